Background: an optimization exercise with open tools, aiming at small area. Do not read the settings as production practice. Where RTL was checked, it was by simulation tests only, not by an equivalence proof against the original. Order is by start time. A run may have started before the one above it ended, and the first run may already hold edits. The series may have gaps, and a smaller design here may also do less where the tests do not look. Function not checked in runs 3, 4, 7, 8, 10 to 13, 15 to 18, 20 and 22 to 24: the RTL went through the layout flow alone. Power figures rest on the tool's default switching activity, not on a simulated workload.

==> design/flow/design.v <==
package mips_isa_pkg;
    localparam int IMM_W       = 16;                 
    localparam int INDEX_W     = 26;                 
    localparam int PC_REGION_W = 32 - INDEX_W - 2;  
    typedef logic [32-1:0]       word_t;
    typedef logic [5-1:0] reg_addr_t;
    typedef logic [5:0]             opcode_t;
    typedef logic [5:0]             funct_t;
    typedef logic [4:0]             shamt_t;
    typedef logic [IMM_W-1:0]       imm16_t;
    typedef logic [INDEX_W-1:0]     index_t;
    typedef struct packed {
        opcode_t   opcode;
        reg_addr_t rs;
        reg_addr_t rt;
        reg_addr_t rd;
        shamt_t    shamt;
        funct_t    funct;
    } r_fmt_t;
    typedef struct packed {
        opcode_t   opcode;
        reg_addr_t rs;
        reg_addr_t rt;
        imm16_t    imm;
    } i_fmt_t;
    typedef struct packed {
        opcode_t opcode;
        index_t  index;
    } j_fmt_t;
    localparam opcode_t OPC_RTYPE = 6'b000000;
    localparam opcode_t OPC_J     = 6'b000010;
    localparam opcode_t OPC_JAL   = 6'b000011;
    localparam opcode_t OPC_BEQ   = 6'b000100;
    localparam opcode_t OPC_BNE   = 6'b000101;
    localparam opcode_t OPC_ADDI  = 6'b001000;
    localparam opcode_t OPC_ADDIU = 6'b001001;
    localparam opcode_t OPC_SLTI  = 6'b001010;
    localparam opcode_t OPC_SLTIU = 6'b001011;
    localparam opcode_t OPC_ANDI  = 6'b001100;
    localparam opcode_t OPC_ORI   = 6'b001101;
    localparam opcode_t OPC_XORI  = 6'b001110;
    localparam opcode_t OPC_LUI   = 6'b001111;
    localparam opcode_t OPC_LW    = 6'b100011;
    localparam opcode_t OPC_SW    = 6'b101011;
    localparam logic [3:0] FUNCT_SHIFT_GRP = 4'b0000;  
    localparam logic [2:0] FUNCT_JUMP_GRP  = 3'b001;   
endpackage
package decode_pkg;
    typedef logic [2:0] command_t;
    typedef logic [5:0] control_t;
    typedef logic [2:0] imm_kind_t;
    typedef logic [1:0] target_kind_t;
    typedef logic [1:0] dest_kind_t;
    localparam command_t CMD_NONE        = 3'd0;
    localparam command_t CMD_ALU         = 3'd1;
    localparam command_t CMD_JUMP_BRANCH = 3'd2;
    localparam command_t CMD_LOAD        = 3'd3;
    localparam command_t CMD_STORE       = 3'd7;
    localparam control_t CTRL_NONE = 6'b000000;
    localparam control_t CTRL_ADD  = 6'b100000;
    localparam control_t CTRL_AND  = 6'b100100;
    localparam control_t CTRL_OR   = 6'b100101;
    localparam control_t CTRL_XOR  = 6'b100110;
    localparam control_t CTRL_SLT  = 6'b101010;
    localparam control_t CTRL_LUI  = 6'b111111;
    localparam control_t CTRL_BEQ  = 6'd1;
    localparam control_t CTRL_BNE  = 6'd2;
    localparam control_t CTRL_J    = 6'd3;
    localparam control_t CTRL_JAL  = 6'd4;
    localparam imm_kind_t IMM_NONE    = 3'd0;
    localparam imm_kind_t IMM_SHAMT   = 3'd1;  
    localparam imm_kind_t IMM_SEXT16  = 3'd2;
    localparam imm_kind_t IMM_ZEXT16  = 3'd3;
    localparam imm_kind_t IMM_UPPER16 = 3'd4;  
    localparam imm_kind_t IMM_LINK    = 3'd5;  
    localparam target_kind_t TGT_NONE   = 2'd0;
    localparam target_kind_t TGT_NEXT   = 2'd1;
    localparam target_kind_t TGT_BRANCH = 2'd2;
    localparam target_kind_t TGT_JUMP   = 2'd3;
    localparam dest_kind_t DEST_NONE = 2'd0;
    localparam dest_kind_t DEST_RD   = 2'd1;
    localparam dest_kind_t DEST_RT   = 2'd2;
endpackage
import mips_isa_pkg::*;
module decode_stage_reg (
    input  logic                           clock,
    input  logic                           reset,
    input  logic                           clear,
    input  logic                           stall,
    input  logic [4*32-1:0] instructions,
    input  logic [4*32-1:0] pcs,
    output logic [4*32-1:0] slot_words,
    output logic [4*32-1:0] slot_pcs
);
    always_ff @(posedge clock) begin
        if (reset) begin
            slot_words <= '0;
            slot_pcs   <= '0;
        end else if (!stall) begin
            if (clear) begin
                slot_words <= '0;  
                slot_pcs   <= '0;
            end else begin
                slot_words <= instructions;
                slot_pcs   <= pcs;
            end
        end
    end
endmodule
import mips_isa_pkg::*;
import decode_pkg::*;
module slot_decoder (
    input  mips_isa_pkg::word_t               word,
    output decode_pkg::imm_kind_t           ctrl_imm_kind,     
    output decode_pkg::target_kind_t        ctrl_target_kind,  
    output decode_pkg::dest_kind_t          ctrl_dest_kind,    
    output logic                ctrl_rs_used,
    output logic                ctrl_rt_used,
    output decode_pkg::command_t            command,
    output decode_pkg::control_t            control_signal,
    output logic                sel_imm
);
    mips_isa_pkg::r_fmt_t fields;
    assign fields = mips_isa_pkg::r_fmt_t'(word);
    always_comb begin
        command          = CMD_NONE;  
        control_signal   = CTRL_NONE;
        sel_imm          = 1'b0;
        ctrl_imm_kind = IMM_NONE;
        ctrl_target_kind = TGT_NONE;
        ctrl_dest_kind = DEST_NONE;
        ctrl_rs_used = 1'b0;
        ctrl_rt_used = 1'b0;
        case (fields.opcode)
            OPC_RTYPE: begin
                control_signal   = decode_pkg::control_t'(fields.funct);
                sel_imm          = (fields.funct[5:2] == FUNCT_SHIFT_GRP);
                command          = (fields.funct[5:3] == FUNCT_JUMP_GRP) ? CMD_JUMP_BRANCH
                                                                         : CMD_ALU;
                ctrl_imm_kind = IMM_SHAMT;
                ctrl_target_kind = TGT_NEXT;
                ctrl_dest_kind = DEST_RD;
                ctrl_rs_used = 1'b1;
                ctrl_rt_used = 1'b1;
            end
            OPC_ADDI, OPC_ADDIU, OPC_ANDI, OPC_ORI,
            OPC_XORI, OPC_LUI, OPC_SLTI, OPC_SLTIU: begin
                command        = CMD_ALU;
                sel_imm        = 1'b1;
                ctrl_dest_kind = DEST_RT;  
                ctrl_rs_used = 1'b1;
                case (fields.opcode)
                    OPC_ADDI, OPC_ADDIU: control_signal = CTRL_ADD;
                    OPC_ANDI:            control_signal = CTRL_AND;
                    OPC_ORI:             control_signal = CTRL_OR;
                    OPC_XORI:            control_signal = CTRL_XOR;
                    OPC_LUI:             control_signal = CTRL_LUI;
                    default:             control_signal = CTRL_SLT;  
                endcase
                if (fields.opcode == OPC_ADDI || fields.opcode == OPC_SLTI) begin
                    ctrl_imm_kind = IMM_SEXT16;
                end else if (fields.opcode == OPC_LUI) begin
                    ctrl_imm_kind = IMM_UPPER16;
                end else begin
                    ctrl_imm_kind = IMM_ZEXT16;
                end
            end
            OPC_LW, OPC_SW: begin
                command        = (fields.opcode == OPC_SW) ? CMD_STORE : CMD_LOAD;
                sel_imm        = 1'b1;
                ctrl_imm_kind = IMM_SEXT16;  
                ctrl_dest_kind = DEST_RT;
                ctrl_rs_used = 1'b1;
            end
            OPC_BEQ, OPC_BNE: begin
                command          = CMD_JUMP_BRANCH;
                control_signal   = (fields.opcode == OPC_BEQ) ? CTRL_BEQ : CTRL_BNE;
                ctrl_target_kind = TGT_BRANCH;
                ctrl_rs_used = 1'b1;
                ctrl_rt_used = 1'b1;
            end
            OPC_J, OPC_JAL: begin
                command          = CMD_JUMP_BRANCH;
                control_signal   = (fields.opcode == OPC_JAL) ? CTRL_JAL : CTRL_J;
                sel_imm          = (fields.opcode == OPC_JAL);  
                ctrl_imm_kind = (fields.opcode == OPC_JAL) ? IMM_LINK : IMM_NONE;
                ctrl_target_kind = TGT_JUMP;
            end
            default: begin
            end
        endcase
    end
endmodule
import mips_isa_pkg::*;
import decode_pkg::*;
module operand_former (
    input  mips_isa_pkg::word_t               word,
    input  mips_isa_pkg::word_t               pc,
    input  decode_pkg::imm_kind_t           ctrl_imm_kind,
    input  decode_pkg::target_kind_t        ctrl_target_kind,
    input  decode_pkg::dest_kind_t          ctrl_dest_kind,
    input  logic                ctrl_rs_used,
    input  logic                ctrl_rt_used,
    output mips_isa_pkg::reg_addr_t           rd,
    output mips_isa_pkg::reg_addr_t           rs,
    output mips_isa_pkg::reg_addr_t           rt,
    output mips_isa_pkg::word_t               imm,
    output mips_isa_pkg::word_t               target_pc
);
    mips_isa_pkg::r_fmt_t r_fields;
    mips_isa_pkg::i_fmt_t i_fields;
    mips_isa_pkg::j_fmt_t j_fields;
    mips_isa_pkg::word_t  pc_plus4;
    mips_isa_pkg::word_t  branch_offset;
    assign r_fields = mips_isa_pkg::r_fmt_t'(word);
    assign i_fields = mips_isa_pkg::i_fmt_t'(word);
    assign j_fields = mips_isa_pkg::j_fmt_t'(word);
    assign pc_plus4      = pc + mips_isa_pkg::word_t'(4);
    assign branch_offset = {{(32-IMM_W-2){i_fields.imm[IMM_W-1]}}, i_fields.imm, 2'b00};
    assign rs = ctrl_rs_used ? r_fields.rs : '0;
    assign rt = ctrl_rt_used ? r_fields.rt : '0;
    always_comb begin
        case (ctrl_dest_kind)
            DEST_RD: rd = r_fields.rd;
            DEST_RT: rd = r_fields.rt;
            default: rd = '0;
        endcase
    end
    always_comb begin
        case (ctrl_imm_kind)
            IMM_SHAMT:   imm = mips_isa_pkg::word_t'(r_fields.shamt);
            IMM_SEXT16:  imm = {{(32-IMM_W){i_fields.imm[IMM_W-1]}}, i_fields.imm};
            IMM_ZEXT16:  imm = mips_isa_pkg::word_t'(i_fields.imm);
            IMM_UPPER16: imm = {i_fields.imm, {(32-IMM_W){1'b0}}};
            IMM_LINK:    imm = pc_plus4;
            default:     imm = '0;
        endcase
    end
    always_comb begin
        case (ctrl_target_kind)
            TGT_NEXT:   target_pc = pc_plus4;
            TGT_BRANCH: target_pc = pc_plus4 + branch_offset;
            TGT_JUMP:   target_pc = {pc[32-1 -: PC_REGION_W], j_fields.index, 2'b00};
            default:    target_pc = '0;
        endcase
    end
endmodule
import mips_isa_pkg::*;
import decode_pkg::*;
module decode_stage (
    input  logic                                 clock,
    input  logic                                 reset,
    input  logic                                 clear,
    input  logic                                 stall,
    input  logic [4*32-1:0]       instructions,
    input  logic [4*32-1:0]       pcs,
    output logic [4*5-1:0] rd,
    output logic [4*5-1:0] rs,
    output logic [4*5-1:0] rt,
    output logic [4*3-1:0]           command,
    output logic [4*6-1:0]           control_signal,
    output logic [4-1:0]             sel_imm,
    output logic [4*32-1:0]       imm,
    output logic [4*32-1:0]       target_pc,
    output logic [4*32-1:0]       out_pcs
);
    logic [4*32-1:0] slot_words;
    logic [4*32-1:0] slot_pcs;
    decode_stage_reg stage_reg_i (
        .clock        (clock),
        .reset        (reset),
        .clear        (clear),
        .stall        (stall),
        .instructions (instructions),
        .pcs          (pcs),
        .slot_words   (slot_words),
        .slot_pcs     (slot_pcs)
    );
    for (genvar i = 0; i < 4; i++) begin : g_slot
        decode_pkg::imm_kind_t    ctrl_imm_kind;
        decode_pkg::target_kind_t ctrl_target_kind;
        decode_pkg::dest_kind_t   ctrl_dest_kind;
        logic         ctrl_rs_used;
        logic         ctrl_rt_used;
        slot_decoder decoder_i (
            .word             (slot_words[i*32 +: 32]),
            .ctrl_imm_kind    (ctrl_imm_kind),
            .ctrl_target_kind (ctrl_target_kind),
            .ctrl_dest_kind   (ctrl_dest_kind),
            .ctrl_rs_used     (ctrl_rs_used),
            .ctrl_rt_used     (ctrl_rt_used),
            .command          (command[i*3 +: 3]),
            .control_signal   (control_signal[i*6 +: 6]),
            .sel_imm          (sel_imm[i])
        );
        operand_former former_i (
            .word             (slot_words[i*32 +: 32]),
            .pc               (slot_pcs[i*32 +: 32]),
            .ctrl_imm_kind    (ctrl_imm_kind),
            .ctrl_target_kind (ctrl_target_kind),
            .ctrl_dest_kind   (ctrl_dest_kind),
            .ctrl_rs_used     (ctrl_rs_used),
            .ctrl_rt_used     (ctrl_rt_used),
            .rd               (rd[i*5 +: 5]),
            .rs               (rs[i*5 +: 5]),
            .rt               (rt[i*5 +: 5]),
            .imm              (imm[i*32 +: 32]),
            .target_pc        (target_pc[i*32 +: 32])
        );
        assign out_pcs[i*32 +: 32] = slot_pcs[i*32 +: 32];
    end
endmodule
==> design/flow/run.sh <==
#!/bin/bash
# synth_recipe.tcl (not shown) runs the flow's synth.tcl, then flattens the netlist and writes it again
# the make line also repeats each setting of config.mk as NAME=value (left out here)
make -C /OpenROAD-flow-scripts/flow DESIGN_CONFIG=/design/flow/config.mk WORK_HOME=/design/flow/orfs CLKGATE_MAP_FILE= SYNTH_SCRIPT=/design/flow/synth_recipe.tcl finish
==> design/flow/config.mk <==
export PLATFORM = sky130hd
export DESIGN_NAME = decode_stage
export DESIGN_NICKNAME = decode_stage
export VERILOG_FILES = /design/flow/design.v
export SDC_FILE = /design/flow/constraint.sdc
export NUM_CORES = 4
export LEC_CHECK = 0
export CAP_MARGIN = 20
export CORE_MARGIN = 2
export CORE_UTILIZATION = 30
export PLACE_DENSITY = 0.5
export SLEW_MARGIN = 20
==> design/flow/constraint.sdc <==
create_clock -name core_clock -period 7.0 [get_ports {clock}]
set_input_delay 1.4000 -clock core_clock [delete_from_list [all_inputs] [get_ports {clock}]]
set_output_delay 1.4000 -clock core_clock [all_outputs]
set_load 0.01 [all_outputs]
==> reports/results.ini, run 1 <==
[run_status]
status = finished clean

[logic_synthesis]
synth_seq_cells = 256
synth_flop_cell = dfxtp_1
yosys_warnings = 3
synthDistinctLibCells = 90
syn_area_per_cell_sq_um = 7.41
ys_async_sr_fraction_pct = 0
ys_top_cells_by_area = dfxtp_1 (23%), a22oi_1 (11%), ha_1 (8.3%)
syn_inst = 2977
yosysSeqAreaShare_pct = 23.2
synth_enable_flop_cells = 0
synth.cell_area_sq_um = 22000
synth_area_leader_cell = dfxtp_1
synth_nets = 3388
yosysTopAreaCellShare_pct = 23.2

[place]
placed_area_sq_um = 30400
io_buffers = 743
globalplace.congestion = 1.01
hpwl_microns = 97900
pre_cts_slack_ns = 0.585

[global_route]
grt_max_degree = 136
grt_overflow = 0
grt_pass1_wl_microns = 176000
grt_use_total_pct = 31.0
met2_usage_pct = 53.1
grt_pass1_vias = 25300
antenna_found_initial = 14
busiest_layer = met2
use_met1_pct = 38.4
grt_use_met3_pct = 6.00

[detailed_routing]
wl_per_cell_microns = 26.9
drc = 0
drt_first_pass_iters = 6
num_vias = 26700
ant_nets = 0
wl_microns = 124000
drt-initial-drc-count = 2489
viasPerCell = 5.80

[timing]
fmax_mhz = 148
fin_crit_ns = 6.75
fin_crit_sh_pct = 96.4
setup_viol = 0
rsz0062_at_grt = true
slew_violations = 0
setup_slack_ns = 0.251
fin_skew_ns = 0
worst_pin_slew_ns = 1.00
report.final.hold_viol_count = 0
slew_headroom_pct = 32.9
setup_tns_ns = 0
hold_ws_ns = 0.544

[die]
fp.coreArea_sq_um = 72800
initial_core_util_pct = 30.3
ios = 744
die_h_microns = 275
die-area_sq_um = 75700
rows = 99
die_width_microns = 275

[final_layout]
finalNetCount = 4031
drive_gt1_share_pct = 4.99
nFillCells = 7358
fin_area_sq_um = 31700
final_core_util_pct = 43.5
areaGrowthSynthToFinish_pct = 43.7

[min_path]
hold-path-endpoint = stage_reg_i.slot_words[56]$_SDFFE_PP0N_
hp-class = register to register
min_path_cells = 2
min_from = stage_reg_i.slot_words[56]$_SDFFE_PP0N_

[pwr]
p_per_area_nw_per_um2 = 148
combPwrFrac_pct = 25.4
power.switching_uw = 1560
leakagePower_uw = 0.0125
swShare_pct = 33.3
power_frac_clock_pct = 39.6
seq_power_share_pct = 35.0
peakVddDrop_mv = 0.184
internal-power_uw = 3140

[setup_path]
rr_worst_depth = 3
r2r_start = stage_reg_i.slot_words[111]$_SDFFE_PP0N_
crit_arrival_ns = 5.35
critPathKind = register to output pin
critPathSlowestCell = clkdlybuf4s50_1
path_buf_inv = 2
worstPathMaxFanout = 7
crit_path_max_incr_delay_ns = 0.65
worst_setup_path_start_kind = register
worstPathCellList = ha_1, nand2_1, or3_1, nor2b_1, xnor2_1, inv_1, ha_1, nand4_1, a2111oi_1, nor4b_4, a211oi_2, a21oi_1, o21ai_1, xnor2_1, o221ai_1, clkdlybuf4s50_1
cp_top_family = compound AO/OA/AOI/OAI gates
critPathCaptureType = output pin
reg2reg_to = stage_reg_i.slot_words[111]$_SDFFE_PP0N_
crit_required_ns = 5.60
ff2ff_setup_slack_ns = 5.61

[clock_network]
cts_made_buffers = 35
htreeDepth = 2
clockBufferDepth = 3
clock_latency_ns = 0.57
root_buffer = clkbuf_16
cts_tree = done
cts.sinks = 256
clk_pin_slew_ns = 0.06

[run]
maxCapViolations = 0

## through the flow
step / std cells / power (uW)
after floorplan: 2977 / 2190
after global placement: 4542 / 2850
after detailed placement: 4542 / 2850
after CTS: 4603 / 4740
after global routing: 4607 / 4880
final: 4608 / 4700
## power groups by stage
stage               Clock (uW)  Sequential (uW)  Combinational, uW
global placement             0             1670               1170
CTS                       1910             1640               1190
global route              1960             1650               1270
detailed placement           0             1670               1180
finish                    1860             1640               1190
floorplan                    0             1620                571
## registers in the layout (all words and copies together) (netlist names)
name / flops
stage_reg_i.slot_words: 128
stage_reg_i.slot_pcs: 128
## synthesized netlist by cell type (all sizes together) (5+ instances only)
master  number
a211o        5
a211oi      12
a21o        61
a21oi      144
a221o       73
a221oi       6
a222oi      17
a22o         5
a22oi      334
a311oi       7
a31o         7
a31oi       28
and2        44
and3        35
and4        11
buf         19
clkbuf     174
dfxtp      256
ha         147
inv        125
mux2i        9
nand2      244
nand2b      20
nand3       82
nand4       26
nor2       421
nor2b       39
nor3        38
nor3b        9
nor4        16
o211ai       8
o21a        14
o21ai      194
o21bai      20
o221ai      44
o22ai        5
o31ai        5
or2         10
or3         11
xnor2      104
xor2       104
## worst reg2reg max path: cells and delay by family, from the launching register on
kind / cells / cell delay (ns)
simple gates: 1 / 0.15
compound gates: 1 / 0.11
flops: 1 / 0.73
buf+inv: 1 / 0.32
## how the worst max path moves through the flow
stage,from,endpoint,slack (ns),depth (start not counted)
6_report,stage_reg_i.slot_pcs[66]$_SDFFE_PP0N_,target_pc[94],0.25,16
5_1_grt,stage_reg_i.slot_pcs[66]$_SDFFE_PP0N_,target_pc[94],-0.0007,16
4_1_cts,stage_reg_i.slot_pcs[66]$_SDFFE_PP0N_,target_pc[94],0.09,16
3_5_place_dp,stage_reg_i.slot_pcs[34]$_SDFFE_PP0N_,target_pc[63],0.59,18
3_3_place_gp,stage_reg_i.slot_pcs[34]$_SDFFE_PP0N_,target_pc[63],0.57,18
2_1_floorplan,stage_reg_i.slot_pcs[66]$_SDFFE_PP0N_,target_pc[95],1.82,18
## layer usage
layer	vias up	wire length (microns)
met4	16	5110
met3	238	8830
met5	-	99
li1	12300	-
met1	13100	50700
met2	1148	59400
## cells in the final DEF, fill, tap and decap left out, types with 55 or more instances in the layout
cell type	n
buf_4	55
clkdlybuf4s50_1	741
inv_1	123
a21o_1	59
xnor2_1	101
ha_1	147
nand2_1	244
a21oi_1	142
xor2_1	102
nand3_1	82
nor2_1	414
o21ai_0	162
a22oi_1	334
dfxtp_1	256
a221o_1	73
## final cells by class
cell class | count | area [sq um] | area share, %
multi-input combinational | 2402 | 15800 | 50.0
timing repair buffer | 799 | 7880 | 24.9
sequential | 256 | 5120 | 16.2
tap | 959 | 1200 | 3.79
clock buffer | 42 | 952 | 3.01
inverter | 126 | 473 | 1.49
clock inverter | 19 | 200 | 0.632
antenna | 5 | 12.5 | 0.0395
## kinds of logic (layout without fill, tap and decap cells)
| family | after synthesis | count (layout) | synth area share [%] |
|---|---|---|---|
| other | 0 | 5 | 0 |
| multiplexers | 10 | 10 | 0.460 |
| AO/OA/AOI/OAI | 1015 | 1015 | 32.5 |
| adder cells (fa/ha/maj) | 151 | 151 | 8.71 |
| buffers and inverters | 319 | 986 | 5.66 |
| AND/OR/NAND/NOR | 1018 | 1018 | 21.2 |
| flip-flops | 256 | 256 | 23.2 |
| XOR/XNOR | 208 | 208 | 8.26 |
## repair_timing
action                                  CTS  global route
setup buffers                             0             0
pin swaps                                 0             0
hold buffers                              0             0
endpoints found under the setup margin    5            13
gates resized for setup                   3            15
==> run 2, diff against run 1 <==
==> design/flow/design.v (replaced) <==
package mips_isa_pkg;
    localparam int IMM_W       = 16;                 
    localparam int INDEX_W     = 26;                 
    localparam int PC_REGION_W = 32 - INDEX_W - 2;  
    typedef logic [32-1:0]       word_t;
    typedef logic [5-1:0] reg_addr_t;
    typedef logic [5:0]             opcode_t;
    typedef logic [5:0]             funct_t;
    typedef logic [4:0]             shamt_t;
    typedef logic [IMM_W-1:0]       imm16_t;
    typedef logic [INDEX_W-1:0]     index_t;
    typedef struct packed {
        opcode_t   opcode;
        reg_addr_t rs;
        reg_addr_t rt;
        reg_addr_t rd;
        shamt_t    shamt;
        funct_t    funct;
    } r_fmt_t;
    typedef struct packed {
        opcode_t   opcode;
        reg_addr_t rs;
        reg_addr_t rt;
        imm16_t    imm;
    } i_fmt_t;
    typedef struct packed {
        opcode_t opcode;
        index_t  index;
    } j_fmt_t;
    localparam opcode_t OPC_RTYPE = 6'b000000;
    localparam opcode_t OPC_J     = 6'b000010;
    localparam opcode_t OPC_JAL   = 6'b000011;
    localparam opcode_t OPC_BEQ   = 6'b000100;
    localparam opcode_t OPC_BNE   = 6'b000101;
    localparam opcode_t OPC_ADDI  = 6'b001000;
    localparam opcode_t OPC_ADDIU = 6'b001001;
    localparam opcode_t OPC_SLTI  = 6'b001010;
    localparam opcode_t OPC_SLTIU = 6'b001011;
    localparam opcode_t OPC_ANDI  = 6'b001100;
    localparam opcode_t OPC_ORI   = 6'b001101;
    localparam opcode_t OPC_XORI  = 6'b001110;
    localparam opcode_t OPC_LUI   = 6'b001111;
    localparam opcode_t OPC_LW    = 6'b100011;
    localparam opcode_t OPC_SW    = 6'b101011;
    localparam logic [3:0] FUNCT_SHIFT_GRP = 4'b0000;  
    localparam logic [2:0] FUNCT_JUMP_GRP  = 3'b001;   
endpackage
package decode_pkg;
    typedef logic [2:0] command_t;
    typedef logic [5:0] control_t;
    typedef logic [2:0] imm_kind_t;
    typedef logic [1:0] target_kind_t;
    typedef logic [1:0] dest_kind_t;
    localparam command_t CMD_NONE        = 3'd0;
    localparam command_t CMD_ALU         = 3'd1;
    localparam command_t CMD_JUMP_BRANCH = 3'd2;
    localparam command_t CMD_LOAD        = 3'd3;
    localparam command_t CMD_STORE       = 3'd7;
    localparam control_t CTRL_NONE = 6'b000000;
    localparam control_t CTRL_ADD  = 6'b100000;
    localparam control_t CTRL_AND  = 6'b100100;
    localparam control_t CTRL_OR   = 6'b100101;
    localparam control_t CTRL_XOR  = 6'b100110;
    localparam control_t CTRL_SLT  = 6'b101010;
    localparam control_t CTRL_LUI  = 6'b111111;
    localparam control_t CTRL_BEQ  = 6'd1;
    localparam control_t CTRL_BNE  = 6'd2;
    localparam control_t CTRL_J    = 6'd3;
    localparam control_t CTRL_JAL  = 6'd4;
    localparam imm_kind_t IMM_NONE    = 3'd0;
    localparam imm_kind_t IMM_SHAMT   = 3'd1;  
    localparam imm_kind_t IMM_SEXT16  = 3'd2;
    localparam imm_kind_t IMM_ZEXT16  = 3'd3;
    localparam imm_kind_t IMM_UPPER16 = 3'd4;  
    localparam imm_kind_t IMM_LINK    = 3'd5;  
    localparam target_kind_t TGT_NONE   = 2'd0;
    localparam target_kind_t TGT_NEXT   = 2'd1;
    localparam target_kind_t TGT_BRANCH = 2'd2;
    localparam target_kind_t TGT_JUMP   = 2'd3;
    localparam dest_kind_t DEST_NONE = 2'd0;
    localparam dest_kind_t DEST_RD   = 2'd1;
    localparam dest_kind_t DEST_RT   = 2'd2;
endpackage
import mips_isa_pkg::*;
module decode_stage_reg (
    input  logic                           clock,
    input  logic                           reset,
    input  logic                           clear,
    input  logic                           stall,
    input  logic [4*32-1:0] instructions,
    input  logic [4*32-1:0] pcs,
    output logic [4*32-1:0] slot_words,
    output logic [4*32-1:0] slot_pcs
);
    logic hold, load;
    assign hold = !reset && stall;
    assign load = !reset && !stall && !clear;
    always_ff @(posedge clock) begin
        slot_words <= ({(4*32){hold}} & slot_words)
                    | ({(4*32){load}} & instructions);
        slot_pcs   <= ({(4*32){hold}} & slot_pcs)
                    | ({(4*32){load}} & pcs);
    end
endmodule
import mips_isa_pkg::*;
import decode_pkg::*;
module slot_decoder (
    input  mips_isa_pkg::word_t  word,
    output logic                 is_rtype,
    output logic                 is_ialu,
    output logic                 is_mem,
    output logic                 is_branch,
    output logic                 is_jump,
    output logic                 is_jal,
    output decode_pkg::command_t command,
    output decode_pkg::control_t control_signal,
    output logic                 sel_imm
);
    logic [5:0] op;
    logic [5:0] funct;
    logic       is_sw, jgrp;
    assign op    = word[31:26];
    assign funct = word[5:0];
    assign is_rtype  = (op == 6'h00);
    assign is_ialu   = (op[5:3] == 3'b001);
    assign is_mem    = (op == 6'h23) || (op == 6'h2b);
    assign is_sw     = (op == 6'h2b);
    assign is_branch = (op[5:1] == 5'b00010);
    assign is_jump   = (op[5:1] == 5'b00001);
    assign is_jal    = (op == 6'h03);
    assign jgrp      = (funct[5:3] == 3'b001);
    assign command[0] = (is_rtype && !jgrp) || is_ialu || is_mem;
    assign command[1] = (is_rtype && jgrp) || is_branch || is_jump || is_mem;
    assign command[2] = is_sw;
    always_comb begin
        control_signal = 6'd0;
        if (is_rtype) control_signal = funct;
        else if (is_ialu) begin
            case (op[2:0])
                3'b000, 3'b001: control_signal = CTRL_ADD;
                3'b010, 3'b011: control_signal = CTRL_SLT;
                3'b100:         control_signal = CTRL_AND;
                3'b101:         control_signal = CTRL_OR;
                3'b110:         control_signal = CTRL_XOR;
                default:        control_signal = CTRL_LUI;
            endcase
        end
        else if (is_branch) control_signal = op[0] ? CTRL_BNE : CTRL_BEQ;
        else if (is_jump)   control_signal = op[0] ? CTRL_JAL : CTRL_J;
    end
    assign sel_imm = (is_rtype && funct[5:2] == 4'b0000) || is_ialu || is_mem || is_jal;
endmodule
import mips_isa_pkg::*;
import decode_pkg::*;
module operand_former (
    input  mips_isa_pkg::word_t      word,
    input  mips_isa_pkg::word_t      pc,
    input  logic                     is_rtype,
    input  logic                     is_ialu,
    input  logic                     is_mem,
    input  logic                     is_branch,
    input  logic                     is_jump,
    input  logic                     is_jal,
    output mips_isa_pkg::reg_addr_t  rd,
    output mips_isa_pkg::reg_addr_t  rs,
    output mips_isa_pkg::reg_addr_t  rt,
    output mips_isa_pkg::word_t      imm,
    output mips_isa_pkg::word_t      target_pc
);
    logic [5:0]  op;
    logic [15:0] imm16;
    logic        sext, zext, upper;
    logic [29:0] offset;
    logic [29:0] sum;
    logic [31:0] next_or_branch;
    assign op    = word[31:26];
    assign imm16 = word[15:0];
    assign rs = (is_rtype || is_ialu || is_mem || is_branch) ? word[25:21] : 5'd0;
    assign rt = (is_rtype || is_branch) ? word[20:16] : 5'd0;
    assign rd = is_rtype ? word[15:11] : (is_ialu || is_mem) ? word[20:16] : 5'd0;
    assign offset = is_branch ? {{14{imm16[15]}}, imm16} : 30'd0;
    assign sum    = pc[31:2] + offset + 30'd1;
    assign next_or_branch = {sum, pc[1:0]};
    assign sext  = (is_ialu && op[2:1] == 2'b00 && !op[0]) || (is_ialu && op[2:0] == 3'b010) || is_mem;
    assign upper = is_ialu && op[2:0] == 3'b111;
    assign zext  = is_ialu && !sext && !upper;
    always_comb begin
        imm = 32'd0;
        if (is_rtype)           imm = {27'd0, word[10:6]};
        else if (sext)          imm = {{16{imm16[15]}}, imm16};
        else if (zext)          imm = {16'd0, imm16};
        else if (upper)         imm = {imm16, 16'd0};
        else if (is_jal)        imm = next_or_branch;
    end
    always_comb begin
        target_pc = 32'd0;
        if (is_rtype || is_branch) target_pc = next_or_branch;
        else if (is_jump)          target_pc = {pc[31:28], word[25:0], 2'b00};
    end
endmodule
import mips_isa_pkg::*;
import decode_pkg::*;
module decode_stage (
    input  logic                                 clock,
    input  logic                                 reset,
    input  logic                                 clear,
    input  logic                                 stall,
    input  logic [4*32-1:0]       instructions,
    input  logic [4*32-1:0]       pcs,
    output logic [4*5-1:0] rd,
    output logic [4*5-1:0] rs,
    output logic [4*5-1:0] rt,
    output logic [4*3-1:0]           command,
    output logic [4*6-1:0]           control_signal,
    output logic [4-1:0]             sel_imm,
    output logic [4*32-1:0]       imm,
    output logic [4*32-1:0]       target_pc,
    output logic [4*32-1:0]       out_pcs
);
    logic [4*32-1:0] slot_words;
    logic [4*32-1:0] slot_pcs;
    decode_stage_reg stage_reg_i (
        .clock        (clock),
        .reset        (reset),
        .clear        (clear),
        .stall        (stall),
        .instructions (instructions),
        .pcs          (pcs),
        .slot_words   (slot_words),
        .slot_pcs     (slot_pcs)
    );
    for (genvar i = 0; i < 4; i++) begin : g_slot
        logic is_rtype, is_ialu, is_mem, is_branch, is_jump, is_jal;
        slot_decoder decoder_i (
            .word           (slot_words[i*32 +: 32]),
            .is_rtype       (is_rtype),
            .is_ialu        (is_ialu),
            .is_mem         (is_mem),
            .is_branch      (is_branch),
            .is_jump        (is_jump),
            .is_jal         (is_jal),
            .command        (command[i*3 +: 3]),
            .control_signal (control_signal[i*6 +: 6]),
            .sel_imm        (sel_imm[i])
        );
        operand_former former_i (
            .word      (slot_words[i*32 +: 32]),
            .pc        (slot_pcs[i*32 +: 32]),
            .is_rtype  (is_rtype),
            .is_ialu   (is_ialu),
            .is_mem    (is_mem),
            .is_branch (is_branch),
            .is_jump   (is_jump),
            .is_jal    (is_jal),
            .rd        (rd[i*5 +: 5]),
            .rs        (rs[i*5 +: 5]),
            .rt        (rt[i*5 +: 5]),
            .imm       (imm[i*32 +: 32]),
            .target_pc (target_pc[i*32 +: 32])
        );
        assign out_pcs[i*32 +: 32] = slot_pcs[i*32 +: 32];
    end
endmodule
==> design/flow/flow/run.sh (new file) <==
#!/bin/bash
# Standard layout, with the smallest buffer on every input and output port.
set -euo pipefail
bash standard.sh 'BUFFER_PORTS_ARGS=-buffer_cell sky130_fd_sc_hd__buf_1' finish > make_finish.log 2>&1
==> design/flow/standard.sh (new file) <==
#!/bin/bash
# synth_recipe.tcl (not shown) runs the flow's synth.tcl, then flattens the netlist and writes it again
# the make line also repeats each setting of config.mk as NAME=value (left out here)
make -C /OpenROAD-flow-scripts/flow DESIGN_CONFIG=/design/flow/config.mk WORK_HOME=/design/flow/orfs CLKGATE_MAP_FILE= SYNTH_SCRIPT=/design/flow/synth_recipe.tcl "${@:-finish}"
removed: design/flow/run.sh
==> run 2 against run 1 <==
Effect of this change: synthesized cell count fell by 23%; maximum frequency is 2.9% higher; die area fell by 15%; critical path depth is 3 lower; utilization fell by 5.9 points; largest cell class unchanged.
==> reports/results.ini, run 2 <==
[run_status]
status = finished clean

[logic_synthesis]
synth_common_cells = a22o_1 (411), dfxtp_1 (256), clkbuf_1 (188), nor2_1 (168), nand2_1 (125)
synth_enable_flop_cells = 0
synth_nets = 2629
synthDistinctLibCells = 93
synth_area_leader_cell = dfxtp_1
synth.cell_area_sq_um = 18800
syn_area_per_cell_sq_um = 8.15
synth.most_common_cell = a22o_1
yosysTopAreaCellShare_pct = 27.3
yosys_warnings = 3
ys_top_cells_by_area = dfxtp_1 (27%), a22o_1 (19%), ha_1 (4.3%)
ys_async_sr_fraction_pct = 0
syn_inst = 2301
synth_flop_cell = dfxtp_1
yosysSeqAreaShare_pct = 27.3
synth_seq_cells = 256

[clock_network]
clockBufferDepth = 3
cts_made_buffers = 31
cts.sinks = 256
post-cts-setup-buffers = 0
clk_pin_slew_ns = 0.07
clock_latency_ns = 0.59
cts_tree = done
root_buffer = clkbuf_16
htreeDepth = 1

[pwr]
swShare_pct = 31.6
seq_power_share_pct = 39.2
combPwrFrac_pct = 17.9
leakagePower_uw = 0.00905
peakVddDrop_mv = 0.202
power_frac_clock_pct = 42.9
internal-power_uw = 2870
power.switching_uw = 1330
p_per_area_nw_per_um2 = 181
finalPower_uw = 4200

[final_layout]
final_cell_mix = buf_1 (743), a22o_1 (411), dfxtp_1 (256)
layout_commonest_cell = buf_1
areaGrowthSynthToFinish_pct = 23.5
largest_registers = stage_reg_i.slot_pcs: 128 flops, stage_reg_i.slot_words: 128 flops
drive_gt1_share_pct = 5.11
finalNetCount = 3222

[timing]
fin_crit_ns = 6.56
worst_pin_slew_ns = 1.07
fin_crit_sh_pct = 93.6
slew_violations = 0
setup_viol = 0
rsz0062_at_grt = false
setup_tns_ns = 0
slew_headroom_pct = 28.6
fmax_mhz = 153
fin_skew_ns = 0
report.final.hold_viol_count = 0

[die]
initial_core_util_pct = 30.4
die_width_microns = 254
die-area_sq_um = 64500
ios = 744
fp.coreArea_sq_um = 61700
rows = 91
die_h_microns = 254

[place]
io_buffers = 743
hpwl_microns = 68300
globalplace.congestion = 0.945

[setup_path]
crit_path_frequent_cell = o21ai_2
critPathSlowestCell = dfxtp_1
path_buf_inv = 1
worst_setup_path_start_kind = register
worstPathMaxFanout = 17
crit_required_ns = 5.60
critPathCaptureType = output pin
crit_arrival_ns = 5.16
worstPathCellList = nor3b_4, and3_1, ha_1, a211oi_2, o21ai_2, a2111oi_4, o31ai_2, a311o_4, or4_4, o21ai_2, xor2_1, a221o_1, buf_1
cp_top_family = compound AO/OA/AOI/OAI gates
critPathKind = register to output pin
crit_path_max_incr_delay_ns = 0.64

[global_route]
antenna_found_initial = 10
grt_pass1_wl_microns = 131000
grt_overflow = 0
grt_max_degree = 149
grt_use_total_pct = 26.1
grt_pass1_vias = 20700

[detailed_routing]
ant_nets = 0
drt_first_pass_iters = 7
viasPerCell = 5.93
wl_microns = 90500
num_vias = 22300
wl_per_cell_microns = 24.1
drc = 0
drt-initial-drc-count = 2284

[min_path]
hp-class = register to register

[run]
maxCapViolations = 0

-- run 2: power by group through the flow --
stage | Sequential (uW) | Clock [uW] | Combinational (uW)
after floorplan | 1610 | 0 | 476
after global placement | 1670 | 0 | 738
after detailed placement | 1670 | 0 | 739
after CTS | 1640 | 1840 | 744
after global routing | 1650 | 1880 | 808
final | 1650 | 1800 | 752
-- run 2: through the flow --
stage | std cells | worst slack [ns] | util (%) | area [sq um] | hold slack (ns)
global route | 3759 | 0.127 | 37.5 | 23200 | 0.520
global placement | 3698 | 0.995 | 35.7 | 22000 | 0.480
detailed placement | 3698 | 0.898 | 35.7 | 22000 | 0.482
finish | 3761 | 0.445 | 37.6 | 23200 | 0.500
floorplan | 2301 | 1.69 | - | 18800 | 0.456
CTS | 3753 | 0.200 | 37.5 | 23100 | 0.496
-- run 2: path summary, 6_finish.rpt --
path                                        from  slack (ns)                                  end  cells after the start
min           stage_reg_i.slot_words[87]$_DFF_P_        0.50   stage_reg_i.slot_words[87]$_DFF_P_                      1
max reg2reg  stage_reg_i.slot_words[124]$_DFF_P_        5.96  stage_reg_i.slot_words[124]$_DFF_P_                      1
max           stage_reg_i.slot_words[60]$_DFF_P_        0.44                              imm[54]                     13
min reg2reg   stage_reg_i.slot_words[87]$_DFF_P_        0.50   stage_reg_i.slot_words[87]$_DFF_P_                      1
-- run 2: timing repair --
item	4_1_cts	5_1_grt
hold buffers	0	0
resized for setup	0	1
endpoints found under the setup margin	0	3
-- run 2: logic make-up (layout without fill, tap and decap cells) --
logic type,count (synthesis),after routing,share of synthesized area (%)
flops,256,256,27.3
mux,18,18,0.960
fa+ha+maj,68,68,4.70
xor+xnor,105,105,4.90
buf+inv,274,889,6.02
compound gates,900,900,37.4
other cells,0,8,0
simple gates,680,680,18.7
-- run 2: final cells by class --
| class | count | area (sq um) |
|---|---|---|
| Timing Repair Buffer | 780 | 3090 |
| Fill cell | 6705 | 38500 |
| Clock inverter | 14 | 236 |
| Clock buffer | 41 | 873 |
| Tap cell | 837 | 1050 |
| Inverter | 54 | 203 |
| Sequential cell | 256 | 5120 |
| Multi-Input combinational cell | 1771 | 12600 |
| Antenna cell | 8 | 20.0 |
-- run 2: metal layers --
| metal | vias to the layer above | track usage [%] | routed length [microns] |
|---|---|---|---|
| met5 | - | 0 | 32 |
| met4 | 6 | 8.94 | 3110 |
| met3 | 176 | 5.06 | 7790 |
| met1 | 10800 | 33.2 | 36600 |
| li1 | 10000 | - | - |
| met2 | 1267 | 43.7 | 42900 |
==> run 3, diff against run 2 <==
--- a/design/flow/design.v
+++ b/design/flow/design.v
@@ -90,8 +90,13 @@
     input  logic [4*32-1:0] instructions,
     input  logic [4*32-1:0] pcs,
     output logic [4*32-1:0] slot_words,
-    output logic [4*32-1:0] slot_pcs
-);
+    output logic [4*32-1:0] slot_pcs,
+    output logic [4-1:0]       slot_branch
+);
+    logic [4-1:0] branch_in;
+    for (genvar i = 0; i < 4; i++) begin : g_pre
+        assign branch_in[i] = (instructions[i*32+27 +: 5] == 5'b00010);
+    end
     logic hold, load;
     assign hold = !reset && stall;
     assign load = !reset && !stall && !clear;
@@ -100,6 +105,8 @@
                     | ({(4*32){load}} & instructions);
         slot_pcs   <= ({(4*32){hold}} & slot_pcs)
                     | ({(4*32){load}} & pcs);
+        slot_branch <= ({4{hold}} & slot_branch)
+                     | ({4{load}} & branch_in);
     end
 endmodule
 import mips_isa_pkg::*;
@@ -109,7 +116,7 @@
     output logic                 is_rtype,
     output logic                 is_ialu,
     output logic                 is_mem,
-    output logic                 is_branch,
+    input  logic                 is_branch,  
     output logic                 is_jump,
     output logic                 is_jal,
     output decode_pkg::command_t command,
@@ -125,7 +132,6 @@
     assign is_ialu   = (op[5:3] == 3'b001);
     assign is_mem    = (op == 6'h23) || (op == 6'h2b);
     assign is_sw     = (op == 6'h2b);
-    assign is_branch = (op[5:1] == 5'b00010);
     assign is_jump   = (op[5:1] == 5'b00001);
     assign is_jal    = (op == 6'h03);
     assign jgrp      = (funct[5:3] == 3'b001);
@@ -152,7 +158,9 @@
 endmodule
 import mips_isa_pkg::*;
 import decode_pkg::*;
-module operand_former (
+module operand_former #(
+    parameter int R = 4  
+) (
     input  mips_isa_pkg::word_t      word,
     input  mips_isa_pkg::word_t      pc,
     input  logic                     is_rtype,
@@ -179,7 +187,12 @@
     assign rt = (is_rtype || is_branch) ? word[20:16] : 5'd0;
     assign rd = is_rtype ? word[15:11] : (is_ialu || is_mem) ? word[20:16] : 5'd0;
     assign offset = is_branch ? {{14{imm16[15]}}, imm16} : 30'd0;
-    assign sum    = pc[31:2] + offset + 30'd1;
+    pc_adder #(.R(R)) adder_i (
+        .a   (pc[31:2]),
+        .b   (offset[15:0]),
+        .sg  (offset[29]),
+        .sum (sum)
+    );
     assign next_or_branch = {sum, pc[1:0]};
     assign sext  = (is_ialu && op[2:1] == 2'b00 && !op[0]) || (is_ialu && op[2:0] == 3'b010) || is_mem;
     assign upper = is_ialu && op[2:0] == 3'b111;
@@ -196,6 +209,57 @@
         target_pc = 32'd0;
         if (is_rtype || is_branch) target_pc = next_or_branch;
         else if (is_jump)          target_pc = {pc[31:28], word[25:0], 2'b00};
+    end
+endmodule
+module pc_adder #(
+    parameter int R = 4
+) (
+    input  logic [29:0] a,
+    input  logic [15:0] b,
+    input  logic        sg,
+    output logic [29:0] sum
+);
+    localparam int N = 16 - R;
+    logic [R:0] c;
+    assign c[0] = 1'b1;
+    for (genvar i = 0; i < R; i++) begin : g_ripple
+        assign sum[i] = a[i] ^ b[i] ^ c[i];
+        assign c[i+1] = (a[i] & b[i]) | (a[i] & c[i]) | (b[i] & c[i]);
+    end
+    logic [N-1:0] gg [0:4];
+    logic [N-1:0] pp [0:4];
+    logic [N-1:0] p;
+    logic [16:R]  cin;  
+    assign p     = a[15:R] ^ b[15:R];
+    assign gg[0] = a[15:R] & b[15:R];
+    assign pp[0] = p;
+    for (genvar l = 0; l < 4; l++) begin : g_lvl
+        for (genvar i = 0; i < N; i++) begin : g_node
+            if ((i >> l) & 1) begin : g_join
+                localparam int J = ((i >> l) << l) - 1;
+                assign gg[l+1][i] = gg[l][i] | (pp[l][i] & gg[l][J]);
+                assign pp[l+1][i] = pp[l][i] & pp[l][J];
+            end else begin : g_pass
+                assign gg[l+1][i] = gg[l][i];
+                assign pp[l+1][i] = pp[l][i];
+            end
+        end
+    end
+    assign cin[R] = c[R];
+    for (genvar i = 0; i < N; i++) begin : g_sum
+        assign cin[R+i+1] = gg[4][i] | (pp[4][i] & c[R]);
+        assign sum[R+i]   = p[i] ^ cin[R+i];
+    end
+    logic [30:16] all1, all0;  
+    logic         up, down;
+    assign all1[16] = 1'b1;
+    assign all0[16] = 1'b1;
+    assign up   = cin[16] & !sg;
+    assign down = !cin[16] & sg;
+    for (genvar i = 16; i < 30; i++) begin : g_high
+        assign all1[i+1] = all1[i] & a[i];
+        assign all0[i+1] = all0[i] & !a[i];
+        assign sum[i]    = a[i] ^ ((up & all1[i]) | (down & all0[i]));
     end
 endmodule
 import mips_isa_pkg::*;
@@ -219,6 +283,7 @@
 );
     logic [4*32-1:0] slot_words;
     logic [4*32-1:0] slot_pcs;
+    logic [4-1:0]       slot_branch;
     decode_stage_reg stage_reg_i (
         .clock        (clock),
         .reset        (reset),
@@ -227,10 +292,12 @@
         .instructions (instructions),
         .pcs          (pcs),
         .slot_words   (slot_words),
-        .slot_pcs     (slot_pcs)
+        .slot_pcs     (slot_pcs),
+        .slot_branch  (slot_branch)
     );
     for (genvar i = 0; i < 4; i++) begin : g_slot
         logic is_rtype, is_ialu, is_mem, is_branch, is_jump, is_jal;
+        assign is_branch = slot_branch[i];
         slot_decoder decoder_i (
             .word           (slot_words[i*32 +: 32]),
             .is_rtype       (is_rtype),
==> design/flow/flow/run.sh (replaced) <==
#!/bin/bash
# Standard layout, with the smallest buffer on every port and a clock tree of small buffers.
set -euo pipefail
bash standard.sh 'BUFFER_PORTS_ARGS=-buffer_cell sky130_fd_sc_hd__buf_1' \
  'CTS_ARGS=-sink_clustering_enable -repair_clock_nets -dont_use_dummy_load -buf_list sky130_fd_sc_hd__clkbuf_8' \
  finish > make_finish.log 2>&1
==> run 3 against run 2 <==
Effect of this change: still clean on timing, DRC and antenna; die area is 9.2% lower; sequential cell count is 4 higher; register-to-register slack better by 0.08 ns; non-clock buffer count is 2 higher; power is 14% lower; first-iteration DRC count is 24% lower; cell count is 6.9% lower; maximum frequency is 2.7% lower; via count is 11% lower; critical path type unchanged; largest cell class unchanged.
==> reports/results.ini, run 3 <==
[logic_synthesis]
yosysSeqAreaShare_pct = 30.6
synthDistinctLibCells = 73
synth_area_leader_cell = dfxtp_1
synth_comb_area_leader = compound AO/OA/AOI/OAI gates
synth-simple-area-share_pct = 20.1
yosysTopAreaCellShare_pct = 30.6
synth_flop_cell = dfxtp_1
ys_async_sr_fraction_pct = 0
synth_common_cells = a22o_1 (289), dfxtp_1 (260), nand2_1 (199), clkbuf_1 (164), o21ai_0 (125)
synthMuxAreaShare_pct = 0.655
syn_area_per_cell_sq_um = 8.08
yosys.area_share.xor_xnor_pct = 4.23
synth.most_common_cell = a22o_1
synth.cell_area_sq_um = 17000
synth_nets = 2443
yosys.area_share.adder_pct = 6.60
synth-compound-area-share_pct = 31.8
synth_seq_cells = 260
yosys_warnings = 6
ys_top_cells_by_area = dfxtp_1 (31%), a22o_1 (15%), ha_1 (4.7%)
synth_enable_flop_cells = 0
syn_inst = 2103

[setup_path]
critPathCaptureType = output pin
critPathKind = register to output pin
crit_arrival_ns = 5.34
path_buf_inv = 3
cp_top_family = simple AND/OR/NAND/NOR gates
worst_setup_path_start_kind = register
rr_worst_depth = 2
worstPathCellList = nand2_1, ha_1, fa_1, inv_1, fa_1, inv_1, fa_1, nor2b_2, o2111ai_2, a211o_1, a311oi_2, o21a_1, nor2_1, ha_1, or4b_4, or4_4, nor4_4, mux2i_2, or3_1, nand3_1, buf_1
crit_path_max_incr_delay_ns = 0.49
crit_path_frequent_cell = fa_1
worstPathMaxFanout = 6
critPathSlowestCell = or4b_4
path_depth = 21
crit_required_ns = 5.60

[clock_network]
htreeDepth = 2
cts_made_buffers = 49
hold_buffers = 0
clock_latency_ns = 0.59
cts_tree = done
cts.sinks = 260
root_buffer = clkbuf_8
clockBufferDepth = 3
clk_pin_slew_ns = 0.05

[global_route]
use_met1_pct = 34.4
grt_use_met3_pct = 6.04
grt_pass1_wl_microns = 124000
busiest_layer = met2
grt_max_degree = 133
grt_overflow = 0
met2_usage_pct = 44.7
grt_use_total_pct = 27.3
grt_pass1_vias = 18800
antenna_found_initial = 8

[die]
fp.coreArea_sq_um = 56200
ios = 744
die-area_sq_um = 58600
die_width_microns = 242
rows = 87
die_h_microns = 242
initial_core_util_pct = 30.3

[place]
hpwl_microns = 64700
io_buffers = 743
placed_area_sq_um = 20300
globalplace.congestion = 0.978

[detailed_routing]
wl_microns = 84800
viasPerCell = 5.69
num_vias = 19900
wl_per_cell_microns = 24.2
drt_first_pass_iters = 8
drc = 0
ant_nets = 0
drt-initial-drc-count = 1746

[pwr]
power.switching_uw = 1210
power_frac_clock_pct = 34.2
peakVddDrop_mv = 0.128
internal-power_uw = 2390
combPwrFrac_pct = 19.7
p_per_area_nw_per_um2 = 170
swShare_pct = 33.6
seq_power_share_pct = 46.1
leakagePower_uw = 0.00820

[run]
maxCapViolations = 0

[timing]
fin_skew_ns = 0
worst_pin_slew_ns = 1.19
slew_violations = 0
setup_viol = 0
slew_headroom_pct = 19.9
report.final.hold_viol_count = 0
fmax_mhz = 148
setup_tns_ns = 0
hold_ws_ns = 0.483
fin_crit_sh_pct = 96.2
fin_crit_ns = 6.74

[min_path]
hp-class = register to register
min_path_cells = 1

[final_layout]
fin_area_sq_um = 21200
finalNetCount = 3084
final_cell_mix = buf_1 (742), a22o_1 (289), dfxtp_1 (254)
drive_gt1_share_pct = 5.84
areaGrowthSynthToFinish_pct = 24.7
final_core_util_pct = 37.7
layout_commonest_cell = buf_1
largest_registers = stage_reg_i.slot_pcs: 128 flops, stage_reg_i.slot_words: 128 flops, stage_reg_i.slot_branch: 4 flops

[run_status]
status = finished clean

[run 3: cell types whose count changed after synthesis, moves of 48 or more]
cell     delta
nand3_1    +65
and3_1     -55
and2_1     +55
o21ai_0    +48
a22o_1    -122
nor2_1     -53
nand2_1    +74
[run 3: repair_timing]
item | CTS | global route
pin swaps | 0 | 9
endpoints found under the setup margin | 26 | 57
setup buffers | 0 | 9
resized for setup | 6 | 39
hold endpoints to repair | 0 | 0
[run 3: per-stage QoR]
step	instances	total power (uW)	setup slack, ns
2_1_floorplan	2103	2050	0.963
3_3_place_gp	3439	2380	0.657
3_5_place_dp	3440	2380	0.557
4_1_cts	3489	3630	0.00493
5_1_grt	3501	3760	-0.0258
6_report	3503	3600	0.264
[run 3: cells by family after synthesis]
family                   after synthesis
AO/OA/AOI/OAI                        729
AND/OR/NAND/NOR                      683
flip-flops                           260
buffers and inverters                258
XOR/XNOR                              82
adder cells (fa/ha/maj)               80
multiplexers                          11
[run 3: area by class of cell]
type,instances,area (sq um)
well taps,756,946
repair buffers,782,3110
clock buffers,49,674
multi-input cells,1585,11000
diodes,5,12.5
fillers,6054,35000
inverters,66,248
flip-flops and latches,260,5220
[run 3: final timing paths]
check / startpoint / endpoint / slack (ns)
max: stage_reg_i.slot_words[64]$_DFF_P_ / imm[95] / 0.26
min: stage_reg_i.slot_words[120]$_DFF_P_ / stage_reg_i.slot_words[120]$_DFF_P_ / 0.48
max reg2reg: stage_reg_i.slot_branch[3]$_DFF_P_ / stage_reg_i.slot_branch[3]$_DFF_P_ / 6.04
min reg2reg: stage_reg_i.slot_words[120]$_DFF_P_ / stage_reg_i.slot_words[120]$_DFF_P_ / 0.48
[run 3: routing by layer]
metal / wire (microns) / share of wire (%)
met5: 41 / 0.048
met2: 39500 / 47
met3: 7290 / 8.6
met1: 34200 / 40
met4: 3770 / 4.4
[run 3: power groups by stage]
stage	combinational, uW	sequential (uW)	clock [uW]
3_3_place_gp	696	1680	0
5_1_grt	757	1660	1340
6_report	708	1660	1230
2_1_floorplan	412	1630	0
4_1_cts	700	1650	1280
3_5_place_dp	697	1680	0
==> run 4, diff against run 3 <==
==> design/flow/flow/run.sh (replaced) <==
#!/bin/bash
# Standard layout, with the smallest buffer on every port and a clock tree of small buffers.
set -euo pipefail
bash standard.sh 'BUFFER_PORTS_ARGS=-buffer_cell sky130_fd_sc_hd__buf_1' \
  'CTS_ARGS=-sink_clustering_enable -repair_clock_nets -dont_use_dummy_load -buf_list sky130_fd_sc_hd__clkbuf_4' \
  finish > make_finish.log 2>&1
==> run 4 against run 3 <==
Effect of this change: sequential cell count is the same; via count rose by 1.5%; synthesized cell count is the same; hold slack better by 0.0073 ns; maximum frequency shrank 2.7%; critical path depth grew 1; clock skew unchanged; first-iteration DRC count decreased by 0.34%; largest power group unchanged.
==> reports/results.ini, run 4 <==
[min_path]
min_path_cells = 1
min_from = stage_reg_i.slot_pcs[98]$_DFF_P_
hp-class = register to register
hold-path-endpoint = stage_reg_i.slot_pcs[98]$_DFF_P_

[timing]
setup_viol = 0
fmax_mhz = 144
fin_skew_ns = 0
fin_crit_ns = 6.92
hold_ws_ns = 0.490
setup_tns_ns = 0
rsz0062_at_grt = true
setup_slack_ns = 0.0793
fin_crit_sh_pct = 98.9
worst_pin_slew_ns = 1.17
slew_violations = 0
report.final.hold_viol_count = 0
slew_headroom_pct = 21.3

[logic_synthesis]
synth.cell_area_sq_um = 17000
synth_flop_cell = dfxtp_1
synth.most_common_cell = a22o_1
synth_enable_flop_cells = 0
synth_seq_cells = 260
ys_top_cells_by_area = dfxtp_1 (31%), a22o_1 (15%), ha_1 (4.7%)
synth_area_leader_cell = dfxtp_1
syn_area_per_cell_sq_um = 8.08
yosysTopAreaCellShare_pct = 30.6
syn_inst = 2103
synth_common_cells = a22o_1 (289), dfxtp_1 (260), nand2_1 (199), clkbuf_1 (164), o21ai_0 (125)
synthDistinctLibCells = 73
yosysSeqAreaShare_pct = 30.6
yosys_warnings = 6
synth_nets = 2443
ys_async_sr_fraction_pct = 0

[detailed_routing]
drc = 0
viasPerCell = 5.68
wl_microns = 85400
wl_per_cell_microns = 24.0
drt_first_pass_iters = 8
drt-initial-drc-count = 1740
num_vias = 20200
ant_nets = 0

[final_layout]
multi_input_area_sq_um = 11200
finalNetCount = 3136
layout_commonest_cell = buf_1
drive_gt1_share_pct = 9.23
final_cell_mix = buf_1 (731), a22o_1 (289), dfxtp_1 (249)
largest_registers = stage_reg_i.slot_pcs: 128 flops, stage_reg_i.slot_words: 128 flops, stage_reg_i.slot_branch: 4 flops
areaGrowthSynthToFinish_pct = 26.6
final_core_util_pct = 38.3
seqCellArea_sq_um = 5240
nFillCells = 6077

[setup_path]
crit_path_max_incr_delay_ns = 0.59
crit_path_frequent_cell = fa_2
worstPathMaxFanout = 6
worstPathCellList = nand2_4, ha_4, fa_2, inv_2, fa_2, inv_2, fa_2, nor2b_4, o2111ai_4, a211o_1, a311oi_2, o21a_1, buf_6, nor2_4, ha_2, or4b_4, or4_4, nor4_4, mux2i_2, or3_1, nand3_2, buf_6
crit_arrival_ns = 5.52
ff2ff_setup_slack_ns = 5.93
critPathSlowestCell = or4_4
path_buf_inv = 4
cp_top_family = simple AND/OR/NAND/NOR gates
reg2reg_to = stage_reg_i.slot_branch[2]$_DFF_P_
critPathKind = register to output pin
worst_setup_path_start_kind = register
crit_required_ns = 5.60
r2r_start = stage_reg_i.slot_branch[2]$_DFF_P_
critPathCaptureType = output pin
rr_worst_depth = 3

[clock_network]
hold_buffers = 0
clock_latency_ns = 0.76
htreeDepth = 3
cts_made_buffers = 77
cts.sinks = 260
root_buffer = clkbuf_4
clk_pin_slew_ns = 0.06
cts_tree = done
clockBufferDepth = 3

[pwr]
leakagePower_uw = 0.00843
finalPower_uw = 3480
p_per_area_nw_per_um2 = 162
peakVddDrop_mv = 0.105

[die]
die_h_microns = 242
ios = 744
initial_core_util_pct = 30.3
die_width_microns = 242
fp.coreArea_sq_um = 56200
rows = 87
die-area_sq_um = 58600

[global_route]
grt_pass1_wl_microns = 125000
grt_use_total_pct = 27.5
grt_overflow = 0
antenna_found_initial = 8
grt_pass1_vias = 19000
grt_max_degree = 133

[place]
globalplace.congestion = 0.978
io_buffers = 743
hpwl_microns = 64700
pre_cts_slack_ns = 0.557

[run]
maxCapViolations = 0

[run_status]
status = finished clean

==> run 4: worst max-delay path by stage <==
stage                                            start        endpoint  cells past startpoint
floorplan           stage_reg_i.slot_branch[3]$_DFF_P_  target_pc[126]                     21
global placement    stage_reg_i.slot_branch[1]$_DFF_P_         imm[62]                     21
detailed placement  stage_reg_i.slot_branch[1]$_DFF_P_         imm[62]                     21
CTS                 stage_reg_i.slot_branch[2]$_DFF_P_   target_pc[93]                     21
global route        stage_reg_i.slot_branch[2]$_DFF_P_         imm[95]                     22
finish              stage_reg_i.slot_branch[2]$_DFF_P_         imm[95]                     22
==> run 4: metal layers <==
layer	wire length, microns	vias to the layer above	track usage, %
met2	40200	1119	45.1
met5	40	-	0
met4	3460	6	11.6
met1	34400	9726	34.6
li1	-	9175	-
met3	7320	187	6.59
==> run 4: what timing repair did <==
action,in CTS,in global routing
resized for setup,24,97
setup buffers,3,30
pin swaps,3,37
setup endpoints to repair,62,68
==> run 4: cells by family after synthesis <==
logic type	share of synthesized area, %
adders and majority gates	6.60
AOI/OAI and AO/OA	31.8
buffers and inverters	6.01
DFF	30.6
and+or+nand+nor	20.1
xor gates and xnor gates	4.23
muxes	0.655
==> run 4: final cells by class <==
cell class                 instances  area share (%)
multi-input combinational       1585            51.9
sequential                       260            24.3
timing repair buffer             806            15.5
tap                              756            4.40
clock buffer                      77            2.69
inverter                          66            1.15
antenna                            8          0.0930
==> run 4: power by group <==
group / total (uW) / internal [uW] / leakage, uW / switching [uW]
logic: 715 / 239 / 0.00595 / 475
clock network: 1110 / 495 / 0.000354 / 612
registers: 1660 / 1540 / 0.00213 / 119
total: 3480 / 2270 / 0.00843 / 1210
==> run 4: stage by stage <==
| stage | cells | cell area (sq um) |
|---|---|---|
| floorplan | 2103 | 17000 |
| CTS | 3520 | 20900 |
| finish | 3558 | 21500 |
| detailed placement | 3440 | 20300 |
| global placement | 3439 | 20300 |
| global route | 3557 | 21500 |
==> run 5, diff against run 4 <==
--- a/design/flow/design.v
+++ b/design/flow/design.v
@@ -93,48 +93,100 @@
     output logic [4*32-1:0] slot_pcs,
     output logic [4-1:0]       slot_branch
 );
+    localparam int W = 4 * 32;
+    logic hold, load;
+    assign hold = !reset && stall;
+    assign load = !reset && !stall && !clear;
     logic [4-1:0] branch_in;
     for (genvar i = 0; i < 4; i++) begin : g_pre
         assign branch_in[i] = (instructions[i*32+27 +: 5] == 5'b00010);
     end
-    logic hold, load;
-    assign hold = !reset && stall;
-    assign load = !reset && !stall && !clear;
+    logic [W-1:0]            words_next, pcs_next;
+    logic [4-1:0] branch_next;
+    for (genvar i = 0; i < W; i++) begin : g_next
+        ao22 word_i (.a1(hold), .a2(slot_words[i]), .b1(load), .b2(instructions[i]), .x(words_next[i]));
+        ao22 pc_i   (.a1(hold), .a2(slot_pcs[i]),   .b1(load), .b2(pcs[i]),          .x(pcs_next[i]));
+    end
+    for (genvar i = 0; i < 4; i++) begin : g_branch_next
+        ao22 branch_i (.a1(hold), .a2(slot_branch[i]), .b1(load), .b2(branch_in[i]), .x(branch_next[i]));
+    end
     always_ff @(posedge clock) begin
-        slot_words <= ({(4*32){hold}} & slot_words)
-                    | ({(4*32){load}} & instructions);
-        slot_pcs   <= ({(4*32){hold}} & slot_pcs)
-                    | ({(4*32){load}} & pcs);
-        slot_branch <= ({4{hold}} & slot_branch)
-                     | ({4{load}} & branch_in);
+        slot_words  <= words_next;
+        slot_pcs    <= pcs_next;
+        slot_branch <= branch_next;
     end
 endmodule
+module ao22 (
+    input  logic a1,
+    input  logic a2,
+    input  logic b1,
+    input  logic b2,
+    output logic x
+);
+    assign x = (a1 & a2) | (b1 & b2);
+endmodule
+module ao221 (
+    input  logic a1,
+    input  logic a2,
+    input  logic b1,
+    input  logic b2,
+    input  logic c1,
+    output logic x
+);
+    assign x = (a1 & a2) | (b1 & b2) | c1;
+endmodule
+module ao222 (
+    input  logic a1,
+    input  logic a2,
+    input  logic b1,
+    input  logic b2,
+    input  logic c1,
+    input  logic c2,
+    output logic x
+);
+    assign x = (a1 & a2) | (b1 & b2) | (c1 & c2);
+endmodule
+module and2 (
+    input  logic a,
+    input  logic b,
+    output logic x
+);
+    assign x = a & b;
+endmodule
 import mips_isa_pkg::*;
 import decode_pkg::*;
 module slot_decoder (
     input  mips_isa_pkg::word_t  word,
-    output logic                 is_rtype,
-    output logic                 is_ialu,
-    output logic                 is_mem,
-    input  logic                 is_branch,  
-    output logic                 is_jump,
-    output logic                 is_jal,
+    input  logic                 is_branch,    
     output decode_pkg::command_t command,
     output decode_pkg::control_t control_signal,
-    output logic                 sel_imm
+    output logic                 sel_imm,
+    output logic                 rs_used,      
+    output logic                 rt_used,      
+    output logic                 rd_from_rd,   
+    output logic                 rd_from_rt,   
+    output logic                 imm_shamt,    
+    output logic                 imm_low,      
+    output logic                 imm_upper,    
+    output logic                 imm_sign,     
+    output logic                 imm_link,     
+    output logic                 tgt_sum,      
+    output logic                 tgt_jump      
 );
     logic [5:0] op;
     logic [5:0] funct;
-    logic       is_sw, jgrp;
+    logic       is_rtype, is_ialu, is_mem, is_sw, is_jump, is_jal, is_lui, sext, jgrp;
     assign op    = word[31:26];
     assign funct = word[5:0];
-    assign is_rtype  = (op == 6'h00);
-    assign is_ialu   = (op[5:3] == 3'b001);
-    assign is_mem    = (op == 6'h23) || (op == 6'h2b);
-    assign is_sw     = (op == 6'h2b);
-    assign is_jump   = (op[5:1] == 5'b00001);
-    assign is_jal    = (op == 6'h03);
-    assign jgrp      = (funct[5:3] == 3'b001);
+    assign is_rtype = (op == 6'h00);
+    assign is_ialu  = (op[5:3] == 3'b001);
+    assign is_mem   = (op == 6'h23) || (op == 6'h2b);
+    assign is_sw    = (op == 6'h2b);
+    assign is_jump  = (op[5:1] == 5'b00001);
+    assign is_jal   = (op == 6'h03);
+    assign is_lui   = is_ialu && (op[2:0] == 3'b111);
+    assign sext     = (is_ialu && !op[2] && !op[0]) || is_mem;
+    assign jgrp     = (funct[5:3] == 3'b001);
     assign command[0] = (is_rtype && !jgrp) || is_ialu || is_mem;
     assign command[1] = (is_rtype && jgrp) || is_branch || is_jump || is_mem;
     assign command[2] = is_sw;
@@ -155,71 +207,88 @@
         else if (is_jump)   control_signal = op[0] ? CTRL_JAL : CTRL_J;
     end
     assign sel_imm = (is_rtype && funct[5:2] == 4'b0000) || is_ialu || is_mem || is_jal;
+    assign rs_used    = is_rtype || is_ialu || is_mem || is_branch;
+    assign rt_used    = is_rtype || is_branch;
+    assign rd_from_rd = is_rtype;
+    assign rd_from_rt = is_ialu || is_mem;
+    assign imm_shamt  = is_rtype;
+    assign imm_low    = (is_ialu && !is_lui) || is_mem;
+    assign imm_upper  = is_lui;
+    assign imm_sign   = sext && word[15];
+    assign imm_link   = is_jal;
+    assign tgt_sum    = is_rtype || is_branch;
+    assign tgt_jump   = is_jump;
 endmodule
 import mips_isa_pkg::*;
 import decode_pkg::*;
-module operand_former #(
-    parameter int R = 4  
-) (
+module operand_former (
     input  mips_isa_pkg::word_t      word,
     input  mips_isa_pkg::word_t      pc,
-    input  logic                     is_rtype,
-    input  logic                     is_ialu,
-    input  logic                     is_mem,
     input  logic                     is_branch,
-    input  logic                     is_jump,
-    input  logic                     is_jal,
+    input  logic                     rs_used,
+    input  logic                     rt_used,
+    input  logic                     rd_from_rd,
+    input  logic                     rd_from_rt,
+    input  logic                     imm_shamt,
+    input  logic                     imm_low,
+    input  logic                     imm_upper,
+    input  logic                     imm_sign,
+    input  logic                     imm_link,
+    input  logic                     tgt_sum,
+    input  logic                     tgt_jump,
     output mips_isa_pkg::reg_addr_t  rd,
     output mips_isa_pkg::reg_addr_t  rs,
     output mips_isa_pkg::reg_addr_t  rt,
     output mips_isa_pkg::word_t      imm,
     output mips_isa_pkg::word_t      target_pc
 );
-    logic [5:0]  op;
-    logic [15:0] imm16;
-    logic        sext, zext, upper;
-    logic [29:0] offset;
-    logic [29:0] sum;
-    logic [31:0] next_or_branch;
-    assign op    = word[31:26];
-    assign imm16 = word[15:0];
-    assign rs = (is_rtype || is_ialu || is_mem || is_branch) ? word[25:21] : 5'd0;
-    assign rt = (is_rtype || is_branch) ? word[20:16] : 5'd0;
-    assign rd = is_rtype ? word[15:11] : (is_ialu || is_mem) ? word[20:16] : 5'd0;
-    assign offset = is_branch ? {{14{imm16[15]}}, imm16} : 30'd0;
-    pc_adder #(.R(R)) adder_i (
-        .a   (pc[31:2]),
-        .b   (offset[15:0]),
-        .sg  (offset[29]),
-        .sum (sum)
+    mips_isa_pkg::word_t next_pc;
+    pc_adder adder_i (
+        .a         (pc[31:2]),
+        .w         (word[15:0]),
+        .is_branch (is_branch),
+        .sum       (next_pc[31:2])
     );
-    assign next_or_branch = {sum, pc[1:0]};
-    assign sext  = (is_ialu && op[2:1] == 2'b00 && !op[0]) || (is_ialu && op[2:0] == 3'b010) || is_mem;
-    assign upper = is_ialu && op[2:0] == 3'b111;
-    assign zext  = is_ialu && !sext && !upper;
-    always_comb begin
-        imm = 32'd0;
-        if (is_rtype)           imm = {27'd0, word[10:6]};
-        else if (sext)          imm = {{16{imm16[15]}}, imm16};
-        else if (zext)          imm = {16'd0, imm16};
-        else if (upper)         imm = {imm16, 16'd0};
-        else if (is_jal)        imm = next_or_branch;
+    assign next_pc[1:0] = pc[1:0];
+    for (genvar k = 0; k < 5; k++) begin : g_reg
+        and2 rs_i (.a(rs_used), .b(word[21+k]), .x(rs[k]));
+        and2 rt_i (.a(rt_used), .b(word[16+k]), .x(rt[k]));
+        ao22 rd_i (.a1(rd_from_rd), .a2(word[11+k]), .b1(rd_from_rt), .b2(word[16+k]), .x(rd[k]));
     end
-    always_comb begin
-        target_pc = 32'd0;
-        if (is_rtype || is_branch) target_pc = next_or_branch;
-        else if (is_jump)          target_pc = {pc[31:28], word[25:0], 2'b00};
+    for (genvar k = 0; k < 5; k++) begin : g_imm_shamt
+        ao222 imm_i (.a1(imm_shamt), .a2(word[6+k]), .b1(imm_low), .b2(word[k]),
+                     .c1(imm_link), .c2(next_pc[k]), .x(imm[k]));
+    end
+    for (genvar k = 5; k < 16; k++) begin : g_imm_low
+        ao22 imm_i (.a1(imm_low), .a2(word[k]), .b1(imm_link), .b2(next_pc[k]), .x(imm[k]));
+    end
+    for (genvar k = 16; k < 32; k++) begin : g_imm_high
+        ao221 imm_i (.a1(imm_upper), .a2(word[k-16]), .b1(imm_link), .b2(next_pc[k]),
+                     .c1(imm_sign), .x(imm[k]));
+    end
+    for (genvar k = 0; k < 2; k++) begin : g_tgt_align
+        and2 tgt_i (.a(tgt_sum), .b(pc[k]), .x(target_pc[k]));
+    end
+    for (genvar k = 2; k < 28; k++) begin : g_tgt_index
+        ao22 tgt_i (.a1(tgt_sum), .a2(next_pc[k]), .b1(tgt_jump), .b2(word[k-2]), .x(target_pc[k]));
+    end
+    for (genvar k = 28; k < 32; k++) begin : g_tgt_region
+        ao22 tgt_i (.a1(tgt_sum), .a2(next_pc[k]), .b1(tgt_jump), .b2(pc[k]), .x(target_pc[k]));
     end
 endmodule
 module pc_adder #(
     parameter int R = 4
 ) (
     input  logic [29:0] a,
-    input  logic [15:0] b,
-    input  logic        sg,
+    input  logic [15:0] w,
+    input  logic        is_branch,
     output logic [29:0] sum
 );
     localparam int N = 16 - R;
+    logic [15:0] b;
+    logic        sg;
+    assign b  = is_branch ? w : 16'd0;
+    assign sg = is_branch & w[15];
     logic [R:0] c;
     assign c[0] = 1'b1;
     for (genvar i = 0; i < R; i++) begin : g_ripple
@@ -296,34 +365,46 @@
         .slot_branch  (slot_branch)
     );
     for (genvar i = 0; i < 4; i++) begin : g_slot
-        logic is_rtype, is_ialu, is_mem, is_branch, is_jump, is_jal;
-        assign is_branch = slot_branch[i];
+        logic rs_used, rt_used, rd_from_rd, rd_from_rt;
+        logic imm_shamt, imm_low, imm_upper, imm_sign, imm_link, tgt_sum, tgt_jump;
         slot_decoder decoder_i (
             .word           (slot_words[i*32 +: 32]),
-            .is_rtype       (is_rtype),
-            .is_ialu        (is_ialu),
-            .is_mem         (is_mem),
-            .is_branch      (is_branch),
-            .is_jump        (is_jump),
-            .is_jal         (is_jal),
+            .is_branch      (slot_branch[i]),
             .command        (command[i*3 +: 3]),
             .control_signal (control_signal[i*6 +: 6]),
-            .sel_imm        (sel_imm[i])
+            .sel_imm        (sel_imm[i]),
+            .rs_used        (rs_used),
+            .rt_used        (rt_used),
+            .rd_from_rd     (rd_from_rd),
+            .rd_from_rt     (rd_from_rt),
+            .imm_shamt      (imm_shamt),
+            .imm_low        (imm_low),
+            .imm_upper      (imm_upper),
+            .imm_sign       (imm_sign),
+            .imm_link       (imm_link),
+            .tgt_sum        (tgt_sum),
+            .tgt_jump       (tgt_jump)
         );
         operand_former former_i (
-            .word      (slot_words[i*32 +: 32]),
-            .pc        (slot_pcs[i*32 +: 32]),
-            .is_rtype  (is_rtype),
-            .is_ialu   (is_ialu),
-            .is_mem    (is_mem),
-            .is_branch (is_branch),
-            .is_jump   (is_jump),
-            .is_jal    (is_jal),
-            .rd        (rd[i*5 +: 5]),
-            .rs        (rs[i*5 +: 5]),
-            .rt        (rt[i*5 +: 5]),
-            .imm       (imm[i*32 +: 32]),
-            .target_pc (target_pc[i*32 +: 32])
+            .word       (slot_words[i*32 +: 32]),
+            .pc         (slot_pcs[i*32 +: 32]),
+            .is_branch  (slot_branch[i]),
+            .rs_used    (rs_used),
+            .rt_used    (rt_used),
+            .rd_from_rd (rd_from_rd),
+            .rd_from_rt (rd_from_rt),
+            .imm_shamt  (imm_shamt),
+            .imm_low    (imm_low),
+            .imm_upper  (imm_upper),
+            .imm_sign   (imm_sign),
+            .imm_link   (imm_link),
+            .tgt_sum    (tgt_sum),
+            .tgt_jump   (tgt_jump),
+            .rd         (rd[i*5 +: 5]),
+            .rs         (rs[i*5 +: 5]),
+            .rt         (rt[i*5 +: 5]),
+            .imm        (imm[i*32 +: 32]),
+            .target_pc  (target_pc[i*32 +: 32])
         );
         assign out_pcs[i*32 +: 32] = slot_pcs[i*32 +: 32];
     end
==> design/flow/flow/run.sh (replaced) <==
#!/bin/bash
# Standard layout, with the smallest buffer on every port and a clock tree of small buffers.
set -euo pipefail
bash standard.sh 'BUFFER_PORTS_ARGS=-buffer_cell sky130_fd_sc_hd__buf_1' \
  'CTS_ARGS=-sink_clustering_enable -repair_clock_nets -dont_use_dummy_load -buf_list sky130_fd_sc_hd__clkbuf_8' \
  finish > make_finish.log 2>&1
--- a/design/flow/config.mk
+++ b/design/flow/config.mk
@@ -10,3 +10,4 @@
 export CORE_UTILIZATION = 30
 export PLACE_DENSITY = 0.5
 export SLEW_MARGIN = 20
+export SYNTH_HIERARCHICAL = 1
==> run 5 against run 4 <==
Effect of this change: still clean; global-route usage down 0.84 points; cell count decreased by 11%; clock skew unchanged; via count decreased by 9.2%; synthesized cell count decreased by 22%; maximum frequency rose by 1.6%; area after synthesis down 6.2%; sequential cell count stayed put; non-clock buffer count shrank 13; setup slack improved by 0.11 ns; sequential share of layout area rose by 0.64 points; largest cell class unchanged; largest power group unchanged; highest routed layer unchanged.
==> reports/results.ini, run 5 <==
[setup_path]
critPathCaptureType = output pin
crit_path_frequent_cell = fa_2
ff2ff_setup_slack_ns = 5.98
worstPathCellList = nand2_4, ha_4, inv_2, fa_2, inv_2, fa_2, fa_2, nor2b_2, o2111ai_2, a32o_2, o21ai_2, or2_4, a21oi_4, ha_2, or4b_4, nor4_4, nor3b_4, nand3b_4, o31ai_4, xor2_2, a221o_1, buf_2
r2r_start = stage_reg_i.slot_branch[1]$_DFF_P_
rr_worst_depth = 3
crit_path_max_incr_delay_ns = 0.50
critPathKind = register to output pin
critPathSlowestCell = or4b_4
crit_required_ns = 5.60
worst_setup_path_start_kind = register
reg2reg_to = stage_reg_i.slot_branch[1]$_DFF_P_
crit_arrival_ns = 5.41
worstPathMaxFanout = 4

[place]
io_buffers = 743
hpwl_microns = 60100
globalplace.congestion = 0.916

[logic_synthesis]
synth_nets = 1986
synth_enable_flop_cells = 0
synth.most_common_cell = a22o_1
yosys_warnings = 11
ys_top_cells_by_area = dfxtp_1 (33%), a22o_1 (24%), ha_1 (5.0%)
synth_seq_cells = 260
syn_area_per_cell_sq_um = 9.69
synth_flop_cell = dfxtp_1
ys_async_sr_fraction_pct = 0
synth.cell_area_sq_um = 15900
synth_area_leader_cell = dfxtp_1
yosysTopAreaCellShare_pct = 32.7
synthDistinctLibCells = 56
syn_inst = 1646
synth_common_cells = a22o_1 (444), dfxtp_1 (260), and2_1 (104), inv_1 (88), nor2_1 (84)
yosysSeqAreaShare_pct = 32.7

[timing]
report.final.hold_viol_count = 0
hold_ws_ns = 0.507
rsz0062_at_grt = true
fin_skew_ns = 0
worst_pin_slew_ns = 1.09
fin_crit_ns = 6.81
setup_viol = 0
slew_violations = 0
fin_crit_sh_pct = 97.3
setup_tns_ns = 0
slew_headroom_pct = 27.0
fmax_mhz = 147

[pwr]
swShare_pct = 32.2
power_frac_clock_pct = 36.4
leakagePower_uw = 0.00836
p_per_area_nw_per_um2 = 170
internal-power_uw = 2410
seq_power_share_pct = 46.7
peakVddDrop_mv = 0.103
finalPower_uw = 3550
combPwrFrac_pct = 16.9
power.switching_uw = 1140

[die]
die-area_sq_um = 55000
rows = 84
fp.coreArea_sq_um = 52600
initial_core_util_pct = 30.3
ios = 744
die_width_microns = 235
die_h_microns = 235

[global_route]
antenna_found_initial = 13
grt_pass1_wl_microns = 111000
grt_pass1_vias = 17100
grt_overflow = 0
grt_max_degree = 167
grt_use_total_pct = 26.7

[detailed_routing]
drc = 0
viasPerCell = 5.80
wl_per_cell_microns = 25.3
num_vias = 18400
drt_first_pass_iters = 9
ant_nets = 0
drt-initial-drc-count = 1542
wl_microns = 79900

[final_layout]
layout_commonest_cell = buf_1
finalNetCount = 2805
final_cell_mix = buf_1 (738), a22o_1 (444), dfxtp_1 (253)
areaGrowthSynthToFinish_pct = 31.2
drive_gt1_share_pct = 8.89
largest_registers = stage_reg_i.slot_pcs: 128 flops, stage_reg_i.slot_words: 128 flops, stage_reg_i.slot_branch: 4 flops

[clock_network]
clock_latency_ns = 0.62
root_buffer = clkbuf_8
clockBufferDepth = 3
cts_tree = done
clk_pin_slew_ns = 0.05
cts.sinks = 260
hold_buffers = 0
cts_made_buffers = 52
htreeDepth = 2

[min_path]
min_from = stage_reg_i.slot_words[118]$_DFF_P_
hold-path-endpoint = stage_reg_i.slot_words[118]$_DFF_P_
min_path_cells = 1
hp-class = register to register

[run_status]
status = finished clean

[run]
maxCapViolations = 0

-- run 5: cell types whose count changed after synthesis, moves of 23 or more --
cell,delta
clkbuf_1,-152
inv_1,+23
a22o_1,+155
a221o_1,+47
nand2_1,-143
nand3_1,-86
o21ai_0,-93
nor2_1,-31
a21oi_1,-70
-- run 5: cell families (layout without fill, tap and decap cells) --
family / after synthesis / in the layout / synth area share [%]
xor+xnor: 80 / 80 / 4.40
compound gates: 684 / 684 / 36.2
mux: 20 / 20 / 1.29
fa+ha+maj: 80 / 80 / 7.03
flops: 260 / 260 / 32.7
other cells: 0 / 12 / 0
simple gates: 406 / 406 / 15.2
buf+inv: 116 / 933 / 3.20
-- run 5: area by class of cell --
class                   count  area, sq um
diodes                     12         30.0
clock buffers              52          716
fillers                  5544        31600
inverters                  88          330
multi-input cells        1270        10600
flip-flops and latches    260         5220
well taps                 688          861
repair buffers            793         3200
-- run 5: repair_timing --
item / 4_1_cts / 5_1_grt
endpoints found under the setup margin: 14 / 49
setup buffers: 0 / 23
gates resized for setup: 6 / 77
pin swaps: 0 / 37
-- run 5: power groups by stage --
stage               combinational (uW)  clock, uW  sequential [uW]
floorplan                          327          0             1640
CTS                                590       1330             1650
global placement                   585          0             1680
finish                             601       1290             1660
detailed placement                 586          0             1680
global route                       640       1380             1660
-- run 5: how the worst max path moves through the flow --
stage	startpoint	end	slack, ns
after floorplan	stall	stage_reg_i.slot_branch[0]$_DFF_P_	0.07
after global placement	stage_reg_i.slot_branch[1]$_DFF_P_	imm[63]	0.57
after detailed placement	stage_reg_i.slot_branch[1]$_DFF_P_	imm[63]	0.50
after CTS	stage_reg_i.slot_branch[1]$_DFF_P_	imm[63]	-0.03
after global routing	stage_reg_i.slot_branch[1]$_DFF_P_	imm[63]	-0.07
final	stage_reg_i.slot_branch[1]$_DFF_P_	imm[63]	0.19
-- run 5: worst max-delay path: cells and delay by family (launching register included) --
kind	cells	cell delay (ns)
compound gates	6	1.39
buf+inv	3	0.26
simple gates	7	1.58
flops	1	0.36
fa+ha+maj	5	1.09
xor+xnor	1	0.14
-- run 5: stage by stage --
| step | setup slack (ns) | instance area, sq um | utilization [%] | std cells |
|---|---|---|---|---|
| after floorplan | 0.0719 | 16000 | - | 1646 |
| after global placement | 0.573 | 19700 | 37.4 | 3076 |
| after detailed placement | 0.495 | 19700 | 37.4 | 3076 |
| after CTS | -0.0333 | 20400 | 38.9 | 3128 |
| after global routing | -0.0662 | 20900 | 39.8 | 3158 |
| final | 0.186 | 20900 | 39.8 | 3163 |
-- run 5: per-layer routing --
layer  vias to the layer above  GRT usage (%)  routed length [microns]
met5                         -              0                       69
met4                        10           11.1                     2950
met3                       183           6.13                     6870
met2                       946           43.5                    37900
met1                      9028           33.8                    32100
li1                       8191              -                        -
-- run 5: modules after synthesis (local to each module, per instance), a selection --
module,times used,flops+latches,cell area [sq um]
ao22,444,0,8.76
decode_stage_reg,1,260,5290
and2,48,0,6.26
ao221,64,0,10.0
ao222,20,0,13.8
slot_decoder,4,0,318
pc_adder,4,0,1070
==> run 6, diff against run 5 <==
==> design/flow/flow/run.sh (replaced) <==
#!/bin/bash
# Standard layout, with the smallest buffer on every port and a clock tree of few, large clusters.
set -euo pipefail
bash standard.sh 'BUFFER_PORTS_ARGS=-buffer_cell sky130_fd_sc_hd__buf_1' \
  'CTS_ARGS=-sink_clustering_enable -repair_clock_nets -dont_use_dummy_load -buf_list sky130_fd_sc_hd__clkbuf_16 -sink_clustering_size 24 -sink_clustering_max_diameter 120' \
  finish > make_finish.log 2>&1
==> run 6 against run 5 <==
Effect of this change: still clean on timing, DRC and antenna; sequential power barely moved; synthesized cell count did not move; register-to-register slack barely moved; critical path type unchanged; critical endpoint unchanged.
==> reports/results.ini, run 6 <==
[detailed_routing]
drt_first_pass_iters = 6
num_vias = 18100
ant_nets = 0
drc = 0
viasPerCell = 5.81
wl_microns = 79200
wl_per_cell_microns = 25.4
drt-initial-drc-count = 1670

[logic_synthesis]
synth_nets = 1986
syn_area_per_cell_sq_um = 9.69
synthDistinctLibCells = 56
syn_inst = 1646
synth.cell_area_sq_um = 15900
synth.most_common_cell = a22o_1
ys_async_sr_fraction_pct = 0
yosys_warnings = 11
synth_enable_flop_cells = 0
synth_flop_cell = dfxtp_1
synth_area_leader_cell = dfxtp_1
synth_seq_cells = 260
synth_common_cells = a22o_1 (444), dfxtp_1 (260), and2_1 (104), inv_1 (88), nor2_1 (84)
yosysSeqAreaShare_pct = 32.7
yosysTopAreaCellShare_pct = 32.7
ys_top_cells_by_area = dfxtp_1 (33%), a22o_1 (24%), ha_1 (5.0%)

[global_route]
grt_overflow = 0
grt_max_degree = 167
grt_use_total_pct = 26.4
antenna_found_initial = 12
grt_pass1_vias = 16700
grt_pass1_wl_microns = 111000

[timing]
report.final.hold_viol_count = 0
slew_violations = 0
fin_skew_ns = 0
rsz0062_at_grt = true
setup_viol = 0
fmax_mhz = 148
worst_pin_slew_ns = 1.07
slew_headroom_pct = 28.4
fin_crit_ns = 6.75
fin_crit_sh_pct = 96.5

[min_path]
hp-class = register to register

[pwr]
p_per_area_nw_per_um2 = 156
peakVddDrop_mv = 0.141
leakagePower_uw = 0.00808

[clock_network]
cts.sinks = 260
cts_made_buffers = 15
hold_buffers = 0
root_buffer = clkbuf_16
clk_pin_slew_ns = 0.10
htreeDepth = 1
clockBufferDepth = 3
cts_tree = done
clock_latency_ns = 0.51

[place]
globalplace.congestion = 0.916
io_buffers = 743
hpwl_microns = 60100
placed_cells = 3076

[die]
initial_core_util_pct = 30.3
die-area_sq_um = 55000
rows = 84
ios = 744
die_h_microns = 235
die_width_microns = 235
fp.coreArea_sq_um = 52600

[setup_path]
worstPathMaxFanout = 4
crit_required_ns = 5.60
crit_arrival_ns = 5.35
worst_setup_path_start_kind = register
critPathCaptureType = output pin
critPathKind = register to output pin

[final_layout]
final_core_util_pct = 38.8
largest_registers = stage_reg_i.slot_pcs: 128 flops, stage_reg_i.slot_words: 128 flops, stage_reg_i.slot_branch: 4 flops
areaGrowthSynthToFinish_pct = 27.9
layout_commonest_cell = buf_1
finalNetCount = 2757
drive_gt1_share_pct = 6.34
final_cell_mix = buf_1 (738), a22o_1 (444), dfxtp_1 (255)
final_cells = 3112
nFillCells = 5566

[run]
maxCapViolations = 0

[run_status]
status = finished clean

==> run 6: cell types whose count changed in the layout (fill, tap and decap cells not counted), sizes merged <==
cell	change
clkbuf	-36
buf	-12
diode	-3
==> run 6: path summary, 6_finish.rpt <==
path                                         end  slack [ns]                                start  cells after the start
max                                      imm[63]        0.25   stage_reg_i.slot_branch[1]$_DFF_P_                     22
min          stage_reg_i.slot_words[120]$_DFF_P_        0.52  stage_reg_i.slot_words[120]$_DFF_P_                      1
max reg2reg   stage_reg_i.slot_branch[1]$_DFF_P_        5.99   stage_reg_i.slot_branch[1]$_DFF_P_                      3
min reg2reg  stage_reg_i.slot_words[120]$_DFF_P_        0.52  stage_reg_i.slot_words[120]$_DFF_P_                      1
==> run 6: logic make-up after synthesis <==
family	after synthesis	share of synthesized area (%)
compound gates	684	36.2
simple gates	406	15.2
flops	260	32.7
buf+inv	116	3.20
xor+xnor	80	4.40
fa+ha+maj	80	7.03
mux	20	1.29
==> run 6: critical path, cell delays in order (launching register included) <==
cell and delay (ns):
dfxtp_4 0.36, nand2_1 0.06, ha_1 0.14, inv_1 0.05
fa_2 0.33, inv_2 0.07, fa_2 0.22, fa_2 0.21
nor2b_1 0.07, o2111ai_2 0.24, a32o_2 0.22, o21ai_1 0.09
or2_4 0.30, a21oi_4 0.14, ha_2 0.19, or4b_4 0.50
nor4_4 0.24, nor3b_4 0.29, nand3b_4 0.13, o31ai_4 0.36
xor2_2 0.13, a221o_1 0.35, buf_2 0.15
==> run 6: stage by stage <==
step                      cell area (sq um)  TNS, ns  hold WS (ns)  setup slack (ns)  power [uW]
after floorplan                       16000        0         0.447            0.0719        1970
after global placement                19700        0         0.482             0.573        2270
after detailed placement              19700        0         0.490             0.495        2270
after CTS                             20100        0         0.516            0.0771        3210
after global routing                  20400  -0.0585         0.533           -0.0336        3300
final                                 20400        0         0.518             0.248        3190
==> run 6: power breakdown <==
part / internal, uW / switching, uW / leakage (uW)
clock: 387 / 549 / 0.000185
sequential: 1540 / 115 / 0.00212
combinational: 216 / 382 / 0.00577
==> run 6: what timing repair did <==
action,in CTS,in global routing
setup endpoints to repair,4,42
cloned,0,0
resized for setup,3,55
pin swaps,0,22
setup buffers,0,12
==> run 6: layout make-up <==
type                            count  area (sq um)  area share, %
Sequential cell                   260          5220           25.6
Multi-Input combinational cell   1270         10500           51.4
Clock buffer                       15           375           1.84
Timing Repair Buffer              782          3110           15.3
Tap cell                          688           861           4.22
Antenna cell                        9          22.5          0.110
Inverter                           88           330           1.62
==> run 6: metal layers <==
metal	GRT usage (%)	routed length [microns]	vias up
met5	0	64	-
met4	9.08	2840	10
met3	5.34	6540	146
met2	43.9	37800	935
met1	33.8	32000	8891
li1	-	-	8087
==> run 6: per-module statistics from Yosys, one instance, submodules excluded, a selection <==
module	copies in the design	area, sq um	cells
decode_stage_reg	1	5290	270
ao221	64	10.0	1
slot_decoder	4	318	50
ao22	444	8.76	1
pc_adder	4	1070	145
ao222	20	13.8	2
and2	48	6.26	1
==> run 7, diff against run 6 <==
--- a/design/flow/design.v
+++ b/design/flow/design.v
@@ -153,6 +153,75 @@
 );
     assign x = a & b;
 endmodule
+module or2 (
+    input  logic a,
+    input  logic b,
+    output logic x
+);
+    assign x = a | b;
+endmodule
+module xor2 (
+    input  logic a,
+    input  logic b,
+    output logic x
+);
+    assign x = a ^ b;
+endmodule
+module xnor2 (
+    input  logic a,
+    input  logic b,
+    output logic x
+);
+    assign x = !(a ^ b);
+endmodule
+module nand2 (
+    input  logic a,
+    input  logic b,
+    output logic y
+);
+    assign y = !(a & b);
+endmodule
+module nand2b (
+    input  logic a_n,
+    input  logic b,
+    output logic y
+);
+    assign y = a_n | !b;
+endmodule
+module nor2 (
+    input  logic a,
+    input  logic b,
+    output logic y
+);
+    assign y = !(a | b);
+endmodule
+module ao21 (
+    input  logic a1,
+    input  logic a2,
+    input  logic b1,
+    output logic x
+);
+    assign x = (a1 & a2) | b1;
+endmodule
+module ha (
+    input  logic a,
+    input  logic b,
+    output logic s,
+    output logic co
+);
+    assign s  = a ^ b;
+    assign co = a & b;
+endmodule
+module fa (
+    input  logic a,
+    input  logic b,
+    input  logic c,
+    output logic s,
+    output logic co
+);
+    assign s  = a ^ b ^ c;
+    assign co = (a & b) | (a & c) | (b & c);
+endmodule
 import mips_isa_pkg::*;
 import decode_pkg::*;
 module slot_decoder (
@@ -276,59 +345,59 @@
         ao22 tgt_i (.a1(tgt_sum), .a2(next_pc[k]), .b1(tgt_jump), .b2(pc[k]), .x(target_pc[k]));
     end
 endmodule
-module pc_adder #(
-    parameter int R = 4
-) (
+module pc_adder (
     input  logic [29:0] a,
     input  logic [15:0] w,
     input  logic        is_branch,
     output logic [29:0] sum
 );
-    localparam int N = 16 - R;
-    logic [15:0] b;
-    logic        sg;
-    assign b  = is_branch ? w : 16'd0;
-    assign sg = is_branch & w[15];
-    logic [R:0] c;
-    assign c[0] = 1'b1;
-    for (genvar i = 0; i < R; i++) begin : g_ripple
-        assign sum[i] = a[i] ^ b[i] ^ c[i];
-        assign c[i+1] = (a[i] & b[i]) | (a[i] & c[i]) | (b[i] & c[i]);
-    end
-    logic [N-1:0] gg [0:4];
-    logic [N-1:0] pp [0:4];
-    logic [N-1:0] p;
-    logic [16:R]  cin;  
-    assign p     = a[15:R] ^ b[15:R];
-    assign gg[0] = a[15:R] & b[15:R];
-    assign pp[0] = p;
-    for (genvar l = 0; l < 4; l++) begin : g_lvl
-        for (genvar i = 0; i < N; i++) begin : g_node
-            if ((i >> l) & 1) begin : g_join
-                localparam int J = ((i >> l) << l) - 1;
-                assign gg[l+1][i] = gg[l][i] | (pp[l][i] & gg[l][J]);
-                assign pp[l+1][i] = pp[l][i] & pp[l][J];
-            end else begin : g_pass
-                assign gg[l+1][i] = gg[l][i];
-                assign pp[l+1][i] = pp[l][i];
-            end
+    logic [15:0] b;   
+    logic [16:0] c;   
+    logic [15:0] t;   
+    logic [16:0] k;   
+    logic [16:0] ones;  
+    logic [15:0] n;   
+    for (genvar i = 0; i < 16; i++) begin : g_gate
+        and2 b_i (.a(is_branch), .b(w[i]), .x(b[i]));
+    end
+    xnor2 s0_i (.a(a[0]), .b(b[0]), .x(sum[0]));
+    or2   c1_i (.a(a[0]), .b(b[0]), .x(c[1]));
+    for (genvar i = 1; i < 6; i++) begin : g_ripple
+        fa fa_i (.a(a[i]), .b(b[i]), .c(c[i]), .s(sum[i]), .co(c[i+1]));
+    end
+    for (genvar blk = 0; blk < 2; blk++) begin : g_blk
+        localparam int S = 6 + 5 * blk;
+        ha ha_i (.a(a[S]), .b(b[S]), .s(t[S]), .co(k[S+1]));
+        xor2 s_i (.a(t[S]), .b(c[S]), .x(sum[S]));
+        assign ones[S+1] = t[S];
+        for (genvar i = S + 1; i < S + 5; i++) begin : g_bit
+            fa    fa_i   (.a(a[i]), .b(b[i]), .c(k[i]), .s(t[i]), .co(k[i+1]));
+            and2  ones_i (.a(ones[i]), .b(t[i]), .x(ones[i+1]));
+            nand2 n_i    (.a(c[S]), .b(ones[i]), .y(n[i]));
+            xnor2 s_i    (.a(t[i]), .b(n[i]), .x(sum[i]));
         end
+        ao21 c_i (.a1(ones[S+5]), .a2(c[S]), .b1(k[S+5]), .x(c[S+5]));
     end
-    assign cin[R] = c[R];
-    for (genvar i = 0; i < N; i++) begin : g_sum
-        assign cin[R+i+1] = gg[4][i] | (pp[4][i] & c[R]);
-        assign sum[R+i]   = p[i] ^ cin[R+i];
-    end
-    logic [30:16] all1, all0;  
-    logic         up, down;
-    assign all1[16] = 1'b1;
-    assign all0[16] = 1'b1;
-    assign up   = cin[16] & !sg;
-    assign down = !cin[16] & sg;
-    for (genvar i = 16; i < 30; i++) begin : g_high
-        assign all1[i+1] = all1[i] & a[i];
-        assign all0[i+1] = all0[i] & !a[i];
-        assign sum[i]    = a[i] ^ ((up & all1[i]) | (down & all0[i]));
+    logic         nsg, up, ndown, x16;
+    logic [29:17] all1;   
+    logic [29:17] any1;   
+    logic [29:17] dn;     
+    logic [29:17] flip;
+    nand2  nsg_i   (.a(is_branch), .b(w[15]), .y(nsg));
+    and2   up_i    (.a(c[16]), .b(nsg), .x(up));
+    nand2b ndown_i (.a_n(c[16]), .b(b[15]), .y(ndown));
+    xor2   x16_i   (.a(c[16]), .b(b[15]), .x(x16));
+    xor2   s16_i   (.a(a[16]), .b(x16), .x(sum[16]));
+    assign all1[17] = a[16];
+    assign any1[17] = a[16];
+    for (genvar i = 18; i < 30; i++) begin : g_chain
+        and2 all1_i (.a(all1[i-1]), .b(a[i-1]), .x(all1[i]));
+        or2  any1_i (.a(any1[i-1]), .b(a[i-1]), .x(any1[i]));
+    end
+    for (genvar i = 17; i < 30; i++) begin : g_high
+        nor2 dn_i   (.a(ndown), .b(any1[i]), .y(dn[i]));
+        ao21 flip_i (.a1(up), .a2(all1[i]), .b1(dn[i]), .x(flip[i]));
+        xor2 sum_i  (.a(a[i]), .b(flip[i]), .x(sum[i]));
     end
 endmodule
 import mips_isa_pkg::*;
==> run 7 against run 6 <==
Effect of this change: critical path depth fell by 7; non-clock buffer count fell by 10; clock skew unchanged; critical path type unchanged.
==> reports/results.ini, run 7 <==
[logic_synthesis]
syn_inst = 1582
yosys_warnings = 8
synth_flop_cell = dfxtp_1
synth_nets = 1902
ys_async_sr_fraction_pct = 0
synth.most_common_cell = a22o_1
yosysSeqAreaShare_pct = 33.0
synth.cell_area_sq_um = 15800
yosysTopAreaCellShare_pct = 33.0
synth_area_leader_cell = dfxtp_1
ys_top_cells_by_area = dfxtp_1 (33%), a22o_1 (25%), and2_1 (8.1%)
synthDistinctLibCells = 42
synth_seq_cells = 260
syn_area_per_cell_sq_um = 9.97
synth_enable_flop_cells = 0
synth_common_cells = a22o_1 (444), dfxtp_1 (260), and2_1 (204), nor2_1 (80), a21o_1 (72)

[clock_network]
post-cts-setup-buffers = 0
hold_buffers = 0
cts-resized-gates = 0
root_buffer = clkbuf_16
clk_pin_slew_ns = 0.11
cts_tree = done
cts_made_buffers = 15
htreeDepth = 1
cts.sinks = 260
clockBufferDepth = 3
clock_latency_ns = 0.49

[place]
placed_area_sq_um = 19600
globalplace.congestion = 0.994
io_buffers = 743
hpwl_microns = 58000
placed_cells = 3021

[final_layout]
fin_area_sq_um = 20000
finalNetCount = 2671
areaGrowthSynthToFinish_pct = 26.8
final_cells = 3047
largest_registers = stage_reg_i.slot_pcs: 128 flops, stage_reg_i.slot_words: 128 flops, stage_reg_i.slot_branch: 4 flops
layout_commonest_cell = buf_1
final_cell_mix = buf_1 (743), a22o_1 (444), dfxtp_1 (260)
nFillCells = 5575
drive_gt1_share_pct = 3.11

[timing]
rsz0062_at_grt = false
hold_ws_ns = 0.523
fmax_mhz = 148
setup_tns_ns = 0
slew_violations = 0
fin_skew_ns = 0
fin_crit_ns = 6.76
setup_viol = 0
slew_headroom_pct = 31.5
fin_crit_sh_pct = 96.6
worst_pin_slew_ns = 1.03
report.final.hold_viol_count = 0

[global_route]
grt_pass1_vias = 16400
grt_use_total_pct = 26.1
antenna_found_initial = 14
grt_overflow = 0
grt_max_degree = 186
grt_pass1_wl_microns = 108000

[detailed_routing]
drt_first_pass_iters = 10
drt-initial-drc-count = 1762
viasPerCell = 5.70
wl_per_cell_microns = 25.0
ant_nets = 0
num_vias = 17400
wl_microns = 76200
drc = 0

[setup_path]
critPathCaptureType = output pin
worst_setup_path_start_kind = register
crit_arrival_ns = 5.36
critPathKind = register to output pin
worstPathMaxFanout = 13
crit_required_ns = 5.60

[run]
maxCapViolations = 0

[pwr]
leakagePower_uw = 0.00868
p_per_area_nw_per_um2 = 159
peakVddDrop_mv = 0.121

[die]
rows = 84
ios = 744
die-area_sq_um = 54400
die_h_microns = 233
fp.coreArea_sq_um = 52200
die_width_microns = 233
initial_core_util_pct = 30.2

[min_path]
hp-class = register to register

[run_status]
status = finished clean

## run 7: changes by cell type after synthesis, moves of 28 or more
cell,before,now
fa_1,16,52
xor2_1,28,68
and2_1,104,204
inv_1,88,32
o21ai_0,32,4
a21oi_1,40,8
or2_1,0,52
a21o_1,24,72
ha_1,64,8
## run 7: metrics by stage
step	setup WS [ns]	total power (uW)	utilization (%)
2_1_floorplan	0.0719	1980	-
3_3_place_gp	0.843	2280	37.5
3_5_place_dp	0.772	2280	37.5
4_1_cts	0.188	3210	38.2
5_1_grt	0.0117	3320	38.3
6_report	0.239	3190	38.3
## run 7: metal layers
layer	routed length [microns]	global-route usage [%]	vias up
met5	23	0	-
met4	3210	11.3	4
met3	6590	5.26	157
met2	36200	43.3	952
met1	30100	32.7	8528
li1	-	-	7723
## run 7: path summary, 6_finish.rpt
kind | from | end | slack, ns | cells past startpoint
worst min-delay path | stage_reg_i.slot_words[25]$_DFF_P_ | stage_reg_i.slot_words[25]$_DFF_P_ | 0.52 | 1
worst min register to register | stage_reg_i.slot_words[25]$_DFF_P_ | stage_reg_i.slot_words[25]$_DFF_P_ | 0.52 | 1
worst max register to register | stage_reg_i.slot_words[79]$_DFF_P_ | stage_reg_i.slot_words[79]$_DFF_P_ | 6.10 | 1
worst max-delay path | stage_reg_i.slot_words[96]$_DFF_P_ | target_pc[121] | 0.24 | 15
## run 7: final cells by class
cell class,count,area (sq um),area share [%]
Sequential cell,260,5200,26.0
Multi-Input combinational cell,1270,10400,51.8
Antenna cell,10,25.0,0.125
Clock buffer,15,375,1.88
Tap cell,688,861,4.30
Timing Repair Buffer,772,3050,15.3
Inverter,32,120,0.600
## run 7: cells by family (layout without fill, tap and decap cells)
| family | Yosys count | after routing | synth area share, % |
|---|---|---|---|
| AOI/OAI and AO/OA | 640 | 640 | 35.3 |
| and+or+nand+nor | 458 | 458 | 16.6 |
| DFF | 260 | 260 | 33.0 |
| xor gates and xnor gates | 104 | 104 | 5.77 |
| adders and majority gates | 60 | 60 | 7.23 |
| buffers and inverters | 52 | 819 | 1.52 |
| muxes | 8 | 8 | 0.539 |
| other | 0 | 10 | 0 |
## run 7: report_power, final
group	switching [uW]	internal, uW
clock network	543	387
registers	112	1540
logic	380	229
total	1030	2150
## run 7: per-module statistics from Yosys, one instance, submodules excluded, excerpt
module,cell area (sq um),cells,flops+latches,copies in the design
nand2,3.75,1,0,36
decode_stage_reg,5290,270,260,1
and2,6.26,1,0,196
or2,6.26,1,0,52
ha,12.5,1,0,8
nand2b,6.26,1,0,4
ao221,10.0,1,0,64
nor2,3.75,1,0,52
## run 7: worst max-delay path, stage by stage (launching register included)
cell     delay, ns
dfxtp_1       0.37
and2_1        0.18
or2_1         0.25
fa_1          0.39
fa_1          0.40
fa_1          0.40
fa_1          0.39
fa_1          0.50
a21o_1        0.29
a21o_1        0.21
and2_1        0.32
a21o_1        0.25
xor2_1        0.19
buf_4         0.18
a22o_1        0.34
buf_1         0.19
==> run 8, diff against run 7 <==
--- a/design/flow/design.v
+++ b/design/flow/design.v
@@ -90,30 +90,20 @@
     input  logic [4*32-1:0] instructions,
     input  logic [4*32-1:0] pcs,
     output logic [4*32-1:0] slot_words,
-    output logic [4*32-1:0] slot_pcs,
-    output logic [4-1:0]       slot_branch
+    output logic [4*32-1:0] slot_pcs
 );
     localparam int W = 4 * 32;
     logic hold, load;
     assign hold = !reset && stall;
     assign load = !reset && !stall && !clear;
-    logic [4-1:0] branch_in;
-    for (genvar i = 0; i < 4; i++) begin : g_pre
-        assign branch_in[i] = (instructions[i*32+27 +: 5] == 5'b00010);
-    end
-    logic [W-1:0]            words_next, pcs_next;
-    logic [4-1:0] branch_next;
+    logic [W-1:0] words_next, pcs_next;
     for (genvar i = 0; i < W; i++) begin : g_next
         ao22 word_i (.a1(hold), .a2(slot_words[i]), .b1(load), .b2(instructions[i]), .x(words_next[i]));
         ao22 pc_i   (.a1(hold), .a2(slot_pcs[i]),   .b1(load), .b2(pcs[i]),          .x(pcs_next[i]));
     end
-    for (genvar i = 0; i < 4; i++) begin : g_branch_next
-        ao22 branch_i (.a1(hold), .a2(slot_branch[i]), .b1(load), .b2(branch_in[i]), .x(branch_next[i]));
-    end
     always_ff @(posedge clock) begin
-        slot_words  <= words_next;
-        slot_pcs    <= pcs_next;
-        slot_branch <= branch_next;
+        slot_words <= words_next;
+        slot_pcs   <= pcs_next;
     end
 endmodule
 module ao22 (
@@ -226,10 +216,10 @@
 import decode_pkg::*;
 module slot_decoder (
     input  mips_isa_pkg::word_t  word,
-    input  logic                 is_branch,    
     output decode_pkg::command_t command,
     output decode_pkg::control_t control_signal,
     output logic                 sel_imm,
+    output logic                 is_branch,    
     output logic                 rs_used,      
     output logic                 rt_used,      
     output logic                 rd_from_rd,   
@@ -243,51 +233,136 @@
     output logic                 tgt_jump      
 );
     logic [5:0] op;
-    logic [5:0] funct;
-    logic       is_rtype, is_ialu, is_mem, is_sw, is_jump, is_jal, is_lui, sext, jgrp;
-    assign op    = word[31:26];
-    assign funct = word[5:0];
-    assign is_rtype = (op == 6'h00);
-    assign is_ialu  = (op[5:3] == 3'b001);
-    assign is_mem   = (op == 6'h23) || (op == 6'h2b);
-    assign is_sw    = (op == 6'h2b);
-    assign is_jump  = (op[5:1] == 5'b00001);
-    assign is_jal   = (op == 6'h03);
-    assign is_lui   = is_ialu && (op[2:0] == 3'b111);
-    assign sext     = (is_ialu && !op[2] && !op[0]) || is_mem;
-    assign jgrp     = (funct[5:3] == 3'b001);
-    assign command[0] = (is_rtype && !jgrp) || is_ialu || is_mem;
-    assign command[1] = (is_rtype && jgrp) || is_branch || is_jump || is_mem;
+    logic [5:0] f;
+    assign op = word[31:26];
+    assign f  = word[5:0];
+    logic n54, op_lo, n3lo, is_rtype, is_ialu, o32, is_jump, is_jal, n42, is_mem, is_sw;
+    logic nlui, is_lui, n31, rtype_or_branch, ialu_or_mem;
+    nor2  n54_i   (.a(op[5]), .b(op[4]), .y(n54));                        
+    or3   oplo_i  (.a(op[2]), .b(op[1]), .c(op[0]), .x(op_lo));           
+    nor2  n3lo_i  (.a(op[3]), .b(op_lo), .y(n3lo));                       
+    and2  rtype_i (.a(n54), .b(n3lo), .x(is_rtype));                      
+    and2  ialu_i  (.a(n54), .b(op[3]), .x(is_ialu));                      
+    or2   o32_i   (.a(op[3]), .b(op[2]), .x(o32));
+    and3b jump_i  (.a_n(o32), .b(n54), .c(op[1]), .x(is_jump));           
+    and2  jal_i   (.a(is_jump), .b(op[0]), .x(is_jal));                   
+    nor2  n42_i   (.a(op[4]), .b(op[2]), .y(n42));
+    and4  mem_i   (.a(op[5]), .b(n42), .c(op[1]), .d(op[0]), .x(is_mem));  
+    and2  sw_i    (.a(is_mem), .b(op[3]), .x(is_sw));                     
+    nand3 nlui_i  (.a(op[2]), .b(op[1]), .c(op[0]), .y(nlui));
+    and4  lui_i   (.a(is_ialu), .b(op[2]), .c(op[1]), .d(op[0]), .x(is_lui));
+    nor2  n31_i   (.a(op[3]), .b(op[1]), .y(n31));
+    and3  br_i    (.a(n54), .b(op[2]), .c(n31), .x(is_branch));           
+    or2   rb_i    (.a(is_rtype), .b(is_branch), .x(rtype_or_branch));
+    or2   im_i    (.a(is_ialu), .b(is_mem), .x(ialu_or_mem));
+    logic nf54, nf32, jgrp, shgrp, rjump, nrd;
+    nor2  nf54_i  (.a(f[5]), .b(f[4]), .y(nf54));
+    nor2  nf32_i  (.a(f[3]), .b(f[2]), .y(nf32));
+    and2  jgrp_i  (.a(nf54), .b(f[3]), .x(jgrp));                         
+    and2  shgrp_i (.a(nf54), .b(nf32), .x(shgrp));                        
+    and2  rjump_i (.a(is_rtype), .b(jgrp), .x(rjump));
+    nor2  nrd_i   (.a(is_rtype), .b(ialu_or_mem), .y(nrd));
+    nor2  cmd0_i  (.a(nrd), .b(rjump), .y(command[0]));
+    or4   cmd1_i  (.a(rjump), .b(is_branch), .c(is_jump), .d(is_mem), .x(command[1]));
     assign command[2] = is_sw;
-    always_comb begin
-        control_signal = 6'd0;
-        if (is_rtype) control_signal = funct;
-        else if (is_ialu) begin
-            case (op[2:0])
-                3'b000, 3'b001: control_signal = CTRL_ADD;
-                3'b010, 3'b011: control_signal = CTRL_SLT;
-                3'b100:         control_signal = CTRL_AND;
-                3'b101:         control_signal = CTRL_OR;
-                3'b110:         control_signal = CTRL_XOR;
-                default:        control_signal = CTRL_LUI;
-            endcase
-        end
-        else if (is_branch) control_signal = op[0] ? CTRL_BNE : CTRL_BEQ;
-        else if (is_jump)   control_signal = op[0] ? CTRL_JAL : CTRL_J;
-    end
-    assign sel_imm = (is_rtype && funct[5:2] == 4'b0000) || is_ialu || is_mem || is_jal;
-    assign rs_used    = is_rtype || is_ialu || is_mem || is_branch;
-    assign rt_used    = is_rtype || is_branch;
+    logic ctl3_i_term, nbj, beq_or_j, ctl0_i_term, nop0_13, j_only, bne_or_j;
+    ao21  ctl5_i  (.a1(is_rtype), .a2(f[5]), .b1(is_ialu), .x(control_signal[5]));
+    ao21  ctl4_i  (.a1(is_rtype), .a2(f[4]), .b1(is_lui), .x(control_signal[4]));
+    and3b ctl3t_i (.a_n(op[2]), .b(is_ialu), .c(op[1]), .x(ctl3_i_term));  
+    ao211 ctl3_i  (.a1(is_rtype), .a2(f[3]), .b1(ctl3_i_term), .c1(is_lui), .x(control_signal[3]));
+    ao221 ctl2_i  (.a1(is_rtype), .a2(f[2]), .b1(is_ialu), .b2(op[2]), .c1(is_jal), .x(control_signal[2]));
+    nor2  nop0_i  (.a(op[0]), .b(o32), .y(nop0_13));                      
+    and3  jonly_i (.a(n54), .b(op[1]), .c(nop0_13), .x(j_only));          
+    ao21  bnej_i  (.a1(is_branch), .a2(op[0]), .b1(j_only), .x(bne_or_j));
+    ao221 ctl1_i  (.a1(is_rtype), .a2(f[1]), .b1(is_ialu), .b2(op[1]), .c1(bne_or_j), .x(control_signal[1]));
+    nor2  nbj_i   (.a(is_branch), .b(is_jump), .y(nbj));
+    nor2  beqj_i  (.a(op[0]), .b(nbj), .y(beq_or_j));                     
+    and3  ctl0t_i (.a(is_ialu), .b(op[2]), .c(op[0]), .x(ctl0_i_term));   
+    ao211 ctl0_i  (.a1(is_rtype), .a2(f[0]), .b1(ctl0_i_term), .c1(beq_or_j), .x(control_signal[0]));
+    ao211 sel_i   (.a1(is_rtype), .a2(shgrp), .b1(ialu_or_mem), .c1(is_jal), .x(sel_imm));
+    logic n20;
+    or2   rs_i    (.a(rtype_or_branch), .b(ialu_or_mem), .x(rs_used));
+    assign rt_used    = rtype_or_branch;
     assign rd_from_rd = is_rtype;
-    assign rd_from_rt = is_ialu || is_mem;
+    assign rd_from_rt = ialu_or_mem;
     assign imm_shamt  = is_rtype;
-    assign imm_low    = (is_ialu && !is_lui) || is_mem;
+    ao21  low_i   (.a1(is_ialu), .a2(nlui), .b1(is_mem), .x(imm_low));
     assign imm_upper  = is_lui;
-    assign imm_sign   = sext && word[15];
+    nor2  n20_i   (.a(op[2]), .b(op[0]), .y(n20));                        
+    ao32  sign_i  (.a1(is_ialu), .a2(n20), .a3(word[15]), .b1(is_mem), .b2(word[15]), .x(imm_sign));
     assign imm_link   = is_jal;
-    assign tgt_sum    = is_rtype || is_branch;
+    assign tgt_sum    = rtype_or_branch;
     assign tgt_jump   = is_jump;
 endmodule
+module and3b (
+    input  logic a_n,
+    input  logic b,
+    input  logic c,
+    output logic x
+);
+    assign x = !a_n & b & c;
+endmodule
+module and3 (
+    input  logic a,
+    input  logic b,
+    input  logic c,
+    output logic x
+);
+    assign x = a & b & c;
+endmodule
+module and4 (
+    input  logic a,
+    input  logic b,
+    input  logic c,
+    input  logic d,
+    output logic x
+);
+    assign x = a & b & c & d;
+endmodule
+module or3 (
+    input  logic a,
+    input  logic b,
+    input  logic c,
+    output logic x
+);
+    assign x = a | b | c;
+endmodule
+module or4 (
+    input  logic a,
+    input  logic b,
+    input  logic c,
+    input  logic d,
+    output logic x
+);
+    assign x = a | b | c | d;
+endmodule
+module nand3 (
+    input  logic a,
+    input  logic b,
+    input  logic c,
+    output logic y
+);
+    assign y = !(a & b & c);
+endmodule
+module ao211 (
+    input  logic a1,
+    input  logic a2,
+    input  logic b1,
+    input  logic c1,
+    output logic x
+);
+    assign x = (a1 & a2) | b1 | c1;
+endmodule
+module ao32 (
+    input  logic a1,
+    input  logic a2,
+    input  logic a3,
+    input  logic b1,
+    input  logic b2,
+    output logic x
+);
+    assign x = (a1 & a2 & a3) | (b1 & b2);
+endmodule
 import mips_isa_pkg::*;
 import decode_pkg::*;
 module operand_former (
@@ -421,7 +496,6 @@
 );
     logic [4*32-1:0] slot_words;
     logic [4*32-1:0] slot_pcs;
-    logic [4-1:0]       slot_branch;
     decode_stage_reg stage_reg_i (
         .clock        (clock),
         .reset        (reset),
@@ -430,15 +504,14 @@
         .instructions (instructions),
         .pcs          (pcs),
         .slot_words   (slot_words),
-        .slot_pcs     (slot_pcs),
-        .slot_branch  (slot_branch)
+        .slot_pcs     (slot_pcs)
     );
     for (genvar i = 0; i < 4; i++) begin : g_slot
-        logic rs_used, rt_used, rd_from_rd, rd_from_rt;
+        logic is_branch, rs_used, rt_used, rd_from_rd, rd_from_rt;
         logic imm_shamt, imm_low, imm_upper, imm_sign, imm_link, tgt_sum, tgt_jump;
         slot_decoder decoder_i (
             .word           (slot_words[i*32 +: 32]),
-            .is_branch      (slot_branch[i]),
+            .is_branch      (is_branch),
             .command        (command[i*3 +: 3]),
             .control_signal (control_signal[i*6 +: 6]),
             .sel_imm        (sel_imm[i]),
@@ -457,7 +530,7 @@
         operand_former former_i (
             .word       (slot_words[i*32 +: 32]),
             .pc         (slot_pcs[i*32 +: 32]),
-            .is_branch  (slot_branch[i]),
+            .is_branch  (is_branch),
             .rs_used    (rs_used),
             .rt_used    (rt_used),
             .rd_from_rd (rd_from_rd),
==> run 8 against run 7 <==
Effect of this change: largest power group unchanged; combinational power increased by 4.9%; critical path depth is 1 higher; clock power decreased by 4.7%; maximum frequency down 0.43%; register-to-register slack is essentially flat; still clean on timing, DRC and antenna.
==> reports/results.ini, run 8 <==
[timing]
slew_violations = 0
setup_tns_ns = 0
setup_viol = 0
worst_pin_slew_ns = 1.04
rsz0062_at_grt = false
report.final.hold_viol_count = 0
slew_headroom_pct = 30.5
fmax_mhz = 147
fin_skew_ns = 0
fin_crit_ns = 6.79
fin_crit_sh_pct = 97.0

[setup_path]
crit_required_ns = 5.60
critPathCaptureType = output pin
worst_setup_path_start_kind = register
path_depth = 16
rr_worst_depth = 1
crit_path_frequent_cell = fa_1
path_buf_inv = 1
crit_path_max_incr_delay_ns = 0.45
cp_top_family = adder cells
crit_arrival_ns = 5.39
critPathSlowestCell = fa_2
worstPathMaxFanout = 13
critPathKind = register to output pin
worstPathCellList = nor2_1, and3_2, and2_1, or2_1, fa_1, fa_1, fa_1, fa_1, fa_2, a21o_1, a21o_1, and2_2, a21o_1, xor2_1, a221o_1, buf_1

[pwr]
peakVddDrop_mv = 0.180
p_per_area_nw_per_um2 = 158
leakagePower_uw = 0.00886

[global_route]
busiest_layer = met2
grt_overflow = 0
grt_use_met3_pct = 5.33
antenna_found_initial = 18
use_met1_pct = 33.1
grt_max_degree = 133
met2_usage_pct = 44.8
grt_pass1_wl_microns = 108000
grt_pass1_vias = 16300
grt_use_total_pct = 26.4

[logic_synthesis]
synth_seq_cells = 256
synth_enable_flop_cells = 0
synthDistinctLibCells = 26
ys_top_cells_by_area = dfxtp_1 (33%), a22o_1 (25%), and2_1 (9.0%)
synth_area_leader_cell = dfxtp_1
synth.cell_area_sq_um = 15500
syn_area_per_cell_sq_um = 10.0
synth_common_cells = a22o_1 (440), dfxtp_1 (256), and2_1 (224), nor2_1 (100), a21o_1 (76)
yosys_warnings = 7
yosysSeqAreaShare_pct = 33.1
synth_nets = 1870
synth.most_common_cell = a22o_1
synth_flop_cell = dfxtp_1
ys_async_sr_fraction_pct = 0
syn_inst = 1550
yosysTopAreaCellShare_pct = 33.1

[die]
rows = 83
initial_core_util_pct = 30.3
die_h_microns = 231
die_width_microns = 231
ios = 744
die-area_sq_um = 53500
fp.coreArea_sq_um = 51200

[place]
placed_cells = 2988
hpwl_microns = 57300
io_buffers = 743
globalplace.congestion = 0.947

[detailed_routing]
wl_per_cell_microns = 25.0
drt_first_pass_iters = 7
wl_microns = 75300
drt-initial-drc-count = 1312
ant_nets = 0
drc = 0
num_vias = 17000
viasPerCell = 5.62

[final_layout]
finalNetCount = 2646
areaGrowthSynthToFinish_pct = 28.3
largest_registers = stage_reg_i.slot_pcs: 128 flops, stage_reg_i.slot_words: 128 flops
final_cells = 3018
final_cell_mix = buf_1 (742), a22o_1 (440), dfxtp_1 (249)
layout_commonest_cell = buf_1
drive_gt1_share_pct = 3.61
nFillCells = 5480

[clock_network]
hold_buffers = 0
htreeDepth = 1
clk_pin_slew_ns = 0.11
clock_latency_ns = 0.52
cts_made_buffers = 14
root_buffer = clkbuf_16
clockBufferDepth = 3
cts_tree = done
cts.sinks = 256

[run]
maxCapViolations = 0

[min_path]
hp-class = register to register
min_path_cells = 1

[run_status]
status = finished clean

## run 8: cell types whose count changed after synthesis, sizes merged, moves of 16 or more
cell,previous run,this run
or2,52,68
nor2,80,100
and2,208,224
nand2,56,36
## run 8: cell families (layout without fill, tap and decap cells)
logic type / Yosys count / in the layout / synth area share (%)
AOI/OAI and AO/OA: 624 / 624 / 35.4
and+or+nand+nor: 474 / 474 / 17.2
DFF: 256 / 256 / 33.1
xor gates and xnor gates: 104 / 104 / 5.88
adders and majority gates: 60 / 60 / 7.36
buffers and inverters: 32 / 806 / 1.07
other: 0 / 14 / 0
## run 8: Yosys stat by module (local to each module, per instance), excerpt
module	copies in the design	cells	flip-flops and latches
ao21	76	1	0
xnor2	36	1	0
nor2	100	1	0
ao22	440	1	0
nand2b	4	1	0
ao211	12	1	0
ao221	72	1	0
nand2	36	1	0
and3b	8	1	0
and4	8	1	0
## run 8: final cells by class
type | count | area (sq um) | area share (%)
clock buffers | 14 | 350 | 1.76
inverters | 20 | 75.1 | 0.378
repair buffers | 772 | 3030 | 15.3
flip-flops and latches | 256 | 5140 | 25.9
multi-input cells | 1262 | 10400 | 52.3
well taps | 680 | 851 | 4.28
diodes | 14 | 35.0 | 0.176
## run 8: power by group
part | switching (uW) | leakage [uW] | internal, uW
combinational | 399 | 0.00659 | 240
sequential | 101 | 0.00209 | 1510
clock | 524 | 0.000173 | 362
## run 8: metal layers
metal | share of wire (%) | up-vias
li1 | - | 7603
met1 | 41 | 8424
met2 | 49 | 774
met3 | 7.0 | 140
met4 | 3.4 | 14
met5 | 0.13 | -
## run 8: repair_timing
item	4_1_cts	5_1_grt
pin swaps	0	2
gates resized for setup	14	33
setup buffers	0	2
endpoints found under the hold margin	0	0
setup endpoints to repair	75	104
## run 8: final timing paths
path | from | slack (ns) | to
worst max-delay path | stage_reg_i.slot_words[127]$_DFF_P_ | 0.21 | imm[122]
worst min-delay path | stage_reg_i.slot_words[95]$_DFF_P_ | 0.52 | stage_reg_i.slot_words[95]$_DFF_P_
worst max register to register | stage_reg_i.slot_words[111]$_DFF_P_ | 6.09 | stage_reg_i.slot_words[111]$_DFF_P_
worst min register to register | stage_reg_i.slot_words[95]$_DFF_P_ | 0.52 | stage_reg_i.slot_words[95]$_DFF_P_
## run 8: stage by stage
| step | utilization, % | setup slack [ns] | area, sq um | power, uW | hold WS (ns) |
|---|---|---|---|---|---|
| after floorplan | - | 0.152 | 15500 | 1970 | 0.465 |
| after global placement | 37.7 | 0.405 | 19300 | 2270 | 0.482 |
| after detailed placement | 37.7 | 0.339 | 19300 | 2280 | 0.487 |
| after CTS | 38.5 | 0.00796 | 19700 | 3170 | 0.519 |
| after global routing | 38.8 | 0.00942 | 19900 | 3280 | 0.543 |
| final | 38.8 | 0.210 | 19900 | 3140 | 0.520 |
==> run 9, diff against run 8 <==
--- a/design/flow/design.v
+++ b/design/flow/design.v
@@ -90,20 +90,30 @@
     input  logic [4*32-1:0] instructions,
     input  logic [4*32-1:0] pcs,
     output logic [4*32-1:0] slot_words,
-    output logic [4*32-1:0] slot_pcs
+    output logic [4*32-1:0] slot_pcs,
+    output logic [4-1:0]       slot_branch
 );
     localparam int W = 4 * 32;
     logic hold, load;
     assign hold = !reset && stall;
     assign load = !reset && !stall && !clear;
-    logic [W-1:0] words_next, pcs_next;
+    logic [4-1:0] branch_in;
+    for (genvar i = 0; i < 4; i++) begin : g_pre
+        assign branch_in[i] = (instructions[i*32+27 +: 5] == 5'b00010);
+    end
+    logic [W-1:0]            words_next, pcs_next;
+    logic [4-1:0] branch_next;
     for (genvar i = 0; i < W; i++) begin : g_next
         ao22 word_i (.a1(hold), .a2(slot_words[i]), .b1(load), .b2(instructions[i]), .x(words_next[i]));
         ao22 pc_i   (.a1(hold), .a2(slot_pcs[i]),   .b1(load), .b2(pcs[i]),          .x(pcs_next[i]));
     end
+    for (genvar i = 0; i < 4; i++) begin : g_branch_next
+        ao22 branch_i (.a1(hold), .a2(slot_branch[i]), .b1(load), .b2(branch_in[i]), .x(branch_next[i]));
+    end
     always_ff @(posedge clock) begin
-        slot_words <= words_next;
-        slot_pcs   <= pcs_next;
+        slot_words  <= words_next;
+        slot_pcs    <= pcs_next;
+        slot_branch <= branch_next;
     end
 endmodule
 module ao22 (
@@ -216,10 +226,10 @@
 import decode_pkg::*;
 module slot_decoder (
     input  mips_isa_pkg::word_t  word,
+    input  logic                 is_branch,    
     output decode_pkg::command_t command,
     output decode_pkg::control_t control_signal,
     output logic                 sel_imm,
-    output logic                 is_branch,    
     output logic                 rs_used,      
     output logic                 rt_used,      
     output logic                 rd_from_rd,   
@@ -237,7 +247,7 @@
     assign op = word[31:26];
     assign f  = word[5:0];
     logic n54, op_lo, n3lo, is_rtype, is_ialu, o32, is_jump, is_jal, n42, is_mem, is_sw;
-    logic nlui, is_lui, n31, rtype_or_branch, ialu_or_mem;
+    logic nlui, is_lui, rtype_or_branch, ialu_or_mem;
     nor2  n54_i   (.a(op[5]), .b(op[4]), .y(n54));                        
     or3   oplo_i  (.a(op[2]), .b(op[1]), .c(op[0]), .x(op_lo));           
     nor2  n3lo_i  (.a(op[3]), .b(op_lo), .y(n3lo));                       
@@ -251,8 +261,6 @@
     and2  sw_i    (.a(is_mem), .b(op[3]), .x(is_sw));                     
     nand3 nlui_i  (.a(op[2]), .b(op[1]), .c(op[0]), .y(nlui));
     and4  lui_i   (.a(is_ialu), .b(op[2]), .c(op[1]), .d(op[0]), .x(is_lui));
-    nor2  n31_i   (.a(op[3]), .b(op[1]), .y(n31));
-    and3  br_i    (.a(n54), .b(op[2]), .c(n31), .x(is_branch));           
     or2   rb_i    (.a(is_rtype), .b(is_branch), .x(rtype_or_branch));
     or2   im_i    (.a(is_ialu), .b(is_mem), .x(ialu_or_mem));
     logic nf54, nf32, jgrp, shgrp, rjump, nrd;
@@ -496,6 +504,7 @@
 );
     logic [4*32-1:0] slot_words;
     logic [4*32-1:0] slot_pcs;
+    logic [4-1:0]       slot_branch;
     decode_stage_reg stage_reg_i (
         .clock        (clock),
         .reset        (reset),
@@ -504,14 +513,15 @@
         .instructions (instructions),
         .pcs          (pcs),
         .slot_words   (slot_words),
-        .slot_pcs     (slot_pcs)
+        .slot_pcs     (slot_pcs),
+        .slot_branch  (slot_branch)
     );
     for (genvar i = 0; i < 4; i++) begin : g_slot
-        logic is_branch, rs_used, rt_used, rd_from_rd, rd_from_rt;
+        logic rs_used, rt_used, rd_from_rd, rd_from_rt;
         logic imm_shamt, imm_low, imm_upper, imm_sign, imm_link, tgt_sum, tgt_jump;
         slot_decoder decoder_i (
             .word           (slot_words[i*32 +: 32]),
-            .is_branch      (is_branch),
+            .is_branch      (slot_branch[i]),
             .command        (command[i*3 +: 3]),
             .control_signal (control_signal[i*6 +: 6]),
             .sel_imm        (sel_imm[i]),
@@ -530,7 +540,7 @@
         operand_former former_i (
             .word       (slot_words[i*32 +: 32]),
             .pc         (slot_pcs[i*32 +: 32]),
-            .is_branch  (is_branch),
+            .is_branch  (slot_branch[i]),
             .rs_used    (rs_used),
             .rt_used    (rt_used),
             .rd_from_rd (rd_from_rd),
==> run 9 against run 8 <==
Effect of this change: hold slack got worse by 0.0090 ns; critical path depth is 1 lower; combinational power shrank 5.8%; synthesized cell count grew 0.52%; non-clock buffer count decreased by 6; highest routed layer unchanged.
==> reports/results.ini, run 9 <==
[run_status]
status = finished clean

[final_layout]
final_cell_mix = buf_1 (743), a22o_1 (444), dfxtp_1 (260)
areaGrowthSynthToFinish_pct = 26.4
drive_gt1_share_pct = 1.89
multi_input_area_sq_um = 10300
layout_commonest_cell = buf_1
finalNetCount = 2649
seqCellArea_sq_um = 5200
largest_registers = stage_reg_i.slot_pcs: 128 flops, stage_reg_i.slot_words: 128 flops, stage_reg_i.slot_branch: 4 flops
nFillCells = 5448

[detailed_routing]
drt_first_pass_iters = 5
viasPerCell = 5.69
drt-initial-drc-count = 1419
wl_per_cell_microns = 24.4
ant_nets = 0
drc = 0
num_vias = 17100
wl_microns = 73400

[clock_network]
hold_buffers = 0
clockBufferDepth = 3
cts-resized-gates = 0
root_buffer = clkbuf_16
clock_latency_ns = 0.50
post-cts-setup-buffers = 0
htreeDepth = 1
cts.sinks = 260
clk_pin_slew_ns = 0.10
cts_tree = done
cts_made_buffers = 15

[logic_synthesis]
yosysTopAreaCellShare_pct = 33.3
ys_async_sr_fraction_pct = 0
syn_inst = 1558
synth_enable_flop_cells = 0
synth_area_leader_cell = dfxtp_1
synth.most_common_cell = a22o_1
synth_common_cells = a22o_1 (444), dfxtp_1 (260), and2_1 (224), nor2_1 (96), a21o_1 (76)
ys_top_cells_by_area = dfxtp_1 (33%), a22o_1 (25%), and2_1 (9.0%)
synth_nets = 1878
synth_flop_cell = dfxtp_1
synth_seq_cells = 260
synth.cell_area_sq_um = 15600
yosys_warnings = 7
syn_area_per_cell_sq_um = 10.0
yosysSeqAreaShare_pct = 33.3
synthDistinctLibCells = 27

[pwr]
swShare_pct = 32.2
internal-power_uw = 2150
combPwrFrac_pct = 19.0
finalPower_uw = 3170
leakagePower_uw = 0.00887
power_frac_clock_pct = 29.3
peakVddDrop_mv = 0.161
power.switching_uw = 1020
p_per_area_nw_per_um2 = 160
seq_power_share_pct = 51.7

[global_route]
grt_pass1_vias = 16300
grt_max_degree = 131
grt_use_total_pct = 25.4
antenna_found_initial = 9
grt_pass1_wl_microns = 106000
grt_overflow = 0

[die]
die_width_microns = 232
die_h_microns = 232
initial_core_util_pct = 30.4
fp.coreArea_sq_um = 51400
die-area_sq_um = 54000
rows = 83
ios = 744

[timing]
fin_skew_ns = 0
slew_headroom_pct = 39.4
rsz0062_at_grt = false
setup_tns_ns = 0
slew_violations = 0
fmax_mhz = 150
fin_crit_ns = 6.66
worst_pin_slew_ns = 0.909
setup_viol = 0
report.final.hold_viol_count = 0
fin_crit_sh_pct = 95.1

[setup_path]
worstPathMaxFanout = 13
critPathKind = register to output pin
crit_required_ns = 5.60
critPathCaptureType = output pin
worstPathCellList = and2_1, or2_1, fa_1, fa_1, fa_1, fa_1, fa_1, a21o_1, a21o_1, nand2b_1, nor2_1, a21o_1, xor2_1, a221o_1, buf_1
rr_worst_depth = 1
crit_arrival_ns = 5.26
crit_path_max_incr_delay_ns = 0.52
critPathSlowestCell = fa_1
crit_path_frequent_cell = fa_1
worst_setup_path_start_kind = register

[place]
globalplace.congestion = 0.918
io_buffers = 743
hpwl_microns = 55000

[run]
maxCapViolations = 0

[min_path]
hp-class = register to register
min_path_cells = 1

==> run 9: changes by cell type in the layout (fill, tap and decap cells not counted), moves of 5 or more <==
cell | previous run | this run
nand2b_1 | 0 | 8
xor2_2 | 16 | 0
diode_2 | 14 | 3
buf_4 | 27 | 22
xor2_1 | 52 | 68
dfxtp_1 | 249 | 260
==> run 9: power by group through the flow <==
stage	Sequential, uW	Clock, uW	Combinational (uW)
finish	1640	931	602
floorplan	1640	0	337
global route	1650	1010	645
detailed placement	1670	0	594
CTS	1640	969	597
global placement	1670	0	595
==> run 9: critical path: cells and delay by family (launching register included) <==
family	cells	cell delay (ns)
AO/OA/AOI/OAI	4	0.87
XOR/XNOR	1	0.28
adder cells (fa/ha/maj)	5	2.07
buffers and inverters	1	0.18
flip-flops	1	0.37
AND/OR/NAND/NOR	4	0.99
==> run 9: area by class of cell <==
class                   instances  area share [%]
multi-input cells            1266            52.0
flip-flops and latches        260            26.3
repair buffers                766            15.0
well taps                     680            4.30
clock buffers                  15            1.90
inverters                      20           0.379
diodes                          3          0.0379
==> run 9: path summary, 6_finish.rpt <==
kind                                  startpoint                             endpoint  slack (ns)
max            stage_reg_i.slot_words[0]$_DFF_P_                              imm[22]        0.34
min           stage_reg_i.slot_words[54]$_DFF_P_   stage_reg_i.slot_words[54]$_DFF_P_        0.51
max reg2reg  stage_reg_i.slot_words[106]$_DFF_P_  stage_reg_i.slot_words[106]$_DFF_P_        6.10
min reg2reg   stage_reg_i.slot_words[54]$_DFF_P_   stage_reg_i.slot_words[54]$_DFF_P_        0.51
==> run 9: logic make-up (layout without fill, tap and decap cells) <==
logic type | after synthesis | count (layout) | synth area share (%)
other | 0 | 3 | 0
adders and majority gates | 60 | 60 | 7.29
and+or+nand+nor | 474 | 474 | 17.2
AOI/OAI and AO/OA | 628 | 628 | 35.3
buffers and inverters | 32 | 801 | 1.06
DFF | 260 | 260 | 33.3
xor gates and xnor gates | 104 | 104 | 5.82
==> run 9: metal layers <==
metal	up-vias	global-route usage, %	wire length [microns]
li1	7619	-	-
met3	118	5.00	5430
met4	12	6.61	2080
met5	-	0	92
met2	805	42.9	35400
met1	8573	32.9	30400
==> run 9: Yosys stat by module (local to each module, per instance), a selection <==
module / times used / flip-flops and latches / cell area, sq um / cells inside
or3: 4 / 0 / 6.26 / 1
ao32: 4 / 0 / 10.0 / 1
ha: 8 / 0 / 12.5 / 1
xor2: 68 / 0 / 8.76 / 1
and3b: 8 / 0 / 8.76 / 1
slot_decoder: 4 / 0 / 22.5 / 3
==> run 9: stage by stage <==
stage / utilization (%) / area (sq um) / hold WS [ns] / setup slack [ns] / instances
after floorplan: - / 15700 / 0.465 / 0.0719 / 1558
after global placement: 37.7 / 19400 / 0.483 / 0.995 / 2992
after detailed placement: 37.7 / 19400 / 0.483 / 0.930 / 2992
after CTS: 38.5 / 19800 / 0.510 / 0.352 / 3007
after global routing: 38.5 / 19800 / 0.535 / 0.0605 / 3009
final: 38.5 / 19800 / 0.511 / 0.344 / 3010
==> run 10, diff against run 9 <==
--- a/design/flow/design.v
+++ b/design/flow/design.v
@@ -461,26 +461,22 @@
         end
         ao21 c_i (.a1(ones[S+5]), .a2(c[S]), .b1(k[S+5]), .x(c[S+5]));
     end
-    logic         nsg, up, ndown, x16;
-    logic [29:17] all1;   
-    logic [29:17] any1;   
-    logic [29:17] dn;     
-    logic [29:17] flip;
-    nand2  nsg_i   (.a(is_branch), .b(w[15]), .y(nsg));
-    and2   up_i    (.a(c[16]), .b(nsg), .x(up));
-    nand2b ndown_i (.a_n(c[16]), .b(b[15]), .y(ndown));
-    xor2   x16_i   (.a(c[16]), .b(b[15]), .x(x16));
-    xor2   s16_i   (.a(a[16]), .b(x16), .x(sum[16]));
-    assign all1[17] = a[16];
-    assign any1[17] = a[16];
-    for (genvar i = 18; i < 30; i++) begin : g_chain
-        and2 all1_i (.a(all1[i-1]), .b(a[i-1]), .x(all1[i]));
-        or2  any1_i (.a(any1[i-1]), .b(a[i-1]), .x(any1[i]));
+    logic         x16;
+    logic [28:16] e;
+    logic [29:17] run;   
+    logic [29:17] nflip;
+    xor2 x16_i (.a(c[16]), .b(b[15]), .x(x16));
+    xor2 s16_i (.a(a[16]), .b(x16), .x(sum[16]));
+    for (genvar i = 16; i < 29; i++) begin : g_e
+        xor2 e_i (.a(a[i]), .b(b[15]), .x(e[i]));
+    end
+    assign run[17] = e[16];
+    for (genvar i = 18; i < 30; i++) begin : g_run
+        and2 run_i (.a(run[i-1]), .b(e[i-1]), .x(run[i]));
     end
     for (genvar i = 17; i < 30; i++) begin : g_high
-        nor2 dn_i   (.a(ndown), .b(any1[i]), .y(dn[i]));
-        ao21 flip_i (.a1(up), .a2(all1[i]), .b1(dn[i]), .x(flip[i]));
-        xor2 sum_i  (.a(a[i]), .b(flip[i]), .x(sum[i]));
+        nand2 nflip_i (.a(x16), .b(run[i]), .y(nflip[i]));
+        xnor2 sum_i   (.a(a[i]), .b(nflip[i]), .x(sum[i]));
     end
 endmodule
 import mips_isa_pkg::*;
==> run 10 against run 9 <==
Effect of this change: non-clock buffer count up 6; power fell by 0.94%; clock skew did not move; utilization up 0.29 points; final area decreased by 1.3%; sequential power about the same; hold slack better by 0.0022 ns; global-route usage increased by 0.69 points; combinational power shrank 5.1%; largest cell class unchanged.
==> reports/results.ini, run 10 <==
[timing]
fmax_mhz = 151
setup_viol = 0
rsz0062_at_grt = false
fin_skew_ns = 0
report.final.hold_viol_count = 0
slew_violations = 0
slew_headroom_pct = 32.7
setup_tns_ns = 0
fin_crit_ns = 6.62
worst_pin_slew_ns = 1.01
fin_crit_sh_pct = 94.6

[setup_path]
critPathSlowestCell = dfxtp_1
crit_path_frequent_cell = fa_1
critPathKind = register to output pin
path_buf_inv = 2
worstPathCellList = and2_1, or2_1, fa_1, fa_1, fa_1, fa_1, fa_1, a21o_1, a21o_1, xor2_1, buf_4, nand2_1, xnor2_1, a221o_1, buf_1
crit_path_max_incr_delay_ns = 0.54
worstPathMaxFanout = 21
path_depth = 15
crit_arrival_ns = 5.22
cp_top_family = adder cells
worst_setup_path_start_kind = register
crit_required_ns = 5.60
critPathCaptureType = output pin
rr_worst_depth = 1

[logic_synthesis]
synth_enable_flop_cells = 0
yosysSeqAreaShare_pct = 33.9
syn_inst = 1498
yosysTopAreaCellShare_pct = 33.9
syn_area_per_cell_sq_um = 10.2
synth.cell_area_sq_um = 15300
synth_common_cells = a22o_1 (444), dfxtp_1 (260), and2_1 (220), xnor2_1 (88), nand2_1 (84)
synth_flop_cell = dfxtp_1
ys_top_cells_by_area = dfxtp_1 (34%), a22o_1 (25%), and2_1 (9.0%)
synth_area_leader_cell = dfxtp_1
synth_seq_cells = 260
ys_async_sr_fraction_pct = 0
synth.most_common_cell = a22o_1
yosys_warnings = 7
synthDistinctLibCells = 27
synth_nets = 1818

[clock_network]
cts-resized-gates = 0
root_buffer = clkbuf_16
clockBufferDepth = 3
clock_latency_ns = 0.52
htreeDepth = 1
cts.sinks = 260
hold_buffers = 0
cts_tree = done
clk_pin_slew_ns = 0.11
cts_made_buffers = 15
post-cts-setup-buffers = 0

[detailed_routing]
drt-initial-drc-count = 1407
viasPerCell = 5.61
wl_per_cell_microns = 25.0
drt_first_pass_iters = 7
drc = 0
num_vias = 16600
wl_microns = 74000
ant_nets = 0

[place]
placed_area_sq_um = 19100
hpwl_microns = 56100
io_buffers = 743
globalplace.congestion = 0.935

[die]
initial_core_util_pct = 30.5
die-area_sq_um = 53000
fp.coreArea_sq_um = 50400
die_h_microns = 230
die_width_microns = 230
rows = 82
ios = 744

[final_layout]
layout_commonest_cell = buf_1
finalNetCount = 2595
seqCellArea_sq_um = 5200
fin_area_sq_um = 19500
nFillCells = 5363
drive_gt1_share_pct = 2.20
final_cell_mix = buf_1 (743), a22o_1 (444), dfxtp_1 (260)
multi_input_area_sq_um = 9990
largest_registers = stage_reg_i.slot_pcs: 128 flops, stage_reg_i.slot_words: 128 flops, stage_reg_i.slot_branch: 4 flops
areaGrowthSynthToFinish_pct = 27.3

[run]
maxCapViolations = 0

[pwr]
p_per_area_nw_per_um2 = 161
peakVddDrop_mv = 0.114
finalPower_uw = 3140
leakagePower_uw = 0.00814

[global_route]
grt_overflow = 0
grt_max_degree = 147
grt_pass1_vias = 15900
grt_use_total_pct = 26.1
antenna_found_initial = 12
grt_pass1_wl_microns = 106000

[min_path]
hp-class = register to register
min_path_cells = 1

[run_status]
status = finished clean

## run 10: cell count changes in the layout (fill, tap and decap cells not counted)
cell,before,now
or2_1,68,20
xnor2_1,36,88
and2_1,224,220
a21o_1,76,24
diode_2,3,9
nand2b_1,8,4
buf_4,22,28
nor2_1,96,44
nand2_1,36,84
## run 10: modules after synthesis (local to each module, per instance), excerpt
module / cell area, sq um / flip-flops and latches / cells
decode_stage_reg: 5290 / 260 / 270
slot_decoder: 22.5 / 0 / 3
ao222: 13.8 / 0 / 2
ha: 12.5 / 0 / 1
ao221: 10.0 / 0 / 1
and4: 8.76 / 0 / 1
ao211: 8.76 / 0 / 1
xnor2: 8.76 / 0 / 1
xor2: 8.76 / 0 / 1
and3b: 8.76 / 0 / 1
or4: 7.51 / 0 / 1
or2: 6.26 / 0 / 1
and3: 6.26 / 0 / 1
nand3: 5.00 / 0 / 1
nor2: 3.75 / 0 / 1
## run 10: path summary, 6_finish.rpt
kind	to	startpoint	slack [ns]
worst min-delay path	stage_reg_i.slot_words[95]$_DFF_P_	stage_reg_i.slot_words[95]$_DFF_P_	0.51
worst max register to register	stage_reg_i.slot_branch[0]$_DFF_P_	stage_reg_i.slot_branch[0]$_DFF_P_	5.94
worst max-delay path	imm[30]	stage_reg_i.slot_branch[0]$_DFF_P_	0.38
worst min register to register	stage_reg_i.slot_words[95]$_DFF_P_	stage_reg_i.slot_words[95]$_DFF_P_	0.51
## run 10: power breakdown
| part | switching [uW] | internal [uW] | total [uW] |
|---|---|---|---|
| combinational | 356 | 215 | 571 |
| clock | 542 | 387 | 930 |
| sequential | 104 | 1540 | 1640 |
## run 10: area by class of cell
type	count	share of cell area, %
clock buffer	15	1.92
sequential	260	26.6
multi-input combinational	1206	51.2
antenna	9	0.115
inverter	20	0.384
timing repair buffer	772	15.5
tap	672	4.30
## run 10: logic make-up (layout without fill, tap and decap cells)
family | Yosys count | in the layout | synth area share (%)
AO/OA/AOI/OAI | 576 | 576 | 33.5
AND/OR/NAND/NOR | 414 | 414 | 15.2
flip-flops | 260 | 260 | 33.9
XOR/XNOR | 156 | 156 | 8.90
adder cells (fa/ha/maj) | 60 | 60 | 7.44
buffers and inverters | 32 | 807 | 1.08
other | 0 | 9 | 0
## run 10: per-stage QoR
stage	instances	util, %	setup slack [ns]	hold slack (ns)
6_report	2954	38.8	0.376	0.513
5_1_grt	2953	38.8	0.0853	0.542
3_5_place_dp	2930	38.0	0.949	0.491
3_3_place_gp	2930	38.0	0.974	0.485
2_1_floorplan	1498	-	0.0719	0.465
4_1_cts	2945	38.7	0.353	0.515
## run 10: routing by layer
layer / routed length [microns] / share of wire [%] / track usage, %
met1: 30000 / 41 / 32.6
met2: 36300 / 49 / 45.2
met3: 4900 / 6.6 / 4.46
met4: 2670 / 3.6 / 8.89
met5: 52 / 0.070 / 0
==> run 11, diff against run 10 <==
--- a/design/flow/design.v
+++ b/design/flow/design.v
@@ -90,30 +90,20 @@
     input  logic [4*32-1:0] instructions,
     input  logic [4*32-1:0] pcs,
     output logic [4*32-1:0] slot_words,
-    output logic [4*32-1:0] slot_pcs,
-    output logic [4-1:0]       slot_branch
+    output logic [4*32-1:0] slot_pcs
 );
     localparam int W = 4 * 32;
     logic hold, load;
     assign hold = !reset && stall;
     assign load = !reset && !stall && !clear;
-    logic [4-1:0] branch_in;
-    for (genvar i = 0; i < 4; i++) begin : g_pre
-        assign branch_in[i] = (instructions[i*32+27 +: 5] == 5'b00010);
-    end
-    logic [W-1:0]            words_next, pcs_next;
-    logic [4-1:0] branch_next;
+    logic [W-1:0] words_next, pcs_next;
     for (genvar i = 0; i < W; i++) begin : g_next
         ao22 word_i (.a1(hold), .a2(slot_words[i]), .b1(load), .b2(instructions[i]), .x(words_next[i]));
         ao22 pc_i   (.a1(hold), .a2(slot_pcs[i]),   .b1(load), .b2(pcs[i]),          .x(pcs_next[i]));
     end
-    for (genvar i = 0; i < 4; i++) begin : g_branch_next
-        ao22 branch_i (.a1(hold), .a2(slot_branch[i]), .b1(load), .b2(branch_in[i]), .x(branch_next[i]));
-    end
     always_ff @(posedge clock) begin
-        slot_words  <= words_next;
-        slot_pcs    <= pcs_next;
-        slot_branch <= branch_next;
+        slot_words <= words_next;
+        slot_pcs   <= pcs_next;
     end
 endmodule
 module ao22 (
@@ -226,10 +216,10 @@
 import decode_pkg::*;
 module slot_decoder (
     input  mips_isa_pkg::word_t  word,
-    input  logic                 is_branch,    
     output decode_pkg::command_t command,
     output decode_pkg::control_t control_signal,
     output logic                 sel_imm,
+    output logic                 is_branch,    
     output logic                 rs_used,      
     output logic                 rt_used,      
     output logic                 rd_from_rd,   
@@ -247,7 +237,7 @@
     assign op = word[31:26];
     assign f  = word[5:0];
     logic n54, op_lo, n3lo, is_rtype, is_ialu, o32, is_jump, is_jal, n42, is_mem, is_sw;
-    logic nlui, is_lui, rtype_or_branch, ialu_or_mem;
+    logic nlui, is_lui, n31, rtype_or_branch, ialu_or_mem;
     nor2  n54_i   (.a(op[5]), .b(op[4]), .y(n54));                        
     or3   oplo_i  (.a(op[2]), .b(op[1]), .c(op[0]), .x(op_lo));           
     nor2  n3lo_i  (.a(op[3]), .b(op_lo), .y(n3lo));                       
@@ -261,6 +251,8 @@
     and2  sw_i    (.a(is_mem), .b(op[3]), .x(is_sw));                     
     nand3 nlui_i  (.a(op[2]), .b(op[1]), .c(op[0]), .y(nlui));
     and4  lui_i   (.a(is_ialu), .b(op[2]), .c(op[1]), .d(op[0]), .x(is_lui));
+    nor2  n31_i   (.a(op[3]), .b(op[1]), .y(n31));
+    and3  br_i    (.a(n54), .b(op[2]), .c(n31), .x(is_branch));           
     or2   rb_i    (.a(is_rtype), .b(is_branch), .x(rtype_or_branch));
     or2   im_i    (.a(is_ialu), .b(is_mem), .x(ialu_or_mem));
     logic nf54, nf32, jgrp, shgrp, rjump, nrd;
@@ -500,7 +492,6 @@
 );
     logic [4*32-1:0] slot_words;
     logic [4*32-1:0] slot_pcs;
-    logic [4-1:0]       slot_branch;
     decode_stage_reg stage_reg_i (
         .clock        (clock),
         .reset        (reset),
@@ -509,15 +500,14 @@
         .instructions (instructions),
         .pcs          (pcs),
         .slot_words   (slot_words),
-        .slot_pcs     (slot_pcs),
-        .slot_branch  (slot_branch)
+        .slot_pcs     (slot_pcs)
     );
     for (genvar i = 0; i < 4; i++) begin : g_slot
-        logic rs_used, rt_used, rd_from_rd, rd_from_rt;
+        logic is_branch, rs_used, rt_used, rd_from_rd, rd_from_rt;
         logic imm_shamt, imm_low, imm_upper, imm_sign, imm_link, tgt_sum, tgt_jump;
         slot_decoder decoder_i (
             .word           (slot_words[i*32 +: 32]),
-            .is_branch      (slot_branch[i]),
+            .is_branch      (is_branch),
             .command        (command[i*3 +: 3]),
             .control_signal (control_signal[i*6 +: 6]),
             .sel_imm        (sel_imm[i]),
@@ -536,7 +526,7 @@
         operand_former former_i (
             .word       (slot_words[i*32 +: 32]),
             .pc         (slot_pcs[i*32 +: 32]),
-            .is_branch  (slot_branch[i]),
+            .is_branch  (is_branch),
             .rs_used    (rs_used),
             .rt_used    (rt_used),
             .rd_from_rd (rd_from_rd),
==> run 11 against run 10 <==
Effect of this change: routed wire length down 1.6%; area after synthesis down 0.93%; die area down 0.91%; still clean on timing, DRC and antenna; clock skew unchanged; global-route usage down 0.14 points; sequential share of layout area down 0.25 points; combinational power up 4.0%; first-iteration DRC count up 11%; maximum frequency down 1.8%.
==> reports/results.ini, run 11 <==
[timing]
fin_crit_ns = 6.74
report.final.hold_viol_count = 0
fin_skew_ns = 0
hold_ws_ns = 0.519
worst_pin_slew_ns = 1.11
setup_viol = 0
setup_slack_ns = 0.258
fmax_mhz = 148
fin_crit_sh_pct = 96.3
slew_violations = 0
rsz0062_at_grt = false
setup_tns_ns = 0
slew_headroom_pct = 26.2

[setup_path]
critPathSlowestCell = fa_1
crit_path_max_incr_delay_ns = 0.49
critPathKind = register to output pin
crit_required_ns = 5.60
reg2reg_to = stage_reg_i.slot_words[74]$_DFF_P_
worstPathMaxFanout = 10
worst_setup_path_start_kind = register
rr_worst_depth = 1
ff2ff_setup_slack_ns = 6.11
critPathCaptureType = output pin
crit_arrival_ns = 5.34
crit_path_frequent_cell = fa_1
worstPathCellList = nor2_1, and3_1, and2_1, or2_1, fa_1, fa_1, fa_1, fa_1, fa_1, a21o_1, a21o_1, xor2_4, buf_4, nand2_1, xnor2_1, a22o_1, buf_1
r2r_start = stage_reg_i.slot_words[74]$_DFF_P_

[clock_network]
clk_pin_slew_ns = 0.10
root_buffer = clkbuf_16
cts.sinks = 256
post-cts-setup-buffers = 0
cts_tree = done
clock_latency_ns = 0.53
cts_made_buffers = 15
htreeDepth = 1
clockBufferDepth = 3
hold_buffers = 0

[logic_synthesis]
yosysSeqAreaShare_pct = 33.7
ys_top_cells_by_area = dfxtp_1 (34%), a22o_1 (25%), and2_1 (9.1%)
synth_enable_flop_cells = 0
synth_flop_cell = dfxtp_1
synthDistinctLibCells = 25
ys_async_sr_fraction_pct = 0
synth_common_cells = a22o_1 (440), dfxtp_1 (256), and2_1 (220), xnor2_1 (88), nand2_1 (84)
synth_area_leader_cell = dfxtp_1
synth.cell_area_sq_um = 15200
syn_area_per_cell_sq_um = 10.2
yosys_warnings = 7
synth_seq_cells = 256
syn_inst = 1490
yosysTopAreaCellShare_pct = 33.7
synth.most_common_cell = a22o_1
synth_nets = 1810

[die]
rows = 82
die_width_microns = 229
ios = 744
fp.coreArea_sq_um = 50100
initial_core_util_pct = 30.4
die-area_sq_um = 52500
die_h_microns = 229

[detailed_routing]
viasPerCell = 5.58
drt-initial-drc-count = 1565
ant_nets = 0
wl_per_cell_microns = 24.7
drc = 0
num_vias = 16400
drt_first_pass_iters = 8
wl_microns = 72700

[final_layout]
final_cell_mix = buf_1 (743), a22o_1 (440), dfxtp_1 (252)
layout_commonest_cell = buf_1
nFillCells = 5363
multi_input_area_sq_um = 9960
largest_registers = stage_reg_i.slot_pcs: 128 flops, stage_reg_i.slot_words: 128 flops
drive_gt1_share_pct = 2.43
final_core_util_pct = 38.8
seqCellArea_sq_um = 5130
areaGrowthSynthToFinish_pct = 27.8
finalNetCount = 2588

[global_route]
grt_use_total_pct = 25.9
antenna_found_initial = 7
grt_pass1_wl_microns = 106000
grt_overflow = 0
grt_pass1_vias = 15900
grt_max_degree = 155

[pwr]
peakVddDrop_mv = 0.164
p_per_area_nw_per_um2 = 161
leakagePower_uw = 0.00813

[run]
maxCapViolations = 0

[place]
hpwl_microns = 54900
globalplace.congestion = 0.979
pre_cts_slack_ns = 0.598
io_buffers = 743

[min_path]
min_from = stage_reg_i.slot_words[120]$_DFF_P_
hp-class = register to register
hold-path-endpoint = stage_reg_i.slot_words[120]$_DFF_P_
min_path_cells = 1

[run_status]
status = finished clean

-- run 11: changes by cell type in the layout (fill, tap and decap cells not counted), moves of 4 or more --
cell / previous run / this run
and3_1: 8 / 12
nor4_2: 4 / 0
nand2b_1: 4 / 0
nor2_1: 44 / 48
dfxtp_1: 260 / 252
diode_2: 9 / 4
a22o_1: 444 / 440
dfxtp_2: 0 / 4
-- run 11: routing by layer --
metal | global-route usage, % | routed length (microns) | vias to the layer above
li1 | - | - | 7365
met1 | 32.5 | 30000 | 8217
met2 | 45.2 | 35600 | 727
met3 | 5.05 | 5020 | 97
met4 | 7.16 | 2120 | 6
met5 | 0 | 36 | -
-- run 11: power by group --
part           switching, uW  leakage (uW)  internal [uW]  total [uW]
sequential               103       0.00209           1510        1620
clock                    536      0.000185            387         922
combinational            370       0.00586            224         594
-- run 11: logic make-up (layout without fill, tap and decap cells) --
family | count (synthesis) | in the layout | synth area share (%)
AOI/OAI and AO/OA | 572 | 572 | 33.5
and+or+nand+nor | 414 | 414 | 15.2
buffers and inverters | 32 | 808 | 1.09
other | 0 | 4 | 0
adders and majority gates | 60 | 60 | 7.51
DFF | 256 | 256 | 33.7
xor gates and xnor gates | 156 | 156 | 8.99
-- run 11: what timing repair did --
action / in CTS / in global routing
resized for setup: 1 / 8
cloned: 0 / 0
endpoints found under the setup margin: 4 / 62
-- run 11: how the worst max path moves through the flow --
stage,from,end,slack [ns],cells past startpoint
floorplan,stall,stage_reg_i.slot_pcs[0]$_DFF_P_,0.15,2
global placement,stage_reg_i.slot_words[123]$_DFF_P_,imm[116],0.69,17
detailed placement,stage_reg_i.slot_words[123]$_DFF_P_,target_pc[116],0.60,17
CTS,stage_reg_i.slot_words[123]$_DFF_P_,target_pc[116],0.10,17
global route,stage_reg_i.slot_words[123]$_DFF_P_,target_pc[127],0.008,17
finish,stage_reg_i.slot_words[123]$_DFF_P_,target_pc[116],0.26,17
-- run 11: area by class of cell --
class                      instances  area share, %
multi-input combinational       1202           51.3
sequential                       256           26.4
timing repair buffer             773           15.6
tap                              672           4.33
clock buffer                      15           1.93
inverter                          20          0.386
antenna                            4         0.0515
-- run 11: worst max-delay path: cells and delay by family, from the launching register on --
kind	cells	cell delay [ns]
adder cells (fa/ha/maj)	5	2.05
flip-flops	1	0.42
XOR/XNOR	2	0.48
buffers and inverters	2	0.37
AO/OA/AOI/OAI	3	0.72
AND/OR/NAND/NOR	5	0.75
-- run 11: per-stage QoR --
stage	power, uW	instances	cell area (sq um)
3_3_place_gp	2240	2923	19000
4_1_cts	3180	2938	19400
6_report	3130	2942	19400
2_1_floorplan	1950	1490	15200
5_1_grt	3260	2941	19400
3_5_place_dp	2240	2923	19000
-- run 11: per-module statistics from Yosys (local to each module, per instance), excerpt --
module	cells inside	copies in the design	flip-flops and latches
nor2	1	48	0
and3b	1	8	0
nand2	1	84	0
ao22	1	440	0
or3	1	4	0
and2	1	220	0
==> run 12, diff against run 11 <==
==> design/flow/design.v: back to that of run 10 <==
==> design/flow/flow/run.sh (replaced) <==
#!/bin/bash
# Standard layout, with the smallest buffer on every port and a clock tree of few, large clusters.
set -euo pipefail
bash standard.sh 'BUFFER_PORTS_ARGS=-buffer_cell sky130_fd_sc_hd__buf_1' \
  'CTS_ARGS=-sink_clustering_enable -repair_clock_nets -dont_use_dummy_load -buf_list sky130_fd_sc_hd__clkbuf_8 -sink_clustering_size 16 -sink_clustering_max_diameter 80' \
  finish > make_finish.log 2>&1
==> run 12 against run 11 <==
Effect of this change: area after synthesis increased by 0.94%; largest power group unchanged; clock-buffer cell count is 9 higher; hold slack worse by 0.0087 ns; cell count is 0.75% higher; clock power fell by 6.2%; register-to-register slack got worse by 0.06 ns; utilization decreased by 0.12 points.
==> reports/results.ini, run 12 <==
[logic_synthesis]
synth_seq_cells = 260
yosys_warnings = 7
yosysSeqAreaShare_pct = 33.9
synth.cell_area_sq_um = 15300
yosysTopAreaCellShare_pct = 33.9
synth_common_cells = a22o_1 (444), dfxtp_1 (260), and2_1 (220), xnor2_1 (88), nand2_1 (84)
synth_nets = 1818
synthDistinctLibCells = 27
synth.most_common_cell = a22o_1
synth_area_leader_cell = dfxtp_1
syn_inst = 1498
synth_flop_cell = dfxtp_1
syn_area_per_cell_sq_um = 10.2
synth_enable_flop_cells = 0
ys_async_sr_fraction_pct = 0
ys_top_cells_by_area = dfxtp_1 (34%), a22o_1 (25%), and2_1 (9.0%)

[pwr]
finalPower_uw = 3080
p_per_area_nw_per_um2 = 158
peakVddDrop_mv = 0.145
leakagePower_uw = 0.00813

[final_layout]
largest_registers = stage_reg_i.slot_pcs: 128 flops, stage_reg_i.slot_words: 128 flops, stage_reg_i.slot_branch: 4 flops
final_cells = 2964
fin_area_sq_um = 19500
final_cell_mix = buf_1 (743), a22o_1 (444), dfxtp_1 (259)
drive_gt1_share_pct = 2.63
areaGrowthSynthToFinish_pct = 27.0
layout_commonest_cell = buf_1
nFillCells = 5376
finalNetCount = 2604
final_core_util_pct = 38.7

[die]
die_width_microns = 230
die_h_microns = 230
initial_core_util_pct = 30.5
rows = 82
fp.coreArea_sq_um = 50400
die-area_sq_um = 53000
ios = 744

[setup_path]
crit_required_ns = 5.60
worstPathMaxFanout = 14
ff2ff_setup_slack_ns = 6.05
reg2reg_to = stage_reg_i.slot_words[79]$_DFF_P_
critPathSlowestCell = fa_1
crit_path_frequent_cell = fa_1
critPathKind = register to output pin
worstPathCellList = and2_1, or2_1, fa_1, fa_1, fa_1, fa_1, fa_1, a21o_1, a21o_1, xor2_1, buf_4, nand2_1, xnor2_1, a221o_1, buf_1
crit_arrival_ns = 5.27
worst_setup_path_start_kind = register
critPathCaptureType = output pin
rr_worst_depth = 1
r2r_start = stage_reg_i.slot_words[79]$_DFF_P_
crit_path_max_incr_delay_ns = 0.50

[detailed_routing]
highest_layer = met5
viasPerCell = 5.61
wl_microns = 74200
wl_met3_microns = 5400
wl_met1_microns = 29800
ant_nets = 0
drc = 0
drt_first_pass_iters = 7
route.met2.wl_microns = 36300
num_vias = 16600
wl_per_cell_microns = 25.0
drt-initial-drc-count = 1479

[timing]
fin_skew_ns = 0
slew_violations = 0
rsz0062_at_grt = false
report.final.hold_viol_count = 0
slew_headroom_pct = 32.4
fin_crit_ns = 6.67
setup_tns_ns = 0
fmax_mhz = 150
setup_viol = 0
worst_pin_slew_ns = 1.01
fin_crit_sh_pct = 95.3

[global_route]
grt_overflow = 0
grt_pass1_wl_microns = 107000
grt_max_degree = 147
grt_pass1_vias = 15900
antenna_found_initial = 13
grt_use_total_pct = 26.1

[min_path]
min_path_cells = 1
min_from = stage_reg_i.slot_words[62]$_DFF_P_
hp-class = register to register
hold-path-endpoint = stage_reg_i.slot_words[62]$_DFF_P_

[run]
maxCapViolations = 0

[place]
placed_area_sq_um = 19100
placed_cells = 2930
hpwl_microns = 56100
io_buffers = 743
globalplace.congestion = 0.935

[clock_network]
cts_made_buffers = 24
htreeDepth = 1
clk_pin_slew_ns = 0.11
root_buffer = clkbuf_8
clock_latency_ns = 0.61
cts.sinks = 260
post-cts-setup-buffers = 0
clockBufferDepth = 3
cts_tree = done

[run_status]
status = finished clean

-- run 12: cell families after synthesis --
group / after synthesis / synth area share [%]
flops: 260 / 33.9
fa+ha+maj: 60 / 7.44
compound gates: 576 / 33.5
xor+xnor: 156 / 8.90
buf+inv: 32 / 1.08
simple gates: 414 / 15.2
-- run 12: how the worst max path moves through the flow --
stage,start,slack [ns],endpoint
global route,stage_reg_i.slot_words[64]$_DFF_P_,0.1,imm[90]
finish,stage_reg_i.slot_words[64]$_DFF_P_,0.33,imm[90]
floorplan,stall,0.07,stage_reg_i.slot_branch[0]$_DFF_P_
detailed placement,stage_reg_i.slot_branch[0]$_DFF_P_,0.95,target_pc[23]
CTS,stage_reg_i.slot_branch[0]$_DFF_P_,0.25,imm[23]
global placement,stage_reg_i.slot_branch[3]$_DFF_P_,0.97,target_pc[120]
-- run 12: repair_timing --
action / in CTS / in global routing
gates resized for setup: 0 / 1
endpoints found under the setup margin: 0 / 4
hold buffers: 0 / 0
-- run 12: cell type report --
type | count | area (sq um) | share of cell area (%)
Tap cell | 672 | 841 | 4.31
Sequential cell | 260 | 5210 | 26.7
Clock buffer | 24 | 330 | 1.69
Antenna cell | 10 | 25.0 | 0.128
Timing Repair Buffer | 772 | 3020 | 15.5
Multi-Input combinational cell | 1206 | 9990 | 51.3
Inverter | 20 | 75.1 | 0.385
-- run 12: metal layers --
| metal | track usage (%) | vias up |
|---|---|---|
| met2 | 44.8 | 837 |
| met5 | 0 | - |
| met3 | 5.07 | 143 |
| met4 | 9.52 | 8 |
| li1 | - | 7410 |
| met1 | 32.4 | 8234 |
-- run 12: modules after synthesis (local to each module, per instance), a selection --
module	cells	times used	cell area [sq um]
ha	1	8	12.5
ao221	1	72	10.0
ao32	1	4	10.0
and4	1	8	8.76
ao22	1	444	8.76
and3b	1	8	8.76
or4	1	4	7.51
or3	1	4	6.26
or2	1	20	6.26
and3	1	8	6.26
nand2	1	84	3.75
-- run 12: stage by stage --
step,hold WS [ns],worst slack (ns)
2_1_floorplan,0.465,0.0719
3_3_place_gp,0.485,0.974
3_5_place_dp,0.491,0.949
4_1_cts,0.516,0.252
5_1_grt,0.548,0.0997
6_report,0.511,0.326
-- run 12: worst max-delay path: cells and delay by family (launching register included) --
family                     cells  cell delay (ns)
xor gates and xnor gates       2             0.52
DFF                            1             0.39
adders and majority gates      5             2.10
AOI/OAI and AO/OA              3             0.68
and+or+nand+nor                3             0.52
buffers and inverters          2             0.40
-- run 12: power by group --
| part | internal [uW] | switching (uW) | total (uW) |
|---|---|---|---|
| combinational | 215 | 356 | 571 |
| sequential | 1540 | 105 | 1640 |
| clock | 305 | 559 | 865 |
| total | 2060 | 1020 | 3080 |
==> run 13, diff against run 12 <==
==> design/flow/design.v: back to that of run 11 <==
==> design/flow/flow/run.sh (replaced) <==
#!/bin/bash
# Standard layout, with the smallest buffer on every port and a clock tree of few, large clusters.
set -euo pipefail
bash standard.sh 'BUFFER_PORTS_ARGS=-buffer_cell sky130_fd_sc_hd__buf_1' \
  'CTS_ARGS=-sink_clustering_enable -repair_clock_nets -dont_use_dummy_load -buf_list sky130_fd_sc_hd__clkbuf_16 -sink_clustering_size 24 -sink_clustering_max_diameter 120' \
  finish > make_finish.log 2>&1
--- a/design/flow/config.mk
+++ b/design/flow/config.mk
@@ -7,7 +7,7 @@
 export LEC_CHECK = 0
 export CAP_MARGIN = 20
 export CORE_MARGIN = 2
-export CORE_UTILIZATION = 30
-export PLACE_DENSITY = 0.5
+export CORE_UTILIZATION = 45
+export PLACE_DENSITY = 0.65
 export SLEW_MARGIN = 20
 export SYNTH_HIERARCHICAL = 1
==> run 13 against run 12 <==
Effect of this change: the flow now stops in I/O pin placement; area after synthesis is 0.93% lower; synthesized cell count down 0.53%.
==> reports/results.ini, run 13 <==
[logic_synthesis]
syn_area_per_cell_sq_um = 10.2
synthMuxAreaShare_pct = 0
synth_seq_cells = 256
yosys.area_share.adder_pct = 7.51
synth.most_common_cell = a22o_1
ys_async_sr_fraction_pct = 0
synth_enable_flop_cells = 0
synth_nets = 1810
syn_inst = 1490
yosys_warnings = 7
yosysSeqAreaShare_pct = 33.7
synth.cell_area_sq_um = 15200
synth_area_leader_cell = dfxtp_1
synthDistinctLibCells = 25
ys_top_cells_by_area = dfxtp_1 (34%), a22o_1 (25%), and2_1 (9.1%)
synth_flop_cell = dfxtp_1
synth_comb_area_leader = compound AO/OA/AOI/OAI gates
synth-compound-area-share_pct = 33.5
synth-simple-area-share_pct = 15.2
yosysTopAreaCellShare_pct = 33.7
yosys.area_share.xor_xnor_pct = 8.99
synth_common_cells = a22o_1 (440), dfxtp_1 (256), and2_1 (220), xnor2_1 (88), nand2_1 (84)

[run_status]
status = aborted with a tool error
stop_error = [ERROR PPL-0024] Number of IO pins (744) exceeds maximum number of available positions (672). Increase the die perimeter from 751.22um to 1011.84um.
lastStage = I/O pin placement

[die]
initial_core_util_pct = 45.6
rows = 67
die_h_microns = 188
die_width_microns = 188

[run 13: Yosys stat by module, one instance, submodules excluded, excerpt]
| module | flip-flops and latches | copies in the design |
|---|---|---|
| ao22 | 0 | 440 |
| or3 | 0 | 4 |
| slot_decoder | 0 | 4 |
| and3b | 0 | 8 |
| fa | 0 | 52 |
| or4 | 0 | 4 |
| ao32 | 0 | 4 |
| decode_stage_reg | 256 | 1 |
| nand3 | 0 | 4 |
| ao222 | 0 | 20 |
| xnor2 | 0 | 88 |
| nand2 | 0 | 84 |
| xor2 | 0 | 68 |
| ha | 0 | 8 |
[run 13: logic make-up after synthesis]
| group | Yosys count |
|---|---|
| and+or+nand+nor | 414 |
| xor gates and xnor gates | 156 |
| buffers and inverters | 32 |
| AOI/OAI and AO/OA | 572 |
| DFF | 256 |
| adders and majority gates | 60 |
==> run 14, diff against run 13 <==
--- a/design/flow/design.v
+++ b/design/flow/design.v
@@ -255,12 +255,10 @@
     and3  br_i    (.a(n54), .b(op[2]), .c(n31), .x(is_branch));           
     or2   rb_i    (.a(is_rtype), .b(is_branch), .x(rtype_or_branch));
     or2   im_i    (.a(is_ialu), .b(is_mem), .x(ialu_or_mem));
-    logic nf54, nf32, jgrp, shgrp, rjump, nrd;
+    logic nf54, nf32, rjump, nrd;
     nor2  nf54_i  (.a(f[5]), .b(f[4]), .y(nf54));
     nor2  nf32_i  (.a(f[3]), .b(f[2]), .y(nf32));
-    and2  jgrp_i  (.a(nf54), .b(f[3]), .x(jgrp));                         
-    and2  shgrp_i (.a(nf54), .b(nf32), .x(shgrp));                        
-    and2  rjump_i (.a(is_rtype), .b(jgrp), .x(rjump));
+    and3  rjump_i (.a(is_rtype), .b(nf54), .c(f[3]), .x(rjump));          
     nor2  nrd_i   (.a(is_rtype), .b(ialu_or_mem), .y(nrd));
     nor2  cmd0_i  (.a(nrd), .b(rjump), .y(command[0]));
     or4   cmd1_i  (.a(rjump), .b(is_branch), .c(is_jump), .d(is_mem), .x(command[1]));
@@ -279,7 +277,7 @@
     nor2  beqj_i  (.a(op[0]), .b(nbj), .y(beq_or_j));                     
     and3  ctl0t_i (.a(is_ialu), .b(op[2]), .c(op[0]), .x(ctl0_i_term));   
     ao211 ctl0_i  (.a1(is_rtype), .a2(f[0]), .b1(ctl0_i_term), .c1(beq_or_j), .x(control_signal[0]));
-    ao211 sel_i   (.a1(is_rtype), .a2(shgrp), .b1(ialu_or_mem), .c1(is_jal), .x(sel_imm));
+    ao311 sel_i   (.a1(is_rtype), .a2(nf54), .a3(nf32), .b1(ialu_or_mem), .c1(is_jal), .x(sel_imm));
     logic n20;
     or2   rs_i    (.a(rtype_or_branch), .b(ialu_or_mem), .x(rs_used));
     assign rt_used    = rtype_or_branch;
@@ -363,6 +361,16 @@
 );
     assign x = (a1 & a2 & a3) | (b1 & b2);
 endmodule
+module ao311 (
+    input  logic a1,
+    input  logic a2,
+    input  logic a3,
+    input  logic b1,
+    input  logic c1,
+    output logic x
+);
+    assign x = (a1 & a2 & a3) | b1 | c1;
+endmodule
 import mips_isa_pkg::*;
 import decode_pkg::*;
 module operand_former (
--- a/design/flow/config.mk
+++ b/design/flow/config.mk
@@ -7,7 +7,7 @@
 export LEC_CHECK = 0
 export CAP_MARGIN = 20
 export CORE_MARGIN = 2
-export CORE_UTILIZATION = 45
-export PLACE_DENSITY = 0.65
+export CORE_UTILIZATION = 30
+export PLACE_DENSITY = 0.5
 export SLEW_MARGIN = 20
 export SYNTH_HIERARCHICAL = 1
==> run 14 against run 13 <==
Effect of this change: now clean on timing, DRC and antenna; synthesized cell count fell by 0.54%; area after synthesis fell by 0.30%.
==> reports/results.ini, run 14 <==
[die]
rows = 82
ios = 744
die_h_microns = 229
die_width_microns = 229
initial_core_util_pct = 30.3
die-area_sq_um = 52300
fp.coreArea_sq_um = 50100

[logic_synthesis]
synth_enable_flop_cells = 0
syn_area_per_cell_sq_um = 10.2
synth.cell_area_sq_um = 15200
synth_nets = 1802
synth_seq_cells = 256
syn_inst = 1482
yosys_warnings = 7
ys_top_cells_by_area = dfxtp_1 (34%), a22o_1 (25%), and2_1 (8.6%)
synth.most_common_cell = a22o_1
synth_area_leader_cell = dfxtp_1
yosysTopAreaCellShare_pct = 33.8
yosysSeqAreaShare_pct = 33.8
synthDistinctLibCells = 26
synth_common_cells = a22o_1 (440), dfxtp_1 (256), and2_1 (208), xnor2_1 (88), nand2_1 (84)
ys_async_sr_fraction_pct = 0
synth_flop_cell = dfxtp_1

[final_layout]
layout_commonest_cell = buf_1
areaGrowthSynthToFinish_pct = 28.1
finalNetCount = 2578
largest_registers = stage_reg_i.slot_pcs: 128 flops, stage_reg_i.slot_words: 128 flops
final_cell_mix = buf_1 (743), a22o_1 (440), dfxtp_1 (252)
drive_gt1_share_pct = 2.62
fin_area_sq_um = 19400

[clock_network]
clockBufferDepth = 3
clock_latency_ns = 0.51
cts_made_buffers = 14
htreeDepth = 1
cts.sinks = 256
cts_tree = done
root_buffer = clkbuf_16
post-cts-setup-buffers = 0
clk_pin_slew_ns = 0.11

[timing]
setup_slack_ns = 0.217
setup_viol = 0
fin_crit_sh_pct = 96.9
slew_violations = 0
slew_headroom_pct = 29.6
fin_skew_ns = 0
rsz0062_at_grt = false
report.final.hold_viol_count = 0
worst_pin_slew_ns = 1.06
fmax_mhz = 147
setup_tns_ns = 0
fin_crit_ns = 6.78

[setup_path]
crit_path_max_incr_delay_ns = 0.50
crit_required_ns = 5.60
crit_arrival_ns = 5.38
crit_path_frequent_cell = fa_1
critPathSlowestCell = fa_1
worst_setup_path_start_kind = register
critPathCaptureType = output pin
worstPathCellList = nor2_1, and3_1, buf_4, and2_1, fa_1, fa_1, fa_1, fa_1, fa_1, a21o_1, a21o_1, xor2_1, buf_4, nand2_1, xnor2_2, a221o_1, buf_1
critPathKind = register to output pin
worstPathMaxFanout = 19

[place]
placed_area_sq_um = 19000
globalplace.congestion = 1.00
hpwl_microns = 55800
pre_cts_slack_ns = 0.605
io_buffers = 743

[pwr]
p_per_area_nw_per_um2 = 160
leakagePower_uw = 0.00814
peakVddDrop_mv = 0.166
finalPower_uw = 3110

[detailed_routing]
wl_microns = 74100
viasPerCell = 5.59
drt_first_pass_iters = 6
num_vias = 16400
wl_per_cell_microns = 25.2
drt-initial-drc-count = 1380
ant_nets = 0
drc = 0

[run]
maxCapViolations = 0

[global_route]
antenna_found_initial = 18
grt_use_total_pct = 26.4
grt_max_degree = 201
grt_overflow = 0
grt_pass1_wl_microns = 107000
grt_pass1_vias = 15800

[run_status]
status = finished clean

[min_path]
hp-class = register to register

run 14: per-stage QoR:
stage | utilization, % | instances | hold slack (ns)
3_5_place_dp | 37.9 | 2914 | 0.494
4_1_cts | 38.6 | 2928 | 0.519
6_report | 38.8 | 2944 | 0.516
3_3_place_gp | 37.9 | 2914 | 0.490
5_1_grt | 38.8 | 2939 | 0.538
2_1_floorplan | - | 1482 | 0.465
run 14: worst max-delay path, delay by kind of cell (launching register included):
family | cells | cell delay, ns
adder cells (fa/ha/maj) | 5 | 2.13
AO/OA/AOI/OAI | 3 | 0.67
AND/OR/NAND/NOR | 4 | 0.56
buffers and inverters | 3 | 0.56
XOR/XNOR | 2 | 0.49
flip-flops | 1 | 0.43
run 14: area by class of cell:
| cell class | instances | area [sq um] |
|---|---|---|
| fill | 5309 | 30700 |
| multi-input combinational | 1194 | 9950 |
| sequential | 256 | 5130 |
| timing repair buffer | 772 | 3030 |
| tap | 672 | 841 |
| clock buffer | 14 | 350 |
| inverter | 20 | 75.1 |
| antenna | 16 | 40.0 |
run 14: per-module statistics from Yosys, one instance, submodules excluded, a selection:
module            copies in the design  cells  flops+latches
decode_stage_reg                     1    258            256
slot_decoder                         4      3              0
ao222                               20      2              0
ao221                               72      1              0
ao32                                 4      1              0
or2                                 20      1              0
run 14: path summary, 6_finish.rpt:
kind,slack (ns),cells past startpoint,from,end
max,0.22,17,stage_reg_i.slot_words[27]$_DFF_P_,imm[24]
min,0.52,1,stage_reg_i.slot_words[86]$_DFF_P_,stage_reg_i.slot_words[86]$_DFF_P_
max reg2reg,6.12,1,stage_reg_i.slot_words[15]$_DFF_P_,stage_reg_i.slot_words[15]$_DFF_P_
min reg2reg,0.52,1,stage_reg_i.slot_words[86]$_DFF_P_,stage_reg_i.slot_words[86]$_DFF_P_
run 14: metal layers:
layer | GRT usage [%] | wire, microns | part of all wire, % | vias up
met2 | 45.4 | 36300 | 49 | 790
met4 | 7.81 | 1870 | 2.5 | 6
li1 | - | - | - | 7358
met1 | 33.9 | 30800 | 42 | 8182
met5 | 0 | 38 | 0.051 | -
met3 | 4.34 | 5130 | 6.9 | 108
run 14: cells by family (layout without fill, tap and decap cells):
logic type      count (synthesis)  in the layout  share of synthesized area (%)
xor+xnor                      156            156                           9.01
compound gates                572            572                           33.7
fa+ha+maj                      60             60                           7.53
other cells                     0             16                              0
flops                         256            256                           33.8
simple gates                  406            406                           14.9
buf+inv                        32            806                           1.09
run 14: where the power goes:
group	total [uW]	leakage, uW	internal (uW)	switching [uW]
combinational	601	0.00588	224	378
clock	891	0.000173	363	528
sequential	1620	0.00209	1510	103
run 14: what timing repair did:
item	in CTS	in global routing
hold buffers	0	0
hold endpoints to repair	0	0
gates resized for setup	0	14
endpoints found under the setup margin	0	69
==> run 15, diff against run 14 <==
--- a/design/flow/design.v
+++ b/design/flow/design.v
@@ -461,22 +461,36 @@
         end
         ao21 c_i (.a1(ones[S+5]), .a2(c[S]), .b1(k[S+5]), .x(c[S+5]));
     end
-    logic         x16;
-    logic [28:16] e;
-    logic [29:17] run;   
-    logic [29:17] nflip;
-    xor2 x16_i (.a(c[16]), .b(b[15]), .x(x16));
-    xor2 s16_i (.a(a[16]), .b(x16), .x(sum[16]));
+    logic         x16, nx16;
+    logic [28:16] e;      
+    logic [29:17] run;    
+    logic [29:17] fl;     
+    xor2  x16_i  (.a(c[16]), .b(b[15]), .x(x16));
+    xnor2 nx16_i (.a(c[16]), .b(b[15]), .x(nx16));
+    xor2  s16_i  (.a(a[16]), .b(x16), .x(sum[16]));
     for (genvar i = 16; i < 29; i++) begin : g_e
-        xor2 e_i (.a(a[i]), .b(b[15]), .x(e[i]));
+        if (i % 2 == 1 || i == 16) begin : g_true
+            xor2  e_i (.a(a[i]), .b(b[15]), .x(e[i]));
+        end else begin : g_inv
+            xnor2 e_i (.a(a[i]), .b(b[15]), .x(e[i]));
+        end
     end
     assign run[17] = e[16];
     for (genvar i = 18; i < 30; i++) begin : g_run
-        and2 run_i (.a(run[i-1]), .b(e[i-1]), .x(run[i]));
+        if (i % 2 == 0) begin : g_nand
+            nand2 run_i (.a(run[i-1]), .b(e[i-1]), .y(run[i]));
+        end else begin : g_nor
+            nor2  run_i (.a(run[i-1]), .b(e[i-1]), .y(run[i]));
+        end
     end
     for (genvar i = 17; i < 30; i++) begin : g_high
-        nand2 nflip_i (.a(x16), .b(run[i]), .y(nflip[i]));
-        xnor2 sum_i   (.a(a[i]), .b(nflip[i]), .x(sum[i]));
+        if (i % 2 == 1) begin : g_odd
+            nand2 fl_i  (.a(x16), .b(run[i]), .y(fl[i]));
+            xnor2 sum_i (.a(a[i]), .b(fl[i]), .x(sum[i]));
+        end else begin : g_even
+            nor2  fl_i  (.a(nx16), .b(run[i]), .y(fl[i]));
+            xor2  sum_i (.a(a[i]), .b(fl[i]), .x(sum[i]));
+        end
     end
 endmodule
 import mips_isa_pkg::*;
==> run 15 against run 14 <==
Effect of this change: setup slack got worse by 0.027 ns; register-to-register slack lost 0.07 ns; routed wire length down 1.1%; sequential share of layout area shrank 0.073 points.
==> reports/results.ini, run 15 <==
[global_route]
grt_pass1_wl_microns = 105000
grt_max_degree = 134
use_met1_pct = 32.2
antenna_found_initial = 15
busiest_layer = met2
met2_usage_pct = 43.2
grt_overflow = 0
grt_use_total_pct = 26.1
grt_use_met3_pct = 6.40
grt_pass1_vias = 15800

[clock_network]
cts_made_buffers = 14
htreeDepth = 1
clock_latency_ns = 0.51
cts_tree = done
root_buffer = clkbuf_16
clk_pin_slew_ns = 0.10
hold_buffers = 0
clockBufferDepth = 3
cts.sinks = 256

[logic_synthesis]
syn_area_per_cell_sq_um = 10.1
synth_seq_cells = 256
synth.cell_area_sq_um = 15100
synth_common_cells = a22o_1 (440), dfxtp_1 (256), and2_1 (160), nor2_1 (96), xnor2_1 (92)
ys_top_cells_by_area = dfxtp_1 (34%), a22o_1 (26%), fa_1 (6.9%)
synthDistinctLibCells = 26
ys_async_sr_fraction_pct = 0
synth_flop_cell = dfxtp_1
yosysTopAreaCellShare_pct = 34.0
syn_inst = 1486
yosys_warnings = 7
synth_nets = 1806
synth_area_leader_cell = dfxtp_1
yosysSeqAreaShare_pct = 34.0
synth_enable_flop_cells = 0
synth.most_common_cell = a22o_1

[die]
initial_core_util_pct = 30.2
die_h_microns = 228
die-area_sq_um = 52100
ios = 744
rows = 82
die_width_microns = 228
fp.coreArea_sq_um = 49900

[final_layout]
layout_commonest_cell = buf_1
largest_registers = stage_reg_i.slot_pcs: 128 flops, stage_reg_i.slot_words: 128 flops
final_cell_mix = buf_1 (742), a22o_1 (440), dfxtp_1 (253)
drive_gt1_share_pct = 3.09
areaGrowthSynthToFinish_pct = 29.1
finalNetCount = 2586
final_core_util_pct = 39.0

[timing]
slew_violations = 0
setup_slack_ns = 0.190
setup_tns_ns = 0
fin_skew_ns = 0
report.final.hold_viol_count = 0
fin_crit_sh_pct = 97.3
setup_viol = 0
hold_ws_ns = 0.516
worst_pin_slew_ns = 1.06
slew_headroom_pct = 29.4
rsz0062_at_grt = false
fin_crit_ns = 6.81
fmax_mhz = 147

[detailed_routing]
wl_per_cell_microns = 24.9
drc = 0
wl_microns = 73400
num_vias = 16600
drt_first_pass_iters = 8
drt-initial-drc-count = 1475
ant_nets = 0
viasPerCell = 5.64

[setup_path]
worstPathCellList = nor2_1, and3_1, and2_1, or2_1, fa_1, fa_1, fa_1, fa_1, fa_1, a21o_1, a21o_1, xor2_4, nand2_1, xnor2_1, a221o_1, buf_1
critPathCaptureType = output pin
crit_required_ns = 5.60
r2r_start = stage_reg_i.slot_pcs[30]$_DFF_P_
worst_setup_path_start_kind = register
crit_arrival_ns = 5.41
crit_path_frequent_cell = fa_1
worstPathMaxFanout = 8
crit_start = stage_reg_i.slot_words[125]$_DFF_P_
ff2ff_setup_slack_ns = 6.05
crit_path_max_incr_delay_ns = 0.51
critPathKind = register to output pin
critPathSlowestCell = fa_1

[place]
globalplace.congestion = 0.938
pre_cts_slack_ns = 0.296
hpwl_microns = 55800
io_buffers = 743

[pwr]
p_per_area_nw_per_um2 = 159
leakagePower_uw = 0.00799
peakVddDrop_mv = 0.184

[min_path]
min_from = stage_reg_i.slot_words[127]$_DFF_P_
hp-class = register to register

[run_status]
status = finished clean

[run]
maxCapViolations = 0

-- run 15: kinds of logic after synthesis --
| kind of cell | count (synthesis) | synth area share [%] |
|---|---|---|
| flops | 256 | 34.0 |
| simple gates | 406 | 14.2 |
| xor+xnor | 160 | 9.30 |
| buf+inv | 32 | 1.10 |
| compound gates | 572 | 33.9 |
| fa+ha+maj | 60 | 7.57 |
-- run 15: layer usage --
metal / share of wire [%] / wire length [microns]
met2: 47 / 34800
met3: 7.8 / 5750
met1: 40 / 29600
met5: 0.018 / 13
met4: 4.4 / 3210
-- run 15: Yosys stat by module, one instance, submodules excluded, a selection --
module,area (sq um),flops+latches,cells
decode_stage_reg,5140,256,258
ao222,13.8,0,2
xor2,8.76,0,1
ao211,8.76,0,1
or4,7.51,0,1
and2,6.26,0,1
-- run 15: critical path, delay by kind of cell, from the launching register on --
kind	cells	cell delay (ns)
buf+inv	1	0.16
simple gates	5	0.77
xor+xnor	2	0.69
fa+ha+maj	5	2.09
flops	1	0.41
compound gates	3	0.78
-- run 15: power breakdown --
group	switching, uW	leakage (uW)	internal, uW	total [uW]
combinational	375	0.00573	226	601
clock	518	0.000173	362	880
sequential	104	0.00209	1510	1620
-- run 15: cell type report --
class	instances	area, sq um
Antenna cell	12	30.0
Clock buffer	14	350
Fill cell	5322	30400
Inverter	20	75.1
Multi-Input combinational cell	1198	9970
Sequential cell	256	5130
Tap cell	672	841
Timing Repair Buffer	776	3070
-- run 15: timing repair --
item / in CTS / in global routing
endpoints found under the setup margin: 34 / 86
setup buffers: 0 / 2
gates resized for setup: 4 / 22
-- run 15: final timing paths --
kind,end,depth (start not counted)
max,imm[121],16
min,stage_reg_i.slot_words[127]$_DFF_P_,1
max reg2reg,stage_reg_i.slot_pcs[30]$_DFF_P_,1
min reg2reg,stage_reg_i.slot_words[127]$_DFF_P_,1
-- run 15: per-stage QoR --
stage | std cells | total power, uW | cell area (sq um)
4_1_cts | 2933 | 3130 | 19200
6_report | 2948 | 3100 | 19500
2_1_floorplan | 1486 | 1950 | 15100
3_3_place_gp | 2919 | 2240 | 18900
5_1_grt | 2948 | 3220 | 19500
3_5_place_dp | 2919 | 2240 | 18900
==> run 16, diff against run 15 <==
==> design/flow/flow/run.sh (replaced) <==
#!/bin/bash
# Standard layout, with the smallest buffer on every port and a clock tree of few, large clusters.
set -euo pipefail
bash standard.sh 'BUFFER_PORTS_ARGS=-buffer_cell sky130_fd_sc_hd__buf_1' \
  'CTS_ARGS=-sink_clustering_enable -repair_clock_nets -dont_use_dummy_load -buf_list sky130_fd_sc_hd__clkbuf_8 -sink_clustering_size 16 -sink_clustering_max_diameter 80' \
  finish > make_finish.log 2>&1
==> run 16 against run 15 <==
Effect of this change: largest cell class unchanged; power down 0.51%; cell count increased by 0.34%; clock skew is the same; clock power shrank 2%; die area unchanged; combinational power barely moved; global-route usage rose by 0.18 points; area after synthesis unchanged; critical path type unchanged; utilization is 0.15 points higher; hold slack worse by 0.0053 ns; final area up 0.37%; sequential cell count did not move.
==> reports/results.ini, run 16 <==
[run_status]
status = finished clean

[place]
placed_area_sq_um = 18900
pre_cts_slack_ns = 0.296
hpwl_microns = 55800
globalplace.congestion = 0.938
io_buffers = 743
placed_cells = 2919

[pwr]
p_per_area_nw_per_um2 = 158
leakagePower_uw = 0.00802
peakVddDrop_mv = 0.119

[clock_network]
htreeDepth = 1
root_buffer = clkbuf_8
cts_tree = done
cts.sinks = 256
cts_made_buffers = 25
clock_latency_ns = 0.60
clockBufferDepth = 3
clk_pin_slew_ns = 0.09
hold_buffers = 0

[detailed_routing]
drt_first_pass_iters = 6
drt-initial-drc-count = 1591
num_vias = 16500
wl_per_cell_microns = 24.9
drc = 0
viasPerCell = 5.59
wl_microns = 73800
ant_nets = 0

[die]
ios = 744
rows = 82
fp.coreArea_sq_um = 49900
die-area_sq_um = 52100
die_width_microns = 228
die_h_microns = 228
initial_core_util_pct = 30.2

[setup_path]
crit_path_max_incr_delay_ns = 0.43
crit_arrival_ns = 5.41
cp_top_family = adder cells
reg2reg_to = stage_reg_i.slot_pcs[30]$_DFF_P_
worstPathMaxFanout = 8
crit_path_frequent_cell = fa_1
worstPathCellList = nor2_1, and3_1, and2_1, or2_1, fa_1, fa_1, fa_1, fa_1, fa_2, a21o_1, a21o_2, xor2_4, nand2_1, xnor2_2, a22o_1, buf_1
critPathSlowestCell = fa_2
critPathKind = register to output pin
worst_setup_path_start_kind = register
ff2ff_setup_slack_ns = 6.10
critPathCaptureType = output pin
path_buf_inv = 1
crit_required_ns = 5.60
r2r_start = stage_reg_i.slot_pcs[30]$_DFF_P_
rr_worst_depth = 1

[global_route]
antenna_found_initial = 14
grt_overflow = 0
grt_pass1_wl_microns = 106000
grt_pass1_vias = 15900
grt_use_total_pct = 26.3
grt_max_degree = 134

[timing]
slew_violations = 0
report.final.hold_viol_count = 0
fmax_mhz = 147
setup_viol = 0
fin_crit_ns = 6.81
rsz0062_at_grt = false
fin_skew_ns = 0
worst_pin_slew_ns = 1.15
fin_crit_sh_pct = 97.2
setup_slack_ns = 0.193
slew_headroom_pct = 23.1

[final_layout]
largest_registers = stage_reg_i.slot_pcs: 128 flops, stage_reg_i.slot_words: 128 flops
final_core_util_pct = 39.2
layout_commonest_cell = buf_1
final_cell_mix = buf_1 (742), a22o_1 (440), dfxtp_1 (253)
drive_gt1_share_pct = 4.13
finalNetCount = 2597
final_cells = 2958
areaGrowthSynthToFinish_pct = 29.6
fin_area_sq_um = 19500

[logic_synthesis]
yosysSeqAreaShare_pct = 34.0
yosysTopAreaCellShare_pct = 34.0
synth_nets = 1806
synth.cell_area_sq_um = 15100
synth_enable_flop_cells = 0
syn_area_per_cell_sq_um = 10.1
synth_area_leader_cell = dfxtp_1
ys_async_sr_fraction_pct = 0
synthDistinctLibCells = 26
syn_inst = 1486
ys_top_cells_by_area = dfxtp_1 (34%), a22o_1 (26%), fa_1 (6.9%)
synth_flop_cell = dfxtp_1
synth.most_common_cell = a22o_1
yosys_warnings = 7
synth_common_cells = a22o_1 (440), dfxtp_1 (256), and2_1 (160), nor2_1 (96), xnor2_1 (92)
synth_seq_cells = 256

[min_path]
min_from = stage_reg_i.slot_words[53]$_DFF_P_
min_path_cells = 1
hp-class = register to register
hold-path-endpoint = stage_reg_i.slot_words[53]$_DFF_P_

[run]
maxCapViolations = 0

[run 16: repair_timing]
item,CTS,global route
setup buffers,0,2
endpoints found under the hold margin,0,0
gates resized for setup,13,27
pin swaps,0,0
endpoints found under the setup margin,80,88
[run 16: stage by stage]
stage	TNS, ns	power [uW]	hold slack [ns]
2_1_floorplan	0	1950	0.465
3_3_place_gp	0	2240	0.483
3_5_place_dp	0	2240	0.490
4_1_cts	-1.75	3110	0.513
5_1_grt	0	3210	0.544
6_report	0	3080	0.510
[run 16: final cells by class]
class	instances	area, sq um
antenna	11	27.5
tap	672	841
multi-input combinational	1198	10100
clock buffer	25	344
timing repair buffer	776	3070
fill	5288	30300
inverter	20	75.1
sequential	256	5130
[run 16: routing by layer]
layer / wire length [microns] / up-vias / track usage, %
met5: 13 / - / 0
met4: 2980 / 2 / 11.7
met3: 6030 / 140 / 6.53
met2: 35400 / 832 / 43.5
met1: 29400 / 8182 / 32.4
li1: - / 7376 / -
[run 16: kinds of logic after synthesis]
| kind of cell | after synthesis | share of synthesized area (%) |
|---|---|---|
| AND/OR/NAND/NOR | 406 | 14.2 |
| flip-flops | 256 | 34.0 |
| AO/OA/AOI/OAI | 572 | 33.9 |
| buffers and inverters | 32 | 1.10 |
| XOR/XNOR | 160 | 9.30 |
| adder cells (fa/ha/maj) | 60 | 7.57 |
[run 16: worst max-delay path by stage]
stage | from | end | slack, ns | cells past startpoint
global route | stage_reg_i.slot_words[91]$_DFF_P_ | target_pc[88] | 0.0008 | 17
global placement | stage_reg_i.slot_words[91]$_DFF_P_ | imm[91] | 0.46 | 16
CTS | stage_reg_i.slot_words[59]$_DFF_P_ | imm[57] | -0.16 | 16
floorplan | stall | stage_reg_i.slot_pcs[0]$_DFF_P_ | 0.15 | 2
finish | stage_reg_i.slot_words[125]$_DFF_P_ | target_pc[119] | 0.19 | 16
detailed placement | stage_reg_i.slot_words[91]$_DFF_P_ | imm[91] | 0.30 | 16
[run 16: modules after synthesis, one instance, submodules excluded, a selection]
module  cells inside  flip-flops and latches  times used  area, sq um
ao222              2                       0          20         13.8
ao211              1                       0           8         8.76
nor2               1                       0          96         3.75
nand3              1                       0           4         5.00
and3b              1                       0           8         8.76
nand2              1                       0          84         3.75
or3                1                       0           4         6.26
fa                 1                       0          52         20.0
ao32               1                       0           4         10.0
[run 16: power by group]
part	switching, uW	internal (uW)
logic	377	227
clock network	544	317
registers	104	1510
total	1030	2060
==> run 17, diff against run 16 <==
--- a/design/flow/config.mk
+++ b/design/flow/config.mk
@@ -5,9 +5,9 @@
 export SDC_FILE = /design/flow/constraint.sdc
 export NUM_CORES = 4
 export LEC_CHECK = 0
-export CAP_MARGIN = 20
+export CAP_MARGIN = 0
 export CORE_MARGIN = 2
 export CORE_UTILIZATION = 30
 export PLACE_DENSITY = 0.5
-export SLEW_MARGIN = 20
+export SLEW_MARGIN = 0
 export SYNTH_HIERARCHICAL = 1
==> run 17 against run 16 <==
Effect of this change: still clean; first-iteration DRC count rose by 4.5%; global-route usage did not move; maximum frequency rose by 0.21%; critical path type unchanged; largest cell class unchanged.
==> reports/results.ini, run 17 <==
[final_layout]
drive_gt1_share_pct = 4.05
largest_registers = stage_reg_i.slot_pcs: 128 flops, stage_reg_i.slot_words: 128 flops
final_cells = 2957
fin_area_sq_um = 19500
finalNetCount = 2596
nFillCells = 5292
final_cell_mix = buf_1 (742), a22o_1 (440), dfxtp_1 (253)
layout_commonest_cell = buf_1
areaGrowthSynthToFinish_pct = 29.4

[setup_path]
critPathKind = register to output pin
rr_worst_depth = 1
critPathSlowestCell = fa_2
worstPathCellList = nor2_1, and3_1, and2_1, or2_1, fa_1, fa_1, fa_1, fa_1, fa_2, a21o_1, a21o_2, xor2_4, nand2_1, xnor2_2, a22o_1, buf_1
path_buf_inv = 1
worstPathMaxFanout = 8
crit_required_ns = 5.60
crit_path_frequent_cell = fa_1
cp_top_family = adder cells
path_depth = 16
crit_arrival_ns = 5.39
crit_path_max_incr_delay_ns = 0.43
critPathCaptureType = output pin
worst_setup_path_start_kind = register

[logic_synthesis]
ys_async_sr_fraction_pct = 0
synth_seq_cells = 256
synth.cell_area_sq_um = 15100
synth_area_leader_cell = dfxtp_1
syn_inst = 1486
synthDistinctLibCells = 26
synth_common_cells = a22o_1 (440), dfxtp_1 (256), and2_1 (160), nor2_1 (96), xnor2_1 (92)
ys_top_cells_by_area = dfxtp_1 (34%), a22o_1 (26%), fa_1 (6.9%)
yosysSeqAreaShare_pct = 34.0
yosysTopAreaCellShare_pct = 34.0
synth.most_common_cell = a22o_1
synth_flop_cell = dfxtp_1
yosys_warnings = 7
synth_enable_flop_cells = 0
synth_nets = 1806
syn_area_per_cell_sq_um = 10.1

[place]
globalplace.congestion = 0.938
placed_cells = 2919
hpwl_microns = 55800
placed_area_sq_um = 18900
io_buffers = 743

[timing]
fin_crit_ns = 6.79
slew_headroom_pct = 18.8
slew_violations = 0
report.final.hold_viol_count = 0
rsz0062_at_grt = false
fmax_mhz = 147
setup_viol = 0
setup_tns_ns = 0
fin_skew_ns = 0
worst_pin_slew_ns = 1.22
fin_crit_sh_pct = 97.0

[clock_network]
hold_buffers = 0
root_buffer = clkbuf_8
cts_made_buffers = 25
cts.sinks = 256
clock_latency_ns = 0.60
clockBufferDepth = 3
clk_pin_slew_ns = 0.09
cts_tree = done
htreeDepth = 1

[pwr]
peakVddDrop_mv = 0.119
swShare_pct = 33.3
combPwrFrac_pct = 19.6
power.switching_uw = 1030
seq_power_share_pct = 52.5
leakagePower_uw = 0.00801
power_frac_clock_pct = 28.0
p_per_area_nw_per_um2 = 158
internal-power_uw = 2060

[min_path]
hp-class = register to register
min_path_cells = 1

[detailed_routing]
num_vias = 16600
drt-initial-drc-count = 1662
wl_microns = 73800
ant_nets = 0
drc = 0
viasPerCell = 5.63
drt_first_pass_iters = 6
wl_per_cell_microns = 24.9

[die]
fp.coreArea_sq_um = 49900
rows = 82
die-area_sq_um = 52100
die_width_microns = 228
ios = 744
initial_core_util_pct = 30.2
die_h_microns = 228

[global_route]
grt_use_total_pct = 26.3
grt_pass1_wl_microns = 106000
grt_overflow = 0
grt_max_degree = 134
grt_pass1_vias = 15900
antenna_found_initial = 14

[run_status]
status = finished clean

[run]
maxCapViolations = 0

[run 17: metrics by stage]
stage | setup WS, ns | total power (uW) | utilization, % | hold slack (ns)
CTS | -0.159 | 3110 | 38.7 | 0.513
detailed placement | 0.296 | 2240 | 37.8 | 0.490
finish | 0.207 | 3080 | 39.1 | 0.510
global route | 0.000813 | 3210 | 39.1 | 0.544
floorplan | 0.152 | 1950 | - | 0.465
global placement | 0.462 | 2240 | 37.8 | 0.483
[run 17: path summary, 6_finish.rpt]
kind | start | end | slack [ns]
hold reg to reg | stage_reg_i.slot_words[53]$_DFF_P_ | stage_reg_i.slot_words[53]$_DFF_P_ | 0.51
setup reg to reg | stage_reg_i.slot_pcs[30]$_DFF_P_ | stage_reg_i.slot_pcs[30]$_DFF_P_ | 6.11
hold / removal | stage_reg_i.slot_words[53]$_DFF_P_ | stage_reg_i.slot_words[53]$_DFF_P_ | 0.51
setup / recovery | stage_reg_i.slot_words[125]$_DFF_P_ | target_pc[119] | 0.21
[run 17: logic make-up (layout without fill, tap and decap cells)]
logic type | count (synthesis) | count (layout) | synth area share [%]
AOI/OAI and AO/OA | 572 | 572 | 33.9
and+or+nand+nor | 406 | 406 | 14.2
DFF | 256 | 256 | 34.0
xor gates and xnor gates | 160 | 160 | 9.30
adders and majority gates | 60 | 60 | 7.57
buffers and inverters | 32 | 820 | 1.10
other | 0 | 11 | 0
[run 17: modules after synthesis, one instance, submodules excluded, excerpt]
module,area (sq um),cells,copies in the design,flops+latches
decode_stage_reg,5140,258,1,256
ao311,10.0,1,4,0
and4,8.76,1,8,0
fa,20.0,1,52,0
ao32,10.0,1,4,0
and3,6.26,1,16,0
[run 17: routing by layer]
metal	vias up	GRT usage (%)	wire length, microns
li1	7372	-	-
met4	2	11.7	2780
met3	125	6.53	6050
met2	860	43.5	35500
met5	-	0	13
met1	8278	32.4	29400
[run 17: cell type report]
type                            count  area [sq um]  area share [%]
Tap cell                          672           841            4.31
Clock buffer                       25           344            1.76
Sequential cell                   256          5130            26.3
Antenna cell                       11          27.5           0.141
Inverter                           20          75.1           0.385
Multi-Input combinational cell   1198         10100            51.5
Timing Repair Buffer              775          3040            15.6
[run 17: repair_timing]
action / CTS / global route
setup buffers: 0 / 2
pin swaps: 0 / 0
endpoints found under the setup margin: 80 / 87
gates cloned: 0 / 0
gates resized for setup: 13 / 27
[run 17: power by group through the flow]
stage	sequential, uW	combinational [uW]	clock (uW)
6_report	1620	603	863
5_1_grt	1630	641	945
4_1_cts	1620	596	895
3_5_place_dp	1650	591	0
3_3_place_gp	1650	591	0
2_1_floorplan	1620	329	0
==> run 18, diff against run 17 <==
--- a/design/flow/design.v
+++ b/design/flow/design.v
@@ -444,22 +444,22 @@
         and2 b_i (.a(is_branch), .b(w[i]), .x(b[i]));
     end
     xnor2 s0_i (.a(a[0]), .b(b[0]), .x(sum[0]));
-    or2   c1_i (.a(a[0]), .b(b[0]), .x(c[1]));
-    for (genvar i = 1; i < 6; i++) begin : g_ripple
+    ao21  c1_i (.a1(is_branch), .a2(w[0]), .b1(a[0]), .x(c[1]));
+    for (genvar i = 1; i < 4; i++) begin : g_ripple
         fa fa_i (.a(a[i]), .b(b[i]), .c(c[i]), .s(sum[i]), .co(c[i+1]));
     end
-    for (genvar blk = 0; blk < 2; blk++) begin : g_blk
-        localparam int S = 6 + 5 * blk;
+    for (genvar blk = 0; blk < 3; blk++) begin : g_blk
+        localparam int S = 4 + 4 * blk;
         ha ha_i (.a(a[S]), .b(b[S]), .s(t[S]), .co(k[S+1]));
         xor2 s_i (.a(t[S]), .b(c[S]), .x(sum[S]));
         assign ones[S+1] = t[S];
-        for (genvar i = S + 1; i < S + 5; i++) begin : g_bit
+        for (genvar i = S + 1; i < S + 4; i++) begin : g_bit
             fa    fa_i   (.a(a[i]), .b(b[i]), .c(k[i]), .s(t[i]), .co(k[i+1]));
             and2  ones_i (.a(ones[i]), .b(t[i]), .x(ones[i+1]));
             nand2 n_i    (.a(c[S]), .b(ones[i]), .y(n[i]));
             xnor2 s_i    (.a(t[i]), .b(n[i]), .x(sum[i]));
         end
-        ao21 c_i (.a1(ones[S+5]), .a2(c[S]), .b1(k[S+5]), .x(c[S+5]));
+        ao21 c_i (.a1(ones[S+4]), .a2(c[S]), .b1(k[S+4]), .x(c[S+4]));
     end
     logic         x16, nx16;
     logic [28:16] e;      
--- a/design/flow/config.mk
+++ b/design/flow/config.mk
@@ -5,9 +5,9 @@
 export SDC_FILE = /design/flow/constraint.sdc
 export NUM_CORES = 4
 export LEC_CHECK = 0
-export CAP_MARGIN = 0
+export CAP_MARGIN = 20
 export CORE_MARGIN = 2
 export CORE_UTILIZATION = 30
 export PLACE_DENSITY = 0.5
-export SLEW_MARGIN = 0
+export SLEW_MARGIN = 20
 export SYNTH_HIERARCHICAL = 1
==> run 18 against run 17 <==
Effect of this change: sequential cell count did not move; critical path depth stayed put; via count grew 0.97%; largest power group unchanged; setup slack better by 0.10 ns; final area is 0.33% lower; combinational power barely moved.
==> reports/results.ini, run 18 <==
[pwr]
p_per_area_nw_per_um2 = 161
swShare_pct = 33.1
combPwrFrac_pct = 19.2
leakagePower_uw = 0.00807
seq_power_share_pct = 51.8
power_frac_clock_pct = 29.0
peakVddDrop_mv = 0.104
power.switching_uw = 1040
internal-power_uw = 2090

[logic_synthesis]
yosysSeqAreaShare_pct = 33.7
syn_area_per_cell_sq_um = 10.1
yosysTopAreaCellShare_pct = 33.7
synthDistinctLibCells = 26
synth.most_common_cell = a22o_1
syn_inst = 1506
yosys_warnings = 7
synth.cell_area_sq_um = 15200
ys_top_cells_by_area = dfxtp_1 (34%), a22o_1 (25%), and2_1 (6.8%)
synth_area_leader_cell = dfxtp_1
synth_common_cells = a22o_1 (440), dfxtp_1 (256), and2_1 (164), nor2_1 (96), xnor2_1 (96)
synth_enable_flop_cells = 0
synth_seq_cells = 256
synth_flop_cell = dfxtp_1
synth_nets = 1826
ys_async_sr_fraction_pct = 0

[setup_path]
critPathCaptureType = output pin
cp_top_family = adder cells
path_buf_inv = 1
crit_arrival_ns = 5.29
worstPathMaxFanout = 10
crit_required_ns = 5.60
worstPathCellList = nor2_1, and3_1, and2_1, ha_1, fa_1, fa_1, fa_1, and2_1, a21o_1, a21o_1, a21o_1, xnor2_1, nor2_1, xor2_1, a22o_1, buf_1
worst_setup_path_start_kind = register
crit_path_max_incr_delay_ns = 0.48
critPathSlowestCell = dfxtp_1
critPathKind = register to output pin

[final_layout]
nFillCells = 5356
finalNetCount = 2611
areaGrowthSynthToFinish_pct = 28.0
layout_commonest_cell = buf_1
largest_registers = stage_reg_i.slot_pcs: 128 flops, stage_reg_i.slot_words: 128 flops
final_cell_mix = buf_1 (743), a22o_1 (440), dfxtp_1 (256)
drive_gt1_share_pct = 2.80

[die]
initial_core_util_pct = 30.3
die_h_microns = 229
die_width_microns = 229
ios = 744
rows = 82
die-area_sq_um = 52400
fp.coreArea_sq_um = 50100

[detailed_routing]
wl_per_cell_microns = 24.7
drc = 0
drt-initial-drc-count = 1456
num_vias = 16800
viasPerCell = 5.64
ant_nets = 0
drt_first_pass_iters = 5
wl_microns = 73400

[clock_network]
clk_pin_slew_ns = 0.10
post-cts-setup-buffers = 0
cts_made_buffers = 28
cts-resized-gates = 0
root_buffer = clkbuf_8
hold_buffers = 0
clockBufferDepth = 3
clock_latency_ns = 0.61
cts_tree = done
cts.sinks = 256
htreeDepth = 1

[timing]
fin_crit_sh_pct = 95.6
hold_ws_ns = 0.505
worst_pin_slew_ns = 0.965
setup_viol = 0
fmax_mhz = 149
fin_crit_ns = 6.69
report.final.hold_viol_count = 0
slew_violations = 0
slew_headroom_pct = 35.7
setup_tns_ns = 0
fin_skew_ns = 0
rsz0062_at_grt = false

[run]
maxCapViolations = 0

[global_route]
grt_overflow = 0
grt_pass1_vias = 15900
grt_use_total_pct = 26.1
antenna_found_initial = 17
grt_max_degree = 146
grt_pass1_wl_microns = 106000

[min_path]
hp-class = register to register

[place]
io_buffers = 743
hpwl_microns = 54900
globalplace.congestion = 0.960

[run_status]
status = finished clean

## run 18: cell count changes after synthesis
cell / before / now
a21o_1: 24 / 32
and2_1: 160 / 164
fa_1: 52 / 48
ha_1: 8 / 12
nand2_1: 84 / 88
or2_1: 20 / 16
xnor2_1: 92 / 96
xor2_1: 68 / 72
## run 18: cell families (layout without fill, tap and decap cells)
kind of cell,Yosys count,count (layout),synth area share [%]
other,0,15,0
xor gates and xnor gates,168,168,9.69
AOI/OAI and AO/OA,580,580,34.0
adders and majority gates,60,60,7.32
buffers and inverters,32,815,1.09
and+or+nand+nor,410,410,14.2
DFF,256,256,33.7
## run 18: metrics by stage
step / cells / total power [uW] / cell area [sq um] / setup slack (ns) / utilization (%)
global route: 2972 / 3260 / 19400 / 0.00284 / 38.8
CTS: 2961 / 3160 / 19300 / 0.0599 / 38.6
floorplan: 1506 / 1950 / 15200 / 0.152 / -
finish: 2976 / 3130 / 19400 / 0.311 / 38.8
global placement: 2933 / 2240 / 18900 / 0.819 / 37.8
detailed placement: 2933 / 2250 / 18900 / 0.770 / 37.8
## run 18: final cells by class
cell class,count,area [sq um],area share [%]
Multi-Input combinational cell,1218,9990,51.4
Timing Repair Buffer,767,2990,15.4
Antenna cell,15,37.5,0.193
Clock buffer,28,385,1.98
Inverter,20,75.1,0.386
Sequential cell,256,5120,26.4
Tap cell,672,841,4.32
## run 18: metal layers
| layer | vias up | GRT usage (%) | wire length (microns) |
|---|---|---|---|
| li1 | 7447 | - | - |
| met1 | 8317 | 32.8 | 29600 |
| met2 | 867 | 43.7 | 35500 |
| met3 | 158 | 5.55 | 5510 |
| met4 | 10 | 9.80 | 2750 |
| met5 | - | 0 | 71 |
## run 18: path summary, 6_finish.rpt
path	startpoint	to	slack, ns	cells past startpoint
hold reg to reg	stage_reg_i.slot_words[31]$_DFF_P_	stage_reg_i.slot_words[31]$_DFF_P_	0.51	1
hold / removal	stage_reg_i.slot_words[31]$_DFF_P_	stage_reg_i.slot_words[31]$_DFF_P_	0.51	1
setup / recovery	stage_reg_i.slot_words[91]$_DFF_P_	target_pc[84]	0.31	16
setup reg to reg	stage_reg_i.slot_words[99]$_DFF_P_	stage_reg_i.slot_words[99]$_DFF_P_	6.10	1
## run 18: Yosys stat by module, one instance, submodules excluded, a selection
module,cell area (sq um),cells inside
nand2,3.75,1
or3,6.26,1
ha,12.5,1
decode_stage_reg,5140,258
xnor2,8.76,1
or4,7.51,1
and2,6.26,1
## run 18: power groups by stage
stage	registers (uW)	logic [uW]	clock network, uW
finish	1620	602	907
detailed placement	1650	594	0
global placement	1650	594	0
floorplan	1620	332	0
global route	1630	642	986
CTS	1620	598	946
==> run 19, diff against run 18 <==
==> design/flow/design.v: back to that of run 14 <==
==> run 19 against run 18 <==
Effect of this change: register-to-register slack hardly changed; utilization barely moved; largest power group unchanged; cell count fell by 0.64%; clock skew stayed put; global-route usage up 0.44 points; sequential share of layout area up 0.082 points; clock power shrank 6.1%; first-iteration DRC count down 7.2%; still clean on timing, DRC and antenna; die area is 0.19% lower.
==> reports/results.ini, run 19 <==
[clock_network]
clockBufferDepth = 3
cts_made_buffers = 24
cts.sinks = 256
htreeDepth = 1
clock_latency_ns = 0.60
root_buffer = clkbuf_8
cts_tree = done
clk_pin_slew_ns = 0.10
hold_buffers = 0

[pwr]
swShare_pct = 33.4
power.switching_uw = 1030
finalPower_uw = 3070
internal-power_uw = 2040
peakVddDrop_mv = 0.118
power_frac_clock_pct = 27.7
combPwrFrac_pct = 19.6
p_per_area_nw_per_um2 = 158
seq_power_share_pct = 52.7
leakagePower_uw = 0.00815

[timing]
setup_tns_ns = 0
slew_violations = 0
worst_pin_slew_ns = 1.04
setup_viol = 0
report.final.hold_viol_count = 0
fin_crit_ns = 6.75
setup_slack_ns = 0.250
rsz0062_at_grt = false
fin_skew_ns = 0
fmax_mhz = 148
fin_crit_sh_pct = 96.4
slew_headroom_pct = 31.0

[logic_synthesis]
synth-simple-area-share_pct = 14.9
synth_nets = 1802
synthMuxAreaShare_pct = 0
synth-compound-area-share_pct = 33.7
yosys.area_share.xor_xnor_pct = 9.01
syn_area_per_cell_sq_um = 10.2
synth_area_leader_cell = dfxtp_1
synth_seq_cells = 256
synth.most_common_cell = a22o_1
synth_enable_flop_cells = 0
syn_inst = 1482
synth.cell_area_sq_um = 15200
synth_comb_area_leader = compound AO/OA/AOI/OAI gates
yosysSeqAreaShare_pct = 33.8
yosysTopAreaCellShare_pct = 33.8
ys_top_cells_by_area = dfxtp_1 (34%), a22o_1 (25%), and2_1 (8.6%)
synth_flop_cell = dfxtp_1
ys_async_sr_fraction_pct = 0
synthDistinctLibCells = 26
synth_common_cells = a22o_1 (440), dfxtp_1 (256), and2_1 (208), xnor2_1 (88), nand2_1 (84)
yosys_warnings = 7
yosys.area_share.adder_pct = 7.53

[detailed_routing]
wl_per_cell_microns = 25.2
viasPerCell = 5.63
num_vias = 16700
ant_nets = 0
drt_first_pass_iters = 5
drc = 0
drt-initial-drc-count = 1351
wl_microns = 74400

[setup_path]
worstPathMaxFanout = 14
crit_arrival_ns = 5.35
critPathKind = register to output pin
worst_setup_path_start_kind = register
crit_required_ns = 5.60
critPathCaptureType = output pin

[die]
die_h_microns = 229
die-area_sq_um = 52300
initial_core_util_pct = 30.3
die_width_microns = 229
ios = 744
rows = 82
fp.coreArea_sq_um = 50100

[min_path]
hp-class = register to register

[global_route]
antenna_found_initial = 19
grt_max_degree = 201
grt_overflow = 0
grt_pass1_wl_microns = 107000
grt_use_total_pct = 26.5
grt_pass1_vias = 16000

[run_status]
status = finished clean

[run]
maxCapViolations = 0

[place]
hpwl_microns = 55800
placed_area_sq_um = 19000
globalplace.congestion = 1.00
pre_cts_slack_ns = 0.605
io_buffers = 743

[final_layout]
final_core_util_pct = 38.8
areaGrowthSynthToFinish_pct = 28.1
layout_commonest_cell = buf_1
drive_gt1_share_pct = 3.31
fin_area_sq_um = 19400
nFillCells = 5314
finalNetCount = 2588
final_cell_mix = buf_1 (743), a22o_1 (440), dfxtp_1 (250)
largest_registers = stage_reg_i.slot_pcs: 128 flops, stage_reg_i.slot_words: 128 flops

## run 19: changes by cell type in the layout (fill, tap and decap cells not counted), moves of 5 or more
cell | before | now
buf_4 | 22 | 27
xnor2_1 | 90 | 78
nor2_1 | 96 | 48
and2_1 | 163 | 208
dfxtp_1 | 256 | 250
dfxtp_2 | 0 | 5
a21o_1 | 32 | 24
## run 19: cells by family (layout without fill, tap and decap cells)
family | Yosys count | in the layout
other cells | 0 | 19
buf+inv | 32 | 816
flops | 256 | 256
xor+xnor | 156 | 156
compound gates | 572 | 572
fa+ha+maj | 60 | 60
simple gates | 406 | 406
## run 19: per-stage QoR
stage,std cells,hold slack (ns)
finish,2957,0.508
global route,2951,0.532
CTS,2938,0.513
detailed placement,2914,0.494
global placement,2914,0.490
floorplan,1482,0.465
## run 19: final cells by class
type	count	area, sq um	share of cell area (%)
multi-input combinational	1194	9960	51.3
sequential	256	5130	26.4
timing repair buffer	772	3030	15.6
tap	672	841	4.33
clock buffer	24	330	1.70
inverter	20	75.1	0.386
antenna	19	47.5	0.245
## run 19: path summary, 6_finish.rpt
| kind | start | to | slack (ns) | cells after the start |
|---|---|---|---|---|
| worst max-delay path | stage_reg_i.slot_words[126]$_DFF_P_ | imm[122] | 0.25 | 17 |
| worst min register to register | stage_reg_i.slot_words[31]$_DFF_P_ | stage_reg_i.slot_words[31]$_DFF_P_ | 0.51 | 1 |
| worst min-delay path | stage_reg_i.slot_words[31]$_DFF_P_ | stage_reg_i.slot_words[31]$_DFF_P_ | 0.51 | 1 |
| worst max register to register | stage_reg_i.slot_words[40]$_DFF_P_ | stage_reg_i.slot_words[40]$_DFF_P_ | 6.10 | 1 |
## run 19: per-module statistics from Yosys (local to each module, per instance), a selection
| module | flip-flops and latches | cell area [sq um] | cells | copies in the design |
|---|---|---|---|---|
| and3 | 0 | 6.26 | 1 | 16 |
| nor2 | 0 | 3.75 | 1 | 48 |
| or2 | 0 | 6.26 | 1 | 20 |
| slot_decoder | 0 | 22.5 | 3 | 4 |
| and3b | 0 | 8.76 | 1 | 8 |
| decode_stage_reg | 256 | 5140 | 258 | 1 |
| fa | 0 | 20.0 | 1 | 52 |
| ao21 | 0 | 7.51 | 1 | 24 |
## run 19: power by group through the flow
stage	Combinational [uW]	Clock (uW)	Sequential, uW
floorplan	328	0	1620
CTS	596	886	1610
global placement	592	0	1650
detailed placement	592	0	1650
global route	642	937	1630
finish	601	852	1620
## run 19: critical path, cell delays in order (launching register included)
cell,delay (ns)
dfxtp_1,0.37
nor2_1,0.09
and3_1,0.18
and2_1,0.18
or2_1,0.24
fa_1,0.38
fa_1,0.39
fa_1,0.42
fa_1,0.41
fa_2,0.43
a21o_1,0.25
a21o_1,0.18
xor2_1,0.13
buf_4,0.24
nand2_1,0.12
xnor2_2,0.29
a221o_1,0.24
buf_1,0.16
## run 19: timing repair
action	4_1_cts	5_1_grt
pin swaps	0	3
endpoints found under the setup margin	8	96
gates resized for setup	5	16
setup buffers	0	0
## run 19: layer usage
| metal | GRT usage (%) | up-vias | share of wire [%] |
|---|---|---|---|
| met2 | 45.5 | 854 | 49 |
| met4 | 8.08 | 6 | 2.8 |
| met3 | 4.98 | 127 | 7.6 |
| met1 | 33.7 | 8296 | 41 |
| met5 | 0 | - | 0.051 |
| li1 | - | 7379 | - |
==> run 20, diff against run 19 <==
==> design/flow/design.v: back to that of run 18 <==
--- a/design/flow/config.mk
+++ b/design/flow/config.mk
@@ -5,9 +5,9 @@
 export SDC_FILE = /design/flow/constraint.sdc
 export NUM_CORES = 4
 export LEC_CHECK = 0
-export CAP_MARGIN = 20
+export CAP_MARGIN = 0
 export CORE_MARGIN = 2
 export CORE_UTILIZATION = 30
 export PLACE_DENSITY = 0.5
-export SLEW_MARGIN = 20
+export SLEW_MARGIN = 0
 export SYNTH_HIERARCHICAL = 1
==> run 20 against run 19 <==
Effect of this change: cell count rose by 0.64%; hold slack got worse by 0.0034 ns; non-clock buffer count fell by 5; clock power rose by 6.5%; via count rose by 0.82%; routed wire length fell by 1.3%; combinational power barely moved; critical path type unchanged; setup slack improved by 0.061 ns; power rose by 1.9%.
==> reports/results.ini, run 20 <==
[final_layout]
drive_gt1_share_pct = 2.80
nFillCells = 5356
layout_commonest_cell = buf_1
final_cells = 2976
final_cell_mix = buf_1 (743), a22o_1 (440), dfxtp_1 (256)
largest_registers = stage_reg_i.slot_pcs: 128 flops, stage_reg_i.slot_words: 128 flops
fin_area_sq_um = 19400
areaGrowthSynthToFinish_pct = 28.0
multi_input_area_sq_um = 9990
seqCellArea_sq_um = 5120
final_core_util_pct = 38.8
finalNetCount = 2611

[setup_path]
path_depth = 16
cp_top_family = adder cells
critPathSlowestCell = dfxtp_1
worstPathMaxFanout = 10
r2r_start = stage_reg_i.slot_words[99]$_DFF_P_
crit_path_max_incr_delay_ns = 0.48
crit_start = stage_reg_i.slot_words[91]$_DFF_P_
ff2ff_setup_slack_ns = 6.10
crit_arrival_ns = 5.29
crit_required_ns = 5.60
critPathCaptureType = output pin
cp-endpoint = target_pc[84]
rr_worst_depth = 1
path_buf_inv = 1
worst_setup_path_start_kind = register
worstPathCellList = nor2_1, and3_1, and2_1, ha_1, fa_1, fa_1, fa_1, and2_1, a21o_1, a21o_1, a21o_1, xnor2_1, nor2_1, xor2_1, a22o_1, buf_1
reg2reg_to = stage_reg_i.slot_words[99]$_DFF_P_
critPathKind = register to output pin

[timing]
hold_ws_ns = 0.505
fin_crit_ns = 6.69
worst_pin_slew_ns = 0.965
report.final.hold_viol_count = 0
slew_headroom_pct = 35.7
rsz0062_at_grt = false
slew_violations = 0
setup_viol = 0
fmax_mhz = 149
fin_skew_ns = 0
setup_tns_ns = 0
fin_crit_sh_pct = 95.6

[logic_synthesis]
synth_nets = 1826
synth_flop_cell = dfxtp_1
synth_common_cells = a22o_1 (440), dfxtp_1 (256), and2_1 (164), nor2_1 (96), xnor2_1 (96)
synth.cell_area_sq_um = 15200
yosysTopAreaCellShare_pct = 33.7
ys_async_sr_fraction_pct = 0
ys_top_cells_by_area = dfxtp_1 (34%), a22o_1 (25%), and2_1 (6.8%)
syn_inst = 1506
synth_seq_cells = 256
synth.most_common_cell = a22o_1
synth_area_leader_cell = dfxtp_1
synthDistinctLibCells = 26
syn_area_per_cell_sq_um = 10.1
yosys_warnings = 7
synth_enable_flop_cells = 0
yosysSeqAreaShare_pct = 33.7

[run_status]
status = finished clean

[clock_network]
cts.sinks = 256
cts_made_buffers = 28
clockBufferDepth = 3
clock_latency_ns = 0.61
root_buffer = clkbuf_8
cts_tree = done
htreeDepth = 1
clk_pin_slew_ns = 0.10

[global_route]
antenna_found_initial = 17
grt_max_degree = 146
use_met1_pct = 32.8
grt_use_total_pct = 26.1
grt_overflow = 0
grt_pass1_vias = 15900
grt_pass1_wl_microns = 106000
grt_use_met3_pct = 5.55
busiest_layer = met2
met2_usage_pct = 43.7

[min_path]
hp-class = register to register

[die]
fp.coreArea_sq_um = 50100
initial_core_util_pct = 30.3
die_width_microns = 229
ios = 744
die-area_sq_um = 52400
rows = 82
die_h_microns = 229

[pwr]
internal-power_uw = 2090
seq_power_share_pct = 51.8
p_per_area_nw_per_um2 = 161
power_frac_clock_pct = 29.0
peakVddDrop_mv = 0.104
combPwrFrac_pct = 19.2
power.switching_uw = 1040
leakagePower_uw = 0.00807
swShare_pct = 33.1

[detailed_routing]
drt-initial-drc-count = 1456
viasPerCell = 5.64
wl_microns = 73400
ant_nets = 0
num_vias = 16800
drt_first_pass_iters = 5
drc = 0
wl_per_cell_microns = 24.7

[place]
globalplace.congestion = 0.960
placed_cells = 2933
hpwl_microns = 54900
io_buffers = 743
placed_area_sq_um = 18900

[run]
maxCapViolations = 0

## run 20: changes by cell type in the layout (fill, tap and decap cells not counted), sizes merged, moves of 5 or more
cell	before	now
nor2	48	96
a21o	24	32
xnor2	88	96
buf	772	767
and2	208	164
## run 20: area by class of cell
cell class,instances,share of cell area [%]
Multi-Input combinational cell,1218,51.4
Antenna cell,15,0.193
Clock buffer,28,1.98
Tap cell,672,4.32
Timing Repair Buffer,767,15.4
Inverter,20,0.386
Sequential cell,256,26.4
## run 20: kinds of logic (layout without fill, tap and decap cells)
group	Yosys count	in the layout	share of synthesized area [%]
XOR/XNOR	168	168	9.69
AO/OA/AOI/OAI	580	580	34.0
other	0	15	0
buffers and inverters	32	815	1.09
AND/OR/NAND/NOR	410	410	14.2
adder cells (fa/ha/maj)	60	60	7.32
flip-flops	256	256	33.7
## run 20: stage by stage
stage / setup slack, ns / total power [uW]
after floorplan: 0.152 / 1950
after global placement: 0.819 / 2240
after detailed placement: 0.770 / 2250
after CTS: 0.0599 / 3160
after global routing: 0.00284 / 3260
final: 0.311 / 3130
## run 20: routing by layer
layer / wire [microns] / up-vias
met5: 71 / -
met4: 2750 / 10
met3: 5510 / 158
met2: 35500 / 867
met1: 29600 / 8317
li1: - / 7447
## run 20: power by group through the flow
stage                     registers, uW  logic (uW)  clock network [uW]
after floorplan                    1620         332                   0
after global placement             1650         594                   0
after detailed placement           1650         594                   0
after CTS                          1620         598                 946
after global routing               1630         642                 986
final                              1620         602                 907
## run 20: worst min path at each step
stage,startpoint,to,depth (start not counted)
CTS,stage_reg_i.slot_words[31]$_DFF_P_,stage_reg_i.slot_words[31]$_DFF_P_,1
global route,stage_reg_i.slot_words[30]$_DFF_P_,stage_reg_i.slot_words[30]$_DFF_P_,1
finish,stage_reg_i.slot_words[31]$_DFF_P_,stage_reg_i.slot_words[31]$_DFF_P_,1
floorplan,stage_reg_i.slot_words[117]$_DFF_P_,stage_reg_i.slot_words[117]$_DFF_P_,1
global placement,stage_reg_i.slot_words[127]$_DFF_P_,stage_reg_i.slot_words[127]$_DFF_P_,1
detailed placement,stage_reg_i.slot_words[53]$_DFF_P_,stage_reg_i.slot_words[53]$_DFF_P_,1
## run 20: repair_timing
| item | 4_1_cts | 5_1_grt |
|---|---|---|
| setup endpoints to repair | 0 | 67 |
| resized for setup | 0 | 11 |
| setup buffers | 0 | 0 |
| hold buffers | 0 | 0 |
## run 20: modules after synthesis (local to each module, per instance), excerpt
module / times used / flip-flops and latches / cells inside / area, sq um
xnor2: 96 / 0 / 1 / 8.76
or3: 4 / 0 / 1 / 6.26
nor2: 96 / 0 / 1 / 3.75
xor2: 72 / 0 / 1 / 8.76
ao222: 20 / 0 / 2 / 13.8
fa: 48 / 0 / 1 / 20.0
nand2: 88 / 0 / 1 / 3.75
==> run 21, diff against run 20 <==
==> design/flow/design.v: back to that of run 14 <==
==> run 21 against run 20 <==
Effect of this change: area after synthesis down 0.20%; clock skew unchanged; final area decreased by 0.12%; die area fell by 0.19%; clock power is 6.1% lower; sequential share of layout area rose by 0.082 points; critical path depth up 1.
==> reports/results.ini, run 21 <==
[global_route]
grt_overflow = 0
antenna_found_initial = 19
grt_pass1_wl_microns = 107000
grt_pass1_vias = 16000
grt_use_total_pct = 26.5
grt_max_degree = 201

[timing]
hold_ws_ns = 0.508
report.final.hold_viol_count = 0
setup_viol = 0
rsz0062_at_grt = false
slew_violations = 0
fin_crit_ns = 6.75
setup_tns_ns = 0
slew_headroom_pct = 31.0
fmax_mhz = 148
fin_skew_ns = 0
worst_pin_slew_ns = 1.04
fin_crit_sh_pct = 96.4

[clock_network]
hold_buffers = 0
cts.sinks = 256
htreeDepth = 1
post-cts-setup-buffers = 0
clockBufferDepth = 3
cts_tree = done
clk_pin_slew_ns = 0.10
clock_latency_ns = 0.60
cts_made_buffers = 24
root_buffer = clkbuf_8

[logic_synthesis]
yosys.area_share.xor_xnor_pct = 9.01
ys_async_sr_fraction_pct = 0
synth-simple-area-share_pct = 14.9
synthMuxAreaShare_pct = 0
syn_inst = 1482
ys_top_cells_by_area = dfxtp_1 (34%), a22o_1 (25%), and2_1 (8.6%)
yosysTopAreaCellShare_pct = 33.8
synth_comb_area_leader = compound AO/OA/AOI/OAI gates
synth.most_common_cell = a22o_1
synth_enable_flop_cells = 0
synth_seq_cells = 256
synth_flop_cell = dfxtp_1
synth_nets = 1802
yosys.area_share.adder_pct = 7.53
synth_common_cells = a22o_1 (440), dfxtp_1 (256), and2_1 (208), xnor2_1 (88), nand2_1 (84)
synth.cell_area_sq_um = 15200
synth_area_leader_cell = dfxtp_1
synthDistinctLibCells = 26
synth-compound-area-share_pct = 33.7
yosys_warnings = 7
yosysSeqAreaShare_pct = 33.8
syn_area_per_cell_sq_um = 10.2

[place]
hpwl_microns = 55800
globalplace.congestion = 1.00
io_buffers = 743
placed_area_sq_um = 19000

[run_status]
status = finished clean

[final_layout]
final_cell_mix = buf_1 (743), a22o_1 (440), dfxtp_1 (250)
areaGrowthSynthToFinish_pct = 28.1
final_core_util_pct = 38.8
fin_area_sq_um = 19400
largest_registers = stage_reg_i.slot_pcs: 128 flops, stage_reg_i.slot_words: 128 flops
finalNetCount = 2588
layout_commonest_cell = buf_1
drive_gt1_share_pct = 3.31

[min_path]
hp-class = register to register
min_from = stage_reg_i.slot_words[31]$_DFF_P_

[detailed_routing]
ant_nets = 0
wl_per_cell_microns = 25.2
drt_first_pass_iters = 5
viasPerCell = 5.63
wl_microns = 74400
drt-initial-drc-count = 1351
num_vias = 16700
drc = 0

[pwr]
p_per_area_nw_per_um2 = 158
peakVddDrop_mv = 0.118
leakagePower_uw = 0.00815

[setup_path]
critPathCaptureType = output pin
worst_setup_path_start_kind = register
reg2reg_to = stage_reg_i.slot_words[40]$_DFF_P_
crit_start = stage_reg_i.slot_words[126]$_DFF_P_
crit_path_max_incr_delay_ns = 0.43
worstPathCellList = nor2_1, and3_1, and2_1, or2_1, fa_1, fa_1, fa_1, fa_1, fa_2, a21o_1, a21o_1, xor2_1, buf_4, nand2_1, xnor2_2, a221o_1, buf_1
path_buf_inv = 2
crit_required_ns = 5.60
ff2ff_setup_slack_ns = 6.10
cp-endpoint = imm[122]
r2r_start = stage_reg_i.slot_words[40]$_DFF_P_
critPathSlowestCell = fa_2
cp_top_family = adder cells
critPathKind = register to output pin
worstPathMaxFanout = 14
rr_worst_depth = 1
crit_path_frequent_cell = fa_1
path_depth = 17
crit_arrival_ns = 5.35

[die]
die-area_sq_um = 52300
die_h_microns = 229
die_width_microns = 229
fp.coreArea_sq_um = 50100
rows = 82
initial_core_util_pct = 30.3
ios = 744

[run]
maxCapViolations = 0

[run 21: cell count changes after synthesis]
cell	delta
or2_1	+4
xnor2_1	-8
nor2_1	-48
a21o_1	-8
fa_1	+4
xor2_1	-4
nand2_1	-4
ha_1	-4
and2_1	+44
[run 21: stage by stage]
| stage | setup slack (ns) | power, uW | std cells |
|---|---|---|---|
| 2_1_floorplan | 0.152 | 1950 | 1482 |
| 3_3_place_gp | 0.630 | 2240 | 2914 |
| 3_5_place_dp | 0.605 | 2240 | 2914 |
| 4_1_cts | 0.0128 | 3100 | 2938 |
| 5_1_grt | 0.00846 | 3210 | 2951 |
| 6_report | 0.250 | 3070 | 2957 |
[run 21: how the worst min path moves through the flow]
stage	slack [ns]	end	cells after the start
global route	0.53	stage_reg_i.slot_words[31]$_DFF_P_	1
CTS	0.51	stage_reg_i.slot_words[31]$_DFF_P_	1
floorplan	0.46	stage_reg_i.slot_words[117]$_DFF_P_	1
global placement	0.49	stage_reg_i.slot_words[25]$_DFF_P_	1
detailed placement	0.49	stage_reg_i.slot_words[127]$_DFF_P_	1
finish	0.51	stage_reg_i.slot_words[31]$_DFF_P_	1
[run 21: final cells by class]
cell class / instances / area, sq um
diodes: 19 / 47.5
repair buffers: 772 / 3030
clock buffers: 24 / 330
flip-flops and latches: 256 / 5130
multi-input cells: 1194 / 9960
fillers: 5314 / 30600
inverters: 20 / 75.1
well taps: 672 / 841
[run 21: cells by family after synthesis]
kind of cell	after synthesis
xor gates and xnor gates	156
buffers and inverters	32
and+or+nand+nor	406
DFF	256
adders and majority gates	60
AOI/OAI and AO/OA	572
[run 21: routing by layer]
metal / vias to the layer above / share of wire, % / track usage [%]
li1: 7379 / - / -
met2: 854 / 49 / 45.5
met4: 6 / 2.8 / 8.08
met3: 127 / 7.6 / 4.98
met1: 8296 / 41 / 33.7
met5: - / 0.051 / 0
[run 21: per-module statistics from Yosys (local to each module, per instance), excerpt]
module / cell area, sq um / cells / copies in the design
or4: 7.51 / 1 / 4
xor2: 8.76 / 1 / 68
xnor2: 8.76 / 1 / 88
nand2: 3.75 / 1 / 84
ao211: 8.76 / 1 / 8
and2: 6.26 / 1 / 208
ao221: 10.0 / 1 / 72
ao222: 13.8 / 2 / 20
[run 21: power breakdown]
| part | total (uW) | switching (uW) | internal [uW] | leakage, uW |
|---|---|---|---|---|
| clock network | 852 | 546 | 306 | 0.000173 |
| registers | 1620 | 103 | 1510 | 0.00209 |
| logic | 601 | 377 | 224 | 0.00588 |
[run 21: repair_timing]
item	in CTS	in global routing
setup endpoints to repair	8	96
gates resized for setup	5	16
pin swaps	0	3
==> run 22, diff against run 21 <==
--- a/design/flow/design.v
+++ b/design/flow/design.v
@@ -444,7 +444,7 @@
         and2 b_i (.a(is_branch), .b(w[i]), .x(b[i]));
     end
     xnor2 s0_i (.a(a[0]), .b(b[0]), .x(sum[0]));
-    or2   c1_i (.a(a[0]), .b(b[0]), .x(c[1]));
+    ao21  c1_i (.a1(is_branch), .a2(w[0]), .b1(a[0]), .x(c[1]));
     for (genvar i = 1; i < 6; i++) begin : g_ripple
         fa fa_i (.a(a[i]), .b(b[i]), .c(c[i]), .s(sum[i]), .co(c[i+1]));
     end
@@ -461,22 +461,36 @@
         end
         ao21 c_i (.a1(ones[S+5]), .a2(c[S]), .b1(k[S+5]), .x(c[S+5]));
     end
-    logic         x16;
-    logic [28:16] e;
-    logic [29:17] run;   
-    logic [29:17] nflip;
-    xor2 x16_i (.a(c[16]), .b(b[15]), .x(x16));
-    xor2 s16_i (.a(a[16]), .b(x16), .x(sum[16]));
+    logic         x16, nx16;
+    logic [28:16] e;      
+    logic [29:17] run;    
+    logic [29:17] fl;     
+    xor2  x16_i  (.a(c[16]), .b(b[15]), .x(x16));
+    xnor2 nx16_i (.a(c[16]), .b(b[15]), .x(nx16));
+    xor2  s16_i  (.a(a[16]), .b(x16), .x(sum[16]));
     for (genvar i = 16; i < 29; i++) begin : g_e
-        xor2 e_i (.a(a[i]), .b(b[15]), .x(e[i]));
+        if (i % 2 == 1 || i == 16) begin : g_true
+            xor2  e_i (.a(a[i]), .b(b[15]), .x(e[i]));
+        end else begin : g_inv
+            xnor2 e_i (.a(a[i]), .b(b[15]), .x(e[i]));
+        end
     end
     assign run[17] = e[16];
     for (genvar i = 18; i < 30; i++) begin : g_run
-        and2 run_i (.a(run[i-1]), .b(e[i-1]), .x(run[i]));
+        if (i % 2 == 0) begin : g_nand
+            nand2 run_i (.a(run[i-1]), .b(e[i-1]), .y(run[i]));
+        end else begin : g_nor
+            nor2  run_i (.a(run[i-1]), .b(e[i-1]), .y(run[i]));
+        end
     end
     for (genvar i = 17; i < 30; i++) begin : g_high
-        nand2 nflip_i (.a(x16), .b(run[i]), .y(nflip[i]));
-        xnor2 sum_i   (.a(a[i]), .b(nflip[i]), .x(sum[i]));
+        if (i % 2 == 1) begin : g_odd
+            nand2 fl_i  (.a(x16), .b(run[i]), .y(fl[i]));
+            xnor2 sum_i (.a(a[i]), .b(fl[i]), .x(sum[i]));
+        end else begin : g_even
+            nor2  fl_i  (.a(nx16), .b(run[i]), .y(fl[i]));
+            xor2  sum_i (.a(a[i]), .b(fl[i]), .x(sum[i]));
+        end
     end
 endmodule
 import mips_isa_pkg::*;
--- a/design/flow/config.mk
+++ b/design/flow/config.mk
@@ -5,9 +5,9 @@
 export SDC_FILE = /design/flow/constraint.sdc
 export NUM_CORES = 4
 export LEC_CHECK = 0
-export CAP_MARGIN = 0
+export CAP_MARGIN = 20
 export CORE_MARGIN = 2
 export CORE_UTILIZATION = 30
 export PLACE_DENSITY = 0.5
-export SLEW_MARGIN = 0
+export SLEW_MARGIN = 20
 export SYNTH_HIERARCHICAL = 1
==> run 22 against run 21 <==
Effect of this change: critical endpoint is now target_pc[119]; register-to-register slack better by 0.03 ns; die area down 0.52%; via count up 0.90%; routed wire length down 1.3%; non-clock buffer count up 2; still clean on timing, DRC and antenna.
==> reports/results.ini, run 22 <==
[setup_path]
worstPathMaxFanout = 21
critPathKind = register to output pin
crit_required_ns = 5.60
crit_path_frequent_cell = fa_1
critPathSlowestCell = fa_2
crit_arrival_ns = 5.40
path_buf_inv = 2
cp_top_family = adder cells
crit_start = stage_reg_i.slot_words[123]$_DFF_P_
r2r_start = stage_reg_i.slot_words[79]$_DFF_P_
critPathCaptureType = output pin
worstPathCellList = nor2_1, and3_2, and2_1, fa_1, fa_1, fa_1, fa_1, fa_2, a21o_1, a21o_1, xor2_1, buf_4, nand2_1, xnor2_2, a22o_1, buf_1
worst_setup_path_start_kind = register
crit_path_max_incr_delay_ns = 0.44

[logic_synthesis]
synth.cell_area_sq_um = 15100
syn_inst = 1486
syn_area_per_cell_sq_um = 10.1
ys_async_sr_fraction_pct = 0
yosys_warnings = 7
synth_nets = 1806
synth_seq_cells = 256
synth_flop_cell = dfxtp_1
synth_common_cells = a22o_1 (440), dfxtp_1 (256), and2_1 (160), nor2_1 (96), xnor2_1 (92)
ys_top_cells_by_area = dfxtp_1 (34%), a22o_1 (26%), fa_1 (6.9%)
synth_area_leader_cell = dfxtp_1
synth.most_common_cell = a22o_1
yosysTopAreaCellShare_pct = 34.0
yosysSeqAreaShare_pct = 34.0
synthDistinctLibCells = 26
synth_enable_flop_cells = 0

[final_layout]
nFillCells = 5322
largest_registers = stage_reg_i.slot_pcs: 128 flops, stage_reg_i.slot_words: 128 flops
final_cell_mix = buf_1 (743), a22o_1 (440), dfxtp_1 (252)
finalNetCount = 2596
final_cells = 2963
areaGrowthSynthToFinish_pct = 29.1
layout_commonest_cell = buf_1
drive_gt1_share_pct = 3.87

[place]
pre_cts_slack_ns = 0.440
globalplace.congestion = 0.959
io_buffers = 743
placed_cells = 2919
hpwl_microns = 55600

[clock_network]
clk_pin_slew_ns = 0.10
htreeDepth = 1
cts.sinks = 256
clockBufferDepth = 3
cts_made_buffers = 26
cts_tree = done
clock_latency_ns = 0.62
root_buffer = clkbuf_8

[pwr]
peakVddDrop_mv = 0.135
p_per_area_nw_per_um2 = 159
leakagePower_uw = 0.00806

[global_route]
grt_use_total_pct = 26.4
grt_pass1_vias = 16100
grt_overflow = 0
antenna_found_initial = 18
grt_pass1_wl_microns = 107000
grt_max_degree = 175

[timing]
setup_tns_ns = 0
report.final.hold_viol_count = 0
worst_pin_slew_ns = 0.980
fmax_mhz = 147
slew_headroom_pct = 34.6
fin_crit_sh_pct = 97.1
fin_skew_ns = 0
setup_viol = 0
rsz0062_at_grt = false
hold_ws_ns = 0.508
slew_violations = 0
setup_slack_ns = 0.204
fin_crit_ns = 6.80

[die]
die-area_sq_um = 52100
initial_core_util_pct = 30.2
rows = 82
fp.coreArea_sq_um = 49900
die_h_microns = 228
die_width_microns = 228
ios = 744

[detailed_routing]
wl_microns = 73500
wl_per_cell_microns = 24.8
ant_nets = 0
num_vias = 16800
drt_first_pass_iters = 8
drc = 0
viasPerCell = 5.67
drt-initial-drc-count = 1629

[run]
maxCapViolations = 0

[run_status]
status = finished clean

[min_path]
min_from = stage_reg_i.slot_words[53]$_DFF_P_
hp-class = register to register

[run 22: changes by cell type after synthesis, sizes merged]
cell and delta:
a21o +4, and2 -48, nor2 +48, or2 -4, xnor2 +4
[run 22: area by class of cell]
type,instances,area (sq um),share of cell area (%)
sequential,256,5130,26.3
tap,672,841,4.32
multi-input combinational,1198,9980,51.2
antenna,17,42.5,0.219
timing repair buffer,774,3050,15.6
inverter,20,75.1,0.386
clock buffer,26,358,1.84
[run 22: logic make-up (layout without fill, tap and decap cells)]
logic type	count (synthesis)	after routing	synth area share, %
xor gates and xnor gates	160	160	9.29
AOI/OAI and AO/OA	576	576	34.1
and+or+nand+nor	402	402	14.0
adders and majority gates	60	60	7.57
DFF	256	256	34.0
other	0	17	0
buffers and inverters	32	820	1.10
[run 22: power by group]
group / switching (uW) / internal [uW] / total, uW
Combinational: 376 / 226 / 602
Clock: 547 / 329 / 876
Sequential: 105 / 1510 / 1620
Total: 1030 / 2070 / 3100
[run 22: path summary, 6_finish.rpt]
path / to / slack, ns / cells after the start
worst max-delay path: target_pc[119] / 0.20 / 16
worst min-delay path: stage_reg_i.slot_words[53]$_DFF_P_ / 0.51 / 1
worst max register to register: stage_reg_i.slot_words[79]$_DFF_P_ / 6.13 / 1
worst min register to register: stage_reg_i.slot_words[53]$_DFF_P_ / 0.51 / 1
[run 22: what timing repair did]
action / 4_1_cts / 5_1_grt
setup buffers: 0 / 1
hold buffers: 0 / 0
setup endpoints to repair: 57 / 83
resized for setup: 10 / 22
[run 22: metal layers]
metal  global-route usage [%]  routed length [microns]  part of all wire (%)
met1                     33.7                    29700                    40
met2                     43.1                    34800                    47
met3                     5.70                     6200                   8.4
met4                     11.2                     2800                   3.8
met5                        0                       12                 0.016
[run 22: per-module statistics from Yosys (local to each module, per instance), a selection]
module / area, sq um / cells inside / flops+latches / times used
xnor2: 8.76 / 1 / 0 / 92
fa: 20.0 / 1 / 0 / 52
or4: 7.51 / 1 / 0 / 4
and3: 6.26 / 1 / 0 / 16
and4: 8.76 / 1 / 0 / 8
ao32: 10.0 / 1 / 0 / 4
ao22: 8.76 / 1 / 0 / 440
[run 22: through the flow]
stage          utilization (%)  total power [uW]  area (sq um)
6_report                  39.0              3100         19500
2_1_floorplan                -              1950         15100
4_1_cts                   38.7              3130         19300
5_1_grt                   39.0              3240         19500
3_3_place_gp              37.9              2240         18900
3_5_place_dp              37.9              2240         18900
==> run 23, diff against run 22 <==
--- a/design/flow/design.v
+++ b/design/flow/design.v
@@ -461,36 +461,22 @@
         end
         ao21 c_i (.a1(ones[S+5]), .a2(c[S]), .b1(k[S+5]), .x(c[S+5]));
     end
-    logic         x16, nx16;
-    logic [28:16] e;      
-    logic [29:17] run;    
-    logic [29:17] fl;     
-    xor2  x16_i  (.a(c[16]), .b(b[15]), .x(x16));
-    xnor2 nx16_i (.a(c[16]), .b(b[15]), .x(nx16));
-    xor2  s16_i  (.a(a[16]), .b(x16), .x(sum[16]));
+    logic         x16;
+    logic [28:16] e;
+    logic [29:17] run;   
+    logic [29:17] nflip;
+    xor2 x16_i (.a(c[16]), .b(b[15]), .x(x16));
+    xor2 s16_i (.a(a[16]), .b(x16), .x(sum[16]));
     for (genvar i = 16; i < 29; i++) begin : g_e
-        if (i % 2 == 1 || i == 16) begin : g_true
-            xor2  e_i (.a(a[i]), .b(b[15]), .x(e[i]));
-        end else begin : g_inv
-            xnor2 e_i (.a(a[i]), .b(b[15]), .x(e[i]));
-        end
+        xor2 e_i (.a(a[i]), .b(b[15]), .x(e[i]));
     end
     assign run[17] = e[16];
     for (genvar i = 18; i < 30; i++) begin : g_run
-        if (i % 2 == 0) begin : g_nand
-            nand2 run_i (.a(run[i-1]), .b(e[i-1]), .y(run[i]));
-        end else begin : g_nor
-            nor2  run_i (.a(run[i-1]), .b(e[i-1]), .y(run[i]));
-        end
+        and2 run_i (.a(run[i-1]), .b(e[i-1]), .x(run[i]));
     end
     for (genvar i = 17; i < 30; i++) begin : g_high
-        if (i % 2 == 1) begin : g_odd
-            nand2 fl_i  (.a(x16), .b(run[i]), .y(fl[i]));
-            xnor2 sum_i (.a(a[i]), .b(fl[i]), .x(sum[i]));
-        end else begin : g_even
-            nor2  fl_i  (.a(nx16), .b(run[i]), .y(fl[i]));
-            xor2  sum_i (.a(a[i]), .b(fl[i]), .x(sum[i]));
-        end
+        nand2 nflip_i (.a(x16), .b(run[i]), .y(nflip[i]));
+        xnor2 sum_i   (.a(a[i]), .b(nflip[i]), .x(sum[i]));
     end
 endmodule
 import mips_isa_pkg::*;
==> run 23 against run 22 <==
Effect of this change: utilization down 0.17 points; non-clock buffer count fell by 2; clock skew unchanged; final area about the same; critical endpoint is now imm[89]; cell count down 0.17%; die area grew 0.55%; clock-buffer cell count shrank 1.
==> reports/results.ini, run 23 <==
[run_status]
status = finished clean

[global_route]
grt_use_total_pct = 25.7
grt_pass1_vias = 15900
grt_overflow = 0
antenna_found_initial = 22
grt_pass1_wl_microns = 104000
grt_max_degree = 142

[final_layout]
final_cell_mix = buf_1 (742), a22o_1 (440), dfxtp_1 (251)
finalNetCount = 2589
largest_registers = stage_reg_i.slot_pcs: 128 flops, stage_reg_i.slot_words: 128 flops
layout_commonest_cell = buf_1
drive_gt1_share_pct = 3.40
areaGrowthSynthToFinish_pct = 28.4
final_core_util_pct = 38.9
fin_area_sq_um = 19500
nFillCells = 5357

[clock_network]
hold_buffers = 0
clock_latency_ns = 0.58
clk_pin_slew_ns = 0.11
root_buffer = clkbuf_8
clockBufferDepth = 3
cts_made_buffers = 25
cts_tree = done
cts.sinks = 256
htreeDepth = 1

[setup_path]
crit_required_ns = 5.60
critPathCaptureType = output pin
path_buf_inv = 2
rr_worst_depth = 1
worstPathMaxFanout = 21
r2r_start = stage_reg_i.slot_words[47]$_DFF_P_
ff2ff_setup_slack_ns = 6.14
critPathSlowestCell = fa_1
reg2reg_to = stage_reg_i.slot_words[47]$_DFF_P_
crit_arrival_ns = 5.35
crit_start = stage_reg_i.slot_words[91]$_DFF_P_
critPathKind = register to output pin
crit_path_frequent_cell = fa_1
worstPathCellList = nor2_1, and3_2, and2_1, fa_1, fa_1, fa_1, fa_1, fa_1, a21o_1, a21o_1, xor2_1, buf_4, nand2_1, xnor2_2, a221o_1, buf_1
crit_path_max_incr_delay_ns = 0.48
cp_top_family = adder cells
worst_setup_path_start_kind = register

[logic_synthesis]
yosys_warnings = 7
synth_seq_cells = 256
yosysSeqAreaShare_pct = 33.8
ys_async_sr_fraction_pct = 0
ys_top_cells_by_area = dfxtp_1 (34%), a22o_1 (25%), and2_1 (8.6%)
yosys.area_share.xor_xnor_pct = 9.01
synthMuxAreaShare_pct = 0
yosysTopAreaCellShare_pct = 33.8
synth_nets = 1802
synth-simple-area-share_pct = 14.7
synthDistinctLibCells = 26
synth.cell_area_sq_um = 15200
yosys.area_share.adder_pct = 7.53
synth_area_leader_cell = dfxtp_1
synth-compound-area-share_pct = 33.9
synth.most_common_cell = a22o_1
syn_area_per_cell_sq_um = 10.2
synth_flop_cell = dfxtp_1
synth_comb_area_leader = compound AO/OA/AOI/OAI gates
syn_inst = 1482
synth_common_cells = a22o_1 (440), dfxtp_1 (256), and2_1 (208), xnor2_1 (88), nand2_1 (84)
synth_enable_flop_cells = 0

[pwr]
leakagePower_uw = 0.00820
peakVddDrop_mv = 0.131
p_per_area_nw_per_um2 = 158

[detailed_routing]
wl_microns = 71700
viasPerCell = 5.59
drt_first_pass_iters = 8
drc = 0
ant_nets = 0
drt-initial-drc-count = 1364
num_vias = 16500
wl_per_cell_microns = 24.2

[die]
die_width_microns = 229
initial_core_util_pct = 30.3
die-area_sq_um = 52400
die_h_microns = 229
rows = 82
ios = 744
fp.coreArea_sq_um = 50100

[timing]
fmax_mhz = 148
fin_crit_sh_pct = 96.4
hold_ws_ns = 0.509
report.final.hold_viol_count = 0
slew_violations = 0
fin_crit_ns = 6.75
worst_pin_slew_ns = 1.03
setup_viol = 0
fin_skew_ns = 0
slew_headroom_pct = 31.5

[place]
globalplace.congestion = 0.954
hpwl_microns = 53400
io_buffers = 743
placed_area_sq_um = 19000

[min_path]
hold-path-endpoint = stage_reg_i.slot_words[63]$_DFF_P_
min_path_cells = 1
hp-class = register to register
min_from = stage_reg_i.slot_words[63]$_DFF_P_

[run]
maxCapViolations = 0

run 23: worst max path at each step:
stage / slack [ns] / to / depth (start not counted)
finish: 0.25 / imm[89] / 16
global placement: 0.67 / imm[115] / 18
global route: -0.008 / imm[59] / 18
CTS: 0.01 / imm[115] / 18
floorplan: 0.15 / stage_reg_i.slot_pcs[0]$_DFF_P_ / 2
detailed placement: 0.62 / imm[115] / 18
run 23: cell families after synthesis:
kind of cell             count (synthesis)
AO/OA/AOI/OAI                          576
AND/OR/NAND/NOR                        402
flip-flops                             256
XOR/XNOR                               156
adder cells (fa/ha/maj)                 60
buffers and inverters                   32
run 23: layout make-up:
cell class | count | area, sq um | area share, %
diodes | 19 | 47.5 | 0.244
clock buffers | 25 | 344 | 1.77
inverters | 20 | 75.1 | 0.386
multi-input cells | 1194 | 9980 | 51.3
flip-flops and latches | 256 | 5130 | 26.4
well taps | 672 | 841 | 4.32
repair buffers | 772 | 3040 | 15.6
run 23: modules after synthesis (local to each module, per instance), excerpt:
module / cells inside / times used
and2: 1 / 208
and3: 1 / 16
ao21: 1 / 28
ao211: 1 / 8
ao22: 1 / 440
ao311: 1 / 4
ao32: 1 / 4
decode_stage_reg: 258 / 1
nand2: 1 / 84
nor2: 1 / 48
or2: 1 / 16
slot_decoder: 3 / 4
xnor2: 1 / 88
run 23: timing repair:
action                                 4_1_cts  5_1_grt
gates resized for setup                      4       20
setup endpoints to repair                    9      104
endpoints found under the hold margin        0        0
pin swaps                                    0        1
setup buffers                                0        0
run 23: per-layer routing:
metal	GRT usage, %	up-vias	routed length (microns)
li1	-	7375	-
met4	11.1	6	3020
met2	42.6	809	34500
met3	5.83	139	5330
met1	31.9	8205	28800
met5	0	-	44
run 23: stage by stage:
stage	setup TNS, ns	power [uW]	cells	worst slack (ns)
3_3_place_gp	0	2230	2914	0.669
5_1_grt	-0.0187	3210	2955	-0.00828
4_1_cts	0	3100	2939	0.0125
2_1_floorplan	0	1950	1482	0.152
6_report	0	3070	2958	0.252
3_5_place_dp	0	2230	2914	0.617
run 23: report_power, final:
group / total (uW) / internal, uW / switching [uW]
Combinational: 591 / 224 / 367
Clock: 861 / 317 / 544
Sequential: 1620 / 1510 / 104
Total: 3070 / 2060 / 1010
==> run 24, diff against run 23 <==
--- a/design/flow/design.v
+++ b/design/flow/design.v
@@ -445,21 +445,21 @@
     end
     xnor2 s0_i (.a(a[0]), .b(b[0]), .x(sum[0]));
     ao21  c1_i (.a1(is_branch), .a2(w[0]), .b1(a[0]), .x(c[1]));
-    for (genvar i = 1; i < 6; i++) begin : g_ripple
+    for (genvar i = 1; i < 4; i++) begin : g_ripple
         fa fa_i (.a(a[i]), .b(b[i]), .c(c[i]), .s(sum[i]), .co(c[i+1]));
     end
-    for (genvar blk = 0; blk < 2; blk++) begin : g_blk
-        localparam int S = 6 + 5 * blk;
+    for (genvar blk = 0; blk < 3; blk++) begin : g_blk
+        localparam int S = 4 + 4 * blk;
         ha ha_i (.a(a[S]), .b(b[S]), .s(t[S]), .co(k[S+1]));
         xor2 s_i (.a(t[S]), .b(c[S]), .x(sum[S]));
         assign ones[S+1] = t[S];
-        for (genvar i = S + 1; i < S + 5; i++) begin : g_bit
+        for (genvar i = S + 1; i < S + 4; i++) begin : g_bit
             fa    fa_i   (.a(a[i]), .b(b[i]), .c(k[i]), .s(t[i]), .co(k[i+1]));
             and2  ones_i (.a(ones[i]), .b(t[i]), .x(ones[i+1]));
             nand2 n_i    (.a(c[S]), .b(ones[i]), .y(n[i]));
             xnor2 s_i    (.a(t[i]), .b(n[i]), .x(sum[i]));
         end
-        ao21 c_i (.a1(ones[S+5]), .a2(c[S]), .b1(k[S+5]), .x(c[S+5]));
+        ao21 c_i (.a1(ones[S+4]), .a2(c[S]), .b1(k[S+4]), .x(c[S+4]));
     end
     logic         x16;
     logic [28:16] e;
==> run 24 against run 23 <==
Effect of this change: still clean on timing, DRC and antenna; global-route usage rose by 0.68 points; area after synthesis rose by 0.73%; register-to-register slack got worse by 0.02 ns; clock power rose by 2%; sequential power barely moved; first-iteration DRC count fell by 2.9%; sequential share of layout area barely moved; hold slack got worse by 0.0040 ns; routed wire length rose by 3.7%; critical path type unchanged; largest power group unchanged.
==> reports/results.ini, run 24 <==
[run_status]
status = finished clean

[logic_synthesis]
syn_inst = 1502
synth.most_common_cell = a22o_1
ys_top_cells_by_area = dfxtp_1 (34%), a22o_1 (25%), and2_1 (8.7%)
synth_seq_cells = 256
yosys_warnings = 7
synth_nets = 1822
synth_common_cells = a22o_1 (440), dfxtp_1 (256), and2_1 (212), xnor2_1 (92), nand2_1 (88)
synthDistinctLibCells = 26
syn_area_per_cell_sq_um = 10.2
synth.cell_area_sq_um = 15300
synth_flop_cell = dfxtp_1
ys_async_sr_fraction_pct = 0
synth_area_leader_cell = dfxtp_1
yosysTopAreaCellShare_pct = 33.6
synth_enable_flop_cells = 0
yosysSeqAreaShare_pct = 33.6

[timing]
worst_pin_slew_ns = 1.04
fin_crit_sh_pct = 95.0
hold_ws_ns = 0.505
report.final.hold_viol_count = 0
fin_skew_ns = 0
slew_headroom_pct = 30.4
rsz0062_at_grt = false
fmax_mhz = 150
setup_tns_ns = 0
slew_violations = 0
fin_crit_ns = 6.65
setup_viol = 0

[global_route]
grt_pass1_wl_microns = 107000
grt_use_total_pct = 26.3
grt_max_degree = 86
antenna_found_initial = 9
grt_pass1_vias = 15900
grt_overflow = 0

[min_path]
min_from = stage_reg_i.slot_words[95]$_DFF_P_
hold-path-endpoint = stage_reg_i.slot_words[95]$_DFF_P_
min_path_cells = 1
hp-class = register to register

[clock_network]
clock_latency_ns = 0.62
cts.sinks = 256
hold_buffers = 0
cts_made_buffers = 26
clk_pin_slew_ns = 0.08
post-cts-setup-buffers = 0
root_buffer = clkbuf_8
cts_tree = done
htreeDepth = 1
clockBufferDepth = 3

[pwr]
seq_power_share_pct = 52.3
peakVddDrop_mv = 0.144
power_frac_clock_pct = 28.4
leakagePower_uw = 0.00823
p_per_area_nw_per_um2 = 159
power.switching_uw = 1030
combPwrFrac_pct = 19.4
swShare_pct = 33.3
internal-power_uw = 2070

[detailed_routing]
wl_met1_microns = 30700
highest_layer = met5
wl_per_cell_microns = 25.0
viasPerCell = 5.61
num_vias = 16700
wl_met3_microns = 5520
wl_microns = 74400
drt_first_pass_iters = 8
route.met2.wl_microns = 36300
drt-initial-drc-count = 1325
drc = 0
ant_nets = 0

[die]
die_h_microns = 230
ios = 744
die-area_sq_um = 52700
fp.coreArea_sq_um = 50200
initial_core_util_pct = 30.4
rows = 82
die_width_microns = 230

[final_layout]
largest_registers = stage_reg_i.slot_pcs: 128 flops, stage_reg_i.slot_words: 128 flops
nFillCells = 5326
layout_commonest_cell = buf_1
finalNetCount = 2613
areaGrowthSynthToFinish_pct = 27.5
final_cell_mix = buf_1 (743), a22o_1 (440), dfxtp_1 (255)
drive_gt1_share_pct = 2.79

[setup_path]
rr_worst_depth = 1
ff2ff_setup_slack_ns = 6.12
r2r_start = stage_reg_i.slot_words[14]$_DFF_P_
reg2reg_to = stage_reg_i.slot_words[14]$_DFF_P_
worstPathMaxFanout = 21
crit_required_ns = 5.60
worst_setup_path_start_kind = register
critPathCaptureType = output pin
critPathKind = register to output pin
crit_arrival_ns = 5.25

[run]
maxCapViolations = 0

[place]
hpwl_microns = 56900
io_buffers = 743
globalplace.congestion = 0.967

==> run 24: cell count changes after synthesis <==
cell     delta
fa_1        -4
nand2_1     +4
xnor2_1     +4
and2_1      +4
a21o_1      +4
xor2_1      +4
ha_1        +4
==> run 24: how the worst max path moves through the flow <==
stage	startpoint	end	cells after the start
detailed placement	stage_reg_i.slot_words[27]$_DFF_P_	imm[24]	17
global route	stage_reg_i.slot_words[91]$_DFF_P_	target_pc[86]	17
floorplan	stall	stage_reg_i.slot_pcs[0]$_DFF_P_	2
global placement	stage_reg_i.slot_words[27]$_DFF_P_	imm[24]	17
finish	stage_reg_i.slot_words[123]$_DFF_P_	imm[117]	18
CTS	stage_reg_i.slot_words[27]$_DFF_P_	imm[24]	17
==> run 24: cell type report <==
class                   count  area [sq um]  area share (%)
multi-input cells        1214         10000            51.5
flip-flops and latches    256          5130            26.3
repair buffers            775          3030            15.6
well taps                 672           841            4.32
clock buffers              26           358            1.84
inverters                  20          75.1           0.386
diodes                      9          22.5           0.116
==> run 24: cell families after synthesis <==
logic type / count (synthesis) / synth area share [%]
compound gates: 580 / 33.8
flops: 256 / 33.6
buf+inv: 32 / 1.08
xor+xnor: 164 / 9.40
simple gates: 410 / 14.9
fa+ha+maj: 60 / 7.27
==> run 24: power by group through the flow <==
stage               sequential (uW)  combinational (uW)  clock, uW
floorplan                      1620                 331          0
detailed placement             1650                 595          0
CTS                            1620                 598        916
global placement               1650                 593          0
global route                   1630                 644        949
finish                         1620                 600        880
==> run 24: worst max-delay path, cell delays in order (launching register included) <==
cell	delay, ns
dfxtp_1	0.49
nor2_1	0.08
and3_1	0.18
buf_4	0.19
and2_1	0.18
ha_1	0.18
fa_1	0.38
fa_1	0.39
fa_1	0.48
and2_1	0.16
a21o_1	0.23
a21o_1	0.24
a21o_1	0.18
xor2_1	0.14
buf_4	0.23
nand2_1	0.09
xnor2_1	0.39
a221o_1	0.24
buf_1	0.18
==> run 24: through the flow <==
stage	worst slack [ns]	power [uW]	area (sq um)	utilization (%)	cells
after global placement	0.644	2240	19100	38.0	2937
after floorplan	0.152	1950	15300	-	1502
final	0.348	3100	19500	38.8	2972
after detailed placement	0.552	2240	19100	38.0	2937
after global routing	0.0189	3220	19500	38.8	2968
after CTS	0.167	3130	19400	38.7	2963
==> run 24: timing repair <==
| action | CTS | global route |
|---|---|---|
| setup endpoints to repair | 17 | 14 |
| gates resized for setup | 1 | 3 |
| pin swaps | 0 | 0 |
==> run 24: per-layer routing <==
| layer | up-vias | global-route usage [%] |
|---|---|---|
| li1 | 7437 | - |
| met1 | 8309 | 33.8 |
| met2 | 812 | 45.0 |
| met3 | 110 | 5.20 |
| met4 | 2 | 6.82 |
| met5 | - | 0 |
==> run 24: Yosys stat by module, one instance, submodules excluded, excerpt <==
module            cells inside  flops+latches  times used  cell area, sq um
and2                         1              0         212              6.26
ao211                        1              0           8              8.76
ao21                         1              0          32              7.51
ao311                        1              0           4              10.0
and3b                        1              0           8              8.76
slot_decoder                 3              0           4              22.5
and3                         1              0          16              6.26
ao221                        1              0          72              10.0
xnor2                        1              0          92              8.76
ha                           1              0          12              12.5
decode_stage_reg           258            256           1              5140
nor2                         1              0          48              3.75
==> run 25, diff against run 24 <==
--- a/design/flow/design.v
+++ b/design/flow/design.v
@@ -444,22 +444,22 @@
         and2 b_i (.a(is_branch), .b(w[i]), .x(b[i]));
     end
     xnor2 s0_i (.a(a[0]), .b(b[0]), .x(sum[0]));
-    ao21  c1_i (.a1(is_branch), .a2(w[0]), .b1(a[0]), .x(c[1]));
-    for (genvar i = 1; i < 4; i++) begin : g_ripple
+    or2   c1_i (.a(a[0]), .b(b[0]), .x(c[1]));
+    for (genvar i = 1; i < 6; i++) begin : g_ripple
         fa fa_i (.a(a[i]), .b(b[i]), .c(c[i]), .s(sum[i]), .co(c[i+1]));
     end
-    for (genvar blk = 0; blk < 3; blk++) begin : g_blk
-        localparam int S = 4 + 4 * blk;
+    for (genvar blk = 0; blk < 2; blk++) begin : g_blk
+        localparam int S = 6 + 5 * blk;
         ha ha_i (.a(a[S]), .b(b[S]), .s(t[S]), .co(k[S+1]));
         xor2 s_i (.a(t[S]), .b(c[S]), .x(sum[S]));
         assign ones[S+1] = t[S];
-        for (genvar i = S + 1; i < S + 4; i++) begin : g_bit
+        for (genvar i = S + 1; i < S + 5; i++) begin : g_bit
             fa    fa_i   (.a(a[i]), .b(b[i]), .c(k[i]), .s(t[i]), .co(k[i+1]));
             and2  ones_i (.a(ones[i]), .b(t[i]), .x(ones[i+1]));
             nand2 n_i    (.a(c[S]), .b(ones[i]), .y(n[i]));
             xnor2 s_i    (.a(t[i]), .b(n[i]), .x(sum[i]));
         end
-        ao21 c_i (.a1(ones[S+4]), .a2(c[S]), .b1(k[S+4]), .x(c[S+4]));
+        ao21 c_i (.a1(ones[S+5]), .a2(c[S]), .b1(k[S+5]), .x(c[S+5]));
     end
     logic         x16;
     logic [28:16] e;
--- a/design/flow/flow/run.sh
+++ b/design/flow/flow/run.sh
@@ -3,4 +3,5 @@
 set -euo pipefail
 bash standard.sh 'BUFFER_PORTS_ARGS=-buffer_cell sky130_fd_sc_hd__buf_1' \
   'CTS_ARGS=-sink_clustering_enable -repair_clock_nets -dont_use_dummy_load -buf_list sky130_fd_sc_hd__clkbuf_8 -sink_clustering_size 16 -sink_clustering_max_diameter 80' \
+  SKIP_INCREMENTAL_REPAIR=1 SKIP_CTS_REPAIR_TIMING=1 \
   finish > make_finish.log 2>&1
==> run 25 against run 24 <==
Effect of this change: now fails the layout checks on setup timing; cell count fell by 0.50%; hold slack improved by 0.0061 ns; power fell by 1.0%; global-route usage rose by 0.17 points; combinational power barely moved; maximum frequency fell by 6.1%; largest power group unchanged; final area fell by 0.74%; utilization fell by 0.21 points; first-iteration DRC count rose by 8.5%; setup slack got worse by 0.44 ns; register-to-register slack got worse by 0.02 ns; die area fell by 0.74%.
==> reports/results.ini, run 25 <==
[min_path]
min_from = stage_reg_i.slot_words[31]$_DFF_P_
hp-class = register to register
hold-path-endpoint = stage_reg_i.slot_words[31]$_DFF_P_
min_path_cells = 1

[global_route]
grt_pass1_vias = 16000
antenna_found_initial = 19
busiest_layer = met2
grt_use_met3_pct = 4.89
grt_overflow = 0
grt_pass1_wl_microns = 107000
use_met1_pct = 33.8
grt_max_degree = 201
grt_use_total_pct = 26.5
met2_usage_pct = 45.4

[clock_network]
clock_latency_ns = 0.60
root_buffer = clkbuf_8
clockBufferDepth = 3
cts_tree = done
cts_made_buffers = 24
clk_pin_slew_ns = 0.10
htreeDepth = 1
cts.sinks = 256

[logic_synthesis]
synth.most_common_cell = a22o_1
synth_nets = 1802
syn_area_per_cell_sq_um = 10.2
yosysSeqAreaShare_pct = 33.8
synth_common_cells = a22o_1 (440), dfxtp_1 (256), and2_1 (208), xnor2_1 (88), nand2_1 (84)
yosys_warnings = 7
ys_top_cells_by_area = dfxtp_1 (34%), a22o_1 (25%), and2_1 (8.6%)
ys_async_sr_fraction_pct = 0
syn_inst = 1482
synth_area_leader_cell = dfxtp_1
yosysTopAreaCellShare_pct = 33.8
synth_flop_cell = dfxtp_1
synth_enable_flop_cells = 0
synth.cell_area_sq_um = 15200
synth_seq_cells = 256
synthDistinctLibCells = 26

[detailed_routing]
ant_nets = 0
viasPerCell = 5.60
drt-initial-drc-count = 1437
drc = 0
wl_per_cell_microns = 25.1
drt_first_pass_iters = 6
num_vias = 16600
wl_microns = 74200

[pwr]
p_per_area_nw_per_um2 = 159
leakagePower_uw = 0.00807
peakVddDrop_mv = 0.119

[setup_path]
ff2ff_setup_slack_ns = 6.10
rr_worst_depth = 1
worstPathMaxFanout = 14
critPathCaptureType = output pin
reg2reg_to = stage_reg_i.slot_words[40]$_DFF_P_
crit_arrival_ns = 5.69
r2r_start = stage_reg_i.slot_words[40]$_DFF_P_
critPathKind = register to output pin
crit_start = stage_reg_i.slot_words[123]$_DFF_P_
crit_required_ns = 5.60
worst_setup_path_start_kind = register

[timing]
report.final.hold_viol_count = 0
fin_skew_ns = 0
fmax_mhz = 141
slew_violations = 0
setup_slack_ns = -0.0879
setup_viol = 8
worst_pin_slew_ns = 1.19
setup_tns_ns = -0.367
fin_crit_ns = 7.09
slew_headroom_pct = 21.0
fin_crit_sh_pct = 101

[final_layout]
largest_registers = stage_reg_i.slot_pcs: 128 flops, stage_reg_i.slot_words: 128 flops
finalNetCount = 2588
areaGrowthSynthToFinish_pct = 27.5
drive_gt1_share_pct = 2.43
final_cells = 2957
layout_commonest_cell = buf_1
final_cell_mix = buf_1 (743), a22o_1 (440), dfxtp_1 (256)
fin_area_sq_um = 19300

[die]
die_h_microns = 229
ios = 744
rows = 82
initial_core_util_pct = 30.3
fp.coreArea_sq_um = 50100
die-area_sq_um = 52300
die_width_microns = 229

[place]
io_buffers = 743
globalplace.congestion = 1.00
placed_area_sq_um = 19000
hpwl_microns = 55800
placed_cells = 2914

[run_status]
so_faults = setup timing
status = failed layout checks

[run]
maxCapViolations = 0

[run 25: kinds of logic (layout without fill, tap and decap cells)]
group | after synthesis | in the layout | synth area share (%)
AO/OA/AOI/OAI | 572 | 572 | 33.7
AND/OR/NAND/NOR | 406 | 406 | 14.9
flip-flops | 256 | 256 | 33.8
XOR/XNOR | 156 | 156 | 9.01
adder cells (fa/ha/maj) | 60 | 60 | 7.53
buffers and inverters | 32 | 816 | 1.09
other | 0 | 19 | 0
[run 25: power breakdown]
group | leakage (uW) | internal (uW) | switching, uW
clock | 0.000173 | 305 | 546
sequential | 0.00209 | 1510 | 102
combinational | 0.00581 | 223 | 377
total | 0.00807 | 2040 | 1020
[run 25: how the worst max path moves through the flow]
| stage | to | slack (ns) | cells after the start |
|---|---|---|---|
| floorplan | stage_reg_i.slot_pcs[0]$_DFF_P_ | 0.15 | 2 |
| detailed placement | imm[24] | 0.60 | 17 |
| global placement | imm[122] | 0.63 | 17 |
| finish | imm[122] | -0.09 | 17 |
| CTS | imm[122] | -0.11 | 17 |
| global route | imm[119] | -0.39 | 17 |
[run 25: worst max-delay path: stages, from the launching register on]
cell and delay [ns]:
dfxtp_1 0.50, nor2_1 0.08, and3_1 0.19, and2_1 0.18, or2_1 0.24, fa_1 0.38
fa_1 0.39, fa_1 0.42, fa_1 0.40, fa_1 0.51, a21o_1 0.27, a21o_1 0.18
xor2_1 0.13, buf_4 0.24, nand2_1 0.09, xnor2_1 0.42, a221o_1 0.27, buf_1 0.16
[run 25: metrics by stage]
stage | setup WS (ns) | total power (uW) | hold WS, ns | util, %
after global routing | -0.388 | 3200 | 0.532 | 38.6
after floorplan | 0.152 | 1950 | 0.465 | -
after global placement | 0.630 | 2240 | 0.490 | 37.9
after CTS | -0.114 | 3100 | 0.513 | 38.5
final | -0.0879 | 3070 | 0.511 | 38.6
after detailed placement | 0.605 | 2240 | 0.494 | 37.9
[run 25: cell type report]
| type | instances | area (sq um) |
|---|---|---|
| Antenna cell | 19 | 47.5 |
| Clock buffer | 24 | 330 |
| Fill cell | 5314 | 30700 |
| Inverter | 20 | 75.1 |
| Multi-Input combinational cell | 1194 | 9880 |
| Sequential cell | 256 | 5120 |
| Tap cell | 672 | 841 |
| Timing Repair Buffer | 772 | 3030 |
[run 25: metal layers]
| metal | wire [microns] | vias up |
|---|---|---|
| met4 | 2110 | 6 |
| met1 | 30600 | 8223 |
| met5 | 38 | - |
| li1 | - | 7383 |
| met2 | 36000 | 818 |
| met3 | 5470 | 132 |
[run 25: Yosys stat by module (local to each module, per instance), a selection]
module / times used / flip-flops and latches / cells inside / area, sq um
ao32: 4 / 0 / 1 / 10.0
ao22: 440 / 0 / 1 / 8.76
and2: 208 / 0 / 1 / 6.26
ao21: 24 / 0 / 1 / 7.51
fa: 52 / 0 / 1 / 20.0
or4: 4 / 0 / 1 / 7.51
and4: 8 / 0 / 1 / 8.76
ao311: 4 / 0 / 1 / 10.0
==> run 26, diff against run 25 <==
==> design/flow/flow/run.sh (replaced) <==
#!/bin/bash
# Standard layout, with the smallest buffer on every port and a clock tree of few, large clusters.
set -euo pipefail
bash standard.sh 'BUFFER_PORTS_ARGS=-buffer_cell sky130_fd_sc_hd__buf_1' \
  'CTS_ARGS=-sink_clustering_enable -repair_clock_nets -dont_use_dummy_load -buf_list sky130_fd_sc_hd__clkbuf_8 -sink_clustering_size 16 -sink_clustering_max_diameter 80' \
  SKIP_INCREMENTAL_REPAIR=1 \
  finish > make_finish.log 2>&1
==> run 26 against run 25 <==
Effect of this change: the layout still fails its checks (setup timing); utilization increased by 0.062 points; global-route usage about the same; critical path depth unchanged; critical path type unchanged; die area unchanged; combinational power about the same; clock-buffer cell count unchanged; sequential cell count unchanged; synthesized cell count unchanged; clock power about the same; area after synthesis unchanged; power about the same; largest power group unchanged.
==> reports/results.ini, run 26 <==
[setup_path]
reg2reg_to = stage_reg_i.slot_words[15]$_DFF_P_
ff2ff_setup_slack_ns = 6.11
crit_arrival_ns = 5.61
r2r_start = stage_reg_i.slot_words[15]$_DFF_P_
critPathKind = register to output pin
critPathCaptureType = output pin
worstPathMaxFanout = 14
crit_required_ns = 5.60
worst_setup_path_start_kind = register
rr_worst_depth = 1

[logic_synthesis]
yosysSeqAreaShare_pct = 33.8
ys_top_cells_by_area = dfxtp_1 (34%), a22o_1 (25%), and2_1 (8.6%)
yosysTopAreaCellShare_pct = 33.8
synth.most_common_cell = a22o_1
syn_inst = 1482
ys_async_sr_fraction_pct = 0
synthDistinctLibCells = 26
yosys_warnings = 7
syn_area_per_cell_sq_um = 10.2
synth_common_cells = a22o_1 (440), dfxtp_1 (256), and2_1 (208), xnor2_1 (88), nand2_1 (84)
synth_area_leader_cell = dfxtp_1
synth_nets = 1802
synth_flop_cell = dfxtp_1
synth.cell_area_sq_um = 15200
synth_enable_flop_cells = 0
synth_seq_cells = 256

[detailed_routing]
drt-initial-drc-count = 1430
wl_met3_microns = 5770
viasPerCell = 5.62
ant_nets = 0
wl_per_cell_microns = 25.1
drt_first_pass_iters = 6
num_vias = 16600
wl_microns = 74200
wl_met1_microns = 30300
route.met2.wl_microns = 36000
highest_layer = met5
drc = 0

[timing]
worst_pin_slew_ns = 1.21
fin_crit_ns = 7.01
setup_viol = 2
fin_skew_ns = 0
report.final.hold_viol_count = 0
setup_slack_ns = -0.00905
slew_violations = 0
fin_crit_sh_pct = 100
fmax_mhz = 143
slew_headroom_pct = 19.4

[global_route]
grt_overflow = 0
grt_pass1_wl_microns = 107000
grt_max_degree = 201
grt_pass1_vias = 16000
grt_use_total_pct = 26.5
antenna_found_initial = 19

[die]
die-area_sq_um = 52300
ios = 744
initial_core_util_pct = 30.3
fp.coreArea_sq_um = 50100
die_h_microns = 229
die_width_microns = 229
rows = 82

[clock_network]
root_buffer = clkbuf_8
cts_made_buffers = 24
cts_tree = done
post-cts-setup-buffers = 0
clock_latency_ns = 0.60
clk_pin_slew_ns = 0.10
hold_buffers = 0
htreeDepth = 1
clockBufferDepth = 3
cts.sinks = 256
cts-resized-gates = 5

[place]
hpwl_microns = 55800
placed_area_sq_um = 19000
io_buffers = 743
globalplace.congestion = 1.00

[final_layout]
drive_gt1_share_pct = 2.65
layout_commonest_cell = buf_1
largest_registers = stage_reg_i.slot_pcs: 128 flops, stage_reg_i.slot_words: 128 flops
final_core_util_pct = 38.7
areaGrowthSynthToFinish_pct = 27.7
fin_area_sq_um = 19400
final_cell_mix = buf_1 (743), a22o_1 (440), dfxtp_1 (255)
finalNetCount = 2588

[run_status]
so_faults = setup timing
status = failed layout checks

[run]
maxCapViolations = 0

[pwr]
p_per_area_nw_per_um2 = 158
peakVddDrop_mv = 0.119
leakagePower_uw = 0.00811

[min_path]
hp-class = register to register
min_from = stage_reg_i.slot_words[31]$_DFF_P_
hold-path-endpoint = stage_reg_i.slot_words[31]$_DFF_P_
min_path_cells = 1

[run 26: cell counts after synthesis]
No cell type changed its count.
[run 26: how the worst max path moves through the flow]
stage	from	to	slack (ns)	cells after the start
final	stage_reg_i.slot_words[91]$_DFF_P_	imm[84]	-0.009	17
after global placement	stage_reg_i.slot_words[123]$_DFF_P_	imm[122]	0.63	17
after detailed placement	stage_reg_i.slot_words[27]$_DFF_P_	imm[24]	0.60	17
after global routing	stage_reg_i.slot_words[59]$_DFF_P_	imm[60]	-0.26	17
after floorplan	stall	stage_reg_i.slot_pcs[0]$_DFF_P_	0.15	2
after CTS	stage_reg_i.slot_words[91]$_DFF_P_	imm[84]	0.01	17
[run 26: layout make-up]
cell class              count  area (sq um)
fillers                  5311         30700
multi-input cells        1194          9910
flip-flops and latches    256          5130
repair buffers            772          3030
well taps                 672           841
clock buffers              24           330
inverters                  20          75.1
diodes                     19          47.5
[run 26: kinds of logic (layout without fill, tap and decap cells)]
logic type	after synthesis	in the layout	synth area share [%]
AOI/OAI and AO/OA	572	572	33.7
xor gates and xnor gates	156	156	9.01
adders and majority gates	60	60	7.53
buffers and inverters	32	816	1.09
DFF	256	256	33.8
other	0	19	0
and+or+nand+nor	406	406	14.9
[run 26: metrics by stage]
stage / worst slack, ns / cells / total power, uW / TNS [ns] / hold WS [ns]
2_1_floorplan: 0.152 / 1482 / 1950 / 0 / 0.465
3_3_place_gp: 0.630 / 2914 / 2240 / 0 / 0.490
3_5_place_dp: 0.605 / 2914 / 2240 / 0 / 0.494
4_1_cts: 0.0128 / 2938 / 3100 / 0 / 0.513
5_1_grt: -0.264 / 2951 / 3200 / -10.04 / 0.532
6_report: -0.00905 / 2957 / 3070 / -0.0138 / 0.512
[run 26: layer usage]
layer  global-route usage [%]  vias to the layer above
li1                         -                     7372
met1                     33.7                     8259
met2                     45.5                      854
met3                     4.98                      137
met4                     8.08                        6
met5                        0                        -
[run 26: critical path: stages (launching register included)]
cell     delay, ns
dfxtp_1       0.50
nor2_1        0.08
and3_1        0.19
and2_1        0.17
or2_1         0.25
fa_1          0.39
fa_1          0.39
fa_1          0.39
fa_1          0.39
fa_1          0.52
a21o_1        0.28
a21o_1        0.19
xor2_1        0.13
buf_4         0.22
nand2_1       0.09
xnor2_1       0.42
a221o_1       0.24
buf_1         0.16
[run 26: Yosys stat by module (local to each module, per instance), excerpt]
module,times used,flops+latches,cells,cell area [sq um]
and3b,8,0,1,8.76
nand3,4,0,1,5.00
slot_decoder,4,0,3,22.5
xor2,68,0,1,8.76
ao32,4,0,1,10.0
ao22,440,0,1,8.76
and2,208,0,1,6.26
ao221,72,0,1,10.0
nor2,48,0,1,3.75
fa,52,0,1,20.0
[run 26: power by group]
group,internal [uW],switching [uW],total [uW],leakage [uW]
Sequential,1510,102,1620,0.00209
Clock,306,544,850,0.000173
Combinational,223,377,600,0.00584
==> run 27, diff against run 26 <==
--- a/design/flow/design.v
+++ b/design/flow/design.v
@@ -171,13 +171,6 @@
 );
     assign y = !(a & b);
 endmodule
-module nand2b (
-    input  logic a_n,
-    input  logic b,
-    output logic y
-);
-    assign y = a_n | !b;
-endmodule
 module nor2 (
     input  logic a,
     input  logic b,
==> design/flow/flow/run.sh (replaced) <==
#!/bin/bash
# Standard layout, with the smallest buffer on every port and a clock tree of clkbuf_8 buffers, each
# driving a cluster of at most 16 flip-flops, without dummy loads.
set -euo pipefail
bash standard.sh 'BUFFER_PORTS_ARGS=-buffer_cell sky130_fd_sc_hd__buf_1' \
  'CTS_ARGS=-sink_clustering_enable -repair_clock_nets -dont_use_dummy_load -buf_list sky130_fd_sc_hd__clkbuf_8 -sink_clustering_size 16 -sink_clustering_max_diameter 80' \
  finish > make_finish.log 2>&1
==> run 27 against run 26 <==
Effect of this change: now clean on timing, DRC and antenna; final area rose by 0.33%; power rose by 0.12%; die area did not move; combinational power barely moved; area after synthesis did not move; register-to-register slack barely moved; clock skew did not move; critical path type unchanged.
==> reports/results.ini, run 27 <==
[logic_synthesis]
synth.most_common_cell = a22o_1
syn_area_per_cell_sq_um = 10.2
synthMuxAreaShare_pct = 0
synth_area_leader_cell = dfxtp_1
yosysSeqAreaShare_pct = 33.8
ys_top_cells_by_area = dfxtp_1 (34%), a22o_1 (25%), and2_1 (8.6%)
synth-compound-area-share_pct = 33.7
yosys.area_share.xor_xnor_pct = 9.01
yosysTopAreaCellShare_pct = 33.8
yosys.area_share.adder_pct = 7.53
synth_seq_cells = 256
ys_async_sr_fraction_pct = 0
synth_enable_flop_cells = 0
synth_comb_area_leader = compound AO/OA/AOI/OAI gates
synthDistinctLibCells = 26
syn_inst = 1482
synth_flop_cell = dfxtp_1
synth-simple-area-share_pct = 14.9
yosys_warnings = 7
synth_common_cells = a22o_1 (440), dfxtp_1 (256), and2_1 (208), xnor2_1 (88), nand2_1 (84)
synth.cell_area_sq_um = 15200
synth_nets = 1802

[min_path]
min_from = stage_reg_i.slot_words[31]$_DFF_P_
hp-class = register to register
min_path_cells = 1
hold-path-endpoint = stage_reg_i.slot_words[31]$_DFF_P_

[clock_network]
post-cts-setup-buffers = 0
root_buffer = clkbuf_8
cts.sinks = 256
clock_latency_ns = 0.60
cts_made_buffers = 24
htreeDepth = 1
clk_pin_slew_ns = 0.10
clockBufferDepth = 3
hold_buffers = 0
cts_tree = done

[pwr]
swShare_pct = 33.4
combPwrFrac_pct = 19.6
internal-power_uw = 2040
seq_power_share_pct = 52.7
leakagePower_uw = 0.00815
power.switching_uw = 1030
power_frac_clock_pct = 27.7
peakVddDrop_mv = 0.118
p_per_area_nw_per_um2 = 158

[timing]
setup_viol = 0
slew_headroom_pct = 31.0
hold_ws_ns = 0.508
report.final.hold_viol_count = 0
setup_tns_ns = 0
fin_skew_ns = 0
rsz0062_at_grt = false
fmax_mhz = 148
fin_crit_sh_pct = 96.4
fin_crit_ns = 6.75
worst_pin_slew_ns = 1.04
slew_violations = 0

[final_layout]
nFillCells = 5314
drive_gt1_share_pct = 3.31
layout_commonest_cell = buf_1
areaGrowthSynthToFinish_pct = 28.1
final_cell_mix = buf_1 (743), a22o_1 (440), dfxtp_1 (250)
largest_registers = stage_reg_i.slot_pcs: 128 flops, stage_reg_i.slot_words: 128 flops
final_core_util_pct = 38.8
finalNetCount = 2588

[run_status]
status = finished clean

[die]
rows = 82
die_width_microns = 229
die_h_microns = 229
ios = 744
die-area_sq_um = 52300
initial_core_util_pct = 30.3
fp.coreArea_sq_um = 50100

[setup_path]
worstPathCellList = nor2_1, and3_1, and2_1, or2_1, fa_1, fa_1, fa_1, fa_1, fa_2, a21o_1, a21o_1, xor2_1, buf_4, nand2_1, xnor2_2, a221o_1, buf_1
critPathCaptureType = output pin
critPathKind = register to output pin
ff2ff_setup_slack_ns = 6.10
critPathSlowestCell = fa_2
rr_worst_depth = 1
crit_path_frequent_cell = fa_1
crit_path_max_incr_delay_ns = 0.43
crit_required_ns = 5.60
crit_arrival_ns = 5.35
r2r_start = stage_reg_i.slot_words[40]$_DFF_P_
reg2reg_to = stage_reg_i.slot_words[40]$_DFF_P_
worst_setup_path_start_kind = register
worstPathMaxFanout = 14

[detailed_routing]
wl_microns = 74400
viasPerCell = 5.63
num_vias = 16700
wl_per_cell_microns = 25.2
ant_nets = 0
drt_first_pass_iters = 5
drc = 0
drt-initial-drc-count = 1351

[global_route]
grt_overflow = 0
grt_pass1_vias = 16000
antenna_found_initial = 19
grt_pass1_wl_microns = 107000
grt_use_total_pct = 26.5
grt_max_degree = 201

[place]
globalplace.congestion = 1.00
io_buffers = 743
hpwl_microns = 55800

[run]
maxCapViolations = 0

## run 27: kinds of logic (layout without fill, tap and decap cells)
kind of cell / count (synthesis) / after routing
AO/OA/AOI/OAI: 572 / 572
AND/OR/NAND/NOR: 406 / 406
flip-flops: 256 / 256
XOR/XNOR: 156 / 156
adder cells (fa/ha/maj): 60 / 60
buffers and inverters: 32 / 816
other: 0 / 19
## run 27: worst max-delay path, delay by kind of cell, from the launching register on
kind	cells	cell delay [ns]
compound gates	3	0.67
xor+xnor	2	0.42
fa+ha+maj	5	2.03
buf+inv	2	0.40
simple gates	5	0.81
flops	1	0.37
## run 27: Yosys stat by module, one instance, submodules excluded, a selection
module | cells | area, sq um | flops+latches
nand2 | 1 | 3.75 | 0
and4 | 1 | 8.76 | 0
ao311 | 1 | 10.0 | 0
ao21 | 1 | 7.51 | 0
ao222 | 2 | 13.8 | 0
and2 | 1 | 6.26 | 0
xnor2 | 1 | 8.76 | 0
ao22 | 1 | 8.76 | 0
and3b | 1 | 8.76 | 0
and3 | 1 | 6.26 | 0
## run 27: power by group through the flow
stage	registers (uW)	logic [uW]	clock network, uW
after floorplan	1620	328	0
after global placement	1650	592	0
after detailed placement	1650	592	0
after CTS	1610	596	886
after global routing	1630	642	937
final	1620	601	852
## run 27: final cells by class
type                       count  area (sq um)  area share (%)
sequential                   256          5130            26.4
clock buffer                  24           330            1.70
tap                          672           841            4.33
antenna                       19          47.5           0.245
inverter                      20          75.1           0.386
timing repair buffer         772          3030            15.6
multi-input combinational   1194          9960            51.3
## run 27: routing by layer
metal / vias to the layer above / GRT usage, % / wire length [microns]
met2: 854 / 45.5 / 36200
met3: 127 / 4.98 / 5630
li1: 7379 / - / -
met5: - / 0 / 38
met1: 8296 / 33.7 / 30500
met4: 6 / 8.08 / 2060
## run 27: how the worst max path moves through the flow
stage,depth (start not counted),end,from
final,17,imm[122],stage_reg_i.slot_words[126]$_DFF_P_
after global routing,17,imm[21],stage_reg_i.slot_words[29]$_DFF_P_
after CTS,17,imm[84],stage_reg_i.slot_words[91]$_DFF_P_
after detailed placement,17,imm[24],stage_reg_i.slot_words[27]$_DFF_P_
after global placement,17,imm[122],stage_reg_i.slot_words[123]$_DFF_P_
after floorplan,2,stage_reg_i.slot_pcs[0]$_DFF_P_,stall
## run 27: metrics by stage
stage | cell area [sq um] | cells | setup slack (ns) | total power [uW]
after global placement | 19000 | 2914 | 0.630 | 2240
final | 19400 | 2957 | 0.250 | 3070
after global routing | 19400 | 2951 | 0.00846 | 3210
after detailed placement | 19000 | 2914 | 0.605 | 2240
after floorplan | 15200 | 1482 | 0.152 | 1950
after CTS | 19300 | 2938 | 0.0128 | 3100
## run 27: repair_timing
item                                    in CTS  in global routing
endpoints found under the hold margin        0                  0
pin swaps                                    0                  3
endpoints found under the setup margin       8                 96
gates resized for setup                      5                 16
==> run 28, diff against run 27 <==
==> design/flow/flow/run.sh (replaced) <==
#!/bin/bash
# Standard layout, with the smallest buffer on every port and a clock tree of clkbuf_8 buffers, each
# driving a cluster of at most 16 flip-flops, without dummy loads.
set -euo pipefail
bash standard.sh 'BUFFER_PORTS_ARGS=-buffer_cell sky130_fd_sc_hd__buf_1' \
  'CTS_ARGS=-sink_clustering_enable -repair_clock_nets -dont_use_dummy_load -buf_list sky130_fd_sc_hd__clkbuf_8 -sink_clustering_size 16 -sink_clustering_max_diameter 100' \
  finish > make_finish.log 2>&1
==> run 28 against run 27 <==
Effect of this change: cell count barely moved; critical path depth did not move; clock-buffer cell count fell by 4; clock skew did not move; sequential power barely moved; sequential cell count did not move; still clean; power fell by 1.9%; clock power fell by 7.0%; maximum frequency fell by 0.48%.
==> reports/results.ini, run 28 <==
[detailed_routing]
viasPerCell = 5.60
drt-initial-drc-count = 1301
ant_nets = 0
num_vias = 16500
wl_per_cell_microns = 25.2
drt_first_pass_iters = 8
drc = 0
wl_microns = 74400

[die]
die_h_microns = 229
die-area_sq_um = 52300
fp.coreArea_sq_um = 50100
rows = 82
die_width_microns = 229
ios = 744
initial_core_util_pct = 30.3

[global_route]
grt_pass1_wl_microns = 107000
grt_max_degree = 201
grt_overflow = 0
antenna_found_initial = 25
grt_use_total_pct = 26.5
grt_pass1_vias = 15900

[clock_network]
cts_made_buffers = 20
clockBufferDepth = 3
cts.sinks = 256
htreeDepth = 1
hold_buffers = 0
clk_pin_slew_ns = 0.12
clock_latency_ns = 0.59
post-cts-setup-buffers = 0
cts_tree = done
root_buffer = clkbuf_8

[logic_synthesis]
ys_async_sr_fraction_pct = 0
syn_inst = 1482
synth.most_common_cell = a22o_1
synth_common_cells = a22o_1 (440), dfxtp_1 (256), and2_1 (208), xnor2_1 (88), nand2_1 (84)
ys_top_cells_by_area = dfxtp_1 (34%), a22o_1 (25%), and2_1 (8.6%)
synth_seq_cells = 256
synth_area_leader_cell = dfxtp_1
yosysTopAreaCellShare_pct = 33.8
syn_area_per_cell_sq_um = 10.2
synth_enable_flop_cells = 0
synthDistinctLibCells = 26
synth_flop_cell = dfxtp_1
yosysSeqAreaShare_pct = 33.8
yosys_warnings = 7
synth_nets = 1802
synth.cell_area_sq_um = 15200

[pwr]
peakVddDrop_mv = 0.127
p_per_area_nw_per_um2 = 155
leakagePower_uw = 0.00816

[final_layout]
final_cell_mix = buf_1 (743), a22o_1 (440), dfxtp_1 (249)
largest_registers = stage_reg_i.slot_pcs: 128 flops, stage_reg_i.slot_words: 128 flops
layout_commonest_cell = buf_1
areaGrowthSynthToFinish_pct = 28.0
drive_gt1_share_pct = 3.32
finalNetCount = 2584
final_core_util_pct = 38.8

[place]
pre_cts_slack_ns = 0.605
hpwl_microns = 55800
io_buffers = 743
globalplace.congestion = 1.00

[timing]
slew_violations = 0
rsz0062_at_grt = false
setup_viol = 0
slew_headroom_pct = 31.7
worst_pin_slew_ns = 1.02
fin_crit_sh_pct = 96.9
fin_skew_ns = 0
report.final.hold_viol_count = 0
setup_tns_ns = 0
fmax_mhz = 147
fin_crit_ns = 6.78
setup_slack_ns = 0.218

[setup_path]
critPathKind = register to output pin
crit_arrival_ns = 5.38
critPathSlowestCell = fa_1
critPathCaptureType = output pin
crit_required_ns = 5.60
worstPathCellList = nor2_1, and3_1, and2_1, or2_1, fa_1, fa_1, fa_1, fa_1, fa_1, a21o_1, a21o_1, xor2_1, buf_4, nand2_1, xnor2_2, a221o_1, buf_1
crit_path_frequent_cell = fa_1
crit_path_max_incr_delay_ns = 0.52
worst_setup_path_start_kind = register
worstPathMaxFanout = 14

[run]
maxCapViolations = 0

[run_status]
status = finished clean

[min_path]
hp-class = register to register

[run 28: layout make-up]
class | count | area (sq um)
Inverter | 20 | 75.1
Fill cell | 5323 | 30700
Timing Repair Buffer | 772 | 3030
Clock buffer | 20 | 275
Multi-Input combinational cell | 1194 | 9990
Sequential cell | 256 | 5140
Tap cell | 672 | 841
Antenna cell | 21 | 52.6
[run 28: path summary, 6_finish.rpt]
check	from	to	slack, ns	depth (start not counted)
min reg2reg	stage_reg_i.slot_words[86]$_DFF_P_	stage_reg_i.slot_words[86]$_DFF_P_	0.52	1
max	stage_reg_i.slot_words[91]$_DFF_P_	imm[85]	0.22	17
max reg2reg	stage_reg_i.slot_words[40]$_DFF_P_	stage_reg_i.slot_words[40]$_DFF_P_	6.09	1
min	stage_reg_i.slot_words[86]$_DFF_P_	stage_reg_i.slot_words[86]$_DFF_P_	0.52	1
[run 28: per-layer routing]
metal	routed length [microns]	share of wire, %	vias to the layer above	GRT usage [%]
li1	-	-	7376	-
met1	30400	41	8120	33.4
met2	35700	48	899	44.9
met3	5860	7.9	141	5.35
met4	2290	3.1	12	9.58
met5	70	0.094	-	0
[run 28: per-stage QoR]
step	hold WS (ns)	cells	power (uW)	cell area [sq um]
2_1_floorplan	0.465	1482	1950	15200
3_3_place_gp	0.490	2914	2240	19000
3_5_place_dp	0.494	2914	2240	19000
4_1_cts	0.521	2934	3050	19300
5_1_grt	0.535	2950	3150	19400
6_report	0.519	2955	3010	19400
[run 28: power breakdown]
group | total [uW] | switching, uW | internal (uW)
combinational | 602 | 378 | 224
clock | 792 | 534 | 257
sequential | 1620 | 103 | 1510
total | 3010 | 1020 | 2000
[run 28: logic make-up after synthesis]
family / count (synthesis) / synth area share (%)
buffers and inverters: 32 / 1.09
xor gates and xnor gates: 156 / 9.01
and+or+nand+nor: 406 / 14.9
DFF: 256 / 33.8
adders and majority gates: 60 / 7.53
AOI/OAI and AO/OA: 572 / 33.7
[run 28: repair_timing]
action / in CTS / in global routing
pin swaps: 0 / 3
resized for setup: 6 / 19
endpoints found under the setup margin: 9 / 93
[run 28: Yosys stat by module (local to each module, per instance), a selection]
module / cells inside / area (sq um) / times used
nor2: 1 / 3.75 / 48
ha: 1 / 12.5 / 8
ao21: 1 / 7.51 / 24
and4: 1 / 8.76 / 8
nand3: 1 / 5.00 / 4
ao211: 1 / 8.76 / 8
or3: 1 / 6.26 / 4
ao222: 2 / 13.8 / 20
xnor2: 1 / 8.76 / 88
ao311: 1 / 10.0 / 4
ao32: 1 / 10.0 / 4
ao221: 1 / 10.0 / 72
fa: 1 / 20.0 / 52
xor2: 1 / 8.76 / 68
[run 28: worst max-delay path: cells and delay by family (launching register included)]
| family | cells | cell delay, ns |
|---|---|---|
| buf+inv | 2 | 0.37 |
| compound gates | 3 | 0.82 |
| xor+xnor | 2 | 0.30 |
| simple gates | 5 | 0.77 |
| flops | 1 | 0.43 |
| fa+ha+maj | 5 | 2.09 |
==> run 29, diff against run 28 <==
==> design/flow/flow/run.sh (replaced) <==
#!/bin/bash
# Standard layout, with the smallest buffer on every port and a clock tree of clkbuf_8 buffers, each
# driving a cluster of at most 16 flip-flops, without dummy loads.
set -euo pipefail
bash standard.sh 'BUFFER_PORTS_ARGS=-buffer_cell sky130_fd_sc_hd__buf_1' \
  'CTS_ARGS=-sink_clustering_enable -repair_clock_nets -dont_use_dummy_load -buf_list sky130_fd_sc_hd__clkbuf_8 -sink_clustering_size 16 -sink_clustering_max_diameter 80' \
  finish > make_finish.log 2>&1
--- a/design/flow/config.mk
+++ b/design/flow/config.mk
@@ -8,6 +8,6 @@
 export CAP_MARGIN = 20
 export CORE_MARGIN = 2
 export CORE_UTILIZATION = 30
-export PLACE_DENSITY = 0.5
+export PLACE_DENSITY = 0.65
 export SLEW_MARGIN = 20
 export SYNTH_HIERARCHICAL = 1
==> run 29 against run 28 <==
Effect of this change: sequential cell count unchanged; register-to-register slack about the same; synthesized cell count unchanged; largest cell class unchanged; highest routed layer unchanged.
==> reports/results.ini, run 29 <==
[detailed_routing]
highest_layer = met5
route.met2.wl_microns = 34900
viasPerCell = 5.74
wl_microns = 74100
wl_met1_microns = 29400
wl_met3_microns = 6450
num_vias = 17000
drc = 0
ant_nets = 0
drt-initial-drc-count = 1578
drt_first_pass_iters = 6
wl_per_cell_microns = 25.0

[logic_synthesis]
synth.cell_area_sq_um = 15200
ys_top_cells_by_area = dfxtp_1 (34%), a22o_1 (25%), and2_1 (8.6%)
syn_inst = 1482
yosys_warnings = 7
synth_area_leader_cell = dfxtp_1
synth_nets = 1802
synthDistinctLibCells = 26
ys_async_sr_fraction_pct = 0
synth_flop_cell = dfxtp_1
synth_seq_cells = 256
yosysTopAreaCellShare_pct = 33.8
synth.most_common_cell = a22o_1
yosysSeqAreaShare_pct = 33.8
synth_common_cells = a22o_1 (440), dfxtp_1 (256), and2_1 (208), xnor2_1 (88), nand2_1 (84)
syn_area_per_cell_sq_um = 10.2
synth_enable_flop_cells = 0

[pwr]
p_per_area_nw_per_um2 = 160
finalPower_uw = 3130
peakVddDrop_mv = 0.138
leakagePower_uw = 0.00821

[setup_path]
path_buf_inv = 2
critPathKind = register to output pin
crit_path_frequent_cell = fa_1
crit_arrival_ns = 5.35
critPathCaptureType = output pin
worstPathCellList = nor2_1, and3_1, and2_1, or2_1, fa_1, fa_1, fa_1, fa_1, fa_2, a21o_2, a21o_1, xor2_1, buf_4, nand2_1, xnor2_1, a221o_1, buf_1
worst_setup_path_start_kind = register
crit_path_max_incr_delay_ns = 0.41
crit_required_ns = 5.60
cp_top_family = adder cells
ff2ff_setup_slack_ns = 6.09
worstPathMaxFanout = 14
critPathSlowestCell = dfxtp_2

[timing]
slew_violations = 0
setup_viol = 0
setup_tns_ns = 0
worst_pin_slew_ns = 1.05
rsz0062_at_grt = false
slew_headroom_pct = 29.9
report.final.hold_viol_count = 0
fin_skew_ns = 0
fin_crit_ns = 6.75
fin_crit_sh_pct = 96.5
fmax_mhz = 148

[global_route]
grt_pass1_wl_microns = 107000
grt_max_degree = 129
grt_overflow = 0
grt_pass1_vias = 16200
antenna_found_initial = 12
grt_use_total_pct = 26.5

[die]
rows = 82
fp.coreArea_sq_um = 50100
initial_core_util_pct = 30.3
ios = 744
die_width_microns = 229
die_h_microns = 229
die-area_sq_um = 52300

[final_layout]
layout_commonest_cell = buf_1
drive_gt1_share_pct = 3.74
largest_registers = stage_reg_i.slot_pcs: 128 flops, stage_reg_i.slot_words: 128 flops
areaGrowthSynthToFinish_pct = 28.6
finalNetCount = 2597
final_cell_mix = buf_1 (743), a22o_1 (440), dfxtp_1 (252)

[clock_network]
post-cts-setup-buffers = 0
cts_made_buffers = 27
clockBufferDepth = 3
root_buffer = clkbuf_8
cts.sinks = 256
clk_pin_slew_ns = 0.10
cts_tree = done
htreeDepth = 1
clock_latency_ns = 0.63
hold_buffers = 0

[min_path]
hp-class = register to register

[place]
hpwl_microns = 56600
globalplace.congestion = 1.02
io_buffers = 743

[run]
maxCapViolations = 0

[run_status]
status = finished clean

-- run 29: cell counts after synthesis --
Identical to the previous run, type by type.
-- run 29: routing by layer --
| metal | global-route usage (%) | vias up |
|---|---|---|
| met5 | 0 | - |
| met1 | 33.6 | 8393 |
| met4 | 11.4 | 6 |
| met2 | 44.0 | 1048 |
| li1 | - | 7372 |
| met3 | 4.79 | 162 |
-- run 29: layout make-up --
cell class,count,area [sq um]
clock buffer,27,372
multi-input combinational,1194,9980
tap,672,841
timing repair buffer,778,3070
sequential,256,5130
antenna,12,30.0
inverter,20,75.1
fill,5313,30600
-- run 29: worst paths after layout --
| check | from | end | cells after the start |
|---|---|---|---|
| worst max-delay path | stage_reg_i.slot_words[91]$_DFF_P_ | imm[84] | 17 |
| worst min-delay path | stage_reg_i.slot_words[25]$_DFF_P_ | stage_reg_i.slot_words[25]$_DFF_P_ | 1 |
| worst max register to register | stage_reg_i.slot_words[41]$_DFF_P_ | stage_reg_i.slot_words[41]$_DFF_P_ | 1 |
| worst min register to register | stage_reg_i.slot_words[25]$_DFF_P_ | stage_reg_i.slot_words[25]$_DFF_P_ | 1 |
-- run 29: per-module statistics from Yosys (local to each module, per instance), excerpt --
module            copies in the design  flip-flops and latches  area, sq um  cells
or2                                 20                       0         6.26      1
xnor2                               88                       0         8.76      1
ao21                                24                       0         7.51      1
nand3                                4                       0         5.00      1
ao311                                4                       0         10.0      1
ao221                               72                       0         10.0      1
nand2                               84                       0         3.75      1
fa                                  52                       0         20.0      1
ao22                               440                       0         8.76      1
and3b                                8                       0         8.76      1
nor2                                48                       0         3.75      1
ao32                                 4                       0         10.0      1
xor2                                68                       0         8.76      1
decode_stage_reg                     1                     256         5140    258
or4                                  4                       0         7.51      1
-- run 29: report_power, final --
part | total [uW] | internal [uW] | switching, uW
sequential | 1620 | 1510 | 109
combinational | 605 | 227 | 379
clock | 898 | 341 | 557
total | 3130 | 2080 | 1040
-- run 29: kinds of logic (layout without fill, tap and decap cells) --
logic type / count (synthesis) / after routing / synth area share [%]
fa+ha+maj: 60 / 60 / 7.53
flops: 256 / 256 / 33.8
simple gates: 406 / 406 / 14.9
compound gates: 572 / 572 / 33.7
buf+inv: 32 / 825 / 1.09
xor+xnor: 156 / 156 / 9.01
other cells: 0 / 12 / 0
-- run 29: per-stage QoR --
step                util [%]  cell area (sq um)  worst slack (ns)  std cells  hold WS, ns
floorplan                  -              15200             0.152       1482        0.465
global placement        37.9              19000             0.626       2920        0.480
detailed placement      37.9              19000             0.615       2920        0.490
CTS                     38.7              19400            0.0233       2947        0.519
global route            38.9              19500          0.000758       2956        0.534
finish                  38.9              19500             0.248       2959        0.516
-- run 29: timing repair --
action | 4_1_cts | 5_1_grt
setup endpoints to repair | 7 | 111
hold endpoints to repair | 0 | 0
gates resized for setup | 5 | 17
==> run 30, diff against run 29 <==
--- a/design/flow/config.mk
+++ b/design/flow/config.mk
@@ -8,6 +8,6 @@
 export CAP_MARGIN = 20
 export CORE_MARGIN = 2
 export CORE_UTILIZATION = 30
-export PLACE_DENSITY = 0.65
+export PLACE_DENSITY = 0.35
 export SLEW_MARGIN = 20
 export SYNTH_HIERARCHICAL = 1
==> run 30 against run 29 <==
Effect of this change: hold slack got worse by 0.0077 ns; first-iteration DRC count fell by 22%; setup slack got worse by 0.040 ns; routed wire length rose by 8.1%; die area did not move; critical endpoint is now imm[27]; largest power group unchanged.
==> reports/results.ini, run 30 <==
[final_layout]
final_core_util_pct = 39.0
finalNetCount = 2595
largest_registers = stage_reg_i.slot_pcs: 128 flops, stage_reg_i.slot_words: 128 flops
drive_gt1_share_pct = 4.05
nFillCells = 5430
areaGrowthSynthToFinish_pct = 28.8
layout_commonest_cell = buf_1
final_cell_mix = buf_1 (742), a22o_1 (440), dfxtp_1 (249)

[global_route]
antenna_found_initial = 24
grt_pass1_wl_microns = 115000
grt_max_degree = 129
grt_overflow = 0
grt_use_total_pct = 29.1
grt_pass1_vias = 16000

[timing]
setup_viol = 0
worst_pin_slew_ns = 0.966
rsz0062_at_grt = false
fin_crit_sh_pct = 97.0
fin_skew_ns = 0
fmax_mhz = 147
hold_ws_ns = 0.508
slew_violations = 0
setup_tns_ns = 0
report.final.hold_viol_count = 0
fin_crit_ns = 6.79
setup_slack_ns = 0.208
slew_headroom_pct = 35.6

[logic_synthesis]
synthDistinctLibCells = 26
synth_area_leader_cell = dfxtp_1
yosys_warnings = 7
synth.cell_area_sq_um = 15200
synth.most_common_cell = a22o_1
yosysSeqAreaShare_pct = 33.8
synth_seq_cells = 256
ys_async_sr_fraction_pct = 0
synth_nets = 1802
synth_enable_flop_cells = 0
syn_area_per_cell_sq_um = 10.2
ys_top_cells_by_area = dfxtp_1 (34%), a22o_1 (25%), and2_1 (8.6%)
synth_flop_cell = dfxtp_1
synth_common_cells = a22o_1 (440), dfxtp_1 (256), and2_1 (208), xnor2_1 (88), nand2_1 (84)
syn_inst = 1482
yosysTopAreaCellShare_pct = 33.8

[die]
ios = 744
die-area_sq_um = 52300
initial_core_util_pct = 30.3
fp.coreArea_sq_um = 50100
rows = 82
die_width_microns = 229
die_h_microns = 229

[min_path]
hp-class = register to register
hold-path-endpoint = stage_reg_i.slot_words[121]$_DFF_P_
min_from = stage_reg_i.slot_words[121]$_DFF_P_
min_path_cells = 1

[detailed_routing]
drt_first_pass_iters = 6
drc = 0
ant_nets = 0
num_vias = 16300
wl_per_cell_microns = 27.0
viasPerCell = 5.49
wl_microns = 80100
drt-initial-drc-count = 1238

[setup_path]
ff2ff_setup_slack_ns = 6.14
path_buf_inv = 2
r2r_start = stage_reg_i.slot_words[15]$_DFF_P_
critPathCaptureType = output pin
rr_worst_depth = 1
crit_arrival_ns = 5.39
worst_setup_path_start_kind = register
reg2reg_to = stage_reg_i.slot_words[15]$_DFF_P_
crit_path_frequent_cell = fa_1
critPathSlowestCell = fa_2
critPathKind = register to output pin
worstPathCellList = nor2_1, and3_1, and2_1, or2_1, fa_1, fa_1, fa_1, fa_1, fa_2, a21o_4, a21o_1, xor2_1, buf_4, nand2_1, xnor2_4, a221o_1, buf_1
crit_path_max_incr_delay_ns = 0.42
worstPathMaxFanout = 10
cp_top_family = adder cells
crit_required_ns = 5.60

[clock_network]
clockBufferDepth = 3
cts_made_buffers = 24
clock_latency_ns = 0.64
root_buffer = clkbuf_8
htreeDepth = 1
cts.sinks = 256
hold_buffers = 0
clk_pin_slew_ns = 0.10
cts_tree = done

[pwr]
p_per_area_nw_per_um2 = 158
finalPower_uw = 3090
leakagePower_uw = 0.00822
peakVddDrop_mv = 0.114

[place]
globalplace.congestion = 0.910
pre_cts_slack_ns = 0.496
io_buffers = 743
hpwl_microns = 61400

[run_status]
status = finished clean

[run]
maxCapViolations = 0

## run 30: cell counts after synthesis
No cell type changed its count.
## run 30: per-module statistics from Yosys (local to each module, per instance), a selection
module	cells	cell area (sq um)	flops+latches	copies in the design
ao21	1	7.51	0	24
ao222	2	13.8	0	20
ha	1	12.5	0	8
fa	1	20.0	0	52
nand2	1	3.75	0	84
ao221	1	10.0	0	72
and3b	1	8.76	0	8
ao22	1	8.76	0	440
xor2	1	8.76	0	68
decode_stage_reg	258	5140	256	1
and3	1	6.26	0	16
xnor2	1	8.76	0	88
nand3	1	5.00	0	4
nor2	1	3.75	0	48
and4	1	8.76	0	8
and2	1	6.26	0	208
## run 30: cell type report
cell class                      count  area (sq um)  area share [%]
Antenna cell                       16          40.0           0.205
Clock buffer                       24           330            1.69
Inverter                           20          75.1           0.385
Multi-Input combinational cell   1194         10000            51.3
Sequential cell                   256          5140            26.3
Tap cell                          672           841            4.31
Timing Repair Buffer              779          3080            15.8
## run 30: cells by family (layout without fill, tap and decap cells)
kind of cell               Yosys count  after routing  share of synthesized area, %
and+or+nand+nor                    406            406                          14.9
buffers and inverters               32            823                          1.09
AOI/OAI and AO/OA                  572            572                          33.7
other                                0             16                             0
xor gates and xnor gates           156            156                          9.01
DFF                                256            256                          33.8
adders and majority gates           60             60                          7.53
## run 30: metrics by stage
stage	cells	area (sq um)
6_report	2961	19500
5_1_grt	2959	19500
4_1_cts	2944	19400
3_5_place_dp	2920	19000
3_3_place_gp	2920	19000
2_1_floorplan	1482	15200
## run 30: worst max path at each step
stage                                        from                               to  depth (start not counted)
2_1_floorplan                               stall  stage_reg_i.slot_pcs[0]$_DFF_P_                          2
3_3_place_gp   stage_reg_i.slot_words[27]$_DFF_P_                          imm[27]                         17
3_5_place_dp   stage_reg_i.slot_words[27]$_DFF_P_                          imm[27]                         17
4_1_cts        stage_reg_i.slot_words[27]$_DFF_P_                          imm[25]                         17
5_1_grt        stage_reg_i.slot_words[30]$_DFF_P_                          imm[27]                         17
6_report       stage_reg_i.slot_words[27]$_DFF_P_                          imm[27]                         17
## run 30: report_power, final
part	switching, uW	total [uW]	internal [uW]
clock	551	856	305
sequential	105	1620	1510
combinational	388	615	227
## run 30: timing repair
| action | CTS | global route |
|---|---|---|
| setup buffers | 0 | 1 |
| gates resized for setup | 9 | 24 |
| setup endpoints to repair | 27 | 91 |
| pin swaps | 1 | 0 |
## run 30: per-layer routing
metal,vias to the layer above,GRT usage (%),share of wire (%)
met3,91,6.47,6.9
met4,18,8.06,2.7
met5,-,0,0.13
met1,8114,36.5,41
met2,682,50.0,49
li1,7361,-,-

==> afterwards: timing with drivers on the ports <==
The results above use ideal ports. As a check the final layouts listed here were re-extracted and re-timed, cells and wires unchanged. Step 1 sets driving cells, clkbuf_16 on the clock port and buf_2 on the other inputs (assumed; they add their load-dependent delay and slew). Step 2 adds t to the input delays and takes it off the output delays; t is the mean of the earliest and latest rising clock arrival at the registers after step 1. Input paths then give back, and output paths get back, about the clock's delay inside the block. a / b / c = ideal ports / drivers / drivers and shift; a / b = the first two.
run | t (ns) | setup slack, ns | worst data-port slew with drivers (ns) | pins driven straight from the clock port
run 1 | 0.635 | 0.251 / 0.181 / 0.816 | 0.16 | 1
run 2 | 0.651 | 0.445 / 0.386 / 1.037 | 0.17 | 1
run 3 | 0.659 | 0.264 / 0.205 / 0.865 | 0.10 | 1
run 4 | 0.811 | 0.079 / 0.022 / 0.834 | 0.10 | 1
run 5 | 0.665 | 0.186 / 0.125 / 0.789 | 0.10 | 1
run 6 | 0.582 | 0.248 / 0.184 / 0.766 | 0.10 | 1
run 7 | 0.569 | 0.239 / 0.183 / 0.751 | 0.11 | 1
run 8 | 0.559 | 0.210 / 0.158 / 0.717 | 0.12 | 1
run 9 | 0.575 | 0.344 / 0.284 / 0.860 | 0.14 | 1
run 10 | 0.565 | 0.376 / 0.320 / 0.885 | 0.12 | 1
run 11 | 0.561 | 0.258 / 0.203 / 0.764 | 0.15 | 1
run 12 | 0.662 | 0.326 / 0.273 / 0.935 | 0.12 | 1
run 14 | 0.556 | 0.217 / 0.165 / 0.721 | 0.15 | 1
run 15 | 0.557 | 0.190 / 0.138 / 0.695 | 0.13 | 1
run 16 | 0.661 | 0.193 / 0.141 / 0.802 | 0.15 | 1
run 17 | 0.663 | 0.207 / 0.155 / 0.818 | 0.13 | 1
run 18 | 0.664 | 0.311 / 0.262 / 0.926 | 0.12 | 1
run 19 | 0.639 | 0.250 / 0.203 / 0.842 | 0.14 | 1
run 20 | 0.664 | 0.311 / 0.262 / 0.926 | 0.12 | 1
run 21 | 0.639 | 0.250 / 0.203 / 0.842 | 0.14 | 1
run 22 | 0.647 | 0.204 / 0.158 / 0.805 | 0.12 | 1
run 23 | 0.645 | 0.252 / 0.198 / 0.842 | 0.12 | 1
run 24 | 0.658 | 0.348 / 0.295 / 0.954 | 0.19 | 1
run 25 | 0.640 | -0.088 / -0.135 / 0.505 | 0.14 | 1
run 26 | 0.637 | -0.009 / -0.056 / 0.581 | 0.14 | 1
run 27 | 0.639 | 0.250 / 0.203 / 0.842 | 0.14 | 1
run 28 | 0.637 | 0.218 / 0.170 / 0.807 | 0.14 | 1
run 29 | 0.645 | 0.248 / 0.198 / 0.843 | 0.10 | 1
run 30 | 0.671 | 0.208 / 0.150 / 0.822 | 0.12 | 1
